Background: an optimization exercise with open tools, aiming at small area, a short achievable clock period and few clock cycles. Do not read the settings as production practice.
The RTL was checked by simulation tests, not by an equivalence proof against the original design.
Runs are listed by start time; runs that overlapped did not see each other's results, and the first one shown may already differ from the original design.
Not every run is shown, and edits may drop behaviour that the tests do not exercise.

==> flow/design.v <==
package rnsp_pkg;
  localparam logic [7:0] CH_ZERO    = 8'h30;
  localparam logic [7:0] CH_NINE    = 8'h39;
  localparam logic [7:0] CH_UPPER_A = 8'h41;
  localparam logic [7:0] CH_UPPER_Z = 8'h5a;
  localparam logic [7:0] CH_LOWER_A = 8'h61;
  localparam logic [7:0] CH_LOWER_Z = 8'h7a;
  localparam logic [7:0] CH_SPACE   = 8'h20;
  localparam logic [7:0] CH_MINUS   = 8'h2d;
  localparam logic [7:0] CH_PLUS    = 8'h2b;
  localparam logic [7:0] CH_POINT   = 8'h2e;
  localparam logic [2:0] STAT_OK        = 3'd0;
  localparam logic [2:0] STAT_BAD_CHAR  = 3'd1;
  localparam logic [2:0] STAT_LATE_DIG  = 3'd2;
  localparam logic [2:0] STAT_TWO_POINT = 3'd3;
  localparam logic [2:0] STAT_OVERFLOW  = 3'd4;
  localparam logic [1:0] PH_NONE   = 2'd0;
  localparam logic [1:0] PH_DIGITS = 2'd1;
  localparam logic [1:0] PH_CLOSED = 2'd2;
  localparam logic [5:0] RADIX_RESET   = 6'd10;
  localparam logic [5:0] RADIX_DEFAULT = 6'd10;
  localparam logic [5:0] RADIX_MIN     = 6'd2;
  localparam logic [5:0] RADIX_MAX     = 6'd36;
  typedef struct packed {
    logic       ok;
    logic [5:0] val;
  } digit_t;
  typedef struct packed {
    logic busy;
    logic done;
  } div_stat_t;
  function automatic logic [6:0] digit_of(input logic [7:0] c);
    logic       ok;
    logic [5:0] val;
    ok  = 1'b0;
    val = '0;
    if (c >= CH_ZERO && c <= CH_NINE) begin
      ok  = 1'b1;
      val = 6'(c - CH_ZERO);
    end else if (c >= CH_UPPER_A && c <= CH_UPPER_Z) begin
      ok  = 1'b1;
      val = 6'(c - CH_UPPER_A) + 6'd10;
    end else if (c >= CH_LOWER_A && c <= CH_LOWER_Z) begin
      ok  = 1'b1;
      val = 6'(c - CH_LOWER_A) + 6'd10;
    end
    digit_of = {ok, val};
  endfunction
  function automatic logic [5:0] eff_radix(input logic [5:0] r);
    logic [5:0] e;
    e = r;
    if (r == '0) begin
      e = RADIX_DEFAULT;
    end else if (r < RADIX_MIN) begin
      e = RADIX_MIN;
    end else if (r > RADIX_MAX) begin
      e = RADIX_MAX;
    end
    eff_radix = e;
  endfunction
endpackage
module rnsp_mul #(
  parameter int VALUE_BITS = 48
) (
  input  logic [VALUE_BITS-1:0] weight_i,
  input  logic [5:0]            factor_i,
  output logic [VALUE_BITS-1:0] prod_o,
  output logic                  over_o
);
  logic [VALUE_BITS+5:0] full;
  assign full   = (VALUE_BITS+6)'(weight_i) * (VALUE_BITS+6)'(factor_i);
  assign prod_o = full[VALUE_BITS-1:0];
  assign over_o = |full[VALUE_BITS+5:VALUE_BITS];
endmodule
module rnsp_div #(
  parameter int VALUE_BITS    = 48,
  parameter int FRACTION_BITS = 16
) (
  input  logic                                clk_i,
  input  logic                                rst_ni,
  input  logic                                start_i,
  input  logic [VALUE_BITS+FRACTION_BITS-1:0] dividend_i,
  input  logic [VALUE_BITS-1:0]               divisor_i,
  output rnsp_pkg::div_stat_t                 stat_o,
  output logic [VALUE_BITS+FRACTION_BITS-1:0] quotient_o
);
  localparam int QW = VALUE_BITS + FRACTION_BITS;
  localparam int CW = $clog2(QW + 1);
  logic [VALUE_BITS-1:0] rem_q;
  logic [QW-1:0]         quo_q;
  logic [CW-1:0]         cnt_q;
  logic                  busy_q;
  logic                  done_q;
  logic [VALUE_BITS:0]   rem_shift;
  logic [VALUE_BITS:0]   rem_sub;
  logic                  take;
  assign rem_shift = {rem_q, quo_q[QW-1]};
  assign take      = rem_shift >= {1'b0, divisor_i};
  assign rem_sub   = rem_shift - {1'b0, divisor_i};
  always_ff @(posedge clk_i or negedge rst_ni) begin
    if (!rst_ni) begin
      busy_q <= 1'b0;
      done_q <= 1'b0;
      cnt_q  <= '0;
    end else begin
      done_q <= 1'b0;
      if (start_i) begin
        busy_q <= 1'b1;
        cnt_q  <= CW'(QW);
      end else if (busy_q) begin
        cnt_q <= cnt_q - CW'(1);
        if (cnt_q == CW'(1)) begin
          busy_q <= 1'b0;
          done_q <= 1'b1;
        end
      end
    end
  end
  always_ff @(posedge clk_i) begin
    if (start_i) begin
      rem_q <= '0;
      quo_q <= dividend_i;
    end else if (busy_q) begin
      rem_q <= take ? rem_sub[VALUE_BITS-1:0] : rem_shift[VALUE_BITS-1:0];
      quo_q <= {quo_q[QW-2:0], take};
    end
  end
  assign stat_o.busy = busy_q;
  assign stat_o.done = done_q;
  assign quotient_o  = quo_q;
endmodule
import rnsp_pkg::*;
module radix_number_string_parser_unit #(
  parameter int VALUE_BITS    = 48,
  parameter int FRACTION_BITS = 16
) (
  input  logic                  clk_i,
  input  logic                  rst_ni,
  input  logic                  cfg_we_i,
  input  logic [5:0]            cfg_data_i,
  input  logic                  in_valid_i,
  output logic                  in_ready_o,
  input  logic [7:0]            char_code_i,
  input  logic                  is_last_i,
  output logic                  out_valid_o,
  input  logic                  out_ready_i,
  output logic [2:0]            status_o,
  output logic signed [VALUE_BITS-1:0] value_o
);
  localparam int QW = VALUE_BITS + FRACTION_BITS;
  localparam logic [VALUE_BITS-1:0] MAG = {VALUE_BITS{1'b1}};
  typedef enum logic [2:0] {
    S_IDLE,
    S_CHAR,
    S_WEIGHT,
    S_FINISH,
    S_DIV,
    S_RESULT
  } state_e;
  state_e state_q, state_d;
  logic [5:0]            radix_q, radix_d;
  logic [7:0]            char_q;
  logic                  last_q;
  logic [VALUE_BITS-1:0] acc_q, acc_d;
  logic [VALUE_BITS-1:0] pw_q, pw_d;
  logic [VALUE_BITS-1:0] fdiv_q, fdiv_d;
  logic [1:0]            phase_q, phase_d;
  logic                  point_q, point_d;
  logic                  neg_q, neg_d;
  logic [2:0]            err_q, err_d;
  logic                  out_valid_q, out_valid_d;
  logic [2:0]            status_q, status_d;
  logic [VALUE_BITS-1:0] value_q, value_d;
  logic [5:0]            radix_eff;
  logic                  dig_ok;
  logic [5:0]            dig_val;
  logic [5:0]            mul_factor;
  logic [VALUE_BITS-1:0] prod;
  logic                  prod_over;
  logic [VALUE_BITS:0]   acc_sum;
  logic                  div_start;
  logic [1:0]            div_stat;
  logic                  div_busy;
  logic                  div_done;
  logic [QW-1:0]         quotient;
  logic [QW-1:0]         bound;
  state_e                after_char;
  assign radix_eff  = rnsp_pkg::eff_radix(radix_q);
  assign {dig_ok, dig_val} = rnsp_pkg::digit_of(char_q);
  assign {div_busy, div_done} = div_stat;
  assign mul_factor = (state_q == S_WEIGHT) ? radix_eff : dig_val;
  assign acc_sum    = {1'b0, acc_q} + {1'b0, prod};
  assign after_char = last_q ? S_FINISH : S_IDLE;
  assign bound      = (QW'(1) << (VALUE_BITS - 1)) - QW'(!neg_q);
  rnsp_mul #(
    .VALUE_BITS(VALUE_BITS)
  ) u_mul (
    .weight_i(pw_q),
    .factor_i(mul_factor),
    .prod_o  (prod),
    .over_o  (prod_over)
  );
  rnsp_div #(
    .VALUE_BITS   (VALUE_BITS),
    .FRACTION_BITS(FRACTION_BITS)
  ) u_div (
    .clk_i     (clk_i),
    .rst_ni    (rst_ni),
    .start_i   (div_start),
    .dividend_i(QW'(acc_q) << FRACTION_BITS),
    .divisor_i (fdiv_q),
    .stat_o    (div_stat),
    .quotient_o(quotient)
  );
  always_comb begin
    state_d     = state_q;
    radix_d     = cfg_we_i ? cfg_data_i : radix_q;
    acc_d       = acc_q;
    pw_d        = pw_q;
    fdiv_d      = fdiv_q;
    phase_d     = phase_q;
    point_d     = point_q;
    neg_d       = neg_q;
    err_d       = err_q;
    out_valid_d = out_valid_q && !out_ready_i;
    status_d    = status_q;
    value_d     = value_q;
    div_start   = 1'b0;
    unique case (state_q)
      S_IDLE: begin
        if (in_valid_i) begin
          state_d = S_CHAR;
        end
      end
      S_CHAR: begin
        state_d = after_char;
        if (err_q == STAT_OK) begin
          if (dig_ok) begin
            if (dig_val >= radix_eff) begin
              err_d = STAT_BAD_CHAR;
            end else if (phase_q == PH_CLOSED) begin
              err_d = STAT_LATE_DIG;
            end else if (dig_val != '0 && (pw_q == MAG || prod_over)) begin
              err_d = STAT_OVERFLOW;
            end else if (dig_val != '0 && acc_sum[VALUE_BITS]) begin
              err_d = STAT_OVERFLOW;
            end else begin
              if (dig_val != '0) begin
                acc_d = acc_sum[VALUE_BITS-1:0];
              end
              state_d = S_WEIGHT;
            end
          end else if (char_q == CH_SPACE) begin
            if (phase_q == PH_DIGITS) begin
              phase_d = PH_CLOSED;
            end
          end else if (phase_q == PH_DIGITS && (char_q == CH_MINUS || char_q == CH_PLUS)) begin
            phase_d = PH_CLOSED;
            if (char_q == CH_MINUS) begin
              neg_d = 1'b1;
            end
          end else if (phase_q == PH_DIGITS && char_q == CH_POINT) begin
            if (point_q) begin
              err_d = STAT_TWO_POINT;
            end else if (pw_q == MAG) begin
              err_d = STAT_OVERFLOW;
            end else begin
              point_d = 1'b1;
              fdiv_d  = pw_q;
            end
          end else begin
            err_d = STAT_BAD_CHAR;
          end
        end
      end
      S_WEIGHT: begin
        pw_d    = prod_over ? MAG : prod;
        phase_d = PH_DIGITS;
        state_d = after_char;
      end
      S_FINISH: begin
        if (err_q == STAT_OK) begin
          div_start = 1'b1;
          state_d   = S_DIV;
        end else begin
          state_d = S_RESULT;
        end
      end
      S_DIV: begin
        if (div_done) begin
          state_d = S_RESULT;
        end
      end
      S_RESULT: begin
        if (!out_valid_q || out_ready_i) begin
          out_valid_d = 1'b1;
          if (err_q != STAT_OK) begin
            status_d = err_q;
            value_d  = '0;
          end else if (quotient > bound) begin
            status_d = STAT_OVERFLOW;
            value_d  = '0;
          end else begin
            status_d = STAT_OK;
            value_d  = neg_q ? VALUE_BITS'(0) - quotient[VALUE_BITS-1:0]
                             : quotient[VALUE_BITS-1:0];
          end
          acc_d   = '0;
          pw_d    = VALUE_BITS'(1);
          fdiv_d  = VALUE_BITS'(1);
          phase_d = PH_NONE;
          point_d = 1'b0;
          neg_d   = 1'b0;
          err_d   = STAT_OK;
          state_d = S_IDLE;
        end
      end
      default: begin
        state_d = S_IDLE;
      end
    endcase
  end
  always_ff @(posedge clk_i or negedge rst_ni) begin
    if (!rst_ni) begin
      state_q     <= S_IDLE;
      radix_q     <= RADIX_RESET;
      acc_q       <= '0;
      pw_q        <= VALUE_BITS'(1);
      fdiv_q      <= VALUE_BITS'(1);
      phase_q     <= PH_NONE;
      point_q     <= 1'b0;
      neg_q       <= 1'b0;
      err_q       <= STAT_OK;
      out_valid_q <= 1'b0;
      status_q    <= STAT_OK;
      value_q     <= '0;
    end else begin
      state_q     <= state_d;
      radix_q     <= radix_d;
      acc_q       <= acc_d;
      pw_q        <= pw_d;
      fdiv_q      <= fdiv_d;
      phase_q     <= phase_d;
      point_q     <= point_d;
      neg_q       <= neg_d;
      err_q       <= err_d;
      out_valid_q <= out_valid_d;
      status_q    <= status_d;
      value_q     <= value_d;
    end
  end
  always_ff @(posedge clk_i) begin
    if (in_valid_i && in_ready_o) begin
      char_q <= char_code_i;
      last_q <= is_last_i;
    end
  end
  assign in_ready_o  = (state_q == S_IDLE);
  assign out_valid_o = out_valid_q;
  assign status_o    = status_q;
  assign value_o     = value_q;
endmodule
==> flow/run.sh <==
#!/bin/bash
# synth_recipe.tcl (not shown) runs the flow's synth.tcl, then flattens the netlist and writes it again
# the make line also repeats each setting of config.mk as NAME=value (left out here)
make -C /OpenROAD-flow-scripts/flow DESIGN_CONFIG=/design/flow/config.mk WORK_HOME=/design/flow/orfs CLKGATE_MAP_FILE= SYNTH_SCRIPT=/design/flow/synth_recipe.tcl finish
==> flow/config.mk <==
export PLATFORM = sky130hd
export DESIGN_NAME = radix_number_string_parser_unit
export DESIGN_NICKNAME = radix_number_string_parser_unit
export VERILOG_FILES = /design/flow/design.v
export SDC_FILE = /design/flow/constraint.sdc
export NUM_CORES = 4
export LEC_CHECK = 0
export CAP_MARGIN = 20
export CORE_MARGIN = 2
export CORE_UTILIZATION = 40
export SLEW_MARGIN = 20
==> flow/constraint.sdc <==
create_clock -name core_clock -period 10.0 [get_ports {clk_i}]
set_input_delay 2.0000 -clock core_clock [delete_from_list [all_inputs] [get_ports {clk_i}]]
set_output_delay 2.0000 -clock core_clock [all_outputs]
set_load 0.01 [all_outputs]
==> metrics.md, run 1 <==
| Metric | Value |
|---|---|
| Status | complete, no violations |
| Mean Syn Cell Area | 8.43 um2 |
| Worst-Margin Slew | 1150 ps |
| Fin. max-slew vios | 0 |
| Max Cap Violations | 0 |
| Setup CP Type | flip-flop to flip-flop |
| Wirelength per Cell | around 18 um |
| Commonest cells after routing, fill and taps aside | nand2_1, inv_1, o21ai_0 |
| Post-synthesis adder-cell area fraction | a little over a fifth |
| Number of global-route vias before repair | 25763 |
| Vias per std cell | 5.49 |
| Final WS setup | 547 ps |
| Hold WS | approximately 480 ps |
| Hold Crit Start | fdiv_q[9] |
| Slowest CP cell | fa_1 |
| CP startpoint kind | flip-flop |
| Clk_skew | between 20 and 25 ps |
| I/O Buffers | 72 |
| Post-synthesis xor/xnor area fraction | around 5.0% |
| Largest family of logic cells by synthesized area | adder cells |
| Die area | approximately 80000 um2 |
| Pre-antenna DRT Iters | 8 |
| Routability Congestion | just over 0.9 |
| Post-synth cell types | between 80 and 90 |
| Endpoints failing hold | 0 |
| Synth Cell Area | 31100 um2 |
| Compound-gate portion of the synthesized area | between 10% and 20% |
| FF+latch count, synth | 342 |
| Slew headroom | about 22% |
| Hold Crit Class | flip-flop to flip-flop |
| Num rows | slightly above 100 |
| Cell chosen for the clock root | clkbuf_16 |
| Worst Path Arrival | 9930 ps |
| Max clock buf depth | 3 |
| Endpoint class of the critical path | flip-flop |
| IO Pins | 73 |
| Largest net degree at the start of global routing | 97 |
| Top_reg_cell synth | dfrtp_1 |
| Overall routing resource usage | between 20% and 30% |
| Hold-fix buffers, CTS | 0 |
| Vias | roughly 26000 |
| Largest stage delay, worst path | around 520 ps |
| DRC | 0 |
| Commonest non-fill, non-tap cell in the layout | nand2_1 |
| Area of the core | just under 80000 um2 |
| Post-DP HPWL | 65600 um |
| First-pass GRT wire length | approximately 140000 um |
| Post-layout nets | 4127 |
| Finished Layout Cells | 4775 |
| Synth-to-Final Area Change | 11.9% |
| Worst setup path startpoint | char_q[0] |
| Grt total ovfl | 0 |
| Htree depth | 2 |
| Clock Latency Late Sink | between 500 and 600 ps |
| Share of async-settable or async-resettable flops after synthesis | between 60% and 70% |
| Post-synthesis simple-gate area fraction | a little under a fifth |
| Initial Util | between 40% and 50% |
| Cells after DPL | 4677 |
| Critical path required time | 10470 ps |
| FMAX | 106 MHz |
| # clock sinks | roughly 340 |
| YS warnings | 2 |
| Mapped Cells | roughly 3700 |
| Post-Place Worst Slack | between 200 and 300 ps |
| # setup viols final | 0 |
| Clock slew at reported path FFs | around 60 ps |
| DRT iter0 DRCs | between 1500 and 2000 |
| Routed Antenna Nets | 0 |
| Ratio of cells with drive above 1 in the final layout | 5.87% |
| Sequential element share of the synthesized area | 27.4% |
| Crit Reg-Reg Startpoint | char_q[0] |
| Net Count, Synth | 4120 |
| Period Utilization, post-route | between 90% and 100% |
| Die H | 283 um |
| Number of synthesized flops with an enable pin | 57 |
| Fin crit period | about 9500 ps |
| Routed wire length | just under 90000 um |
| Share of synthesized area spent on multiplexers | 1.86% |
| Initial antenna violation count | 2 |
| Chip width | roughly 280 um |
| CTS tree | done |
| Num CTS Buffers | 44 |
| CP Max Fanout | 35 |
area by class of cell:
cell class / instances / area [um2]
Multi-Input combinational cell: 2826 / 20800
Clock buffer: 54 / 1180
Inverter: 335 / 1260
Antenna cell: 2 / 5.00
Timing Repair Buffer: 148 / 1360
Sequential cell: 342 / 8530
Fill cell: 7653 / 42400
Tap cell: 1040 / 1300
Clock inverter: 28 / 318
final timing paths:
kind | slack (ps) | cells past startpoint | endpoint
worst min register to register | 480 | 2 | fdiv_q[9]
worst min-delay path | 480 | 2 | fdiv_q[9]
worst max register to register | 550 | 42 | acc_q[2]
min in group asynchronous | 1350 | 1 | acc_q[46]
max in group asynchronous | 7400 | 2 | u_div.busy_q
worst max-delay path | 550 | 42 | acc_q[2]
registers in the layout (all words and copies together) (netlist names), 3 cells and up:
| signal | count |
|---|---|
| acc_q | 48 |
| status_q | 3 |
| fdiv_q | 48 |
| state_q | 3 |
| u_div.rem_q | 48 |
| err_q | 3 |
| radix_q | 6 |
| pw_q | 48 |
| value_q | 48 |
| u_div.quo_q | 64 |
| char_q | 8 |
| u_div.cnt_q | 7 |
layer usage:
| metal | global-route usage (%) | routed length, um |
|---|---|---|
| met1 | 30.7 | 41000 |
| met2 | 35.8 | 41100 |
| met3 | 2.74 | 3810 |
| met4 | 5.54 | 2010 |
| met5 | 0 | 0 |
metrics by stage:
step           util, %  setup TNS (ps)  instance area, um2
2_1_floorplan        -               0               31100
3_3_place_gp      42.8               0               33000
3_5_place_dp      42.8               0               33000
4_1_cts           44.7               0               34500
5_1_grt           45.1            -129               34800
6_report          45.1               0               34800
logic make-up (layout without fill, tap and decap cells):
group,after synthesis,count (layout)
adder cells (fa/ha/maj),410,410
AND/OR/NAND/NOR,1235,1235
multiplexers,57,57
XOR/XNOR,179,179
AO/OA/AOI/OAI,943,945
other,0,2
flip-flops,342,342
buffers and inverters,524,565
worst max-delay path, delay by kind of cell (launching register included):
family / cells / cell delay (ps)
and+or+nand+nor: 8 / 1360
DFF: 1 / 460
adders and majority gates: 6 / 2350
AOI/OAI and AO/OA: 18 / 3690
xor gates and xnor gates: 1 / 130
buffers and inverters: 9 / 1320
Yosys cell counts (50+ instances only):
library cell / instances / area [um2]
nand2_1: 480 / 1800
inv_1: 333 / 1250
o21ai_0: 270 / 1350
a21oi_1: 247 / 1240
and2_1: 228 / 1430
ha_1: 223 / 2790
dfrtp_1: 217 / 5430
fa_1: 187 / 3740
nor2_1: 176 / 661
clkbuf_1: 167 / 627
a21o_1: 132 / 991
nand3_1: 95 / 475
xor2_1: 92 / 806
xnor2_1: 87 / 762
nor3_1: 73 / 365
dfxtp_1: 64 / 1280
edfxtp_1: 57 / 1710
nand4_1: 52 / 325
mux2i_1: 51 / 510
a22o_1: 50 / 438
timing repair:
action,4_1_cts,5_1_grt
setup buffers,0,11
setup endpoints to repair,0,51
resized for setup,0,29
Testbench counts, summed over its fixed seeds: cycles 66,098.
Power of run 1 is left out: the tool's default activity adds up to more than one toggle a clock period on the data nets, which glitch-free logic cannot reach.
==> inputs of run 2 (changes only) <==
==> flow/design.v (replaced) <==
package rnsp_pkg;
  localparam logic [2:0] STAT_OK        = 3'd0;
  localparam logic [2:0] STAT_BAD_CHAR  = 3'd1;
  localparam logic [2:0] STAT_LATE_DIG  = 3'd2;
  localparam logic [2:0] STAT_TWO_POINT = 3'd3;
  localparam logic [2:0] STAT_OVERFLOW  = 3'd4;
endpackage
module radix_number_string_parser_unit #(
  parameter int VALUE_BITS    = 48,
  parameter int FRACTION_BITS = 16
) (
  input  logic                  clk_i,
  input  logic                  rst_ni,
  input  logic                  cfg_we_i,
  input  logic [5:0]            cfg_data_i,
  input  logic                  in_valid_i,
  output logic                  in_ready_o,
  input  logic [7:0]            char_code_i,
  input  logic                  is_last_i,
  output logic                  out_valid_o,
  input  logic                  out_ready_i,
  output logic [2:0]            status_o,
  output logic signed [VALUE_BITS-1:0] value_o
);
  localparam logic [2:0] ST_OK  = 3'd0;
  localparam logic [2:0] ST_BAD = 3'd1;
  localparam logic [2:0] ST_LATE = 3'd2;
  localparam logic [2:0] ST_TWOP = 3'd3;
  localparam logic [2:0] ST_OVF = 3'd4;
  localparam logic [1:0] PH_NONE   = 2'd0;
  localparam logic [1:0] PH_DIGITS = 2'd1;
  localparam logic [1:0] PH_CLOSED = 2'd2;
  localparam logic [2:0] CK_IDLE = 3'd0;
  localparam logic [2:0] CK_DREC = 3'd1;
  localparam logic [2:0] CK_SWAP = 3'd2;
  localparam logic [2:0] CK_MUL  = 3'd3;
  localparam logic [2:0] CK_RES  = 3'd4;
  function automatic logic [12:0] radix_info(input logic [5:0] r);
    logic [5:0] ns;
    logic [5:0] cc;
    logic       p2;
    ns = 6'd15; cc = 6'd2; p2 = 1'b0;
    case (r)
      6'd2:  begin ns = 6'd48; cc = 6'd1;  p2 = 1'b1; end
      6'd3:  begin ns = 6'd31; cc = 6'd1;  p2 = 1'b0; end
      6'd4:  begin ns = 6'd24; cc = 6'd3;  p2 = 1'b1; end
      6'd5:  begin ns = 6'd21; cc = 6'd2;  p2 = 1'b0; end
      6'd6:  begin ns = 6'd19; cc = 6'd2;  p2 = 1'b0; end
      6'd7:  begin ns = 6'd18; cc = 6'd1;  p2 = 1'b0; end
      6'd8:  begin ns = 6'd16; cc = 6'd7;  p2 = 1'b1; end
      6'd9:  begin ns = 6'd16; cc = 6'd1;  p2 = 1'b0; end
      6'd10: begin ns = 6'd15; cc = 6'd2;  p2 = 1'b0; end
      6'd11: begin ns = 6'd14; cc = 6'd8;  p2 = 1'b0; end
      6'd12: begin ns = 6'd14; cc = 6'd2;  p2 = 1'b0; end
      6'd13: begin ns = 6'd13; cc = 6'd12; p2 = 1'b0; end
      6'd14: begin ns = 6'd13; cc = 6'd4;  p2 = 1'b0; end
      6'd15: begin ns = 6'd13; cc = 6'd2;  p2 = 1'b0; end
      6'd16: begin ns = 6'd12; cc = 6'd15; p2 = 1'b1; end
      6'd17: begin ns = 6'd12; cc = 6'd8;  p2 = 1'b0; end
      6'd18: begin ns = 6'd12; cc = 6'd4;  p2 = 1'b0; end
      6'd19: begin ns = 6'd12; cc = 6'd2;  p2 = 1'b0; end
      6'd20: begin ns = 6'd12; cc = 6'd1;  p2 = 1'b0; end
      6'd21: begin ns = 6'd11; cc = 6'd16; p2 = 1'b0; end
      6'd22: begin ns = 6'd11; cc = 6'd10; p2 = 1'b0; end
      6'd23: begin ns = 6'd11; cc = 6'd6;  p2 = 1'b0; end
      6'd24: begin ns = 6'd11; cc = 6'd4;  p2 = 1'b0; end
      6'd25: begin ns = 6'd11; cc = 6'd2;  p2 = 1'b0; end
      6'd26: begin ns = 6'd11; cc = 6'd1;  p2 = 1'b0; end
      6'd27: begin ns = 6'd11; cc = 6'd1;  p2 = 1'b0; end
      6'd28: begin ns = 6'd10; cc = 6'd26; p2 = 1'b0; end
      6'd29: begin ns = 6'd10; cc = 6'd19; p2 = 1'b0; end
      6'd30: begin ns = 6'd10; cc = 6'd14; p2 = 1'b0; end
      6'd31: begin ns = 6'd10; cc = 6'd10; p2 = 1'b0; end
      6'd32: begin ns = 6'd10; cc = 6'd7;  p2 = 1'b1; end
      6'd33: begin ns = 6'd10; cc = 6'd6;  p2 = 1'b0; end
      6'd34: begin ns = 6'd10; cc = 6'd4;  p2 = 1'b0; end
      6'd35: begin ns = 6'd10; cc = 6'd3;  p2 = 1'b0; end
      6'd36: begin ns = 6'd10; cc = 6'd2;  p2 = 1'b0; end
      default: begin ns = 6'd15; cc = 6'd2; p2 = 1'b0; end
    endcase
    radix_info = {p2, cc, ns};
  endfunction
  function automatic logic [5:0] eff_radix(input logic [5:0] r);
    logic [5:0] e;
    e = r;
    if (r == 6'd0) begin
      e = 6'd10;
    end else if (r < 6'd2) begin
      e = 6'd2;
    end else if (r > 6'd36) begin
      e = 6'd36;
    end
    eff_radix = e;
  endfunction
  function automatic logic [13:0] div8(input logic [5:0] rem_in,
                                       input logic [7:0] bits,
                                       input logic [5:0] r);
    logic [6:0] t;
    logic [5:0] rm;
    logic [7:0] q;
    rm = rem_in;
    q  = '0;
    for (int i = 7; i >= 0; i--) begin
      t = {rm, bits[i]};
      if (t >= {1'b0, r}) begin
        q[i] = 1'b1;
        t    = t - {1'b0, r};
      end
      rm = t[5:0];
    end
    div8 = {rm, q};
  endfunction
  logic [5:0] r_q;
  logic [5:0] nsat_q;
  logic [5:0] c_q;
  logic       p2_q;
  logic [5:0] cfg_eff;
  logic [12:0] cfg_info;
  assign cfg_eff  = eff_radix(cfg_data_i);
  assign cfg_info = radix_info(cfg_eff);
  always_ff @(posedge clk_i or negedge rst_ni) begin
    if (!rst_ni) begin
      r_q    <= 6'd10;
      nsat_q <= 6'd15;
      c_q    <= 6'd2;
      p2_q   <= 1'b0;
    end else if (cfg_we_i) begin
      r_q    <= cfg_eff;
      nsat_q <= cfg_info[5:0];
      c_q    <= cfg_info[11:6];
      p2_q   <= cfg_info[12];
    end
  end
  localparam int EW = 13;
  logic [EW-1:0] in_ent;
  logic [7:0]    cc;
  logic          in_isd;
  logic [5:0]    in_dv;
  assign cc = char_code_i;
  always_comb begin
    in_isd = 1'b0;
    in_dv  = 6'd0;
    if (cc >= 8'h30 && cc <= 8'h39) begin
      in_isd = 1'b1;
      in_dv  = 6'(cc - 8'h30);
    end else if (cc >= 8'h41 && cc <= 8'h5a) begin
      in_isd = 1'b1;
      in_dv  = 6'(cc - 8'h37);
    end else if (cc >= 8'h61 && cc <= 8'h7a) begin
      in_isd = 1'b1;
      in_dv  = 6'(cc - 8'h57);
    end
  end
  logic in_ok_dig, in_space, in_sign, in_minus, in_point, in_bad;
  assign in_ok_dig = in_isd && (in_dv < r_q);
  assign in_space  = (cc == 8'h20);
  assign in_minus  = (cc == 8'h2d);
  assign in_sign   = (cc == 8'h2b) || in_minus;
  assign in_point  = (cc == 8'h2e);
  assign in_bad    = !in_ok_dig && !in_space && !in_sign && !in_point;
  assign in_ent    = {is_last_i, in_point, in_minus, in_sign, in_space, in_bad,
                      in_ok_dig, in_ok_dig ? in_dv : 6'd0};
  logic          h_v_q, s_v_q;
  logic [EW-1:0] h_q, s_q;
  logic          push, pop;
  assign in_ready_o = !s_v_q;
  assign push       = in_valid_i && !s_v_q;
  always_ff @(posedge clk_i or negedge rst_ni) begin
    if (!rst_ni) begin
      h_v_q <= 1'b0;
      s_v_q <= 1'b0;
    end else begin
      if (pop) begin
        if (s_v_q) begin
          s_v_q <= 1'b0;
        end else begin
          h_v_q <= push;
        end
      end else if (push) begin
        if (h_v_q) begin
          s_v_q <= 1'b1;
        end else begin
          h_v_q <= 1'b1;
        end
      end
    end
  end
  always_ff @(posedge clk_i) begin
    if (pop) begin
      h_q <= s_v_q ? s_q : in_ent;
    end else if (push && !h_v_q) begin
      h_q <= in_ent;
    end
    if (push && h_v_q && !pop) begin
      s_q <= in_ent;
    end
  end
  logic [5:0] h_dv;
  logic h_dig, h_bad, h_space, h_sign, h_minus, h_point, h_last;
  assign {h_last, h_point, h_minus, h_sign, h_space, h_bad, h_dig, h_dv} = h_q;
  logic [47:0] acc_q, w_q, value_q;
  logic [5:0]  n_q, k_q;
  logic [1:0]  phase_q;
  logic        point_q, neg_q;
  logic [2:0]  err_q;
  logic        fresh_q, fin_q;
  logic [7:0]  yh_q, yl_q;
  logic [5:0]  yrem_q;
  logic        yb_v_q, yb_first_q;
  logic [2:0]  ck_q;
  logic [2:0]  ck_cnt_q;
  logic        out_valid_q;
  logic [2:0]  status_q;
  logic [1:0] ph_c;
  logic       pt_c, ng_c;
  logic [2:0] er_c;
  logic [5:0] n_c;
  logic       sat, top;
  assign ph_c = fresh_q ? PH_NONE : phase_q;
  assign pt_c = fresh_q ? 1'b0 : point_q;
  assign ng_c = fresh_q ? 1'b0 : neg_q;
  assign er_c = fresh_q ? ST_OK : err_q;
  assign n_c  = fresh_q ? 6'd0 : n_q;
  assign sat  = (n_c >= nsat_q);
  assign top  = (n_c == nsat_q - 6'd1);
  logic [5:0]  dmul, rmul, chunk;
  logic [53:0] prod_d;
  logic [53:0] prod_r;
  logic [54:0] sum;
  logic        ck_idle;
  assign ck_idle = (ck_q == CK_IDLE);
  assign chunk   = value_q[6*ck_cnt_q +: 6];
  assign dmul    = (ck_q == CK_MUL) ? chunk : h_dv;
  assign rmul    = ((ck_idle && h_dig) || (ck_q == CK_DREC && k_q != 6'd0)) ? r_q : 6'd1;
  assign prod_d  = w_q * dmul;
  assign prod_r  = w_q * rmul;
  assign sum     = {7'd0, acc_q} + {1'b0, prod_d};
  logic vq_free;
  logic asm_now;
  logic adv;
  assign vq_free = !out_valid_q || out_ready_i;
  assign asm_now = fin_q && ck_idle && vq_free;
  assign adv     = h_v_q && ck_idle && (!fin_q || asm_now) && !(h_point && !vq_free);
  assign pop     = adv;
  logic       ok_in;
  logic       dnz;
  logic       vpnt;
  logic       pchk;
  logic [2:0] err_n;
  logic [1:0] ph_n;
  logic       pt_n, ng_n;
  assign ok_in = (er_c == ST_OK);
  assign dnz   = (h_dv != 6'd0);
  always_comb begin
    err_n = er_c;
    ph_n  = ph_c;
    pt_n  = pt_c;
    ng_n  = ng_c;
    vpnt  = 1'b0;
    pchk  = 1'b0;
    if (ok_in) begin
      if (h_dig) begin
        if (ph_c == PH_CLOSED) begin
          err_n = ST_LATE;
        end else if (dnz && sat) begin
          err_n = ST_OVF;
        end else if (dnz && !pt_c && top && (|sum[54:48])) begin
          err_n = ST_OVF;
        end else if (dnz && pt_c && top && (h_dv > c_q)) begin
          err_n = ST_OVF;
        end else begin
          ph_n = PH_DIGITS;
          pchk = dnz && pt_c && top && (h_dv == c_q) && !p2_q;
        end
      end else if (h_space) begin
        if (ph_c == PH_DIGITS) begin
          ph_n = PH_CLOSED;
        end
      end else if (h_sign && ph_c == PH_DIGITS) begin
        ph_n = PH_CLOSED;
        ng_n = h_minus;
      end else if (h_point && ph_c == PH_DIGITS) begin
        if (pt_c) begin
          err_n = ST_TWOP;
        end else if (sat) begin
          err_n = ST_OVF;
        end else begin
          pt_n = 1'b1;
          vpnt = 1'b1;
        end
      end else begin
        err_n = ST_BAD;
      end
    end
  end
  logic        ya_fire;
  logic        ya_first;
  logic [13:0] ya_out, yb_out;
  assign ya_fire  = adv && h_dig && !pt_c;
  assign ya_first = (n_c == 6'd0);
  assign ya_out   = div8(h_dv, ya_first ? 8'd0 : yh_q, r_q);
  assign yb_out   = div8(yrem_q, yb_first_q ? 8'd0 : yl_q, r_q);
  always_ff @(posedge clk_i) begin
    if (ya_fire) begin
      yh_q   <= ya_out[7:0];
      yrem_q <= ya_out[13:8];
    end
    if (yb_v_q) begin
      yl_q <= yb_out[7:0];
    end
  end
  always_ff @(posedge clk_i or negedge rst_ni) begin
    if (!rst_ni) begin
      yb_v_q     <= 1'b0;
      yb_first_q <= 1'b0;
    end else begin
      yb_v_q     <= ya_fire;
      yb_first_q <= ya_first;
    end
  end
  logic [15:0] fq;
  logic [47:0] qv, qneg;
  logic        r_ovf;
  logic [2:0]  res_status;
  logic [47:0] res_value;
  assign fq    = point_q ? {yh_q, yl_q} : 16'd0;
  assign qv    = {acc_q[31:0], fq};
  assign qneg  = 48'd0 - qv;
  assign r_ovf = (|acc_q[47:32]) ||
                 (acc_q[31] && !(neg_q && !(|acc_q[30:0]) && !(|fq)));
  always_comb begin
    if (err_q != ST_OK) begin
      res_status = err_q;
      res_value  = '0;
    end else if (r_ovf) begin
      res_status = ST_OVF;
      res_value  = '0;
    end else begin
      res_status = ST_OK;
      res_value  = neg_q ? qneg : qv;
    end
  end
  always_ff @(posedge clk_i or negedge rst_ni) begin
    if (!rst_ni) begin
      fresh_q     <= 1'b1;
      fin_q       <= 1'b0;
      ck_q        <= CK_IDLE;
      ck_cnt_q    <= 3'd0;
      out_valid_q <= 1'b0;
      status_q    <= ST_OK;
    end else begin
      if (asm_now) begin
        out_valid_q <= 1'b1;
        status_q    <= res_status;
      end else if (out_valid_q && out_ready_i) begin
        out_valid_q <= 1'b0;
      end
      if (adv && vpnt) begin
        out_valid_q <= 1'b0;
      end
      if (adv) begin
        fresh_q <= h_last;
        fin_q   <= h_last;
      end else if (asm_now) begin
        fin_q <= 1'b0;
      end
      case (ck_q)
        CK_IDLE: begin
          if (adv && pchk) begin
            ck_q <= CK_DREC;
          end
        end
        CK_DREC: begin
          if (k_q == 6'd0) begin
            ck_q <= CK_SWAP;
          end
        end
        CK_SWAP: begin
          ck_q     <= CK_MUL;
          ck_cnt_q <= 3'd0;
        end
        CK_MUL: begin
          ck_cnt_q <= ck_cnt_q + 3'd1;
          if (ck_cnt_q == 3'd7) begin
            ck_q <= CK_RES;
          end
        end
        default: begin
          ck_q <= CK_IDLE;
        end
      endcase
    end
  end
  always_ff @(posedge clk_i) begin
    if (adv) begin
      phase_q <= ph_n;
      point_q <= pt_n;
      neg_q   <= ng_n;
      err_q   <= err_n;
      n_q     <= n_c + {5'd0, h_dig && !(&n_c)};
      if (fresh_q) begin
        acc_q <= {42'd0, h_dv};
        w_q   <= h_dig ? {42'd0, r_q} : 48'd1;
      end else if (vpnt) begin
        acc_q <= '0;
        w_q   <= 48'd1;
      end else begin
        acc_q <= sum[47:0];
        w_q   <= pchk ? 48'd1 : prod_r[47:0];
      end
      if (vpnt) begin
        k_q     <= n_c;
        value_q <= acc_q;
      end
    end else begin
      case (ck_q)
        CK_DREC: begin
          w_q <= prod_r[47:0];
          if (k_q != 6'd0) begin
            k_q <= k_q - 6'd1;
          end
        end
        CK_SWAP: begin
          acc_q   <= value_q;
          value_q <= acc_q;
        end
        CK_MUL: begin
          acc_q <= sum[53:6];
        end
        CK_RES: begin
          acc_q <= value_q;
          if (|acc_q) begin
            err_q <= ST_OVF;
          end
        end
        default: begin
        end
      endcase
    end
    if (asm_now) begin
      value_q <= res_value;
    end
  end
  assign out_valid_o = out_valid_q;
  assign status_o    = status_q;
  assign value_o     = value_q;
endmodule
==> metrics.md, run 2 <==
| Metric | Value |
|---|---|
| Status | complete, but fails checks |
| Layout Check Failures | setup timing |
| Slowest CP cell | dfstp_2 |
| Setup TNS after final layout | -48140 ps |
| Chip width | a little over 300 um |
| Largest net degree at the start of global routing | between 60 and 70 |
| Fin crit period | ~15000 ps |
| Mean Syn Cell Area | 8.74 um2 |
| Hold-fix buffers, CTS | 0 |
| Count leader, synth | nand2_1 |
| Initial Util | around two fifths |
| Number of global-route vias before repair | about 31000 |
| Largest stage delay, worst path | between 500 and 600 ps |
| Period Utilization, post-route | 152% |
| Commonest non-fill, non-tap cell in the layout | nand2_1 |
| Overall routing resource usage | 24.2% |
| Die H | just over 300 um |
| Worst-Margin Slew | 1020 ps |
| FF+latch count, synth | 243 |
| Setup CP Type | flip-flop to flip-flop |
| IO Pins | between 70 and 80 |
| DRT iter0 DRCs | a little under 3000 |
| Commonest cells post-synth | nand2_1, inv_1, fa_1 |
| YS warnings | 1 |
| Mapped Cells | around 4100 |
| Area contributors post-synth | fa_1, edfxtp_1, ha_1, nand2_1, inv_1 |
| Worst Path Arrival | 15550 ps |
| Clk_skew | between 40 and 50 ps |
| CTS tree | done |
| Slew headroom | roughly a third |
| Critical path required time | approximately 10000 ps |
| Cells after DPL | 5492 |
| Endpoints failing hold | 0 |
| First-pass GRT wire length | ~180000 um |
| Vias per std cell | about 5.6 |
| Post-DP HPWL | between 80000 and 90000 um |
| Sequential element share of the synthesized area | about a fifth |
| Num CTS Buffers | 34 |
| Hold Crit Class | flip-flop to flip-flop |
| Wirelength per Cell | between 15 and 20 um |
| # clock sinks | around 240 |
| Post-synth cell types | 100 |
| Max Cap Violations | 0 |
| Share of async-settable or async-resettable flops after synthesis | between 10% and 20% |
| Register area | 7140 um2 |
| Routed Antenna Nets | 0 |
| Finished Layout Cells | 5623 |
| Post-layout nets | 5130 |
| Post-synth top area share | 23.4% |
| Crit path top cell by count | buf_4 |
| Cell chosen for the clock root | clkbuf_16 |
| Max clock buf depth | 3 |
| Fin util | approximately half |
| Fin. max-slew vios | 0 |
| DRC | 0 |
| Dominant cell type by area after synthesis | fa_1 |
| Largest regs | acc_q: 48 flops, value_q: 48 flops, w_q: 48 flops |
| Htree depth | 2 |
| Commonest cells after routing, fill and taps aside | nand2_1, inv_1, fa_1 |
| Final WS setup | -5180 ps |
| Grt total ovfl | 0 |
| # setup viols final | 12 |
| Unrepaired setup endpoints after global routing | true |
| CP Max Fanout | 4 |
| Clock slew at reported path FFs | 60 ps |
| Hold WS | about 510 ps |
| Top_reg_cell synth | edfxtp_1 |
| FMAX | about 66 MHz |
| Die area | a little over 90000 um2 |
| Synth Cell Area | approximately 36000 um2 |
| Routed wire length | about 110000 um |
| Vias | 31264 |
| Num rows | about 110 |
| Pre-antenna DRT Iters | 6 |
| Routability Congestion | just over 0.9 |
| I/O Buffers | between 70 and 80 |
| Endpoint class of the critical path | flip-flop |
| Area of the core | roughly 90000 um2 |
| Multi-input combinational cell area | 27200 um2 |
| Synth-to-Final Area Change | 19.3% |
| Number of synthesized flops with an enable pin | between 200 and 250 |
| Net Count, Synth | about 4800 |
| FILL cells | approximately 8300 |
| Clock Latency Late Sink | between 500 and 600 ps |
| CP startpoint kind | flip-flop |
| Initial antenna violation count | 3 |
| Ratio of cells with drive above 1 in the final layout | between 15 and 20% |
[run 2: cell count changes in the layout (fill, tap and decap cells not counted), sizes merged, moves of 64 or more]
cell | before | now
buf | 76 | 430
nand2 | 480 | 800
fa | 187 | 418
dfrtp | 217 | 26
and2 | 228 | 48
edfxtp | 57 | 209
inv | 336 | 450
o21ai | 276 | 206
dfxtp | 64 | 0
[run 2: area by class of cell]
type / instances / share of cell area, %
diodes: 1 / 0.00586
clock buffers: 45 / 2.16
clock inverters: 17 / 0.604
inverters: 452 / 4.05
multi-input cells: 3199 / 63.6
flip-flops and latches: 243 / 16.7
well taps: 1165 / 3.41
repair buffers: 501 / 9.44
[run 2: per-stage QoR]
stage,worst slack (ps),cell area [um2]
2_1_floorplan,-5970,36000
3_3_place_gp,-5470,40200
3_5_place_dp,-5760,40200
4_1_cts,-5140,42300
5_1_grt,-5790,42700
6_report,-5180,42700
[run 2: logic make-up (layout without fill, tap and decap cells)]
| kind of cell | count (synthesis) | in the layout | synth area share, % |
|---|---|---|---|
| simple gates | 1388 | 1388 | 17.2 |
| buf+inv | 653 | 1015 | 6.88 |
| compound gates | 844 | 844 | 15.4 |
| xor+xnor | 186 | 186 | 4.55 |
| mux | 102 | 102 | 3.54 |
| other cells | 0 | 1 | 0 |
| fa+ha+maj | 679 | 679 | 32.5 |
| flops | 243 | 243 | 19.9 |
[run 2: metal layers]
layer | track usage [%] | wire length [um] | part of all wire, % | vias to the layer above
li1 | - | - | - | 14517
met1 | 35.2 | 49700 | 45 | 15552
met2 | 37.8 | 49100 | 45 | 1047
met3 | 2.90 | 7600 | 6.9 | 148
met4 | 7.31 | 3400 | 3.1 | 0
met5 | 0 | 0 | 0 | -
[run 2: timing repair]
action	CTS	global route
resized for setup	89	75
endpoints found under the setup margin	14	13
hold endpoints to repair	0	0
setup buffers	55	17
pin swaps	85	45
[run 2: final timing paths]
kind                            startpoint         to  slack, ps  cells past startpoint
max in group asynchronous           rst_ni     yb_v_q       7820                      1
min in group asynchronous           rst_ni      s_v_q       1560                      1
worst min register to register      c_q[1]     c_q[1]        510                      2
worst max register to register     fresh_q  yrem_q[2]      -5180                     88
worst min-delay path                c_q[1]     c_q[1]        510                      2
worst max-delay path               fresh_q  yrem_q[2]      -5180                     88
[run 2: critical path, delay by kind of cell (launching register included)]
family                     cells  cell delay, ps
buffers and inverters         20            2090
and+or+nand+nor               20            2500
DFF                            1             560
adders and majority gates      8            1640
muxes                          7            1870
AOI/OAI and AO/OA             33            6250
Testbench counts for the RTL of run 2, summed over its fixed seeds: cycles 5,417.
Power of run 2 is not shown: the default activity estimate is doubtful for this run.
==> inputs of run 3 (changes only) <==
--- a/flow/design.v
+++ b/flow/design.v
@@ -94,19 +94,33 @@
   endfunction
   function automatic logic [13:0] div8(input logic [5:0] rem_in,
                                        input logic [7:0] bits,
-                                       input logic [5:0] r);
-    logic [6:0] t;
+                                       input logic [5:0] r,
+                                       input logic [6:0] r2,
+                                       input logic [6:0] r3);
+    logic [7:0] t;
+    logic [8:0] s1, s2, s3;
     logic [5:0] rm;
     logic [7:0] q;
     rm = rem_in;
     q  = '0;
-    for (int i = 7; i >= 0; i--) begin
-      t = {rm, bits[i]};
-      if (t >= {1'b0, r}) begin
-        q[i] = 1'b1;
-        t    = t - {1'b0, r};
+    for (int i = 3; i >= 0; i--) begin
+      t  = {rm, bits[2*i+1], bits[2*i]};
+      s1 = {1'b0, t} - {3'd0, r};
+      s2 = {1'b0, t} - {2'd0, r2};
+      s3 = {1'b0, t} - {2'd0, r3};
+      if (!s3[8]) begin
+        q[2*i +: 2] = 2'd3;
+        rm = s3[5:0];
+      end else if (!s2[8]) begin
+        q[2*i +: 2] = 2'd2;
+        rm = s2[5:0];
+      end else if (!s1[8]) begin
+        q[2*i +: 2] = 2'd1;
+        rm = s1[5:0];
+      end else begin
+        q[2*i +: 2] = 2'd0;
+        rm = t[5:0];
       end
-      rm = t[5:0];
     end
     div8 = {rm, q};
   endfunction
@@ -114,6 +128,7 @@
   logic [5:0] nsat_q;
   logic [5:0] c_q;
   logic       p2_q;
+  logic [6:0] r2_q, r3_q;
   logic [5:0] cfg_eff;
   logic [12:0] cfg_info;
   assign cfg_eff  = eff_radix(cfg_data_i);
@@ -121,11 +136,15 @@
   always_ff @(posedge clk_i or negedge rst_ni) begin
     if (!rst_ni) begin
       r_q    <= 6'd10;
+      r2_q   <= 7'd20;
+      r3_q   <= 7'd30;
       nsat_q <= 6'd15;
       c_q    <= 6'd2;
       p2_q   <= 1'b0;
     end else if (cfg_we_i) begin
       r_q    <= cfg_eff;
+      r2_q   <= {cfg_eff, 1'b0};
+      r3_q   <= {cfg_eff, 1'b0} + {1'b0, cfg_eff};
       nsat_q <= cfg_info[5:0];
       c_q    <= cfg_info[11:6];
       p2_q   <= cfg_info[12];
@@ -224,23 +243,38 @@
   assign sat  = (n_c >= nsat_q);
   assign top  = (n_c == nsat_q - 6'd1);
   logic [5:0]  dmul, rmul, chunk;
-  logic [53:0] prod_d;
-  logic [53:0] prod_r;
+  logic [23:0] w_in;
+  logic [29:0] prod_d;
+  logic [29:0] prod_r;
+  logic [53:0] addend;
   logic [54:0] sum;
+  logic [23:0] w_hi_n;
   logic        ck_idle;
+  logic        mh_q, clo_q;
+  logic [5:0]  wc6_q;
+  logic        big;
   assign ck_idle = (ck_q == CK_IDLE);
   assign chunk   = value_q[6*ck_cnt_q +: 6];
   assign dmul    = (ck_q == CK_MUL) ? chunk : h_dv;
-  assign rmul    = ((ck_idle && h_dig) || (ck_q == CK_DREC && k_q != 6'd0)) ? r_q : 6'd1;
-  assign prod_d  = w_q * dmul;
-  assign prod_r  = w_q * rmul;
-  assign sum     = {7'd0, acc_q} + {1'b0, prod_d};
+  assign rmul    = r_q;
+  assign w_in    = mh_q ? w_q[47:24] : w_q[23:0];
+  assign prod_d  = w_in * dmul;
+  assign prod_r  = w_in * rmul;
+  assign addend  = mh_q ? {prod_d, 24'd0} : {24'd0, prod_d};
+  assign sum     = {6'd0, mh_q & clo_q, acc_q} + {1'b0, addend};
+  assign w_hi_n  = prod_r[23:0] + {18'd0, wc6_q};
+  assign big     = |w_q[47:24];
   logic vq_free;
   logic asm_now;
   logic adv;
+  logic mac_op, mac_lo;
+  assign mac_op  = (ck_idle && h_v_q && h_dig && !fresh_q && !sat) ||
+                   (ck_q == CK_DREC && k_q != 6'd0) || (ck_q == CK_MUL);
+  assign mac_lo  = mac_op && big && !mh_q;
   assign vq_free = !out_valid_q || out_ready_i;
   assign asm_now = fin_q && ck_idle && vq_free;
-  assign adv     = h_v_q && ck_idle && (!fin_q || asm_now) && !(h_point && !vq_free);
+  assign adv     = h_v_q && ck_idle && (!fin_q || asm_now) && !(h_point && !vq_free) &&
+                   !mac_lo;
   assign pop     = adv;
   logic       ok_in;
   logic       dnz;
@@ -298,8 +332,8 @@
   logic [13:0] ya_out, yb_out;
   assign ya_fire  = adv && h_dig && !pt_c;
   assign ya_first = (n_c == 6'd0);
-  assign ya_out   = div8(h_dv, ya_first ? 8'd0 : yh_q, r_q);
-  assign yb_out   = div8(yrem_q, yb_first_q ? 8'd0 : yl_q, r_q);
+  assign ya_out   = div8(h_dv, ya_first ? 8'd0 : yh_q, r_q, r2_q, r3_q);
+  assign yb_out   = div8(yrem_q, yb_first_q ? 8'd0 : yl_q, r_q, r2_q, r3_q);
   always_ff @(posedge clk_i) begin
     if (ya_fire) begin
       yh_q   <= ya_out[7:0];
@@ -380,9 +414,11 @@
           ck_cnt_q <= 3'd0;
         end
         CK_MUL: begin
-          ck_cnt_q <= ck_cnt_q + 3'd1;
-          if (ck_cnt_q == 3'd7) begin
-            ck_q <= CK_RES;
+          if (!mac_lo) begin
+            ck_cnt_q <= ck_cnt_q + 3'd1;
+            if (ck_cnt_q == 3'd7) begin
+              ck_q <= CK_RES;
+            end
           end
         end
         default: begin
@@ -391,8 +427,26 @@
       endcase
     end
   end
+  logic [47:0] w_step;
+  assign w_step = mh_q ? {w_hi_n, w_q[23:0]} : {18'd0, prod_r};
+  always_ff @(posedge clk_i or negedge rst_ni) begin
+    if (!rst_ni) begin
+      mh_q <= 1'b0;
+    end else begin
+      mh_q <= mac_lo;
+    end
+  end
   always_ff @(posedge clk_i) begin
-    if (adv) begin
+    if (mac_lo) begin
+      if (ck_q != CK_DREC) begin
+        acc_q <= sum[47:0];
+        clo_q <= sum[48];
+      end
+      if (ck_q != CK_MUL) begin
+        w_q[23:0] <= prod_r[23:0];
+        wc6_q     <= prod_r[29:24];
+      end
+    end else if (adv) begin
       phase_q <= ph_n;
       point_q <= pt_n;
       neg_q   <= ng_n;
@@ -406,7 +460,11 @@
         w_q   <= 48'd1;
       end else begin
         acc_q <= sum[47:0];
-        w_q   <= pchk ? 48'd1 : prod_r[47:0];
+        if (pchk) begin
+          w_q <= 48'd1;
+        end else if (h_dig) begin
+          w_q <= w_step;
+        end
       end
       if (vpnt) begin
         k_q     <= n_c;
@@ -415,8 +473,8 @@
     end else begin
       case (ck_q)
         CK_DREC: begin
-          w_q <= prod_r[47:0];
           if (k_q != 6'd0) begin
+            w_q <= w_step;
             k_q <= k_q - 6'd1;
           end
         end
==> metrics.md, run 3 <==
| Metric | Value |
|---|---|
| Status | complete, no violations |
| Largest stage delay, worst path | about 590 ps |
| Slowest CP cell | mux4_2 |
| Grt total ovfl | 0 |
| Max Cap Violations | 0 |
| Worst hold endpoint | fin_q |
| Routability Congestion | around 0.98 |
| Ant diodes | 0 |
| Vias per std cell | around 5.8 |
| Chip width | between 200 and 300 um |
| Final WS setup | between 500 and 600 ps |
| Worst-Margin Slew | just over 1000 ps |
| Fin crit period | around 9500 ps |
| Post-layout nets | 4494 |
| DRC | 0 |
| Vias | 29125 |
| Clock Latency Late Sink | about 570 ps |
| Synth-to-Final Area Change | 11.6% |
| Max clock buf depth | 3 |
| # clock sinks | 257 |
| Ratio of cells with drive above 1 in the final layout | 8.26% |
| Hold Crit Class | flip-flop to flip-flop |
| FF-to-FF path depth | 35 |
| Critical path required time | 10330 ps |
| Commonest cells post-synth | nor2_1, nand2_1, inv_1 |
| YS warnings | 1 |
| Hold WS | just under 500 ps |
| Clk_skew | roughly 36 ps |
| Routed Antenna Nets | 0 |
| CP Max Fanout | 19 |
| Clock slew at reported path FFs | ~60 ps |
| Unrepaired setup endpoints after global routing | true |
| First-pass GRT wire length | ~170000 um |
| Number of global-route vias before repair | 28581 |
| Sequential element share of the synthesized area | between 20% and 30% |
| Net Count, Synth | 4414 |
| Wirelength per Cell | around 21 um |
| Pre-antenna DRT Iters | 9 |
| Top_reg_cell synth | edfxtp_1 |
| Mean Syn Cell Area | between 8 and 9 um2 |
| Post-DP HPWL | 83800 um |
| Min-Delay Path Depth | 2 |
| Dominant cell type by area after synthesis | edfxtp_1 |
| Post-synth top area share | ~20% |
| FILL cells | between 8000 and 9000 |
| Endpoints failing hold | 0 |
| Share of synthesized area spent on multiplexers | ~5% |
| DRT iter0 DRCs | around 2600 |
| Hold Crit Start | h_q[12] |
| Die H | 292 um |
| Fin. max-slew vios | 0 |
| Area contributors post-synth | edfxtp_1, fa_1, ha_1, nor2_1, nand2_1 |
| Setup CP Type | flip-flop to flip-flop |
| CP startpoint kind | flip-flop |
| Die area | 85100 um2 |
| Largest family of logic cells by synthesized area | adder cells |
| Commonest non-fill, non-tap cell in the layout | nor2_1 |
| Routed wire length | 107000 um |
| Reg2Reg Capture Point | acc_q[41] |
| Share of async-settable or async-resettable flops after synthesis | between 15 and 20% |
| # setup viols final | 0 |
| Overall routing resource usage | around a quarter |
| Synth Cell Area | between 30000 and 40000 um2 |
| Area of the core | approximately 82000 um2 |
| Post-synthesis xor/xnor area fraction | ~6.2% |
| Hold-fix buffers, CTS | 0 |
| Period Utilization, post-route | a little over nine tenths |
| Commonest cells after routing, fill and taps aside | nor2_1, nand2_1, inv_1 |
| Number of synthesized flops with an enable pin | ~220 |
| Largest net degree at the start of global routing | around 70 |
| Post-synthesis adder-cell area fraction | between 20% and 30% |
| Placed Area | ~36000 um2 |
| Worst Path Arrival | slightly below 10000 ps |
| I/O Buffers | around 70 |
| Initial antenna violation count | 1 |
| FF+latch count, synth | 257 |
| Htree depth | 2 |
| Post-synthesis simple-gate area fraction | between 10% and 20% |
| CTS tree | done |
| Num CTS Buffers | 35 |
| Final std cell area, no fill | 37000 um2 |
| Endpoint class of the critical path | flip-flop |
| Initial Util | ~40% |
| R2R Setup Slk | between 500 and 600 ps |
| FMAX | about 110 MHz |
| Cell chosen for the clock root | clkbuf_16 |
| IO Pins | between 70 and 80 |
| Post-Place Worst Slack | 108 ps |
| Num rows | 105 |
| Slew headroom | a little under a third |
| Largest regs | acc_q: 48 flops, value_q: 48 flops, w_q: 48 flops |
| Mapped Cells | a little under 4000 |
| Post-synth cell types | 102 |
| Compound-gate portion of the synthesized area | between 10% and 20% |
| Count leader, synth | nor2_1 |
| Crit Reg-Reg Startpoint | ck_cnt_q[0] |
-- run 3: what timing repair did --
item / in CTS / in global routing
setup buffers: 0 / 2
endpoints found under the setup margin: 0 / 25
resized for setup: 0 / 29
endpoints found under the hold margin: 0 / 0
-- run 3: how the worst max path moves through the flow --
stage	endpoint	cells after the start	slack [ps]	from
global placement	yrem_q[5]	40	80	n_q[1]
CTS	yrem_q[5]	40	30	n_q[1]
finish	acc_q[41]	35	510	ck_cnt_q[0]
global route	yrem_q[5]	41	-120	n_q[1]
floorplan	acc_q[41]	35	320	ck_cnt_q[0]
detailed placement	yrem_q[5]	40	110	n_q[1]
-- run 3: kinds of logic after synthesis --
family / count (synthesis)
buffers and inverters: 508
multiplexers: 143
AND/OR/NAND/NOR: 1261
flip-flops: 257
adder cells (fa/ha/maj): 518
XOR/XNOR: 233
AO/OA/AOI/OAI: 956
-- run 3: per-stage QoR --
stage               instances  setup TNS (ps)  util [%]
floorplan                3876               0         -
global placement         4987               0      43.4
detailed placement       4987               0      43.4
CTS                      5049               0      44.9
global route             5051            -184      45.1
finish                   5051               0      45.1
-- run 3: routing by layer --
layer	global-route usage [%]	up-vias	wire, um	share of wire [%]
met1	34.7	14082	47700	45
li1	-	13789	-	-
met2	39.5	1056	47700	45
met5	0	-	18	0.017
met4	9.88	2	4630	4.3
met3	2.61	196	7020	6.5
-- run 3: layout make-up --
type / instances / area, um2 / share of cell area [%]
Sequential cell: 257 / 7530 / 20.4
Tap cell: 1070 / 1340 / 3.62
Clock inverter: 20 / 294 / 0.796
Clock buffer: 42 / 922 / 2.50
Inverter: 365 / 1370 / 3.71
Multi-Input combinational cell: 3111 / 23900 / 64.6
Timing Repair Buffer: 186 / 1630 / 4.40
-- run 3: critical path, delay by kind of cell (launching register included) --
family / cells / cell delay, ps
fa+ha+maj: 5 / 2310
flops: 1 / 340
mux: 2 / 820
buf+inv: 5 / 760
simple gates: 10 / 2080
compound gates: 13 / 2900
Testbench counts for the RTL of run 3, summed over its fixed seeds: cycles 5,558.
Power of run 3 is not shown: default switching activity piles up to over one toggle a cycle in this logic, so the estimate is an artifact.
==> inputs of run 4 (changes only) <==
==> flow/design.v (replaced) <==
package rnsp_pkg;
  localparam logic [2:0] STAT_OK        = 3'd0;
  localparam logic [2:0] STAT_BAD_CHAR  = 3'd1;
  localparam logic [2:0] STAT_LATE_DIG  = 3'd2;
  localparam logic [2:0] STAT_TWO_POINT = 3'd3;
  localparam logic [2:0] STAT_OVERFLOW  = 3'd4;
endpackage
module radix_number_string_parser_unit #(
  parameter int VALUE_BITS    = 48,
  parameter int FRACTION_BITS = 16
) (
  input  logic                  clk_i,
  input  logic                  rst_ni,
  input  logic                  cfg_we_i,
  input  logic [5:0]            cfg_data_i,
  input  logic                  in_valid_i,
  output logic                  in_ready_o,
  input  logic [7:0]            char_code_i,
  input  logic                  is_last_i,
  output logic                  out_valid_o,
  input  logic                  out_ready_i,
  output logic [2:0]            status_o,
  output logic signed [VALUE_BITS-1:0] value_o
);
  localparam logic [2:0] ST_OK   = 3'd0;
  localparam logic [2:0] ST_BAD  = 3'd1;
  localparam logic [2:0] ST_LATE = 3'd2;
  localparam logic [2:0] ST_TWOP = 3'd3;
  localparam logic [2:0] ST_OVF  = 3'd4;
  localparam logic [1:0] PH_NONE   = 2'd0;
  localparam logic [1:0] PH_DIGITS = 2'd1;
  localparam logic [1:0] PH_CLOSED = 2'd2;
  localparam logic [2:0] CK_IDLE = 3'd0;
  localparam logic [2:0] CK_DREC = 3'd1;
  localparam logic [2:0] CK_WAIT = 3'd2;
  localparam logic [2:0] CK_MUL  = 3'd3;
  localparam logic [2:0] CK_RES  = 3'd4;
  localparam logic [2:0] OP_ADD   = 3'd0;   
  localparam logic [2:0] OP_ADDHI = 3'd1;   
  localparam logic [2:0] OP_LOAD  = 3'd2;   
  localparam logic [2:0] OP_ZERO  = 3'd3;   
  localparam logic [2:0] OP_MUL   = 3'd4;   
  localparam logic [2:0] OP_MULHI = 3'd5;   
  localparam logic [2:0] OP_SWAP  = 3'd6;   
  localparam logic [2:0] OP_RES   = 3'd7;   
  function automatic logic [12:0] radix_info(input logic [5:0] r);
    logic [5:0] ns;
    logic [5:0] cc;
    logic       p2;
    ns = 6'd15; cc = 6'd2; p2 = 1'b0;
    case (r)
      6'd2:  begin ns = 6'd48; cc = 6'd1;  p2 = 1'b1; end
      6'd3:  begin ns = 6'd31; cc = 6'd1;  p2 = 1'b0; end
      6'd4:  begin ns = 6'd24; cc = 6'd3;  p2 = 1'b1; end
      6'd5:  begin ns = 6'd21; cc = 6'd2;  p2 = 1'b0; end
      6'd6:  begin ns = 6'd19; cc = 6'd2;  p2 = 1'b0; end
      6'd7:  begin ns = 6'd18; cc = 6'd1;  p2 = 1'b0; end
      6'd8:  begin ns = 6'd16; cc = 6'd7;  p2 = 1'b1; end
      6'd9:  begin ns = 6'd16; cc = 6'd1;  p2 = 1'b0; end
      6'd10: begin ns = 6'd15; cc = 6'd2;  p2 = 1'b0; end
      6'd11: begin ns = 6'd14; cc = 6'd8;  p2 = 1'b0; end
      6'd12: begin ns = 6'd14; cc = 6'd2;  p2 = 1'b0; end
      6'd13: begin ns = 6'd13; cc = 6'd12; p2 = 1'b0; end
      6'd14: begin ns = 6'd13; cc = 6'd4;  p2 = 1'b0; end
      6'd15: begin ns = 6'd13; cc = 6'd2;  p2 = 1'b0; end
      6'd16: begin ns = 6'd12; cc = 6'd15; p2 = 1'b1; end
      6'd17: begin ns = 6'd12; cc = 6'd8;  p2 = 1'b0; end
      6'd18: begin ns = 6'd12; cc = 6'd4;  p2 = 1'b0; end
      6'd19: begin ns = 6'd12; cc = 6'd2;  p2 = 1'b0; end
      6'd20: begin ns = 6'd12; cc = 6'd1;  p2 = 1'b0; end
      6'd21: begin ns = 6'd11; cc = 6'd16; p2 = 1'b0; end
      6'd22: begin ns = 6'd11; cc = 6'd10; p2 = 1'b0; end
      6'd23: begin ns = 6'd11; cc = 6'd6;  p2 = 1'b0; end
      6'd24: begin ns = 6'd11; cc = 6'd4;  p2 = 1'b0; end
      6'd25: begin ns = 6'd11; cc = 6'd2;  p2 = 1'b0; end
      6'd26: begin ns = 6'd11; cc = 6'd1;  p2 = 1'b0; end
      6'd27: begin ns = 6'd11; cc = 6'd1;  p2 = 1'b0; end
      6'd28: begin ns = 6'd10; cc = 6'd26; p2 = 1'b0; end
      6'd29: begin ns = 6'd10; cc = 6'd19; p2 = 1'b0; end
      6'd30: begin ns = 6'd10; cc = 6'd14; p2 = 1'b0; end
      6'd31: begin ns = 6'd10; cc = 6'd10; p2 = 1'b0; end
      6'd32: begin ns = 6'd10; cc = 6'd7;  p2 = 1'b1; end
      6'd33: begin ns = 6'd10; cc = 6'd6;  p2 = 1'b0; end
      6'd34: begin ns = 6'd10; cc = 6'd4;  p2 = 1'b0; end
      6'd35: begin ns = 6'd10; cc = 6'd3;  p2 = 1'b0; end
      6'd36: begin ns = 6'd10; cc = 6'd2;  p2 = 1'b0; end
      default: begin ns = 6'd15; cc = 6'd2; p2 = 1'b0; end
    endcase
    radix_info = {p2, cc, ns};
  endfunction
  function automatic logic [5:0] eff_radix(input logic [5:0] r);
    logic [5:0] e;
    e = r;
    if (r == 6'd0) begin
      e = 6'd10;
    end else if (r < 6'd2) begin
      e = 6'd2;
    end else if (r > 6'd36) begin
      e = 6'd36;
    end
    eff_radix = e;
  endfunction
  function automatic logic [13:0] div8(input logic [5:0] rem_in,
                                       input logic [7:0] bits,
                                       input logic [5:0] r,
                                       input logic [6:0] r2,
                                       input logic [6:0] r3);
    logic [7:0] t;
    logic [8:0] s1, s2, s3;
    logic [5:0] rm;
    logic [7:0] q;
    rm = rem_in;
    q  = '0;
    for (int i = 3; i >= 0; i--) begin
      t  = {rm, bits[2*i+1], bits[2*i]};
      s1 = {1'b0, t} - {3'd0, r};
      s2 = {1'b0, t} - {2'd0, r2};
      s3 = {1'b0, t} - {2'd0, r3};
      if (!s3[8]) begin
        q[2*i +: 2] = 2'd3;
        rm = s3[5:0];
      end else if (!s2[8]) begin
        q[2*i +: 2] = 2'd2;
        rm = s2[5:0];
      end else if (!s1[8]) begin
        q[2*i +: 2] = 2'd1;
        rm = s1[5:0];
      end else begin
        q[2*i +: 2] = 2'd0;
        rm = t[5:0];
      end
    end
    div8 = {rm, q};
  endfunction
  logic [5:0]  r_q;
  logic [6:0]  r3_q;
  logic [5:0]  nsat_q;
  logic [5:0]  c_q;
  logic        p2_q;
  logic [5:0]  cfg_eff;
  logic [12:0] cfg_info;
  assign cfg_eff  = eff_radix(cfg_data_i);
  assign cfg_info = radix_info(cfg_eff);
  always_ff @(posedge clk_i or negedge rst_ni) begin
    if (!rst_ni) begin
      r_q    <= 6'd10;
      r3_q   <= 7'd30;
      nsat_q <= 6'd15;
      c_q    <= 6'd2;
      p2_q   <= 1'b0;
    end else if (cfg_we_i) begin
      r_q    <= cfg_eff;
      r3_q   <= {cfg_eff, 1'b0} + {1'b0, cfg_eff};
      nsat_q <= cfg_info[5:0];
      c_q    <= cfg_info[11:6];
      p2_q   <= cfg_info[12];
    end
  end
  localparam int EW = 12;
  logic [EW-1:0] in_ent;
  logic [7:0]    cc;
  logic          in_isd;
  logic [5:0]    in_dv;
  logic          in_ok_dig, in_space, in_sign, in_minus, in_point;
  assign cc = char_code_i;
  always_comb begin
    in_isd = 1'b0;
    in_dv  = 6'd0;
    if (cc >= 8'h30 && cc <= 8'h39) begin
      in_isd = 1'b1;
      in_dv  = 6'(cc - 8'h30);
    end else if (cc >= 8'h41 && cc <= 8'h5a) begin
      in_isd = 1'b1;
      in_dv  = 6'(cc - 8'h37);
    end else if (cc >= 8'h61 && cc <= 8'h7a) begin
      in_isd = 1'b1;
      in_dv  = 6'(cc - 8'h57);
    end
  end
  assign in_ok_dig = in_isd && (in_dv < r_q);
  assign in_space  = (cc == 8'h20);
  assign in_minus  = (cc == 8'h2d);
  assign in_sign   = (cc == 8'h2b) || in_minus;
  assign in_point  = (cc == 8'h2e);
  assign in_ent    = {is_last_i, in_point, in_minus, in_sign, in_space,
                      in_ok_dig, in_ok_dig ? in_dv : 6'd0};
  logic          h_v_q, s_v_q;
  logic [EW-1:0] h_q, s_q;
  logic          push, pop;
  assign in_ready_o = !s_v_q;
  assign push       = in_valid_i && !s_v_q;
  always_ff @(posedge clk_i or negedge rst_ni) begin
    if (!rst_ni) begin
      h_v_q <= 1'b0;
      s_v_q <= 1'b0;
    end else begin
      if (pop) begin
        if (s_v_q) begin
          s_v_q <= 1'b0;
        end else begin
          h_v_q <= push;
        end
      end else if (push) begin
        if (h_v_q) begin
          s_v_q <= 1'b1;
        end else begin
          h_v_q <= 1'b1;
        end
      end
    end
  end
  always_ff @(posedge clk_i) begin
    if (pop) begin
      h_q <= s_v_q ? s_q : in_ent;
    end else if (push && !h_v_q) begin
      h_q <= in_ent;
    end
    if (push && h_v_q && !pop) begin
      s_q <= in_ent;
    end
  end
  logic [5:0] h_dv;
  logic       h_dig, h_space, h_sign, h_minus, h_point, h_last, h_bad;
  assign {h_last, h_point, h_minus, h_sign, h_space, h_dig, h_dv} = h_q;
  assign h_bad = !h_dig && !h_space && !h_sign && !h_point;
  logic [47:0] w_q;
  logic [5:0]  n_q, k_q;
  logic [1:0]  phase_q;
  logic        point_q, neg_q, fresh_q;
  logic        mh_q;
  logic [5:0]  wc6_q;
  logic [2:0]  ck_q, ck_cnt_q;
  logic        ck_last_q;
  logic        pa_v_q;
  logic [2:0]  pa_op_q;
  logic [29:0] pa_p_q;
  logic [2:0]  pa_err_q;
  logic        pa_cchk_q, pa_first_q, pa_last_q, pa_neg_q, pa_pt_q;
  logic [47:0] acc_q, value_q;
  logic        clo_q;
  logic [2:0]  erra_q;
  logic        nega_q, pta_q, fina_q;
  logic        out_valid_q;
  logic [2:0]  status_q;
  logic        a_go, p_ready, vq_free, asm_now;
  logic [1:0] ph_c;
  logic       pt_c, ng_c;
  logic [5:0] n_c;
  logic       sat, top;
  assign ph_c = fresh_q ? PH_NONE : phase_q;
  assign pt_c = fresh_q ? 1'b0 : point_q;
  assign ng_c = fresh_q ? 1'b0 : neg_q;
  assign n_c  = fresh_q ? 6'd0 : n_q;
  assign sat  = (n_c >= nsat_q);
  assign top  = (n_c == nsat_q - 6'd1);
  logic        ck_idle;
  logic [5:0]  dmul, chunk;
  logic [23:0] w_in;
  logic [29:0] prod_d, prod_r;
  logic        big;
  logic [47:0] w_step;
  assign ck_idle = (ck_q == CK_IDLE);
  assign chunk   = value_q[6*ck_cnt_q +: 6];
  assign dmul    = (ck_q == CK_MUL) ? chunk : h_dv;
  assign w_in    = mh_q ? w_q[47:24] : w_q[23:0];
  assign prod_d  = w_in * dmul;
  assign prod_r  = w_in * r_q + {24'd0, mh_q ? wc6_q : 6'd0};
  assign big     = |w_q[47:24];
  assign w_step  = mh_q ? {prod_r[23:0], w_q[23:0]} : {18'd0, prod_r};
  logic ch_go;      
  logic dig_lo;     
  logic drec_go, drec_lo;
  logic mul_go, mul_lo;
  logic adv;
  assign dig_lo  = h_dig && !fresh_q && !sat && big && !mh_q;
  assign ch_go   = ck_idle && h_v_q && p_ready;
  assign adv     = ch_go && !dig_lo;
  assign pop     = adv;
  assign drec_go = (ck_q == CK_DREC) && (k_q != 6'd0);
  assign drec_lo = drec_go && big && !mh_q;
  assign mul_go  = (ck_q == CK_MUL) && p_ready;
  assign mul_lo  = mul_go && big && !mh_q;
  logic       dnz;
  logic       vpnt;
  logic       pchk;
  logic       cchk;
  logic [2:0] cerr;
  logic [1:0] ph_n;
  logic       pt_n, ng_n;
  assign dnz = (h_dv != 6'd0);
  always_comb begin
    cerr = ST_OK;
    ph_n = ph_c;
    pt_n = pt_c;
    ng_n = ng_c;
    vpnt = 1'b0;
    pchk = 1'b0;
    cchk = 1'b0;
    if (h_dig) begin
      if (ph_c == PH_CLOSED) begin
        cerr = ST_LATE;
      end else begin
        ph_n = PH_DIGITS;
        if (dnz && sat) begin
          cerr = ST_OVF;
        end else if (dnz && pt_c && top && (h_dv > c_q)) begin
          cerr = ST_OVF;
        end else begin
          cchk = dnz && !pt_c && top;
          pchk = dnz && pt_c && top && (h_dv == c_q) && !p2_q;
        end
      end
    end else if (h_space) begin
      if (ph_c == PH_DIGITS) begin
        ph_n = PH_CLOSED;
      end
    end else if (h_sign && ph_c == PH_DIGITS) begin
      ph_n = PH_CLOSED;
      ng_n = h_minus;
    end else if (h_point && ph_c == PH_DIGITS) begin
      if (pt_c) begin
        cerr = ST_TWOP;
      end else if (sat) begin
        cerr = ST_OVF;
      end else begin
        pt_n = 1'b1;
        vpnt = 1'b1;
      end
    end else begin
      cerr = ST_BAD;
    end
  end
  logic        y1_fire, y1_first;
  logic [13:0] y1_out, y2_out;
  logic [7:0]  yh_q, yl_q;
  logic [5:0]  yrem_q;
  logic        y2_v_q, y2_first_q;
  logic        y_first_q;
  logic [15:0] yf_q;
  assign y1_fire  = adv && h_dig && !pt_c;
  assign y1_first = y_first_q;
  assign y1_out   = div8(h_dv, y1_first ? 8'd0 : yh_q, r_q, {r_q, 1'b0}, r3_q);
  assign y2_out   = div8(yrem_q, y2_first_q ? 8'd0 : yl_q, r_q, {r_q, 1'b0}, r3_q);
  always_ff @(posedge clk_i) begin
    if (y1_fire) begin
      yh_q   <= y1_out[7:0];
      yrem_q <= y1_out[13:8];
    end
    if (y2_v_q) begin
      yl_q <= y2_out[7:0];
    end
    if (adv && vpnt) begin
      yf_q <= {yh_q, y2_v_q ? y2_out[7:0] : yl_q};
    end
  end
  always_ff @(posedge clk_i or negedge rst_ni) begin
    if (!rst_ni) begin
      y2_v_q     <= 1'b0;
      y2_first_q <= 1'b0;
      y_first_q  <= 1'b1;
    end else begin
      y2_v_q     <= y1_fire;
      y2_first_q <= y1_first;
      if (adv && h_last) begin
        y_first_q <= 1'b1;
      end else if (adv && h_dig) begin
        y_first_q <= 1'b0;
      end
    end
  end
  always_ff @(posedge clk_i or negedge rst_ni) begin
    if (!rst_ni) begin
      fresh_q   <= 1'b1;
      mh_q      <= 1'b0;
      ck_q      <= CK_IDLE;
      ck_cnt_q  <= 3'd0;
      ck_last_q <= 1'b0;
      pa_v_q    <= 1'b0;
    end else begin
      if (adv) begin
        fresh_q <= h_last;
      end
      if (ch_go && h_dig && !fresh_q && !sat && big) begin
        mh_q <= !mh_q;
      end else if (drec_go && big) begin
        mh_q <= !mh_q;
      end else if (mul_go && big) begin
        mh_q <= !mh_q;
      end
      if (ch_go || mul_go || ((ck_q == CK_DREC) && (k_q == 6'd0) && p_ready) ||
          ((ck_q == CK_RES) && p_ready)) begin
        pa_v_q <= 1'b1;
      end else if (a_go) begin
        pa_v_q <= 1'b0;
      end
      case (ck_q)
        CK_IDLE: begin
          if (adv && pchk) begin
            ck_q      <= CK_DREC;
            ck_last_q <= h_last;
          end
        end
        CK_DREC: begin
          if (k_q == 6'd0 && p_ready) begin
            ck_q <= CK_WAIT;
          end
        end
        CK_WAIT: begin
          if (!pa_v_q || a_go) begin
            ck_q     <= CK_MUL;
            ck_cnt_q <= 3'd0;
          end
        end
        CK_MUL: begin
          if (mul_go && !mul_lo) begin
            ck_cnt_q <= ck_cnt_q + 3'd1;
            if (ck_cnt_q == 3'd7) begin
              ck_q <= CK_RES;
            end
          end
        end
        default: begin
          if (p_ready) begin
            ck_q <= CK_IDLE;
          end
        end
      endcase
    end
  end
  always_ff @(posedge clk_i) begin
    if (ch_go) begin
      if (dig_lo) begin
        w_q[23:0] <= prod_r[23:0];
        wc6_q     <= prod_r[29:24];
      end else begin
        phase_q <= ph_n;
        point_q <= pt_n;
        neg_q   <= ng_n;
        n_q     <= n_c + {5'd0, h_dig && !(&n_c)};
        if (fresh_q) begin
          w_q <= h_dig ? {42'd0, r_q} : 48'd1;
        end else if (vpnt || pchk) begin
          w_q <= 48'd1;
        end else if (h_dig) begin
          w_q <= w_step;
        end
        if (vpnt) begin
          k_q <= n_c;
        end
      end
    end else if (drec_go) begin
      if (drec_lo) begin
        w_q[23:0] <= prod_r[23:0];
        wc6_q     <= prod_r[29:24];
      end else begin
        w_q <= w_step;
        k_q <= k_q - 6'd1;
      end
    end
    if (ch_go) begin
      pa_p_q     <= fresh_q ? {24'd0, h_dv} : prod_d;
      pa_first_q <= fresh_q;
      pa_neg_q   <= ng_n;
      pa_pt_q    <= pt_n;
      if (dig_lo) begin
        pa_op_q    <= OP_ADD;
        pa_err_q   <= ST_OK;
        pa_cchk_q  <= 1'b0;
        pa_last_q  <= 1'b0;
        pa_first_q <= 1'b0;
      end else begin
        pa_op_q   <= fresh_q ? OP_LOAD : (vpnt ? OP_ZERO : (mh_q ? OP_ADDHI : OP_ADD));
        pa_err_q  <= cerr;
        pa_cchk_q <= cchk;
        pa_last_q <= h_last && !pchk;
      end
    end else if (mul_go) begin
      pa_p_q     <= prod_d;
      pa_op_q    <= mul_lo ? OP_ADD : (mh_q ? OP_MULHI : OP_MUL);
      pa_err_q   <= ST_OK;
      pa_cchk_q  <= 1'b0;
      pa_first_q <= 1'b0;
      pa_last_q  <= 1'b0;
    end else if (p_ready) begin
      pa_op_q    <= (ck_q == CK_DREC) ? OP_SWAP : OP_RES;
      pa_err_q   <= ST_OK;
      pa_cchk_q  <= 1'b0;
      pa_first_q <= 1'b0;
      pa_last_q  <= (ck_q == CK_RES) && ck_last_q;
      pa_neg_q   <= neg_q;
      pa_pt_q    <= point_q;
    end
  end
  logic        op_hi, op_mul;
  logic [54:0] sum;
  logic        carry;
  logic [2:0]  char_err;
  assign op_hi  = (pa_op_q == OP_ADDHI) || (pa_op_q == OP_MULHI);
  assign op_mul = (pa_op_q == OP_MUL) || (pa_op_q == OP_MULHI);
  assign sum    = {6'd0, op_hi & clo_q, acc_q} +
                  (op_hi ? {1'b0, pa_p_q, 24'd0} : {25'd0, pa_p_q});
  assign carry  = |sum[54:48];
  always_comb begin
    char_err = pa_err_q;
    if (pa_err_q == ST_OK) begin
      if ((pa_cchk_q && carry) || ((pa_op_q == OP_RES) && (|acc_q))) begin
        char_err = ST_OVF;
      end
    end
  end
  assign vq_free = !out_valid_q || out_ready_i;
  assign asm_now = fina_q && vq_free;
  assign a_go    = pa_v_q && (!fina_q || asm_now) && !((pa_op_q == OP_ZERO) && !vq_free);
  assign p_ready = !pa_v_q || a_go;
  logic [15:0] fq;
  logic [47:0] qv, qneg;
  logic        r_ovf;
  logic [2:0]  res_status;
  logic [47:0] res_value;
  assign fq    = pta_q ? yf_q : 16'd0;
  assign qv    = {acc_q[31:0], fq};
  assign qneg  = 48'd0 - qv;
  assign r_ovf = (|acc_q[47:32]) ||
                 (acc_q[31] && !(nega_q && !(|acc_q[30:0]) && !(|fq)));
  always_comb begin
    if (erra_q != ST_OK) begin
      res_status = erra_q;
      res_value  = '0;
    end else if (r_ovf) begin
      res_status = ST_OVF;
      res_value  = '0;
    end else begin
      res_status = ST_OK;
      res_value  = nega_q ? qneg : qv;
    end
  end
  always_ff @(posedge clk_i or negedge rst_ni) begin
    if (!rst_ni) begin
      fina_q      <= 1'b0;
      out_valid_q <= 1'b0;
      status_q    <= ST_OK;
    end else begin
      if (asm_now) begin
        out_valid_q <= 1'b1;
        status_q    <= res_status;
      end else if (out_valid_q && out_ready_i) begin
        out_valid_q <= 1'b0;
      end
      if (a_go && (pa_op_q == OP_ZERO)) begin
        out_valid_q <= 1'b0;
      end
      if (a_go) begin
        fina_q <= pa_last_q;
      end else if (asm_now) begin
        fina_q <= 1'b0;
      end
    end
  end
  always_ff @(posedge clk_i) begin
    if (a_go) begin
      case (pa_op_q)
        OP_ADD, OP_ADDHI: begin
          acc_q <= sum[47:0];
          clo_q <= sum[48];
        end
        OP_LOAD: begin
          acc_q <= {18'd0, pa_p_q};
        end
        OP_ZERO: begin
          acc_q   <= '0;
          value_q <= acc_q;
        end
        OP_MUL, OP_MULHI: begin
          acc_q <= sum[53:6];
        end
        OP_SWAP: begin
          acc_q   <= value_q;
          value_q <= acc_q;
        end
        default: begin
          acc_q <= value_q;
        end
      endcase
      if (pa_first_q) begin
        erra_q <= char_err;
      end else if (erra_q == ST_OK) begin
        erra_q <= char_err;
      end
      if (pa_last_q) begin
        nega_q <= pa_neg_q;
        pta_q  <= pa_pt_q;
      end
    end
    if (asm_now) begin
      value_q <= res_value;
    end
  end
  assign out_valid_o = out_valid_q;
  assign status_o    = status_q;
  assign value_o     = value_q;
endmodule
==> metrics.md, run 4 <==
| Metric | Value |
|---|---|
| Post-synth top area share | 23.0% |
| Htree depth | 2 |
| Synth-to-Final Area Change | 9.83% |
| Max Cap Violations | 0 |
| Post-layout nets | around 4500 |
| I/O Buffers | 72 |
| Worst Path Arrival | between 9000 and 10000 ps |
| Routed wire length | roughly 100000 um |
| Ratio of cells with drive above 1 in the final layout | under 10% |
| Routed Antenna Nets | 0 |
| Synth Cell Area | ~35000 um2 |
| Num CTS Buffers | 38 |
| Period Utilization, post-route | between 90% and 100% |
| CP startpoint kind | flip-flop |
| Ant diodes | 0 |
| Hold Crit Start | pa_pt_q |
| Mean Syn Cell Area | around 8.9 um2 |
| Setup CP Type | flip-flop to flip-flop |
| DRT iter0 DRCs | 2391 |
| # clock sinks | 319 |
| Pre-antenna DRT Iters | 7 |
| Commonest non-fill, non-tap cell in the layout | nand2_1 |
| R2R Setup Slk | between 600 and 700 ps |
| Buf/Inv on CP | 1 |
| Hold Crit Class | flip-flop to flip-flop |
| Largest regs | acc_q: 48 flops, value_q: 48 flops, w_q: 48 flops |
| Cell chosen for the clock root | clkbuf_16 |
| Chip width | approximately 300 um |
| Die H | 299 um |
| Crit Reg-Reg Startpoint | y_first_q |
| Grt total ovfl | 0 |
| Overall routing resource usage | ~23% |
| Critical path required time | approximately 10000 ps |
| Status | complete, no violations |
| FF-to-FF path depth | 36 |
| Setup TNS after final layout | 0 ps |
| Clk_skew | roughly 18 ps |
| Commonest cells after routing, fill and taps aside | nand2_1, ha_1, inv_1 |
| Slew headroom | 33.3% |
| First-pass GRT wire length | about 160000 um |
| Endpoint class of the critical path | flip-flop |
| Largest stage delay, worst path | 670 ps |
| FILL cells | 8462 |
| Max clock buf depth | 3 |
| Met1 Use GR | 33.3% |
| Fin crit period | 9350 ps |
| Vias per std cell | 5.68 |
| Commonest cells post-synth | nand2_1, ha_1, inv_1 |
| Area of the core | roughly 87000 um2 |
| Final WS setup | 646 ps |
| Net Count, Synth | ~4500 |
| Crit path top cell by count | a21o_1 |
| Vias | 29104 |
| Post-synth cell types | 93 |
| Number of synthesized flops with an enable pin | about 270 |
| Number of global-route vias before repair | between 20000 and 30000 |
| Post-Place Worst Slack | between 100 and 150 ps |
| Initial antenna violation count | 3 |
| CP Max Fanout | 14 |
| Fin. max-slew vios | 0 |
| Clock Latency Late Sink | ~570 ps |
| Mapped Cells | just under 4000 |
| Count leader, synth | nand2_1 |
| FMAX | 107 MHz |
| Area contributors post-synth | edfxtp_1, ha_1, fa_1, nand2_1, a21oi_1 |
| Clock slew at reported path FFs | about 60 ps |
| Reg2Reg Capture Point | yrem_q[1] |
| Busiest grt layer | met2 |
| Crit path max-delay family | compound AO/OA/AOI/OAI gates |
| Min-Delay Path Depth | 0 |
| CTS tree | done |
| Num rows | roughly 110 |
| Slowest CP cell | dfstp_2 |
| Wirelength per Cell | approximately 20 um |
| Die area | just under 90000 um2 |
| Worst hold endpoint | pta_q |
| Post-DP HPWL | 80600 um |
| Largest net degree at the start of global routing | 76 |
| M2 GR Usage | 37.2% |
| YS warnings | 1 |
| Top_reg_cell synth | edfxtp_1 |
| # setup viols final | 0 |
| Endpoints failing hold | 0 |
| Share of async-settable or async-resettable flops after synthesis | ~14% |
| IO Pins | between 70 and 80 |
| DRC | 0 |
| Dominant cell type by area after synthesis | edfxtp_1 |
| Met3 GRT Util | under 10% |
| Sequential element share of the synthesized area | a little over a quarter |
| Initial Util | between 40 and 50% |
| Worst-Margin Slew | slightly below 1000 ps |
| Routability Congestion | ~0.95 |
| FF+latch count, synth | about 320 |
[run 4: cell types whose count changed after synthesis, sizes merged, moves of 17 or more]
| cell | change |
|---|---|
| a211oi | +27 |
| and3 | +17 |
| nor2 | -180 |
| inv | -36 |
| clkbuf | +37 |
| o22ai | -19 |
| nor2b | +22 |
| a21o | +17 |
| mux2i | -36 |
| ha | +23 |
| edfxtp | +51 |
| nand2 | +157 |
[run 4: layout make-up]
| cell class | count | area (um2) | share of cell area, % |
|---|---|---|---|
| Tap cell | 1155 | 1450 | 3.78 |
| Clock inverter | 24 | 273 | 0.713 |
| Sequential cell | 319 | 9300 | 24.3 |
| Clock buffer | 46 | 1010 | 2.64 |
| Multi-Input combinational cell | 3107 | 23800 | 62.1 |
| Timing Repair Buffer | 140 | 1230 | 3.21 |
| Inverter | 331 | 1240 | 3.25 |
[run 4: how the worst max path moves through the flow]
stage,startpoint,endpoint,cells past startpoint
after floorplan,r_q[1],yrem_q[1],40
after global routing,y2_first_q,yf_q[0],40
after detailed placement,y_first_q,yrem_q[1],37
final,y_first_q,yrem_q[1],36
after global placement,y_first_q,yrem_q[1],37
after CTS,y_first_q,yrem_q[1],37
[run 4: per-stage QoR]
stage	util (%)	cell area, um2	hold slack (ps)	instances
final	44.2	38300	420	5122
after detailed placement	42.6	36900	407	5049
after global placement	42.6	36900	407	5048
after floorplan	-	34900	400	3932
after global routing	44.2	38300	438	5122
after CTS	44.1	38200	421	5119
[run 4: kinds of logic after synthesis]
family,after synthesis,synth area share (%)
fa+ha+maj,542,23.8
flops,319,26.7
simple gates,1260,16.9
mux,107,3.72
xor+xnor,222,5.58
compound gates,976,17.8
buf+inv,506,5.48
[run 4: layer usage]
layer | up-vias | share of wire (%)
met3 | 126 | 6.7
met2 | 958 | 46
met4 | 2 | 2.0
met1 | 14131 | 46
li1 | 13887 | -
met5 | - | 0.056
[run 4: timing repair]
item,4_1_cts,5_1_grt
gates resized for setup,0,17
hold buffers,0,0
setup endpoints to repair,0,12
setup buffers,0,3
Testbench counts for the RTL of run 4, summed over its fixed seeds: cycles 5,598.
Power of run 4 is left out for the same reason.
==> inputs of run 5 (changes only) <==
--- a/flow/config.mk
+++ b/flow/config.mk
@@ -5,7 +5,9 @@
 export SDC_FILE = /design/flow/constraint.sdc
 export NUM_CORES = 4
 export LEC_CHECK = 0
+export ABC_CLOCK_PERIOD_IN_PS = 5000
 export CAP_MARGIN = 20
 export CORE_MARGIN = 2
 export CORE_UTILIZATION = 40
+export SETUP_SLACK_MARGIN = 4
 export SLEW_MARGIN = 20
==> metrics.md, run 5 <==
| Metric | Value |
|---|---|
| Status | complete, no violations |
| Count leader, synth | nand2_1 |
| Fin. max-slew vios | 0 |
| Area of the core | around 87000 um2 |
| FF+latch count, synth | between 300 and 400 |
| Largest net degree at the start of global routing | slightly below 80 |
| Grt total ovfl | 0 |
| Ratio of cells with drive above 1 in the final layout | 17.7% |
| Endpoint class of the critical path | flip-flop |
| Die H | 299 um |
| Critical path required time | ~10000 ps |
| Fin crit period | 7800 ps |
| Crit path top cell by count | a21o_1 |
| Commonest non-fill, non-tap cell in the layout | nand2_1 |
| Routed Antenna Nets | 0 |
| Vias | roughly 31000 |
| Top_reg_cell synth | edfxtp_1 |
| Dominant cell type by area after synthesis | edfxtp_1 |
| Net Count, Synth | approximately 4500 |
| YS warnings | 1 |
| Post-synthesis adder-cell area fraction | roughly a quarter |
| Routability Congestion | ~0.95 |
| Post-synthesis simple-gate area fraction | 16.9% |
| Post-layout nets | around 4700 |
| Vias per std cell | 5.74 |
| Worst Path Arrival | 8110 ps |
| Hold WS | 426 ps |
| Mapped Cells | between 3000 and 4000 |
| First-pass GRT wire length | ~170000 um |
| CP startpoint kind | flip-flop |
| Endpoints failing hold | 0 |
| Chip width | approximately 300 um |
| CTS tree | done |
| # setup viols final | 0 |
| Largest regs | acc_q: 48 flops, value_q: 48 flops, w_q: 48 flops |
| Share of synthesized area spent on multiplexers | roughly 3.7% |
| Number of synthesized flops with an enable pin | approximately 270 |
| I/O Buffers | 72 |
| Cells after DPL | 5027 |
| Max clock buf depth | 3 |
| Largest family of logic cells by synthesized area | adder cells |
| Clk_skew | around 49 ps |
| Synth Cell Area | 34900 um2 |
| Num rows | around 110 |
| Share of async-settable or async-resettable flops after synthesis | between 10% and 20% |
| Min-Delay Path Depth | 0 |
| # clock sinks | approximately 320 |
| Finished Layout Cells | about 5300 |
| FF-to-FF path depth | 37 |
| Post-synth cell types | 93 |
| Compound-gate portion of the synthesized area | 17.8% |
| Area contributors post-synth | edfxtp_1, ha_1, fa_1, nand2_1, a21oi_1 |
| Pre-antenna DRT Iters | 6 |
| Ant diodes | 0 |
| Slowest CP cell | dfstp_2 |
| Commonest cells post-synth | nand2_1, ha_1, inv_1 |
| Mean Syn Cell Area | 8.86 um2 |
| Synth-to-Final Area Change | 21.8% |
| Worst-Margin Slew | ~1100 ps |
| Cell chosen for the clock root | clkbuf_16 |
| Sequential element share of the synthesized area | 26.7% |
| Commonest cells after routing, fill and taps aside | nand2_1, inv_1, ha_1 |
| FMAX | around 130 MHz |
| Setup TNS after final layout | 0 ps |
| Post-synthesis xor/xnor area fraction | 5.58% |
| Overall routing resource usage | approximately a quarter |
| DRT iter0 DRCs | 2449 |
| Period Utilization, post-route | a little under 80% |
| Wirelength per Cell | roughly 21 um |
| IO Pins | 73 |
| Setup CP Type | flip-flop to flip-flop |
| Htree depth | 2 |
| Clock slew at reported path FFs | 60 ps |
| Max Cap Violations | 0 |
| Initial antenna violation count | 1 |
| Slew headroom | 28.7% |
| Initial Util | 40.2% |
| Post-synth top area share | between 20% and 30% |
| Hold Crit Class | flip-flop to flip-flop |
| Routed wire length | between 100000 and 150000 um |
| Num CTS Buffers | approximately 40 |
| Post-DP HPWL | a little over 80000 um |
| Largest stage delay, worst path | about 550 ps |
| Die area | a little under 90000 um2 |
| FILL cells | 8049 |
| Hold-fix buffers, CTS | 0 |
| DRC | 0 |
| Unrepaired setup endpoints after global routing | true |
| Clock Latency Late Sink | just over 600 ps |
| Number of global-route vias before repair | around 30000 |
| CP Max Fanout | 7 |
run 5: cell count changes in the layout (fill, tap and decap cells not counted), moves of 31 or more:
cell and delta:
ha_4 +38, ha_1 -41, o21ai_0 -31, buf_6 +42, a21oi_2 +33, a21oi_1 -42
buf_4 +139
run 5: timing repair:
item | CTS | global route
endpoints found under the setup margin | 91 | 83
gates resized for setup | 238 | 172
pin swaps | 100 | 127
setup buffers | 149 | 77
cloned | 8 | 1
run 5: cell families after synthesis:
logic type	after synthesis
multiplexers	107
flip-flops	319
buffers and inverters	506
adder cells (fa/ha/maj)	542
AND/OR/NAND/NOR	1260
XOR/XNOR	222
AO/OA/AOI/OAI	976
run 5: path summary, 6_finish.rpt:
kind	to	startpoint	slack (ps)
max in group asynchronous	mh_q	rst_ni	7950
min reg2reg	pta_q	pa_pt_q	430
max	yrem_q[2]	r3_q[3]	2200
min	pta_q	pa_pt_q	430
min in group asynchronous	s_v_q	rst_ni	1510
max reg2reg	yrem_q[2]	r3_q[3]	2200
run 5: layout make-up:
type | instances | area (um2) | area share, %
Multi-Input combinational cell | 3109 | 25800 | 60.8
Sequential cell | 319 | 9310 | 21.9
Timing Repair Buffer | 347 | 3220 | 7.58
Tap cell | 1155 | 1450 | 3.40
Inverter | 331 | 1280 | 3.01
Clock buffer | 50 | 1090 | 2.57
Clock inverter | 26 | 312 | 0.734
Timing Repair inverter | 1 | 5.00 | 0.0118
run 5: stage by stage:
stage	utilization [%]	setup WS, ps	instance area (um2)
2_1_floorplan	-	1670	35200
3_3_place_gp	42.7	1100	37000
3_5_place_dp	42.7	879	37000
6_report	49.0	2200	42500
4_1_cts	47.4	2350	41100
5_1_grt	49.0	1940	42500
run 5: per-layer routing:
layer / track usage [%] / share of wire (%)
met1: 34.9 / 44
met2: 39.6 / 46
met3: 2.41 / 6.5
met4: 7.14 / 2.8
met5: 0 / 0
run 5: worst max-delay path, delay by kind of cell (launching register included):
family / cells / cell delay [ps]
fa+ha+maj: 4 / 890
flops: 1 / 550
mux: 3 / 890
simple gates: 6 / 1390
buf+inv: 6 / 850
compound gates: 18 / 2920
Power of run 5 is left out for the same reason.
==> inputs of run 6 (changes only) <==
--- a/flow/design.v
+++ b/flow/design.v
@@ -100,18 +100,18 @@
     end
     eff_radix = e;
   endfunction
-  function automatic logic [13:0] div8(input logic [5:0] rem_in,
-                                       input logic [7:0] bits,
-                                       input logic [5:0] r,
-                                       input logic [6:0] r2,
-                                       input logic [6:0] r3);
+  function automatic logic [9:0] div4(input logic [5:0] rem_in,
+                                      input logic [3:0] bits,
+                                      input logic [5:0] r,
+                                      input logic [6:0] r2,
+                                      input logic [6:0] r3);
     logic [7:0] t;
     logic [8:0] s1, s2, s3;
     logic [5:0] rm;
-    logic [7:0] q;
+    logic [3:0] q;
     rm = rem_in;
     q  = '0;
-    for (int i = 3; i >= 0; i--) begin
+    for (int i = 1; i >= 0; i--) begin
       t  = {rm, bits[2*i+1], bits[2*i]};
       s1 = {1'b0, t} - {3'd0, r};
       s2 = {1'b0, t} - {2'd0, r2};
@@ -130,7 +130,7 @@
         rm = t[5:0];
       end
     end
-    div8 = {rm, q};
+    div4 = {rm, q};
   endfunction
   logic [5:0]  r_q;
   logic [6:0]  r3_q;
@@ -330,37 +330,66 @@
       cerr = ST_BAD;
     end
   end
-  logic        y1_fire, y1_first;
-  logic [13:0] y1_out, y2_out;
-  logic [7:0]  yh_q, yl_q;
-  logic [5:0]  yrem_q;
-  logic        y2_v_q, y2_first_q;
-  logic        y_first_q;
+  logic        y1_fire;
+  logic [9:0]  y1_out, y2_out, y3_out, y4_out;
+  logic [3:0]  yb1_q, yb2_q, yb3_q, yb4_q;
+  logic [5:0]  yr1_q, yr2_q, yr3_q;
+  logic        y2_v_q, y3_v_q, y4_v_q;
+  logic        y_first_q, y2_first_q, y3_first_q, y4_first_q;
   logic [15:0] yf_q;
-  assign y1_fire  = adv && h_dig && !pt_c;
-  assign y1_first = y_first_q;
-  assign y1_out   = div8(h_dv, y1_first ? 8'd0 : yh_q, r_q, {r_q, 1'b0}, r3_q);
-  assign y2_out   = div8(yrem_q, y2_first_q ? 8'd0 : yl_q, r_q, {r_q, 1'b0}, r3_q);
+  logic [2:0]  cap_q;
+  assign y1_fire = adv && h_dig && !pt_c;
+  assign y1_out  = div4(h_dv, y_first_q ? 4'd0 : yb1_q, r_q, {r_q, 1'b0}, r3_q);
+  assign y2_out  = div4(yr1_q, y2_first_q ? 4'd0 : yb2_q, r_q, {r_q, 1'b0}, r3_q);
+  assign y3_out  = div4(yr2_q, y3_first_q ? 4'd0 : yb3_q, r_q, {r_q, 1'b0}, r3_q);
+  assign y4_out  = div4(yr3_q, y4_first_q ? 4'd0 : yb4_q, r_q, {r_q, 1'b0}, r3_q);
   always_ff @(posedge clk_i) begin
     if (y1_fire) begin
-      yh_q   <= y1_out[7:0];
-      yrem_q <= y1_out[13:8];
+      yb1_q <= y1_out[3:0];
+      yr1_q <= y1_out[9:4];
     end
     if (y2_v_q) begin
-      yl_q <= y2_out[7:0];
+      yb2_q <= y2_out[3:0];
+      yr2_q <= y2_out[9:4];
+    end
+    if (y3_v_q) begin
+      yb3_q <= y3_out[3:0];
+      yr3_q <= y3_out[9:4];
+    end
+    if (y4_v_q) begin
+      yb4_q <= y4_out[3:0];
     end
     if (adv && vpnt) begin
-      yf_q <= {yh_q, y2_v_q ? y2_out[7:0] : yl_q};
+      yf_q[15:12] <= yb1_q;
+    end
+    if (cap_q[0]) begin
+      yf_q[11:8] <= yb2_q;
+    end
+    if (cap_q[1]) begin
+      yf_q[7:4] <= yb3_q;
+    end
+    if (cap_q[2]) begin
+      yf_q[3:0] <= yb4_q;
     end
   end
   always_ff @(posedge clk_i or negedge rst_ni) begin
     if (!rst_ni) begin
       y2_v_q     <= 1'b0;
-      y2_first_q <= 1'b0;
+      y3_v_q     <= 1'b0;
+      y4_v_q     <= 1'b0;
       y_first_q  <= 1'b1;
+      y2_first_q <= 1'b0;
+      y3_first_q <= 1'b0;
+      y4_first_q <= 1'b0;
+      cap_q      <= 3'd0;
     end else begin
       y2_v_q     <= y1_fire;
-      y2_first_q <= y1_first;
+      y3_v_q     <= y2_v_q;
+      y4_v_q     <= y3_v_q;
+      y2_first_q <= y_first_q;
+      y3_first_q <= y2_first_q;
+      y4_first_q <= y3_first_q;
+      cap_q      <= {cap_q[1:0], adv && vpnt};
       if (adv && h_last) begin
         y_first_q <= 1'b1;
       end else if (adv && h_dig) begin
@@ -509,7 +538,7 @@
     end
   end
   assign vq_free = !out_valid_q || out_ready_i;
-  assign asm_now = fina_q && vq_free;
+  assign asm_now = fina_q && vq_free && !(|cap_q);
   assign a_go    = pa_v_q && (!fina_q || asm_now) && !((pa_op_q == OP_ZERO) && !vq_free);
   assign p_ready = !pa_v_q || a_go;
   logic [15:0] fq;
==> metrics.md, run 6 <==
| Metric | Value |
|---|---|
| Status | complete, no violations |
| CP startpoint kind | flip-flop |
| Initial Util | about two fifths |
| IO Pins | 73 |
| Share of async-settable or async-resettable flops after synthesis | approximately 15% |
| YS warnings | 1 |
| Routed wire length | 112000 um |
| I/O Buffers | roughly 70 |
| Worst Path Arrival | a little over 6000 ps |
| Register area | between 9000 and 10000 um2 |
| Chip width | around 300 um |
| Fin. max-slew vios | 0 |
| Net Count, Synth | about 4500 |
| Pre-antenna DRT Iters | 7 |
| Mapped Cells | a little under 4000 |
| FMAX | between 150 and 200 MHz |
| Number of synthesized flops with an enable pin | around 290 |
| FILL cells | 8505 |
| Period Utilization, post-route | 58.8% |
| Endpoints failing hold | 0 |
| Vias | between 20000 and 30000 |
| Commonest non-fill, non-tap cell in the layout | nor2_1 |
| Vias per std cell | roughly 5.7 |
| Commonest cells post-synth | nor2_1, nand2_1, ha_1 |
| Cell chosen for the clock root | clkbuf_16 |
| Routed Antenna Nets | 0 |
| Largest net degree at the start of global routing | 80 |
| Max Cap Violations | 0 |
| Multi-input combinational cell area | roughly 24000 um2 |
| Critical path required time | ~10000 ps |
| Overall routing resource usage | approximately a quarter |
| Count leader, synth | nor2_1 |
| DRC | 0 |
| Synth-to-Final Area Change | 13.0% |
| Area of the core | ~88000 um2 |
| Fin crit period | about 5900 ps |
| Synth Cell Area | about 35000 um2 |
| Die H | between 300 and 400 um |
| Clk_skew | roughly 55 ps |
| DRT iter0 DRCs | about 2700 |
| Htree depth | 2 |
| Worst-Margin Slew | between 1000 and 1500 ps |
| Endpoint class of the critical path | flip-flop |
| Sequential element share of the synthesized area | approximately 28% |
| Area contributors post-synth | edfxtp_1, ha_1, fa_1, nor2_1, a21oi_1 |
| Hold WS | between 400 and 500 ps |
| Mean Syn Cell Area | between 8 and 9 um2 |
| CP Max Fanout | 11 |
| Top_reg_cell synth | edfxtp_1 |
| Placed Area | roughly 37000 um2 |
| Post-layout nets | 4556 |
| Clock Latency Late Sink | around 610 ps |
| Wirelength per Cell | roughly 22 um |
| First-pass GRT wire length | roughly 170000 um |
| Unrepaired setup endpoints after global routing | true |
| Ratio of cells with drive above 1 in the final layout | ~8.6% |
| # setup viols final | 0 |
| Slew headroom | between 30% and 40% |
| Die area | 90800 um2 |
| Largest regs | acc_q: 48 flops, value_q: 48 flops, w_q: 48 flops |
| Max clock buf depth | 3 |
| Initial antenna violation count | 0 |
| Setup TNS after final layout | 0 ps |
| Dominant cell type by area after synthesis | edfxtp_1 |
| Post-synth cell types | 84 |
| Num rows | 109 |
| CTS tree | done |
| Num CTS Buffers | between 40 and 50 |
| Hold Crit Class | flip-flop to flip-flop |
| Clock slew at reported path FFs | 60 ps |
| Post-synth top area share | 24.4% |
| Number of global-route vias before repair | about 29000 |
| Grt total ovfl | 0 |
| Commonest cells after routing, fill and taps aside | nor2_1, nand2_1, ha_1 |
| Post-DP HPWL | about 80000 um |
| # clock sinks | approximately 340 |
| Routability Congestion | about 0.94 |
| Final std cell area, no fill | about 40000 um2 |
| FF+latch count, synth | between 300 and 400 |
| Setup CP Type | flip-flop to flip-flop |
-- run 6: changes by cell type after synthesis, sizes merged, moves of 10 or more --
cell,before,now
nand2,562,347
edfxtp,267,287
a31oi,30,44
nor2,232,461
nand3,43,56
mux2,48,30
xnor2,121,131
mux2i,46,79
and2,63,45
nor3,65,48
inv,327,297
xor2,101,89
o31ai,24,34
-- run 6: per-stage QoR --
| stage | utilization [%] | worst slack [ps] | cells |
|---|---|---|---|
| after floorplan | - | 4010 | 3934 |
| after global placement | 42.5 | 2800 | 5059 |
| after detailed placement | 42.5 | 2740 | 5059 |
| after CTS | 44.8 | 3990 | 5163 |
| after global routing | 45.4 | 3860 | 5190 |
| final | 45.4 | 4120 | 5191 |
-- run 6: layout make-up --
cell class	instances	area share, %
clock buffer	47	2.67
inverter	301	2.87
timing repair buffer	196	4.98
antenna	1	0.00626
tap	1165	3.65
clock inverter	28	0.958
multi-input combinational	3115	60.0
sequential	338	24.8
-- run 6: final timing paths --
check / from / end / slack (ps) / cells after the start
worst min-delay path: pa_pt_q / pta_q / 420 / 0
worst min register to register: pa_pt_q / pta_q / 420 / 0
min in group asynchronous: rst_ni / status_q[0] / 1590 / 2
max in group asynchronous: rst_ni / mh_q / 7790 / 2
worst max-delay path: ck_cnt_q[0] / pa_p_q[28] / 4120 / 22
worst max register to register: ck_cnt_q[0] / pa_p_q[28] / 4120 / 22
-- run 6: worst max-delay path, stage by stage (launching register included) --
cell and delay [ps]:
dfrtp_4 460, buf_12 130, mux4_2 540, mux2i_1 190
nor2_1 100, a21oi_4 180, buf_4 160, bufbuf_16 280
nor2_1 70, fa_1 520, fa_1 540, inv_1 60
fa_1 540, inv_1 40, ha_1 360, a21o_1 210
a41oi_2 250, o221ai_2 140, o21a_1 240, a311oi_2 220
o21bai_1 120, xnor2_1 160, nor2_1 50
-- run 6: logic make-up after synthesis --
kind of cell	Yosys count	synth area share [%]
compound gates	981	17.5
xor+xnor	220	5.45
fa+ha+maj	544	23.6
buf+inv	482	5.20
flops	338	28.0
mux	121	3.96
simple gates	1248	16.3
-- run 6: timing repair --
item | CTS | global route
cloned | 5 | 5
gates resized for setup | 49 | 59
endpoints found under the hold margin | 0 | 0
setup endpoints to repair | 79 | 58
hold buffers | 0 | 0
setup buffers | 24 | 22
pin swaps | 6 | 18
-- run 6: metal layers --
metal / track usage [%] / vias up / part of all wire [%]
li1: - / 14021 / -
met1: 34.3 / 14506 / 45
met2: 39.0 / 1033 / 45
met3: 2.64 / 215 / 6.2
met4: 7.51 / 0 / 3.8
met5: 0 / - / 0
Testbench counts for the RTL of run 6, summed over its fixed seeds: cycles 5,664.
Power of run 6 is left out for the same reason.
==> inputs of run 7 (changes only) <==
--- a/flow/config.mk
+++ b/flow/config.mk
@@ -5,9 +5,9 @@
 export SDC_FILE = /design/flow/constraint.sdc
 export NUM_CORES = 4
 export LEC_CHECK = 0
-export ABC_CLOCK_PERIOD_IN_PS = 5000
+export ABC_CLOCK_PERIOD_IN_PS = 4000
 export CAP_MARGIN = 20
 export CORE_MARGIN = 2
 export CORE_UTILIZATION = 40
-export SETUP_SLACK_MARGIN = 4
+export SETUP_SLACK_MARGIN = 5
 export SLEW_MARGIN = 20
==> metrics.md, run 7 <==
| Metric | Value |
|---|---|
| Hold Crit Class | flip-flop to flip-flop |
| Hold-fix buffers, CTS | 0 |
| DRT iter0 DRCs | 2704 |
| FILL cells | 8123 |
| FF+latch count, synth | 338 |
| Compound-gate portion of the synthesized area | roughly 17% |
| Period Utilization, post-route | a little under 60% |
| Count leader, synth | nor2_1 |
| Register area | between 9000 and 10000 um2 |
| Status | complete, no violations |
| Crit path top cell by count | fa_1 |
| Sequential element share of the synthesized area | 28.0% |
| Endpoints failing hold | 0 |
| Slowest CP cell | fa_1 |
| Worst-Margin Slew | ~1200 ps |
| Max clock buf depth | 3 |
| Buf/Inv on CP | 4 |
| YS warnings | 1 |
| Wirelength per Cell | about 22 um |
| Fin. max-slew vios | 0 |
| Setup TNS after final layout | 0 ps |
| Initial antenna violation count | 0 |
| Commonest cells post-synth | nor2_1, nand2_1, ha_1 |
| Vias | a little over 30000 |
| Synth Cell Area | ~35000 um2 |
| Multi-input combinational cell area | 25700 um2 |
| Initial Util | 40.2% |
| Area contributors post-synth | edfxtp_1, ha_1, fa_1, nor2_1, a21oi_1 |
| Num CTS Buffers | between 40 and 50 |
| Number of global-route vias before repair | ~30000 |
| Num rows | roughly 110 |
| Die H | approximately 300 um |
| Area of the core | about 90000 um2 |
| Clock Latency Late Sink | ~590 ps |
| Post-synthesis simple-gate area fraction | 16.3% |
| Routed wire length | between 100000 and 150000 um |
| Post-DP HPWL | between 80000 and 90000 um |
| Fin crit period | roughly 5800 ps |
| Unrepaired setup endpoints after global routing | true |
| Clk_skew | approximately 27 ps |
| IO Pins | between 70 and 80 |
| Routed Antenna Nets | 0 |
| # setup viols final | 0 |
| CTS tree | done |
| Largest net degree at the start of global routing | 82 |
| Cell chosen for the clock root | clkbuf_16 |
| Setup CP Type | flip-flop to flip-flop |
| Grt total ovfl | 0 |
| Endpoint class of the critical path | flip-flop |
| Htree depth | 2 |
| Mapped Cells | 3934 |
| Share of synthesized area spent on multiplexers | between 3 and 4% |
| Top_reg_cell synth | edfxtp_1 |
| Largest stage delay, worst path | roughly 540 ps |
| Post-synth top area share | around a quarter |
| CP startpoint kind | flip-flop |
| Share of async-settable or async-resettable flops after synthesis | between 10% and 20% |
| CP Max Fanout | 6 |
| Overall routing resource usage | between 20% and 30% |
| Ratio of cells with drive above 1 in the final layout | 17.4% |
| Critical path cell sequence | buf_12 -> mux4_2 -> mux2i_4 -> nor2_2 -> a21oi_4 -> buf_4 -> buf_12 -> or2_2 -> fa_1 -> fa_1 -> fa_1 -> inv_2 -> ha_4 -> a21o_1 -> a211oi_4 -> o21ai_2 -> a41oi_2 -> o21ai_2 -> a211o_1 -> nor3b_2 -> a21oi_2 -> xnor2_1 -> nor2_1 |
| # clock sinks | between 300 and 400 |
| Synth-to-Final Area Change | 21.8% |
| Dominant cell type by area after synthesis | edfxtp_1 |
| Clock slew at reported path FFs | approximately 60 ps |
| Post-layout nets | between 4000 and 5000 |
| Post-synth cell types | 84 |
| Post-synthesis adder-cell area fraction | a little under a quarter |
| Commonest cells after routing, fill and taps aside | nor2_1, nand2_1, ha_1 |
| DRC | 0 |
| Worst Path Arrival | 6130 ps |
| I/O Buffers | 72 |
| Largest family of logic cells by synthesized area | adder cells |
| Routability Congestion | slightly above 0.9 |
| First-pass GRT wire length | around 170000 um |
| Number of synthesized flops with an enable pin | 287 |
| Slew headroom | about a fifth |
| FMAX | around 170 MHz |
| Chip width | 301 um |
| Largest regs | acc_q: 48 flops, value_q: 48 flops, w_q: 48 flops |
| Post-synthesis xor/xnor area fraction | between 5 and 6% |
| Critical path required time | around 10000 ps |
| Pre-antenna DRT Iters | 5 |
| Crit path max-delay family | adder cells |
| Vias per std cell | between 5 and 6 |
| Max Cap Violations | 0 |
| Die area | about 91000 um2 |
| Net Count, Synth | around 4500 |
| Mean Syn Cell Area | about 9 um2 |
| Commonest non-fill, non-tap cell in the layout | nor2_1 |
[run 7: cell counts after synthesis]
No cell type changed its count.
[run 7: layout make-up]
cell class,instances,area share (%)
clock inverters,23,0.758
clock buffers,53,2.68
repair buffers,335,7.84
well taps,1165,3.38
inverters,301,2.71
diodes,1,0.00581
flip-flops and latches,338,23.1
multi-input cells,3114,59.6
[run 7: final timing paths]
check / start / to / slack (ps) / cells past startpoint
min: pa_neg_q / nega_q / 420 / 0
max in group asynchronous: rst_ni / mh_q / 7750 / 2
min reg2reg: pa_neg_q / nega_q / 420 / 0
min in group asynchronous: rst_ni / r3_q[5] / 1590 / 2
max reg2reg: ck_cnt_q[0] / pa_p_q[29] / 4210 / 23
max: ck_cnt_q[0] / pa_p_q[29] / 4210 / 23
[run 7: per-stage QoR]
step                utilization, %  hold slack [ps]  setup WS [ps]  std cells  cell area [um2]
finish                        49.0              421           4210       5330            43100
global route                  49.0              448           4040       5329            43100
CTS                           47.0              423           4260       5241            41300
global placement              42.8              406           3420       5042            37700
floorplan                        -              391           4700       3934            36000
detailed placement            42.9              408           3330       5042            37700
[run 7: what timing repair did]
item	CTS	global route
pin swaps	70	152
endpoints found under the hold margin	0	0
cloned	5	7
setup endpoints to repair	177	142
setup buffers	118	81
resized for setup	222	206
[run 7: cell families after synthesis]
| family | count (synthesis) |
|---|---|
| buffers and inverters | 482 |
| AOI/OAI and AO/OA | 981 |
| muxes | 121 |
| xor gates and xnor gates | 220 |
| adders and majority gates | 544 |
| DFF | 338 |
| and+or+nand+nor | 1248 |
[run 7: metal layers]
layer,up-vias,part of all wire (%),GRT usage (%)
li1,14323,-,-
met1,15039,43,33.6
met2,1095,46,39.7
met3,230,6.5,3.40
met4,0,4.1,8.77
met5,-,0,0
[run 7: worst reg2reg max path: cells and delay by family (launching register included)]
kind / cells / cell delay (ps)
buffers and inverters: 4 / 490
AO/OA/AOI/OAI: 8 / 1420
multiplexers: 2 / 550
adder cells (fa/ha/maj): 4 / 1690
flip-flops: 1 / 510
XOR/XNOR: 1 / 130
AND/OR/NAND/NOR: 4 / 740
Power of run 7 is left out for the same reason.
==> inputs of run 8 (changes only) <==
--- a/flow/design.v
+++ b/flow/design.v
@@ -233,6 +233,7 @@
   logic        ck_last_q;
   logic        pa_v_q;
   logic [2:0]  pa_op_q;
+  logic        pa_hi_q, pa_mul_q;
   logic [29:0] pa_p_q;
   logic [2:0]  pa_err_q;
   logic        pa_cchk_q, pa_first_q, pa_last_q, pa_neg_q, pa_pt_q;
@@ -254,18 +255,17 @@
   assign sat  = (n_c >= nsat_q);
   assign top  = (n_c == nsat_q - 6'd1);
   logic        ck_idle;
-  logic [5:0]  dmul, chunk;
+  logic [5:0]  dmul;
   logic [23:0] w_in;
   logic [29:0] prod_d, prod_r;
-  logic        big;
+  logic        big, big_q;
   logic [47:0] w_step;
   assign ck_idle = (ck_q == CK_IDLE);
-  assign chunk   = value_q[6*ck_cnt_q +: 6];
-  assign dmul    = (ck_q == CK_MUL) ? chunk : h_dv;
+  assign dmul    = (ck_q == CK_MUL) ? value_q[5:0] : h_dv;
   assign w_in    = mh_q ? w_q[47:24] : w_q[23:0];
   assign prod_d  = w_in * dmul;
   assign prod_r  = w_in * r_q + {24'd0, mh_q ? wc6_q : 6'd0};
-  assign big     = |w_q[47:24];
+  assign big     = big_q;
   assign w_step  = mh_q ? {prod_r[23:0], w_q[23:0]} : {18'd0, prod_r};
   logic ch_go;      
   logic dig_lo;     
@@ -467,11 +467,14 @@
         neg_q   <= ng_n;
         n_q     <= n_c + {5'd0, h_dig && !(&n_c)};
         if (fresh_q) begin
-          w_q <= h_dig ? {42'd0, r_q} : 48'd1;
+          w_q   <= h_dig ? {42'd0, r_q} : 48'd1;
+          big_q <= 1'b0;
         end else if (vpnt || pchk) begin
-          w_q <= 48'd1;
+          w_q   <= 48'd1;
+          big_q <= 1'b0;
         end else if (h_dig) begin
-          w_q <= w_step;
+          w_q   <= w_step;
+          big_q <= mh_q || (|prod_r[29:24]);
         end
         if (vpnt) begin
           k_q <= n_c;
@@ -482,8 +485,9 @@
         w_q[23:0] <= prod_r[23:0];
         wc6_q     <= prod_r[29:24];
       end else begin
-        w_q <= w_step;
-        k_q <= k_q - 6'd1;
+        w_q   <= w_step;
+        big_q <= mh_q || (|prod_r[29:24]);
+        k_q   <= k_q - 6'd1;
       end
     end
     if (ch_go) begin
@@ -493,12 +497,16 @@
       pa_pt_q    <= pt_n;
       if (dig_lo) begin
         pa_op_q    <= OP_ADD;
+        pa_hi_q    <= 1'b0;
+        pa_mul_q   <= 1'b0;
         pa_err_q   <= ST_OK;
         pa_cchk_q  <= 1'b0;
         pa_last_q  <= 1'b0;
         pa_first_q <= 1'b0;
       end else begin
         pa_op_q   <= fresh_q ? OP_LOAD : (vpnt ? OP_ZERO : (mh_q ? OP_ADDHI : OP_ADD));
+        pa_hi_q   <= !fresh_q && !vpnt && mh_q;
+        pa_mul_q  <= 1'b0;
         pa_err_q  <= cerr;
         pa_cchk_q <= cchk;
         pa_last_q <= h_last && !pchk;
@@ -506,12 +514,16 @@
     end else if (mul_go) begin
       pa_p_q     <= prod_d;
       pa_op_q    <= mul_lo ? OP_ADD : (mh_q ? OP_MULHI : OP_MUL);
+      pa_hi_q    <= mh_q;
+      pa_mul_q   <= !mul_lo;
       pa_err_q   <= ST_OK;
       pa_cchk_q  <= 1'b0;
       pa_first_q <= 1'b0;
       pa_last_q  <= 1'b0;
     end else if (p_ready) begin
       pa_op_q    <= (ck_q == CK_DREC) ? OP_SWAP : OP_RES;
+      pa_hi_q    <= 1'b0;
+      pa_mul_q   <= 1'b0;
       pa_err_q   <= ST_OK;
       pa_cchk_q  <= 1'b0;
       pa_first_q <= 1'b0;
@@ -524,8 +536,8 @@
   logic [54:0] sum;
   logic        carry;
   logic [2:0]  char_err;
-  assign op_hi  = (pa_op_q == OP_ADDHI) || (pa_op_q == OP_MULHI);
-  assign op_mul = (pa_op_q == OP_MUL) || (pa_op_q == OP_MULHI);
+  assign op_hi  = pa_hi_q;
+  assign op_mul = pa_mul_q;
   assign sum    = {6'd0, op_hi & clo_q, acc_q} +
                   (op_hi ? {1'b0, pa_p_q, 24'd0} : {25'd0, pa_p_q});
   assign carry  = |sum[54:48];
@@ -620,6 +632,9 @@
         pta_q  <= pa_pt_q;
       end
     end
+    if (mul_go && !mul_lo) begin
+      value_q <= {value_q[5:0], value_q[47:6]};
+    end
     if (asm_now) begin
       value_q <= res_value;
     end
--- a/flow/config.mk
+++ b/flow/config.mk
@@ -5,7 +5,7 @@
 export SDC_FILE = /design/flow/constraint.sdc
 export NUM_CORES = 4
 export LEC_CHECK = 0
-export ABC_CLOCK_PERIOD_IN_PS = 4000
+export ABC_CLOCK_PERIOD_IN_PS = 5000
 export CAP_MARGIN = 20
 export CORE_MARGIN = 2
 export CORE_UTILIZATION = 40
==> metrics.md, run 8 <==
| Metric | Value |
|---|---|
| Htree depth | 2 |
| Synth Cell Area | between 30000 and 40000 um2 |
| Routed wire length | around 110000 um |
| Fin crit period | slightly below 6000 ps |
| Wirelength per Cell | ~22 um |
| Vias | between 30000 and 40000 |
| Crit path top cell by count | fa_1 |
| Count leader, synth | nand2_1 |
| Number of synthesized flops with an enable pin | between 200 and 300 |
| CP startpoint kind | flip-flop |
| Hold WS | 418 ps |
| Largest net degree at the start of global routing | roughly 90 |
| Met1 Use GR | about a third |
| Vias per std cell | a little under 6 |
| Initial antenna violation count | 0 |
| Synth-to-Final Area Change | 21.9% |
| Mapped Cells | 3879 |
| Largest stage delay, worst path | ~520 ps |
| Grt total ovfl | 0 |
| Dominant cell type by area after synthesis | edfxtp_1 |
| Setup TNS after final layout | 0 ps |
| Sequential element share of the synthesized area | around 28% |
| Routability Congestion | between 0.9 and 1 |
| Busiest grt layer | met2 |
| Commonest cells after routing, fill and taps aside | nand2_1, nor2_1, ha_1 |
| Crit path max-delay family | adder cells |
| First-pass GRT wire length | between 150000 and 200000 um |
| Slowest CP cell | dfrtp_4 |
| I/O Buffers | 72 |
| IO Pins | 73 |
| Endpoints failing hold | 0 |
| Cell chosen for the clock root | clkbuf_16 |
| Compound-gate portion of the synthesized area | ~18% |
| Critical path required time | ~10000 ps |
| Commonest non-fill, non-tap cell in the layout | nand2_1 |
| Final WS setup | between 4000 and 5000 ps |
| Buf/Inv on CP | 6 |
| Top_reg_cell synth | edfxtp_1 |
| Clock Latency Late Sink | 590 ps |
| Met3 GRT Util | 2.41% |
| Critical path cell sequence | buf_12 -> buf_4 -> mux2_4 -> nand2_2 -> fa_1 -> fa_1 -> inv_2 -> fa_1 -> inv_1 -> fa_1 -> inv_2 -> ha_4 -> a2111oi_4 -> o21a_1 -> and4b_1 -> or2_4 -> a31oi_4 -> o221ai_2 -> a21oi_2 -> xor2_1 -> inv_1 -> o211a_1 |
| Post-layout nets | roughly 4700 |
| Cells after DPL | about 5000 |
| Post-synthesis adder-cell area fraction | a little under a quarter |
| Status | complete, no violations |
| Initial Util | 40.2% |
| Clk_skew | 21.3 ps |
| Share of synthesized area spent on multiplexers | ~5% |
| FMAX | ~170 MHz |
| Die area | 91000 um2 |
| Max clock buf depth | 3 |
| Commonest cells post-synth | nand2_1, nor2_1, ha_1 |
| YS warnings | 1 |
| Ratio of cells with drive above 1 in the final layout | approximately 18% |
| DRT iter0 DRCs | around 2400 |
| Num CTS Buffers | 44 |
| Routed Antenna Nets | 0 |
| Worst-Margin Slew | approximately 1000 ps |
| Hold Crit Class | flip-flop to flip-flop |
| DRC | 0 |
| # setup viols final | 0 |
| Pre-antenna DRT Iters | 6 |
| Post-Place Worst Slack | roughly 3300 ps |
| Setup CP Type | flip-flop to flip-flop |
| Period Utilization, post-route | 58.8% |
| Unrepaired setup endpoints after global routing | true |
| CTS tree | done |
| Die H | just over 300 um |
| Fin. max-slew vios | 0 |
| Post-synth top area share | 24.5% |
| Mean Syn Cell Area | about 9.1 um2 |
| FF+latch count, synth | 340 |
| M2 GR Usage | a little over two fifths |
| Share of async-settable or async-resettable flops after synthesis | approximately 15% |
| Post-synth cell types | 84 |
| # clock sinks | 340 |
| Max Cap Violations | 0 |
| CP Max Fanout | 6 |
| Clock slew at reported path FFs | around 60 ps |
| Largest family of logic cells by synthesized area | adder cells |
| Net Count, Synth | around 4400 |
| Post-synthesis simple-gate area fraction | ~16% |
| Number of global-route vias before repair | around 30000 |
| Area contributors post-synth | edfxtp_1, ha_1, fa_1, nand2_1, a21oi_1 |
| Post-synthesis xor/xnor area fraction | under 10% |
| Area of the core | a little under 90000 um2 |
| Finished Layout Cells | about 5300 |
| Endpoint class of the critical path | flip-flop |
| Post-DP HPWL | roughly 80000 um |
| Worst Path Arrival | 6210 ps |
| Largest regs | acc_q: 48 flops, value_q: 48 flops, w_q: 48 flops |
| Overall routing resource usage | 24.9% |
| Slew headroom | 30.6% |
| Chip width | between 300 and 400 um |
| Num rows | ~110 |
[run 8: cell count changes in the layout (fill, tap and decap cells not counted), sizes merged, moves of 13 or more]
| cell | delta |
|---|---|
| o21ai | -36 |
| nor2 | -101 |
| xor2 | +15 |
| and2 | +13 |
| mux2i | +33 |
| nor2b | +14 |
| nand2 | +91 |
| a21o | +23 |
| mux2 | +25 |
| o22ai | +39 |
| inv | -56 |
[run 8: what timing repair did]
item	4_1_cts	5_1_grt
hold buffers	0	0
resized for setup	263	152
pin swaps	108	103
cloned	14	0
setup endpoints to repair	269	236
setup buffers	155	60
[run 8: cell families (layout without fill, tap and decap cells)]
| group | count (synthesis) | in the layout |
|---|---|---|
| buffers and inverters | 403 | 658 |
| AO/OA/AOI/OAI | 983 | 984 |
| AND/OR/NAND/NOR | 1219 | 1225 |
| flip-flops | 340 | 340 |
| multiplexers | 167 | 167 |
| other | 0 | 1 |
| adder cells (fa/ha/maj) | 543 | 543 |
| XOR/XNOR | 224 | 224 |
[run 8: layout make-up]
cell class	count	area (um2)
fill	8148	44900
timing repair buffer	328	3050
multi-input combinational	3143	26200
antenna	1	2.50
inverter	249	1020
timing repair inverter	2	20.0
sequential	340	9990
tap	1165	1460
clock buffer	57	1170
clock inverter	22	332
[run 8: path summary, 6_finish.rpt]
check,from,to,slack [ps],cells past startpoint
worst max-delay path,mh_q,w_q[29],4120,22
worst min-delay path,pa_pt_q,pta_q,420,0
worst max register to register,mh_q,w_q[29],4120,22
worst min register to register,pa_pt_q,pta_q,420,0
max in group asynchronous,rst_ni,mh_q,7810,2
min in group asynchronous,rst_ni,r3_q[5],1590,2
[run 8: routing by layer]
layer  wire (um)  vias to the layer above
li1            -                    14306
met1       49500                    15079
met2       54900                      988
met3        6290                      200
met4        3820                        0
met5           0                        -
[run 8: stage by stage]
| step | util (%) | instance area [um2] |
|---|---|---|
| CTS | 47.8 | 42100 |
| global route | 49.0 | 43200 |
| global placement | 43.1 | 37900 |
| floorplan | - | 36300 |
| detailed placement | 43.1 | 37900 |
| finish | 49.0 | 43200 |
[run 8: worst reg2reg max path, stage by stage, from the launching register on]
cell,delay (ps)
dfrtp_4,520
buf_12,170
buf_4,130
mux2_4,300
nand2_2,80
fa_1,450
fa_1,530
inv_2,40
fa_1,480
inv_1,50
fa_1,490
inv_2,50
ha_4,250
a2111oi_4,360
o21a_1,230
and4b_1,240
or2_4,250
a31oi_4,190
o221ai_2,140
a21oi_2,150
xor2_1,210
inv_1,90
o211a_1,230
Testbench counts for the RTL of run 8, summed over its fixed seeds: cycles 5,664.
Power of run 8 is left out for the same reason.
==> inputs of run 9 (changes only) <==
--- a/flow/config.mk
+++ b/flow/config.mk
@@ -5,7 +5,7 @@
 export SDC_FILE = /design/flow/constraint.sdc
 export NUM_CORES = 4
 export LEC_CHECK = 0
-export ABC_CLOCK_PERIOD_IN_PS = 5000
+export ABC_CLOCK_PERIOD_IN_PS = 4000
 export CAP_MARGIN = 20
 export CORE_MARGIN = 2
 export CORE_UTILIZATION = 40
==> metrics.md, run 9 <==
| Metric | Value |
|---|---|
| Slew headroom | roughly 30% |
| Worst-Margin Slew | roughly 1000 ps |
| Area contributors post-synth | edfxtp_1, ha_1, fa_1, nand2_1, a21oi_1 |
| Clk_skew | about 21 ps |
| Htree depth | 2 |
| Top_reg_cell synth | edfxtp_1 |
| Net Count, Synth | between 4000 and 5000 |
| Number of global-route vias before repair | roughly 30000 |
| Cells after DPL | between 4000 and 5000 |
| DRC | 0 |
| Clock Latency Late Sink | approximately 590 ps |
| Initial Util | about two fifths |
| Clock slew at reported path FFs | ~60 ps |
| Routed wire length | approximately 110000 um |
| Setup TNS after final layout | 0 ps |
| First-pass GRT wire length | 177000 um |
| Synth-to-Final Area Change | 21.9% |
| Die area | about 90000 um2 |
| DRT iter0 DRCs | 2414 |
| IO Pins | 73 |
| FMAX | 170 MHz |
| Post-synth cell types | 84 |
| Placed Area | 37900 um2 |
| Area of the core | approximately 90000 um2 |
| Count leader, synth | nand2_1 |
| Status | complete, no violations |
| FILL cells | between 8000 and 9000 |
| Post-DP HPWL | roughly 80000 um |
| Fin. max-slew vios | 0 |
| Hold Crit Class | flip-flop to flip-flop |
| CP Max Fanout | 6 |
| Synth Cell Area | 35400 um2 |
| Largest net degree at the start of global routing | approximately 90 |
| Wirelength per Cell | roughly 22 um |
| Dominant cell type by area after synthesis | edfxtp_1 |
| Share of async-settable or async-resettable flops after synthesis | between 10% and 20% |
| YS warnings | 1 |
| Cell chosen for the clock root | clkbuf_16 |
| Max clock buf depth | 3 |
| Die H | 302 um |
| Overall routing resource usage | between 20% and 30% |
| Mean Syn Cell Area | roughly 9.1 um2 |
| Vias | between 30000 and 40000 |
| Endpoint class of the critical path | flip-flop |
| Commonest cells post-synth | nand2_1, nor2_1, ha_1 |
| Sequential element share of the synthesized area | around 28% |
| Ratio of cells with drive above 1 in the final layout | between 15 and 20% |
| # setup viols final | 0 |
| Initial antenna violation count | 0 |
| Hold WS | about 420 ps |
| Finished Layout Cells | approximately 5300 |
| Mapped Cells | between 3000 and 4000 |
| Vias per std cell | 5.76 |
| Pre-antenna DRT Iters | 6 |
| Chip width | 302 um |
| I/O Buffers | 72 |
| Num rows | between 100 and 150 |
| Worst Path Arrival | between 6000 and 7000 ps |
| Max Cap Violations | 0 |
| Final std cell area, no fill | 43200 um2 |
| Endpoints failing hold | 0 |
| Critical path required time | 10330 ps |
| Number of synthesized flops with an enable pin | between 200 and 300 |
| Routed Antenna Nets | 0 |
| Setup CP Type | flip-flop to flip-flop |
| FF+latch count, synth | 340 |
| Largest regs | acc_q: 48 flops, value_q: 48 flops, w_q: 48 flops |
| Unrepaired setup endpoints after global routing | true |
| Commonest cells after routing, fill and taps aside | nand2_1, nor2_1, ha_1 |
| Commonest non-fill, non-tap cell in the layout | nand2_1 |
| CTS tree | done |
| Grt total ovfl | 0 |
| Post-layout nets | roughly 4700 |
| Num CTS Buffers | 44 |
| Fin crit period | slightly below 6000 ps |
| # clock sinks | 340 |
| Period Utilization, post-route | 58.8% |
| CP startpoint kind | flip-flop |
| Routability Congestion | between 0.9 and 1 |
| Post-synth top area share | 24.5% |
[run 9: cell counts after synthesis]
No cell type changed its count.
[run 9: final cells by class]
type | instances | area (um2) | share of cell area, %
multi-input cells | 3143 | 26200 | 60.5
flip-flops and latches | 340 | 9990 | 23.1
repair buffers | 328 | 3050 | 7.06
well taps | 1165 | 1460 | 3.37
clock buffers | 57 | 1170 | 2.71
inverters | 249 | 1020 | 2.36
clock inverters | 22 | 332 | 0.767
repair inverters | 2 | 20.0 | 0.0463
diodes | 1 | 2.50 | 0.00579
[run 9: path summary, 6_finish.rpt]
| kind | startpoint | endpoint | slack, ps | cells past startpoint |
|---|---|---|---|---|
| worst min-delay path | pa_pt_q | pta_q | 420 | 0 |
| worst min register to register | pa_pt_q | pta_q | 420 | 0 |
| min in group asynchronous | rst_ni | r3_q[5] | 1590 | 2 |
| worst max register to register | mh_q | w_q[29] | 4120 | 22 |
| max in group asynchronous | rst_ni | mh_q | 7810 | 2 |
| worst max-delay path | mh_q | w_q[29] | 4120 | 22 |
[run 9: metrics by stage]
step           utilization [%]  setup WS (ps)
3_5_place_dp              43.1           3340
4_1_cts                   47.8           4240
3_3_place_gp              43.1           3430
5_1_grt                   49.0           3980
2_1_floorplan                -           4450
6_report                  49.0           4120
[run 9: logic make-up (layout without fill, tap and decap cells)]
group	after synthesis	count (layout)	synth area share, %
flip-flops	340	340	28.1
buffers and inverters	403	658	4.29
XOR/XNOR	224	224	5.54
AO/OA/AOI/OAI	983	984	17.7
AND/OR/NAND/NOR	1219	1225	16.0
other	0	1	0
adder cells (fa/ha/maj)	543	543	23.5
multiplexers	167	167	4.91
[run 9: timing repair]
action                     CTS  global route
gates resized for setup    263           152
gates cloned                14             0
setup buffers              155            60
hold buffers                 0             0
pin swaps                  108           103
setup endpoints to repair  269           236
[run 9: critical path: stages, from the launching register on]
cell and delay, ps:
dfrtp_4 520, buf_12 160, buf_4 130, mux2_4 300, nand2_2 80, fa_1 450, fa_1 520, inv_2 40
fa_1 480, inv_1 50, fa_1 490, inv_2 50, ha_4 250, a2111oi_4 360, o21a_1 230, and4b_1 240
or2_4 250, a31oi_4 190, o221ai_2 140, a21oi_2 150, xor2_1 210, inv_1 90, o211a_1 230
[run 9: per-layer routing]
metal	wire length [um]	GRT usage [%]	vias up	share of wire (%)
li1	-	-	14306	-
met2	54900	41.8	988	48
met4	3820	8.10	0	3.3
met3	6290	2.41	200	5.5
met5	0	0	-	0
met1	49500	33.6	15079	43
Power of run 9 is left out for the same reason.
==> inputs of run 10 (changes only) <==
--- a/flow/design.v
+++ b/flow/design.v
@@ -102,38 +102,23 @@
   endfunction
   function automatic logic [9:0] div4(input logic [5:0] rem_in,
                                       input logic [3:0] bits,
-                                      input logic [5:0] r,
-                                      input logic [6:0] r2,
-                                      input logic [6:0] r3);
-    logic [7:0] t;
-    logic [8:0] s1, s2, s3;
+                                      input logic [5:0] r);
+    logic [6:0] t;
     logic [5:0] rm;
     logic [3:0] q;
     rm = rem_in;
     q  = '0;
-    for (int i = 1; i >= 0; i--) begin
-      t  = {rm, bits[2*i+1], bits[2*i]};
-      s1 = {1'b0, t} - {3'd0, r};
-      s2 = {1'b0, t} - {2'd0, r2};
-      s3 = {1'b0, t} - {2'd0, r3};
-      if (!s3[8]) begin
-        q[2*i +: 2] = 2'd3;
-        rm = s3[5:0];
-      end else if (!s2[8]) begin
-        q[2*i +: 2] = 2'd2;
-        rm = s2[5:0];
-      end else if (!s1[8]) begin
-        q[2*i +: 2] = 2'd1;
-        rm = s1[5:0];
-      end else begin
-        q[2*i +: 2] = 2'd0;
-        rm = t[5:0];
+    for (int i = 3; i >= 0; i--) begin
+      t = {rm, bits[i]};
+      if (t >= {1'b0, r}) begin
+        q[i] = 1'b1;
+        t    = t - {1'b0, r};
       end
+      rm = t[5:0];
     end
     div4 = {rm, q};
   endfunction
   logic [5:0]  r_q;
-  logic [6:0]  r3_q;
   logic [5:0]  nsat_q;
   logic [5:0]  c_q;
   logic        p2_q;
@@ -144,13 +129,11 @@
   always_ff @(posedge clk_i or negedge rst_ni) begin
     if (!rst_ni) begin
       r_q    <= 6'd10;
-      r3_q   <= 7'd30;
       nsat_q <= 6'd15;
       c_q    <= 6'd2;
       p2_q   <= 1'b0;
     end else if (cfg_we_i) begin
       r_q    <= cfg_eff;
-      r3_q   <= {cfg_eff, 1'b0} + {1'b0, cfg_eff};
       nsat_q <= cfg_info[5:0];
       c_q    <= cfg_info[11:6];
       p2_q   <= cfg_info[12];
@@ -339,10 +322,10 @@
   logic [15:0] yf_q;
   logic [2:0]  cap_q;
   assign y1_fire = adv && h_dig && !pt_c;
-  assign y1_out  = div4(h_dv, y_first_q ? 4'd0 : yb1_q, r_q, {r_q, 1'b0}, r3_q);
-  assign y2_out  = div4(yr1_q, y2_first_q ? 4'd0 : yb2_q, r_q, {r_q, 1'b0}, r3_q);
-  assign y3_out  = div4(yr2_q, y3_first_q ? 4'd0 : yb3_q, r_q, {r_q, 1'b0}, r3_q);
-  assign y4_out  = div4(yr3_q, y4_first_q ? 4'd0 : yb4_q, r_q, {r_q, 1'b0}, r3_q);
+  assign y1_out  = div4(h_dv, y_first_q ? 4'd0 : yb1_q, r_q);
+  assign y2_out  = div4(yr1_q, y2_first_q ? 4'd0 : yb2_q, r_q);
+  assign y3_out  = div4(yr2_q, y3_first_q ? 4'd0 : yb3_q, r_q);
+  assign y4_out  = div4(yr3_q, y4_first_q ? 4'd0 : yb4_q, r_q);
   always_ff @(posedge clk_i) begin
     if (y1_fire) begin
       yb1_q <= y1_out[3:0];
@@ -532,13 +515,14 @@
       pa_pt_q    <= point_q;
     end
   end
-  logic        op_hi, op_mul;
+  logic        op_hi, op_mul, op_z;
   logic [54:0] sum;
   logic        carry;
   logic [2:0]  char_err;
   assign op_hi  = pa_hi_q;
   assign op_mul = pa_mul_q;
-  assign sum    = {6'd0, op_hi & clo_q, acc_q} +
+  assign op_z   = (pa_op_q == OP_LOAD) || (pa_op_q == OP_ZERO);
+  assign sum    = {6'd0, op_hi & clo_q, op_z ? 48'd0 : acc_q} +
                   (op_hi ? {1'b0, pa_p_q, 24'd0} : {25'd0, pa_p_q});
   assign carry  = |sum[54:48];
   always_comb begin
@@ -599,29 +583,17 @@
   end
   always_ff @(posedge clk_i) begin
     if (a_go) begin
-      case (pa_op_q)
-        OP_ADD, OP_ADDHI: begin
-          acc_q <= sum[47:0];
-          clo_q <= sum[48];
-        end
-        OP_LOAD: begin
-          acc_q <= {18'd0, pa_p_q};
-        end
-        OP_ZERO: begin
-          acc_q   <= '0;
-          value_q <= acc_q;
-        end
-        OP_MUL, OP_MULHI: begin
-          acc_q <= sum[53:6];
-        end
-        OP_SWAP: begin
-          acc_q   <= value_q;
-          value_q <= acc_q;
-        end
-        default: begin
-          acc_q <= value_q;
-        end
-      endcase
+      if (op_mul) begin
+        acc_q <= sum[53:6];
+      end else if (pa_op_q == OP_SWAP || pa_op_q == OP_RES) begin
+        acc_q <= value_q;
+      end else begin
+        acc_q <= sum[47:0];
+      end
+      clo_q <= sum[48];
+      if (pa_op_q == OP_ZERO || pa_op_q == OP_SWAP) begin
+        value_q <= acc_q;
+      end
       if (pa_first_q) begin
         erra_q <= char_err;
       end else if (erra_q == ST_OK) begin
--- a/flow/config.mk
+++ b/flow/config.mk
@@ -5,9 +5,8 @@
 export SDC_FILE = /design/flow/constraint.sdc
 export NUM_CORES = 4
 export LEC_CHECK = 0
-export ABC_CLOCK_PERIOD_IN_PS = 4000
 export CAP_MARGIN = 20
 export CORE_MARGIN = 2
 export CORE_UTILIZATION = 40
-export SETUP_SLACK_MARGIN = 5
+export SETUP_SLACK_MARGIN = 4
 export SLEW_MARGIN = 20
==> metrics.md, run 10 <==
| Metric | Value |
|---|---|
| DRC | 0 |
| Largest net degree at the start of global routing | 59 |
| Largest family of logic cells by synthesized area | adder cells |
| Vias | 29019 |
| Synth-to-Final Area Change | 20.9% |
| Synth Cell Area | roughly 34000 um2 |
| Area of the core | ~85000 um2 |
| Slew headroom | about a third |
| Hold-fix buffers, CTS | 0 |
| Worst-Margin Slew | 1020 ps |
| Vias per std cell | between 5 and 6 |
| Htree depth | 2 |
| YS warnings | 1 |
| Routability Congestion | a little under 1 |
| Endpoints failing hold | 0 |
| Max Cap Violations | 0 |
| Endpoint class of the critical path | flip-flop |
| Number of global-route vias before repair | between 20000 and 30000 |
| CP startpoint kind | flip-flop |
| Setup CP Type | flip-flop to flip-flop |
| Initial Util | 40.2% |
| Setup TNS after final layout | 0 ps |
| Largest stage delay, worst path | between 600 and 700 ps |
| Worst Path Arrival | 8020 ps |
| Routed Antenna Nets | 0 |
| Die H | 296 um |
| CP Max Fanout | 6 |
| Post-synth cell types | 92 |
| Dominant cell type by area after synthesis | edfxtp_1 |
| Commonest cells post-synth | nand2_1, inv_1, ha_1 |
| Sequential element share of the synthesized area | around 29% |
| # setup viols final | 0 |
| Slowest CP cell | dfstp_4 |
| Multi-input combinational cell area | roughly 24000 um2 |
| Wirelength per Cell | 21.5 um |
| # clock sinks | between 300 and 400 |
| Commonest non-fill, non-tap cell in the layout | nand2_1 |
| Num rows | 107 |
| Post-synthesis adder-cell area fraction | between 20% and 30% |
| CTS tree | done |
| Max clock buf depth | 3 |
| Initial antenna violation count | 3 |
| Mapped Cells | between 3000 and 4000 |
| Largest regs | acc_q: 48 flops, value_q: 48 flops, w_q: 48 flops |
| I/O Buffers | 72 |
| Grt total ovfl | 0 |
| Mean Syn Cell Area | between 9 and 10 um2 |
| Commonest cells after routing, fill and taps aside | nand2_1, inv_1, edfxtp_1 |
| Count leader, synth | nand2_1 |
| Top_reg_cell synth | edfxtp_1 |
| Die area | roughly 90000 um2 |
| Post-synthesis xor/xnor area fraction | 5.35% |
| Share of async-settable or async-resettable flops after synthesis | approximately 13% |
| Num CTS Buffers | 42 |
| Post-synthesis simple-gate area fraction | between 10% and 20% |
| Number of synthesized flops with an enable pin | 289 |
| Area contributors post-synth | edfxtp_1, fa_1, ha_1, nand2_1, inv_1 |
| Fin. max-slew vios | 0 |
| Fin crit period | ~7700 ps |
| Unrepaired setup endpoints after global routing | true |
| Routed wire length | approximately 110000 um |
| Compound-gate portion of the synthesized area | 15.4% |
| Critical path required time | 10360 ps |
| Crit path top cell by count | a21o_1 |
| IO Pins | 73 |
| Overall routing resource usage | 25.0% |
| Clock slew at reported path FFs | approximately 60 ps |
| Share of synthesized area spent on multiplexers | under 10% |
| Post-synth top area share | 25.5% |
| Pre-antenna DRT Iters | 6 |
| Hold Crit Class | flip-flop to flip-flop |
| Clk_skew | about 40 ps |
| Post-layout nets | between 4000 and 5000 |
| Ratio of cells with drive above 1 in the final layout | 17.6% |
| FF+latch count, synth | roughly 340 |
| Cell chosen for the clock root | clkbuf_16 |
| Status | complete, no violations |
| Clock Latency Late Sink | 610 ps |
| Register area | approximately 10000 um2 |
| Net Count, Synth | 4265 |
| Period Utilization, post-route | 76.6% |
| FMAX | approximately 130 MHz |
| First-pass GRT wire length | around 170000 um |
| FILL cells | ~7900 |
| Post-DP HPWL | about 79000 um |
| Chip width | 296 um |
| DRT iter0 DRCs | around 2300 |
==> run 10: worst paths after layout <==
kind	depth (start not counted)	slack, ps	startpoint	end
setup / recovery	41	2340	r_q[1]	yr3_q[1]
min in group asynchronous	2	1560	rst_ni	nsat_q[4]
hold / removal	0	420	pa_pt_q	pta_q
max in group asynchronous	2	7830	rst_ni	r_q[5]
setup reg to reg	41	2340	r_q[1]	yr3_q[1]
hold reg to reg	0	420	pa_pt_q	pta_q
==> run 10: critical path, delay by kind of cell (launching register included) <==
family | cells | cell delay [ps]
simple gates | 8 | 970
flops | 1 | 690
compound gates | 22 | 3810
buf+inv | 4 | 350
mux | 3 | 700
fa+ha+maj | 4 | 870
==> run 10: logic make-up (layout without fill, tap and decap cells) <==
family	count (synthesis)	count (layout)
buffers and inverters	486	739
and+or+nand+nor	1250	1255
DFF	335	335
other	0	1
xor gates and xnor gates	208	208
AOI/OAI and AO/OA	826	826
muxes	164	164
adders and majority gates	488	488
==> run 10: timing repair <==
action | 4_1_cts | 5_1_grt
setup buffers | 159 | 63
cloned | 8 | 1
gates resized for setup | 198 | 130
setup endpoints to repair | 64 | 45
pin swaps | 107 | 123
==> run 10: cell type report <==
type | instances | area share, %
multi-input combinational | 2941 | 58.6
sequential | 335 | 24.0
timing repair buffer | 340 | 7.43
tap | 1144 | 3.48
inverter | 320 | 3.01
clock buffer | 48 | 2.61
clock inverter | 30 | 0.869
timing repair inverter | 1 | 0.0395
antenna | 1 | 0.00608
==> run 10: stage by stage <==
stage / setup slack (ps) / hold WS (ps) / cell area (um2) / instances / utilization (%)
3_5_place_dp: 1100 / 405 / 36200 / 4850 / 42.7
3_3_place_gp: 1220 / 408 / 36200 / 4850 / 42.7
5_1_grt: 2050 / 431 / 41200 / 5159 / 48.6
6_report: 2340 / 419 / 41200 / 5160 / 48.6
4_1_cts: 2400 / 420 / 40000 / 5095 / 47.2
2_1_floorplan: 2080 / 382 / 34400 / 3757 / -
==> run 10: per-layer routing <==
layer  wire length, um  share of wire [%]  global-route usage [%]
met1             48300                 44                    33.8
met2             51800                 47                    41.6
met3              6860                6.2                    3.04
met4              3930                3.5                    8.21
met5                 0                  0                       0
Testbench counts for the RTL of run 10, summed over its fixed seeds: cycles 5,664.
Power of run 10 is left out for the same reason.
==> inputs of run 11 (changes only) <==
--- a/flow/config.mk
+++ b/flow/config.mk
@@ -8,5 +8,5 @@
 export CAP_MARGIN = 20
 export CORE_MARGIN = 2
 export CORE_UTILIZATION = 40
-export SETUP_SLACK_MARGIN = 4
+export SETUP_SLACK_MARGIN = 4.5
 export SLEW_MARGIN = 20
==> metrics.md, run 11 <==
| Metric | Value |
|---|---|
| Share of async-settable or async-resettable flops after synthesis | between 10% and 20% |
| IO Pins | between 70 and 80 |
| Chip width | just under 300 um |
| Clock slew at reported path FFs | 60 ps |
| Die H | approximately 300 um |
| Num rows | between 100 and 150 |
| Period Utilization, post-route | roughly 78% |
| Area contributors post-synth | edfxtp_1, fa_1, ha_1, nand2_1, inv_1 |
| CTS tree | done |
| Initial Util | 40.2% |
| Synth-to-Final Area Change | 25.3% |
| Largest stage delay, worst path | just under 700 ps |
| Commonest cells post-synth | nand2_1, inv_1, ha_1 |
| Count leader, synth | nand2_1 |
| Synth Cell Area | about 34000 um2 |
| Pre-antenna DRT Iters | 6 |
| Largest net degree at the start of global routing | between 90 and 100 |
| Fin crit period | about 8000 ps |
| Mapped Cells | approximately 3800 |
| Routed wire length | 111000 um |
| Max Cap Violations | 0 |
| I/O Buffers | 72 |
| Critical path required time | between 10000 and 15000 ps |
| Sequential element share of the synthesized area | between 20% and 30% |
| # setup viols final | 0 |
| Post-layout nets | between 4000 and 5000 |
| Register area | a little under 10000 um2 |
| Max clock buf depth | 3 |
| Post-Place Worst Slack | between 1000 and 1500 ps |
| Initial antenna violation count | 2 |
| Overall routing resource usage | approximately 25% |
| Hold-fix buffers, CTS | 0 |
| Slowest CP cell | dfstp_4 |
| Clock Latency Late Sink | 620 ps |
| Multi-input combinational cell area | 24700 um2 |
| Net Count, Synth | ~4300 |
| Commonest cells after routing, fill and taps aside | nand2_1, edfxtp_1, inv_1 |
| FMAX | roughly 130 MHz |
| Slew headroom | between 20% and 30% |
| Area of the core | between 80000 and 90000 um2 |
| CP Max Fanout | 6 |
| Die area | between 80000 and 90000 um2 |
| Commonest non-fill, non-tap cell in the layout | nand2_1 |
| Routed Antenna Nets | 0 |
| Endpoints failing hold | 0 |
| Cell chosen for the clock root | clkbuf_16 |
| Largest regs | acc_q: 48 flops, value_q: 48 flops, w_q: 48 flops |
| FILL cells | just under 8000 |
| Number of global-route vias before repair | between 20000 and 30000 |
| Number of synthesized flops with an enable pin | between 200 and 300 |
| DRC | 0 |
| Fin. max-slew vios | 0 |
| Dominant cell type by area after synthesis | edfxtp_1 |
| YS warnings | 1 |
| Setup TNS after final layout | 0 ps |
| Vias per std cell | around 5.6 |
| Hold Crit Class | flip-flop to flip-flop |
| Grt total ovfl | 0 |
| Mean Syn Cell Area | about 9.1 um2 |
| Crit path top cell by count | buf_4 |
| # clock sinks | about 340 |
| Post-DP HPWL | just under 80000 um |
| Worst-Margin Slew | ~1100 ps |
| Num CTS Buffers | 43 |
| Wirelength per Cell | about 21 um |
| Status | complete, no violations |
| Top_reg_cell synth | edfxtp_1 |
| Htree depth | 2 |
| Clk_skew | around 59 ps |
| Worst Path Arrival | ~8000 ps |
| Final WS setup | between 2000 and 2500 ps |
| Ratio of cells with drive above 1 in the final layout | between 20% and 30% |
| Post-synth cell types | 92 |
| Ant diodes | 0 |
| Post-synth top area share | approximately 25% |
| DRT iter0 DRCs | approximately 2400 |
| FF+latch count, synth | roughly 340 |
| Endpoint class of the critical path | flip-flop |
| Unrepaired setup endpoints after global routing | true |
| Routability Congestion | 0.957 |
| Setup CP Type | flip-flop to flip-flop |
| First-pass GRT wire length | 170000 um |
| Vias | a little under 30000 |
| CP startpoint kind | flip-flop |
==> run 11: path summary, 6_finish.rpt <==
kind,start,end,slack (ps),depth (start not counted)
max in group asynchronous,rst_ni,r_q[0],7900,2
hold / removal,pa_neg_q,nega_q,390,0
min in group asynchronous,rst_ni,nsat_q[4],1530,2
hold reg to reg,pa_neg_q,nega_q,390,0
setup / recovery,r_q[1],yr1_q[4],2180,41
setup reg to reg,r_q[1],yr1_q[4],2180,41
==> run 11: area by class of cell <==
cell class              count  share of cell area [%]
flip-flops and latches    335                    23.1
well taps                1144                    3.35
clock inverters            30                   0.809
multi-input cells        2944                    57.9
repair inverters            1                  0.0381
repair buffers            442                    9.29
inverters                 320                    2.92
clock buffers              50                    2.61
==> run 11: per-stage QoR <==
| step | instance area, um2 | util (%) | instances | hold WS (ps) |
|---|---|---|---|---|
| CTS | 41200 | 48.6 | 5190 | 400 |
| global placement | 36300 | 42.9 | 4848 | 405 |
| detailed placement | 36300 | 42.9 | 4848 | 419 |
| global route | 42700 | 50.4 | 5266 | 403 |
| finish | 42700 | 50.4 | 5266 | 394 |
| floorplan | 34700 | - | 3757 | 382 |
==> run 11: layer usage <==
| metal | track usage, % | share of wire [%] |
|---|---|---|
| met2 | 42.3 | 48 |
| met4 | 8.78 | 3.9 |
| met5 | 0 | 0 |
| met3 | 3.48 | 6.3 |
| met1 | 32.6 | 42 |
==> run 11: kinds of logic after synthesis <==
group | count (synthesis) | synth area share, %
fa+ha+maj | 488 | 22.3
buf+inv | 486 | 5.45
simple gates | 1250 | 17.5
compound gates | 826 | 15.4
flops | 335 | 28.9
xor+xnor | 208 | 5.35
mux | 164 | 5.14
==> run 11: what timing repair did <==
item / 4_1_cts / 5_1_grt
gates resized for setup: 261 / 196
cloned: 9 / 0
pin swaps: 192 / 189
setup endpoints to repair: 108 / 108
setup buffers: 253 / 75
==> run 11: critical path, delay by kind of cell (launching register included) <==
family / cells / cell delay (ps)
compound gates: 18 / 3070
fa+ha+maj: 4 / 990
buf+inv: 11 / 1280
flops: 1 / 690
mux: 1 / 350
simple gates: 7 / 1140
Power of run 11 is left out for the same reason.
==> inputs of run 12 (changes only) <==
--- a/flow/design.v
+++ b/flow/design.v
@@ -102,23 +102,38 @@
   endfunction
   function automatic logic [9:0] div4(input logic [5:0] rem_in,
                                       input logic [3:0] bits,
-                                      input logic [5:0] r);
-    logic [6:0] t;
+                                      input logic [5:0] r,
+                                      input logic [6:0] r2,
+                                      input logic [6:0] r3);
+    logic [7:0] t;
+    logic [8:0] s1, s2, s3;
     logic [5:0] rm;
     logic [3:0] q;
     rm = rem_in;
     q  = '0;
-    for (int i = 3; i >= 0; i--) begin
-      t = {rm, bits[i]};
-      if (t >= {1'b0, r}) begin
-        q[i] = 1'b1;
-        t    = t - {1'b0, r};
+    for (int i = 1; i >= 0; i--) begin
+      t  = {rm, bits[2*i+1], bits[2*i]};
+      s1 = {1'b0, t} - {3'd0, r};
+      s2 = {1'b0, t} - {2'd0, r2};
+      s3 = {1'b0, t} - {2'd0, r3};
+      if (!s3[8]) begin
+        q[2*i +: 2] = 2'd3;
+        rm = s3[5:0];
+      end else if (!s2[8]) begin
+        q[2*i +: 2] = 2'd2;
+        rm = s2[5:0];
+      end else if (!s1[8]) begin
+        q[2*i +: 2] = 2'd1;
+        rm = s1[5:0];
+      end else begin
+        q[2*i +: 2] = 2'd0;
+        rm = t[5:0];
       end
-      rm = t[5:0];
     end
     div4 = {rm, q};
   endfunction
   logic [5:0]  r_q;
+  logic [6:0]  r3_q;
   logic [5:0]  nsat_q;
   logic [5:0]  c_q;
   logic        p2_q;
@@ -129,11 +144,13 @@
   always_ff @(posedge clk_i or negedge rst_ni) begin
     if (!rst_ni) begin
       r_q    <= 6'd10;
+      r3_q   <= 7'd30;
       nsat_q <= 6'd15;
       c_q    <= 6'd2;
       p2_q   <= 1'b0;
     end else if (cfg_we_i) begin
       r_q    <= cfg_eff;
+      r3_q   <= {cfg_eff, 1'b0} + {1'b0, cfg_eff};
       nsat_q <= cfg_info[5:0];
       c_q    <= cfg_info[11:6];
       p2_q   <= cfg_info[12];
@@ -206,7 +223,9 @@
   logic       h_dig, h_space, h_sign, h_minus, h_point, h_last, h_bad;
   assign {h_last, h_point, h_minus, h_sign, h_space, h_dig, h_dv} = h_q;
   assign h_bad = !h_dig && !h_space && !h_sign && !h_point;
-  logic [47:0] w_q;
+  logic [47:0] w_q, w_d;
+  logic [23:0] wm_q;     
+  logic        mh_d;
   logic [5:0]  n_q, k_q;
   logic [1:0]  phase_q;
   logic        point_q, neg_q, fresh_q;
@@ -245,7 +264,7 @@
   logic [47:0] w_step;
   assign ck_idle = (ck_q == CK_IDLE);
   assign dmul    = (ck_q == CK_MUL) ? value_q[5:0] : h_dv;
-  assign w_in    = mh_q ? w_q[47:24] : w_q[23:0];
+  assign w_in    = wm_q;
   assign prod_d  = w_in * dmul;
   assign prod_r  = w_in * r_q + {24'd0, mh_q ? wc6_q : 6'd0};
   assign big     = big_q;
@@ -322,10 +341,10 @@
   logic [15:0] yf_q;
   logic [2:0]  cap_q;
   assign y1_fire = adv && h_dig && !pt_c;
-  assign y1_out  = div4(h_dv, y_first_q ? 4'd0 : yb1_q, r_q);
-  assign y2_out  = div4(yr1_q, y2_first_q ? 4'd0 : yb2_q, r_q);
-  assign y3_out  = div4(yr2_q, y3_first_q ? 4'd0 : yb3_q, r_q);
-  assign y4_out  = div4(yr3_q, y4_first_q ? 4'd0 : yb4_q, r_q);
+  assign y1_out  = div4(h_dv, y_first_q ? 4'd0 : yb1_q, r_q, {r_q, 1'b0}, r3_q);
+  assign y2_out  = div4(yr1_q, y2_first_q ? 4'd0 : yb2_q, r_q, {r_q, 1'b0}, r3_q);
+  assign y3_out  = div4(yr2_q, y3_first_q ? 4'd0 : yb3_q, r_q, {r_q, 1'b0}, r3_q);
+  assign y4_out  = div4(yr3_q, y4_first_q ? 4'd0 : yb4_q, r_q, {r_q, 1'b0}, r3_q);
   always_ff @(posedge clk_i) begin
     if (y1_fire) begin
       yb1_q <= y1_out[3:0];
@@ -392,13 +411,7 @@
       if (adv) begin
         fresh_q <= h_last;
       end
-      if (ch_go && h_dig && !fresh_q && !sat && big) begin
-        mh_q <= !mh_q;
-      end else if (drec_go && big) begin
-        mh_q <= !mh_q;
-      end else if (mul_go && big) begin
-        mh_q <= !mh_q;
-      end
+      mh_q <= mh_d;
       if (ch_go || mul_go || ((ck_q == CK_DREC) && (k_q == 6'd0) && p_ready) ||
           ((ck_q == CK_RES) && p_ready)) begin
         pa_v_q <= 1'b1;
@@ -439,10 +452,35 @@
       endcase
     end
   end
+  always_comb begin
+    mh_d = mh_q;
+    if ((ch_go && h_dig && !fresh_q && !sat && big) || (drec_go && big) || (mul_go && big)) begin
+      mh_d = !mh_q;
+    end
+    w_d = w_q;
+    if (ch_go) begin
+      if (dig_lo) begin
+        w_d[23:0] = prod_r[23:0];
+      end else if (fresh_q) begin
+        w_d = h_dig ? {42'd0, r_q} : 48'd1;
+      end else if (vpnt || pchk) begin
+        w_d = 48'd1;
+      end else if (h_dig) begin
+        w_d = w_step;
+      end
+    end else if (drec_go) begin
+      if (drec_lo) begin
+        w_d[23:0] = prod_r[23:0];
+      end else begin
+        w_d = w_step;
+      end
+    end
+  end
   always_ff @(posedge clk_i) begin
+    w_q  <= w_d;
+    wm_q <= mh_d ? w_d[47:24] : w_d[23:0];
     if (ch_go) begin
       if (dig_lo) begin
-        w_q[23:0] <= prod_r[23:0];
         wc6_q     <= prod_r[29:24];
       end else begin
         phase_q <= ph_n;
@@ -450,13 +488,10 @@
         neg_q   <= ng_n;
         n_q     <= n_c + {5'd0, h_dig && !(&n_c)};
         if (fresh_q) begin
-          w_q   <= h_dig ? {42'd0, r_q} : 48'd1;
           big_q <= 1'b0;
         end else if (vpnt || pchk) begin
-          w_q   <= 48'd1;
           big_q <= 1'b0;
         end else if (h_dig) begin
-          w_q   <= w_step;
           big_q <= mh_q || (|prod_r[29:24]);
         end
         if (vpnt) begin
@@ -465,10 +500,8 @@
       end
     end else if (drec_go) begin
       if (drec_lo) begin
-        w_q[23:0] <= prod_r[23:0];
-        wc6_q     <= prod_r[29:24];
+        wc6_q <= prod_r[29:24];
       end else begin
-        w_q   <= w_step;
         big_q <= mh_q || (|prod_r[29:24]);
         k_q   <= k_q - 6'd1;
       end
--- a/flow/config.mk
+++ b/flow/config.mk
@@ -5,8 +5,9 @@
 export SDC_FILE = /design/flow/constraint.sdc
 export NUM_CORES = 4
 export LEC_CHECK = 0
+export ABC_CLOCK_PERIOD_IN_PS = 5000
 export CAP_MARGIN = 20
 export CORE_MARGIN = 2
 export CORE_UTILIZATION = 40
-export SETUP_SLACK_MARGIN = 4.5
+export SETUP_SLACK_MARGIN = 4
 export SLEW_MARGIN = 20
==> metrics.md, run 12 <==
| Metric | Value |
|---|---|
| Hold Crit Class | flip-flop to flip-flop |
| Number of global-route vias before repair | ~30000 |
| Post-synth cell types | 84 |
| DRT iter0 DRCs | roughly 2300 |
| Area of the core | 90400 um2 |
| Finished Layout Cells | 5287 |
| Cell chosen for the clock root | clkbuf_16 |
| Max clock buf depth | 3 |
| Initial Util | approximately 40% |
| Htree depth | 2 |
| Worst Path Arrival | between 6000 and 7000 ps |
| Endpoint class of the critical path | flip-flop |
| Post-layout nets | between 4000 and 5000 |
| Die area | between 90000 and 100000 um2 |
| FF+latch count, synth | between 300 and 400 |
| First-pass GRT wire length | ~170000 um |
| Cells after DPL | 5173 |
| Area contributors post-synth | edfxtp_1, ha_1, fa_1, and2_1, nand2_1 |
| Routed Antenna Nets | 0 |
| # setup viols final | 0 |
| YS warnings | 1 |
| Die H | approximately 300 um |
| Mapped Cells | roughly 4100 |
| Chip width | about 310 um |
| I/O Buffers | a little over 70 |
| IO Pins | 73 |
| CTS tree | done |
| Slew headroom | 27.9% |
| FMAX | around 170 MHz |
| Ant diodes | 0 |
| Largest regs | acc_q: 48 flops, value_q: 48 flops, w_q: 48 flops |
| Synth-to-Final Area Change | 10.9% |
| Critical path cell sequence | nand2_1 -> fa_1 -> fa_1 -> inv_1 -> fa_1 -> inv_1 -> fa_1 -> inv_1 -> ha_1 -> o21a_1 -> o311a_1 -> o41ai_4 -> o211ai_1 -> o22ai_2 -> o2111ai_1 -> a21oi_1 -> xnor2_1 -> nor4b_2 -> a22oi_1 |
| Post-DP HPWL | 81800 um |
| Crit path max-delay family | adder cells |
| Endpoints failing hold | 0 |
| Post-synth top area share | between 10% and 20% |
| Net Count, Synth | 4626 |
| Grt total ovfl | 0 |
| Placed Area | 38500 um2 |
| Worst-Margin Slew | roughly 1100 ps |
| CP Max Fanout | 12 |
| Period Utilization, post-route | 57.5% |
| Fin crit period | roughly 5700 ps |
| Commonest cells after routing, fill and taps aside | nand2_1, ha_1, inv_1 |
| Ratio of cells with drive above 1 in the final layout | 7.20% |
| Clock slew at reported path FFs | about 60 ps |
| Vias per std cell | approximately 5.7 |
| Dominant cell type by area after synthesis | edfxtp_1 |
| Count leader, synth | nand2_1 |
| Setup TNS after final layout | 0 ps |
| Fin util | between 40% and 50% |
| Overall routing resource usage | between 20% and 30% |
| Routed wire length | about 110000 um |
| Setup CP Type | flip-flop to flip-flop |
| Commonest cells post-synth | nand2_1, ha_1, inv_1 |
| Largest stage delay, worst path | between 600 and 700 ps |
| R2R Setup Slk | about 4300 ps |
| Vias | a little over 30000 |
| Largest net degree at the start of global routing | between 70 and 80 |
| Synth Cell Area | around 37000 um2 |
| Clk_skew | approximately 33 ps |
| Initial antenna violation count | 0 |
| Slowest CP cell | dfxtp_1 |
| Number of synthesized flops with an enable pin | 241 |
| CP startpoint kind | flip-flop |
| Num rows | 110 |
| Critical path required time | approximately 10000 ps |
| Share of async-settable or async-resettable flops after synthesis | roughly 14% |
| Commonest non-fill, non-tap cell in the layout | nand2_1 |
| Sequential element share of the synthesized area | between 20% and 30% |
| DRC | 0 |
| Mean Syn Cell Area | 9.01 um2 |
| Wirelength per Cell | about 21 um |
| Unrepaired setup endpoints after global routing | true |
| Clock Latency Late Sink | ~600 ps |
| Top_reg_cell synth | edfxtp_1 |
| Routability Congestion | 0.924 |
| Buf/Inv on CP | 3 |
| Max Cap Violations | 0 |
| Fin. max-slew vios | 0 |
| Final std cell area, no fill | around 41000 um2 |
| Num CTS Buffers | between 40 and 50 |
| Crit path top cell by count | fa_1 |
| Pre-antenna DRT Iters | 7 |
| # clock sinks | 365 |
| Status | complete, no violations |
-- run 12: changes by cell type after synthesis, moves of 47 or more --
cell,before,now
nand2_1,472,422
nor2_1,275,228
and2_1,134,259
dfxtp_1,1,73
ha_1,291,338
edfxtp_1,289,241
-- run 12: kinds of logic after synthesis --
logic type | count (synthesis) | synth area share (%)
xor gates and xnor gates | 233 | 5.57
DFF | 365 | 27.3
buffers and inverters | 473 | 4.87
adders and majority gates | 542 | 22.7
and+or+nand+nor | 1270 | 17.2
AOI/OAI and AO/OA | 1043 | 18.5
muxes | 138 | 3.91
-- run 12: cell type report --
cell class	count	area, um2
Clock buffer	65	1370
Clock inverter	23	273
Fill cell	8697	49800
Inverter	287	1080
Multi-Input combinational cell	3230	25200
Sequential cell	365	10000
Tap cell	1176	1470
Timing Repair Buffer	141	1260
-- run 12: worst paths after layout --
path                          from         to  cells past startpoint
setup / recovery           wm_q[2]      big_q                     19
hold / removal             pa_pt_q      pta_q                      0
setup reg to reg           wm_q[2]      big_q                     19
hold reg to reg            pa_pt_q      pta_q                      0
max in group asynchronous   rst_ni    ck_q[2]                      2
min in group asynchronous   rst_ni  nsat_q[4]                      2
-- run 12: metal layers --
metal  routed length [um]  global-route usage (%)
met5                    0                       0
met4                 3500                    6.78
met3                 5110                    2.48
met2                52100                    38.8
met1                49600                    31.3
-- run 12: what timing repair did --
action	4_1_cts	5_1_grt
pin swaps	3	5
setup endpoints to repair	46	73
resized for setup	36	42
setup buffers	7	14
hold buffers	0	0
gates cloned	3	2
-- run 12: through the flow --
step	setup WS [ps]	hold slack (ps)
6_report	4250	425
5_1_grt	3960	431
4_1_cts	4010	424
3_5_place_dp	3050	412
3_3_place_gp	3200	411
2_1_floorplan	4040	391
Testbench counts for the RTL of run 12, summed over its fixed seeds: cycles 5,664.
Power of run 12 is not shown: the default activity estimate is doubtful for this run.
==> inputs of run 13 (changes only) <==
--- a/flow/design.v
+++ b/flow/design.v
@@ -134,6 +134,7 @@
   endfunction
   logic [5:0]  r_q;
   logic [6:0]  r3_q;
+  logic [5:0]  rm9_q;
   logic [5:0]  nsat_q;
   logic [5:0]  c_q;
   logic        p2_q;
@@ -145,12 +146,14 @@
     if (!rst_ni) begin
       r_q    <= 6'd10;
       r3_q   <= 7'd30;
+      rm9_q  <= 6'd1;
       nsat_q <= 6'd15;
       c_q    <= 6'd2;
       p2_q   <= 1'b0;
     end else if (cfg_we_i) begin
       r_q    <= cfg_eff;
       r3_q   <= {cfg_eff, 1'b0} + {1'b0, cfg_eff};
+      rm9_q  <= (cfg_eff > 6'd9) ? cfg_eff - 6'd9 : 6'd0;
       nsat_q <= cfg_info[5:0];
       c_q    <= cfg_info[11:6];
       p2_q   <= cfg_info[12];
@@ -163,21 +166,12 @@
   logic [5:0]    in_dv;
   logic          in_ok_dig, in_space, in_sign, in_minus, in_point;
   assign cc = char_code_i;
-  always_comb begin
-    in_isd = 1'b0;
-    in_dv  = 6'd0;
-    if (cc >= 8'h30 && cc <= 8'h39) begin
-      in_isd = 1'b1;
-      in_dv  = 6'(cc - 8'h30);
-    end else if (cc >= 8'h41 && cc <= 8'h5a) begin
-      in_isd = 1'b1;
-      in_dv  = 6'(cc - 8'h37);
-    end else if (cc >= 8'h61 && cc <= 8'h7a) begin
-      in_isd = 1'b1;
-      in_dv  = 6'(cc - 8'h57);
-    end
-  end
-  assign in_ok_dig = in_isd && (in_dv < r_q);
+  logic in_num, in_let;
+  assign in_num    = (cc >= 8'h30 && cc <= 8'h39);
+  assign in_let    = (cc >= 8'h41 && cc <= 8'h5a) || (cc >= 8'h61 && cc <= 8'h7a);
+  assign in_dv     = in_num ? {2'd0, cc[3:0]} : ({1'b0, cc[4:0]} + 6'd9);
+  assign in_isd    = in_num || in_let;
+  assign in_ok_dig = (in_num && ({2'd0, cc[3:0]} < r_q)) || (in_let && ({1'b0, cc[4:0]} < rm9_q));
   assign in_space  = (cc == 8'h20);
   assign in_minus  = (cc == 8'h2d);
   assign in_sign   = (cc == 8'h2b) || in_minus;
@@ -558,10 +552,13 @@
   assign sum    = {6'd0, op_hi & clo_q, op_z ? 48'd0 : acc_q} +
                   (op_hi ? {1'b0, pa_p_q, 24'd0} : {25'd0, pa_p_q});
   assign carry  = |sum[54:48];
+  logic ovf_pend_q;
+  logic [2:0] erra_eff;
+  assign erra_eff = (erra_q == ST_OK && ovf_pend_q) ? ST_OVF : erra_q;
   always_comb begin
     char_err = pa_err_q;
     if (pa_err_q == ST_OK) begin
-      if ((pa_cchk_q && carry) || ((pa_op_q == OP_RES) && (|acc_q))) begin
+      if ((pa_op_q == OP_RES) && (|acc_q)) begin
         char_err = ST_OVF;
       end
     end
@@ -581,8 +578,8 @@
   assign r_ovf = (|acc_q[47:32]) ||
                  (acc_q[31] && !(nega_q && !(|acc_q[30:0]) && !(|fq)));
   always_comb begin
-    if (erra_q != ST_OK) begin
-      res_status = erra_q;
+    if (erra_eff != ST_OK) begin
+      res_status = erra_eff;
       res_value  = '0;
     end else if (r_ovf) begin
       res_status = ST_OVF;
@@ -627,10 +624,13 @@
       if (pa_op_q == OP_ZERO || pa_op_q == OP_SWAP) begin
         value_q <= acc_q;
       end
+      ovf_pend_q <= pa_cchk_q && carry;
       if (pa_first_q) begin
         erra_q <= char_err;
-      end else if (erra_q == ST_OK) begin
+      end else if (erra_eff == ST_OK) begin
         erra_q <= char_err;
+      end else begin
+        erra_q <= erra_eff;
       end
       if (pa_last_q) begin
         nega_q <= pa_neg_q;
==> metrics.md, run 13 <==
| Metric | Value |
|---|---|
| Ratio of cells with drive above 1 in the final layout | under 10% |
| Max clock buf depth | 3 |
| Min-Delay Path Depth | 2 |
| Fin. max-slew vios | 0 |
| FF-to-FF path depth | 21 |
| FMAX | approximately 170 MHz |
| Worst Path Arrival | around 6000 ps |
| Post-DP HPWL | 80200 um |
| Worst-Margin Slew | roughly 1200 ps |
| Routed wire length | around 110000 um |
| Sequential element share of the synthesized area | roughly 28% |
| Endpoints failing hold | 0 |
| Setup CP Type | flip-flop to flip-flop |
| Grt total ovfl | 0 |
| First-pass GRT wire length | 168000 um |
| Commonest non-fill, non-tap cell in the layout | nand2_1 |
| Synth Cell Area | ~36000 um2 |
| FF+latch count, synth | 372 |
| Period Utilization, post-route | a little under 60% |
| CP Max Fanout | 9 |
| Share of async-settable or async-resettable flops after synthesis | around 15% |
| Routability Congestion | between 0.9 and 1 |
| Ant diodes | 0 |
| Num rows | 110 |
| Clock slew at reported path FFs | ~60 ps |
| Critical path required time | ~10000 ps |
| Num CTS Buffers | 47 |
| FILL cells | between 8000 and 9000 |
| Hold-fix buffers, CTS | 0 |
| DRC | 0 |
| Setup TNS after final layout | 0 ps |
| Mapped Cells | about 3900 |
| Cell chosen for the clock root | clkbuf_16 |
| Area of the core | approximately 90000 um2 |
| Hold WS | 448 ps |
| Unrepaired setup endpoints after global routing | true |
| Commonest cells after routing, fill and taps aside | nand2_1, ha_1, inv_1 |
| Largest regs | acc_q: 48 flops, value_q: 48 flops, w_q: 48 flops |
| Commonest cells post-synth | nand2_1, ha_1, inv_1 |
| Final std cell area, no fill | between 40000 and 50000 um2 |
| Placed Area | between 30000 and 40000 um2 |
| Top_reg_cell synth | edfxtp_1 |
| Vias per std cell | about 5.7 |
| Mean Syn Cell Area | slightly above 9 um2 |
| CTS tree | done |
| I/O Buffers | ~70 |
| Vias | 29465 |
| Multi-input combinational cell area | 24800 um2 |
| Endpoint class of the critical path | flip-flop |
| # clock sinks | around 370 |
| Die area | about 93000 um2 |
| Routed Antenna Nets | 0 |
| Post-synth cell types | 89 |
| Clk_skew | 30.8 ps |
| Initial Util | 40.4% |
| Post-layout nets | 4522 |
| Pre-antenna DRT Iters | 6 |
| Register area | 10200 um2 |
| Number of synthesized flops with an enable pin | about 240 |
| Area contributors post-synth | edfxtp_1, ha_1, fa_1, and2_1, dfxtp_1 |
| DRT iter0 DRCs | 2348 |
| Overall routing resource usage | 22.7% |
| IO Pins | 73 |
| YS warnings | 1 |
| CP startpoint kind | flip-flop |
| Chip width | a little over 300 um |
| Htree depth | 2 |
| Max Cap Violations | 0 |
| Fin util | between 40 and 50% |
| Wirelength per Cell | about 21 um |
| Dominant cell type by area after synthesis | edfxtp_1 |
| Initial antenna violation count | 5 |
| Fin crit period | a little under 6000 ps |
| Clock Latency Late Sink | about 580 ps |
| Die H | 306 um |
| Synth-to-Final Area Change | 10.8% |
| Count leader, synth | nand2_1 |
| Hold Crit Class | flip-flop to flip-flop |
| Largest net degree at the start of global routing | around 100 |
| Slew headroom | between 20% and 30% |
| # setup viols final | 0 |
| Net Count, Synth | about 4500 |
| Number of global-route vias before repair | about 28000 |
| Post-synth top area share | about a fifth |
| Status | complete, no violations |
run 13: cell count changes in the layout (fill, tap and decap cells not counted), sizes merged, moves of 11 or more:
| cell | delta |
|---|---|
| a21o | +14 |
| a21oi | -19 |
| a22o | +11 |
| inv | -12 |
| mux2 | +20 |
| nand2 | -47 |
| nor2 | -21 |
| nor3 | -12 |
| o211ai | -15 |
| o21a | -11 |
| o21ai | -16 |
run 13: cells by family (layout without fill, tap and decap cells):
logic type	after synthesis	in the layout	synth area share [%]
buffers and inverters	456	500	4.81
DFF	372	372	28.0
xor gates and xnor gates	227	227	5.47
and+or+nand+nor	1191	1191	16.4
muxes	155	161	4.45
adders and majority gates	545	545	23.0
AOI/OAI and AO/OA	998	998	18.0
run 13: timing repair:
| action | in CTS | in global routing |
|---|---|---|
| setup endpoints to repair | 71 | 90 |
| pin swaps | 3 | 17 |
| cloned | 1 | 5 |
| setup buffers | 5 | 21 |
| resized for setup | 33 | 47 |
run 13: layout make-up:
class / instances / share of cell area [%]
Inverter: 275 / 2.57
Clock buffer: 62 / 3.16
Clock inverter: 24 / 0.643
Timing Repair Buffer: 139 / 3.17
Tap cell: 1176 / 3.65
Sequential cell: 372 / 25.3
Multi-Input combinational cell: 3122 / 61.5
run 13: worst max-delay path, cell delays in order, from the launching register on:
cell and delay [ps]:
dfrtp_1 480, nor2_4 240, nand2_8 120, mux2_4 390, and2_1 190, fa_1 530, inv_1 60, fa_1 510
fa_1 550, inv_1 40, ha_1 350, o21a_1 210, o21ai_1 160, nor2_1 90, a311oi_2 380, a211oi_2 160
or2_2 330, a21o_1 210, a21o_1 180, a21oi_1 170, xor2_1 160, nor2_1 50
run 13: layer usage:
| layer | routed length (um) | GRT usage (%) | share of wire (%) | vias to the layer above |
|---|---|---|---|---|
| li1 | - | - | - | 14016 |
| met1 | 50000 | 32.5 | 46 | 14393 |
| met2 | 49900 | 36.6 | 46 | 908 |
| met3 | 5720 | 2.25 | 5.3 | 146 |
| met4 | 3220 | 6.34 | 3.0 | 2 |
| met5 | 13 | 0 | 0.012 | - |
run 13: path summary, 6_finish.rpt:
path / startpoint / endpoint / slack, ps
max: ck_q[2] / pa_p_q[23] / 4180
min: w_q[28] / w_q[28] / 450
max reg2reg: ck_q[2] / pa_p_q[23] / 4180
min reg2reg: w_q[28] / w_q[28] / 450
max in group asynchronous: rst_ni / r_q[0] / 7830
min in group asynchronous: rst_ni / nsat_q[4] / 1520
run 13: stage by stage:
step / std cells / setup WS, ps
2_1_floorplan: 3944 / 4090
3_3_place_gp: 5052 / 3190
3_5_place_dp: 5052 / 2960
4_1_cts: 5144 / 3890
5_1_grt: 5170 / 3920
6_report: 5170 / 4180
Testbench counts for the RTL of run 13, summed over its fixed seeds: cycles 5,664.
Power of run 13 is not shown: the default activity estimate is doubtful for this run.
==> inputs of run 14 (changes only) <==
==> flow/design.v: back to that of run 12 <==
--- a/flow/config.mk
+++ b/flow/config.mk
@@ -9,5 +9,5 @@
 export CAP_MARGIN = 20
 export CORE_MARGIN = 2
 export CORE_UTILIZATION = 40
-export SETUP_SLACK_MARGIN = 4
+export SETUP_SLACK_MARGIN = 4.5
 export SLEW_MARGIN = 20
==> metrics.md, run 14 <==
| Metric | Value |
|---|---|
| Mean Syn Cell Area | around 9.0 um2 |
| Clk_skew | 22.4 ps |
| Worst setup path startpoint | ck_q[0] |
| CP startpoint kind | flip-flop |
| Slowest CP cell | fa_1 |
| Largest family of logic cells by synthesized area | adder cells |
| DRC | 0 |
| Chip width | 307 um |
| Htree depth | 2 |
| Area contributors post-synth | edfxtp_1, ha_1, fa_1, and2_1, nand2_1 |
| FF+latch count, synth | around 370 |
| Wirelength per Cell | approximately 22 um |
| Max Cap Violations | 0 |
| Initial Util | 40.5% |
| Unrepaired setup endpoints after global routing | true |
| Net Count, Synth | 4626 |
| Fin. max-slew vios | 0 |
| Number of synthesized flops with an enable pin | 241 |
| Largest net degree at the start of global routing | between 70 and 80 |
| Setup CP Type | flip-flop to flip-flop |
| Overall routing resource usage | around 24% |
| CTS tree | done |
| Crit path top cell by count | inv_1 |
| Clock slew at reported path FFs | approximately 60 ps |
| IO Pins | 73 |
| Post-synth cell types | 84 |
| Sequential element share of the synthesized area | a little over a quarter |
| Setup TNS after final layout | 0 ps |
| Initial antenna violation count | 3 |
| I/O Buffers | 72 |
| Slew headroom | between 10% and 20% |
| Routed wire length | 116000 um |
| Routed Antenna Nets | 0 |
| Multi-input combinational cell area | between 20000 and 30000 um2 |
| Die H | just over 300 um |
| Grt total ovfl | 0 |
| Cell chosen for the clock root | clkbuf_16 |
| Synth Cell Area | roughly 37000 um2 |
| Post-layout nets | 4711 |
| Endpoint class of the critical path | flip-flop |
| Post-synth top area share | 19.8% |
| Critical path required time | 10320 ps |
| Routability Congestion | between 0.9 and 1 |
| # clock sinks | approximately 370 |
| Largest stage delay, worst path | 550 ps |
| Post-synthesis xor/xnor area fraction | about 5.6% |
| Area of the core | roughly 90000 um2 |
| Commonest non-fill, non-tap cell in the layout | nand2_1 |
| # setup viols final | 0 |
| Fin crit period | ~5500 ps |
| Post-synthesis simple-gate area fraction | between 15 and 20% |
| Share of async-settable or async-resettable flops after synthesis | ~14% |
| Post-synthesis adder-cell area fraction | a little under a quarter |
| Buf/Inv on CP | 4 |
| Commonest cells after routing, fill and taps aside | nand2_1, ha_1, inv_1 |
| Worst Path Arrival | 5840 ps |
| Count leader, synth | nand2_1 |
| CP Max Fanout | 7 |
| Fin util | roughly 47% |
| Mapped Cells | around 4000 |
| Period Utilization, post-route | 55.1% |
| Worst-Margin Slew | 1230 ps |
| Crit Reg-Reg Startpoint | ck_q[0] |
| Largest regs | acc_q: 48 flops, value_q: 48 flops, w_q: 48 flops |
| Ratio of cells with drive above 1 in the final layout | a little under an eighth |
| Crit path max-delay family | adder cells |
| Max clock buf depth | 3 |
| Hold Crit Class | flip-flop to flip-flop |
| Register area | 10000 um2 |
| Dominant cell type by area after synthesis | edfxtp_1 |
| Ant diodes | 0 |
| Clock Latency Late Sink | just over 600 ps |
| Share of synthesized area spent on multiplexers | under 10% |
| Synth-to-Final Area Change | 15.5% |
| Die area | 94000 um2 |
| FILL cells | roughly 8500 |
| First-pass GRT wire length | approximately 180000 um |
| Number of global-route vias before repair | approximately 30000 |
| Hold Crit Start | pa_pt_q |
| Pre-antenna DRT Iters | 8 |
| YS warnings | 1 |
| DRT iter0 DRCs | between 2000 and 3000 |
| Compound-gate portion of the synthesized area | between 10% and 20% |
| Hold-fix buffers, CTS | 0 |
| Status | complete, no violations |
| Vias per std cell | ~5.8 |
| FMAX | ~180 MHz |
| Critical path cell sequence | inv_2 -> nor2_4 -> and2_4 -> nand2_4 -> nand2_4 -> nand2_1 -> fa_1 -> inv_1 -> ha_1 -> inv_1 -> fa_1 -> inv_1 -> fa_2 -> a21o_1 -> a21o_4 -> a2111oi_4 -> nor3_2 -> o311a_1 -> o21ai_4 -> nand2b_1 -> a31oi_2 -> mux2i_1 -> a2111oi_2 |
| Num CTS Buffers | 44 |
| Top_reg_cell synth | edfxtp_1 |
| Post-DP HPWL | roughly 83000 um |
| Commonest cells post-synth | nand2_1, ha_1, inv_1 |
| Vias | between 30000 and 40000 |
| Endpoints failing hold | 0 |
| Num rows | 110 |
-- run 14: cell types whose count changed in the layout (fill, tap and decap cells not counted), sizes merged, moves of 15 or more --
cell,before,now
o211ai,10,25
a21oi,232,251
nand2,379,428
o21ai,215,232
mux2,61,41
nor2,207,229
buf,68,142
-- run 14: per-stage QoR --
step / std cells / cell area [um2] / worst slack (ps) / hold WS [ps]
floorplan: 4064 / 36700 / 4510 / 391
global placement: 5166 / 38500 / 3640 / 407
detailed placement: 5166 / 38500 / 3470 / 409
CTS: 5299 / 41000 / 4420 / 423
global route: 5361 / 42300 / 4260 / 427
finish: 5361 / 42300 / 4490 / 425
-- run 14: repair_timing --
action,CTS,global route
resized for setup,102,150
pin swaps,24,81
endpoints found under the setup margin,114,96
cloned,11,2
setup buffers,40,59
endpoints found under the hold margin,0,0
-- run 14: layout make-up --
| type | count | area share (%) |
|---|---|---|
| clock buffers | 51 | 2.86 |
| inverters | 287 | 2.58 |
| well taps | 1176 | 3.48 |
| flip-flops and latches | 365 | 23.7 |
| repair inverters | 1 | 0.0118 |
| clock inverters | 31 | 1.04 |
| repair buffers | 215 | 4.75 |
| multi-input cells | 3235 | 61.6 |
-- run 14: logic make-up after synthesis --
logic type | Yosys count
and+or+nand+nor | 1270
AOI/OAI and AO/OA | 1043
adders and majority gates | 542
buffers and inverters | 473
DFF | 365
xor gates and xnor gates | 233
muxes | 138
-- run 14: worst paths after layout --
path / slack, ps / end / cells after the start
worst min-delay path: 420 / pta_q / 0
worst min register to register: 420 / pta_q / 0
min in group asynchronous: 1570 / nsat_q[4] / 2
worst max-delay path: 4490 / pa_p_q[27] / 23
max in group asynchronous: 7830 / r_q[5] / 2
worst max register to register: 4490 / pa_p_q[27] / 23
-- run 14: worst register-to-register path: stages, from the launching register on --
cell and delay, ps:
dfrtp_1 370, inv_2 90, nor2_4 200, and2_4 320, nand2_4 90, nand2_4 110, nand2_1 80, fa_1 550
inv_1 50, ha_1 270, inv_1 60, fa_1 530, inv_1 70, fa_2 360, a21o_1 200, a21o_4 220
a2111oi_4 410, nor3_2 100, o311a_1 390, o21ai_4 190, nand2b_1 110, a31oi_2 190, mux2i_1 230, a2111oi_2 50
-- run 14: per-layer routing --
layer	up-vias	GRT usage (%)	wire length [um]
met5	-	0	9
met4	2	9.01	4650
met2	1015	40.2	54800
li1	14561	-	-
met3	212	2.92	7160
met1	15101	32.0	49500
Testbench counts for the RTL of run 14, summed over its fixed seeds: cycles 5,664.
Power of run 14 is not shown: the default activity estimate is doubtful for this run.
==> inputs of run 15 (changes only) <==
--- a/flow/design.v
+++ b/flow/design.v
@@ -102,38 +102,26 @@
   endfunction
   function automatic logic [9:0] div4(input logic [5:0] rem_in,
                                       input logic [3:0] bits,
-                                      input logic [5:0] r,
-                                      input logic [6:0] r2,
-                                      input logic [6:0] r3);
-    logic [7:0] t;
-    logic [8:0] s1, s2, s3;
+                                      input logic [5:0] r);
+    logic [6:0] t;
+    logic [7:0] sd;
     logic [5:0] rm;
     logic [3:0] q;
     rm = rem_in;
     q  = '0;
-    for (int i = 1; i >= 0; i--) begin
-      t  = {rm, bits[2*i+1], bits[2*i]};
-      s1 = {1'b0, t} - {3'd0, r};
-      s2 = {1'b0, t} - {2'd0, r2};
-      s3 = {1'b0, t} - {2'd0, r3};
-      if (!s3[8]) begin
-        q[2*i +: 2] = 2'd3;
-        rm = s3[5:0];
-      end else if (!s2[8]) begin
-        q[2*i +: 2] = 2'd2;
-        rm = s2[5:0];
-      end else if (!s1[8]) begin
-        q[2*i +: 2] = 2'd1;
-        rm = s1[5:0];
-      end else begin
-        q[2*i +: 2] = 2'd0;
-        rm = t[5:0];
+    for (int i = 3; i >= 0; i--) begin
+      t    = {rm, bits[i]};
+      sd   = {1'b0, t} - {2'd0, r};
+      q[i] = !sd[7];
+      if (!sd[7]) begin
+        t = sd[6:0];
       end
+      rm = t[5:0];
     end
     div4 = {rm, q};
   endfunction
   logic [5:0]  r_q;
-  logic [6:0]  r3_q;
+  logic [5:0]  rm9_q;
   logic [5:0]  nsat_q;
   logic [5:0]  c_q;
   logic        p2_q;
@@ -144,13 +132,13 @@
   always_ff @(posedge clk_i or negedge rst_ni) begin
     if (!rst_ni) begin
       r_q    <= 6'd10;
-      r3_q   <= 7'd30;
+      rm9_q  <= 6'd1;
       nsat_q <= 6'd15;
       c_q    <= 6'd2;
       p2_q   <= 1'b0;
     end else if (cfg_we_i) begin
       r_q    <= cfg_eff;
-      r3_q   <= {cfg_eff, 1'b0} + {1'b0, cfg_eff};
+      rm9_q  <= (cfg_eff > 6'd9) ? cfg_eff - 6'd9 : 6'd0;
       nsat_q <= cfg_info[5:0];
       c_q    <= cfg_info[11:6];
       p2_q   <= cfg_info[12];
@@ -163,21 +151,12 @@
   logic [5:0]    in_dv;
   logic          in_ok_dig, in_space, in_sign, in_minus, in_point;
   assign cc = char_code_i;
-  always_comb begin
-    in_isd = 1'b0;
-    in_dv  = 6'd0;
-    if (cc >= 8'h30 && cc <= 8'h39) begin
-      in_isd = 1'b1;
-      in_dv  = 6'(cc - 8'h30);
-    end else if (cc >= 8'h41 && cc <= 8'h5a) begin
-      in_isd = 1'b1;
-      in_dv  = 6'(cc - 8'h37);
-    end else if (cc >= 8'h61 && cc <= 8'h7a) begin
-      in_isd = 1'b1;
-      in_dv  = 6'(cc - 8'h57);
-    end
-  end
-  assign in_ok_dig = in_isd && (in_dv < r_q);
+  logic in_num, in_let;
+  assign in_num    = (cc >= 8'h30 && cc <= 8'h39);
+  assign in_let    = (cc >= 8'h41 && cc <= 8'h5a) || (cc >= 8'h61 && cc <= 8'h7a);
+  assign in_dv     = in_num ? {2'd0, cc[3:0]} : ({1'b0, cc[4:0]} + 6'd9);
+  assign in_isd    = in_num || in_let;
+  assign in_ok_dig = (in_num && ({2'd0, cc[3:0]} < r_q)) || (in_let && ({1'b0, cc[4:0]} < rm9_q));
   assign in_space  = (cc == 8'h20);
   assign in_minus  = (cc == 8'h2d);
   assign in_sign   = (cc == 8'h2b) || in_minus;
@@ -341,10 +320,10 @@
   logic [15:0] yf_q;
   logic [2:0]  cap_q;
   assign y1_fire = adv && h_dig && !pt_c;
-  assign y1_out  = div4(h_dv, y_first_q ? 4'd0 : yb1_q, r_q, {r_q, 1'b0}, r3_q);
-  assign y2_out  = div4(yr1_q, y2_first_q ? 4'd0 : yb2_q, r_q, {r_q, 1'b0}, r3_q);
-  assign y3_out  = div4(yr2_q, y3_first_q ? 4'd0 : yb3_q, r_q, {r_q, 1'b0}, r3_q);
-  assign y4_out  = div4(yr3_q, y4_first_q ? 4'd0 : yb4_q, r_q, {r_q, 1'b0}, r3_q);
+  assign y1_out  = div4(h_dv, y_first_q ? 4'd0 : yb1_q, r_q);
+  assign y2_out  = div4(yr1_q, y2_first_q ? 4'd0 : yb2_q, r_q);
+  assign y3_out  = div4(yr2_q, y3_first_q ? 4'd0 : yb3_q, r_q);
+  assign y4_out  = div4(yr3_q, y4_first_q ? 4'd0 : yb4_q, r_q);
   always_ff @(posedge clk_i) begin
     if (y1_fire) begin
       yb1_q <= y1_out[3:0];
@@ -558,10 +537,13 @@
   assign sum    = {6'd0, op_hi & clo_q, op_z ? 48'd0 : acc_q} +
                   (op_hi ? {1'b0, pa_p_q, 24'd0} : {25'd0, pa_p_q});
   assign carry  = |sum[54:48];
+  logic ovf_pend_q;
+  logic [2:0] erra_eff;
+  assign erra_eff = (erra_q == ST_OK && ovf_pend_q) ? ST_OVF : erra_q;
   always_comb begin
     char_err = pa_err_q;
     if (pa_err_q == ST_OK) begin
-      if ((pa_cchk_q && carry) || ((pa_op_q == OP_RES) && (|acc_q))) begin
+      if ((pa_op_q == OP_RES) && (|acc_q)) begin
         char_err = ST_OVF;
       end
     end
@@ -581,8 +563,8 @@
   assign r_ovf = (|acc_q[47:32]) ||
                  (acc_q[31] && !(nega_q && !(|acc_q[30:0]) && !(|fq)));
   always_comb begin
-    if (erra_q != ST_OK) begin
-      res_status = erra_q;
+    if (erra_eff != ST_OK) begin
+      res_status = erra_eff;
       res_value  = '0;
     end else if (r_ovf) begin
       res_status = ST_OVF;
@@ -627,10 +609,13 @@
       if (pa_op_q == OP_ZERO || pa_op_q == OP_SWAP) begin
         value_q <= acc_q;
       end
+      ovf_pend_q <= pa_cchk_q && carry;
       if (pa_first_q) begin
         erra_q <= char_err;
-      end else if (erra_q == ST_OK) begin
+      end else if (erra_eff == ST_OK) begin
         erra_q <= char_err;
+      end else begin
+        erra_q <= erra_eff;
       end
       if (pa_last_q) begin
         nega_q <= pa_neg_q;
--- a/flow/config.mk
+++ b/flow/config.mk
@@ -9,5 +9,5 @@
 export CAP_MARGIN = 20
 export CORE_MARGIN = 2
 export CORE_UTILIZATION = 40
-export SETUP_SLACK_MARGIN = 4.5
+export SETUP_SLACK_MARGIN = 4
 export SLEW_MARGIN = 20
==> metrics.md, run 15 <==
| Metric | Value |
|---|---|
| Status | complete, no violations |
| Commonest cells post-synth | nand2_1, ha_1, and2_1 |
| Routability Congestion | 0.948 |
| Synth Cell Area | between 30000 and 40000 um2 |
| Clk_skew | 28.1 ps |
| Post-synthesis xor/xnor area fraction | 5.35% |
| Period Utilization, post-route | around 72% |
| Net Count, Synth | about 4300 |
| DRC | 0 |
| Die H | approximately 300 um |
| Min-Delay Path Depth | 0 |
| I/O Buffers | 72 |
| Share of synthesized area spent on multiplexers | 5.48% |
| IO Pins | 73 |
| Crit path top cell by count | a21o_1 |
| Wirelength per Cell | just over 20 um |
| Max Cap Violations | 0 |
| Post-layout nets | between 4000 and 5000 |
| Endpoints failing hold | 0 |
| Reg2Reg Capture Point | yr1_q[1] |
| Mean Syn Cell Area | between 9 and 10 um2 |
| Area of the core | 85400 um2 |
| Initial Util | roughly 41% |
| Hold Crit Class | flip-flop to flip-flop |
| Vias per std cell | approximately 5.6 |
| Overall routing resource usage | 22.7% |
| Commonest non-fill, non-tap cell in the layout | nand2_1 |
| Largest regs | acc_q: 48 flops, value_q: 48 flops, w_q: 48 flops |
| Post-synth top area share | a little over a fifth |
| Commonest cells after routing, fill and taps aside | nand2_1, ha_1, and2_1 |
| Fin. max-slew vios | 0 |
| Crit path max-delay family | compound AO/OA/AOI/OAI gates |
| Worst-Margin Slew | 1040 ps |
| Post-synthesis adder-cell area fraction | a little over a fifth |
| Multi-input combinational cell area | between 20000 and 25000 um2 |
| Setup TNS after final layout | 0 ps |
| # setup viols final | 0 |
| Ratio of cells with drive above 1 in the final layout | 11.8% |
| Routed wire length | 103000 um |
| Hold-fix buffers, CTS | 0 |
| Largest stage delay, worst path | approximately 550 ps |
| Sequential element share of the synthesized area | roughly 29% |
| Post-DP HPWL | approximately 75000 um |
| Routed Antenna Nets | 0 |
| Compound-gate portion of the synthesized area | 16.7% |
| Vias | ~28000 |
| Slew headroom | roughly 31% |
| Area contributors post-synth | edfxtp_1, fa_1, ha_1, and2_1, nand2_1 |
| Htree depth | 2 |
| Largest family of logic cells by synthesized area | adder cells |
| Setup CP Type | flip-flop to flip-flop |
| Share of async-settable or async-resettable flops after synthesis | 13.9% |
| Chip width | ~300 um |
| Worst hold endpoint | y4_first_q |
| R2R Setup Slk | between 2000 and 3000 ps |
| CTS tree | done |
| Pre-antenna DRT Iters | 6 |
| FF-to-FF path depth | 35 |
| Cell chosen for the clock root | clkbuf_16 |
| FF+latch count, synth | roughly 370 |
| Slowest CP cell | dfstp_2 |
| Top_reg_cell synth | edfxtp_1 |
| Clock slew at reported path FFs | about 70 ps |
| Critical path required time | 10350 ps |
| CP Max Fanout | 7 |
| Die area | 88900 um2 |
| Synth-to-Final Area Change | 14.3% |
| Unrepaired setup endpoints after global routing | true |
| Mapped Cells | about 3800 |
| DRT iter0 DRCs | 1958 |
| # clock sinks | between 300 and 400 |
| Endpoint class of the critical path | flip-flop |
| Largest net degree at the start of global routing | 59 |
| FILL cells | a little over 8000 |
| CP startpoint kind | flip-flop |
| First-pass GRT wire length | 161000 um |
| Post-synth cell types | 91 |
| Worst Path Arrival | about 7600 ps |
| Clock Latency Late Sink | between 600 and 700 ps |
| Crit Reg-Reg Startpoint | r_q[1] |
| Max clock buf depth | 3 |
| YS warnings | 1 |
| Count leader, synth | nand2_1 |
| Hold Crit Start | y3_first_q |
| Initial antenna violation count | 1 |
| Grt total ovfl | 0 |
| Num CTS Buffers | 44 |
| Post-synthesis simple-gate area fraction | about 17% |
| Fin crit period | roughly 7000 ps |
| Dominant cell type by area after synthesis | edfxtp_1 |
| Buf/Inv on CP | 6 |
| Num rows | ~110 |
| Register area | around 10000 um2 |
| FMAX | ~140 MHz |
| Number of global-route vias before repair | roughly 28000 |
| Number of synthesized flops with an enable pin | approximately 240 |
## run 15: cell count changes after synthesis, sizes merged, moves of 11 or more
cell / delta
mux2: +51
ha: -50
a21o: -49
inv: -32
xnor2: -32
o21ai: -27
nand2: -21
a21oi: -20
nor3: -14
o21a: -13
nor2b: -12
mux2i: -11
## run 15: what timing repair did
| action | in CTS | in global routing |
|---|---|---|
| endpoints found under the setup margin | 57 | 63 |
| gates cloned | 0 | 2 |
| setup buffers | 77 | 26 |
| resized for setup | 75 | 41 |
| pin swaps | 53 | 34 |
## run 15: worst max-delay path by stage
stage | start | end | depth (start not counted)
2_1_floorplan | r_q[1] | yr2_q[1] | 34
3_3_place_gp | r_q[2] | yr2_q[1] | 33
3_5_place_dp | r_q[2] | yr2_q[1] | 33
4_1_cts | r_q[1] | yr1_q[1] | 36
5_1_grt | r_q[1] | yr1_q[1] | 35
6_report | r_q[1] | yr1_q[1] | 35
## run 15: per-layer routing
layer  global-route usage, %  routed length, um
met5                       0                  0
met4                    7.59               3600
met3                    2.56               5700
met2                    37.7              48300
met1                    30.8              45400
## run 15: layout make-up
cell class	instances	share of cell area (%)
inverters	254	2.44
clock inverters	33	1.04
well taps	1144	3.62
flip-flops and latches	366	25.4
clock buffers	49	2.83
repair buffers	215	4.73
multi-input cells	2965	60.0
diodes	1	0.00633
## run 15: stage by stage
stage          worst slack [ps]  instance area [um2]  utilization (%)  cells  hold slack (ps)
2_1_floorplan              1890                34800                -   3764              382
3_3_place_gp               1440                36600             42.9   4839              422
3_5_place_dp               1180                36600             42.9   4839              428
4_1_cts                    2810                39100             45.8   4998              440
5_1_grt                    2510                39600             46.3   5027              457
6_report                   2790                39600             46.3   5027              433
## run 15: cell families after synthesis
family / after synthesis
buffers and inverters: 434
flip-flops: 366
AO/OA/AOI/OAI: 899
adder cells (fa/ha/maj): 486
XOR/XNOR: 210
multiplexers: 178
AND/OR/NAND/NOR: 1191
Testbench counts for the RTL of run 15, summed over its fixed seeds: cycles 5,664.
Power of run 15 is left out: the tool's default activity adds up to more than one toggle a clock period on the data nets, which glitch-free logic cannot reach.
==> inputs of run 16 (changes only) <==
--- a/flow/design.v
+++ b/flow/design.v
@@ -102,25 +102,38 @@
   endfunction
   function automatic logic [9:0] div4(input logic [5:0] rem_in,
                                       input logic [3:0] bits,
-                                      input logic [5:0] r);
-    logic [6:0] t;
-    logic [7:0] sd;
+                                      input logic [5:0] r,
+                                      input logic [6:0] r2,
+                                      input logic [6:0] r3);
+    logic [7:0] t;
+    logic [8:0] s1, s2, s3;
     logic [5:0] rm;
     logic [3:0] q;
     rm = rem_in;
     q  = '0;
-    for (int i = 3; i >= 0; i--) begin
-      t    = {rm, bits[i]};
-      sd   = {1'b0, t} - {2'd0, r};
-      q[i] = !sd[7];
-      if (!sd[7]) begin
-        t = sd[6:0];
+    for (int i = 1; i >= 0; i--) begin
+      t  = {rm, bits[2*i+1], bits[2*i]};
+      s1 = {1'b0, t} - {3'd0, r};
+      s2 = {1'b0, t} - {2'd0, r2};
+      s3 = {1'b0, t} - {2'd0, r3};
+      if (!s3[8]) begin
+        q[2*i +: 2] = 2'd3;
+        rm = s3[5:0];
+      end else if (!s2[8]) begin
+        q[2*i +: 2] = 2'd2;
+        rm = s2[5:0];
+      end else if (!s1[8]) begin
+        q[2*i +: 2] = 2'd1;
+        rm = s1[5:0];
+      end else begin
+        q[2*i +: 2] = 2'd0;
+        rm = t[5:0];
       end
-      rm = t[5:0];
     end
     div4 = {rm, q};
   endfunction
   logic [5:0]  r_q;
+  logic [6:0]  r3_q;
   logic [5:0]  rm9_q;
   logic [5:0]  nsat_q;
   logic [5:0]  c_q;
@@ -132,12 +145,14 @@
   always_ff @(posedge clk_i or negedge rst_ni) begin
     if (!rst_ni) begin
       r_q    <= 6'd10;
+      r3_q   <= 7'd30;
       rm9_q  <= 6'd1;
       nsat_q <= 6'd15;
       c_q    <= 6'd2;
       p2_q   <= 1'b0;
     end else if (cfg_we_i) begin
       r_q    <= cfg_eff;
+      r3_q   <= {cfg_eff, 1'b0} + {1'b0, cfg_eff};
       rm9_q  <= (cfg_eff > 6'd9) ? cfg_eff - 6'd9 : 6'd0;
       nsat_q <= cfg_info[5:0];
       c_q    <= cfg_info[11:6];
@@ -217,7 +232,7 @@
   logic        pa_hi_q, pa_mul_q;
   logic [29:0] pa_p_q;
   logic [2:0]  pa_err_q;
-  logic        pa_cchk_q, pa_first_q, pa_last_q, pa_neg_q, pa_pt_q;
+  logic        pa_cchk_q, pa_first_q, pa_last_q;
   logic [47:0] acc_q, value_q;
   logic        clo_q;
   logic [2:0]  erra_q;
@@ -320,10 +335,10 @@
   logic [15:0] yf_q;
   logic [2:0]  cap_q;
   assign y1_fire = adv && h_dig && !pt_c;
-  assign y1_out  = div4(h_dv, y_first_q ? 4'd0 : yb1_q, r_q);
-  assign y2_out  = div4(yr1_q, y2_first_q ? 4'd0 : yb2_q, r_q);
-  assign y3_out  = div4(yr2_q, y3_first_q ? 4'd0 : yb3_q, r_q);
-  assign y4_out  = div4(yr3_q, y4_first_q ? 4'd0 : yb4_q, r_q);
+  assign y1_out  = div4(h_dv, y_first_q ? 4'd0 : yb1_q, r_q, {r_q, 1'b0}, r3_q);
+  assign y2_out  = div4(yr1_q, y2_first_q ? 4'd0 : yb2_q, r_q, {r_q, 1'b0}, r3_q);
+  assign y3_out  = div4(yr2_q, y3_first_q ? 4'd0 : yb3_q, r_q, {r_q, 1'b0}, r3_q);
+  assign y4_out  = div4(yr3_q, y4_first_q ? 4'd0 : yb4_q, r_q, {r_q, 1'b0}, r3_q);
   always_ff @(posedge clk_i) begin
     if (y1_fire) begin
       yb1_q <= y1_out[3:0];
@@ -488,8 +503,6 @@
     if (ch_go) begin
       pa_p_q     <= fresh_q ? {24'd0, h_dv} : prod_d;
       pa_first_q <= fresh_q;
-      pa_neg_q   <= ng_n;
-      pa_pt_q    <= pt_n;
       if (dig_lo) begin
         pa_op_q    <= OP_ADD;
         pa_hi_q    <= 1'b0;
@@ -523,8 +536,6 @@
       pa_cchk_q  <= 1'b0;
       pa_first_q <= 1'b0;
       pa_last_q  <= (ck_q == CK_RES) && ck_last_q;
-      pa_neg_q   <= neg_q;
-      pa_pt_q    <= point_q;
     end
   end
   logic        op_hi, op_mul, op_z;
@@ -549,7 +560,7 @@
     end
   end
   assign vq_free = !out_valid_q || out_ready_i;
-  assign asm_now = fina_q && vq_free && !(|cap_q);
+  assign asm_now = fina_q && vq_free && !cap_q[0] && !cap_q[1];
   assign a_go    = pa_v_q && (!fina_q || asm_now) && !((pa_op_q == OP_ZERO) && !vq_free);
   assign p_ready = !pa_v_q || a_go;
   logic [15:0] fq;
@@ -557,7 +568,7 @@
   logic        r_ovf;
   logic [2:0]  res_status;
   logic [47:0] res_value;
-  assign fq    = pta_q ? yf_q : 16'd0;
+  assign fq    = pta_q ? {yf_q[15:4], cap_q[2] ? yb4_q : yf_q[3:0]} : 16'd0;
   assign qv    = {acc_q[31:0], fq};
   assign qneg  = 48'd0 - qv;
   assign r_ovf = (|acc_q[47:32]) ||
@@ -618,8 +629,8 @@
         erra_q <= erra_eff;
       end
       if (pa_last_q) begin
-        nega_q <= pa_neg_q;
-        pta_q  <= pa_pt_q;
+        nega_q <= neg_q;
+        pta_q  <= point_q;
       end
     end
     if (mul_go && !mul_lo) begin
--- a/flow/config.mk
+++ b/flow/config.mk
@@ -8,6 +8,6 @@
 export ABC_CLOCK_PERIOD_IN_PS = 5000
 export CAP_MARGIN = 20
 export CORE_MARGIN = 2
-export CORE_UTILIZATION = 40
-export SETUP_SLACK_MARGIN = 4
+export CORE_UTILIZATION = 60
+export SETUP_SLACK_MARGIN = 4.5
 export SLEW_MARGIN = 20
==> metrics.md, run 16 <==
| Metric | Value |
|---|---|
| Htree depth | 2 |
| Setup CP Type | flip-flop to flip-flop |
| Wirelength per Cell | around 24 um |
| Hold Crit Class | flip-flop to flip-flop |
| Commonest non-fill, non-tap cell in the layout | nand2_1 |
| Initial antenna violation count | 2 |
| Busiest grt layer | met2 |
| Commonest cells after routing, fill and taps aside | nand2_1, ha_1, inv_1 |
| Pre-antenna DRT Iters | 6 |
| Setup TNS after final layout | 0 ps |
| Clock slew at reported path FFs | approximately 60 ps |
| Largest regs | acc_q: 48 flops, value_q: 48 flops, w_q: 48 flops |
| Ratio of cells with drive above 1 in the final layout | about 11% |
| Die H | ~250 um |
| Die area | between 60000 and 70000 um2 |
| Worst Path Arrival | between 5000 and 6000 ps |
| First-pass GRT wire length | 180000 um |
| Share of async-settable or async-resettable flops after synthesis | ~15% |
| Fin crit period | between 5000 and 6000 ps |
| Num rows | 91 |
| # clock sinks | between 300 and 400 |
| M2 GR Usage | about three fifths |
| YS warnings | 1 |
| Synth-to-Final Area Change | 11.9% |
| Endpoints failing hold | 0 |
| Clk_skew | roughly 37 ps |
| # setup viols final | 0 |
| Worst-Margin Slew | 1070 ps |
| Mapped Cells | about 4000 |
| Dominant cell type by area after synthesis | edfxtp_1 |
| Routed Antenna Nets | 0 |
| Vias per std cell | 6.51 |
| IO Pins | 73 |
| Critical path required time | between 10000 and 15000 ps |
| Initial Util | a little over 60% |
| Post-synth top area share | between 10% and 20% |
| Sequential element share of the synthesized area | 27.2% |
| Routed wire length | ~120000 um |
| Area contributors post-synth | edfxtp_1, ha_1, fa_1, and2_1, dfxtp_1 |
| Count leader, synth | nand2_1 |
| DRC | 0 |
| DRT iter0 DRCs | 3087 |
| Routability Congestion | between 1 and 1.5 |
| Post-layout nets | about 4700 |
| Cell chosen for the clock root | clkbuf_16 |
| Overall routing resource usage | 36.4% |
| Post-synth cell types | around 100 |
| Max clock buf depth | 3 |
| Num CTS Buffers | 45 |
| CTS tree | done |
| Hold-fix buffers, CTS | 0 |
| Period Utilization, post-route | 54.9% |
| Met3 GRT Util | between 5 and 6% |
| Fin. max-slew vios | 0 |
| Clock Latency Late Sink | between 600 and 700 ps |
| Mean Syn Cell Area | about 9.2 um2 |
| Commonest cells post-synth | nand2_1, ha_1, inv_1 |
| Endpoint class of the critical path | flip-flop |
| Post-DP HPWL | ~85000 um |
| Synth Cell Area | 37000 um2 |
| Status | complete, no violations |
| Area of the core | roughly 60000 um2 |
| Number of global-route vias before repair | about 32000 |
| Unrepaired setup endpoints after global routing | true |
| Largest net degree at the start of global routing | 59 |
| Grt total ovfl | 0 |
| Vias | ~32000 |
| CP Max Fanout | 7 |
| CP startpoint kind | flip-flop |
| Slew headroom | between 20 and 30% |
| FF+latch count, synth | 370 |
| I/O Buffers | 72 |
| Net Count, Synth | about 4600 |
| FMAX | around 180 MHz |
| Number of synthesized flops with an enable pin | between 200 and 250 |
| Met1 Use GR | between 40% and 50% |
| Max Cap Violations | 0 |
| Chip width | 252 um |
| Top_reg_cell synth | edfxtp_1 |
==> run 16: critical path, cell delays in order, from the launching register on <==
cell      delay, ps
dfstp_4         710
buf_6           130
nand2_4          40
fa_1            460
fa_1            520
inv_2            40
fa_1            520
inv_2            40
fa_1            520
inv_2            50
ha_4            220
o21a_1          180
o21ai_2         200
nor3b_4          70
buf_6           150
nor3_4          200
o221ai_2        160
xor2_2          230
mux2_2          290
a21o_1          170
a22o_1          180
mux2_2          270
==> run 16: worst paths after layout <==
| check | startpoint | to | slack (ps) | cells past startpoint |
|---|---|---|---|---|
| setup / recovery | r_q[3] | wm_q[0] | 4510 | 21 |
| hold / removal | yb1_q[3] | yf_q[15] | 450 | 0 |
| setup reg to reg | r_q[3] | wm_q[0] | 4510 | 21 |
| hold reg to reg | yb1_q[3] | yf_q[15] | 450 | 0 |
| max in group asynchronous | rst_ni | r_q[0] | 7920 | 1 |
| min in group asynchronous | rst_ni | rm9_q[3] | 1450 | 1 |
==> run 16: area by class of cell <==
class	count	area (um2)
timing repair buffer	196	1780
fill	4820	19900
inverter	277	1050
multi-input combinational	3204	25900
sequential	370	10100
clock buffer	56	1260
clock inverter	28	289
antenna	2	5.00
tap	790	988
==> run 16: stage by stage <==
| step | hold slack [ps] | setup WS [ps] | area, um2 | utilization [%] | cells |
|---|---|---|---|---|---|
| 6_report | 453 | 4510 | 41400 | 67.5 | 4923 |
| 5_1_grt | 475 | 4310 | 41400 | 67.5 | 4921 |
| 4_1_cts | 454 | 4480 | 40500 | 66.0 | 4864 |
| 3_5_place_dp | 440 | 3460 | 38300 | 62.4 | 4743 |
| 3_3_place_gp | 438 | 3670 | 38300 | 62.4 | 4743 |
| 2_1_floorplan | 382 | 4400 | 37100 | - | 4029 |
==> run 16: kinds of logic after synthesis <==
group                    after synthesis  share of synthesized area [%]
adder cells (fa/ha/maj)              545                           22.6
multiplexers                         164                           4.67
AO/OA/AOI/OAI                       1034                           18.6
flip-flops                           370                           27.2
buffers and inverters                461                           4.81
XOR/XNOR                             217                           5.13
AND/OR/NAND/NOR                     1238                           17.0
==> run 16: metal layers <==
layer  wire [um]  up-vias
li1            -    14473
met4        6460        0
met3       10500      327
met1       47000    15721
met5           0        -
met2       55000     1513
==> run 16: what timing repair did <==
action / in CTS / in global routing
setup endpoints to repair: 103 / 64
pin swaps: 14 / 51
gates resized for setup: 63 / 103
setup buffers: 31 / 54
gates cloned: 6 / 2
endpoints found under the hold margin: 0 / 0
Testbench counts for the RTL of run 16, summed over its fixed seeds: cycles 5,608.
Power of run 16 is not shown: the default activity estimate is doubtful for this run.
==> inputs of run 17 (changes only) <==
--- a/flow/config.mk
+++ b/flow/config.mk
@@ -8,6 +8,6 @@
 export ABC_CLOCK_PERIOD_IN_PS = 5000
 export CAP_MARGIN = 20
 export CORE_MARGIN = 2
-export CORE_UTILIZATION = 60
+export CORE_UTILIZATION = 40
 export SETUP_SLACK_MARGIN = 4.5
 export SLEW_MARGIN = 20
==> metrics.md, run 17 <==
| Metric | Value |
|---|---|
| Routed Antenna Nets | 0 |
| Clock slew at reported path FFs | approximately 60 ps |
| Worst setup path startpoint | out_ready_i |
| CP Max Fanout | 24 |
| Commonest non-fill, non-tap cell in the layout | nand2_1 |
| Critical path required time | 10310 ps |
| Vias | about 31000 |
| Mapped Cells | ~4000 |
| Hold Crit Start | w_q[27] |
| # clock sinks | 370 |
| Endpoint class of the critical path | flip-flop |
| Multi-input combinational cell area | 26000 um2 |
| First-pass GRT wire length | 177000 um |
| Final std cell area, no fill | approximately 42000 um2 |
| Crit Reg-Reg Startpoint | r_q[1] |
| Die area | approximately 95000 um2 |
| Grt total ovfl | 0 |
| Wirelength per Cell | 21.6 um |
| FILL cells | around 8800 |
| Status | complete, no violations |
| Cells after DPL | 5138 |
| Number of global-route vias before repair | just under 30000 |
| Post-layout nets | approximately 4600 |
| Largest stage delay, worst path | 580 ps |
| FF+latch count, synth | between 300 and 400 |
| Period Utilization, post-route | between 50 and 60% |
| Synth-to-Final Area Change | 12.9% |
| Hold Crit Class | flip-flop to flip-flop |
| Post-synth cell types | between 100 and 150 |
| Slowest CP cell | or4_1 |
| FF-to-FF path depth | 17 |
| Setup TNS after final layout | 0 ps |
| Min-Delay Path Depth | 2 |
| Commonest cells after routing, fill and taps aside | nand2_1, ha_1, inv_1 |
| Die H | about 310 um |
| Largest net degree at the start of global routing | 82 |
| Max clock buf depth | 3 |
| Top_reg_cell synth | edfxtp_1 |
| Htree depth | 2 |
| Fin. max-slew vios | 0 |
| Slew headroom | 27.9% |
| Vias per std cell | a little under 6 |
| Dominant cell type by area after synthesis | edfxtp_1 |
| Number of synthesized flops with an enable pin | 236 |
| # setup viols final | 0 |
| Post-DP HPWL | between 80000 and 90000 um |
| Initial antenna violation count | 3 |
| Count leader, synth | nand2_1 |
| FMAX | 183 MHz |
| Endpoints failing hold | 0 |
| Mean Syn Cell Area | 9.19 um2 |
| Setup CP Type | input port to flip-flop |
| Worst Path Arrival | between 5000 and 6000 ps |
| Num rows | about 110 |
| Max Cap Violations | 0 |
| CP startpoint kind | input port |
| Num CTS Buffers | 44 |
| I/O Buffers | roughly 70 |
| Chip width | between 300 and 400 um |
| Worst-Margin Slew | roughly 1100 ps |
| Overall routing resource usage | approximately a quarter |
| Placed Area | between 30000 and 40000 um2 |
| Critical path cell sequence | clkdlybuf4s50_1 -> nor2b_1 -> o31ai_2 -> a21boi_2 -> nor3_2 -> buf_4 -> nand2_1 -> inv_1 -> buf_4 -> nand2_1 -> or4_1 -> o21ai_0 |
| Cell chosen for the clock root | clkbuf_16 |
| Initial Util | 40.4% |
| Unrepaired setup endpoints after global routing | true |
| Finished Layout Cells | 5301 |
| Ratio of cells with drive above 1 in the final layout | between 10% and 20% |
| Fin crit period | between 5000 and 6000 ps |
| IO Pins | 73 |
| YS warnings | 1 |
| Synth Cell Area | about 37000 um2 |
| Area of the core | 91700 um2 |
| Pre-antenna DRT Iters | 6 |
| Clk_skew | about 47 ps |
| Register area | 10100 um2 |
| DRC | 0 |
| Net Count, Synth | ~4600 |
| Area contributors post-synth | edfxtp_1, ha_1, fa_1, and2_1, dfxtp_1 |
| Share of async-settable or async-resettable flops after synthesis | 15.4% |
| CTS tree | done |
| DRT iter0 DRCs | between 2000 and 3000 |
| Clock Latency Late Sink | about 600 ps |
| Post-synth top area share | between 10% and 20% |
| Routed wire length | about 110000 um |
| Sequential element share of the synthesized area | about 27% |
| Hold-fix buffers, CTS | 0 |
| Largest regs | acc_q: 48 flops, value_q: 48 flops, w_q: 48 flops |
| Routability Congestion | between 0.9 and 1 |
| Commonest cells post-synth | nand2_1, ha_1, inv_1 |
==> run 17: through the flow <==
step                hold WS [ps]  util [%]  worst slack, ps
finish                       455      45.6             4540
global route                 476      45.6             4380
CTS                          447      44.6             4500
detailed placement           429      42.4             3640
global placement             434      42.4             3760
floorplan                    382         -             4400
==> run 17: critical path: cells and delay by family <==
family | cells | cell delay (ps)
buf+inv | 4 | 1200
simple gates | 5 | 1470
compound gates | 3 | 1060
==> run 17: worst paths after layout <==
kind | endpoint | slack [ps]
worst max register to register | wm_q[5] | 4620
max in group asynchronous | r_q[0] | 7800
worst min-delay path | w_q[27] | 460
worst min register to register | w_q[27] | 460
min in group asynchronous | rm9_q[4] | 1510
worst max-delay path | pa_err_q[2] | 4540
==> run 17: what timing repair did <==
item                                   in CTS  in global routing
pin swaps                                   5                 62
gates resized for setup                    57                110
setup buffers                              31                 43
setup endpoints to repair                 101                 75
endpoints found under the hold margin       0                  0
gates cloned                                6                  1
==> run 17: kinds of logic (layout without fill, tap and decap cells) <==
kind of cell               count (synthesis)  in the layout  share of synthesized area [%]
muxes                                    164            170                           4.67
DFF                                      370            370                           27.2
and+or+nand+nor                         1238           1238                           17.0
AOI/OAI and AO/OA                       1034           1034                           18.6
adders and majority gates                545            545                           22.6
xor gates and xnor gates                 217            217                           5.13
buffers and inverters                    461            540                           4.81
other                                      0              1                              0
==> run 17: routing by layer <==
metal / up-vias / share of wire [%] / global-route usage (%)
met4: 0 / 3.4 / 8.16
met3: 190 / 5.8 / 2.58
met5: - / 0 / 0
met2: 1014 / 46 / 38.6
met1: 15013 / 45 / 32.8
li1: 14479 / - / -
==> run 17: layout make-up <==
cell class	instances	share of cell area, %
Antenna cell	1	0.00599
Clock buffer	54	2.97
Clock inverter	27	0.649
Inverter	277	2.50
Multi-Input combinational cell	3204	62.2
Sequential cell	370	24.2
Tap cell	1186	3.55
Timing Repair Buffer	182	3.96
Power of run 17 is not shown: the default activity estimate is doubtful for this run.
==> inputs of run 18 (changes only) <==
--- a/flow/config.mk
+++ b/flow/config.mk
@@ -8,6 +8,7 @@
 export ABC_CLOCK_PERIOD_IN_PS = 5000
 export CAP_MARGIN = 20
 export CORE_MARGIN = 2
-export CORE_UTILIZATION = 40
+export CORE_UTILIZATION = 60
+export CTS_BUF_LIST = sky130_fd_sc_hd__clkbuf_8
 export SETUP_SLACK_MARGIN = 4.5
 export SLEW_MARGIN = 20
==> metrics.md, run 18 <==
| Metric | Value |
|---|---|
| Die H | 252 um |
| Period Utilization, post-route | between 50% and 60% |
| Mean Syn Cell Area | 9.19 um2 |
| Setup CP Type | flip-flop to flip-flop |
| # clock sinks | 370 |
| Num CTS Buffers | 72 |
| Synth Cell Area | about 37000 um2 |
| YS warnings | 1 |
| Net Count, Synth | approximately 4600 |
| Post-layout nets | about 4700 |
| Htree depth | 3 |
| Clock slew at reported path FFs | ~60 ps |
| Worst-Margin Slew | about 1100 ps |
| Endpoint class of the critical path | flip-flop |
| CP startpoint kind | flip-flop |
| Mapped Cells | approximately 4000 |
| Routability Congestion | 1.01 |
| Grt total ovfl | 0 |
| Clk_skew | ~50 ps |
| Status | complete, no violations |
| Vias per std cell | 6.51 |
| Post-synth cell types | between 100 and 150 |
| Post-synth top area share | roughly a fifth |
| Post-DP HPWL | 85400 um |
| Max clock buf depth | 3 |
| Number of synthesized flops with an enable pin | approximately 240 |
| Fin util | approximately two thirds |
| Clock Latency Late Sink | approximately 700 ps |
| Slew headroom | 26.9% |
| Hold-fix buffers, CTS | 0 |
| Met3 GRT Util | slightly below 6% |
| R2R Setup Slk | around 4500 ps |
| Dominant cell type by area after synthesis | edfxtp_1 |
| Endpoints failing hold | 0 |
| Routed Antenna Nets | 0 |
| Routed wire length | around 120000 um |
| DRC | 0 |
| I/O Buffers | slightly above 70 |
| First-pass GRT wire length | 181000 um |
| Share of async-settable or async-resettable flops after synthesis | 15.4% |
| Fin crit period | ~5500 ps |
| Sequential element share of the synthesized area | approximately 27% |
| Chip width | 252 um |
| Top_reg_cell synth | edfxtp_1 |
| Busiest grt layer | met2 |
| Initial antenna violation count | 1 |
| Unrepaired setup endpoints after global routing | true |
| CTS tree | done |
| Largest regs | acc_q: 48 flops, value_q: 48 flops, w_q: 48 flops |
| Synth-to-Final Area Change | 12.1% |
| Count leader, synth | nand2_1 |
| Commonest cells post-synth | nand2_1, ha_1, inv_1 |
| Setup TNS after final layout | 0 ps |
| # setup viols final | 0 |
| Pre-antenna DRT Iters | 9 |
| Vias | around 32000 |
| CP Max Fanout | 9 |
| Hold Crit Class | flip-flop to flip-flop |
| Area contributors post-synth | edfxtp_1, ha_1, fa_1, and2_1, dfxtp_1 |
| Initial Util | roughly 60% |
| Worst Path Arrival | about 6100 ps |
| Die area | around 64000 um2 |
| Commonest cells after routing, fill and taps aside | nand2_1, ha_1, inv_1 |
| Commonest non-fill, non-tap cell in the layout | nand2_1 |
| FMAX | approximately 180 MHz |
| Fin. max-slew vios | 0 |
| M2 GR Usage | 58.6% |
| Met1 Use GR | 47.8% |
| Wirelength per Cell | ~24 um |
| Max Cap Violations | 0 |
| Overall routing resource usage | 36.6% |
| Largest net degree at the start of global routing | about 60 |
| IO Pins | 73 |
| Num rows | 91 |
| Critical path required time | between 10000 and 15000 ps |
| Number of global-route vias before repair | between 30000 and 40000 |
| Cell chosen for the clock root | clkbuf_8 |
| Ratio of cells with drive above 1 in the final layout | a little under an eighth |
| Area of the core | between 60000 and 70000 um2 |
| DRT iter0 DRCs | 2911 |
| FF+latch count, synth | 370 |
## run 18: cell counts after synthesis
No cell type changed its count.
## run 18: logic make-up after synthesis
| logic type | synth area share [%] |
|---|---|
| AND/OR/NAND/NOR | 17.0 |
| XOR/XNOR | 5.13 |
| buffers and inverters | 4.81 |
| adder cells (fa/ha/maj) | 22.6 |
| AO/OA/AOI/OAI | 18.6 |
| flip-flops | 27.2 |
| multiplexers | 4.67 |
## run 18: worst paths after layout
| check | startpoint | end | cells after the start |
|---|---|---|---|
| max reg2reg | r_q[3] | wm_q[0] | 19 |
| max | r_q[3] | wm_q[0] | 19 |
| min reg2reg | y_first_q | y2_first_q | 0 |
| min in group asynchronous | rst_ni | rm9_q[3] | 1 |
| min | y_first_q | y2_first_q | 0 |
| max in group asynchronous | rst_ni | ck_q[1] | 1 |
## run 18: layout make-up
class                           instances  area, um2
Antenna cell                            4       10.0
Clock buffer                           75       1030
Clock inverter                         57        531
Fill cell                            4835      19800
Inverter                              277       1040
Multi-Input combinational cell       3207      26100
Sequential cell                       370      10100
Tap cell                              790        988
Timing Repair Buffer                  192       1750
## run 18: worst max-delay path, cell delays in order, from the launching register on
cell and delay (ps):
dfstp_4 700, buf_12 120, buf_12 120, and2_1 170
fa_2 490, fa_1 530, fa_1 460, ha_1 330
ha_4 270, a21o_1 160, a21oi_1 140, nor2b_1 90
o41ai_2 310, buf_4 200, o221ai_2 110, xor2_1 230
mux2_2 300, a21o_1 170, a22o_1 180, mux2_2 270
## run 18: layer usage
layer	up-vias	wire length (um)
met2	1550	55000
met5	-	0
met1	15892	47500
met3	408	9870
met4	0	6990
li1	14539	-
## run 18: what timing repair did
| action | in CTS | in global routing |
|---|---|---|
| cloned | 6 | 4 |
| resized for setup | 64 | 120 |
| setup buffers | 32 | 50 |
| pin swaps | 16 | 70 |
| endpoints found under the hold margin | 0 | 0 |
| endpoints found under the setup margin | 103 | 61 |
## run 18: metrics by stage
step | cell area [um2] | std cells | setup WS, ps | hold slack, ps
after global placement | 38300 | 4743 | 3670 | 438
after floorplan | 37100 | 4029 | 4400 | 382
final | 41500 | 4972 | 4470 | 443
after detailed placement | 38300 | 4743 | 3460 | 440
after global routing | 41500 | 4969 | 4380 | 446
after CTS | 40600 | 4913 | 4450 | 439
Power of run 18 is not shown: the default activity estimate is doubtful for this run.
==> inputs of run 19 (changes only) <==
--- a/flow/config.mk
+++ b/flow/config.mk
@@ -9,6 +9,5 @@
 export CAP_MARGIN = 20
 export CORE_MARGIN = 2
 export CORE_UTILIZATION = 60
-export CTS_BUF_LIST = sky130_fd_sc_hd__clkbuf_8
-export SETUP_SLACK_MARGIN = 4.5
+export SETUP_SLACK_MARGIN = 4.7
 export SLEW_MARGIN = 20
==> metrics.md, run 19 <==
| Metric | Value |
|---|---|
| Dominant cell type by area after synthesis | edfxtp_1 |
| CP Max Fanout | 11 |
| Vias | 32660 |
| Layout Check Failures | antenna rules |
| Post-Place Worst Slack | ~3800 ps |
| CP startpoint kind | flip-flop |
| Commonest non-fill, non-tap cell in the layout | nand2_1 |
| Critical Path Stages | 19 |
| Initial antenna violation count | 5 |
| Commonest cells after routing, fill and taps aside | nand2_1, ha_1, inv_1 |
| Num CTS Buffers | 45 |
| # clock sinks | 370 |
| Initial Util | ~60% |
| Num rows | 91 |
| # setup viols final | 0 |
| Chip width | ~250 um |
| Max Cap Violations | 0 |
| Clk_skew | about 33 ps |
| Routed wire length | around 120000 um |
| Critical path cell sequence | buf_4 -> buf_4 -> bufbuf_16 -> and2_1 -> fa_1 -> fa_1 -> fa_1 -> ha_1 -> ha_2 -> o21ai_0 -> a21oi_1 -> a221oi_2 -> buf_4 -> o21ai_4 -> a21o_1 -> a211o_1 -> mux2_4 -> o211ai_1 -> a2bb2oi_1 |
| Sequential element share of the synthesized area | 27.2% |
| Overall routing resource usage | 37.0% |
| Unrepaired setup endpoints after global routing | true |
| Area contributors post-synth | edfxtp_1, ha_1, fa_1, and2_1, dfxtp_1 |
| Endpoints failing hold | 0 |
| Clock Latency Late Sink | roughly 630 ps |
| Worst-Margin Slew | ~1100 ps |
| Compound-gate portion of the synthesized area | a little under a fifth |
| Count leader, synth | nand2_1 |
| Htree depth | 2 |
| I/O Buffers | just over 70 |
| Setup crit end | wm_q[3] |
| Clock slew at reported path FFs | 60 ps |
| FMAX | approximately 180 MHz |
| Wirelength per Cell | 24.3 um |
| DRT iter0 DRCs | ~3300 |
| Cell chosen for the clock root | clkbuf_16 |
| Max clock buf depth | 3 |
| Synth Cell Area | approximately 37000 um2 |
| Commonest cells post-synth | nand2_1, ha_1, inv_1 |
| Buf/Inv on CP | 4 |
| Top_reg_cell synth | edfxtp_1 |
| Area of the core | about 61000 um2 |
| Routed Antenna Nets | 1 |
| Post-synthesis xor/xnor area fraction | just over 5% |
| Vias per std cell | 6.54 |
| Final WS setup | between 4000 and 5000 ps |
| Synth-to-Final Area Change | 15.7% |
| Cells after DPL | between 4000 and 5000 |
| DRC | 0 |
| Pre-antenna DRT Iters | 6 |
| Largest stage delay, worst path | between 500 and 600 ps |
| Largest net degree at the start of global routing | 84 |
| Routability Congestion | about 0.95 |
| Mapped Cells | between 4000 and 5000 |
| Net Count, Synth | between 4000 and 5000 |
| Crit Reg-Reg Startpoint | r_q[2] |
| Slew headroom | about 29% |
| Fin crit period | between 5000 and 6000 ps |
| Status | complete, but fails checks |
| Setup TNS after final layout | 0 ps |
| Worst Path Arrival | around 5900 ps |
| Ratio of cells with drive above 1 in the final layout | around 15% |
| Placed Area | between 30000 and 40000 um2 |
| Share of synthesized area spent on multiplexers | under 10% |
| Die H | 252 um |
| Die area | between 60000 and 70000 um2 |
| Mean Syn Cell Area | 9.19 um2 |
| Endpoint class of the critical path | flip-flop |
| Slowest CP cell | fa_1 |
| Period Utilization, post-route | 54.3% |
| FF+latch count, synth | 370 |
| Largest family of logic cells by synthesized area | adder cells |
| Critical path required time | about 11000 ps |
| Fin. max-slew vios | 0 |
| First-pass GRT wire length | about 180000 um |
| FF-to-FF path depth | 19 |
| Post-DP HPWL | ~85000 um |
| R2R Setup Slk | between 4000 and 5000 ps |
| YS warnings | 1 |
| Number of global-route vias before repair | roughly 32000 |
| Reg2Reg Capture Point | wm_q[3] |
| Setup CP Type | flip-flop to flip-flop |
| Post-synth cell types | ~100 |
| Post-synthesis adder-cell area fraction | a little under a quarter |
| Post-synthesis simple-gate area fraction | about 17% |
| Largest regs | acc_q: 48 flops, value_q: 48 flops, w_q: 48 flops |
| Finished Layout Cells | between 4000 and 5000 |
| CTS tree | done |
| Post-layout nets | about 4700 |
| Grt total ovfl | 0 |
| IO Pins | 73 |
| Hold Crit Class | flip-flop to flip-flop |
| Number of synthesized flops with an enable pin | 236 |
| Final std cell area, no fill | 42800 um2 |
| Worst setup path startpoint | r_q[2] |
| Hold-fix buffers, CTS | 0 |
| Post-synth top area share | 19.1% |
| Crit path max-delay family | adder cells |
| Share of async-settable or async-resettable flops after synthesis | between 15 and 20% |
## run 19: logic make-up (layout without fill, tap and decap cells)
logic type               Yosys count  after routing
AND/OR/NAND/NOR                 1238           1240
buffers and inverters            461            623
other                              0              6
XOR/XNOR                         217            217
AO/OA/AOI/OAI                   1034           1034
multiplexers                     164            172
adder cells (fa/ha/maj)          545            545
flip-flops                       370            370
## run 19: worst min path at each step
stage / start / endpoint / cells past startpoint
finish: y2_first_q / y3_first_q / 0
global route: yb1_q[3] / yf_q[15] / 0
CTS: y2_first_q / y3_first_q / 0
detailed placement: y2_first_q / y3_first_q / 0
global placement: yb1_q[1] / yf_q[13] / 0
floorplan: y3_first_q / y4_first_q / 0
## run 19: area by class of cell
type                       instances  area (um2)
antenna                            6        15.0
clock buffer                      62        1290
clock inverter                    22         270
fill                            4564       18500
inverter                         277        1050
multi-input combinational       3208       26700
sequential                       370       10100
tap                              790         988
timing repair buffer             261        2370
timing repair inverter             1        5.00
## run 19: per-layer routing
layer  track usage [%]  wire length [um]  vias to the layer above  part of all wire [%]
met2              59.7             55800                     1693                    46
met1              49.1             49100                    15996                    40
li1                  -                 -                    14636                     -
met4              15.6              5830                        4                   4.8
met5                 0                28                        -                 0.023
met3              6.61             10800                      331                   8.9
## run 19: timing repair
action | in CTS | in global routing
setup buffers | 73 | 74
pin swaps | 41 | 108
endpoints found under the setup margin | 112 | 89
gates cloned | 12 | 3
resized for setup | 109 | 217
## run 19: per-stage QoR
stage	util, %	hold slack, ps
4_1_cts	67.2	458
3_5_place_dp	62.7	429
2_1_floorplan	-	382
5_1_grt	69.8	479
3_3_place_gp	62.7	436
6_report	69.8	458
Power of run 19 is not shown: the default activity estimate is doubtful for this run.
==> inputs of run 20 (changes only) <==
--- a/flow/design.v
+++ b/flow/design.v
@@ -218,7 +218,6 @@
   assign {h_last, h_point, h_minus, h_sign, h_space, h_dig, h_dv} = h_q;
   assign h_bad = !h_dig && !h_space && !h_sign && !h_point;
   logic [47:0] w_q, w_d;
-  logic [23:0] wm_q;     
   logic        mh_d;
   logic [5:0]  n_q, k_q;
   logic [1:0]  phase_q;
@@ -258,7 +257,7 @@
   logic [47:0] w_step;
   assign ck_idle = (ck_q == CK_IDLE);
   assign dmul    = (ck_q == CK_MUL) ? value_q[5:0] : h_dv;
-  assign w_in    = wm_q;
+  assign w_in    = mh_q ? w_q[47:24] : w_q[23:0];
   assign prod_d  = w_in * dmul;
   assign prod_r  = w_in * r_q + {24'd0, mh_q ? wc6_q : 6'd0};
   assign big     = big_q;
@@ -472,7 +471,6 @@
   end
   always_ff @(posedge clk_i) begin
     w_q  <= w_d;
-    wm_q <= mh_d ? w_d[47:24] : w_d[23:0];
     if (ch_go) begin
       if (dig_lo) begin
         wc6_q     <= prod_r[29:24];
--- a/flow/config.mk
+++ b/flow/config.mk
@@ -9,5 +9,5 @@
 export CAP_MARGIN = 20
 export CORE_MARGIN = 2
 export CORE_UTILIZATION = 60
-export SETUP_SLACK_MARGIN = 4.7
+export SETUP_SLACK_MARGIN = 4.5
 export SLEW_MARGIN = 20
==> metrics.md, run 20 <==
| Metric | Value |
|---|---|
| Slew headroom | 20.9% |
| Mean Syn Cell Area | roughly 9 um2 |
| Commonest cells after routing, fill and taps aside | nand2_1, ha_1, nor2_1 |
| Routed Antenna Nets | 0 |
| Number of global-route vias before repair | between 30000 and 40000 |
| Initial antenna violation count | 1 |
| FMAX | 179 MHz |
| Wirelength per Cell | around 24 um |
| IO Pins | 73 |
| Synth-to-Final Area Change | 15.3% |
| Num CTS Buffers | 44 |
| FF-to-FF path depth | 22 |
| Hold Crit Start | y_first_q |
| Fin. max-slew vios | 0 |
| Endpoint class of the critical path | flip-flop |
| R2R Setup Slk | approximately 4400 ps |
| Worst setup path startpoint | mh_q |
| Setup CP Type | flip-flop to flip-flop |
| Clock slew at reported path FFs | 60 ps |
| Count leader, synth | nand2_1 |
| Period Utilization, post-route | 55.8% |
| Hold Crit Class | flip-flop to flip-flop |
| Commonest cells post-synth | nand2_1, ha_1, nor2_1 |
| Reg2Reg Capture Point | big_q |
| Worst-Margin Slew | between 1000 and 1500 ps |
| Synth Cell Area | around 36000 um2 |
| Met3 WL post-DR | roughly 9500 um |
| Vias | roughly 32000 |
| YS warnings | 1 |
| Commonest non-fill, non-tap cell in the layout | nand2_1 |
| CP startpoint kind | flip-flop |
| Vias per std cell | approximately 6.5 |
| Post-synth cell types | 84 |
| Status | complete, no violations |
| Cells after DPL | 4667 |
| Die H | between 200 and 250 um |
| Number of synthesized flops with an enable pin | 284 |
| Sequential element share of the synthesized area | between 20% and 30% |
| Post-synth top area share | a little under a quarter |
| Critical path required time | about 10000 ps |
| CTS tree | done |
| DRT iter0 DRCs | 2941 |
| Finished Layout Cells | between 4000 and 5000 |
| Share of async-settable or async-resettable flops after synthesis | around 16% |
| Setup TNS after final layout | 0 ps |
| Fin crit period | about 5600 ps |
| Ratio of cells with drive above 1 in the final layout | between 10% and 20% |
| Post-layout nets | approximately 4600 |
| DRC | 0 |
| Htree depth | 2 |
| Clk_skew | approximately 21 ps |
| Overall routing resource usage | between 30% and 40% |
| Endpoints failing hold | 0 |
| # setup viols final | 0 |
| Met2 WL | 53200 um |
| Routed wire length | around 120000 um |
| # clock sinks | roughly 350 |
| Hold WS | roughly 450 ps |
| I/O Buffers | slightly above 70 |
| M1 wire length | 46200 um |
| Pre-antenna DRT Iters | 24 |
| Dominant cell type by area after synthesis | edfxtp_1 |
| Initial Util | between 60% and 70% |
| Chip width | between 200 and 250 um |
| CP Max Fanout | 5 |
| Worst hold endpoint | y2_first_q |
| Die area | between 60000 and 70000 um2 |
| Area contributors post-synth | edfxtp_1, ha_1, fa_1, nand2_1, nor2_1 |
| First-pass GRT wire length | 175000 um |
| FF+latch count, synth | about 350 |
| Largest regs | acc_q: 48 flops, value_q: 48 flops, w_q: 48 flops |
| Area of the core | slightly below 60000 um2 |
| Grt total ovfl | 0 |
| Top_reg_cell synth | edfxtp_1 |
| Clock Latency Late Sink | around 600 ps |
| Max Cap Violations | 0 |
| Max clock buf depth | 3 |
| Top Layer Used | met4 |
| Num rows | ~90 |
| Min-Delay Path Depth | 0 |
| Worst Path Arrival | approximately 6000 ps |
| Mapped Cells | just under 4000 |
| Routability Congestion | 1.03 |
| Crit Reg-Reg Startpoint | mh_q |
| Net Count, Synth | roughly 4500 |
| Largest net degree at the start of global routing | 60 |
| Cell chosen for the clock root | clkbuf_16 |
| Unrepaired setup endpoints after global routing | true |
| Hold-fix buffers, CTS | 0 |
| Post-DP HPWL | a little over 80000 um |
-- run 20: cell types whose count changed in the layout (fill, tap and decap cells not counted), moves of 13 or more --
cell,before,now
ha_1,298,321
and2_1,255,103
a21oi_2,19,6
a22o_1,18,5
dfxtp_1,64,4
o2bb2ai_1,0,18
nor2_1,223,320
mux2i_4,3,22
a21o_1,116,133
edfxtp_1,236,284
nand2_1,359,414
-- run 20: layout make-up --
| type | instances | area [um2] |
|---|---|---|
| flip-flops and latches | 346 | 10100 |
| repair buffers | 249 | 2300 |
| well taps | 773 | 967 |
| fillers | 4491 | 17700 |
| inverters | 273 | 1050 |
| clock buffers | 50 | 1180 |
| multi-input cells | 3167 | 25400 |
| clock inverters | 32 | 415 |
| diodes | 2 | 5.00 |
| repair inverters | 1 | 5.00 |
-- run 20: worst max path at each step --
stage,endpoint,depth (start not counted)
CTS,big_q,22
global route,w_q[26],23
finish,big_q,22
detailed placement,big_q,21
global placement,big_q,21
floorplan,big_q,22
-- run 20: timing repair --
item,CTS,global route
setup buffers,67,62
resized for setup,143,114
setup endpoints to repair,104,64
gates cloned,6,6
pin swaps,45,63
-- run 20: layer usage --
layer / GRT usage (%) / up-vias
met4: 18.8 / 0
met3: 4.79 / 353
met2: 58.5 / 1612
li1: - / 14293
met5: 0 / -
met1: 47.2 / 15355
-- run 20: per-stage QoR --
step	setup WS [ps]	area, um2	utilization (%)
floorplan	4400	36200	-
CTS	4440	40400	68.3
finish	4420	41500	70.1
global route	4220	41400	70.1
detailed placement	3280	37500	63.4
global placement	3370	37500	63.4
-- run 20: critical path: stages (launching register included) --
cell	delay, ps
dfrtp_4	540
buf_16	170
mux2i_4	180
nor2_2	70
fa_1	570
inv_2	50
fa_1	530
inv_1	50
fa_1	500
inv_1	50
fa_1	500
inv_2	50
ha_4	270
o21a_1	140
nor2_2	60
o31ai_4	320
a31oi_4	140
o31a_1	300
o211ai_1	180
a31oi_1	130
xnor2_1	190
a211oi_2	230
a31oi_1	100
-- run 20: cells by family after synthesis --
family / Yosys count / share of synthesized area (%)
buffers and inverters: 433 / 4.53
adder cells (fa/ha/maj): 545 / 23.2
XOR/XNOR: 219 / 5.34
multiplexers: 177 / 5.15
AO/OA/AOI/OAI: 965 / 17.3
AND/OR/NAND/NOR: 1255 / 16.4
flip-flops: 346 / 28.0
Testbench counts for the RTL of run 20, summed over its fixed seeds: cycles 5,608.
Power of run 20 is left out: the tool's default activity adds up to more than one toggle a clock period on the data nets, which glitch-free logic cannot reach.
==> inputs of run 21 (changes only) <==
--- a/flow/design.v
+++ b/flow/design.v
@@ -218,6 +218,7 @@
   assign {h_last, h_point, h_minus, h_sign, h_space, h_dig, h_dv} = h_q;
   assign h_bad = !h_dig && !h_space && !h_sign && !h_point;
   logic [47:0] w_q, w_d;
+  logic [23:0] wm_q;     
   logic        mh_d;
   logic [5:0]  n_q, k_q;
   logic [1:0]  phase_q;
@@ -257,7 +258,7 @@
   logic [47:0] w_step;
   assign ck_idle = (ck_q == CK_IDLE);
   assign dmul    = (ck_q == CK_MUL) ? value_q[5:0] : h_dv;
-  assign w_in    = mh_q ? w_q[47:24] : w_q[23:0];
+  assign w_in    = wm_q;
   assign prod_d  = w_in * dmul;
   assign prod_r  = w_in * r_q + {24'd0, mh_q ? wc6_q : 6'd0};
   assign big     = big_q;
@@ -471,6 +472,7 @@
   end
   always_ff @(posedge clk_i) begin
     w_q  <= w_d;
+    wm_q <= mh_d ? w_d[47:24] : w_d[23:0];
     if (ch_go) begin
       if (dig_lo) begin
         wc6_q     <= prod_r[29:24];
--- a/flow/config.mk
+++ b/flow/config.mk
@@ -8,6 +8,6 @@
 export ABC_CLOCK_PERIOD_IN_PS = 5000
 export CAP_MARGIN = 20
 export CORE_MARGIN = 2
-export CORE_UTILIZATION = 60
-export SETUP_SLACK_MARGIN = 4.5
+export CORE_UTILIZATION = 50
+export SETUP_SLACK_MARGIN = 4.4
 export SLEW_MARGIN = 20
==> metrics.md, run 21 <==
| Metric | Value |
|---|---|
| Status | complete, no violations |
| Largest regs | acc_q: 48 flops, value_q: 48 flops, w_q: 48 flops |
| Sequential element share of the synthesized area | approximately 27% |
| Htree depth | 2 |
| Setup TNS after final layout | 0 ps |
| IO Pins | between 70 and 80 |
| Wirelength per Cell | around 23 um |
| Met1 Use GR | between 40 and 50% |
| Synth Cell Area | between 30000 and 40000 um2 |
| Routed wire length | about 120000 um |
| Mean Syn Cell Area | 9.19 um2 |
| CTS tree | done |
| Area of the core | roughly 73000 um2 |
| Worst Path Arrival | 5940 ps |
| Endpoints failing hold | 0 |
| First-pass GRT wire length | about 180000 um |
| Unrepaired setup endpoints after global routing | true |
| CP startpoint kind | flip-flop |
| Vias | 30609 |
| Hold Crit Class | flip-flop to flip-flop |
| Cell chosen for the clock root | clkbuf_16 |
| Overall routing resource usage | 29.5% |
| Commonest cells after routing, fill and taps aside | nand2_1, ha_1, inv_1 |
| Post-synth top area share | around a fifth |
| Die area | ~76000 um2 |
| Slew headroom | between 30% and 40% |
| Num CTS Buffers | between 40 and 50 |
| Ant diodes | 0 |
| # clock sinks | 370 |
| DRC | 0 |
| Largest stage delay, worst path | ~500 ps |
| Endpoint class of the critical path | flip-flop |
| Commonest non-fill, non-tap cell in the layout | nand2_1 |
| Busiest grt layer | met2 |
| Area contributors post-synth | edfxtp_1, ha_1, fa_1, and2_1, dfxtp_1 |
| YS warnings | 1 |
| CP Max Fanout | 10 |
| Grt total ovfl | 0 |
| Mapped Cells | slightly above 4000 |
| Net Count, Synth | between 4000 and 5000 |
| Share of async-settable or async-resettable flops after synthesis | around 15% |
| Critical path required time | around 10000 ps |
| Fin. max-slew vios | 0 |
| Synth-to-Final Area Change | 11.4% |
| Post-layout nets | approximately 4600 |
| FF+latch count, synth | 370 |
| Initial antenna violation count | 0 |
| Max Cap Violations | 0 |
| Number of global-route vias before repair | approximately 30000 |
| Count leader, synth | nand2_1 |
| DRT iter0 DRCs | between 2000 and 3000 |
| Met3 GRT Util | approximately 4% |
| Pre-antenna DRT Iters | 7 |
| Clock slew at reported path FFs | 60 ps |
| Number of synthesized flops with an enable pin | roughly 240 |
| Hold-fix buffers, CTS | 0 |
| Worst-Margin Slew | between 900 and 1000 ps |
| FMAX | 183 MHz |
| Clk_skew | 24.5 ps |
| Ratio of cells with drive above 1 in the final layout | 9.98% |
| M2 GR Usage | between 40 and 50% |
| I/O Buffers | roughly 70 |
| Commonest cells post-synth | nand2_1, ha_1, inv_1 |
| Largest net degree at the start of global routing | a little over 80 |
| Routability Congestion | between 0.9 and 1 |
| Period Utilization, post-route | about 55% |
| Top_reg_cell synth | edfxtp_1 |
| Chip width | 276 um |
| # setup viols final | 0 |
| Setup CP Type | flip-flop to flip-flop |
| Vias per std cell | around 6 |
| Die H | about 280 um |
| Post-DP HPWL | between 80000 and 90000 um |
| Post-synth cell types | between 100 and 150 |
| FILL cells | approximately 6600 |
| Dominant cell type by area after synthesis | edfxtp_1 |
| Routed Antenna Nets | 0 |
| Num rows | 99 |
| Fin crit period | between 5000 and 6000 ps |
| Initial Util | 50.7% |
| Critical path cell sequence | buf_12 -> buf_4 -> and2_1 -> fa_1 -> fa_1 -> fa_1 -> ha_1 -> ha_4 -> a21o_1 -> a21o_1 -> a221o_2 -> nor3_4 -> o221ai_2 -> xor2_2 -> mux2_4 -> a21o_1 -> a22o_1 -> mux2_2 |
| Slowest CP cell | dfrtp_4 |
| Clock Latency Late Sink | 600 ps |
| Max clock buf depth | 3 |
run 21: worst max-delay path, delay by kind of cell, from the launching register on:
| family | cells | cell delay (ps) |
|---|---|---|
| and+or+nand+nor | 2 | 350 |
| buffers and inverters | 2 | 330 |
| DFF | 1 | 500 |
| adders and majority gates | 5 | 2060 |
| xor gates and xnor gates | 1 | 230 |
| muxes | 2 | 550 |
| AOI/OAI and AO/OA | 6 | 1320 |
run 21: what timing repair did:
item,in CTS,in global routing
endpoints found under the setup margin,99,56
setup buffers,24,33
gates cloned,6,2
resized for setup,51,76
pin swaps,5,35
run 21: area by class of cell:
type	count	area, um2	area share [%]
multi-input cells	3204	25800	62.5
flip-flops and latches	370	10100	24.5
repair buffers	173	1590	3.87
clock buffers	59	1240	3.00
well taps	959	1200	2.91
inverters	277	1050	2.54
clock inverters	25	290	0.704
run 21: worst paths after layout:
check / depth (start not counted) / end / slack (ps) / from
setup reg to reg: 18 / wm_q[0] / 4540 / r_q[0]
max in group asynchronous: 1 / r_q[0] / 7820 / rst_ni
hold / removal: 2 / w_q[26] / 460 / w_q[26]
setup / recovery: 18 / wm_q[0] / 4540 / r_q[0]
min in group asynchronous: 1 / rm9_q[2] / 1510 / rst_ni
hold reg to reg: 2 / w_q[26] / 460 / w_q[26]
run 21: layer usage:
layer / vias to the layer above / share of wire [%]
met5: - / 0
met2: 984 / 45
li1: 14447 / -
met1: 14952 / 45
met4: 0 / 4.0
met3: 226 / 5.9
run 21: metrics by stage:
step | instances | setup WS [ps] | hold WS, ps | instance area (um2) | util (%)
global route | 5067 | 4290 | 478 | 41200 | 56.4
CTS | 5032 | 4410 | 455 | 40600 | 55.6
floorplan | 4029 | 4400 | 382 | 37100 | -
global placement | 4918 | 3460 | 436 | 38600 | 52.8
finish | 5067 | 4540 | 456 | 41200 | 56.4
detailed placement | 4918 | 3340 | 442 | 38600 | 52.8
run 21: cells by family (layout without fill, tap and decap cells):
kind of cell,count (synthesis),after routing,synth area share (%)
flops,370,370,27.2
xor+xnor,217,217,5.13
simple gates,1238,1238,17.0
buf+inv,461,534,4.81
compound gates,1034,1034,18.6
mux,164,170,4.67
fa+ha+maj,545,545,22.6
Testbench counts for the RTL of run 21, summed over its fixed seeds: cycles 5,608.
Power of run 21 is not shown: the default activity estimate is doubtful for this run.
==> inputs of run 22 (changes only) <==
--- a/flow/config.mk
+++ b/flow/config.mk
@@ -9,5 +9,5 @@
 export CAP_MARGIN = 20
 export CORE_MARGIN = 2
 export CORE_UTILIZATION = 50
-export SETUP_SLACK_MARGIN = 4.4
+export SETUP_SLACK_MARGIN = 4.6
 export SLEW_MARGIN = 20
==> metrics.md, run 22 <==
| Metric | Value |
|---|---|
| DRT iter0 DRCs | approximately 2600 |
| Endpoints failing hold | 0 |
| Routability Congestion | just over 0.9 |
| Num rows | 99 |
| CTS tree | done |
| Register area | 10100 um2 |
| Routed wire length | around 120000 um |
| Grt total ovfl | 0 |
| Status | complete, no violations |
| Post-synth top area share | a little under a fifth |
| DRC | 0 |
| Setup TNS after final layout | 0 ps |
| Post-DP HPWL | approximately 82000 um |
| R2R Setup Slk | between 4000 and 5000 ps |
| Worst-Margin Slew | 1050 ps |
| Setup CP Type | flip-flop to flip-flop |
| Min-Delay Path Depth | 0 |
| Chip width | approximately 280 um |
| Wirelength per Cell | ~23 um |
| Post-synth cell types | 104 |
| Commonest cells after routing, fill and taps aside | nand2_1, ha_1, inv_1 |
| FF+latch count, synth | 370 |
| Vias per std cell | just over 6 |
| Final WS setup | 4630 ps |
| Max Cap Violations | 0 |
| Period Utilization, post-route | 53.7% |
| Largest net degree at the start of global routing | 84 |
| FMAX | 186 MHz |
| Cell chosen for the clock root | clkbuf_16 |
| First-pass GRT wire length | about 180000 um |
| Worst setup path startpoint | r_q[1] |
| Clock slew at reported path FFs | around 60 ps |
| CP startpoint kind | flip-flop |
| Reg2Reg Capture Point | wm_q[0] |
| Ant diodes | 0 |
| Vias | just over 30000 |
| Sequential element share of the synthesized area | a little over a quarter |
| I/O Buffers | roughly 70 |
| Crit Reg-Reg Startpoint | r_q[1] |
| CP Max Fanout | 6 |
| Worst hold endpoint | y4_first_q |
| Fin util | 57.4% |
| Clk_skew | between 30 and 40 ps |
| Hold Crit Start | y3_first_q |
| Num CTS Buffers | between 40 and 50 |
| Count leader, synth | nand2_1 |
| Area contributors post-synth | edfxtp_1, ha_1, fa_1, and2_1, dfxtp_1 |
| Synth Cell Area | ~37000 um2 |
| Clock Latency Late Sink | 620 ps |
| Pre-antenna DRT Iters | 5 |
| Ratio of cells with drive above 1 in the final layout | 11.9% |
| Number of synthesized flops with an enable pin | 236 |
| Commonest non-fill, non-tap cell in the layout | nand2_1 |
| Die H | roughly 280 um |
| FILL cells | roughly 6600 |
| Top_reg_cell synth | edfxtp_1 |
| Mean Syn Cell Area | slightly above 9 um2 |
| Commonest cells post-synth | nand2_1, ha_1, inv_1 |
| FF-to-FF path depth | 18 |
| Initial Util | around half |
| Slew headroom | between 20% and 30% |
| Die area | about 76000 um2 |
| Endpoint class of the critical path | flip-flop |
| Unrepaired setup endpoints after global routing | true |
| Fin crit period | approximately 5400 ps |
| Net Count, Synth | 4594 |
| Initial antenna violation count | 2 |
| Routed Antenna Nets | 0 |
| Number of global-route vias before repair | about 30000 |
| Fin. max-slew vios | 0 |
| Post-layout nets | 4665 |
| IO Pins | 73 |
| Critical path required time | 10490 ps |
| Multi-input combinational cell area | approximately 26000 um2 |
| Htree depth | 2 |
| Largest regs | acc_q: 48 flops, value_q: 48 flops, w_q: 48 flops |
| Synth-to-Final Area Change | 13.2% |
| # clock sinks | 370 |
| Post-Place Worst Slack | between 3000 and 4000 ps |
| # setup viols final | 0 |
| Hold Crit Class | flip-flop to flip-flop |
| Overall routing resource usage | around 30% |
| Area of the core | approximately 73000 um2 |
| Dominant cell type by area after synthesis | edfxtp_1 |
| YS warnings | 1 |
| Max clock buf depth | 3 |
| Hold-fix buffers, CTS | 0 |
| Mapped Cells | 4029 |
| Share of async-settable or async-resettable flops after synthesis | approximately 15% |
| Worst Path Arrival | a little under 6000 ps |
run 22: cell counts after synthesis:
Identical to the previous run, type by type.
run 22: kinds of logic after synthesis:
group	share of synthesized area, %
simple gates	17.0
compound gates	18.6
fa+ha+maj	22.6
buf+inv	4.81
flops	27.2
xor+xnor	5.13
mux	4.67
run 22: worst max-delay path: stages, from the launching register on:
cell and delay (ps):
dfstp_2 550, buf_12 150, buf_12 120, and2_1 120, fa_1 440, fa_1 590
fa_1 460, ha_4 300, ha_4 210, a21o_1 180, a21o_1 170, a221o_2 390
nor3_4 230, o221ai_2 170, xor2_2 210, mux2_4 300, a21o_1 160, a22o_1 210
mux2_4 270
run 22: how the worst max path moves through the flow:
stage | slack (ps) | end | depth (start not counted)
floorplan | 4570 | pa_p_q[25] | 23
global placement | 3770 | yr1_q[1] | 20
detailed placement | 3720 | yr1_q[1] | 20
CTS | 4550 | yr1_q[1] | 20
global route | 4490 | wm_q[0] | 18
finish | 4630 | wm_q[0] | 18
run 22: what timing repair did:
item | in CTS | in global routing
endpoints found under the setup margin | 102 | 81
setup buffers | 41 | 44
pin swaps | 18 | 75
gates resized for setup | 73 | 123
hold endpoints to repair | 0 | 0
gates cloned | 7 | 2
run 22: through the flow:
step / area (um2) / cells / hold slack [ps]
final: 41900 / 5098 / 445
after global routing: 41900 / 5098 / 448
after CTS: 41000 / 5052 / 437
after detailed placement: 38600 / 4916 / 452
after global placement: 38600 / 4916 / 442
after floorplan: 37100 / 4029 / 382
run 22: area by class of cell:
type                       instances  share of cell area [%]
clock buffer                      63                    3.20
clock inverter                    25                   0.594
multi-input combinational       3204                    62.4
tap                              959                    2.86
sequential                       370                    24.1
timing repair buffer             200                    4.33
inverter                         277                    2.49
run 22: per-layer routing:
layer	vias up	track usage (%)	wire, um
met1	15135	41.1	50800
met5	-	0	0
met4	0	10.3	4410
met3	211	3.95	7520
met2	1001	47.6	52800
li1	14496	-	-
Power of run 22 is not shown: the default activity estimate is doubtful for this run.
==> inputs of run 23 (changes only) <==
--- a/flow/config.mk
+++ b/flow/config.mk
@@ -9,5 +9,6 @@
 export CAP_MARGIN = 20
 export CORE_MARGIN = 2
 export CORE_UTILIZATION = 50
-export SETUP_SLACK_MARGIN = 4.6
+export PLACE_DENSITY = 0.7
+export SETUP_SLACK_MARGIN = 4.4
 export SLEW_MARGIN = 20
==> metrics.md, run 23 <==
| Metric | Value |
|---|---|
| CTS tree | done |
| Net Count, Synth | approximately 4600 |
| Hold Crit Class | flip-flop to flip-flop |
| Clock Latency Late Sink | 610 ps |
| Slew headroom | 29.5% |
| Clock slew at reported path FFs | around 60 ps |
| Endpoint class of the critical path | flip-flop |
| Setup CP Type | flip-flop to flip-flop |
| Area of the core | roughly 73000 um2 |
| Hold-fix buffers, CTS | 0 |
| Pre-antenna DRT Iters | 8 |
| Max clock buf depth | 3 |
| Overall routing resource usage | approximately 28% |
| YS warnings | 1 |
| Sequential element share of the synthesized area | 27.2% |
| Vias | 30922 |
| # clock sinks | 370 |
| Number of synthesized flops with an enable pin | about 240 |
| Synth Cell Area | about 37000 um2 |
| Commonest cells post-synth | nand2_1, ha_1, inv_1 |
| Mapped Cells | slightly above 4000 |
| Slowest CP cell | fa_1 |
| Cell chosen for the clock root | clkbuf_16 |
| CP startpoint kind | flip-flop |
| Commonest cells after routing, fill and taps aside | nand2_1, ha_1, inv_1 |
| Number of global-route vias before repair | around 30000 |
| Largest family of logic cells by synthesized area | adder cells |
| Status | complete, no violations |
| CP Max Fanout | 31 |
| Largest regs | acc_q: 48 flops, value_q: 48 flops, w_q: 48 flops |
| Routability Congestion | between 0.9 and 1 |
| Crit path top cell by count | fa_1 |
| Largest net degree at the start of global routing | 84 |
| R2R Setup Slk | between 4000 and 5000 ps |
| Die H | about 280 um |
| Ratio of cells with drive above 1 in the final layout | roughly 9.7% |
| Largest stage delay, worst path | roughly 540 ps |
| Final WS setup | about 4500 ps |
| Fin util | 56.3% |
| Endpoints failing hold | 0 |
| Die area | 76200 um2 |
| First-pass GRT wire length | about 170000 um |
| DRT iter0 DRCs | between 2000 and 3000 |
| Mean Syn Cell Area | 9.19 um2 |
| FF+latch count, synth | 370 |
| Top_reg_cell synth | edfxtp_1 |
| Worst Path Arrival | between 5000 and 6000 ps |
| Chip width | roughly 280 um |
| Wirelength per Cell | about 21 um |
| Post-synthesis adder-cell area fraction | 22.6% |
| Ant diodes | 0 |
| IO Pins | 73 |
| DRC | 0 |
| FILL cells | roughly 6400 |
| Fin crit period | about 5500 ps |
| Routed Antenna Nets | 0 |
| Htree depth | 2 |
| Crit path max-delay family | adder cells |
| Unrepaired setup endpoints after global routing | false |
| I/O Buffers | between 70 and 80 |
| Compound-gate portion of the synthesized area | 18.6% |
| Fin. max-slew vios | 0 |
| Post-layout nets | roughly 4600 |
| Dominant cell type by area after synthesis | edfxtp_1 |
| Post-Place Worst Slack | ~3500 ps |
| Num CTS Buffers | 45 |
| Routed wire length | roughly 110000 um |
| Setup TNS after final layout | 0 ps |
| Synth-to-Final Area Change | 11.2% |
| Commonest non-fill, non-tap cell in the layout | nand2_1 |
| Critical path required time | around 10000 ps |
| Multi-input combinational cell area | roughly 26000 um2 |
| Post-DP HPWL | about 78000 um |
| # setup viols final | 0 |
| Clk_skew | 25.1 ps |
| Post-synth top area share | a little under a fifth |
| Area contributors post-synth | edfxtp_1, ha_1, fa_1, and2_1, dfxtp_1 |
| Register area | 10100 um2 |
| Buf/Inv on CP | 5 |
| Share of synthesized area spent on multiplexers | under 10% |
| Grt total ovfl | 0 |
| Post-synthesis simple-gate area fraction | about 17% |
| Post-synth cell types | 104 |
| Share of async-settable or async-resettable flops after synthesis | 15.4% |
| Initial Util | between 50 and 60% |
| Initial antenna violation count | 2 |
| Critical path cell sequence | buf_12 -> and2_1 -> fa_1 -> inv_1 -> fa_1 -> inv_1 -> fa_1 -> inv_2 -> fa_1 -> inv_2 -> ha_4 -> o21a_1 -> o31a_1 -> o41ai_4 -> a21o_1 -> o21ai_4 -> a21o_1 -> a211o_1 -> mux2_2 -> o211ai_1 -> a2bb2oi_1 |
| Count leader, synth | nand2_1 |
| Post-synthesis xor/xnor area fraction | about 5.1% |
| Vias per std cell | just over 6 |
| Worst-Margin Slew | between 1000 and 1500 ps |
| Num rows | a little under 100 |
| Max Cap Violations | 0 |
| FMAX | around 180 MHz |
| Period Utilization, post-route | approximately 55% |
-- run 23: cell count changes in the layout (fill, tap and decap cells not counted), sizes merged --
cell / change
clkbuf: -6
inv: -1
bufinv: +3
buf: -30
clkinv: -5
clkinvlp: +3
-- run 23: worst paths after layout --
| kind | from | end | depth (start not counted) |
|---|---|---|---|
| setup / recovery | r_q[0] | wm_q[3] | 21 |
| hold / removal | yb1_q[3] | yf_q[15] | 0 |
| setup reg to reg | r_q[0] | wm_q[3] | 21 |
| hold reg to reg | yb1_q[3] | yf_q[15] | 0 |
| max in group asynchronous | rst_ni | r_q[2] | 1 |
| min in group asynchronous | rst_ni | rm9_q[5] | 1 |
-- run 23: cell type report --
cell class / count / share of cell area (%)
clock buffer: 59 / 3.11
clock inverter: 25 / 0.766
inverter: 277 / 2.53
multi-input combinational: 3204 / 62.4
sequential: 370 / 24.5
tap: 959 / 2.91
timing repair buffer: 168 / 3.69
-- run 23: per-stage QoR --
step | std cells | cell area, um2 | hold slack, ps
global placement | 4907 | 38500 | 432
finish | 5062 | 41200 | 437
floorplan | 4029 | 37100 | 382
CTS | 5013 | 40500 | 444
detailed placement | 4907 | 38500 | 441
global route | 5062 | 41200 | 450
-- run 23: what timing repair did --
| item | in CTS | in global routing |
|---|---|---|
| resized for setup | 43 | 65 |
| pin swaps | 4 | 33 |
| setup buffers | 17 | 47 |
| cloned | 5 | 1 |
| endpoints found under the setup margin | 92 | 61 |
-- run 23: layer usage --
| metal | vias up | GRT usage (%) | part of all wire, % |
|---|---|---|---|
| met2 | 1251 | 44.6 | 46 |
| met3 | 231 | 3.94 | 6.9 |
| li1 | 14448 | - | - |
| met4 | 2 | 11.5 | 4.1 |
| met5 | - | 0 | 0.012 |
| met1 | 14990 | 37.5 | 43 |
-- run 23: cell families (layout without fill, tap and decap cells) --
group	after synthesis	count (layout)
AOI/OAI and AO/OA	1034	1034
muxes	164	170
buffers and inverters	461	529
and+or+nand+nor	1238	1238
adders and majority gates	545	545
DFF	370	370
xor gates and xnor gates	217	217
-- run 23: worst reg2reg max path, stage by stage, from the launching register on --
cell and delay [ps]:
dfrtp_2 440, buf_12 180, and2_1 180, fa_1 480, inv_1 50, fa_1 490, inv_1 50, fa_1 490
inv_2 40, fa_1 540, inv_2 50, ha_4 240, o21a_1 110, o31a_1 150, o41ai_4 390, a21o_1 230
o21ai_4 90, a21o_1 240, a211o_1 400, mux2_2 290, o211ai_1 130, a2bb2oi_1 90
Power of run 23 is not shown: the default activity estimate is doubtful for this run.
==> inputs of run 24 (changes only) <==
--- a/flow/config.mk
+++ b/flow/config.mk
@@ -9,6 +9,5 @@
 export CAP_MARGIN = 20
 export CORE_MARGIN = 2
 export CORE_UTILIZATION = 50
-export PLACE_DENSITY = 0.7
-export SETUP_SLACK_MARGIN = 4.4
+export SETUP_SLACK_MARGIN = 4.8
 export SLEW_MARGIN = 20
==> metrics.md, run 24 <==
| Metric | Value |
|---|---|
| Status | complete, no violations |
| Area of the core | between 70000 and 80000 um2 |
| FF+latch count, synth | 370 |
| Crit path max-delay family | adder cells |
| Vias | 31112 |
| Crit Reg-Reg Startpoint | r_q[1] |
| Die area | ~76000 um2 |
| Dominant cell type by area after synthesis | edfxtp_1 |
| # setup viols final | 0 |
| DRC | 0 |
| Max Cap Violations | 0 |
| Num CTS Buffers | between 40 and 50 |
| Share of async-settable or async-resettable flops after synthesis | between 10% and 20% |
| Post-layout nets | about 4700 |
| Area contributors post-synth | edfxtp_1, ha_1, fa_1, and2_1, dfxtp_1 |
| Routed Antenna Nets | 0 |
| Finished Layout Cells | 5146 |
| Clock slew at reported path FFs | roughly 60 ps |
| Cells after DPL | around 5000 |
| Fin util | 58.8% |
| Hold Crit Class | flip-flop to flip-flop |
| Setup crit end | wm_q[0] |
| Placed Area | just under 40000 um2 |
| IO Pins | 73 |
| Period Utilization, post-route | between 50% and 60% |
| Reg2Reg Capture Point | wm_q[0] |
| Initial Util | 50.7% |
| Slowest CP cell | dfstp_4 |
| Fin. max-slew vios | 0 |
| # clock sinks | 370 |
| Wirelength per Cell | roughly 23 um |
| Top_reg_cell synth | edfxtp_1 |
| Ratio of cells with drive above 1 in the final layout | between 10% and 20% |
| CTS tree | done |
| Unrepaired setup endpoints after global routing | true |
| Initial antenna violation count | 1 |
| CP Max Fanout | 8 |
| Synth Cell Area | between 30000 and 40000 um2 |
| DRT iter0 DRCs | 2552 |
| Fin crit period | 5310 ps |
| Endpoints failing hold | 0 |
| Commonest cells after routing, fill and taps aside | nand2_1, ha_1, inv_1 |
| Setup CP Type | flip-flop to flip-flop |
| Die H | approximately 280 um |
| Max clock buf depth | 3 |
| Overall routing resource usage | a little under a third |
| Count leader, synth | nand2_1 |
| Post-synth top area share | a little under a fifth |
| Commonest cells post-synth | nand2_1, ha_1, inv_1 |
| Slew headroom | between 20% and 30% |
| Clock Latency Late Sink | 590 ps |
| Worst Path Arrival | between 5000 and 6000 ps |
| Critical path required time | roughly 10000 ps |
| Mean Syn Cell Area | about 9.2 um2 |
| Setup TNS after final layout | 0 ps |
| R2R Setup Slk | between 4000 and 5000 ps |
| Num rows | 99 |
| Routability Congestion | slightly below 1 |
| I/O Buffers | roughly 70 |
| First-pass GRT wire length | 180000 um |
| Routed wire length | 118000 um |
| Pre-antenna DRT Iters | 5 |
| Endpoint class of the critical path | flip-flop |
| Largest stage delay, worst path | 720 ps |
| Vias per std cell | just over 6 |
| Sequential element share of the synthesized area | a little over a quarter |
| Buf/Inv on CP | 1 |
| Post-DP HPWL | around 82000 um |
| FMAX | 188 MHz |
| Crit path top cell by count | fa_1 |
| YS warnings | 1 |
| Commonest non-fill, non-tap cell in the layout | nand2_1 |
| Clk_skew | around 20 ps |
| Chip width | ~280 um |
| Htree depth | 2 |
| Number of global-route vias before repair | about 30000 |
| CP startpoint kind | flip-flop |
| Worst-Margin Slew | about 1100 ps |
| Post-synth cell types | about 100 |
| Cell chosen for the clock root | clkbuf_16 |
| Grt total ovfl | 0 |
| Largest net degree at the start of global routing | between 50 and 60 |
| Net Count, Synth | roughly 4600 |
| Critical path cell sequence | buf_12 -> and2_4 -> fa_1 -> fa_1 -> fa_1 -> ha_1 -> ha_4 -> a21o_1 -> a221o_2 -> nor3_4 -> o221ai_2 -> xor2_2 -> mux2_4 -> a21o_1 -> a22o_1 -> mux2_2 |
| Largest regs | acc_q: 48 flops, value_q: 48 flops, w_q: 48 flops |
| Synth-to-Final Area Change | 16.1% |
| Worst setup path startpoint | r_q[1] |
| FF-to-FF path depth | 16 |
| Number of synthesized flops with an enable pin | about 240 |
| Critical Path Stages | 16 |
| Mapped Cells | 4029 |
| Final std cell area, no fill | about 43000 um2 |
run 24: cell counts after synthesis:
Identical to the previous run, type by type.
run 24: through the flow:
step	setup WS (ps)	hold WS [ps]
final	4690	453
after floorplan	4680	382
after detailed placement	3770	445
after global placement	3930	435
after global routing	4500	476
after CTS	4650	455
run 24: repair_timing:
action / in CTS / in global routing
gates cloned: 11 / 1
setup endpoints to repair: 111 / 95
hold buffers: 0 / 0
resized for setup: 133 / 165
setup buffers: 71 / 64
pin swaps: 72 / 87
run 24: kinds of logic after synthesis:
| kind of cell | share of synthesized area [%] |
|---|---|
| flip-flops | 27.2 |
| adder cells (fa/ha/maj) | 22.6 |
| AND/OR/NAND/NOR | 17.0 |
| XOR/XNOR | 5.13 |
| AO/OA/AOI/OAI | 18.6 |
| multiplexers | 4.67 |
| buffers and inverters | 4.81 |
run 24: area by class of cell:
class,count,area (um2)
Fill cell,6484,30100
Multi-Input combinational cell,3208,26700
Sequential cell,370,10100
Timing Repair Buffer,247,2300
Clock buffer,62,1280
Tap cell,959,1200
Inverter,277,1050
Clock inverter,22,387
Antenna cell,1,2.50
run 24: routing by layer:
layer,vias up,global-route usage [%],part of all wire (%)
met5,-,0,0
met4,0,12.4,4.8
met3,249,4.48,6.3
met2,1082,47.9,45
met1,15167,41.0,44
li1,14614,-,-
run 24: worst min path at each step:
stage               start          to  slack (ps)  cells past startpoint
2_1_floorplan  y3_first_q  y4_first_q         380                      0
3_3_place_gp     yb3_q[1]     yf_q[5]         430                      0
3_5_place_dp     yb3_q[0]     yf_q[4]         450                      0
4_1_cts           w_q[27]     w_q[27]         450                      2
5_1_grt          yb3_q[0]     yf_q[4]         480                      0
6_report         yb3_q[0]     yf_q[4]         450                      0
Power of run 24 is not shown: the default activity estimate is doubtful for this run.
==> inputs of run 25 (changes only) <==
--- a/flow/design.v
+++ b/flow/design.v
@@ -133,6 +133,8 @@
     div4 = {rm, q};
   endfunction
   logic [5:0]  r_q;
+  logic [5:0]  rxn_q;     
+  logic [5:0]  rx;
   logic [6:0]  r3_q;
   logic [5:0]  rm9_q;
   logic [5:0]  nsat_q;
@@ -145,6 +147,7 @@
   always_ff @(posedge clk_i or negedge rst_ni) begin
     if (!rst_ni) begin
       r_q    <= 6'd10;
+      rxn_q  <= ~6'd10;
       r3_q   <= 7'd30;
       rm9_q  <= 6'd1;
       nsat_q <= 6'd15;
@@ -152,6 +155,7 @@
       p2_q   <= 1'b0;
     end else if (cfg_we_i) begin
       r_q    <= cfg_eff;
+      rxn_q  <= ~cfg_eff;
       r3_q   <= {cfg_eff, 1'b0} + {1'b0, cfg_eff};
       rm9_q  <= (cfg_eff > 6'd9) ? cfg_eff - 6'd9 : 6'd0;
       nsat_q <= cfg_info[5:0];
@@ -226,6 +230,7 @@
   logic        mh_q;
   logic [5:0]  wc6_q;
   logic [2:0]  ck_q, ck_cnt_q;
+  logic        ck_mul_q;      
   logic        ck_last_q;
   logic        pa_v_q;
   logic [2:0]  pa_op_q;
@@ -257,10 +262,11 @@
   logic        big, big_q;
   logic [47:0] w_step;
   assign ck_idle = (ck_q == CK_IDLE);
-  assign dmul    = (ck_q == CK_MUL) ? value_q[5:0] : h_dv;
+  assign dmul    = ck_mul_q ? value_q[5:0] : h_dv;
   assign w_in    = wm_q;
   assign prod_d  = w_in * dmul;
-  assign prod_r  = w_in * r_q + {24'd0, mh_q ? wc6_q : 6'd0};
+  assign rx      = ~rxn_q;
+  assign prod_r  = w_in * rx + {24'd0, mh_q ? wc6_q : 6'd0};
   assign big     = big_q;
   assign w_step  = mh_q ? {prod_r[23:0], w_q[23:0]} : {18'd0, prod_r};
   logic ch_go;      
@@ -274,7 +280,7 @@
   assign pop     = adv;
   assign drec_go = (ck_q == CK_DREC) && (k_q != 6'd0);
   assign drec_lo = drec_go && big && !mh_q;
-  assign mul_go  = (ck_q == CK_MUL) && p_ready;
+  assign mul_go  = ck_mul_q && p_ready;
   assign mul_lo  = mul_go && big && !mh_q;
   logic       dnz;
   logic       vpnt;
@@ -399,6 +405,7 @@
       mh_q      <= 1'b0;
       ck_q      <= CK_IDLE;
       ck_cnt_q  <= 3'd0;
+      ck_mul_q  <= 1'b0;
       ck_last_q <= 1'b0;
       pa_v_q    <= 1'b0;
     end else begin
@@ -427,6 +434,7 @@
         CK_WAIT: begin
           if (!pa_v_q || a_go) begin
             ck_q     <= CK_MUL;
+            ck_mul_q <= 1'b1;
             ck_cnt_q <= 3'd0;
           end
         end
@@ -434,7 +442,8 @@
           if (mul_go && !mul_lo) begin
             ck_cnt_q <= ck_cnt_q + 3'd1;
             if (ck_cnt_q == 3'd7) begin
-              ck_q <= CK_RES;
+              ck_q     <= CK_RES;
+              ck_mul_q <= 1'b0;
             end
           end
         end
--- a/flow/config.mk
+++ b/flow/config.mk
@@ -9,5 +9,6 @@
 export CAP_MARGIN = 20
 export CORE_MARGIN = 2
 export CORE_UTILIZATION = 50
-export SETUP_SLACK_MARGIN = 4.8
+export PLACE_DENSITY = 0.7
+export SETUP_SLACK_MARGIN = 4.4
 export SLEW_MARGIN = 20
==> metrics.md, run 25 <==
| Metric | Value |
|---|---|
| Grt total ovfl | 0 |
| Area contributors post-synth | edfxtp_1, ha_1, fa_1, nand2_1, dfxtp_1 |
| Post-layout nets | ~4700 |
| Share of async-settable or async-resettable flops after synthesis | about 17% |
| Post-synth top area share | 19.3% |
| Cell chosen for the clock root | clkbuf_16 |
| Overall routing resource usage | 28.2% |
| Number of synthesized flops with an enable pin | between 200 and 250 |
| Crit path top cell by count | ha_1 |
| Routability Congestion | between 0.9 and 1 |
| Top_reg_cell synth | edfxtp_1 |
| Number of global-route vias before repair | 30056 |
| DRT iter0 DRCs | about 2800 |
| Htree depth | 2 |
| Ant diodes | 0 |
| Initial antenna violation count | 0 |
| FMAX | between 150 and 200 MHz |
| Commonest cells post-synth | nand2_1, ha_1, inv_1 |
| Largest net degree at the start of global routing | 82 |
| Setup TNS after final layout | 0 ps |
| Critical path cell sequence | buf_6 -> buf_4 -> nor2b_1 -> fa_1 -> ha_1 -> ha_1 -> fa_1 -> ha_1 -> nor2b_1 -> o31a_1 -> o41ai_4 -> a211oi_4 -> o21ai_2 -> a21bo_2 -> o211ai_1 -> or4_4 -> nor4_4 -> a21oi_1 |
| CP startpoint kind | flip-flop |
| Max clock buf depth | 3 |
| Worst hold endpoint | w_q[25] |
| CTS tree | done |
| Commonest non-fill, non-tap cell in the layout | nand2_1 |
| Area of the core | approximately 73000 um2 |
| Slew headroom | a little over a quarter |
| Commonest cells after routing, fill and taps aside | nand2_1, ha_1, inv_1 |
| FF-to-FF path depth | 18 |
| Synth Cell Area | 36800 um2 |
| Fin crit period | about 5500 ps |
| Worst-Margin Slew | 1100 ps |
| I/O Buffers | 72 |
| Slowest CP cell | dfstp_4 |
| Fin. max-slew vios | 0 |
| Post-synth cell types | 81 |
| Num CTS Buffers | between 40 and 50 |
| FF+latch count, synth | between 300 and 400 |
| Clock Latency Late Sink | about 610 ps |
| Dominant cell type by area after synthesis | edfxtp_1 |
| Hold Crit Class | flip-flop to flip-flop |
| Pre-antenna DRT Iters | 6 |
| Final WS setup | 4480 ps |
| Clock slew at reported path FFs | ~60 ps |
| DRC | 0 |
| Routed wire length | ~110000 um |
| Clk_skew | about 28 ps |
| # setup viols final | 0 |
| Setup CP Type | flip-flop to flip-flop |
| Crit path max-delay family | adder cells |
| FILL cells | about 6400 |
| Vias per std cell | ~6.1 |
| Worst Path Arrival | around 5900 ps |
| Synth-to-Final Area Change | 12.4% |
| Sequential element share of the synthesized area | around 28% |
| Reg2Reg Capture Point | big_q |
| Mean Syn Cell Area | between 8 and 9 um2 |
| Post-DP HPWL | just under 80000 um |
| CP Max Fanout | 4 |
| # clock sinks | approximately 380 |
| Buf/Inv on CP | 2 |
| Routed Antenna Nets | 0 |
| Largest regs | acc_q: 48 flops, value_q: 48 flops, w_q: 48 flops |
| Die H | between 200 and 300 um |
| Period Utilization, post-route | between 50% and 60% |
| Ratio of cells with drive above 1 in the final layout | around a tenth |
| Chip width | 275 um |
| Num rows | approximately 100 |
| Unrepaired setup endpoints after global routing | true |
| Post-Place Worst Slack | 3460 ps |
| Count leader, synth | nand2_1 |
| Min-Delay Path Depth | 2 |
| IO Pins | 73 |
| Endpoint class of the critical path | flip-flop |
| Initial Util | 50.4% |
| YS warnings | 1 |
| Status | complete, no violations |
| Largest stage delay, worst path | 630 ps |
| R2R Setup Slk | about 4500 ps |
| Hold Crit Start | w_q[25] |
| Hold WS | 451 ps |
| Max Cap Violations | 0 |
| Vias | 31185 |
| First-pass GRT wire length | between 150000 and 200000 um |
| Wirelength per Cell | between 20 and 25 um |
| Mapped Cells | between 4000 and 5000 |
| Net Count, Synth | between 4000 and 5000 |
| Crit Reg-Reg Startpoint | rxn_q[2] |
| Die area | about 76000 um2 |
| Endpoints failing hold | 0 |
| Critical path required time | 10330 ps |
==> run 25: worst max-delay path by stage <==
stage | from | to | slack, ps | depth (start not counted)
finish | rxn_q[2] | big_q | 4480 | 18
global route | rxn_q[2] | big_q | 4300 | 19
CTS | rxn_q[2] | big_q | 4350 | 19
detailed placement | out_ready_i | wm_q[1] | 3460 | 14
global placement | out_ready_i | wm_q[1] | 3510 | 14
floorplan | r_q[1] | yr1_q[1] | 4330 | 21
==> run 25: kinds of logic after synthesis <==
family          Yosys count  synth area share (%)
xor+xnor                221                  5.26
fa+ha+maj               545                  22.7
compound gates         1019                  17.6
flops                   377                  27.9
simple gates           1332                  18.0
buf+inv                 455                  4.65
mux                     142                  4.00
==> run 25: worst min-delay path, delay by kind of cell, from the launching register on <==
family / cells / cell delay [ps]
flip-flops: 1 / 310
AND/OR/NAND/NOR: 2 / 120
==> run 25: stage by stage <==
stage,instance area (um2),cells,utilization [%]
after floorplan,36800,4091,-
after global placement,38300,4966,52.5
after detailed placement,38300,4966,52.5
after CTS,40400,5087,55.4
after global routing,41400,5136,56.7
final,41400,5136,56.7
==> run 25: cell type report <==
type | instances | area (um2) | area share (%)
multi-input combinational | 3263 | 25600 | 61.9
sequential | 377 | 10300 | 24.9
timing repair buffer | 186 | 1650 | 4.00
clock buffer | 67 | 1380 | 3.34
tap | 959 | 1200 | 2.90
inverter | 265 | 1010 | 2.45
clock inverter | 18 | 235 | 0.569
timing repair inverter | 1 | 5.00 | 0.0121
==> run 25: routing by layer <==
metal | share of wire [%] | GRT usage, %
met1 | 42 | 38.8
met2 | 46 | 46.0
met3 | 7.5 | 3.54
met4 | 4.5 | 9.67
met5 | 0 | 0
==> run 25: timing repair <==
action,CTS,global route
hold buffers,0,0
pin swaps,13,41
gates cloned,1,6
setup endpoints to repair,90,61
hold endpoints to repair,0,0
gates resized for setup,47,114
setup buffers,35,43
Testbench counts for the RTL of run 25, summed over its fixed seeds: cycles 5,608.
Power of run 25 is not shown: the default activity estimate is doubtful for this run.
==> inputs of run 26 (changes only) <==
--- a/flow/config.mk
+++ b/flow/config.mk
@@ -10,5 +10,5 @@
 export CORE_MARGIN = 2
 export CORE_UTILIZATION = 50
 export PLACE_DENSITY = 0.7
-export SETUP_SLACK_MARGIN = 4.4
+export SETUP_SLACK_MARGIN = 4.6
 export SLEW_MARGIN = 20
==> metrics.md, run 26 <==
| Metric | Value |
|---|---|
| Max clock buf depth | 3 |
| Area of the core | around 73000 um2 |
| Critical path cell sequence | nand2b_4 -> fa_1 -> fa_1 -> inv_2 -> fa_1 -> inv_2 -> fa_1 -> inv_2 -> ha_4 -> o21a_1 -> o31a_1 -> o41ai_4 -> a21oi_2 -> a31oi_4 -> o31ai_4 -> buf_6 -> nor2_1 -> a21oi_1 -> nor2_1 -> or4_1 -> o211a_1 |
| First-pass GRT wire length | around 170000 um |
| Routed Antenna Nets | 0 |
| Mean Syn Cell Area | ~9 um2 |
| Commonest cells post-synth | nand2_1, ha_1, inv_1 |
| I/O Buffers | 72 |
| Htree depth | 2 |
| Hold Crit Class | flip-flop to flip-flop |
| Initial antenna violation count | 0 |
| Dominant cell type by area after synthesis | edfxtp_1 |
| Vias | 31299 |
| DRT iter0 DRCs | 2640 |
| Ratio of cells with drive above 1 in the final layout | between 10% and 20% |
| Share of async-settable or async-resettable flops after synthesis | between 15 and 20% |
| Routed wire length | 110000 um |
| Status | complete, no violations |
| Fin crit period | approximately 5500 ps |
| Chip width | 275 um |
| Setup CP Type | flip-flop to flip-flop |
| Worst-Margin Slew | between 1000 and 1500 ps |
| Setup TNS after final layout | 0 ps |
| Clk_skew | roughly 17 ps |
| Routability Congestion | 0.962 |
| Top_reg_cell synth | edfxtp_1 |
| DRC | 0 |
| Post-synth cell types | 81 |
| Net Count, Synth | 4656 |
| Synth Cell Area | ~37000 um2 |
| Initial Util | approximately half |
| IO Pins | 73 |
| Grt total ovfl | 0 |
| Wirelength per Cell | between 20 and 25 um |
| Largest net degree at the start of global routing | a little over 80 |
| Compound-gate portion of the synthesized area | 17.6% |
| Vias per std cell | ~6 |
| Clock Latency Late Sink | 600 ps |
| Largest family of logic cells by synthesized area | adder cells |
| Endpoint class of the critical path | flip-flop |
| Num rows | a little under 100 |
| Clock slew at reported path FFs | ~60 ps |
| Max Cap Violations | 0 |
| Period Utilization, post-route | between 50% and 60% |
| Post-synth top area share | approximately a fifth |
| Largest stage delay, worst path | 710 ps |
| Count leader, synth | nand2_1 |
| Mapped Cells | 4091 |
| Slew headroom | approximately 20% |
| FF+latch count, synth | between 300 and 400 |
| Overall routing resource usage | between 20 and 30% |
| Number of synthesized flops with an enable pin | between 200 and 250 |
| Sequential element share of the synthesized area | 27.9% |
| Post-synthesis simple-gate area fraction | 18.0% |
| Fin. max-slew vios | 0 |
| Largest regs | acc_q: 48 flops, value_q: 48 flops, w_q: 48 flops |
| Die area | 75800 um2 |
| Unrepaired setup endpoints after global routing | true |
| Die H | roughly 280 um |
| Crit path top cell by count | fa_1 |
| Commonest cells after routing, fill and taps aside | nand2_1, ha_1, nor2_1 |
| Cell chosen for the clock root | clkbuf_16 |
| Area contributors post-synth | edfxtp_1, ha_1, fa_1, nand2_1, dfxtp_1 |
| YS warnings | 1 |
| Commonest non-fill, non-tap cell in the layout | nand2_1 |
| Critical path required time | between 10000 and 15000 ps |
| Post-synthesis adder-cell area fraction | between 20 and 25% |
| Slowest CP cell | dfstp_4 |
| Post-DP HPWL | about 77000 um |
| Number of global-route vias before repair | between 30000 and 40000 |
| CP Max Fanout | 6 |
| Worst Path Arrival | 5960 ps |
| Share of synthesized area spent on multiplexers | 4.00% |
| Fin util | between 50% and 60% |
| Min-Delay Path Depth | 2 |
| Post-synthesis xor/xnor area fraction | roughly 5.3% |
| # clock sinks | ~380 |
| # setup viols final | 0 |
| Endpoints failing hold | 0 |
| CP startpoint kind | flip-flop |
| CTS tree | done |
| Num CTS Buffers | 45 |
| FMAX | 182 MHz |
| Pre-antenna DRT Iters | 7 |
| Synth-to-Final Area Change | 13.5% |
| FF-to-FF path depth | 21 |
| Post-layout nets | between 4000 and 5000 |
==> run 26: logic make-up (layout without fill, tap and decap cells) <==
logic type | count (synthesis) | after routing
AND/OR/NAND/NOR | 1332 | 1333
AO/OA/AOI/OAI | 1019 | 1019
adder cells (fa/ha/maj) | 545 | 545
buffers and inverters | 455 | 568
flip-flops | 377 | 377
XOR/XNOR | 221 | 221
multiplexers | 142 | 146
other | 0 | 3
==> run 26: worst max-delay path, delay by kind of cell (launching register included) <==
kind / cells / cell delay [ps]
adder cells (fa/ha/maj): 5 / 2200
AO/OA/AOI/OAI: 8 / 1370
AND/OR/NAND/NOR: 4 / 810
flip-flops: 1 / 710
buffers and inverters: 4 / 280
==> run 26: area by class of cell <==
| cell class | count | area, um2 |
|---|---|---|
| antenna | 3 | 7.51 |
| clock buffer | 60 | 1290 |
| clock inverter | 24 | 206 |
| fill | 6359 | 31200 |
| inverter | 265 | 1020 |
| multi-input combinational | 3264 | 25800 |
| sequential | 377 | 10300 |
| tap | 959 | 1200 |
| timing repair buffer | 217 | 1970 |
| timing repair inverter | 2 | 10.0 |
==> run 26: repair_timing <==
action | 4_1_cts | 5_1_grt
cloned | 3 | 8
endpoints found under the setup margin | 106 | 165
setup buffers | 48 | 57
hold endpoints to repair | 0 | 0
gates resized for setup | 70 | 133
pin swaps | 19 | 72
hold buffers | 0 | 0
==> run 26: worst paths after layout <==
check / start / endpoint / slack, ps
min in group asynchronous: rst_ni / rm9_q[5] / 1570
max in group asynchronous: rst_ni / ck_mul_q / 7700
hold / removal: w_q[25] / w_q[25] / 450
hold reg to reg: w_q[25] / w_q[25] / 450
setup reg to reg: rxn_q[5] / wm_q[23] / 4520
setup / recovery: rxn_q[5] / wm_q[23] / 4520
==> run 26: routing by layer <==
metal | wire, um | track usage, % | up-vias
li1 | - | - | 14618
met1 | 46900 | 38.2 | 15231
met2 | 50900 | 46.0 | 1186
met3 | 7400 | 3.64 | 264
met4 | 5270 | 11.5 | 0
met5 | 0 | 0 | -
==> run 26: stage by stage <==
| step | instances | worst slack, ps | hold WS (ps) | instance area [um2] |
|---|---|---|---|---|
| floorplan | 4091 | 4550 | 382 | 37000 |
| global placement | 4968 | 3530 | 425 | 38400 |
| detailed placement | 4968 | 3390 | 432 | 38400 |
| CTS | 5103 | 4370 | 445 | 40600 |
| global route | 5168 | 4290 | 463 | 41800 |
| finish | 5171 | 4520 | 446 | 41800 |
Power of run 26 is not shown: the default activity estimate is doubtful for this run.
==> inputs of run 27 (changes only) <==
--- a/flow/design.v
+++ b/flow/design.v
@@ -133,8 +133,6 @@
     div4 = {rm, q};
   endfunction
   logic [5:0]  r_q;
-  logic [5:0]  rxn_q;     
-  logic [5:0]  rx;
   logic [6:0]  r3_q;
   logic [5:0]  rm9_q;
   logic [5:0]  nsat_q;
@@ -147,7 +145,6 @@
   always_ff @(posedge clk_i or negedge rst_ni) begin
     if (!rst_ni) begin
       r_q    <= 6'd10;
-      rxn_q  <= ~6'd10;
       r3_q   <= 7'd30;
       rm9_q  <= 6'd1;
       nsat_q <= 6'd15;
@@ -155,7 +152,6 @@
       p2_q   <= 1'b0;
     end else if (cfg_we_i) begin
       r_q    <= cfg_eff;
-      rxn_q  <= ~cfg_eff;
       r3_q   <= {cfg_eff, 1'b0} + {1'b0, cfg_eff};
       rm9_q  <= (cfg_eff > 6'd9) ? cfg_eff - 6'd9 : 6'd0;
       nsat_q <= cfg_info[5:0];
@@ -230,7 +226,6 @@
   logic        mh_q;
   logic [5:0]  wc6_q;
   logic [2:0]  ck_q, ck_cnt_q;
-  logic        ck_mul_q;      
   logic        ck_last_q;
   logic        pa_v_q;
   logic [2:0]  pa_op_q;
@@ -262,11 +257,10 @@
   logic        big, big_q;
   logic [47:0] w_step;
   assign ck_idle = (ck_q == CK_IDLE);
-  assign dmul    = ck_mul_q ? value_q[5:0] : h_dv;
+  assign dmul    = (ck_q == CK_MUL) ? value_q[5:0] : h_dv;
   assign w_in    = wm_q;
   assign prod_d  = w_in * dmul;
-  assign rx      = ~rxn_q;
-  assign prod_r  = w_in * rx + {24'd0, mh_q ? wc6_q : 6'd0};
+  assign prod_r  = w_in * r_q + {24'd0, mh_q ? wc6_q : 6'd0};
   assign big     = big_q;
   assign w_step  = mh_q ? {prod_r[23:0], w_q[23:0]} : {18'd0, prod_r};
   logic ch_go;      
@@ -280,7 +274,7 @@
   assign pop     = adv;
   assign drec_go = (ck_q == CK_DREC) && (k_q != 6'd0);
   assign drec_lo = drec_go && big && !mh_q;
-  assign mul_go  = ck_mul_q && p_ready;
+  assign mul_go  = (ck_q == CK_MUL) && p_ready;
   assign mul_lo  = mul_go && big && !mh_q;
   logic       dnz;
   logic       vpnt;
@@ -405,7 +399,6 @@
       mh_q      <= 1'b0;
       ck_q      <= CK_IDLE;
       ck_cnt_q  <= 3'd0;
-      ck_mul_q  <= 1'b0;
       ck_last_q <= 1'b0;
       pa_v_q    <= 1'b0;
     end else begin
@@ -434,7 +427,6 @@
         CK_WAIT: begin
           if (!pa_v_q || a_go) begin
             ck_q     <= CK_MUL;
-            ck_mul_q <= 1'b1;
             ck_cnt_q <= 3'd0;
           end
         end
@@ -442,8 +434,7 @@
           if (mul_go && !mul_lo) begin
             ck_cnt_q <= ck_cnt_q + 3'd1;
             if (ck_cnt_q == 3'd7) begin
-              ck_q     <= CK_RES;
-              ck_mul_q <= 1'b0;
+              ck_q <= CK_RES;
             end
           end
         end
--- a/flow/config.mk
+++ b/flow/config.mk
@@ -10,5 +10,6 @@
 export CORE_MARGIN = 2
 export CORE_UTILIZATION = 50
 export PLACE_DENSITY = 0.7
-export SETUP_SLACK_MARGIN = 4.6
+export SETUP_SLACK_MARGIN = 4.5
 export SLEW_MARGIN = 20
+export TNS_END_PERCENT = 5
==> metrics.md, run 27 <==
| Metric | Value |
|---|---|
| Number of global-route vias before repair | between 20000 and 30000 |
| Vias | 30880 |
| Vias per std cell | a little over 6 |
| Largest regs | acc_q: 48 flops, value_q: 48 flops, w_q: 48 flops |
| Overall routing resource usage | ~28% |
| Die area | about 76000 um2 |
| Dominant cell type by area after synthesis | edfxtp_1 |
| Fin. max-slew vios | 0 |
| Share of async-settable or async-resettable flops after synthesis | roughly 15% |
| Setup TNS after final layout | 0 ps |
| Endpoints failing hold | 0 |
| CP startpoint kind | flip-flop |
| Post-synth cell types | 104 |
| Top_reg_cell synth | edfxtp_1 |
| Mapped Cells | between 4000 and 5000 |
| Grt total ovfl | 0 |
| Worst Path Arrival | 5860 ps |
| Final WS setup | 4480 ps |
| Largest net degree at the start of global routing | between 80 and 90 |
| Period Utilization, post-route | a little under three fifths |
| YS warnings | 1 |
| Clk_skew | 22.6 ps |
| DRC | 0 |
| Unrepaired setup endpoints after global routing | true |
| Chip width | 276 um |
| CTS tree | done |
| Endpoint class of the critical path | flip-flop |
| Post-DP HPWL | approximately 78000 um |
| Fin util | 56.1% |
| # setup viols final | 0 |
| Max Cap Violations | 0 |
| Hold-fix buffers, CTS | 0 |
| Post-layout nets | around 4600 |
| Fin crit period | approximately 5500 ps |
| Num rows | 99 |
| Sequential element share of the synthesized area | 27.2% |
| Clock slew at reported path FFs | roughly 60 ps |
| I/O Buffers | about 70 |
| Initial Util | 50.7% |
| Net Count, Synth | 4594 |
| Critical path required time | roughly 10000 ps |
| FMAX | about 180 MHz |
| Area of the core | about 73000 um2 |
| Routed wire length | 108000 um |
| Commonest non-fill, non-tap cell in the layout | nand2_1 |
| DRT iter0 DRCs | roughly 2900 |
| # clock sinks | 370 |
| Commonest cells after routing, fill and taps aside | nand2_1, ha_1, inv_1 |
| Initial antenna violation count | 2 |
| Post-synth top area share | approximately a fifth |
| Synth Cell Area | approximately 37000 um2 |
| Ratio of cells with drive above 1 in the final layout | under 10% |
| Commonest cells post-synth | nand2_1, ha_1, inv_1 |
| Area contributors post-synth | edfxtp_1, ha_1, fa_1, and2_1, dfxtp_1 |
| Routed Antenna Nets | 0 |
| Wirelength per Cell | between 20 and 25 um |
| Number of synthesized flops with an enable pin | 236 |
| Post-Place Worst Slack | between 3000 and 4000 ps |
| Status | complete, no violations |
| CP Max Fanout | 15 |
| Htree depth | 2 |
| Num CTS Buffers | 45 |
| Routability Congestion | 0.977 |
| Mean Syn Cell Area | 9.19 um2 |
| IO Pins | 73 |
| Pre-antenna DRT Iters | 6 |
| Slew headroom | 28.5% |
| Setup CP Type | flip-flop to flip-flop |
| FF-to-FF path depth | 20 |
| Hold Crit Class | flip-flop to flip-flop |
| Min-Delay Path Depth | 0 |
| Die H | approximately 280 um |
| Cell chosen for the clock root | clkbuf_16 |
| First-pass GRT wire length | between 150000 and 200000 um |
| Worst-Margin Slew | roughly 1100 ps |
| Max clock buf depth | 3 |
| FF+latch count, synth | between 300 and 400 |
| Ant diodes | 0 |
| Synth-to-Final Area Change | 10.8% |
| Count leader, synth | nand2_1 |
| Clock Latency Late Sink | about 600 ps |
==> run 27: logic make-up (layout without fill, tap and decap cells) <==
kind of cell	after synthesis	in the layout	synth area share, %
flops	370	370	27.2
buf+inv	461	519	4.81
mux	164	170	4.67
simple gates	1238	1238	17.0
xor+xnor	217	217	5.13
fa+ha+maj	545	545	22.6
compound gates	1034	1034	18.6
==> run 27: worst max-delay path, cell delays in order, from the launching register on <==
cell	delay [ps]
dfrtp_4	570
and2_1	190
fa_1	540
inv_1	50
fa_1	490
inv_1	60
fa_1	530
inv_1	50
fa_1	530
inv_1	50
ha_2	300
o21a_1	110
o31a_1	140
o41ai_4	320
a21o_1	190
o21ai_2	100
a21o_1	210
a211o_1	350
nor3_1	230
nand3_1	100
a2bb2oi_1	150
==> run 27: final cells by class <==
type / count / area (um2)
well taps: 959 / 1200
flip-flops and latches: 370 / 10100
fillers: 6445 / 32100
inverters: 277 / 1040
clock buffers: 59 / 1280
clock inverters: 25 / 315
repair buffers: 158 / 1440
multi-input cells: 3204 / 25700
==> run 27: final timing paths <==
| path | endpoint | start | slack, ps |
|---|---|---|---|
| min in group asynchronous | s_v_q | rst_ni | 1510 |
| setup reg to reg | big_q | r_q[2] | 4480 |
| hold reg to reg | yf_q[15] | yb1_q[3] | 440 |
| setup / recovery | big_q | r_q[2] | 4480 |
| hold / removal | yf_q[15] | yb1_q[3] | 440 |
| max in group asynchronous | r_q[2] | rst_ni | 7830 |
==> run 27: through the flow <==
step | hold slack (ps) | instances | cell area (um2)
after floorplan | 382 | 4029 | 37100
after global placement | 432 | 4907 | 38500
after detailed placement | 441 | 4907 | 38500
after CTS | 444 | 5015 | 40500
after global routing | 450 | 5052 | 41000
final | 441 | 5052 | 41000
==> run 27: routing by layer <==
layer / GRT usage [%] / part of all wire [%] / vias up
met5: 0 / 0.012 / -
met2: 44.7 / 46 / 1317
met1: 37.6 / 42 / 14878
met3: 3.79 / 7.3 / 240
li1: - / - / 14443
met4: 11.4 / 4.4 / 2
==> run 27: timing repair <==
action                     4_1_cts  5_1_grt
pin swaps                        4       18
setup buffers                   19       35
resized for setup               49       42
hold endpoints to repair         0        0
setup endpoints to repair      101       64
cloned                           5        1
Testbench counts for the RTL of run 27, summed over its fixed seeds: cycles 5,608.
Power of run 27 is not shown: the default activity estimate is doubtful for this run.
==> inputs of run 28 (changes only) <==
--- a/flow/config.mk
+++ b/flow/config.mk
@@ -9,7 +9,7 @@
 export CAP_MARGIN = 20
 export CORE_MARGIN = 2
 export CORE_UTILIZATION = 50
+export GPL_ROUTABILITY_DRIVEN = 0
 export PLACE_DENSITY = 0.7
 export SETUP_SLACK_MARGIN = 4.5
 export SLEW_MARGIN = 20
-export TNS_END_PERCENT = 5
==> metrics.md, run 28 <==
| Metric | Value |
|---|---|
| Status | complete, no violations |
| Vias | just over 30000 |
| Mapped Cells | just over 4000 |
| Post-synth cell types | approximately 100 |
| Die area | between 70000 and 80000 um2 |
| Critical path required time | ~10000 ps |
| Max clock buf depth | 3 |
| Slew headroom | around a third |
| Synth-to-Final Area Change | 12.3% |
| Endpoint class of the critical path | flip-flop |
| Num rows | 99 |
| Sequential element share of the synthesized area | 27.2% |
| Die H | around 280 um |
| Routed wire length | approximately 110000 um |
| Register area | roughly 10000 um2 |
| Dominant cell type by area after synthesis | edfxtp_1 |
| Hold Crit Start | w_q[27] |
| Commonest cells post-synth | nand2_1, ha_1, inv_1 |
| Vias per std cell | approximately 6.1 |
| Htree depth | 2 |
| Routed Antenna Nets | 0 |
| # setup viols final | 0 |
| Initial antenna violation count | 1 |
| Number of global-route vias before repair | 29862 |
| Post-synth top area share | a little under a fifth |
| Period Utilization, post-route | between 50% and 60% |
| Worst-Margin Slew | between 1000 and 1500 ps |
| Num CTS Buffers | between 40 and 50 |
| Ratio of cells with drive above 1 in the final layout | approximately 11% |
| Wirelength per Cell | 21.4 um |
| FMAX | approximately 180 MHz |
| DRT iter0 DRCs | approximately 2700 |
| Hold-fix buffers, CTS | 0 |
| Net Count, Synth | around 4600 |
| Cell chosen for the clock root | clkbuf_16 |
| Worst setup path startpoint | r_q[1] |
| Chip width | about 280 um |
| Ant diodes | 0 |
| FF+latch count, synth | 370 |
| Overall routing resource usage | between 20% and 30% |
| Mean Syn Cell Area | between 9 and 10 um2 |
| Number of synthesized flops with an enable pin | around 240 |
| Endpoints failing hold | 0 |
| Commonest non-fill, non-tap cell in the layout | nand2_1 |
| Clock Latency Late Sink | around 620 ps |
| Synth Cell Area | between 30000 and 40000 um2 |
| Clock slew at reported path FFs | 60 ps |
| Hold WS | 463 ps |
| Share of async-settable or async-resettable flops after synthesis | 15.4% |
| Fin crit period | between 5000 and 6000 ps |
| Largest net degree at the start of global routing | 83 |
| IO Pins | between 70 and 80 |
| Post-layout nets | between 4000 and 5000 |
| Pre-antenna DRT Iters | 5 |
| CP Max Fanout | 8 |
| Unrepaired setup endpoints after global routing | true |
| YS warnings | 1 |
| Fin. max-slew vios | 0 |
| Setup TNS after final layout | 0 ps |
| DRC | 0 |
| Multi-input combinational cell area | approximately 26000 um2 |
| Commonest cells after routing, fill and taps aside | nand2_1, ha_1, inv_1 |
| Post-DP HPWL | approximately 78000 um |
| CP startpoint kind | flip-flop |
| Max Cap Violations | 0 |
| Hold Crit Class | flip-flop to flip-flop |
| CTS tree | done |
| # clock sinks | 370 |
| Area contributors post-synth | edfxtp_1, ha_1, fa_1, and2_1, dfxtp_1 |
| Grt total ovfl | 0 |
| First-pass GRT wire length | 169000 um |
| Worst Path Arrival | ~5900 ps |
| Clk_skew | around 38 ps |
| FILL cells | 6381 |
| Count leader, synth | nand2_1 |
| Largest regs | acc_q: 48 flops, value_q: 48 flops, w_q: 48 flops |
| Initial Util | between 50 and 60% |
| Area of the core | about 73000 um2 |
| I/O Buffers | 72 |
| Crit Reg-Reg Startpoint | r_q[1] |
| Setup CP Type | flip-flop to flip-flop |
| Top_reg_cell synth | edfxtp_1 |
## run 28: cell types whose count changed in the layout (fill, tap and decap cells not counted), sizes merged, moves of 2 or more
cell      delta
buf         +32
clkinv       +5
bufinv       -3
clkbuf       +3
clkinvlp     -2
## run 28: area by class of cell
type	count	share of cell area (%)
clock inverter	24	0.596
sequential	370	24.3
clock buffer	59	3.01
timing repair buffer	193	4.36
inverter	277	2.52
multi-input combinational	3205	62.3
tap	959	2.89
## run 28: what timing repair did
action                     in CTS  in global routing
setup buffers                  25                 55
cloned                          5                  5
gates resized for setup        52                100
pin swaps                       6                 45
setup endpoints to repair      98                 64
## run 28: per-stage QoR
stage          cell area (um2)  setup slack (ps)  util, %  instances
3_5_place_dp             38600              3440     52.8       4913
4_1_cts                  40600              4500     55.5       5026
6_report                 41600              4550     56.9       5087
5_1_grt                  41600              4390     56.9       5087
2_1_floorplan            37100              4400        -       4029
3_3_place_gp             38600              3600     52.8       4913
## run 28: path summary, 6_finish.rpt
kind	to	slack [ps]	cells past startpoint
max	wm_q[0]	4550	21
min	w_q[27]	460	2
max reg2reg	wm_q[0]	4550	21
min reg2reg	w_q[27]	460	2
max in group asynchronous	ck_q[1]	7880	1
min in group asynchronous	rm9_q[2]	1490	1
## run 28: cell families (layout without fill, tap and decap cells)
| family | Yosys count | count (layout) | share of synthesized area (%) |
|---|---|---|---|
| compound gates | 1034 | 1034 | 18.6 |
| xor+xnor | 217 | 217 | 5.13 |
| fa+ha+maj | 545 | 545 | 22.6 |
| buf+inv | 461 | 553 | 4.81 |
| flops | 370 | 370 | 27.2 |
| mux | 164 | 171 | 4.67 |
| simple gates | 1238 | 1238 | 17.0 |
## run 28: critical path, stage by stage, from the launching register on
cell,delay (ps)
dfstp_4,530
and2_4,160
fa_1,540
inv_2,40
fa_1,550
inv_2,40
fa_1,480
inv_1,50
fa_1,500
inv_2,50
ha_4,220
o21a_1,190
o21ai_2,210
nor3b_4,70
buf_6,150
nor3_4,230
o221ai_2,180
xor2_2,210
mux2_4,300
a21o_1,150
a22o_1,210
mux2_2,260
## run 28: layer usage
metal	wire length [um]	up-vias	share of wire [%]	global-route usage (%)
met5	20	-	0.018	0
li1	-	14479	-	-
met2	50400	1228	46	44.8
met3	8100	270	7.4	4.91
met4	5130	2	4.7	11.6
met1	45500	15072	42	36.5
Power of run 28 is not shown: the default activity estimate is doubtful for this run.

[port drivers added, routing unchanged]
In the flow no input, the clock included, has a driving cell. The finished layouts below were timed again as built, in two steps.
Step 1 sets driving cells, clkbuf_16 on the clock port and buf_2 on the other inputs (assumed; they add their load-dependent delay and slew).
Step 2 times the ports against the registers' clock, not the clock port: input delays grow and output delays shrink by t, the midpoint of the rising clock arrivals with the driver on.
Slacks: ideal / step 1 / step 2; pairs: ideal / step 1.
run | shift t [ns] | setup WS [ns] | worst slew at a driven data input, ns
run 1 | 0.639 | 0.547 / 0.547 / 0.547 | 0.10
run 2 | 0.631 | -5.178 / -5.178 / -5.178 | 0.04
run 3 | 0.612 | 0.507 / 0.507 / 0.507 | 0.05
run 4 | 0.617 | 0.646 / 0.646 / 0.646 | 0.10
run 5 | 0.641 | 2.200 / 2.200 / 2.200 | 0.10
run 6 | 0.651 | 4.119 / 4.119 / 3.950 | 0.03
run 7 | 0.645 | 4.207 / 4.207 / 4.207 | 0.03
run 8 | 0.633 | 4.118 / 4.118 / 4.118 | 0.03
run 9 | 0.633 | 4.118 / 4.118 / 4.118 | 0.03
run 10 | 0.657 | 2.338 / 2.338 / 2.338 | 0.18
run 11 | 0.659 | 2.177 / 2.177 / 2.177 | 0.08
run 12 | 0.661 | 4.255 / 4.255 / 3.637 | 0.22
run 13 | 0.630 | 4.177 / 4.177 / 3.634 | 0.10
run 14 | 0.669 | 4.487 / 4.487 / 4.098 | 0.17
run 15 | 0.665 | 2.792 / 2.792 / 2.792 | 0.03
run 16 | 0.667 | 4.513 / 4.513 / 4.177 | 0.03
run 17 | 0.656 | 4.537 / 4.585 / 3.929 | 0.04
run 18 | 0.726 | 4.475 / 4.475 / 4.202 | 0.03
run 19 | 0.676 | 4.568 / 4.568 / 4.118 | 0.11
run 20 | 0.657 | 4.425 / 4.425 / 4.183 | 0.05
run 21 | 0.653 | 4.543 / 4.543 / 4.127 | 0.04
run 22 | 0.671 | 4.630 / 4.630 / 4.177 | 0.04
run 23 | 0.660 | 4.525 / 4.525 / 4.103 | 0.03
run 24 | 0.655 | 4.691 / 4.691 / 4.332 | 0.04
run 25 | 0.657 | 4.476 / 4.476 / 3.972 | 0.03
run 26 | 0.657 | 4.515 / 4.515 / 4.115 | 0.03
run 27 | 0.657 | 4.480 / 4.480 / 4.139 | 0.03
run 28 | 0.665 | 4.545 / 4.545 / 4.065 | 0.04
For run 12, which loses most, drivers alone change the setup slack by 0.000 ns; drivers and shift together by -0.618 ns.
